This is an optimization exercise on Yosys and OpenROAD, whose aim is small area and a short achievable clock period, not a production implementation. In this exercise RTL edits were held to simulation tests only and were not proved equivalent to the original. Runs are listed by start time; runs that overlapped did not see each other's results, and the first one shown may already differ from the original design. Some runs may be left out. An edit can pass the tests and still lose a function that they never use. Power and IR drop assume default switching activity.

==> design/flow/run.sh <==
#!/bin/bash
# synth_recipe.tcl (not shown) runs the flow's synth.tcl, then flattens the netlist and writes it again
# the make line also repeats each setting of config.mk as NAME=value (left out here)
make -C /OpenROAD-flow-scripts/flow DESIGN_CONFIG=/design/flow/config.mk WORK_HOME=/design/flow/orfs CLKGATE_MAP_FILE= SYNTH_SCRIPT=/design/flow/synth_recipe.tcl finish
==> design/flow/config.mk <==
export PLATFORM = sky130hd
export DESIGN_NAME = mul_simd_top
export DESIGN_NICKNAME = mul_simd_top
export VERILOG_FILES = /design/flow/design.v
export SDC_FILE = /design/flow/constraint.sdc
export NUM_CORES = 4
export LEC_CHECK = 0
export CAP_MARGIN = 20
export CORE_MARGIN = 2
export CORE_UTILIZATION = 40
export SLEW_MARGIN = 20
==> design/flow/constraint.sdc <==
create_clock -name core_clock -period 9.5 [get_ports {clk}]
set_input_delay 1.9000 -clock core_clock [delete_from_list [all_inputs] [get_ports {clk}]]
set_output_delay 1.9000 -clock core_clock [all_outputs]
set_load 0.01 [all_outputs]
==> design/flow/design.v <==
`timescale 1ns/1ps
module mul_simd_top
(
   input  logic        clk,
   input  logic        rst_n,
   input  logic        in_valid,
   input  logic [1:0]  op,
   input  logic [31:0] a,
   input  logic [31:0] b,
   output logic        out_valid,
   output logic [63:0] result
);
   logic        v1_r;
   logic        w_r, s_r;      
   logic [31:0] b_r;
   logic [31:0] a_r;
   logic [63:0] res_r;
   always_ff @(posedge clk or negedge rst_n) begin
      if (!rst_n) begin
         v1_r      <= 1'b0;
         out_valid <= 1'b0;
      end else begin
         v1_r      <= in_valid;
         out_valid <= v1_r;
      end
   end
   always_ff @(posedge clk) begin
      w_r <= ~op[1];
      s_r <= op[0];
      b_r <= b;
      a_r <= a;
   end
   wire l0_one0 = a_r[0] ^ 1'b0;
   wire l0_two0 = (a_r[1] & ~a_r[0] & ~1'b0) | (~a_r[1] & a_r[0] & 1'b0);
   wire l0_one1 = a_r[2] ^ a_r[1];
   wire l0_two1 = (a_r[3] & ~a_r[2] & ~a_r[1]) | (~a_r[3] & a_r[2] & a_r[1]);
   wire l0_one2 = a_r[4] ^ a_r[3];
   wire l0_two2 = (a_r[5] & ~a_r[4] & ~a_r[3]) | (~a_r[5] & a_r[4] & a_r[3]);
   wire l0_one3 = a_r[6] ^ a_r[5];
   wire l0_two3 = (a_r[7] & ~a_r[6] & ~a_r[5]) | (~a_r[7] & a_r[6] & a_r[5]);
   wire l0_one4 = a_r[8] ^ (w_r & a_r[7]);
   wire l0_two4 = (a_r[9] & ~a_r[8] & ~(w_r & a_r[7])) | (~a_r[9] & a_r[8] & (w_r & a_r[7]));
   wire l0_one5 = a_r[10] ^ a_r[9];
   wire l0_two5 = (a_r[11] & ~a_r[10] & ~a_r[9]) | (~a_r[11] & a_r[10] & a_r[9]);
   wire l0_one6 = a_r[12] ^ a_r[11];
   wire l0_two6 = (a_r[13] & ~a_r[12] & ~a_r[11]) | (~a_r[13] & a_r[12] & a_r[11]);
   wire l0_one7 = a_r[14] ^ a_r[13];
   wire l0_two7 = (a_r[15] & ~a_r[14] & ~a_r[13]) | (~a_r[15] & a_r[14] & a_r[13]);
   wire l0_onew0 = l0_one0 & w_r;
   wire l0_twow0 = l0_two0 & w_r;
   wire l0_nnw0 = ~a_r[1] & w_r;
   wire l0_negw0 = a_r[1] & w_r;
   wire l0_onew1 = l0_one1 & w_r;
   wire l0_twow1 = l0_two1 & w_r;
   wire l0_nnw1 = ~a_r[3] & w_r;
   wire l0_negw1 = a_r[3] & w_r;
   wire l0_onew2 = l0_one2 & w_r;
   wire l0_twow2 = l0_two2 & w_r;
   wire l0_nnw2 = ~a_r[5] & w_r;
   wire l0_negw2 = a_r[5] & w_r;
   wire l0_onew3 = l0_one3 & w_r;
   wire l0_twow3 = l0_two3 & w_r;
   wire l0_nnw3 = ~a_r[7] & w_r;
   wire l0_negw3 = a_r[7] & w_r;
   wire l0_negw4 = a_r[9] & w_r;
   wire l0_negb4 = a_r[9] & ~w_r;
   wire l0_negw5 = a_r[11] & w_r;
   wire l0_negb5 = a_r[11] & ~w_r;
   wire l0_negw6 = a_r[13] & w_r;
   wire l0_negb6 = a_r[13] & ~w_r;
   wire l0_negw7 = a_r[15] & w_r;
   wire l0_negb7 = a_r[15] & ~w_r;
   wire l0_bx16 = s_r & b_r[15];
   wire l0_ml8 = w_r ? b_r[8] : (s_r & b_r[7]);
   wire l0_ml9 = w_r ? b_r[9] : (s_r & b_r[7]);
   wire l0_ml10 = w_r ? b_r[10] : (s_r & b_r[7]);
   wire l0_ml11 = w_r ? b_r[11] : (s_r & b_r[7]);
   wire l0_ml12 = w_r ? b_r[12] : (s_r & b_r[7]);
   wire l0_ml13 = w_r ? b_r[13] : (s_r & b_r[7]);
   wire l0_ml14 = w_r ? b_r[14] : (s_r & b_r[7]);
   wire l0_ml15 = w_r ? b_r[15] : (s_r & b_r[7]);
   wire l0_mh0 = w_r & b_r[0];
   wire l0_mh1 = w_r & b_r[1];
   wire l0_mh2 = w_r & b_r[2];
   wire l0_mh3 = w_r & b_r[3];
   wire l0_mh4 = w_r & b_r[4];
   wire l0_mh5 = w_r & b_r[5];
   wire l0_mh6 = w_r & b_r[6];
   wire l0_mh7 = w_r & b_r[7];
   wire l0_pp0_0 = ((l0_one0 & b_r[0])) ^ a_r[1];
   wire l0_pp0_1 = ((l0_one0 & b_r[1]) | (l0_two0 & b_r[0])) ^ a_r[1];
   wire l0_pp0_2 = ((l0_one0 & b_r[2]) | (l0_two0 & b_r[1])) ^ a_r[1];
   wire l0_pp0_3 = ((l0_one0 & b_r[3]) | (l0_two0 & b_r[2])) ^ a_r[1];
   wire l0_pp0_4 = ((l0_one0 & b_r[4]) | (l0_two0 & b_r[3])) ^ a_r[1];
   wire l0_pp0_5 = ((l0_one0 & b_r[5]) | (l0_two0 & b_r[4])) ^ a_r[1];
   wire l0_pp0_6 = ((l0_one0 & b_r[6]) | (l0_two0 & b_r[5])) ^ a_r[1];
   wire l0_pp0_7 = ((l0_one0 & b_r[7]) | (l0_two0 & b_r[6])) ^ a_r[1];
   wire l0_pp0_8 = ((l0_one0 & l0_ml8) | (l0_two0 & b_r[7])) ^ a_r[1];
   wire l0_pp0_9 = ((l0_one0 & l0_ml9) | (l0_two0 & l0_ml8)) ^ a_r[1];
   wire l0_pp0_10 = ((l0_one0 & l0_ml10) | (l0_two0 & l0_ml9)) ^ a_r[1];
   wire l0_pp0_11 = ((l0_one0 & l0_ml11) | (l0_two0 & l0_ml10)) ^ a_r[1];
   wire l0_pp0_12 = ((l0_one0 & l0_ml12) | (l0_two0 & l0_ml11)) ^ a_r[1];
   wire l0_pp0_13 = ((l0_one0 & l0_ml13) | (l0_two0 & l0_ml12)) ^ a_r[1];
   wire l0_pp0_14 = ((l0_one0 & l0_ml14) | (l0_two0 & l0_ml13)) ^ a_r[1];
   wire l0_pp0_15 = ((l0_one0 & l0_ml15) | (l0_two0 & l0_ml14)) ^ a_r[1];
   wire l0_pp0_16 = ((l0_onew0 & l0_bx16) | (l0_twow0 & l0_ml15)) ^ l0_negw0;
   wire l0_pp0_17 = ((l0_onew0 & l0_bx16) | (l0_twow0 & l0_bx16)) ^ l0_nnw0;
   wire l0_pp1_0 = ((l0_one1 & b_r[0])) ^ a_r[3];
   wire l0_pp1_1 = ((l0_one1 & b_r[1]) | (l0_two1 & b_r[0])) ^ a_r[3];
   wire l0_pp1_2 = ((l0_one1 & b_r[2]) | (l0_two1 & b_r[1])) ^ a_r[3];
   wire l0_pp1_3 = ((l0_one1 & b_r[3]) | (l0_two1 & b_r[2])) ^ a_r[3];
   wire l0_pp1_4 = ((l0_one1 & b_r[4]) | (l0_two1 & b_r[3])) ^ a_r[3];
   wire l0_pp1_5 = ((l0_one1 & b_r[5]) | (l0_two1 & b_r[4])) ^ a_r[3];
   wire l0_pp1_6 = ((l0_one1 & b_r[6]) | (l0_two1 & b_r[5])) ^ a_r[3];
   wire l0_pp1_7 = ((l0_one1 & b_r[7]) | (l0_two1 & b_r[6])) ^ a_r[3];
   wire l0_pp1_8 = ((l0_one1 & l0_ml8) | (l0_two1 & b_r[7])) ^ a_r[3];
   wire l0_pp1_9 = ((l0_one1 & l0_ml9) | (l0_two1 & l0_ml8)) ^ a_r[3];
   wire l0_pp1_10 = ((l0_one1 & l0_ml10) | (l0_two1 & l0_ml9)) ^ a_r[3];
   wire l0_pp1_11 = ((l0_one1 & l0_ml11) | (l0_two1 & l0_ml10)) ^ a_r[3];
   wire l0_pp1_12 = ((l0_one1 & l0_ml12) | (l0_two1 & l0_ml11)) ^ a_r[3];
   wire l0_pp1_13 = ((l0_one1 & l0_ml13) | (l0_two1 & l0_ml12)) ^ a_r[3];
   wire l0_pp1_14 = ((l0_onew1 & l0_ml14) | (l0_twow1 & l0_ml13)) ^ l0_negw1;
   wire l0_pp1_15 = ((l0_onew1 & l0_ml15) | (l0_twow1 & l0_ml14)) ^ l0_negw1;
   wire l0_pp1_16 = ((l0_onew1 & l0_bx16) | (l0_twow1 & l0_ml15)) ^ l0_negw1;
   wire l0_pp1_17 = ((l0_onew1 & l0_bx16) | (l0_twow1 & l0_bx16)) ^ l0_nnw1;
   wire l0_pp2_0 = ((l0_one2 & b_r[0])) ^ a_r[5];
   wire l0_pp2_1 = ((l0_one2 & b_r[1]) | (l0_two2 & b_r[0])) ^ a_r[5];
   wire l0_pp2_2 = ((l0_one2 & b_r[2]) | (l0_two2 & b_r[1])) ^ a_r[5];
   wire l0_pp2_3 = ((l0_one2 & b_r[3]) | (l0_two2 & b_r[2])) ^ a_r[5];
   wire l0_pp2_4 = ((l0_one2 & b_r[4]) | (l0_two2 & b_r[3])) ^ a_r[5];
   wire l0_pp2_5 = ((l0_one2 & b_r[5]) | (l0_two2 & b_r[4])) ^ a_r[5];
   wire l0_pp2_6 = ((l0_one2 & b_r[6]) | (l0_two2 & b_r[5])) ^ a_r[5];
   wire l0_pp2_7 = ((l0_one2 & b_r[7]) | (l0_two2 & b_r[6])) ^ a_r[5];
   wire l0_pp2_8 = ((l0_one2 & l0_ml8) | (l0_two2 & b_r[7])) ^ a_r[5];
   wire l0_pp2_9 = ((l0_one2 & l0_ml9) | (l0_two2 & l0_ml8)) ^ a_r[5];
   wire l0_pp2_10 = ((l0_one2 & l0_ml10) | (l0_two2 & l0_ml9)) ^ a_r[5];
   wire l0_pp2_11 = ((l0_one2 & l0_ml11) | (l0_two2 & l0_ml10)) ^ a_r[5];
   wire l0_pp2_12 = ((l0_onew2 & l0_ml12) | (l0_twow2 & l0_ml11)) ^ l0_negw2;
   wire l0_pp2_13 = ((l0_onew2 & l0_ml13) | (l0_twow2 & l0_ml12)) ^ l0_negw2;
   wire l0_pp2_14 = ((l0_onew2 & l0_ml14) | (l0_twow2 & l0_ml13)) ^ l0_negw2;
   wire l0_pp2_15 = ((l0_onew2 & l0_ml15) | (l0_twow2 & l0_ml14)) ^ l0_negw2;
   wire l0_pp2_16 = ((l0_onew2 & l0_bx16) | (l0_twow2 & l0_ml15)) ^ l0_negw2;
   wire l0_pp2_17 = ((l0_onew2 & l0_bx16) | (l0_twow2 & l0_bx16)) ^ l0_nnw2;
   wire l0_pp3_0 = ((l0_one3 & b_r[0])) ^ a_r[7];
   wire l0_pp3_1 = ((l0_one3 & b_r[1]) | (l0_two3 & b_r[0])) ^ a_r[7];
   wire l0_pp3_2 = ((l0_one3 & b_r[2]) | (l0_two3 & b_r[1])) ^ a_r[7];
   wire l0_pp3_3 = ((l0_one3 & b_r[3]) | (l0_two3 & b_r[2])) ^ a_r[7];
   wire l0_pp3_4 = ((l0_one3 & b_r[4]) | (l0_two3 & b_r[3])) ^ a_r[7];
   wire l0_pp3_5 = ((l0_one3 & b_r[5]) | (l0_two3 & b_r[4])) ^ a_r[7];
   wire l0_pp3_6 = ((l0_one3 & b_r[6]) | (l0_two3 & b_r[5])) ^ a_r[7];
   wire l0_pp3_7 = ((l0_one3 & b_r[7]) | (l0_two3 & b_r[6])) ^ a_r[7];
   wire l0_pp3_8 = ((l0_one3 & l0_ml8) | (l0_two3 & b_r[7])) ^ a_r[7];
   wire l0_pp3_9 = ((l0_one3 & l0_ml9) | (l0_two3 & l0_ml8)) ^ a_r[7];
   wire l0_pp3_10 = ((l0_onew3 & l0_ml10) | (l0_twow3 & l0_ml9)) ^ l0_negw3;
   wire l0_pp3_11 = ((l0_onew3 & l0_ml11) | (l0_twow3 & l0_ml10)) ^ l0_negw3;
   wire l0_pp3_12 = ((l0_onew3 & l0_ml12) | (l0_twow3 & l0_ml11)) ^ l0_negw3;
   wire l0_pp3_13 = ((l0_onew3 & l0_ml13) | (l0_twow3 & l0_ml12)) ^ l0_negw3;
   wire l0_pp3_14 = ((l0_onew3 & l0_ml14) | (l0_twow3 & l0_ml13)) ^ l0_negw3;
   wire l0_pp3_15 = ((l0_onew3 & l0_ml15) | (l0_twow3 & l0_ml14)) ^ l0_negw3;
   wire l0_pp3_16 = ((l0_onew3 & l0_bx16) | (l0_twow3 & l0_ml15)) ^ l0_negw3;
   wire l0_pp3_17 = ((l0_onew3 & l0_bx16) | (l0_twow3 & l0_bx16)) ^ l0_nnw3;
   wire l0_pp4_0 = ((l0_one4 & l0_mh0)) ^ l0_negw4;
   wire l0_pp4_1 = ((l0_one4 & l0_mh1) | (l0_two4 & l0_mh0)) ^ l0_negw4;
   wire l0_pp4_2 = ((l0_one4 & l0_mh2) | (l0_two4 & l0_mh1)) ^ l0_negw4;
   wire l0_pp4_3 = ((l0_one4 & l0_mh3) | (l0_two4 & l0_mh2)) ^ l0_negw4;
   wire l0_pp4_4 = ((l0_one4 & l0_mh4) | (l0_two4 & l0_mh3)) ^ l0_negw4;
   wire l0_pp4_5 = ((l0_one4 & l0_mh5) | (l0_two4 & l0_mh4)) ^ l0_negw4;
   wire l0_pp4_6 = ((l0_one4 & l0_mh6) | (l0_two4 & l0_mh5)) ^ l0_negw4;
   wire l0_pp4_7 = ((l0_one4 & l0_mh7) | (l0_two4 & l0_mh6)) ^ l0_negw4;
   wire l0_pp4_8 = ((l0_one4 & b_r[8]) | (l0_two4 & l0_mh7)) ^ a_r[9];
   wire l0_pp4_9 = ((l0_one4 & b_r[9]) | (l0_two4 & b_r[8])) ^ a_r[9];
   wire l0_pp4_10 = ((l0_one4 & b_r[10]) | (l0_two4 & b_r[9])) ^ a_r[9];
   wire l0_pp4_11 = ((l0_one4 & b_r[11]) | (l0_two4 & b_r[10])) ^ a_r[9];
   wire l0_pp4_12 = ((l0_one4 & b_r[12]) | (l0_two4 & b_r[11])) ^ a_r[9];
   wire l0_pp4_13 = ((l0_one4 & b_r[13]) | (l0_two4 & b_r[12])) ^ a_r[9];
   wire l0_pp4_14 = ((l0_one4 & b_r[14]) | (l0_two4 & b_r[13])) ^ a_r[9];
   wire l0_pp4_15 = ((l0_one4 & b_r[15]) | (l0_two4 & b_r[14])) ^ a_r[9];
   wire l0_pp4_16 = ((l0_one4 & l0_bx16) | (l0_two4 & b_r[15])) ^ a_r[9];
   wire l0_pp4_17 = ~(((l0_one4 & l0_bx16) | (l0_two4 & l0_bx16)) ^ a_r[9]);
   wire l0_pp5_0 = ((l0_one5 & l0_mh0)) ^ l0_negw5;
   wire l0_pp5_1 = ((l0_one5 & l0_mh1) | (l0_two5 & l0_mh0)) ^ l0_negw5;
   wire l0_pp5_2 = ((l0_one5 & l0_mh2) | (l0_two5 & l0_mh1)) ^ l0_negw5;
   wire l0_pp5_3 = ((l0_one5 & l0_mh3) | (l0_two5 & l0_mh2)) ^ l0_negw5;
   wire l0_pp5_4 = ((l0_one5 & l0_mh4) | (l0_two5 & l0_mh3)) ^ l0_negw5;
   wire l0_pp5_5 = ((l0_one5 & l0_mh5) | (l0_two5 & l0_mh4)) ^ l0_negw5;
   wire l0_pp5_6 = ((l0_one5 & l0_mh6) | (l0_two5 & l0_mh5)) ^ l0_negw5;
   wire l0_pp5_7 = ((l0_one5 & l0_mh7) | (l0_two5 & l0_mh6)) ^ l0_negw5;
   wire l0_pp5_8 = ((l0_one5 & b_r[8]) | (l0_two5 & l0_mh7)) ^ a_r[11];
   wire l0_pp5_9 = ((l0_one5 & b_r[9]) | (l0_two5 & b_r[8])) ^ a_r[11];
   wire l0_pp5_10 = ((l0_one5 & b_r[10]) | (l0_two5 & b_r[9])) ^ a_r[11];
   wire l0_pp5_11 = ((l0_one5 & b_r[11]) | (l0_two5 & b_r[10])) ^ a_r[11];
   wire l0_pp5_12 = ((l0_one5 & b_r[12]) | (l0_two5 & b_r[11])) ^ a_r[11];
   wire l0_pp5_13 = ((l0_one5 & b_r[13]) | (l0_two5 & b_r[12])) ^ a_r[11];
   wire l0_pp5_14 = ((l0_one5 & b_r[14]) | (l0_two5 & b_r[13])) ^ a_r[11];
   wire l0_pp5_15 = ((l0_one5 & b_r[15]) | (l0_two5 & b_r[14])) ^ a_r[11];
   wire l0_pp5_16 = ((l0_one5 & l0_bx16) | (l0_two5 & b_r[15])) ^ a_r[11];
   wire l0_pp5_17 = ~(((l0_one5 & l0_bx16) | (l0_two5 & l0_bx16)) ^ a_r[11]);
   wire l0_pp6_0 = ((l0_one6 & l0_mh0)) ^ l0_negw6;
   wire l0_pp6_1 = ((l0_one6 & l0_mh1) | (l0_two6 & l0_mh0)) ^ l0_negw6;
   wire l0_pp6_2 = ((l0_one6 & l0_mh2) | (l0_two6 & l0_mh1)) ^ l0_negw6;
   wire l0_pp6_3 = ((l0_one6 & l0_mh3) | (l0_two6 & l0_mh2)) ^ l0_negw6;
   wire l0_pp6_4 = ((l0_one6 & l0_mh4) | (l0_two6 & l0_mh3)) ^ l0_negw6;
   wire l0_pp6_5 = ((l0_one6 & l0_mh5) | (l0_two6 & l0_mh4)) ^ l0_negw6;
   wire l0_pp6_6 = ((l0_one6 & l0_mh6) | (l0_two6 & l0_mh5)) ^ l0_negw6;
   wire l0_pp6_7 = ((l0_one6 & l0_mh7) | (l0_two6 & l0_mh6)) ^ l0_negw6;
   wire l0_pp6_8 = ((l0_one6 & b_r[8]) | (l0_two6 & l0_mh7)) ^ a_r[13];
   wire l0_pp6_9 = ((l0_one6 & b_r[9]) | (l0_two6 & b_r[8])) ^ a_r[13];
   wire l0_pp6_10 = ((l0_one6 & b_r[10]) | (l0_two6 & b_r[9])) ^ a_r[13];
   wire l0_pp6_11 = ((l0_one6 & b_r[11]) | (l0_two6 & b_r[10])) ^ a_r[13];
   wire l0_pp6_12 = ((l0_one6 & b_r[12]) | (l0_two6 & b_r[11])) ^ a_r[13];
   wire l0_pp6_13 = ((l0_one6 & b_r[13]) | (l0_two6 & b_r[12])) ^ a_r[13];
   wire l0_pp6_14 = ((l0_one6 & b_r[14]) | (l0_two6 & b_r[13])) ^ a_r[13];
   wire l0_pp6_15 = ((l0_one6 & b_r[15]) | (l0_two6 & b_r[14])) ^ a_r[13];
   wire l0_pp6_16 = ((l0_one6 & l0_bx16) | (l0_two6 & b_r[15])) ^ a_r[13];
   wire l0_pp6_17 = ~(((l0_one6 & l0_bx16) | (l0_two6 & l0_bx16)) ^ a_r[13]);
   wire l0_pp7_0 = ((l0_one7 & l0_mh0)) ^ l0_negw7;
   wire l0_pp7_1 = ((l0_one7 & l0_mh1) | (l0_two7 & l0_mh0)) ^ l0_negw7;
   wire l0_pp7_2 = ((l0_one7 & l0_mh2) | (l0_two7 & l0_mh1)) ^ l0_negw7;
   wire l0_pp7_3 = ((l0_one7 & l0_mh3) | (l0_two7 & l0_mh2)) ^ l0_negw7;
   wire l0_pp7_4 = ((l0_one7 & l0_mh4) | (l0_two7 & l0_mh3)) ^ l0_negw7;
   wire l0_pp7_5 = ((l0_one7 & l0_mh5) | (l0_two7 & l0_mh4)) ^ l0_negw7;
   wire l0_pp7_6 = ((l0_one7 & l0_mh6) | (l0_two7 & l0_mh5)) ^ l0_negw7;
   wire l0_pp7_7 = ((l0_one7 & l0_mh7) | (l0_two7 & l0_mh6)) ^ l0_negw7;
   wire l0_pp7_8 = ((l0_one7 & b_r[8]) | (l0_two7 & l0_mh7)) ^ a_r[15];
   wire l0_pp7_9 = ((l0_one7 & b_r[9]) | (l0_two7 & b_r[8])) ^ a_r[15];
   wire l0_pp7_10 = ((l0_one7 & b_r[10]) | (l0_two7 & b_r[9])) ^ a_r[15];
   wire l0_pp7_11 = ((l0_one7 & b_r[11]) | (l0_two7 & b_r[10])) ^ a_r[15];
   wire l0_pp7_12 = ((l0_one7 & b_r[12]) | (l0_two7 & b_r[11])) ^ a_r[15];
   wire l0_pp7_13 = ((l0_one7 & b_r[13]) | (l0_two7 & b_r[12])) ^ a_r[15];
   wire l0_pp7_14 = ((l0_one7 & b_r[14]) | (l0_two7 & b_r[13])) ^ a_r[15];
   wire l0_pp7_15 = ((l0_one7 & b_r[15]) | (l0_two7 & b_r[14])) ^ a_r[15];
   wire l0_pp7_16 = ((l0_one7 & l0_bx16) | (l0_two7 & b_r[15])) ^ a_r[15];
   wire l0_pp7_17 = ~(((l0_one7 & l0_bx16) | (l0_two7 & l0_bx16)) ^ a_r[15]);
   wire l0_cub = ~s_r & ~w_r & a_r[7];
   wire l0_cuw = ~s_r & w_r & a_r[15];
   wire l0_cu = ~s_r & a_r[15];
   wire l0_cr8 = l0_cub & b_r[0];
   wire l0_cr9 = l0_cub & b_r[1];
   wire l0_cr10 = l0_cub & b_r[2];
   wire l0_cr11 = l0_cub & b_r[3];
   wire l0_cr12 = l0_cub & b_r[4];
   wire l0_cr13 = l0_cub & b_r[5];
   wire l0_cr14 = l0_cub & b_r[6];
   wire l0_cr15 = l0_cub & b_r[7];
   wire l0_cr16 = l0_cuw & b_r[0];
   wire l0_cr17 = l0_cuw & b_r[1];
   wire l0_cr18 = l0_cuw & b_r[2];
   wire l0_cr19 = l0_cuw & b_r[3];
   wire l0_cr20 = l0_cuw & b_r[4];
   wire l0_cr21 = l0_cuw & b_r[5];
   wire l0_cr22 = l0_cuw & b_r[6];
   wire l0_cr23 = l0_cuw & b_r[7];
   wire l0_cr24 = l0_cu & b_r[8];
   wire l0_cr25 = l0_cu & b_r[9];
   wire l0_cr26 = l0_cu & b_r[10];
   wire l0_cr27 = l0_cu & b_r[11];
   wire l0_cr28 = l0_cu & b_r[12];
   wire l0_cr29 = l0_cu & b_r[13];
   wire l0_cr30 = l0_cu & b_r[14];
   wire l0_cr31 = l0_cu & b_r[15];
   wire l0_s2_0 = a_r[3] ^ l0_pp0_2 ^ l0_pp1_0;
   wire l0_c2_0 = (a_r[3] & l0_pp0_2) | (a_r[3] & l0_pp1_0) | (l0_pp0_2 & l0_pp1_0);
   wire l0_s3_1 = l0_pp0_3 ^ l0_pp1_1 ^ l0_c2_0;
   wire l0_c3_1 = (l0_pp0_3 & l0_pp1_1) | (l0_pp0_3 & l0_c2_0) | (l0_pp1_1 & l0_c2_0);
   wire l0_s4_2 = a_r[5] ^ l0_pp0_4 ^ l0_pp1_2;
   wire l0_c4_2 = (a_r[5] & l0_pp0_4) | (a_r[5] & l0_pp1_2) | (l0_pp0_4 & l0_pp1_2);
   wire l0_s4_3 = l0_pp2_0 ^ l0_s4_2 ^ l0_c3_1;
   wire l0_c4_3 = (l0_pp2_0 & l0_s4_2) | (l0_pp2_0 & l0_c3_1) | (l0_s4_2 & l0_c3_1);
   wire l0_s5_4 = l0_pp0_5 ^ l0_pp1_3 ^ l0_pp2_1;
   wire l0_c5_4 = (l0_pp0_5 & l0_pp1_3) | (l0_pp0_5 & l0_pp2_1) | (l0_pp1_3 & l0_pp2_1);
   wire l0_s5_5 = l0_c4_2 ^ l0_s5_4 ^ l0_c4_3;
   wire l0_c5_5 = (l0_c4_2 & l0_s5_4) | (l0_c4_2 & l0_c4_3) | (l0_s5_4 & l0_c4_3);
   wire l0_s6_6 = a_r[7] ^ l0_pp0_6 ^ l0_pp1_4;
   wire l0_c6_6 = (a_r[7] & l0_pp0_6) | (a_r[7] & l0_pp1_4) | (l0_pp0_6 & l0_pp1_4);
   wire l0_s6_7 = l0_pp2_2 ^ l0_pp3_0 ^ l0_c5_4;
   wire l0_c6_7 = (l0_pp2_2 & l0_pp3_0) | (l0_pp2_2 & l0_c5_4) | (l0_pp3_0 & l0_c5_4);
   wire l0_s6_8 = l0_s6_6 ^ l0_s6_7 ^ l0_c5_5;
   wire l0_c6_8 = (l0_s6_6 & l0_s6_7) | (l0_s6_6 & l0_c5_5) | (l0_s6_7 & l0_c5_5);
   wire l0_s7_9 = l0_pp0_7 ^ l0_pp1_5 ^ l0_pp2_3;
   wire l0_c7_9 = (l0_pp0_7 & l0_pp1_5) | (l0_pp0_7 & l0_pp2_3) | (l0_pp1_5 & l0_pp2_3);
   wire l0_s7_10 = l0_pp3_1 ^ l0_c6_6 ^ l0_s7_9;
   wire l0_c7_10 = (l0_pp3_1 & l0_c6_6) | (l0_pp3_1 & l0_s7_9) | (l0_c6_6 & l0_s7_9);
   wire l0_s7_11 = l0_c6_7 ^ l0_s7_10 ^ l0_c6_8;
   wire l0_c7_11 = (l0_c6_7 & l0_s7_10) | (l0_c6_7 & l0_c6_8) | (l0_s7_10 & l0_c6_8);
   wire l0_s8_12 = l0_negw4 ^ l0_cr8 ^ l0_pp0_8;
   wire l0_c8_12 = (l0_negw4 & l0_cr8) | (l0_negw4 & l0_pp0_8) | (l0_cr8 & l0_pp0_8);
   wire l0_s8_13 = l0_pp1_6 ^ l0_pp2_4 ^ l0_pp3_2;
   wire l0_c8_13 = (l0_pp1_6 & l0_pp2_4) | (l0_pp1_6 & l0_pp3_2) | (l0_pp2_4 & l0_pp3_2);
   wire l0_s8_14 = l0_pp4_0 ^ l0_c7_9 ^ l0_s8_12;
   wire l0_c8_14 = (l0_pp4_0 & l0_c7_9) | (l0_pp4_0 & l0_s8_12) | (l0_c7_9 & l0_s8_12);
   wire l0_s8_15 = l0_s8_13 ^ l0_c7_10 ^ l0_s8_14;
   wire l0_c8_15 = (l0_s8_13 & l0_c7_10) | (l0_s8_13 & l0_s8_14) | (l0_c7_10 & l0_s8_14);
   wire l0_s9_16 = l0_cr9 ^ l0_pp0_9 ^ l0_pp1_7;
   wire l0_c9_16 = (l0_cr9 & l0_pp0_9) | (l0_cr9 & l0_pp1_7) | (l0_pp0_9 & l0_pp1_7);
   wire l0_s9_17 = l0_pp2_5 ^ l0_pp3_3 ^ l0_pp4_1;
   wire l0_c9_17 = (l0_pp2_5 & l0_pp3_3) | (l0_pp2_5 & l0_pp4_1) | (l0_pp3_3 & l0_pp4_1);
   wire l0_s9_18 = l0_c8_12 ^ l0_c8_13 ^ l0_s9_16;
   wire l0_c9_18 = (l0_c8_12 & l0_c8_13) | (l0_c8_12 & l0_s9_16) | (l0_c8_13 & l0_s9_16);
   wire l0_s9_19 = l0_s9_17 ^ l0_c8_14 ^ l0_s9_18;
   wire l0_c9_19 = (l0_s9_17 & l0_c8_14) | (l0_s9_17 & l0_s9_18) | (l0_c8_14 & l0_s9_18);
   wire l0_s10_20 = l0_negw5 ^ l0_cr10 ^ l0_pp0_10;
   wire l0_c10_20 = (l0_negw5 & l0_cr10) | (l0_negw5 & l0_pp0_10) | (l0_cr10 & l0_pp0_10);
   wire l0_s10_21 = l0_pp1_8 ^ l0_pp2_6 ^ l0_pp3_4;
   wire l0_c10_21 = (l0_pp1_8 & l0_pp2_6) | (l0_pp1_8 & l0_pp3_4) | (l0_pp2_6 & l0_pp3_4);
   wire l0_s10_22 = l0_pp4_2 ^ l0_pp5_0 ^ l0_c9_16;
   wire l0_c10_22 = (l0_pp4_2 & l0_pp5_0) | (l0_pp4_2 & l0_c9_16) | (l0_pp5_0 & l0_c9_16);
   wire l0_s10_23 = l0_c9_17 ^ l0_s10_20 ^ l0_s10_21;
   wire l0_c10_23 = (l0_c9_17 & l0_s10_20) | (l0_c9_17 & l0_s10_21) | (l0_s10_20 & l0_s10_21);
   wire l0_s10_24 = l0_c9_18 ^ l0_s10_22 ^ l0_s10_23;
   wire l0_c10_24 = (l0_c9_18 & l0_s10_22) | (l0_c9_18 & l0_s10_23) | (l0_s10_22 & l0_s10_23);
   wire l0_s11_25 = l0_cr11 ^ l0_pp0_11 ^ l0_pp1_9;
   wire l0_c11_25 = (l0_cr11 & l0_pp0_11) | (l0_cr11 & l0_pp1_9) | (l0_pp0_11 & l0_pp1_9);
   wire l0_s11_26 = l0_pp2_7 ^ l0_pp3_5 ^ l0_pp4_3;
   wire l0_c11_26 = (l0_pp2_7 & l0_pp3_5) | (l0_pp2_7 & l0_pp4_3) | (l0_pp3_5 & l0_pp4_3);
   wire l0_s11_27 = l0_pp5_1 ^ l0_c10_20 ^ l0_c10_21;
   wire l0_c11_27 = (l0_pp5_1 & l0_c10_20) | (l0_pp5_1 & l0_c10_21) | (l0_c10_20 & l0_c10_21);
   wire l0_s11_28 = l0_s11_25 ^ l0_s11_26 ^ l0_c10_22;
   wire l0_c11_28 = (l0_s11_25 & l0_s11_26) | (l0_s11_25 & l0_c10_22) | (l0_s11_26 & l0_c10_22);
   wire l0_s11_29 = l0_c10_23 ^ l0_s11_27 ^ l0_s11_28;
   wire l0_c11_29 = (l0_c10_23 & l0_s11_27) | (l0_c10_23 & l0_s11_28) | (l0_s11_27 & l0_s11_28);
   wire l0_s12_30 = l0_negw6 ^ l0_cr12 ^ l0_pp0_12;
   wire l0_c12_30 = (l0_negw6 & l0_cr12) | (l0_negw6 & l0_pp0_12) | (l0_cr12 & l0_pp0_12);
   wire l0_s12_31 = l0_pp1_10 ^ l0_pp2_8 ^ l0_pp3_6;
   wire l0_c12_31 = (l0_pp1_10 & l0_pp2_8) | (l0_pp1_10 & l0_pp3_6) | (l0_pp2_8 & l0_pp3_6);
   wire l0_s12_32 = l0_pp4_4 ^ l0_pp5_2 ^ l0_pp6_0;
   wire l0_c12_32 = (l0_pp4_4 & l0_pp5_2) | (l0_pp4_4 & l0_pp6_0) | (l0_pp5_2 & l0_pp6_0);
   wire l0_s12_33 = l0_c11_25 ^ l0_c11_26 ^ l0_s12_30;
   wire l0_c12_33 = (l0_c11_25 & l0_c11_26) | (l0_c11_25 & l0_s12_30) | (l0_c11_26 & l0_s12_30);
   wire l0_s12_34 = l0_s12_31 ^ l0_s12_32 ^ l0_c11_27;
   wire l0_c12_34 = (l0_s12_31 & l0_s12_32) | (l0_s12_31 & l0_c11_27) | (l0_s12_32 & l0_c11_27);
   wire l0_s12_35 = l0_s12_33 ^ l0_c11_28 ^ l0_s12_34;
   wire l0_c12_35 = (l0_s12_33 & l0_c11_28) | (l0_s12_33 & l0_s12_34) | (l0_c11_28 & l0_s12_34);
   wire l0_s13_36 = l0_cr13 ^ l0_pp0_13 ^ l0_pp1_11;
   wire l0_c13_36 = (l0_cr13 & l0_pp0_13) | (l0_cr13 & l0_pp1_11) | (l0_pp0_13 & l0_pp1_11);
   wire l0_s13_37 = l0_pp2_9 ^ l0_pp3_7 ^ l0_pp4_5;
   wire l0_c13_37 = (l0_pp2_9 & l0_pp3_7) | (l0_pp2_9 & l0_pp4_5) | (l0_pp3_7 & l0_pp4_5);
   wire l0_s13_38 = l0_pp5_3 ^ l0_pp6_1 ^ l0_c12_30;
   wire l0_c13_38 = (l0_pp5_3 & l0_pp6_1) | (l0_pp5_3 & l0_c12_30) | (l0_pp6_1 & l0_c12_30);
   wire l0_s13_39 = l0_c12_31 ^ l0_c12_32 ^ l0_s13_36;
   wire l0_c13_39 = (l0_c12_31 & l0_c12_32) | (l0_c12_31 & l0_s13_36) | (l0_c12_32 & l0_s13_36);
   wire l0_s13_40 = l0_s13_37 ^ l0_c12_33 ^ l0_s13_38;
   wire l0_c13_40 = (l0_s13_37 & l0_c12_33) | (l0_s13_37 & l0_s13_38) | (l0_c12_33 & l0_s13_38);
   wire l0_s13_41 = l0_s13_39 ^ l0_c12_34 ^ l0_s13_40;
   wire l0_c13_41 = (l0_s13_39 & l0_c12_34) | (l0_s13_39 & l0_s13_40) | (l0_c12_34 & l0_s13_40);
   wire l0_s14_42 = l0_negw7 ^ l0_cr14 ^ l0_pp0_14;
   wire l0_c14_42 = (l0_negw7 & l0_cr14) | (l0_negw7 & l0_pp0_14) | (l0_cr14 & l0_pp0_14);
   wire l0_s14_43 = l0_pp1_12 ^ l0_pp2_10 ^ l0_pp3_8;
   wire l0_c14_43 = (l0_pp1_12 & l0_pp2_10) | (l0_pp1_12 & l0_pp3_8) | (l0_pp2_10 & l0_pp3_8);
   wire l0_s14_44 = l0_pp4_6 ^ l0_pp5_4 ^ l0_pp6_2;
   wire l0_c14_44 = (l0_pp4_6 & l0_pp5_4) | (l0_pp4_6 & l0_pp6_2) | (l0_pp5_4 & l0_pp6_2);
   wire l0_s14_45 = l0_pp7_0 ^ l0_c13_36 ^ l0_c13_37;
   wire l0_c14_45 = (l0_pp7_0 & l0_c13_36) | (l0_pp7_0 & l0_c13_37) | (l0_c13_36 & l0_c13_37);
   wire l0_s14_46 = l0_s14_42 ^ l0_s14_43 ^ l0_s14_44;
   wire l0_c14_46 = (l0_s14_42 & l0_s14_43) | (l0_s14_42 & l0_s14_44) | (l0_s14_43 & l0_s14_44);
   wire l0_s14_47 = l0_c13_38 ^ l0_c13_39 ^ l0_s14_45;
   wire l0_c14_47 = (l0_c13_38 & l0_c13_39) | (l0_c13_38 & l0_s14_45) | (l0_c13_39 & l0_s14_45);
   wire l0_s14_48 = l0_s14_46 ^ l0_c13_40 ^ l0_s14_47;
   wire l0_c14_48 = (l0_s14_46 & l0_c13_40) | (l0_s14_46 & l0_s14_47) | (l0_c13_40 & l0_s14_47);
   wire l0_s15_49 = l0_cr15 ^ l0_pp0_15 ^ l0_pp1_13;
   wire l0_c15_49 = (l0_cr15 & l0_pp0_15) | (l0_cr15 & l0_pp1_13) | (l0_pp0_15 & l0_pp1_13);
   wire l0_c15_49_k = l0_c15_49 & w_r;
   wire l0_s15_50 = l0_pp2_11 ^ l0_pp3_9 ^ l0_pp4_7;
   wire l0_c15_50 = (l0_pp2_11 & l0_pp3_9) | (l0_pp2_11 & l0_pp4_7) | (l0_pp3_9 & l0_pp4_7);
   wire l0_c15_50_k = l0_c15_50 & w_r;
   wire l0_s15_51 = l0_pp5_5 ^ l0_pp6_3 ^ l0_pp7_1;
   wire l0_c15_51 = (l0_pp5_5 & l0_pp6_3) | (l0_pp5_5 & l0_pp7_1) | (l0_pp6_3 & l0_pp7_1);
   wire l0_c15_51_k = l0_c15_51 & w_r;
   wire l0_s15_52 = l0_c14_42 ^ l0_c14_43 ^ l0_c14_44;
   wire l0_c15_52 = (l0_c14_42 & l0_c14_43) | (l0_c14_42 & l0_c14_44) | (l0_c14_43 & l0_c14_44);
   wire l0_c15_52_k = l0_c15_52 & w_r;
   wire l0_s15_53 = l0_s15_49 ^ l0_s15_50 ^ l0_s15_51;
   wire l0_c15_53 = (l0_s15_49 & l0_s15_50) | (l0_s15_49 & l0_s15_51) | (l0_s15_50 & l0_s15_51);
   wire l0_c15_53_k = l0_c15_53 & w_r;
   wire l0_s15_54 = l0_c14_45 ^ l0_c14_46 ^ l0_s15_52;
   wire l0_c15_54 = (l0_c14_45 & l0_c14_46) | (l0_c14_45 & l0_s15_52) | (l0_c14_46 & l0_s15_52);
   wire l0_c15_54_k = l0_c15_54 & w_r;
   wire l0_s15_55 = l0_s15_53 ^ l0_c14_47 ^ l0_s15_54;
   wire l0_c15_55 = (l0_s15_53 & l0_c14_47) | (l0_s15_53 & l0_s15_54) | (l0_c14_47 & l0_s15_54);
   wire l0_c15_55_k = l0_c15_55 & w_r;
   wire l0_s16_56 = l0_negb4 ^ l0_cr16 ^ l0_pp0_16;
   wire l0_c16_56 = (l0_negb4 & l0_cr16) | (l0_negb4 & l0_pp0_16) | (l0_cr16 & l0_pp0_16);
   wire l0_s16_57 = l0_pp1_14 ^ l0_pp2_12 ^ l0_pp3_10;
   wire l0_c16_57 = (l0_pp1_14 & l0_pp2_12) | (l0_pp1_14 & l0_pp3_10) | (l0_pp2_12 & l0_pp3_10);
   wire l0_s16_58 = l0_pp4_8 ^ l0_pp5_6 ^ l0_pp6_4;
   wire l0_c16_58 = (l0_pp4_8 & l0_pp5_6) | (l0_pp4_8 & l0_pp6_4) | (l0_pp5_6 & l0_pp6_4);
   wire l0_s16_59 = l0_pp7_2 ^ l0_c15_49_k ^ l0_c15_50_k;
   wire l0_c16_59 = (l0_pp7_2 & l0_c15_49_k) | (l0_pp7_2 & l0_c15_50_k) | (l0_c15_49_k & l0_c15_50_k);
   wire l0_s16_60 = l0_c15_51_k ^ l0_s16_56 ^ l0_s16_57;
   wire l0_c16_60 = (l0_c15_51_k & l0_s16_56) | (l0_c15_51_k & l0_s16_57) | (l0_s16_56 & l0_s16_57);
   wire l0_s16_61 = l0_s16_58 ^ l0_c15_52_k ^ l0_c15_53_k;
   wire l0_c16_61 = (l0_s16_58 & l0_c15_52_k) | (l0_s16_58 & l0_c15_53_k) | (l0_c15_52_k & l0_c15_53_k);
   wire l0_s16_62 = l0_s16_59 ^ l0_s16_60 ^ l0_c15_54_k;
   wire l0_c16_62 = (l0_s16_59 & l0_s16_60) | (l0_s16_59 & l0_c15_54_k) | (l0_s16_60 & l0_c15_54_k);
   wire l0_s16_63 = l0_s16_61 ^ l0_c15_55_k ^ l0_s16_62;
   wire l0_c16_63 = (l0_s16_61 & l0_c15_55_k) | (l0_s16_61 & l0_s16_62) | (l0_c15_55_k & l0_s16_62);
   wire l0_s17_64 = w_r ^ l0_cr17 ^ l0_pp0_17;
   wire l0_c17_64 = (w_r & l0_cr17) | (w_r & l0_pp0_17) | (l0_cr17 & l0_pp0_17);
   wire l0_s17_65 = l0_pp1_15 ^ l0_pp2_13 ^ l0_pp3_11;
   wire l0_c17_65 = (l0_pp1_15 & l0_pp2_13) | (l0_pp1_15 & l0_pp3_11) | (l0_pp2_13 & l0_pp3_11);
   wire l0_s17_66 = l0_pp4_9 ^ l0_pp5_7 ^ l0_pp6_5;
   wire l0_c17_66 = (l0_pp4_9 & l0_pp5_7) | (l0_pp4_9 & l0_pp6_5) | (l0_pp5_7 & l0_pp6_5);
   wire l0_s17_67 = l0_pp7_3 ^ l0_c16_56 ^ l0_c16_57;
   wire l0_c17_67 = (l0_pp7_3 & l0_c16_56) | (l0_pp7_3 & l0_c16_57) | (l0_c16_56 & l0_c16_57);
   wire l0_s17_68 = l0_c16_58 ^ l0_s17_64 ^ l0_s17_65;
   wire l0_c17_68 = (l0_c16_58 & l0_s17_64) | (l0_c16_58 & l0_s17_65) | (l0_s17_64 & l0_s17_65);
   wire l0_s17_69 = l0_s17_66 ^ l0_c16_59 ^ l0_c16_60;
   wire l0_c17_69 = (l0_s17_66 & l0_c16_59) | (l0_s17_66 & l0_c16_60) | (l0_c16_59 & l0_c16_60);
   wire l0_s17_70 = l0_s17_67 ^ l0_s17_68 ^ l0_s17_69;
   wire l0_c17_70 = (l0_s17_67 & l0_s17_68) | (l0_s17_67 & l0_s17_69) | (l0_s17_68 & l0_s17_69);
   wire l0_s17_71 = l0_c16_61 ^ l0_c16_62 ^ l0_s17_70;
   wire l0_c17_71 = (l0_c16_61 & l0_c16_62) | (l0_c16_61 & l0_s17_70) | (l0_c16_62 & l0_s17_70);
   wire l0_s18_72 = w_r ^ l0_negb5 ^ l0_cr18;
   wire l0_c18_72 = (w_r & l0_negb5) | (w_r & l0_cr18) | (l0_negb5 & l0_cr18);
   wire l0_s18_73 = l0_pp1_16 ^ l0_pp2_14 ^ l0_pp3_12;
   wire l0_c18_73 = (l0_pp1_16 & l0_pp2_14) | (l0_pp1_16 & l0_pp3_12) | (l0_pp2_14 & l0_pp3_12);
   wire l0_s18_74 = l0_pp4_10 ^ l0_pp5_8 ^ l0_pp6_6;
   wire l0_c18_74 = (l0_pp4_10 & l0_pp5_8) | (l0_pp4_10 & l0_pp6_6) | (l0_pp5_8 & l0_pp6_6);
   wire l0_s18_75 = l0_pp7_4 ^ l0_s18_72 ^ l0_c17_64;
   wire l0_c18_75 = (l0_pp7_4 & l0_s18_72) | (l0_pp7_4 & l0_c17_64) | (l0_s18_72 & l0_c17_64);
   wire l0_s18_76 = l0_c17_65 ^ l0_c17_66 ^ l0_s18_73;
   wire l0_c18_76 = (l0_c17_65 & l0_c17_66) | (l0_c17_65 & l0_s18_73) | (l0_c17_66 & l0_s18_73);
   wire l0_s18_77 = l0_s18_74 ^ l0_c17_67 ^ l0_c17_68;
   wire l0_c18_77 = (l0_s18_74 & l0_c17_67) | (l0_s18_74 & l0_c17_68) | (l0_c17_67 & l0_c17_68);
   wire l0_s18_78 = l0_s18_75 ^ l0_s18_76 ^ l0_c17_69;
   wire l0_c18_78 = (l0_s18_75 & l0_s18_76) | (l0_s18_75 & l0_c17_69) | (l0_s18_76 & l0_c17_69);
   wire l0_s18_79 = l0_s18_77 ^ l0_c17_70 ^ l0_s18_78;
   wire l0_c18_79 = (l0_s18_77 & l0_c17_70) | (l0_s18_77 & l0_s18_78) | (l0_c17_70 & l0_s18_78);
   wire l0_s19_80 = l0_cr19 ^ l0_pp1_17 ^ l0_pp2_15;
   wire l0_c19_80 = (l0_cr19 & l0_pp1_17) | (l0_cr19 & l0_pp2_15) | (l0_pp1_17 & l0_pp2_15);
   wire l0_s19_81 = l0_pp3_13 ^ l0_pp4_11 ^ l0_pp5_9;
   wire l0_c19_81 = (l0_pp3_13 & l0_pp4_11) | (l0_pp3_13 & l0_pp5_9) | (l0_pp4_11 & l0_pp5_9);
   wire l0_s19_82 = l0_pp6_7 ^ l0_pp7_5 ^ l0_c18_72;
   wire l0_c19_82 = (l0_pp6_7 & l0_pp7_5) | (l0_pp6_7 & l0_c18_72) | (l0_pp7_5 & l0_c18_72);
   wire l0_s19_83 = l0_c18_73 ^ l0_c18_74 ^ l0_s19_80;
   wire l0_c19_83 = (l0_c18_73 & l0_c18_74) | (l0_c18_73 & l0_s19_80) | (l0_c18_74 & l0_s19_80);
   wire l0_s19_84 = l0_s19_81 ^ l0_s19_82 ^ l0_c18_75;
   wire l0_c19_84 = (l0_s19_81 & l0_s19_82) | (l0_s19_81 & l0_c18_75) | (l0_s19_82 & l0_c18_75);
   wire l0_s19_85 = l0_c18_76 ^ l0_s19_83 ^ l0_s19_84;
   wire l0_c19_85 = (l0_c18_76 & l0_s19_83) | (l0_c18_76 & l0_s19_84) | (l0_s19_83 & l0_s19_84);
   wire l0_s19_86 = l0_c18_77 ^ l0_c18_78 ^ l0_s19_85;
   wire l0_c19_86 = (l0_c18_77 & l0_c18_78) | (l0_c18_77 & l0_s19_85) | (l0_c18_78 & l0_s19_85);
   wire l0_s20_87 = w_r ^ l0_negb6 ^ l0_cr20;
   wire l0_c20_87 = (w_r & l0_negb6) | (w_r & l0_cr20) | (l0_negb6 & l0_cr20);
   wire l0_s20_88 = l0_pp2_16 ^ l0_pp3_14 ^ l0_pp4_12;
   wire l0_c20_88 = (l0_pp2_16 & l0_pp3_14) | (l0_pp2_16 & l0_pp4_12) | (l0_pp3_14 & l0_pp4_12);
   wire l0_s20_89 = l0_pp5_10 ^ l0_pp6_8 ^ l0_pp7_6;
   wire l0_c20_89 = (l0_pp5_10 & l0_pp6_8) | (l0_pp5_10 & l0_pp7_6) | (l0_pp6_8 & l0_pp7_6);
   wire l0_s20_90 = l0_s20_87 ^ l0_c19_80 ^ l0_c19_81;
   wire l0_c20_90 = (l0_s20_87 & l0_c19_80) | (l0_s20_87 & l0_c19_81) | (l0_c19_80 & l0_c19_81);
   wire l0_s20_91 = l0_s20_88 ^ l0_s20_89 ^ l0_c19_82;
   wire l0_c20_91 = (l0_s20_88 & l0_s20_89) | (l0_s20_88 & l0_c19_82) | (l0_s20_89 & l0_c19_82);
   wire l0_s20_92 = l0_c19_83 ^ l0_s20_90 ^ l0_s20_91;
   wire l0_c20_92 = (l0_c19_83 & l0_s20_90) | (l0_c19_83 & l0_s20_91) | (l0_s20_90 & l0_s20_91);
   wire l0_s20_93 = l0_c19_84 ^ l0_s20_92 ^ l0_c19_85;
   wire l0_c20_93 = (l0_c19_84 & l0_s20_92) | (l0_c19_84 & l0_c19_85) | (l0_s20_92 & l0_c19_85);
   wire l0_s21_94 = l0_cr21 ^ l0_pp2_17 ^ l0_pp3_15;
   wire l0_c21_94 = (l0_cr21 & l0_pp2_17) | (l0_cr21 & l0_pp3_15) | (l0_pp2_17 & l0_pp3_15);
   wire l0_s21_95 = l0_pp4_13 ^ l0_pp5_11 ^ l0_pp6_9;
   wire l0_c21_95 = (l0_pp4_13 & l0_pp5_11) | (l0_pp4_13 & l0_pp6_9) | (l0_pp5_11 & l0_pp6_9);
   wire l0_s21_96 = l0_pp7_7 ^ l0_c20_87 ^ l0_c20_88;
   wire l0_c21_96 = (l0_pp7_7 & l0_c20_87) | (l0_pp7_7 & l0_c20_88) | (l0_c20_87 & l0_c20_88);
   wire l0_s21_97 = l0_c20_89 ^ l0_s21_94 ^ l0_s21_95;
   wire l0_c21_97 = (l0_c20_89 & l0_s21_94) | (l0_c20_89 & l0_s21_95) | (l0_s21_94 & l0_s21_95);
   wire l0_s21_98 = l0_c20_90 ^ l0_s21_96 ^ l0_c20_91;
   wire l0_c21_98 = (l0_c20_90 & l0_s21_96) | (l0_c20_90 & l0_c20_91) | (l0_s21_96 & l0_c20_91);
   wire l0_s21_99 = l0_s21_97 ^ l0_c20_92 ^ l0_s21_98;
   wire l0_c21_99 = (l0_s21_97 & l0_c20_92) | (l0_s21_97 & l0_s21_98) | (l0_c20_92 & l0_s21_98);
   wire l0_s22_100 = w_r ^ l0_negb7 ^ l0_cr22;
   wire l0_c22_100 = (w_r & l0_negb7) | (w_r & l0_cr22) | (l0_negb7 & l0_cr22);
   wire l0_s22_101 = l0_pp3_16 ^ l0_pp4_14 ^ l0_pp5_12;
   wire l0_c22_101 = (l0_pp3_16 & l0_pp4_14) | (l0_pp3_16 & l0_pp5_12) | (l0_pp4_14 & l0_pp5_12);
   wire l0_s22_102 = l0_pp6_10 ^ l0_pp7_8 ^ l0_s22_100;
   wire l0_c22_102 = (l0_pp6_10 & l0_pp7_8) | (l0_pp6_10 & l0_s22_100) | (l0_pp7_8 & l0_s22_100);
   wire l0_s22_103 = l0_c21_94 ^ l0_c21_95 ^ l0_s22_101;
   wire l0_c22_103 = (l0_c21_94 & l0_c21_95) | (l0_c21_94 & l0_s22_101) | (l0_c21_95 & l0_s22_101);
   wire l0_s22_104 = l0_c21_96 ^ l0_s22_102 ^ l0_c21_97;
   wire l0_c22_104 = (l0_c21_96 & l0_s22_102) | (l0_c21_96 & l0_c21_97) | (l0_s22_102 & l0_c21_97);
   wire l0_s22_105 = l0_s22_103 ^ l0_c21_98 ^ l0_s22_104;
   wire l0_c22_105 = (l0_s22_103 & l0_c21_98) | (l0_s22_103 & l0_s22_104) | (l0_c21_98 & l0_s22_104);
   wire l0_s23_106 = l0_cr23 ^ l0_pp3_17 ^ l0_pp4_15;
   wire l0_c23_106 = (l0_cr23 & l0_pp3_17) | (l0_cr23 & l0_pp4_15) | (l0_pp3_17 & l0_pp4_15);
   wire l0_s23_107 = l0_pp5_13 ^ l0_pp6_11 ^ l0_pp7_9;
   wire l0_c23_107 = (l0_pp5_13 & l0_pp6_11) | (l0_pp5_13 & l0_pp7_9) | (l0_pp6_11 & l0_pp7_9);
   wire l0_s23_108 = l0_c22_100 ^ l0_c22_101 ^ l0_s23_106;
   wire l0_c23_108 = (l0_c22_100 & l0_c22_101) | (l0_c22_100 & l0_s23_106) | (l0_c22_101 & l0_s23_106);
   wire l0_s23_109 = l0_s23_107 ^ l0_c22_102 ^ l0_c22_103;
   wire l0_c23_109 = (l0_s23_107 & l0_c22_102) | (l0_s23_107 & l0_c22_103) | (l0_c22_102 & l0_c22_103);
   wire l0_s23_110 = l0_s23_108 ^ l0_c22_104 ^ l0_s23_109;
   wire l0_c23_110 = (l0_s23_108 & l0_c22_104) | (l0_s23_108 & l0_s23_109) | (l0_c22_104 & l0_s23_109);
   wire l0_s24_111 = w_r ^ l0_cr24 ^ l0_pp4_16;
   wire l0_c24_111 = (w_r & l0_cr24) | (w_r & l0_pp4_16) | (l0_cr24 & l0_pp4_16);
   wire l0_s24_112 = l0_pp5_14 ^ l0_pp6_12 ^ l0_pp7_10;
   wire l0_c24_112 = (l0_pp5_14 & l0_pp6_12) | (l0_pp5_14 & l0_pp7_10) | (l0_pp6_12 & l0_pp7_10);
   wire l0_s24_113 = l0_c23_106 ^ l0_c23_107 ^ l0_s24_111;
   wire l0_c24_113 = (l0_c23_106 & l0_c23_107) | (l0_c23_106 & l0_s24_111) | (l0_c23_107 & l0_s24_111);
   wire l0_s24_114 = l0_s24_112 ^ l0_c23_108 ^ l0_s24_113;
   wire l0_c24_114 = (l0_s24_112 & l0_c23_108) | (l0_s24_112 & l0_s24_113) | (l0_c23_108 & l0_s24_113);
   wire l0_s24_115 = l0_c23_109 ^ l0_s24_114 ^ l0_c23_110;
   wire l0_c24_115 = (l0_c23_109 & l0_s24_114) | (l0_c23_109 & l0_c23_110) | (l0_s24_114 & l0_c23_110);
   wire l0_s25_116 = ~w_r ^ l0_cr25 ^ l0_pp4_17;
   wire l0_c25_116 = (~w_r & l0_cr25) | (~w_r & l0_pp4_17) | (l0_cr25 & l0_pp4_17);
   wire l0_s25_117 = l0_pp5_15 ^ l0_pp6_13 ^ l0_pp7_11;
   wire l0_c25_117 = (l0_pp5_15 & l0_pp6_13) | (l0_pp5_15 & l0_pp7_11) | (l0_pp6_13 & l0_pp7_11);
   wire l0_s25_118 = l0_c24_111 ^ l0_c24_112 ^ l0_s25_116;
   wire l0_c25_118 = (l0_c24_111 & l0_c24_112) | (l0_c24_111 & l0_s25_116) | (l0_c24_112 & l0_s25_116);
   wire l0_s25_119 = l0_s25_117 ^ l0_c24_113 ^ l0_s25_118;
   wire l0_c25_119 = (l0_s25_117 & l0_c24_113) | (l0_s25_117 & l0_s25_118) | (l0_c24_113 & l0_s25_118);
   wire l0_s25_120 = l0_c24_114 ^ l0_s25_119 ^ l0_c24_115;
   wire l0_c25_120 = (l0_c24_114 & l0_s25_119) | (l0_c24_114 & l0_c24_115) | (l0_s25_119 & l0_c24_115);
   wire l0_s26_121 = 1'b1 ^ l0_cr26 ^ l0_pp5_16;
   wire l0_c26_121 = (1'b1 & l0_cr26) | (1'b1 & l0_pp5_16) | (l0_cr26 & l0_pp5_16);
   wire l0_s26_122 = l0_pp6_14 ^ l0_pp7_12 ^ l0_c25_116;
   wire l0_c26_122 = (l0_pp6_14 & l0_pp7_12) | (l0_pp6_14 & l0_c25_116) | (l0_pp7_12 & l0_c25_116);
   wire l0_s26_123 = l0_c25_117 ^ l0_s26_121 ^ l0_c25_118;
   wire l0_c26_123 = (l0_c25_117 & l0_s26_121) | (l0_c25_117 & l0_c25_118) | (l0_s26_121 & l0_c25_118);
   wire l0_s26_124 = l0_s26_122 ^ l0_s26_123 ^ l0_c25_119;
   wire l0_c26_124 = (l0_s26_122 & l0_s26_123) | (l0_s26_122 & l0_c25_119) | (l0_s26_123 & l0_c25_119);
   wire l0_s27_125 = l0_cr27 ^ l0_pp5_17 ^ l0_pp6_15;
   wire l0_c27_125 = (l0_cr27 & l0_pp5_17) | (l0_cr27 & l0_pp6_15) | (l0_pp5_17 & l0_pp6_15);
   wire l0_s27_126 = l0_pp7_13 ^ l0_c26_121 ^ l0_s27_125;
   wire l0_c27_126 = (l0_pp7_13 & l0_c26_121) | (l0_pp7_13 & l0_s27_125) | (l0_c26_121 & l0_s27_125);
   wire l0_s27_127 = l0_c26_122 ^ l0_s27_126 ^ l0_c26_123;
   wire l0_c27_127 = (l0_c26_122 & l0_s27_126) | (l0_c26_122 & l0_c26_123) | (l0_s27_126 & l0_c26_123);
   wire l0_s28_128 = 1'b1 ^ l0_cr28 ^ l0_pp6_16;
   wire l0_c28_128 = (1'b1 & l0_cr28) | (1'b1 & l0_pp6_16) | (l0_cr28 & l0_pp6_16);
   wire l0_s28_129 = l0_pp7_14 ^ l0_c27_125 ^ l0_s28_128;
   wire l0_c28_129 = (l0_pp7_14 & l0_c27_125) | (l0_pp7_14 & l0_s28_128) | (l0_c27_125 & l0_s28_128);
   wire l0_s28_130 = l0_c27_126 ^ l0_s28_129 ^ l0_c27_127;
   wire l0_c28_130 = (l0_c27_126 & l0_s28_129) | (l0_c27_126 & l0_c27_127) | (l0_s28_129 & l0_c27_127);
   wire l0_s29_131 = l0_cr29 ^ l0_pp6_17 ^ l0_pp7_15;
   wire l0_c29_131 = (l0_cr29 & l0_pp6_17) | (l0_cr29 & l0_pp7_15) | (l0_pp6_17 & l0_pp7_15);
   wire l0_s29_132 = l0_c28_128 ^ l0_s29_131 ^ l0_c28_129;
   wire l0_c29_132 = (l0_c28_128 & l0_s29_131) | (l0_c28_128 & l0_c28_129) | (l0_s29_131 & l0_c28_129);
   wire l0_s30_133 = 1'b1 ^ l0_cr30 ^ l0_pp7_16;
   wire l0_c30_133 = (1'b1 & l0_cr30) | (1'b1 & l0_pp7_16) | (l0_cr30 & l0_pp7_16);
   wire l0_s30_134 = l0_c29_131 ^ l0_s30_133 ^ l0_c29_132;
   wire l0_c30_134 = (l0_c29_131 & l0_s30_133) | (l0_c29_131 & l0_c29_132) | (l0_s30_133 & l0_c29_132);
   wire l0_s31_135 = l0_cr31 ^ l0_pp7_17 ^ l0_c30_133;
   wire l0_c31_135 = (l0_cr31 & l0_pp7_17) | (l0_cr31 & l0_c30_133) | (l0_pp7_17 & l0_c30_133);
   wire l1_one0 = a_r[16] ^ 1'b0;
   wire l1_two0 = (a_r[17] & ~a_r[16] & ~1'b0) | (~a_r[17] & a_r[16] & 1'b0);
   wire l1_one1 = a_r[18] ^ a_r[17];
   wire l1_two1 = (a_r[19] & ~a_r[18] & ~a_r[17]) | (~a_r[19] & a_r[18] & a_r[17]);
   wire l1_one2 = a_r[20] ^ a_r[19];
   wire l1_two2 = (a_r[21] & ~a_r[20] & ~a_r[19]) | (~a_r[21] & a_r[20] & a_r[19]);
   wire l1_one3 = a_r[22] ^ a_r[21];
   wire l1_two3 = (a_r[23] & ~a_r[22] & ~a_r[21]) | (~a_r[23] & a_r[22] & a_r[21]);
   wire l1_one4 = a_r[24] ^ (w_r & a_r[23]);
   wire l1_two4 = (a_r[25] & ~a_r[24] & ~(w_r & a_r[23])) | (~a_r[25] & a_r[24] & (w_r & a_r[23]));
   wire l1_one5 = a_r[26] ^ a_r[25];
   wire l1_two5 = (a_r[27] & ~a_r[26] & ~a_r[25]) | (~a_r[27] & a_r[26] & a_r[25]);
   wire l1_one6 = a_r[28] ^ a_r[27];
   wire l1_two6 = (a_r[29] & ~a_r[28] & ~a_r[27]) | (~a_r[29] & a_r[28] & a_r[27]);
   wire l1_one7 = a_r[30] ^ a_r[29];
   wire l1_two7 = (a_r[31] & ~a_r[30] & ~a_r[29]) | (~a_r[31] & a_r[30] & a_r[29]);
   wire l1_onew0 = l1_one0 & w_r;
   wire l1_twow0 = l1_two0 & w_r;
   wire l1_nnw0 = ~a_r[17] & w_r;
   wire l1_negw0 = a_r[17] & w_r;
   wire l1_onew1 = l1_one1 & w_r;
   wire l1_twow1 = l1_two1 & w_r;
   wire l1_nnw1 = ~a_r[19] & w_r;
   wire l1_negw1 = a_r[19] & w_r;
   wire l1_onew2 = l1_one2 & w_r;
   wire l1_twow2 = l1_two2 & w_r;
   wire l1_nnw2 = ~a_r[21] & w_r;
   wire l1_negw2 = a_r[21] & w_r;
   wire l1_onew3 = l1_one3 & w_r;
   wire l1_twow3 = l1_two3 & w_r;
   wire l1_nnw3 = ~a_r[23] & w_r;
   wire l1_negw3 = a_r[23] & w_r;
   wire l1_negw4 = a_r[25] & w_r;
   wire l1_negb4 = a_r[25] & ~w_r;
   wire l1_negw5 = a_r[27] & w_r;
   wire l1_negb5 = a_r[27] & ~w_r;
   wire l1_negw6 = a_r[29] & w_r;
   wire l1_negb6 = a_r[29] & ~w_r;
   wire l1_negw7 = a_r[31] & w_r;
   wire l1_negb7 = a_r[31] & ~w_r;
   wire l1_bx16 = s_r & b_r[31];
   wire l1_ml8 = w_r ? b_r[24] : (s_r & b_r[23]);
   wire l1_ml9 = w_r ? b_r[25] : (s_r & b_r[23]);
   wire l1_ml10 = w_r ? b_r[26] : (s_r & b_r[23]);
   wire l1_ml11 = w_r ? b_r[27] : (s_r & b_r[23]);
   wire l1_ml12 = w_r ? b_r[28] : (s_r & b_r[23]);
   wire l1_ml13 = w_r ? b_r[29] : (s_r & b_r[23]);
   wire l1_ml14 = w_r ? b_r[30] : (s_r & b_r[23]);
   wire l1_ml15 = w_r ? b_r[31] : (s_r & b_r[23]);
   wire l1_mh0 = w_r & b_r[16];
   wire l1_mh1 = w_r & b_r[17];
   wire l1_mh2 = w_r & b_r[18];
   wire l1_mh3 = w_r & b_r[19];
   wire l1_mh4 = w_r & b_r[20];
   wire l1_mh5 = w_r & b_r[21];
   wire l1_mh6 = w_r & b_r[22];
   wire l1_mh7 = w_r & b_r[23];
   wire l1_pp0_0 = ((l1_one0 & b_r[16])) ^ a_r[17];
   wire l1_pp0_1 = ((l1_one0 & b_r[17]) | (l1_two0 & b_r[16])) ^ a_r[17];
   wire l1_pp0_2 = ((l1_one0 & b_r[18]) | (l1_two0 & b_r[17])) ^ a_r[17];
   wire l1_pp0_3 = ((l1_one0 & b_r[19]) | (l1_two0 & b_r[18])) ^ a_r[17];
   wire l1_pp0_4 = ((l1_one0 & b_r[20]) | (l1_two0 & b_r[19])) ^ a_r[17];
   wire l1_pp0_5 = ((l1_one0 & b_r[21]) | (l1_two0 & b_r[20])) ^ a_r[17];
   wire l1_pp0_6 = ((l1_one0 & b_r[22]) | (l1_two0 & b_r[21])) ^ a_r[17];
   wire l1_pp0_7 = ((l1_one0 & b_r[23]) | (l1_two0 & b_r[22])) ^ a_r[17];
   wire l1_pp0_8 = ((l1_one0 & l1_ml8) | (l1_two0 & b_r[23])) ^ a_r[17];
   wire l1_pp0_9 = ((l1_one0 & l1_ml9) | (l1_two0 & l1_ml8)) ^ a_r[17];
   wire l1_pp0_10 = ((l1_one0 & l1_ml10) | (l1_two0 & l1_ml9)) ^ a_r[17];
   wire l1_pp0_11 = ((l1_one0 & l1_ml11) | (l1_two0 & l1_ml10)) ^ a_r[17];
   wire l1_pp0_12 = ((l1_one0 & l1_ml12) | (l1_two0 & l1_ml11)) ^ a_r[17];
   wire l1_pp0_13 = ((l1_one0 & l1_ml13) | (l1_two0 & l1_ml12)) ^ a_r[17];
   wire l1_pp0_14 = ((l1_one0 & l1_ml14) | (l1_two0 & l1_ml13)) ^ a_r[17];
   wire l1_pp0_15 = ((l1_one0 & l1_ml15) | (l1_two0 & l1_ml14)) ^ a_r[17];
   wire l1_pp0_16 = ((l1_onew0 & l1_bx16) | (l1_twow0 & l1_ml15)) ^ l1_negw0;
   wire l1_pp0_17 = ((l1_onew0 & l1_bx16) | (l1_twow0 & l1_bx16)) ^ l1_nnw0;
   wire l1_pp1_0 = ((l1_one1 & b_r[16])) ^ a_r[19];
   wire l1_pp1_1 = ((l1_one1 & b_r[17]) | (l1_two1 & b_r[16])) ^ a_r[19];
   wire l1_pp1_2 = ((l1_one1 & b_r[18]) | (l1_two1 & b_r[17])) ^ a_r[19];
   wire l1_pp1_3 = ((l1_one1 & b_r[19]) | (l1_two1 & b_r[18])) ^ a_r[19];
   wire l1_pp1_4 = ((l1_one1 & b_r[20]) | (l1_two1 & b_r[19])) ^ a_r[19];
   wire l1_pp1_5 = ((l1_one1 & b_r[21]) | (l1_two1 & b_r[20])) ^ a_r[19];
   wire l1_pp1_6 = ((l1_one1 & b_r[22]) | (l1_two1 & b_r[21])) ^ a_r[19];
   wire l1_pp1_7 = ((l1_one1 & b_r[23]) | (l1_two1 & b_r[22])) ^ a_r[19];
   wire l1_pp1_8 = ((l1_one1 & l1_ml8) | (l1_two1 & b_r[23])) ^ a_r[19];
   wire l1_pp1_9 = ((l1_one1 & l1_ml9) | (l1_two1 & l1_ml8)) ^ a_r[19];
   wire l1_pp1_10 = ((l1_one1 & l1_ml10) | (l1_two1 & l1_ml9)) ^ a_r[19];
   wire l1_pp1_11 = ((l1_one1 & l1_ml11) | (l1_two1 & l1_ml10)) ^ a_r[19];
   wire l1_pp1_12 = ((l1_one1 & l1_ml12) | (l1_two1 & l1_ml11)) ^ a_r[19];
   wire l1_pp1_13 = ((l1_one1 & l1_ml13) | (l1_two1 & l1_ml12)) ^ a_r[19];
   wire l1_pp1_14 = ((l1_onew1 & l1_ml14) | (l1_twow1 & l1_ml13)) ^ l1_negw1;
   wire l1_pp1_15 = ((l1_onew1 & l1_ml15) | (l1_twow1 & l1_ml14)) ^ l1_negw1;
   wire l1_pp1_16 = ((l1_onew1 & l1_bx16) | (l1_twow1 & l1_ml15)) ^ l1_negw1;
   wire l1_pp1_17 = ((l1_onew1 & l1_bx16) | (l1_twow1 & l1_bx16)) ^ l1_nnw1;
   wire l1_pp2_0 = ((l1_one2 & b_r[16])) ^ a_r[21];
   wire l1_pp2_1 = ((l1_one2 & b_r[17]) | (l1_two2 & b_r[16])) ^ a_r[21];
   wire l1_pp2_2 = ((l1_one2 & b_r[18]) | (l1_two2 & b_r[17])) ^ a_r[21];
   wire l1_pp2_3 = ((l1_one2 & b_r[19]) | (l1_two2 & b_r[18])) ^ a_r[21];
   wire l1_pp2_4 = ((l1_one2 & b_r[20]) | (l1_two2 & b_r[19])) ^ a_r[21];
   wire l1_pp2_5 = ((l1_one2 & b_r[21]) | (l1_two2 & b_r[20])) ^ a_r[21];
   wire l1_pp2_6 = ((l1_one2 & b_r[22]) | (l1_two2 & b_r[21])) ^ a_r[21];
   wire l1_pp2_7 = ((l1_one2 & b_r[23]) | (l1_two2 & b_r[22])) ^ a_r[21];
   wire l1_pp2_8 = ((l1_one2 & l1_ml8) | (l1_two2 & b_r[23])) ^ a_r[21];
   wire l1_pp2_9 = ((l1_one2 & l1_ml9) | (l1_two2 & l1_ml8)) ^ a_r[21];
   wire l1_pp2_10 = ((l1_one2 & l1_ml10) | (l1_two2 & l1_ml9)) ^ a_r[21];
   wire l1_pp2_11 = ((l1_one2 & l1_ml11) | (l1_two2 & l1_ml10)) ^ a_r[21];
   wire l1_pp2_12 = ((l1_onew2 & l1_ml12) | (l1_twow2 & l1_ml11)) ^ l1_negw2;
   wire l1_pp2_13 = ((l1_onew2 & l1_ml13) | (l1_twow2 & l1_ml12)) ^ l1_negw2;
   wire l1_pp2_14 = ((l1_onew2 & l1_ml14) | (l1_twow2 & l1_ml13)) ^ l1_negw2;
   wire l1_pp2_15 = ((l1_onew2 & l1_ml15) | (l1_twow2 & l1_ml14)) ^ l1_negw2;
   wire l1_pp2_16 = ((l1_onew2 & l1_bx16) | (l1_twow2 & l1_ml15)) ^ l1_negw2;
   wire l1_pp2_17 = ((l1_onew2 & l1_bx16) | (l1_twow2 & l1_bx16)) ^ l1_nnw2;
   wire l1_pp3_0 = ((l1_one3 & b_r[16])) ^ a_r[23];
   wire l1_pp3_1 = ((l1_one3 & b_r[17]) | (l1_two3 & b_r[16])) ^ a_r[23];
   wire l1_pp3_2 = ((l1_one3 & b_r[18]) | (l1_two3 & b_r[17])) ^ a_r[23];
   wire l1_pp3_3 = ((l1_one3 & b_r[19]) | (l1_two3 & b_r[18])) ^ a_r[23];
   wire l1_pp3_4 = ((l1_one3 & b_r[20]) | (l1_two3 & b_r[19])) ^ a_r[23];
   wire l1_pp3_5 = ((l1_one3 & b_r[21]) | (l1_two3 & b_r[20])) ^ a_r[23];
   wire l1_pp3_6 = ((l1_one3 & b_r[22]) | (l1_two3 & b_r[21])) ^ a_r[23];
   wire l1_pp3_7 = ((l1_one3 & b_r[23]) | (l1_two3 & b_r[22])) ^ a_r[23];
   wire l1_pp3_8 = ((l1_one3 & l1_ml8) | (l1_two3 & b_r[23])) ^ a_r[23];
   wire l1_pp3_9 = ((l1_one3 & l1_ml9) | (l1_two3 & l1_ml8)) ^ a_r[23];
   wire l1_pp3_10 = ((l1_onew3 & l1_ml10) | (l1_twow3 & l1_ml9)) ^ l1_negw3;
   wire l1_pp3_11 = ((l1_onew3 & l1_ml11) | (l1_twow3 & l1_ml10)) ^ l1_negw3;
   wire l1_pp3_12 = ((l1_onew3 & l1_ml12) | (l1_twow3 & l1_ml11)) ^ l1_negw3;
   wire l1_pp3_13 = ((l1_onew3 & l1_ml13) | (l1_twow3 & l1_ml12)) ^ l1_negw3;
   wire l1_pp3_14 = ((l1_onew3 & l1_ml14) | (l1_twow3 & l1_ml13)) ^ l1_negw3;
   wire l1_pp3_15 = ((l1_onew3 & l1_ml15) | (l1_twow3 & l1_ml14)) ^ l1_negw3;
   wire l1_pp3_16 = ((l1_onew3 & l1_bx16) | (l1_twow3 & l1_ml15)) ^ l1_negw3;
   wire l1_pp3_17 = ((l1_onew3 & l1_bx16) | (l1_twow3 & l1_bx16)) ^ l1_nnw3;
   wire l1_pp4_0 = ((l1_one4 & l1_mh0)) ^ l1_negw4;
   wire l1_pp4_1 = ((l1_one4 & l1_mh1) | (l1_two4 & l1_mh0)) ^ l1_negw4;
   wire l1_pp4_2 = ((l1_one4 & l1_mh2) | (l1_two4 & l1_mh1)) ^ l1_negw4;
   wire l1_pp4_3 = ((l1_one4 & l1_mh3) | (l1_two4 & l1_mh2)) ^ l1_negw4;
   wire l1_pp4_4 = ((l1_one4 & l1_mh4) | (l1_two4 & l1_mh3)) ^ l1_negw4;
   wire l1_pp4_5 = ((l1_one4 & l1_mh5) | (l1_two4 & l1_mh4)) ^ l1_negw4;
   wire l1_pp4_6 = ((l1_one4 & l1_mh6) | (l1_two4 & l1_mh5)) ^ l1_negw4;
   wire l1_pp4_7 = ((l1_one4 & l1_mh7) | (l1_two4 & l1_mh6)) ^ l1_negw4;
   wire l1_pp4_8 = ((l1_one4 & b_r[24]) | (l1_two4 & l1_mh7)) ^ a_r[25];
   wire l1_pp4_9 = ((l1_one4 & b_r[25]) | (l1_two4 & b_r[24])) ^ a_r[25];
   wire l1_pp4_10 = ((l1_one4 & b_r[26]) | (l1_two4 & b_r[25])) ^ a_r[25];
   wire l1_pp4_11 = ((l1_one4 & b_r[27]) | (l1_two4 & b_r[26])) ^ a_r[25];
   wire l1_pp4_12 = ((l1_one4 & b_r[28]) | (l1_two4 & b_r[27])) ^ a_r[25];
   wire l1_pp4_13 = ((l1_one4 & b_r[29]) | (l1_two4 & b_r[28])) ^ a_r[25];
   wire l1_pp4_14 = ((l1_one4 & b_r[30]) | (l1_two4 & b_r[29])) ^ a_r[25];
   wire l1_pp4_15 = ((l1_one4 & b_r[31]) | (l1_two4 & b_r[30])) ^ a_r[25];
   wire l1_pp4_16 = ((l1_one4 & l1_bx16) | (l1_two4 & b_r[31])) ^ a_r[25];
   wire l1_pp4_17 = ~(((l1_one4 & l1_bx16) | (l1_two4 & l1_bx16)) ^ a_r[25]);
   wire l1_pp5_0 = ((l1_one5 & l1_mh0)) ^ l1_negw5;
   wire l1_pp5_1 = ((l1_one5 & l1_mh1) | (l1_two5 & l1_mh0)) ^ l1_negw5;
   wire l1_pp5_2 = ((l1_one5 & l1_mh2) | (l1_two5 & l1_mh1)) ^ l1_negw5;
   wire l1_pp5_3 = ((l1_one5 & l1_mh3) | (l1_two5 & l1_mh2)) ^ l1_negw5;
   wire l1_pp5_4 = ((l1_one5 & l1_mh4) | (l1_two5 & l1_mh3)) ^ l1_negw5;
   wire l1_pp5_5 = ((l1_one5 & l1_mh5) | (l1_two5 & l1_mh4)) ^ l1_negw5;
   wire l1_pp5_6 = ((l1_one5 & l1_mh6) | (l1_two5 & l1_mh5)) ^ l1_negw5;
   wire l1_pp5_7 = ((l1_one5 & l1_mh7) | (l1_two5 & l1_mh6)) ^ l1_negw5;
   wire l1_pp5_8 = ((l1_one5 & b_r[24]) | (l1_two5 & l1_mh7)) ^ a_r[27];
   wire l1_pp5_9 = ((l1_one5 & b_r[25]) | (l1_two5 & b_r[24])) ^ a_r[27];
   wire l1_pp5_10 = ((l1_one5 & b_r[26]) | (l1_two5 & b_r[25])) ^ a_r[27];
   wire l1_pp5_11 = ((l1_one5 & b_r[27]) | (l1_two5 & b_r[26])) ^ a_r[27];
   wire l1_pp5_12 = ((l1_one5 & b_r[28]) | (l1_two5 & b_r[27])) ^ a_r[27];
   wire l1_pp5_13 = ((l1_one5 & b_r[29]) | (l1_two5 & b_r[28])) ^ a_r[27];
   wire l1_pp5_14 = ((l1_one5 & b_r[30]) | (l1_two5 & b_r[29])) ^ a_r[27];
   wire l1_pp5_15 = ((l1_one5 & b_r[31]) | (l1_two5 & b_r[30])) ^ a_r[27];
   wire l1_pp5_16 = ((l1_one5 & l1_bx16) | (l1_two5 & b_r[31])) ^ a_r[27];
   wire l1_pp5_17 = ~(((l1_one5 & l1_bx16) | (l1_two5 & l1_bx16)) ^ a_r[27]);
   wire l1_pp6_0 = ((l1_one6 & l1_mh0)) ^ l1_negw6;
   wire l1_pp6_1 = ((l1_one6 & l1_mh1) | (l1_two6 & l1_mh0)) ^ l1_negw6;
   wire l1_pp6_2 = ((l1_one6 & l1_mh2) | (l1_two6 & l1_mh1)) ^ l1_negw6;
   wire l1_pp6_3 = ((l1_one6 & l1_mh3) | (l1_two6 & l1_mh2)) ^ l1_negw6;
   wire l1_pp6_4 = ((l1_one6 & l1_mh4) | (l1_two6 & l1_mh3)) ^ l1_negw6;
   wire l1_pp6_5 = ((l1_one6 & l1_mh5) | (l1_two6 & l1_mh4)) ^ l1_negw6;
   wire l1_pp6_6 = ((l1_one6 & l1_mh6) | (l1_two6 & l1_mh5)) ^ l1_negw6;
   wire l1_pp6_7 = ((l1_one6 & l1_mh7) | (l1_two6 & l1_mh6)) ^ l1_negw6;
   wire l1_pp6_8 = ((l1_one6 & b_r[24]) | (l1_two6 & l1_mh7)) ^ a_r[29];
   wire l1_pp6_9 = ((l1_one6 & b_r[25]) | (l1_two6 & b_r[24])) ^ a_r[29];
   wire l1_pp6_10 = ((l1_one6 & b_r[26]) | (l1_two6 & b_r[25])) ^ a_r[29];
   wire l1_pp6_11 = ((l1_one6 & b_r[27]) | (l1_two6 & b_r[26])) ^ a_r[29];
   wire l1_pp6_12 = ((l1_one6 & b_r[28]) | (l1_two6 & b_r[27])) ^ a_r[29];
   wire l1_pp6_13 = ((l1_one6 & b_r[29]) | (l1_two6 & b_r[28])) ^ a_r[29];
   wire l1_pp6_14 = ((l1_one6 & b_r[30]) | (l1_two6 & b_r[29])) ^ a_r[29];
   wire l1_pp6_15 = ((l1_one6 & b_r[31]) | (l1_two6 & b_r[30])) ^ a_r[29];
   wire l1_pp6_16 = ((l1_one6 & l1_bx16) | (l1_two6 & b_r[31])) ^ a_r[29];
   wire l1_pp6_17 = ~(((l1_one6 & l1_bx16) | (l1_two6 & l1_bx16)) ^ a_r[29]);
   wire l1_pp7_0 = ((l1_one7 & l1_mh0)) ^ l1_negw7;
   wire l1_pp7_1 = ((l1_one7 & l1_mh1) | (l1_two7 & l1_mh0)) ^ l1_negw7;
   wire l1_pp7_2 = ((l1_one7 & l1_mh2) | (l1_two7 & l1_mh1)) ^ l1_negw7;
   wire l1_pp7_3 = ((l1_one7 & l1_mh3) | (l1_two7 & l1_mh2)) ^ l1_negw7;
   wire l1_pp7_4 = ((l1_one7 & l1_mh4) | (l1_two7 & l1_mh3)) ^ l1_negw7;
   wire l1_pp7_5 = ((l1_one7 & l1_mh5) | (l1_two7 & l1_mh4)) ^ l1_negw7;
   wire l1_pp7_6 = ((l1_one7 & l1_mh6) | (l1_two7 & l1_mh5)) ^ l1_negw7;
   wire l1_pp7_7 = ((l1_one7 & l1_mh7) | (l1_two7 & l1_mh6)) ^ l1_negw7;
   wire l1_pp7_8 = ((l1_one7 & b_r[24]) | (l1_two7 & l1_mh7)) ^ a_r[31];
   wire l1_pp7_9 = ((l1_one7 & b_r[25]) | (l1_two7 & b_r[24])) ^ a_r[31];
   wire l1_pp7_10 = ((l1_one7 & b_r[26]) | (l1_two7 & b_r[25])) ^ a_r[31];
   wire l1_pp7_11 = ((l1_one7 & b_r[27]) | (l1_two7 & b_r[26])) ^ a_r[31];
   wire l1_pp7_12 = ((l1_one7 & b_r[28]) | (l1_two7 & b_r[27])) ^ a_r[31];
   wire l1_pp7_13 = ((l1_one7 & b_r[29]) | (l1_two7 & b_r[28])) ^ a_r[31];
   wire l1_pp7_14 = ((l1_one7 & b_r[30]) | (l1_two7 & b_r[29])) ^ a_r[31];
   wire l1_pp7_15 = ((l1_one7 & b_r[31]) | (l1_two7 & b_r[30])) ^ a_r[31];
   wire l1_pp7_16 = ((l1_one7 & l1_bx16) | (l1_two7 & b_r[31])) ^ a_r[31];
   wire l1_pp7_17 = ~(((l1_one7 & l1_bx16) | (l1_two7 & l1_bx16)) ^ a_r[31]);
   wire l1_cub = ~s_r & ~w_r & a_r[23];
   wire l1_cuw = ~s_r & w_r & a_r[31];
   wire l1_cu = ~s_r & a_r[31];
   wire l1_cr8 = l1_cub & b_r[16];
   wire l1_cr9 = l1_cub & b_r[17];
   wire l1_cr10 = l1_cub & b_r[18];
   wire l1_cr11 = l1_cub & b_r[19];
   wire l1_cr12 = l1_cub & b_r[20];
   wire l1_cr13 = l1_cub & b_r[21];
   wire l1_cr14 = l1_cub & b_r[22];
   wire l1_cr15 = l1_cub & b_r[23];
   wire l1_cr16 = l1_cuw & b_r[16];
   wire l1_cr17 = l1_cuw & b_r[17];
   wire l1_cr18 = l1_cuw & b_r[18];
   wire l1_cr19 = l1_cuw & b_r[19];
   wire l1_cr20 = l1_cuw & b_r[20];
   wire l1_cr21 = l1_cuw & b_r[21];
   wire l1_cr22 = l1_cuw & b_r[22];
   wire l1_cr23 = l1_cuw & b_r[23];
   wire l1_cr24 = l1_cu & b_r[24];
   wire l1_cr25 = l1_cu & b_r[25];
   wire l1_cr26 = l1_cu & b_r[26];
   wire l1_cr27 = l1_cu & b_r[27];
   wire l1_cr28 = l1_cu & b_r[28];
   wire l1_cr29 = l1_cu & b_r[29];
   wire l1_cr30 = l1_cu & b_r[30];
   wire l1_cr31 = l1_cu & b_r[31];
   wire l1_s2_0 = a_r[19] ^ l1_pp0_2 ^ l1_pp1_0;
   wire l1_c2_0 = (a_r[19] & l1_pp0_2) | (a_r[19] & l1_pp1_0) | (l1_pp0_2 & l1_pp1_0);
   wire l1_s3_1 = l1_pp0_3 ^ l1_pp1_1 ^ l1_c2_0;
   wire l1_c3_1 = (l1_pp0_3 & l1_pp1_1) | (l1_pp0_3 & l1_c2_0) | (l1_pp1_1 & l1_c2_0);
   wire l1_s4_2 = a_r[21] ^ l1_pp0_4 ^ l1_pp1_2;
   wire l1_c4_2 = (a_r[21] & l1_pp0_4) | (a_r[21] & l1_pp1_2) | (l1_pp0_4 & l1_pp1_2);
   wire l1_s4_3 = l1_pp2_0 ^ l1_s4_2 ^ l1_c3_1;
   wire l1_c4_3 = (l1_pp2_0 & l1_s4_2) | (l1_pp2_0 & l1_c3_1) | (l1_s4_2 & l1_c3_1);
   wire l1_s5_4 = l1_pp0_5 ^ l1_pp1_3 ^ l1_pp2_1;
   wire l1_c5_4 = (l1_pp0_5 & l1_pp1_3) | (l1_pp0_5 & l1_pp2_1) | (l1_pp1_3 & l1_pp2_1);
   wire l1_s5_5 = l1_c4_2 ^ l1_s5_4 ^ l1_c4_3;
   wire l1_c5_5 = (l1_c4_2 & l1_s5_4) | (l1_c4_2 & l1_c4_3) | (l1_s5_4 & l1_c4_3);
   wire l1_s6_6 = a_r[23] ^ l1_pp0_6 ^ l1_pp1_4;
   wire l1_c6_6 = (a_r[23] & l1_pp0_6) | (a_r[23] & l1_pp1_4) | (l1_pp0_6 & l1_pp1_4);
   wire l1_s6_7 = l1_pp2_2 ^ l1_pp3_0 ^ l1_c5_4;
   wire l1_c6_7 = (l1_pp2_2 & l1_pp3_0) | (l1_pp2_2 & l1_c5_4) | (l1_pp3_0 & l1_c5_4);
   wire l1_s6_8 = l1_s6_6 ^ l1_s6_7 ^ l1_c5_5;
   wire l1_c6_8 = (l1_s6_6 & l1_s6_7) | (l1_s6_6 & l1_c5_5) | (l1_s6_7 & l1_c5_5);
   wire l1_s7_9 = l1_pp0_7 ^ l1_pp1_5 ^ l1_pp2_3;
   wire l1_c7_9 = (l1_pp0_7 & l1_pp1_5) | (l1_pp0_7 & l1_pp2_3) | (l1_pp1_5 & l1_pp2_3);
   wire l1_s7_10 = l1_pp3_1 ^ l1_c6_6 ^ l1_s7_9;
   wire l1_c7_10 = (l1_pp3_1 & l1_c6_6) | (l1_pp3_1 & l1_s7_9) | (l1_c6_6 & l1_s7_9);
   wire l1_s7_11 = l1_c6_7 ^ l1_s7_10 ^ l1_c6_8;
   wire l1_c7_11 = (l1_c6_7 & l1_s7_10) | (l1_c6_7 & l1_c6_8) | (l1_s7_10 & l1_c6_8);
   wire l1_s8_12 = l1_negw4 ^ l1_cr8 ^ l1_pp0_8;
   wire l1_c8_12 = (l1_negw4 & l1_cr8) | (l1_negw4 & l1_pp0_8) | (l1_cr8 & l1_pp0_8);
   wire l1_s8_13 = l1_pp1_6 ^ l1_pp2_4 ^ l1_pp3_2;
   wire l1_c8_13 = (l1_pp1_6 & l1_pp2_4) | (l1_pp1_6 & l1_pp3_2) | (l1_pp2_4 & l1_pp3_2);
   wire l1_s8_14 = l1_pp4_0 ^ l1_c7_9 ^ l1_s8_12;
   wire l1_c8_14 = (l1_pp4_0 & l1_c7_9) | (l1_pp4_0 & l1_s8_12) | (l1_c7_9 & l1_s8_12);
   wire l1_s8_15 = l1_s8_13 ^ l1_c7_10 ^ l1_s8_14;
   wire l1_c8_15 = (l1_s8_13 & l1_c7_10) | (l1_s8_13 & l1_s8_14) | (l1_c7_10 & l1_s8_14);
   wire l1_s9_16 = l1_cr9 ^ l1_pp0_9 ^ l1_pp1_7;
   wire l1_c9_16 = (l1_cr9 & l1_pp0_9) | (l1_cr9 & l1_pp1_7) | (l1_pp0_9 & l1_pp1_7);
   wire l1_s9_17 = l1_pp2_5 ^ l1_pp3_3 ^ l1_pp4_1;
   wire l1_c9_17 = (l1_pp2_5 & l1_pp3_3) | (l1_pp2_5 & l1_pp4_1) | (l1_pp3_3 & l1_pp4_1);
   wire l1_s9_18 = l1_c8_12 ^ l1_c8_13 ^ l1_s9_16;
   wire l1_c9_18 = (l1_c8_12 & l1_c8_13) | (l1_c8_12 & l1_s9_16) | (l1_c8_13 & l1_s9_16);
   wire l1_s9_19 = l1_s9_17 ^ l1_c8_14 ^ l1_s9_18;
   wire l1_c9_19 = (l1_s9_17 & l1_c8_14) | (l1_s9_17 & l1_s9_18) | (l1_c8_14 & l1_s9_18);
   wire l1_s10_20 = l1_negw5 ^ l1_cr10 ^ l1_pp0_10;
   wire l1_c10_20 = (l1_negw5 & l1_cr10) | (l1_negw5 & l1_pp0_10) | (l1_cr10 & l1_pp0_10);
   wire l1_s10_21 = l1_pp1_8 ^ l1_pp2_6 ^ l1_pp3_4;
   wire l1_c10_21 = (l1_pp1_8 & l1_pp2_6) | (l1_pp1_8 & l1_pp3_4) | (l1_pp2_6 & l1_pp3_4);
   wire l1_s10_22 = l1_pp4_2 ^ l1_pp5_0 ^ l1_c9_16;
   wire l1_c10_22 = (l1_pp4_2 & l1_pp5_0) | (l1_pp4_2 & l1_c9_16) | (l1_pp5_0 & l1_c9_16);
   wire l1_s10_23 = l1_c9_17 ^ l1_s10_20 ^ l1_s10_21;
   wire l1_c10_23 = (l1_c9_17 & l1_s10_20) | (l1_c9_17 & l1_s10_21) | (l1_s10_20 & l1_s10_21);
   wire l1_s10_24 = l1_c9_18 ^ l1_s10_22 ^ l1_s10_23;
   wire l1_c10_24 = (l1_c9_18 & l1_s10_22) | (l1_c9_18 & l1_s10_23) | (l1_s10_22 & l1_s10_23);
   wire l1_s11_25 = l1_cr11 ^ l1_pp0_11 ^ l1_pp1_9;
   wire l1_c11_25 = (l1_cr11 & l1_pp0_11) | (l1_cr11 & l1_pp1_9) | (l1_pp0_11 & l1_pp1_9);
   wire l1_s11_26 = l1_pp2_7 ^ l1_pp3_5 ^ l1_pp4_3;
   wire l1_c11_26 = (l1_pp2_7 & l1_pp3_5) | (l1_pp2_7 & l1_pp4_3) | (l1_pp3_5 & l1_pp4_3);
   wire l1_s11_27 = l1_pp5_1 ^ l1_c10_20 ^ l1_c10_21;
   wire l1_c11_27 = (l1_pp5_1 & l1_c10_20) | (l1_pp5_1 & l1_c10_21) | (l1_c10_20 & l1_c10_21);
   wire l1_s11_28 = l1_s11_25 ^ l1_s11_26 ^ l1_c10_22;
   wire l1_c11_28 = (l1_s11_25 & l1_s11_26) | (l1_s11_25 & l1_c10_22) | (l1_s11_26 & l1_c10_22);
   wire l1_s11_29 = l1_c10_23 ^ l1_s11_27 ^ l1_s11_28;
   wire l1_c11_29 = (l1_c10_23 & l1_s11_27) | (l1_c10_23 & l1_s11_28) | (l1_s11_27 & l1_s11_28);
   wire l1_s12_30 = l1_negw6 ^ l1_cr12 ^ l1_pp0_12;
   wire l1_c12_30 = (l1_negw6 & l1_cr12) | (l1_negw6 & l1_pp0_12) | (l1_cr12 & l1_pp0_12);
   wire l1_s12_31 = l1_pp1_10 ^ l1_pp2_8 ^ l1_pp3_6;
   wire l1_c12_31 = (l1_pp1_10 & l1_pp2_8) | (l1_pp1_10 & l1_pp3_6) | (l1_pp2_8 & l1_pp3_6);
   wire l1_s12_32 = l1_pp4_4 ^ l1_pp5_2 ^ l1_pp6_0;
   wire l1_c12_32 = (l1_pp4_4 & l1_pp5_2) | (l1_pp4_4 & l1_pp6_0) | (l1_pp5_2 & l1_pp6_0);
   wire l1_s12_33 = l1_c11_25 ^ l1_c11_26 ^ l1_s12_30;
   wire l1_c12_33 = (l1_c11_25 & l1_c11_26) | (l1_c11_25 & l1_s12_30) | (l1_c11_26 & l1_s12_30);
   wire l1_s12_34 = l1_s12_31 ^ l1_s12_32 ^ l1_c11_27;
   wire l1_c12_34 = (l1_s12_31 & l1_s12_32) | (l1_s12_31 & l1_c11_27) | (l1_s12_32 & l1_c11_27);
   wire l1_s12_35 = l1_s12_33 ^ l1_c11_28 ^ l1_s12_34;
   wire l1_c12_35 = (l1_s12_33 & l1_c11_28) | (l1_s12_33 & l1_s12_34) | (l1_c11_28 & l1_s12_34);
   wire l1_s13_36 = l1_cr13 ^ l1_pp0_13 ^ l1_pp1_11;
   wire l1_c13_36 = (l1_cr13 & l1_pp0_13) | (l1_cr13 & l1_pp1_11) | (l1_pp0_13 & l1_pp1_11);
   wire l1_s13_37 = l1_pp2_9 ^ l1_pp3_7 ^ l1_pp4_5;
   wire l1_c13_37 = (l1_pp2_9 & l1_pp3_7) | (l1_pp2_9 & l1_pp4_5) | (l1_pp3_7 & l1_pp4_5);
   wire l1_s13_38 = l1_pp5_3 ^ l1_pp6_1 ^ l1_c12_30;
   wire l1_c13_38 = (l1_pp5_3 & l1_pp6_1) | (l1_pp5_3 & l1_c12_30) | (l1_pp6_1 & l1_c12_30);
   wire l1_s13_39 = l1_c12_31 ^ l1_c12_32 ^ l1_s13_36;
   wire l1_c13_39 = (l1_c12_31 & l1_c12_32) | (l1_c12_31 & l1_s13_36) | (l1_c12_32 & l1_s13_36);
   wire l1_s13_40 = l1_s13_37 ^ l1_c12_33 ^ l1_s13_38;
   wire l1_c13_40 = (l1_s13_37 & l1_c12_33) | (l1_s13_37 & l1_s13_38) | (l1_c12_33 & l1_s13_38);
   wire l1_s13_41 = l1_s13_39 ^ l1_c12_34 ^ l1_s13_40;
   wire l1_c13_41 = (l1_s13_39 & l1_c12_34) | (l1_s13_39 & l1_s13_40) | (l1_c12_34 & l1_s13_40);
   wire l1_s14_42 = l1_negw7 ^ l1_cr14 ^ l1_pp0_14;
   wire l1_c14_42 = (l1_negw7 & l1_cr14) | (l1_negw7 & l1_pp0_14) | (l1_cr14 & l1_pp0_14);
   wire l1_s14_43 = l1_pp1_12 ^ l1_pp2_10 ^ l1_pp3_8;
   wire l1_c14_43 = (l1_pp1_12 & l1_pp2_10) | (l1_pp1_12 & l1_pp3_8) | (l1_pp2_10 & l1_pp3_8);
   wire l1_s14_44 = l1_pp4_6 ^ l1_pp5_4 ^ l1_pp6_2;
   wire l1_c14_44 = (l1_pp4_6 & l1_pp5_4) | (l1_pp4_6 & l1_pp6_2) | (l1_pp5_4 & l1_pp6_2);
   wire l1_s14_45 = l1_pp7_0 ^ l1_c13_36 ^ l1_c13_37;
   wire l1_c14_45 = (l1_pp7_0 & l1_c13_36) | (l1_pp7_0 & l1_c13_37) | (l1_c13_36 & l1_c13_37);
   wire l1_s14_46 = l1_s14_42 ^ l1_s14_43 ^ l1_s14_44;
   wire l1_c14_46 = (l1_s14_42 & l1_s14_43) | (l1_s14_42 & l1_s14_44) | (l1_s14_43 & l1_s14_44);
   wire l1_s14_47 = l1_c13_38 ^ l1_c13_39 ^ l1_s14_45;
   wire l1_c14_47 = (l1_c13_38 & l1_c13_39) | (l1_c13_38 & l1_s14_45) | (l1_c13_39 & l1_s14_45);
   wire l1_s14_48 = l1_s14_46 ^ l1_c13_40 ^ l1_s14_47;
   wire l1_c14_48 = (l1_s14_46 & l1_c13_40) | (l1_s14_46 & l1_s14_47) | (l1_c13_40 & l1_s14_47);
   wire l1_s15_49 = l1_cr15 ^ l1_pp0_15 ^ l1_pp1_13;
   wire l1_c15_49 = (l1_cr15 & l1_pp0_15) | (l1_cr15 & l1_pp1_13) | (l1_pp0_15 & l1_pp1_13);
   wire l1_c15_49_k = l1_c15_49 & w_r;
   wire l1_s15_50 = l1_pp2_11 ^ l1_pp3_9 ^ l1_pp4_7;
   wire l1_c15_50 = (l1_pp2_11 & l1_pp3_9) | (l1_pp2_11 & l1_pp4_7) | (l1_pp3_9 & l1_pp4_7);
   wire l1_c15_50_k = l1_c15_50 & w_r;
   wire l1_s15_51 = l1_pp5_5 ^ l1_pp6_3 ^ l1_pp7_1;
   wire l1_c15_51 = (l1_pp5_5 & l1_pp6_3) | (l1_pp5_5 & l1_pp7_1) | (l1_pp6_3 & l1_pp7_1);
   wire l1_c15_51_k = l1_c15_51 & w_r;
   wire l1_s15_52 = l1_c14_42 ^ l1_c14_43 ^ l1_c14_44;
   wire l1_c15_52 = (l1_c14_42 & l1_c14_43) | (l1_c14_42 & l1_c14_44) | (l1_c14_43 & l1_c14_44);
   wire l1_c15_52_k = l1_c15_52 & w_r;
   wire l1_s15_53 = l1_s15_49 ^ l1_s15_50 ^ l1_s15_51;
   wire l1_c15_53 = (l1_s15_49 & l1_s15_50) | (l1_s15_49 & l1_s15_51) | (l1_s15_50 & l1_s15_51);
   wire l1_c15_53_k = l1_c15_53 & w_r;
   wire l1_s15_54 = l1_c14_45 ^ l1_c14_46 ^ l1_s15_52;
   wire l1_c15_54 = (l1_c14_45 & l1_c14_46) | (l1_c14_45 & l1_s15_52) | (l1_c14_46 & l1_s15_52);
   wire l1_c15_54_k = l1_c15_54 & w_r;
   wire l1_s15_55 = l1_s15_53 ^ l1_c14_47 ^ l1_s15_54;
   wire l1_c15_55 = (l1_s15_53 & l1_c14_47) | (l1_s15_53 & l1_s15_54) | (l1_c14_47 & l1_s15_54);
   wire l1_c15_55_k = l1_c15_55 & w_r;
   wire l1_s16_56 = l1_negb4 ^ l1_cr16 ^ l1_pp0_16;
   wire l1_c16_56 = (l1_negb4 & l1_cr16) | (l1_negb4 & l1_pp0_16) | (l1_cr16 & l1_pp0_16);
   wire l1_s16_57 = l1_pp1_14 ^ l1_pp2_12 ^ l1_pp3_10;
   wire l1_c16_57 = (l1_pp1_14 & l1_pp2_12) | (l1_pp1_14 & l1_pp3_10) | (l1_pp2_12 & l1_pp3_10);
   wire l1_s16_58 = l1_pp4_8 ^ l1_pp5_6 ^ l1_pp6_4;
   wire l1_c16_58 = (l1_pp4_8 & l1_pp5_6) | (l1_pp4_8 & l1_pp6_4) | (l1_pp5_6 & l1_pp6_4);
   wire l1_s16_59 = l1_pp7_2 ^ l1_c15_49_k ^ l1_c15_50_k;
   wire l1_c16_59 = (l1_pp7_2 & l1_c15_49_k) | (l1_pp7_2 & l1_c15_50_k) | (l1_c15_49_k & l1_c15_50_k);
   wire l1_s16_60 = l1_c15_51_k ^ l1_s16_56 ^ l1_s16_57;
   wire l1_c16_60 = (l1_c15_51_k & l1_s16_56) | (l1_c15_51_k & l1_s16_57) | (l1_s16_56 & l1_s16_57);
   wire l1_s16_61 = l1_s16_58 ^ l1_c15_52_k ^ l1_c15_53_k;
   wire l1_c16_61 = (l1_s16_58 & l1_c15_52_k) | (l1_s16_58 & l1_c15_53_k) | (l1_c15_52_k & l1_c15_53_k);
   wire l1_s16_62 = l1_s16_59 ^ l1_s16_60 ^ l1_c15_54_k;
   wire l1_c16_62 = (l1_s16_59 & l1_s16_60) | (l1_s16_59 & l1_c15_54_k) | (l1_s16_60 & l1_c15_54_k);
   wire l1_s16_63 = l1_s16_61 ^ l1_c15_55_k ^ l1_s16_62;
   wire l1_c16_63 = (l1_s16_61 & l1_c15_55_k) | (l1_s16_61 & l1_s16_62) | (l1_c15_55_k & l1_s16_62);
   wire l1_s17_64 = w_r ^ l1_cr17 ^ l1_pp0_17;
   wire l1_c17_64 = (w_r & l1_cr17) | (w_r & l1_pp0_17) | (l1_cr17 & l1_pp0_17);
   wire l1_s17_65 = l1_pp1_15 ^ l1_pp2_13 ^ l1_pp3_11;
   wire l1_c17_65 = (l1_pp1_15 & l1_pp2_13) | (l1_pp1_15 & l1_pp3_11) | (l1_pp2_13 & l1_pp3_11);
   wire l1_s17_66 = l1_pp4_9 ^ l1_pp5_7 ^ l1_pp6_5;
   wire l1_c17_66 = (l1_pp4_9 & l1_pp5_7) | (l1_pp4_9 & l1_pp6_5) | (l1_pp5_7 & l1_pp6_5);
   wire l1_s17_67 = l1_pp7_3 ^ l1_c16_56 ^ l1_c16_57;
   wire l1_c17_67 = (l1_pp7_3 & l1_c16_56) | (l1_pp7_3 & l1_c16_57) | (l1_c16_56 & l1_c16_57);
   wire l1_s17_68 = l1_c16_58 ^ l1_s17_64 ^ l1_s17_65;
   wire l1_c17_68 = (l1_c16_58 & l1_s17_64) | (l1_c16_58 & l1_s17_65) | (l1_s17_64 & l1_s17_65);
   wire l1_s17_69 = l1_s17_66 ^ l1_c16_59 ^ l1_c16_60;
   wire l1_c17_69 = (l1_s17_66 & l1_c16_59) | (l1_s17_66 & l1_c16_60) | (l1_c16_59 & l1_c16_60);
   wire l1_s17_70 = l1_s17_67 ^ l1_s17_68 ^ l1_s17_69;
   wire l1_c17_70 = (l1_s17_67 & l1_s17_68) | (l1_s17_67 & l1_s17_69) | (l1_s17_68 & l1_s17_69);
   wire l1_s17_71 = l1_c16_61 ^ l1_c16_62 ^ l1_s17_70;
   wire l1_c17_71 = (l1_c16_61 & l1_c16_62) | (l1_c16_61 & l1_s17_70) | (l1_c16_62 & l1_s17_70);
   wire l1_s18_72 = w_r ^ l1_negb5 ^ l1_cr18;
   wire l1_c18_72 = (w_r & l1_negb5) | (w_r & l1_cr18) | (l1_negb5 & l1_cr18);
   wire l1_s18_73 = l1_pp1_16 ^ l1_pp2_14 ^ l1_pp3_12;
   wire l1_c18_73 = (l1_pp1_16 & l1_pp2_14) | (l1_pp1_16 & l1_pp3_12) | (l1_pp2_14 & l1_pp3_12);
   wire l1_s18_74 = l1_pp4_10 ^ l1_pp5_8 ^ l1_pp6_6;
   wire l1_c18_74 = (l1_pp4_10 & l1_pp5_8) | (l1_pp4_10 & l1_pp6_6) | (l1_pp5_8 & l1_pp6_6);
   wire l1_s18_75 = l1_pp7_4 ^ l1_s18_72 ^ l1_c17_64;
   wire l1_c18_75 = (l1_pp7_4 & l1_s18_72) | (l1_pp7_4 & l1_c17_64) | (l1_s18_72 & l1_c17_64);
   wire l1_s18_76 = l1_c17_65 ^ l1_c17_66 ^ l1_s18_73;
   wire l1_c18_76 = (l1_c17_65 & l1_c17_66) | (l1_c17_65 & l1_s18_73) | (l1_c17_66 & l1_s18_73);
   wire l1_s18_77 = l1_s18_74 ^ l1_c17_67 ^ l1_c17_68;
   wire l1_c18_77 = (l1_s18_74 & l1_c17_67) | (l1_s18_74 & l1_c17_68) | (l1_c17_67 & l1_c17_68);
   wire l1_s18_78 = l1_s18_75 ^ l1_s18_76 ^ l1_c17_69;
   wire l1_c18_78 = (l1_s18_75 & l1_s18_76) | (l1_s18_75 & l1_c17_69) | (l1_s18_76 & l1_c17_69);
   wire l1_s18_79 = l1_s18_77 ^ l1_c17_70 ^ l1_s18_78;
   wire l1_c18_79 = (l1_s18_77 & l1_c17_70) | (l1_s18_77 & l1_s18_78) | (l1_c17_70 & l1_s18_78);
   wire l1_s19_80 = l1_cr19 ^ l1_pp1_17 ^ l1_pp2_15;
   wire l1_c19_80 = (l1_cr19 & l1_pp1_17) | (l1_cr19 & l1_pp2_15) | (l1_pp1_17 & l1_pp2_15);
   wire l1_s19_81 = l1_pp3_13 ^ l1_pp4_11 ^ l1_pp5_9;
   wire l1_c19_81 = (l1_pp3_13 & l1_pp4_11) | (l1_pp3_13 & l1_pp5_9) | (l1_pp4_11 & l1_pp5_9);
   wire l1_s19_82 = l1_pp6_7 ^ l1_pp7_5 ^ l1_c18_72;
   wire l1_c19_82 = (l1_pp6_7 & l1_pp7_5) | (l1_pp6_7 & l1_c18_72) | (l1_pp7_5 & l1_c18_72);
   wire l1_s19_83 = l1_c18_73 ^ l1_c18_74 ^ l1_s19_80;
   wire l1_c19_83 = (l1_c18_73 & l1_c18_74) | (l1_c18_73 & l1_s19_80) | (l1_c18_74 & l1_s19_80);
   wire l1_s19_84 = l1_s19_81 ^ l1_s19_82 ^ l1_c18_75;
   wire l1_c19_84 = (l1_s19_81 & l1_s19_82) | (l1_s19_81 & l1_c18_75) | (l1_s19_82 & l1_c18_75);
   wire l1_s19_85 = l1_c18_76 ^ l1_s19_83 ^ l1_s19_84;
   wire l1_c19_85 = (l1_c18_76 & l1_s19_83) | (l1_c18_76 & l1_s19_84) | (l1_s19_83 & l1_s19_84);
   wire l1_s19_86 = l1_c18_77 ^ l1_c18_78 ^ l1_s19_85;
   wire l1_c19_86 = (l1_c18_77 & l1_c18_78) | (l1_c18_77 & l1_s19_85) | (l1_c18_78 & l1_s19_85);
   wire l1_s20_87 = w_r ^ l1_negb6 ^ l1_cr20;
   wire l1_c20_87 = (w_r & l1_negb6) | (w_r & l1_cr20) | (l1_negb6 & l1_cr20);
   wire l1_s20_88 = l1_pp2_16 ^ l1_pp3_14 ^ l1_pp4_12;
   wire l1_c20_88 = (l1_pp2_16 & l1_pp3_14) | (l1_pp2_16 & l1_pp4_12) | (l1_pp3_14 & l1_pp4_12);
   wire l1_s20_89 = l1_pp5_10 ^ l1_pp6_8 ^ l1_pp7_6;
   wire l1_c20_89 = (l1_pp5_10 & l1_pp6_8) | (l1_pp5_10 & l1_pp7_6) | (l1_pp6_8 & l1_pp7_6);
   wire l1_s20_90 = l1_s20_87 ^ l1_c19_80 ^ l1_c19_81;
   wire l1_c20_90 = (l1_s20_87 & l1_c19_80) | (l1_s20_87 & l1_c19_81) | (l1_c19_80 & l1_c19_81);
   wire l1_s20_91 = l1_s20_88 ^ l1_s20_89 ^ l1_c19_82;
   wire l1_c20_91 = (l1_s20_88 & l1_s20_89) | (l1_s20_88 & l1_c19_82) | (l1_s20_89 & l1_c19_82);
   wire l1_s20_92 = l1_c19_83 ^ l1_s20_90 ^ l1_s20_91;
   wire l1_c20_92 = (l1_c19_83 & l1_s20_90) | (l1_c19_83 & l1_s20_91) | (l1_s20_90 & l1_s20_91);
   wire l1_s20_93 = l1_c19_84 ^ l1_s20_92 ^ l1_c19_85;
   wire l1_c20_93 = (l1_c19_84 & l1_s20_92) | (l1_c19_84 & l1_c19_85) | (l1_s20_92 & l1_c19_85);
   wire l1_s21_94 = l1_cr21 ^ l1_pp2_17 ^ l1_pp3_15;
   wire l1_c21_94 = (l1_cr21 & l1_pp2_17) | (l1_cr21 & l1_pp3_15) | (l1_pp2_17 & l1_pp3_15);
   wire l1_s21_95 = l1_pp4_13 ^ l1_pp5_11 ^ l1_pp6_9;
   wire l1_c21_95 = (l1_pp4_13 & l1_pp5_11) | (l1_pp4_13 & l1_pp6_9) | (l1_pp5_11 & l1_pp6_9);
   wire l1_s21_96 = l1_pp7_7 ^ l1_c20_87 ^ l1_c20_88;
   wire l1_c21_96 = (l1_pp7_7 & l1_c20_87) | (l1_pp7_7 & l1_c20_88) | (l1_c20_87 & l1_c20_88);
   wire l1_s21_97 = l1_c20_89 ^ l1_s21_94 ^ l1_s21_95;
   wire l1_c21_97 = (l1_c20_89 & l1_s21_94) | (l1_c20_89 & l1_s21_95) | (l1_s21_94 & l1_s21_95);
   wire l1_s21_98 = l1_c20_90 ^ l1_s21_96 ^ l1_c20_91;
   wire l1_c21_98 = (l1_c20_90 & l1_s21_96) | (l1_c20_90 & l1_c20_91) | (l1_s21_96 & l1_c20_91);
   wire l1_s21_99 = l1_s21_97 ^ l1_c20_92 ^ l1_s21_98;
   wire l1_c21_99 = (l1_s21_97 & l1_c20_92) | (l1_s21_97 & l1_s21_98) | (l1_c20_92 & l1_s21_98);
   wire l1_s22_100 = w_r ^ l1_negb7 ^ l1_cr22;
   wire l1_c22_100 = (w_r & l1_negb7) | (w_r & l1_cr22) | (l1_negb7 & l1_cr22);
   wire l1_s22_101 = l1_pp3_16 ^ l1_pp4_14 ^ l1_pp5_12;
   wire l1_c22_101 = (l1_pp3_16 & l1_pp4_14) | (l1_pp3_16 & l1_pp5_12) | (l1_pp4_14 & l1_pp5_12);
   wire l1_s22_102 = l1_pp6_10 ^ l1_pp7_8 ^ l1_s22_100;
   wire l1_c22_102 = (l1_pp6_10 & l1_pp7_8) | (l1_pp6_10 & l1_s22_100) | (l1_pp7_8 & l1_s22_100);
   wire l1_s22_103 = l1_c21_94 ^ l1_c21_95 ^ l1_s22_101;
   wire l1_c22_103 = (l1_c21_94 & l1_c21_95) | (l1_c21_94 & l1_s22_101) | (l1_c21_95 & l1_s22_101);
   wire l1_s22_104 = l1_c21_96 ^ l1_s22_102 ^ l1_c21_97;
   wire l1_c22_104 = (l1_c21_96 & l1_s22_102) | (l1_c21_96 & l1_c21_97) | (l1_s22_102 & l1_c21_97);
   wire l1_s22_105 = l1_s22_103 ^ l1_c21_98 ^ l1_s22_104;
   wire l1_c22_105 = (l1_s22_103 & l1_c21_98) | (l1_s22_103 & l1_s22_104) | (l1_c21_98 & l1_s22_104);
   wire l1_s23_106 = l1_cr23 ^ l1_pp3_17 ^ l1_pp4_15;
   wire l1_c23_106 = (l1_cr23 & l1_pp3_17) | (l1_cr23 & l1_pp4_15) | (l1_pp3_17 & l1_pp4_15);
   wire l1_s23_107 = l1_pp5_13 ^ l1_pp6_11 ^ l1_pp7_9;
   wire l1_c23_107 = (l1_pp5_13 & l1_pp6_11) | (l1_pp5_13 & l1_pp7_9) | (l1_pp6_11 & l1_pp7_9);
   wire l1_s23_108 = l1_c22_100 ^ l1_c22_101 ^ l1_s23_106;
   wire l1_c23_108 = (l1_c22_100 & l1_c22_101) | (l1_c22_100 & l1_s23_106) | (l1_c22_101 & l1_s23_106);
   wire l1_s23_109 = l1_s23_107 ^ l1_c22_102 ^ l1_c22_103;
   wire l1_c23_109 = (l1_s23_107 & l1_c22_102) | (l1_s23_107 & l1_c22_103) | (l1_c22_102 & l1_c22_103);
   wire l1_s23_110 = l1_s23_108 ^ l1_c22_104 ^ l1_s23_109;
   wire l1_c23_110 = (l1_s23_108 & l1_c22_104) | (l1_s23_108 & l1_s23_109) | (l1_c22_104 & l1_s23_109);
   wire l1_s24_111 = w_r ^ l1_cr24 ^ l1_pp4_16;
   wire l1_c24_111 = (w_r & l1_cr24) | (w_r & l1_pp4_16) | (l1_cr24 & l1_pp4_16);
   wire l1_s24_112 = l1_pp5_14 ^ l1_pp6_12 ^ l1_pp7_10;
   wire l1_c24_112 = (l1_pp5_14 & l1_pp6_12) | (l1_pp5_14 & l1_pp7_10) | (l1_pp6_12 & l1_pp7_10);
   wire l1_s24_113 = l1_c23_106 ^ l1_c23_107 ^ l1_s24_111;
   wire l1_c24_113 = (l1_c23_106 & l1_c23_107) | (l1_c23_106 & l1_s24_111) | (l1_c23_107 & l1_s24_111);
   wire l1_s24_114 = l1_s24_112 ^ l1_c23_108 ^ l1_s24_113;
   wire l1_c24_114 = (l1_s24_112 & l1_c23_108) | (l1_s24_112 & l1_s24_113) | (l1_c23_108 & l1_s24_113);
   wire l1_s24_115 = l1_c23_109 ^ l1_s24_114 ^ l1_c23_110;
   wire l1_c24_115 = (l1_c23_109 & l1_s24_114) | (l1_c23_109 & l1_c23_110) | (l1_s24_114 & l1_c23_110);
   wire l1_s25_116 = ~w_r ^ l1_cr25 ^ l1_pp4_17;
   wire l1_c25_116 = (~w_r & l1_cr25) | (~w_r & l1_pp4_17) | (l1_cr25 & l1_pp4_17);
   wire l1_s25_117 = l1_pp5_15 ^ l1_pp6_13 ^ l1_pp7_11;
   wire l1_c25_117 = (l1_pp5_15 & l1_pp6_13) | (l1_pp5_15 & l1_pp7_11) | (l1_pp6_13 & l1_pp7_11);
   wire l1_s25_118 = l1_c24_111 ^ l1_c24_112 ^ l1_s25_116;
   wire l1_c25_118 = (l1_c24_111 & l1_c24_112) | (l1_c24_111 & l1_s25_116) | (l1_c24_112 & l1_s25_116);
   wire l1_s25_119 = l1_s25_117 ^ l1_c24_113 ^ l1_s25_118;
   wire l1_c25_119 = (l1_s25_117 & l1_c24_113) | (l1_s25_117 & l1_s25_118) | (l1_c24_113 & l1_s25_118);
   wire l1_s25_120 = l1_c24_114 ^ l1_s25_119 ^ l1_c24_115;
   wire l1_c25_120 = (l1_c24_114 & l1_s25_119) | (l1_c24_114 & l1_c24_115) | (l1_s25_119 & l1_c24_115);
   wire l1_s26_121 = 1'b1 ^ l1_cr26 ^ l1_pp5_16;
   wire l1_c26_121 = (1'b1 & l1_cr26) | (1'b1 & l1_pp5_16) | (l1_cr26 & l1_pp5_16);
   wire l1_s26_122 = l1_pp6_14 ^ l1_pp7_12 ^ l1_c25_116;
   wire l1_c26_122 = (l1_pp6_14 & l1_pp7_12) | (l1_pp6_14 & l1_c25_116) | (l1_pp7_12 & l1_c25_116);
   wire l1_s26_123 = l1_c25_117 ^ l1_s26_121 ^ l1_c25_118;
   wire l1_c26_123 = (l1_c25_117 & l1_s26_121) | (l1_c25_117 & l1_c25_118) | (l1_s26_121 & l1_c25_118);
   wire l1_s26_124 = l1_s26_122 ^ l1_s26_123 ^ l1_c25_119;
   wire l1_c26_124 = (l1_s26_122 & l1_s26_123) | (l1_s26_122 & l1_c25_119) | (l1_s26_123 & l1_c25_119);
   wire l1_s27_125 = l1_cr27 ^ l1_pp5_17 ^ l1_pp6_15;
   wire l1_c27_125 = (l1_cr27 & l1_pp5_17) | (l1_cr27 & l1_pp6_15) | (l1_pp5_17 & l1_pp6_15);
   wire l1_s27_126 = l1_pp7_13 ^ l1_c26_121 ^ l1_s27_125;
   wire l1_c27_126 = (l1_pp7_13 & l1_c26_121) | (l1_pp7_13 & l1_s27_125) | (l1_c26_121 & l1_s27_125);
   wire l1_s27_127 = l1_c26_122 ^ l1_s27_126 ^ l1_c26_123;
   wire l1_c27_127 = (l1_c26_122 & l1_s27_126) | (l1_c26_122 & l1_c26_123) | (l1_s27_126 & l1_c26_123);
   wire l1_s28_128 = 1'b1 ^ l1_cr28 ^ l1_pp6_16;
   wire l1_c28_128 = (1'b1 & l1_cr28) | (1'b1 & l1_pp6_16) | (l1_cr28 & l1_pp6_16);
   wire l1_s28_129 = l1_pp7_14 ^ l1_c27_125 ^ l1_s28_128;
   wire l1_c28_129 = (l1_pp7_14 & l1_c27_125) | (l1_pp7_14 & l1_s28_128) | (l1_c27_125 & l1_s28_128);
   wire l1_s28_130 = l1_c27_126 ^ l1_s28_129 ^ l1_c27_127;
   wire l1_c28_130 = (l1_c27_126 & l1_s28_129) | (l1_c27_126 & l1_c27_127) | (l1_s28_129 & l1_c27_127);
   wire l1_s29_131 = l1_cr29 ^ l1_pp6_17 ^ l1_pp7_15;
   wire l1_c29_131 = (l1_cr29 & l1_pp6_17) | (l1_cr29 & l1_pp7_15) | (l1_pp6_17 & l1_pp7_15);
   wire l1_s29_132 = l1_c28_128 ^ l1_s29_131 ^ l1_c28_129;
   wire l1_c29_132 = (l1_c28_128 & l1_s29_131) | (l1_c28_128 & l1_c28_129) | (l1_s29_131 & l1_c28_129);
   wire l1_s30_133 = 1'b1 ^ l1_cr30 ^ l1_pp7_16;
   wire l1_c30_133 = (1'b1 & l1_cr30) | (1'b1 & l1_pp7_16) | (l1_cr30 & l1_pp7_16);
   wire l1_s30_134 = l1_c29_131 ^ l1_s30_133 ^ l1_c29_132;
   wire l1_c30_134 = (l1_c29_131 & l1_s30_133) | (l1_c29_131 & l1_c29_132) | (l1_s30_133 & l1_c29_132);
   wire l1_s31_135 = l1_cr31 ^ l1_pp7_17 ^ l1_c30_133;
   wire l1_c31_135 = (l1_cr31 & l1_pp7_17) | (l1_cr31 & l1_c30_133) | (l1_pp7_17 & l1_c30_133);
   wire l0a_g0 = a_r[1] & l0_pp0_0;
   wire l0a_p0 = a_r[1] ^ l0_pp0_0;
   wire l0a_g1 = l0_pp0_1 & 1'b0;
   wire l0a_p1 = l0_pp0_1 ^ 1'b0;
   wire l0a_g2 = l0_s2_0 & 1'b0;
   wire l0a_p2 = l0_s2_0 ^ 1'b0;
   wire l0a_g3 = l0_s3_1 & 1'b0;
   wire l0a_p3 = l0_s3_1 ^ 1'b0;
   wire l0a_g4 = l0_s4_3 & 1'b0;
   wire l0a_p4 = l0_s4_3 ^ 1'b0;
   wire l0a_g5 = l0_s5_5 & 1'b0;
   wire l0a_p5 = l0_s5_5 ^ 1'b0;
   wire l0a_g6 = l0_s6_8 & 1'b0;
   wire l0a_p6 = l0_s6_8 ^ 1'b0;
   wire l0a_g7 = l0_s7_11 & 1'b0;
   wire l0a_p7 = l0_s7_11 ^ 1'b0;
   wire l0a_g8 = l0_s8_15 & l0_c7_11;
   wire l0a_p8 = l0_s8_15 ^ l0_c7_11;
   wire l0a_g9 = l0_c8_15 & l0_s9_19;
   wire l0a_p9 = l0_c8_15 ^ l0_s9_19;
   wire l0a_g10 = l0_c9_19 & l0_s10_24;
   wire l0a_p10 = l0_c9_19 ^ l0_s10_24;
   wire l0a_g11 = l0_c10_24 & l0_s11_29;
   wire l0a_p11 = l0_c10_24 ^ l0_s11_29;
   wire l0a_g12 = l0_c11_29 & l0_s12_35;
   wire l0a_p12 = l0_c11_29 ^ l0_s12_35;
   wire l0a_g13 = l0_c12_35 & l0_s13_41;
   wire l0a_p13 = l0_c12_35 ^ l0_s13_41;
   wire l0a_g14 = l0_c13_41 & l0_s14_48;
   wire l0a_p14 = l0_c13_41 ^ l0_s14_48;
   wire l0a_g15 = l0_c14_48 & l0_s15_55;
   wire l0a_p15 = l0_c14_48 ^ l0_s15_55;
   wire l0a_g16 = l0_s16_63 & 1'b0;
   wire l0a_p16 = l0_s16_63 ^ 1'b0;
   wire l0a_g17 = l0_c16_63 & l0_s17_71;
   wire l0a_p17 = l0_c16_63 ^ l0_s17_71;
   wire l0a_g18 = l0_c17_71 & l0_s18_79;
   wire l0a_p18 = l0_c17_71 ^ l0_s18_79;
   wire l0a_g19 = l0_c18_79 & l0_s19_86;
   wire l0a_p19 = l0_c18_79 ^ l0_s19_86;
   wire l0a_g20 = l0_c19_86 & l0_s20_93;
   wire l0a_p20 = l0_c19_86 ^ l0_s20_93;
   wire l0a_g21 = l0_s21_99 & l0_c20_93;
   wire l0a_p21 = l0_s21_99 ^ l0_c20_93;
   wire l0a_g22 = l0_c21_99 & l0_s22_105;
   wire l0a_p22 = l0_c21_99 ^ l0_s22_105;
   wire l0a_g23 = l0_c22_105 & l0_s23_110;
   wire l0a_p23 = l0_c22_105 ^ l0_s23_110;
   wire l0a_g24 = l0_s24_115 & 1'b0;
   wire l0a_p24 = l0_s24_115 ^ 1'b0;
   wire l0a_g25 = l0_s25_120 & 1'b0;
   wire l0a_p25 = l0_s25_120 ^ 1'b0;
   wire l0a_g26 = l0_s26_124 & l0_c25_120;
   wire l0a_p26 = l0_s26_124 ^ l0_c25_120;
   wire l0a_g27 = l0_c26_124 & l0_s27_127;
   wire l0a_p27 = l0_c26_124 ^ l0_s27_127;
   wire l0a_g28 = l0_s28_130 & 1'b0;
   wire l0a_p28 = l0_s28_130 ^ 1'b0;
   wire l0a_g29 = l0_s29_132 & l0_c28_130;
   wire l0a_p29 = l0_s29_132 ^ l0_c28_130;
   wire l0a_g30 = l0_s30_134 & 1'b0;
   wire l0a_p30 = l0_s30_134 ^ 1'b0;
   wire l0a_g31 = l0_s31_135 & l0_c30_134;
   wire l0a_p31 = l0_s31_135 ^ l0_c30_134;
   wire l0a_gk15 = l0a_g15 & w_r;
   wire l0a_pk15 = l0a_p15 & w_r;
   wire l0a_G0_1 = l0a_g1 | (l0a_p1 & l0a_g0);
   wire l0a_P0_1 = l0a_p1 & l0a_p0;
   wire l0a_G0_3 = l0a_g3 | (l0a_p3 & l0a_g2);
   wire l0a_P0_3 = l0a_p3 & l0a_p2;
   wire l0a_G0_5 = l0a_g5 | (l0a_p5 & l0a_g4);
   wire l0a_P0_5 = l0a_p5 & l0a_p4;
   wire l0a_G0_7 = l0a_g7 | (l0a_p7 & l0a_g6);
   wire l0a_P0_7 = l0a_p7 & l0a_p6;
   wire l0a_G0_9 = l0a_g9 | (l0a_p9 & l0a_g8);
   wire l0a_P0_9 = l0a_p9 & l0a_p8;
   wire l0a_G0_11 = l0a_g11 | (l0a_p11 & l0a_g10);
   wire l0a_P0_11 = l0a_p11 & l0a_p10;
   wire l0a_G0_13 = l0a_g13 | (l0a_p13 & l0a_g12);
   wire l0a_P0_13 = l0a_p13 & l0a_p12;
   wire l0a_G0_15 = l0a_gk15 | (l0a_pk15 & l0a_g14);
   wire l0a_P0_15 = l0a_pk15 & l0a_p14;
   wire l0a_G0_17 = l0a_g17 | (l0a_p17 & l0a_g16);
   wire l0a_P0_17 = l0a_p17 & l0a_p16;
   wire l0a_G0_19 = l0a_g19 | (l0a_p19 & l0a_g18);
   wire l0a_P0_19 = l0a_p19 & l0a_p18;
   wire l0a_G0_21 = l0a_g21 | (l0a_p21 & l0a_g20);
   wire l0a_P0_21 = l0a_p21 & l0a_p20;
   wire l0a_G0_23 = l0a_g23 | (l0a_p23 & l0a_g22);
   wire l0a_P0_23 = l0a_p23 & l0a_p22;
   wire l0a_G0_25 = l0a_g25 | (l0a_p25 & l0a_g24);
   wire l0a_P0_25 = l0a_p25 & l0a_p24;
   wire l0a_G0_27 = l0a_g27 | (l0a_p27 & l0a_g26);
   wire l0a_P0_27 = l0a_p27 & l0a_p26;
   wire l0a_G0_29 = l0a_g29 | (l0a_p29 & l0a_g28);
   wire l0a_P0_29 = l0a_p29 & l0a_p28;
   wire l0a_G0_31 = l0a_g31 | (l0a_p31 & l0a_g30);
   wire l0a_P0_31 = l0a_p31 & l0a_p30;
   wire l0a_G1_2 = l0a_g2 | (l0a_p2 & l0a_G0_1);
   wire l0a_P1_2 = l0a_p2 & l0a_P0_1;
   wire l0a_G1_3 = l0a_G0_3 | (l0a_P0_3 & l0a_G0_1);
   wire l0a_P1_3 = l0a_P0_3 & l0a_P0_1;
   wire l0a_G1_6 = l0a_g6 | (l0a_p6 & l0a_G0_5);
   wire l0a_P1_6 = l0a_p6 & l0a_P0_5;
   wire l0a_G1_7 = l0a_G0_7 | (l0a_P0_7 & l0a_G0_5);
   wire l0a_P1_7 = l0a_P0_7 & l0a_P0_5;
   wire l0a_G1_10 = l0a_g10 | (l0a_p10 & l0a_G0_9);
   wire l0a_P1_10 = l0a_p10 & l0a_P0_9;
   wire l0a_G1_11 = l0a_G0_11 | (l0a_P0_11 & l0a_G0_9);
   wire l0a_P1_11 = l0a_P0_11 & l0a_P0_9;
   wire l0a_G1_14 = l0a_g14 | (l0a_p14 & l0a_G0_13);
   wire l0a_P1_14 = l0a_p14 & l0a_P0_13;
   wire l0a_G1_15 = l0a_G0_15 | (l0a_P0_15 & l0a_G0_13);
   wire l0a_P1_15 = l0a_P0_15 & l0a_P0_13;
   wire l0a_G1_18 = l0a_g18 | (l0a_p18 & l0a_G0_17);
   wire l0a_P1_18 = l0a_p18 & l0a_P0_17;
   wire l0a_G1_19 = l0a_G0_19 | (l0a_P0_19 & l0a_G0_17);
   wire l0a_P1_19 = l0a_P0_19 & l0a_P0_17;
   wire l0a_G1_22 = l0a_g22 | (l0a_p22 & l0a_G0_21);
   wire l0a_P1_22 = l0a_p22 & l0a_P0_21;
   wire l0a_G1_23 = l0a_G0_23 | (l0a_P0_23 & l0a_G0_21);
   wire l0a_P1_23 = l0a_P0_23 & l0a_P0_21;
   wire l0a_G1_26 = l0a_g26 | (l0a_p26 & l0a_G0_25);
   wire l0a_P1_26 = l0a_p26 & l0a_P0_25;
   wire l0a_G1_27 = l0a_G0_27 | (l0a_P0_27 & l0a_G0_25);
   wire l0a_P1_27 = l0a_P0_27 & l0a_P0_25;
   wire l0a_G1_30 = l0a_g30 | (l0a_p30 & l0a_G0_29);
   wire l0a_P1_30 = l0a_p30 & l0a_P0_29;
   wire l0a_G1_31 = l0a_G0_31 | (l0a_P0_31 & l0a_G0_29);
   wire l0a_P1_31 = l0a_P0_31 & l0a_P0_29;
   wire l0a_G2_4 = l0a_g4 | (l0a_p4 & l0a_G1_3);
   wire l0a_P2_4 = l0a_p4 & l0a_P1_3;
   wire l0a_G2_5 = l0a_G0_5 | (l0a_P0_5 & l0a_G1_3);
   wire l0a_P2_5 = l0a_P0_5 & l0a_P1_3;
   wire l0a_G2_6 = l0a_G1_6 | (l0a_P1_6 & l0a_G1_3);
   wire l0a_P2_6 = l0a_P1_6 & l0a_P1_3;
   wire l0a_G2_7 = l0a_G1_7 | (l0a_P1_7 & l0a_G1_3);
   wire l0a_P2_7 = l0a_P1_7 & l0a_P1_3;
   wire l0a_G2_12 = l0a_g12 | (l0a_p12 & l0a_G1_11);
   wire l0a_P2_12 = l0a_p12 & l0a_P1_11;
   wire l0a_G2_13 = l0a_G0_13 | (l0a_P0_13 & l0a_G1_11);
   wire l0a_P2_13 = l0a_P0_13 & l0a_P1_11;
   wire l0a_G2_14 = l0a_G1_14 | (l0a_P1_14 & l0a_G1_11);
   wire l0a_P2_14 = l0a_P1_14 & l0a_P1_11;
   wire l0a_G2_15 = l0a_G1_15 | (l0a_P1_15 & l0a_G1_11);
   wire l0a_P2_15 = l0a_P1_15 & l0a_P1_11;
   wire l0a_G2_20 = l0a_g20 | (l0a_p20 & l0a_G1_19);
   wire l0a_P2_20 = l0a_p20 & l0a_P1_19;
   wire l0a_G2_21 = l0a_G0_21 | (l0a_P0_21 & l0a_G1_19);
   wire l0a_P2_21 = l0a_P0_21 & l0a_P1_19;
   wire l0a_G2_22 = l0a_G1_22 | (l0a_P1_22 & l0a_G1_19);
   wire l0a_P2_22 = l0a_P1_22 & l0a_P1_19;
   wire l0a_G2_23 = l0a_G1_23 | (l0a_P1_23 & l0a_G1_19);
   wire l0a_P2_23 = l0a_P1_23 & l0a_P1_19;
   wire l0a_G2_28 = l0a_g28 | (l0a_p28 & l0a_G1_27);
   wire l0a_P2_28 = l0a_p28 & l0a_P1_27;
   wire l0a_G2_29 = l0a_G0_29 | (l0a_P0_29 & l0a_G1_27);
   wire l0a_P2_29 = l0a_P0_29 & l0a_P1_27;
   wire l0a_G2_30 = l0a_G1_30 | (l0a_P1_30 & l0a_G1_27);
   wire l0a_P2_30 = l0a_P1_30 & l0a_P1_27;
   wire l0a_G2_31 = l0a_G1_31 | (l0a_P1_31 & l0a_G1_27);
   wire l0a_P2_31 = l0a_P1_31 & l0a_P1_27;
   wire l0a_G3_8 = l0a_g8 | (l0a_p8 & l0a_G2_7);
   wire l0a_P3_8 = l0a_p8 & l0a_P2_7;
   wire l0a_G3_9 = l0a_G0_9 | (l0a_P0_9 & l0a_G2_7);
   wire l0a_P3_9 = l0a_P0_9 & l0a_P2_7;
   wire l0a_G3_10 = l0a_G1_10 | (l0a_P1_10 & l0a_G2_7);
   wire l0a_P3_10 = l0a_P1_10 & l0a_P2_7;
   wire l0a_G3_11 = l0a_G1_11 | (l0a_P1_11 & l0a_G2_7);
   wire l0a_P3_11 = l0a_P1_11 & l0a_P2_7;
   wire l0a_G3_12 = l0a_G2_12 | (l0a_P2_12 & l0a_G2_7);
   wire l0a_P3_12 = l0a_P2_12 & l0a_P2_7;
   wire l0a_G3_13 = l0a_G2_13 | (l0a_P2_13 & l0a_G2_7);
   wire l0a_P3_13 = l0a_P2_13 & l0a_P2_7;
   wire l0a_G3_14 = l0a_G2_14 | (l0a_P2_14 & l0a_G2_7);
   wire l0a_P3_14 = l0a_P2_14 & l0a_P2_7;
   wire l0a_G3_15 = l0a_G2_15 | (l0a_P2_15 & l0a_G2_7);
   wire l0a_P3_15 = l0a_P2_15 & l0a_P2_7;
   wire l0a_G3_24 = l0a_g24 | (l0a_p24 & l0a_G2_23);
   wire l0a_P3_24 = l0a_p24 & l0a_P2_23;
   wire l0a_G3_25 = l0a_G0_25 | (l0a_P0_25 & l0a_G2_23);
   wire l0a_P3_25 = l0a_P0_25 & l0a_P2_23;
   wire l0a_G3_26 = l0a_G1_26 | (l0a_P1_26 & l0a_G2_23);
   wire l0a_P3_26 = l0a_P1_26 & l0a_P2_23;
   wire l0a_G3_27 = l0a_G1_27 | (l0a_P1_27 & l0a_G2_23);
   wire l0a_P3_27 = l0a_P1_27 & l0a_P2_23;
   wire l0a_G3_28 = l0a_G2_28 | (l0a_P2_28 & l0a_G2_23);
   wire l0a_P3_28 = l0a_P2_28 & l0a_P2_23;
   wire l0a_G3_29 = l0a_G2_29 | (l0a_P2_29 & l0a_G2_23);
   wire l0a_P3_29 = l0a_P2_29 & l0a_P2_23;
   wire l0a_G3_30 = l0a_G2_30 | (l0a_P2_30 & l0a_G2_23);
   wire l0a_P3_30 = l0a_P2_30 & l0a_P2_23;
   wire l0a_G3_31 = l0a_G2_31 | (l0a_P2_31 & l0a_G2_23);
   wire l0a_P3_31 = l0a_P2_31 & l0a_P2_23;
   wire l0a_G4_16 = l0a_g16 | (l0a_p16 & l0a_G3_15);
   wire l0a_P4_16 = l0a_p16 & l0a_P3_15;
   wire l0a_G4_17 = l0a_G0_17 | (l0a_P0_17 & l0a_G3_15);
   wire l0a_P4_17 = l0a_P0_17 & l0a_P3_15;
   wire l0a_G4_18 = l0a_G1_18 | (l0a_P1_18 & l0a_G3_15);
   wire l0a_P4_18 = l0a_P1_18 & l0a_P3_15;
   wire l0a_G4_19 = l0a_G1_19 | (l0a_P1_19 & l0a_G3_15);
   wire l0a_P4_19 = l0a_P1_19 & l0a_P3_15;
   wire l0a_G4_20 = l0a_G2_20 | (l0a_P2_20 & l0a_G3_15);
   wire l0a_P4_20 = l0a_P2_20 & l0a_P3_15;
   wire l0a_G4_21 = l0a_G2_21 | (l0a_P2_21 & l0a_G3_15);
   wire l0a_P4_21 = l0a_P2_21 & l0a_P3_15;
   wire l0a_G4_22 = l0a_G2_22 | (l0a_P2_22 & l0a_G3_15);
   wire l0a_P4_22 = l0a_P2_22 & l0a_P3_15;
   wire l0a_G4_23 = l0a_G2_23 | (l0a_P2_23 & l0a_G3_15);
   wire l0a_P4_23 = l0a_P2_23 & l0a_P3_15;
   wire l0a_G4_24 = l0a_G3_24 | (l0a_P3_24 & l0a_G3_15);
   wire l0a_P4_24 = l0a_P3_24 & l0a_P3_15;
   wire l0a_G4_25 = l0a_G3_25 | (l0a_P3_25 & l0a_G3_15);
   wire l0a_P4_25 = l0a_P3_25 & l0a_P3_15;
   wire l0a_G4_26 = l0a_G3_26 | (l0a_P3_26 & l0a_G3_15);
   wire l0a_P4_26 = l0a_P3_26 & l0a_P3_15;
   wire l0a_G4_27 = l0a_G3_27 | (l0a_P3_27 & l0a_G3_15);
   wire l0a_P4_27 = l0a_P3_27 & l0a_P3_15;
   wire l0a_G4_28 = l0a_G3_28 | (l0a_P3_28 & l0a_G3_15);
   wire l0a_P4_28 = l0a_P3_28 & l0a_P3_15;
   wire l0a_G4_29 = l0a_G3_29 | (l0a_P3_29 & l0a_G3_15);
   wire l0a_P4_29 = l0a_P3_29 & l0a_P3_15;
   wire l0a_G4_30 = l0a_G3_30 | (l0a_P3_30 & l0a_G3_15);
   wire l0a_P4_30 = l0a_P3_30 & l0a_P3_15;
   wire l0a_G4_31 = l0a_G3_31 | (l0a_P3_31 & l0a_G3_15);
   wire l0a_P4_31 = l0a_P3_31 & l0a_P3_15;
   wire l0_sum0 = l0a_p0;
   wire l0_sum1 = (l0a_p1 ^ l0a_g0);
   wire l0_sum2 = (l0a_p2 ^ l0a_G0_1);
   wire l0_sum3 = (l0a_p3 ^ l0a_G1_2);
   wire l0_sum4 = (l0a_p4 ^ l0a_G1_3);
   wire l0_sum5 = (l0a_p5 ^ l0a_G2_4);
   wire l0_sum6 = (l0a_p6 ^ l0a_G2_5);
   wire l0_sum7 = (l0a_p7 ^ l0a_G2_6);
   wire l0_sum8 = (l0a_p8 ^ l0a_G2_7);
   wire l0_sum9 = (l0a_p9 ^ l0a_G3_8);
   wire l0_sum10 = (l0a_p10 ^ l0a_G3_9);
   wire l0_sum11 = (l0a_p11 ^ l0a_G3_10);
   wire l0_sum12 = (l0a_p12 ^ l0a_G3_11);
   wire l0_sum13 = (l0a_p13 ^ l0a_G3_12);
   wire l0_sum14 = (l0a_p14 ^ l0a_G3_13);
   wire l0_sum15 = (l0a_p15 ^ l0a_G3_14);
   wire l0_sum16 = (l0a_p16 ^ l0a_G3_15);
   wire l0_sum17 = (l0a_p17 ^ l0a_G4_16);
   wire l0_sum18 = (l0a_p18 ^ l0a_G4_17);
   wire l0_sum19 = (l0a_p19 ^ l0a_G4_18);
   wire l0_sum20 = (l0a_p20 ^ l0a_G4_19);
   wire l0_sum21 = (l0a_p21 ^ l0a_G4_20);
   wire l0_sum22 = (l0a_p22 ^ l0a_G4_21);
   wire l0_sum23 = (l0a_p23 ^ l0a_G4_22);
   wire l0_sum24 = (l0a_p24 ^ l0a_G4_23);
   wire l0_sum25 = (l0a_p25 ^ l0a_G4_24);
   wire l0_sum26 = (l0a_p26 ^ l0a_G4_25);
   wire l0_sum27 = (l0a_p27 ^ l0a_G4_26);
   wire l0_sum28 = (l0a_p28 ^ l0a_G4_27);
   wire l0_sum29 = (l0a_p29 ^ l0a_G4_28);
   wire l0_sum30 = (l0a_p30 ^ l0a_G4_29);
   wire l0_sum31 = (l0a_p31 ^ l0a_G4_30);
   wire l1a_g0 = a_r[17] & l1_pp0_0;
   wire l1a_p0 = a_r[17] ^ l1_pp0_0;
   wire l1a_g1 = l1_pp0_1 & 1'b0;
   wire l1a_p1 = l1_pp0_1 ^ 1'b0;
   wire l1a_g2 = l1_s2_0 & 1'b0;
   wire l1a_p2 = l1_s2_0 ^ 1'b0;
   wire l1a_g3 = l1_s3_1 & 1'b0;
   wire l1a_p3 = l1_s3_1 ^ 1'b0;
   wire l1a_g4 = l1_s4_3 & 1'b0;
   wire l1a_p4 = l1_s4_3 ^ 1'b0;
   wire l1a_g5 = l1_s5_5 & 1'b0;
   wire l1a_p5 = l1_s5_5 ^ 1'b0;
   wire l1a_g6 = l1_s6_8 & 1'b0;
   wire l1a_p6 = l1_s6_8 ^ 1'b0;
   wire l1a_g7 = l1_s7_11 & 1'b0;
   wire l1a_p7 = l1_s7_11 ^ 1'b0;
   wire l1a_g8 = l1_s8_15 & l1_c7_11;
   wire l1a_p8 = l1_s8_15 ^ l1_c7_11;
   wire l1a_g9 = l1_c8_15 & l1_s9_19;
   wire l1a_p9 = l1_c8_15 ^ l1_s9_19;
   wire l1a_g10 = l1_c9_19 & l1_s10_24;
   wire l1a_p10 = l1_c9_19 ^ l1_s10_24;
   wire l1a_g11 = l1_c10_24 & l1_s11_29;
   wire l1a_p11 = l1_c10_24 ^ l1_s11_29;
   wire l1a_g12 = l1_c11_29 & l1_s12_35;
   wire l1a_p12 = l1_c11_29 ^ l1_s12_35;
   wire l1a_g13 = l1_c12_35 & l1_s13_41;
   wire l1a_p13 = l1_c12_35 ^ l1_s13_41;
   wire l1a_g14 = l1_c13_41 & l1_s14_48;
   wire l1a_p14 = l1_c13_41 ^ l1_s14_48;
   wire l1a_g15 = l1_c14_48 & l1_s15_55;
   wire l1a_p15 = l1_c14_48 ^ l1_s15_55;
   wire l1a_g16 = l1_s16_63 & 1'b0;
   wire l1a_p16 = l1_s16_63 ^ 1'b0;
   wire l1a_g17 = l1_c16_63 & l1_s17_71;
   wire l1a_p17 = l1_c16_63 ^ l1_s17_71;
   wire l1a_g18 = l1_c17_71 & l1_s18_79;
   wire l1a_p18 = l1_c17_71 ^ l1_s18_79;
   wire l1a_g19 = l1_c18_79 & l1_s19_86;
   wire l1a_p19 = l1_c18_79 ^ l1_s19_86;
   wire l1a_g20 = l1_c19_86 & l1_s20_93;
   wire l1a_p20 = l1_c19_86 ^ l1_s20_93;
   wire l1a_g21 = l1_s21_99 & l1_c20_93;
   wire l1a_p21 = l1_s21_99 ^ l1_c20_93;
   wire l1a_g22 = l1_c21_99 & l1_s22_105;
   wire l1a_p22 = l1_c21_99 ^ l1_s22_105;
   wire l1a_g23 = l1_c22_105 & l1_s23_110;
   wire l1a_p23 = l1_c22_105 ^ l1_s23_110;
   wire l1a_g24 = l1_s24_115 & 1'b0;
   wire l1a_p24 = l1_s24_115 ^ 1'b0;
   wire l1a_g25 = l1_s25_120 & 1'b0;
   wire l1a_p25 = l1_s25_120 ^ 1'b0;
   wire l1a_g26 = l1_s26_124 & l1_c25_120;
   wire l1a_p26 = l1_s26_124 ^ l1_c25_120;
   wire l1a_g27 = l1_c26_124 & l1_s27_127;
   wire l1a_p27 = l1_c26_124 ^ l1_s27_127;
   wire l1a_g28 = l1_s28_130 & 1'b0;
   wire l1a_p28 = l1_s28_130 ^ 1'b0;
   wire l1a_g29 = l1_s29_132 & l1_c28_130;
   wire l1a_p29 = l1_s29_132 ^ l1_c28_130;
   wire l1a_g30 = l1_s30_134 & 1'b0;
   wire l1a_p30 = l1_s30_134 ^ 1'b0;
   wire l1a_g31 = l1_s31_135 & l1_c30_134;
   wire l1a_p31 = l1_s31_135 ^ l1_c30_134;
   wire l1a_gk15 = l1a_g15 & w_r;
   wire l1a_pk15 = l1a_p15 & w_r;
   wire l1a_G0_1 = l1a_g1 | (l1a_p1 & l1a_g0);
   wire l1a_P0_1 = l1a_p1 & l1a_p0;
   wire l1a_G0_3 = l1a_g3 | (l1a_p3 & l1a_g2);
   wire l1a_P0_3 = l1a_p3 & l1a_p2;
   wire l1a_G0_5 = l1a_g5 | (l1a_p5 & l1a_g4);
   wire l1a_P0_5 = l1a_p5 & l1a_p4;
   wire l1a_G0_7 = l1a_g7 | (l1a_p7 & l1a_g6);
   wire l1a_P0_7 = l1a_p7 & l1a_p6;
   wire l1a_G0_9 = l1a_g9 | (l1a_p9 & l1a_g8);
   wire l1a_P0_9 = l1a_p9 & l1a_p8;
   wire l1a_G0_11 = l1a_g11 | (l1a_p11 & l1a_g10);
   wire l1a_P0_11 = l1a_p11 & l1a_p10;
   wire l1a_G0_13 = l1a_g13 | (l1a_p13 & l1a_g12);
   wire l1a_P0_13 = l1a_p13 & l1a_p12;
   wire l1a_G0_15 = l1a_gk15 | (l1a_pk15 & l1a_g14);
   wire l1a_P0_15 = l1a_pk15 & l1a_p14;
   wire l1a_G0_17 = l1a_g17 | (l1a_p17 & l1a_g16);
   wire l1a_P0_17 = l1a_p17 & l1a_p16;
   wire l1a_G0_19 = l1a_g19 | (l1a_p19 & l1a_g18);
   wire l1a_P0_19 = l1a_p19 & l1a_p18;
   wire l1a_G0_21 = l1a_g21 | (l1a_p21 & l1a_g20);
   wire l1a_P0_21 = l1a_p21 & l1a_p20;
   wire l1a_G0_23 = l1a_g23 | (l1a_p23 & l1a_g22);
   wire l1a_P0_23 = l1a_p23 & l1a_p22;
   wire l1a_G0_25 = l1a_g25 | (l1a_p25 & l1a_g24);
   wire l1a_P0_25 = l1a_p25 & l1a_p24;
   wire l1a_G0_27 = l1a_g27 | (l1a_p27 & l1a_g26);
   wire l1a_P0_27 = l1a_p27 & l1a_p26;
   wire l1a_G0_29 = l1a_g29 | (l1a_p29 & l1a_g28);
   wire l1a_P0_29 = l1a_p29 & l1a_p28;
   wire l1a_G0_31 = l1a_g31 | (l1a_p31 & l1a_g30);
   wire l1a_P0_31 = l1a_p31 & l1a_p30;
   wire l1a_G1_2 = l1a_g2 | (l1a_p2 & l1a_G0_1);
   wire l1a_P1_2 = l1a_p2 & l1a_P0_1;
   wire l1a_G1_3 = l1a_G0_3 | (l1a_P0_3 & l1a_G0_1);
   wire l1a_P1_3 = l1a_P0_3 & l1a_P0_1;
   wire l1a_G1_6 = l1a_g6 | (l1a_p6 & l1a_G0_5);
   wire l1a_P1_6 = l1a_p6 & l1a_P0_5;
   wire l1a_G1_7 = l1a_G0_7 | (l1a_P0_7 & l1a_G0_5);
   wire l1a_P1_7 = l1a_P0_7 & l1a_P0_5;
   wire l1a_G1_10 = l1a_g10 | (l1a_p10 & l1a_G0_9);
   wire l1a_P1_10 = l1a_p10 & l1a_P0_9;
   wire l1a_G1_11 = l1a_G0_11 | (l1a_P0_11 & l1a_G0_9);
   wire l1a_P1_11 = l1a_P0_11 & l1a_P0_9;
   wire l1a_G1_14 = l1a_g14 | (l1a_p14 & l1a_G0_13);
   wire l1a_P1_14 = l1a_p14 & l1a_P0_13;
   wire l1a_G1_15 = l1a_G0_15 | (l1a_P0_15 & l1a_G0_13);
   wire l1a_P1_15 = l1a_P0_15 & l1a_P0_13;
   wire l1a_G1_18 = l1a_g18 | (l1a_p18 & l1a_G0_17);
   wire l1a_P1_18 = l1a_p18 & l1a_P0_17;
   wire l1a_G1_19 = l1a_G0_19 | (l1a_P0_19 & l1a_G0_17);
   wire l1a_P1_19 = l1a_P0_19 & l1a_P0_17;
   wire l1a_G1_22 = l1a_g22 | (l1a_p22 & l1a_G0_21);
   wire l1a_P1_22 = l1a_p22 & l1a_P0_21;
   wire l1a_G1_23 = l1a_G0_23 | (l1a_P0_23 & l1a_G0_21);
   wire l1a_P1_23 = l1a_P0_23 & l1a_P0_21;
   wire l1a_G1_26 = l1a_g26 | (l1a_p26 & l1a_G0_25);
   wire l1a_P1_26 = l1a_p26 & l1a_P0_25;
   wire l1a_G1_27 = l1a_G0_27 | (l1a_P0_27 & l1a_G0_25);
   wire l1a_P1_27 = l1a_P0_27 & l1a_P0_25;
   wire l1a_G1_30 = l1a_g30 | (l1a_p30 & l1a_G0_29);
   wire l1a_P1_30 = l1a_p30 & l1a_P0_29;
   wire l1a_G1_31 = l1a_G0_31 | (l1a_P0_31 & l1a_G0_29);
   wire l1a_P1_31 = l1a_P0_31 & l1a_P0_29;
   wire l1a_G2_4 = l1a_g4 | (l1a_p4 & l1a_G1_3);
   wire l1a_P2_4 = l1a_p4 & l1a_P1_3;
   wire l1a_G2_5 = l1a_G0_5 | (l1a_P0_5 & l1a_G1_3);
   wire l1a_P2_5 = l1a_P0_5 & l1a_P1_3;
   wire l1a_G2_6 = l1a_G1_6 | (l1a_P1_6 & l1a_G1_3);
   wire l1a_P2_6 = l1a_P1_6 & l1a_P1_3;
   wire l1a_G2_7 = l1a_G1_7 | (l1a_P1_7 & l1a_G1_3);
   wire l1a_P2_7 = l1a_P1_7 & l1a_P1_3;
   wire l1a_G2_12 = l1a_g12 | (l1a_p12 & l1a_G1_11);
   wire l1a_P2_12 = l1a_p12 & l1a_P1_11;
   wire l1a_G2_13 = l1a_G0_13 | (l1a_P0_13 & l1a_G1_11);
   wire l1a_P2_13 = l1a_P0_13 & l1a_P1_11;
   wire l1a_G2_14 = l1a_G1_14 | (l1a_P1_14 & l1a_G1_11);
   wire l1a_P2_14 = l1a_P1_14 & l1a_P1_11;
   wire l1a_G2_15 = l1a_G1_15 | (l1a_P1_15 & l1a_G1_11);
   wire l1a_P2_15 = l1a_P1_15 & l1a_P1_11;
   wire l1a_G2_20 = l1a_g20 | (l1a_p20 & l1a_G1_19);
   wire l1a_P2_20 = l1a_p20 & l1a_P1_19;
   wire l1a_G2_21 = l1a_G0_21 | (l1a_P0_21 & l1a_G1_19);
   wire l1a_P2_21 = l1a_P0_21 & l1a_P1_19;
   wire l1a_G2_22 = l1a_G1_22 | (l1a_P1_22 & l1a_G1_19);
   wire l1a_P2_22 = l1a_P1_22 & l1a_P1_19;
   wire l1a_G2_23 = l1a_G1_23 | (l1a_P1_23 & l1a_G1_19);
   wire l1a_P2_23 = l1a_P1_23 & l1a_P1_19;
   wire l1a_G2_28 = l1a_g28 | (l1a_p28 & l1a_G1_27);
   wire l1a_P2_28 = l1a_p28 & l1a_P1_27;
   wire l1a_G2_29 = l1a_G0_29 | (l1a_P0_29 & l1a_G1_27);
   wire l1a_P2_29 = l1a_P0_29 & l1a_P1_27;
   wire l1a_G2_30 = l1a_G1_30 | (l1a_P1_30 & l1a_G1_27);
   wire l1a_P2_30 = l1a_P1_30 & l1a_P1_27;
   wire l1a_G2_31 = l1a_G1_31 | (l1a_P1_31 & l1a_G1_27);
   wire l1a_P2_31 = l1a_P1_31 & l1a_P1_27;
   wire l1a_G3_8 = l1a_g8 | (l1a_p8 & l1a_G2_7);
   wire l1a_P3_8 = l1a_p8 & l1a_P2_7;
   wire l1a_G3_9 = l1a_G0_9 | (l1a_P0_9 & l1a_G2_7);
   wire l1a_P3_9 = l1a_P0_9 & l1a_P2_7;
   wire l1a_G3_10 = l1a_G1_10 | (l1a_P1_10 & l1a_G2_7);
   wire l1a_P3_10 = l1a_P1_10 & l1a_P2_7;
   wire l1a_G3_11 = l1a_G1_11 | (l1a_P1_11 & l1a_G2_7);
   wire l1a_P3_11 = l1a_P1_11 & l1a_P2_7;
   wire l1a_G3_12 = l1a_G2_12 | (l1a_P2_12 & l1a_G2_7);
   wire l1a_P3_12 = l1a_P2_12 & l1a_P2_7;
   wire l1a_G3_13 = l1a_G2_13 | (l1a_P2_13 & l1a_G2_7);
   wire l1a_P3_13 = l1a_P2_13 & l1a_P2_7;
   wire l1a_G3_14 = l1a_G2_14 | (l1a_P2_14 & l1a_G2_7);
   wire l1a_P3_14 = l1a_P2_14 & l1a_P2_7;
   wire l1a_G3_15 = l1a_G2_15 | (l1a_P2_15 & l1a_G2_7);
   wire l1a_P3_15 = l1a_P2_15 & l1a_P2_7;
   wire l1a_G3_24 = l1a_g24 | (l1a_p24 & l1a_G2_23);
   wire l1a_P3_24 = l1a_p24 & l1a_P2_23;
   wire l1a_G3_25 = l1a_G0_25 | (l1a_P0_25 & l1a_G2_23);
   wire l1a_P3_25 = l1a_P0_25 & l1a_P2_23;
   wire l1a_G3_26 = l1a_G1_26 | (l1a_P1_26 & l1a_G2_23);
   wire l1a_P3_26 = l1a_P1_26 & l1a_P2_23;
   wire l1a_G3_27 = l1a_G1_27 | (l1a_P1_27 & l1a_G2_23);
   wire l1a_P3_27 = l1a_P1_27 & l1a_P2_23;
   wire l1a_G3_28 = l1a_G2_28 | (l1a_P2_28 & l1a_G2_23);
   wire l1a_P3_28 = l1a_P2_28 & l1a_P2_23;
   wire l1a_G3_29 = l1a_G2_29 | (l1a_P2_29 & l1a_G2_23);
   wire l1a_P3_29 = l1a_P2_29 & l1a_P2_23;
   wire l1a_G3_30 = l1a_G2_30 | (l1a_P2_30 & l1a_G2_23);
   wire l1a_P3_30 = l1a_P2_30 & l1a_P2_23;
   wire l1a_G3_31 = l1a_G2_31 | (l1a_P2_31 & l1a_G2_23);
   wire l1a_P3_31 = l1a_P2_31 & l1a_P2_23;
   wire l1a_G4_16 = l1a_g16 | (l1a_p16 & l1a_G3_15);
   wire l1a_P4_16 = l1a_p16 & l1a_P3_15;
   wire l1a_G4_17 = l1a_G0_17 | (l1a_P0_17 & l1a_G3_15);
   wire l1a_P4_17 = l1a_P0_17 & l1a_P3_15;
   wire l1a_G4_18 = l1a_G1_18 | (l1a_P1_18 & l1a_G3_15);
   wire l1a_P4_18 = l1a_P1_18 & l1a_P3_15;
   wire l1a_G4_19 = l1a_G1_19 | (l1a_P1_19 & l1a_G3_15);
   wire l1a_P4_19 = l1a_P1_19 & l1a_P3_15;
   wire l1a_G4_20 = l1a_G2_20 | (l1a_P2_20 & l1a_G3_15);
   wire l1a_P4_20 = l1a_P2_20 & l1a_P3_15;
   wire l1a_G4_21 = l1a_G2_21 | (l1a_P2_21 & l1a_G3_15);
   wire l1a_P4_21 = l1a_P2_21 & l1a_P3_15;
   wire l1a_G4_22 = l1a_G2_22 | (l1a_P2_22 & l1a_G3_15);
   wire l1a_P4_22 = l1a_P2_22 & l1a_P3_15;
   wire l1a_G4_23 = l1a_G2_23 | (l1a_P2_23 & l1a_G3_15);
   wire l1a_P4_23 = l1a_P2_23 & l1a_P3_15;
   wire l1a_G4_24 = l1a_G3_24 | (l1a_P3_24 & l1a_G3_15);
   wire l1a_P4_24 = l1a_P3_24 & l1a_P3_15;
   wire l1a_G4_25 = l1a_G3_25 | (l1a_P3_25 & l1a_G3_15);
   wire l1a_P4_25 = l1a_P3_25 & l1a_P3_15;
   wire l1a_G4_26 = l1a_G3_26 | (l1a_P3_26 & l1a_G3_15);
   wire l1a_P4_26 = l1a_P3_26 & l1a_P3_15;
   wire l1a_G4_27 = l1a_G3_27 | (l1a_P3_27 & l1a_G3_15);
   wire l1a_P4_27 = l1a_P3_27 & l1a_P3_15;
   wire l1a_G4_28 = l1a_G3_28 | (l1a_P3_28 & l1a_G3_15);
   wire l1a_P4_28 = l1a_P3_28 & l1a_P3_15;
   wire l1a_G4_29 = l1a_G3_29 | (l1a_P3_29 & l1a_G3_15);
   wire l1a_P4_29 = l1a_P3_29 & l1a_P3_15;
   wire l1a_G4_30 = l1a_G3_30 | (l1a_P3_30 & l1a_G3_15);
   wire l1a_P4_30 = l1a_P3_30 & l1a_P3_15;
   wire l1a_G4_31 = l1a_G3_31 | (l1a_P3_31 & l1a_G3_15);
   wire l1a_P4_31 = l1a_P3_31 & l1a_P3_15;
   wire l1_sum0 = l1a_p0;
   wire l1_sum1 = (l1a_p1 ^ l1a_g0);
   wire l1_sum2 = (l1a_p2 ^ l1a_G0_1);
   wire l1_sum3 = (l1a_p3 ^ l1a_G1_2);
   wire l1_sum4 = (l1a_p4 ^ l1a_G1_3);
   wire l1_sum5 = (l1a_p5 ^ l1a_G2_4);
   wire l1_sum6 = (l1a_p6 ^ l1a_G2_5);
   wire l1_sum7 = (l1a_p7 ^ l1a_G2_6);
   wire l1_sum8 = (l1a_p8 ^ l1a_G2_7);
   wire l1_sum9 = (l1a_p9 ^ l1a_G3_8);
   wire l1_sum10 = (l1a_p10 ^ l1a_G3_9);
   wire l1_sum11 = (l1a_p11 ^ l1a_G3_10);
   wire l1_sum12 = (l1a_p12 ^ l1a_G3_11);
   wire l1_sum13 = (l1a_p13 ^ l1a_G3_12);
   wire l1_sum14 = (l1a_p14 ^ l1a_G3_13);
   wire l1_sum15 = (l1a_p15 ^ l1a_G3_14);
   wire l1_sum16 = (l1a_p16 ^ l1a_G3_15);
   wire l1_sum17 = (l1a_p17 ^ l1a_G4_16);
   wire l1_sum18 = (l1a_p18 ^ l1a_G4_17);
   wire l1_sum19 = (l1a_p19 ^ l1a_G4_18);
   wire l1_sum20 = (l1a_p20 ^ l1a_G4_19);
   wire l1_sum21 = (l1a_p21 ^ l1a_G4_20);
   wire l1_sum22 = (l1a_p22 ^ l1a_G4_21);
   wire l1_sum23 = (l1a_p23 ^ l1a_G4_22);
   wire l1_sum24 = (l1a_p24 ^ l1a_G4_23);
   wire l1_sum25 = (l1a_p25 ^ l1a_G4_24);
   wire l1_sum26 = (l1a_p26 ^ l1a_G4_25);
   wire l1_sum27 = (l1a_p27 ^ l1a_G4_26);
   wire l1_sum28 = (l1a_p28 ^ l1a_G4_27);
   wire l1_sum29 = (l1a_p29 ^ l1a_G4_28);
   wire l1_sum30 = (l1a_p30 ^ l1a_G4_29);
   wire l1_sum31 = (l1a_p31 ^ l1a_G4_30);
   always_ff @(posedge clk) begin
      res_r[0] <= l0_sum0;
      res_r[1] <= l0_sum1;
      res_r[2] <= l0_sum2;
      res_r[3] <= l0_sum3;
      res_r[4] <= l0_sum4;
      res_r[5] <= l0_sum5;
      res_r[6] <= l0_sum6;
      res_r[7] <= l0_sum7;
      res_r[8] <= l0_sum8;
      res_r[9] <= l0_sum9;
      res_r[10] <= l0_sum10;
      res_r[11] <= l0_sum11;
      res_r[12] <= l0_sum12;
      res_r[13] <= l0_sum13;
      res_r[14] <= l0_sum14;
      res_r[15] <= l0_sum15;
      res_r[16] <= l0_sum16;
      res_r[17] <= l0_sum17;
      res_r[18] <= l0_sum18;
      res_r[19] <= l0_sum19;
      res_r[20] <= l0_sum20;
      res_r[21] <= l0_sum21;
      res_r[22] <= l0_sum22;
      res_r[23] <= l0_sum23;
      res_r[24] <= l0_sum24;
      res_r[25] <= l0_sum25;
      res_r[26] <= l0_sum26;
      res_r[27] <= l0_sum27;
      res_r[28] <= l0_sum28;
      res_r[29] <= l0_sum29;
      res_r[30] <= l0_sum30;
      res_r[31] <= l0_sum31;
      res_r[32] <= l1_sum0;
      res_r[33] <= l1_sum1;
      res_r[34] <= l1_sum2;
      res_r[35] <= l1_sum3;
      res_r[36] <= l1_sum4;
      res_r[37] <= l1_sum5;
      res_r[38] <= l1_sum6;
      res_r[39] <= l1_sum7;
      res_r[40] <= l1_sum8;
      res_r[41] <= l1_sum9;
      res_r[42] <= l1_sum10;
      res_r[43] <= l1_sum11;
      res_r[44] <= l1_sum12;
      res_r[45] <= l1_sum13;
      res_r[46] <= l1_sum14;
      res_r[47] <= l1_sum15;
      res_r[48] <= l1_sum16;
      res_r[49] <= l1_sum17;
      res_r[50] <= l1_sum18;
      res_r[51] <= l1_sum19;
      res_r[52] <= l1_sum20;
      res_r[53] <= l1_sum21;
      res_r[54] <= l1_sum22;
      res_r[55] <= l1_sum23;
      res_r[56] <= l1_sum24;
      res_r[57] <= l1_sum25;
      res_r[58] <= l1_sum26;
      res_r[59] <= l1_sum27;
      res_r[60] <= l1_sum28;
      res_r[61] <= l1_sum29;
      res_r[62] <= l1_sum30;
      res_r[63] <= l1_sum31;
   end
   assign result = res_r;
endmodule
==> results of run 1 <==
-- synthesized netlist by cell type, types with 19 or more instances --
library cell / count
a211oi_1: 45
a21oi_1: 302
a221oi_1: 51
a22oi_1: 88
a31oi_1: 19
and2_1: 40
buf_1: 60
clkbuf_1: 275
dfxtp_1: 130
fa_1: 258
ha_1: 52
inv_1: 248
maj3_1: 52
nand2_1: 354
nand2b_1: 40
nand3_1: 29
nor2_1: 235
nor2b_1: 37
nor3_1: 22
o211ai_1: 33
o21a_1: 19
o21ai_0: 301
o221ai_1: 31
o22ai_1: 51
o31ai_1: 20
xnor2_1: 52
xor2_1: 41
-- sequential cells by signal (all words and copies together) (netlist names) --
signal	flops
res_r	64
a_r	32
b_r	32
out_valid	1
s_r	1
v1_r	1
w_r	1
-- cells in the final DEF (no fill, tap or decap), types with 31 or more instances in the layout --
cell type / n
clkdlybuf4s50_1: 133
fa_1: 258
nor2b_1: 37
dfxtp_1: 118
a221oi_1: 51
xnor2_1: 52
o211ai_1: 33
nand2_1: 354
ha_1: 52
o221ai_1: 31
o22ai_1: 51
a211oi_1: 45
o21ai_0: 301
a22oi_1: 88
nor2_1: 235
xor2_1: 41
buf_4: 69
a21oi_1: 301
nand2b_1: 40
and2_1: 40
inv_1: 248
maj3_1: 52
-- logic make-up (layout without fill, tap and decap cells) --
logic type / after synthesis / count (layout) / share of synthesized area (%)
and+or+nand+nor: 805 / 805 / 15.8
DFF: 132 / 132 / 11.8
AOI/OAI and AO/OA: 1075 / 1075 / 29.9
muxes: 18 / 18 / 0.829
xor gates and xnor gates: 93 / 93 / 3.62
adders and majority gates: 362 / 362 / 28.2
buffers and inverters: 593 / 489 / 9.95
-- routing by layer --
| metal | routed length (um) | part of all wire (%) |
|---|---|---|
| met5 | 0 | 0 |
| met4 | 2300 | 2.9 |
| met2 | 33700 | 43 |
| met1 | 34100 | 44 |
| met3 | 8110 | 10 |
-- power groups by stage --
stage	clock network [mW]	registers, mW	logic, mW
after floorplan	0	0.905	3.18
after global placement	0	0.860	4.53
after detailed placement	0	0.858	4.65
after CTS	0.698	0.849	4.68
after global routing	0.713	0.861	5.23
final	0.676	0.845	4.70
-- per-stage QoR --
stage                     instance area (um^2)  instances  util [%]
after floorplan                          22500       3078         -
after global placement                   24000       3691      43.5
after detailed placement                 24000       3692      43.5
after CTS                                24600       3722      44.5
after global routing                     24600       3722      44.5
final                                    24600       3722      44.5
-- cell type report --
cell class / instances / share of cell area [%]
Multi-Input combinational cell: 2353 / 71.5
Sequential cell: 132 / 10.8
Timing Repair Buffer: 204 / 7.61
Inverter: 255 / 3.89
Tap cell: 748 / 3.80
Clock buffer: 22 / 2.01
Clock inverter: 8 / 0.305
-- path summary, 6_finish.rpt --
kind                       depth (start not counted)            from             endpoint  slack, ns
max                                               21     w_r$_DFF_P_    res_r[27]$_DFF_P_       1.94
max reg2reg                                       21     w_r$_DFF_P_    res_r[27]$_DFF_P_       1.94
min                                                0  v1_r$_DFF_PN0_  out_valid$_DFF_PN0_       0.36
min in group asynchronous                          1           rst_n       v1_r$_DFF_PN0_       1.56
min reg2reg                                        0  v1_r$_DFF_PN0_  out_valid$_DFF_PN0_       0.36
max in group asynchronous                          1           rst_n  out_valid$_DFF_PN0_       7.82
==> results.txt, run 1 <==
skew final=0.0103 ns; final HPWL from detailed placement=56100 um; M2 GR Usage=39.5%; DR vias/cell=6.10; post_cts resized=0; GR Util All Layers=26.8%; Final ANT Viol Nets=0; clk root buf=clkbuf_16; GRT busiest layer=met2; Synth area leader=fa_1; hold_buf cts=0; Clk pwr share=10.9%; Hold Path Class=register to register; leading post-synthesis cells by cell area=fa_1, dfxtp_1, a21oi_1; routed wire length=78200 um; ratio of cells with drive above 1 in the final layout=4.57%; Max Freq=132 MHz; worst path required time=9.89 ns; CTS Buf Count=17; chip width=241 um; CTS tree=done; critical path arrival=7.95 ns; Pleak=9.68 nW; drt first pass iters=6; num rows=86; Net Count, Synth=3457; status=complete, no violations; CP max stage cell=dfxtp_4; hold_ws=0.363 ns; post-synth top area share=23.0%; RSZ-0062 raised after global routing=no; switching share of power=49.0%; CP max stage delay=0.73 ns; Netlist cell types=76; dpl ws=1.96 ns; Post-synth ARST share=1.52%; Max-slew headroom=28.4%; IO Pins=134; CP startpoint kind=register; Ys Warns=1; Worst-Skew Late Latency=0.50 ns; Psw=3.05 mW; Area Overhead vs Synth=9.45%; most used cell, CP=fa_1; VDD IR max=0.238 mV; initial antenna violation count=0; DRC viols=0; Max Cap Violations=0; setup_tns=0 ns; vias in the first global route=21.1k; Critical Path Sink Type=register; register area=2670 um^2; Final WS setup=1.94 ns; Starting Density=40.7%; DRC marker count from the first detailed-route iteration=3217; GRT met1 Usage=38.8%; register area share after synthesis=11.8%; synthesis-stage register bit count=132; Nets=3342; Hold Fails Final Rpt=0; met3 global-route usage=5.09%; fill count=5623; GPL Wtd Cong=0.957; combinational share of power=75.6%; final-report max-slew violation count=0; CP Buf/Inv Count=2; Multi-input gate area=17600 um^2; Crit Path Max Fanout=54; clock slew at reported path FFs=0.07 ns; minimum clock period=7.56 ns; EDFF count, synth=0; Tot Pwr=6.22 mW; Int Pwr=3.17 mW; classification of the worst setup path=register to register; routed len/inst=21.0 um; Die Height=241 um; GR Overflow Total=0; Post-CTS Setup Bufs=0; Clock Path Buffers=2; area of the core=55300 um^2; largest net degree at the start of global routing=88; Power Density=253 nW/um^2; Mapped Avg Cell Area=7.31 um^2; final setup vio count=0; number of H-tree levels=4; Worst-Margin Slew=1.07 ns; critical-path cell list=inv_2, nand2_1, o21a_1, maj3_1, o221ai_1, fa_1, nand2b_1, fa_1, fa_1, fa_1, fa_1, inv_1, ha_1, and4_1, nand3_1, a2111oi_0, o31ai_2, and2_1, nor3_1, a21oi_1, xnor2_1; Diodes inserted=0; Mapped Area=22500 um^2; Main synth FF type=dfxtp_1; first-pass GRT wire length=121000 um; Mapped Cells=3078; Crit path max-delay family=adder cells; via count=22.7k; die area=58200 um^2; Sink Count=132; crit share post-route=79.6%; I/O Buffers=133; sequential share of power=13.6%
## Run 2: large edit since run 1, in outline
design/flow/design.v: 1630 -> 1679 lines; modules unchanged: 0
  mul_simd_top: edited, 1629 -> 1678 lines, shown in part
==> module mul_simd_top, changes in run 2, first 50 of 1398 lines <==
@@ -12,8 +12,9 @@
    logic        v1_r;
    logic        w_r, s_r;      
    logic [31:0] b_r;
-   logic [31:0] a_r;
-   logic [63:0] res_r;
+   logic [15:0] bo_r, bt_r, bn_r;    
+   logic        w2_r;
+   logic [63:0] csx_r, csy_r;
    always_ff @(posedge clk or negedge rst_n) begin
       if (!rst_n) begin
          v1_r      <= 1'b0;
@@ -23,52 +24,52 @@
          out_valid <= v1_r;
       end
    end
+   logic [15:0] d_one, d_two, d_neg;
+   always_comb begin
+      for (int l = 0; l < 2; l++) begin
+         for (int j = 0; j < 8; j++) begin
+            logic x2, x1, x0;
+            x2 = a[16*l + 2*j + 1];
+            x1 = a[16*l + 2*j];
+            x0 = (j == 0) ? 1'b0 : (j == 4) ? (a[16*l + 7] & ~op[1]) : a[16*l + 2*j - 1];
+            d_one[8*l + j] = x1 ^ x0;
+            d_two[8*l + j] = (x2 & ~x1 & ~x0) | (~x2 & x1 & x0);
+            d_neg[8*l + j] = x2;
+         end
+      end
+   end
    always_ff @(posedge clk) begin
       w_r <= ~op[1];
       s_r <= op[0];
       b_r <= b;
-      a_r <= a;
+      bo_r <= d_one;
+      bt_r <= d_two;
+      bn_r <= d_neg;
    end
-   wire l0_one0 = a_r[0] ^ 1'b0;
-   wire l0_two0 = (a_r[1] & ~a_r[0] & ~1'b0) | (~a_r[1] & a_r[0] & 1'b0);
-   wire l0_one1 = a_r[2] ^ a_r[1];
-   wire l0_two1 = (a_r[3] & ~a_r[2] & ~a_r[1]) | (~a_r[3] & a_r[2] & a_r[1]);
-   wire l0_one2 = a_r[4] ^ a_r[3];
-   wire l0_two2 = (a_r[5] & ~a_r[4] & ~a_r[3]) | (~a_r[5] & a_r[4] & a_r[3]);
-   wire l0_one3 = a_r[6] ^ a_r[5];
-   wire l0_two3 = (a_r[7] & ~a_r[6] & ~a_r[5]) | (~a_r[7] & a_r[6] & a_r[5]);
-   wire l0_one4 = a_r[8] ^ (w_r & a_r[7]);
-   wire l0_two4 = (a_r[9] & ~a_r[8] & ~(w_r & a_r[7])) | (~a_r[9] & a_r[8] & (w_r & a_r[7]));
-   wire l0_one5 = a_r[10] ^ a_r[9];
==> run 2 against run 1 <==
Net effect: largest cell class unchanged; largest power group unchanged; still clean on timing, DRC and antenna; clock-buffer cell count is 3 lower; highest routed layer unchanged; flip-flop and latch count grew 57; wire length shrank 36%; non-clock buffer count is 36 lower; critical path type is now register to output pin; synthesized cell count decreased by 36%; total power decreased by 7.6%.
==> results.txt, run 2 <==
skew final=0.0118 ns (+0.00147 ns); VDD IR max=0.151 mV (-36%); Critical Path Sink Type=output pin; initial antenna violation count=1 (+1); setup_tns=0 ns (unchanged); Power Density=278 nW/um^2 (+10%); Starting Density=40.6% (-0.065 points); utilization after layout=45.6% (+1.0 points); CP max stage cell=a31oi_1; Post-synth ARST share=1.06% (-0.46 points); CP max stage delay=0.70 ns (-0.03 ns); IO Pins=134 (unchanged); first-pass GRT wire length=79400 um (-34%); proportion of synthesized area in mux cells=0.122% (-0.71 points); EDFF count, synth=0 (unchanged); CTS tree=done; Tot Pwr=5.75 mW (-7.6%); most used cell, CP=ha_1; worst r2r src=w_r$_DFF_P_; number of H-tree levels=4 (unchanged); routed wire length=49700 um (-36%); Die Height=219 um (-9.3%); Diodes inserted=0 (unchanged); via count=13.7k (-40%); Synth area leader=fa_1; adder and majority cell fraction of the synthesized area=31.6% (+3.4 points); Final WS setup=3.77 ns (+1.83 ns); worst path required time=7.60 ns (-2.29 ns); DR vias/cell=5.28 (-13%); crit share post-route=60.3% (-19 points); minimum clock period=5.73 ns (-1.83 ns); Netlist cell types=54 (-29%); Main synth FF type=dfxtp_1; num rows=78 (-9.3%); Max Cap Violations=0 (unchanged); worst setup path endpoint=result[61]; routed len/inst=19.1 um (-8.9%); CTS Buf Count=17 (unchanged); largest reg by FF count=csx_r; dpl cells=2564 (-31%); top-count cell post-synth=fa_1; GPL Wtd Cong=0.867 (-9.4%); Crit Path Max Fanout=4 (-93%); Mapped Avg Cell Area=9.35 um^2 (+28%); post-synthesis xor/xnor area fraction=16.5% (+13 points); max FFs per register=64 (unchanged); vias in the first global route=14.3k (-32%); I/O Buffers=133 (unchanged); post-synth top area share=28.0% (+5.1 points); clk root buf=clkbuf_16; switching share of power=43.4% (-5.6 points); area of the core=45400 um^2 (-18%); Worst-Skew Late Latency=0.48 ns (-0.02 ns); die area=47800 um^2 (-18%); reg2reg end=csx_r[16]$_DFF_P_; status=complete, no violations; commonest non-fill, non-tap cell in the layout=fa_1; Clock Path Buffers=2 (unchanged); worst r2r path cells=12 (-43%); DRC marker count from the first detailed-route iteration=970 (-70%); ratio of cells with drive above 1 in the final layout=3.91% (-0.67 points); Area Overhead vs Synth=12.2%; Ys Warns=1 (unchanged); critical-path cell list=ha_1, ha_1, nand3_1, nor4_2, o2111ai_1, a31oi_1, o21ai_1, a21boi_0, xor2_1, clkdlybuf4s50_1; Psw=2.49 mW (-18%); post_cts resized=0 (unchanged); Net Count, Synth=2351 (-32%); DRC viols=0 (unchanged); drt first pass iters=6 (unchanged); Largest regs=csx_r x64, csy_r x40, b_r x32; hold_ws=0.361 ns (-0.00249 ns); largest net degree at the start of global routing=75 (-15%); Finished Cell Area=20700 um^2 (-16%); Final ANT Viol Nets=0 (unchanged); GR Util All Layers=21.5% (-5.3 points); final std cells w/o fill=2596 (-30%); clock slew at reported path FFs=0.08 ns (about the same); dpl ws=4.29 ns (+2.33 ns); Sink Count=189 (+43%); leading post-synthesis cells by cell area=fa_1, dfxtp_1, a22oi_1; Hold Fails Final Rpt=0 (unchanged); final-report max-slew violation count=0 (unchanged); Simple-Gate Fraction of Synth Area=8.71% (-7.0 points); Pleak=8.74 nW (-9.7%); final setup vio count=0 (unchanged); Worst-Margin Slew=0.980 ns (-0.0913 ns); combinational share of power=65.5% (-10 points); critical path arrival=3.83 ns (-4.12 ns); Post-CTS Setup Bufs=0 (unchanged); GR Overflow Total=0 (unchanged); RSZ-0062 raised after global routing=no; Mapped Cells=1972 (-36%); largest family of logic cells by synthesized area=adder cells; Nets=2362 (-29%); Clk pwr share=12.3% (+1.4 points); Crit. Startpoint=csx_r[32]$_DFF_P_; commonest cells after routing, fill and taps aside=fa_1, a22oi_1, inv_1; sequential share of power=22.2% (+8.6 points); Int Pwr=3.25 mW (+2.5%); Hold Path Class=register to register; compound-cell area share of the yosys netlist=14.3% (-16 points); synthesis-stage register bit count=189 (+43%); setup slack, reg-to-reg=4.62 ns (+2.68 ns); classification of the worst setup path=register to output pin; Max-slew headroom=34.6% (+6.1 points); CP startpoint kind=register; register area share after synthesis=20.6% (+8.8 points); final HPWL from detailed placement=35900 um (-36%); Mapped Area=18400 um^2 (-18%); hold_buf cts=0 (unchanged); placed instance area=20100 um^2 (-16%); Max Freq=175 MHz (+32%); Post-synth top cells=fa_1, a22oi_1, inv_1; chip width=219 um (-9.3%)
==> run 2: cell types whose count changed after synthesis, moves of 133 or more <==
| cell | delta |
|---|---|
| nand2_1 | -178 |
| a21oi_1 | -267 |
| a22oi_1 | +144 |
| nor2_1 | -166 |
| xnor2_1 | +133 |
| o21ai_0 | -262 |
==> run 2: layer usage <==
| metal | GRT usage (%) | share of wire (%) |
|---|---|---|
| met1 | 30.6 | 46 |
| met3 | 5.34 | 8.1 |
| met5 | 0 | 0 |
| met4 | 6.78 | 2.1 |
| met2 | 32.1 | 44 |
==> run 2: layout make-up <==
cell class	count	area, um^2
Timing Repair Buffer	168	1590
Inverter	225	845
Multi-Input combinational cell	1382	13100
Clock inverter	13	123
Clock buffer	19	443
Fill cell	4329	24700
Sequential cell	189	3800
Tap cell	600	751
==> run 2: worst min path at each step <==
stage	endpoint	start	cells past startpoint	slack (ns)
CTS	out_valid$_DFF_PN0_	v1_r$_DFF_PN0_	0	0.37
global route	out_valid$_DFF_PN0_	v1_r$_DFF_PN0_	0	0.38
finish	out_valid$_DFF_PN0_	v1_r$_DFF_PN0_	0	0.36
floorplan	csx_r[0]$_DFF_P_	bn_r[0]$_DFF_P_	0	0.33
detailed placement	out_valid$_DFF_PN0_	v1_r$_DFF_PN0_	0	0.35
global placement	out_valid$_DFF_PN0_	v1_r$_DFF_PN0_	0	0.34
==> run 2: kinds of logic (layout without fill, tap and decap cells) <==
logic type	after synthesis	after routing
XOR/XNOR	348	348
AO/OA/AOI/OAI	369	369
adder cells (fa/ha/maj)	310	310
buffers and inverters	401	425
AND/OR/NAND/NOR	353	353
flip-flops	189	189
multiplexers	2	2
==> run 2: power by group through the flow <==
stage	clock, mW	combinational [mW]	sequential, mW
after detailed placement	0	3.80	1.29
final	0.706	3.76	1.28
after global placement	0	3.73	1.29
after floorplan	0	2.35	1.17
after CTS	0.727	3.82	1.28
after global routing	0.760	4.24	1.31
==> run 2: worst max-delay path: cells and delay by family, from the launching register on <==
kind,cells,cell delay (ns)
buffers and inverters,1,0.56
AND/OR/NAND/NOR,2,0.65
XOR/XNOR,1,0.17
AO/OA/AOI/OAI,4,1.34
adder cells (fa/ha/maj),2,0.31
flip-flops,1,0.32
==> run 3: changes to the inputs <==
--- a/design/flow/config.mk
+++ b/design/flow/config.mk
@@ -8,4 +8,5 @@
 export CAP_MARGIN = 20
 export CORE_MARGIN = 2
 export CORE_UTILIZATION = 40
+export SETUP_SLACK_MARGIN = 4
 export SLEW_MARGIN = 20
==> run 3 against run 2 <==
Net effect: clock skew rose by 0.00081 ns; sequential power barely moved; cell count barely moved; cell area rose by 0.19%; maximum frequency rose by 7.0%; critical path depth fell by 1; first-iteration DRC count fell by 1.5%; total power rose by 0.29%; global-route usage barely moved; highest routed layer unchanged; die area did not move; via count rose by 0.31%; still clean.
==> results.txt, run 3 <==
status=complete, no violations; DRC viols=0 (unchanged); Largest regs=csx_r x64, csy_r x40, b_r x32; setup_tns=0 ns (unchanged); EDFF count, synth=0 (unchanged); fill count=4323 (-0.14%); Area Overhead vs Synth=12.4%; via count=13.8k (+0.31%); CP startpoint kind=register; Ys Warns=1 (unchanged); CTS tree=done; clock slew at reported path FFs=0.08 ns (about the same); Worst-Margin Slew=0.981 ns (+0.000978 ns); Clk pwr share=12.3% (about the same); Max Freq=187 MHz (+7.0%); worst r2r path cells=12 (unchanged); critical-path cell list=ha_1, nand4_1, nor4_4, o2111ai_1, a31oi_4, o21ai_1, a21boi_0, xor2_1, clkdlybuf4s50_1; chip width=219 um (unchanged); Psw=2.50 mW (+0.39%); RSZ-0062 raised after global routing=yes; Mapped Area=18400 um^2 (unchanged); Clk. pwr=0.706 mW (about the same); largest net degree at the start of global routing=75 (unchanged); leading post-synthesis cells by cell area=fa_1, dfxtp_1, a22oi_1; classification of the worst setup path=register to output pin; commonest non-fill, non-tap cell in the layout=fa_1; Finished Cell Area=20700 um^2 (+0.19%); hold_buf cts=0 (unchanged); CTS Buf Count=17 (unchanged); Power Density=278 nW/um^2 (about the same); synthesis-stage register bit count=189 (unchanged); ratio of cells with drive above 1 in the final layout=4.11% (+0.20 points); GR Overflow Total=0 (unchanged); DRC marker count from the first detailed-route iteration=955 (-1.5%); Nets=2363 (+0.042%); CP Buf/Inv Count=1 (unchanged); WP depth=9 (-1); register area share after synthesis=20.6% (unchanged); commonest cells after routing, fill and taps aside=fa_1, a22oi_1, inv_1; Max Cap Violations=0 (unchanged); Worst Hold Depth=0 (unchanged); largest reg by FF count=csx_r; CP max stage cell=clkdlybuf4s50_1; Synth area leader=fa_1; minimum clock period=5.35 ns (-0.375 ns); combinational share of power=65.6% (about the same); placed instance area=20100 um^2 (unchanged); vias in the first global route=14.3k (+0.13%); Netlist cell types=54 (unchanged); Final ANT Viol Nets=0 (unchanged); Critical Path Sink Type=output pin; final setup vio count=0 (unchanged); GR Util All Layers=21.6% (+0.024 points); Crit Path Max Fanout=4 (unchanged); number of H-tree levels=4 (unchanged); post-synth top area share=28.0% (unchanged); Mapped Avg Cell Area=9.35 um^2 (unchanged); Post-synth top cells=fa_1, a22oi_1, inv_1; Post-synth ARST share=1.06% (unchanged); final HPWL from detailed placement=35900 um (unchanged); Hold Path Class=register to register; routed len/inst=19.1 um (about the same); Biggest consumer=combinational logic; sequential power=1.28 mW (about the same); Int Pwr=3.26 mW (+0.21%); GPL Wtd Cong=0.867 (unchanged); Clock Path Buffers=2 (unchanged); CP max stage delay=0.56 ns (-0.14 ns); Die Height=219 um (unchanged); first-pass GRT wire length=79500 um (about the same); max FFs per register=64 (unchanged); sequential share of power=22.2% (about the same); Starting Density=40.6% (unchanged); initial antenna violation count=1 (unchanged); area of the core=45400 um^2 (unchanged); final-report max-slew violation count=0 (unchanged); Max-slew headroom=34.5% (-0.065 points); Net Count, Synth=2351 (unchanged); crit share post-route=56.3% (-3.9 points); routed wire length=49700 um (+0.14%); Pleak=8.75 nW (+0.18%); Hold Fails Final Rpt=0 (unchanged); worst path required time=7.60 ns (about the same); Comb group=3.78 mW (about the same); VDD IR max=0.152 mV (+0.30%); skew final=0.0126 ns (+0.000815 ns); Sink Count=189 (unchanged); Worst-Skew Late Latency=0.49 ns (about the same); drt first pass iters=6 (unchanged); num rows=78 (unchanged); top-count cell post-synth=fa_1; clk root buf=clkbuf_16; die area=47800 um^2 (unchanged); critical path arrival=3.45 ns (-0.38 ns); Main synth FF type=dfxtp_1; IO Pins=134 (unchanged); Diodes inserted=0 (unchanged); Mapped Cells=1972 (unchanged); I/O Buffers=133 (unchanged); Crit path max-delay family=compound AO/OA/AOI/OAI gates; switching share of power=43.5% (+0.046 points); DR vias/cell=5.30 (+0.27%)
run 3: cell counts after synthesis:
Identical to the previous run, type by type.
run 3: final cells by class:
type | instances | area (um^2) | share of cell area, %
Clock inverter | 13 | 123 | 0.592
Inverter | 225 | 845 | 4.08
Tap cell | 600 | 751 | 3.62
Timing Repair Buffer | 169 | 1600 | 7.73
Clock buffer | 19 | 443 | 2.14
Multi-Input combinational cell | 1382 | 13200 | 63.5
Sequential cell | 189 | 3800 | 18.3
run 3: through the flow:
stage	cells	util, %	worst slack [ns]	hold slack, ns	power, mW
after floorplan	1972	-	5.06	0.329	3.52
after global placement	2564	44.3	4.35	0.340	5.02
after detailed placement	2564	44.3	4.29	0.348	5.09
after CTS	2596	45.6	4.01	0.366	5.83
after global routing	2597	45.6	3.97	0.381	6.32
final	2597	45.6	4.15	0.361	5.76
run 3: cell families (layout without fill, tap and decap cells):
kind of cell    count (synthesis)  after routing  synth area share, %
compound gates                369            369                 14.3
xor+xnor                      348            348                 16.5
fa+ha+maj                     310            310                 31.6
buf+inv                       401            426                 8.21
flops                         189            189                 20.6
mux                             2              2                0.122
simple gates                  353            353                 8.71
run 3: final timing paths:
| path | startpoint | end | slack [ns] |
|---|---|---|---|
| max in group asynchronous | rst_n | out_valid$_DFF_PN0_ | 7.82 |
| min in group asynchronous | rst_n | v1_r$_DFF_PN0_ | 1.56 |
| max reg2reg | w_r$_DFF_P_ | csx_r[16]$_DFF_P_ | 4.63 |
| max | csx_r[43]$_DFF_P_ | result[61] | 4.15 |
| min | v1_r$_DFF_PN0_ | out_valid$_DFF_PN0_ | 0.36 |
| min reg2reg | v1_r$_DFF_PN0_ | out_valid$_DFF_PN0_ | 0.36 |
run 3: worst reg2reg max path, delay by kind of cell, from the launching register on:
| kind | cells | cell delay [ns] |
|---|---|---|
| and+or+nand+nor | 3 | 0.61 |
| xor gates and xnor gates | 1 | 0.21 |
| adders and majority gates | 5 | 2.44 |
| DFF | 1 | 0.66 |
| AOI/OAI and AO/OA | 1 | 0.12 |
| buffers and inverters | 2 | 0.76 |
run 3: layer usage:
metal	vias up	part of all wire, %	track usage (%)
met5	-	0	0
met4	0	2.1	6.78
met3	73	8.0	5.34
met2	525	44	32.1
met1	6824	46	30.7
li1	6335	-	-
run 3: what timing repair did:
item / CTS / global route
setup endpoints to repair: 5 / 12
gates resized for setup: 3 / 2
setup buffers: 0 / 1
pin swaps: 0 / 3
==> run 4: changes to the inputs <==
--- a/design/flow/config.mk
+++ b/design/flow/config.mk
@@ -5,6 +5,7 @@
 export SDC_FILE = /design/flow/constraint.sdc
 export NUM_CORES = 4
 export LEC_CHECK = 0
+export ABC_CLOCK_PERIOD_IN_PS = 4500
 export CAP_MARGIN = 20
 export CORE_MARGIN = 2
 export CORE_UTILIZATION = 40
==> run 4 against run 3 <==
Net effect: still clean on timing, DRC and antenna; clock power is essentially flat; synthesized area did not move; total power stayed put; combinational power about the same; maximum frequency unchanged; utilization did not move; via count is the same; global-route usage stayed put; worst hold slack is the same; sequential power about the same; die area unchanged; non-clock buffer count stayed put; largest cell class unchanged.
==> results.txt, run 4 <==
Largest regs=csx_r x64, csy_r x40, b_r x32; first-pass GRT wire length=79500 um (unchanged); worst path required time=7.60 ns (about the same); via count=13.8k (unchanged); Finished Cell Area=20700 um^2 (unchanged); DRC marker count from the first detailed-route iteration=955 (unchanged); Crit path max-delay family=compound AO/OA/AOI/OAI gates; IO Pins=134 (unchanged); skew final=0.0126 ns (unchanged); drt first pass iters=6 (unchanged); dpl cells=2564 (unchanged); setup_tns=0 ns (unchanged); critical path arrival=3.45 ns (about the same); classification of the worst setup path=register to output pin; number of H-tree levels=4 (unchanged); reg2reg end=csx_r[16]$_DFF_P_; synthesis-stage register bit count=189 (unchanged); Critical Path Sink Type=output pin; Main synth FF type=dfxtp_1; CP max stage cell=clkdlybuf4s50_1; Hold Path Class=register to register; Diodes inserted=0 (unchanged); Hold Fails Final Rpt=0 (unchanged); Worst Hold Depth=0 (unchanged); routed wire length=49700 um (unchanged); Synth area leader=fa_1; Worst-Margin Slew=0.981 ns (unchanged); setup slack, reg-to-reg=4.63 ns (about the same); Max Cap Violations=0 (unchanged); Area Overhead vs Synth=12.4% (unchanged); Die Height=219 um (unchanged); Nets=2363 (unchanged); Hold Path End=out_valid$_DFF_PN0_; GR Util All Layers=21.6% (unchanged); Starting Density=40.6% (unchanged); fill count=4323 (unchanged); initial antenna violation count=1 (unchanged); Max Freq=187 MHz (unchanged); crit share post-route=56.3% (unchanged); RSZ-0062 raised after global routing=yes; CP Buf/Inv Count=1 (unchanged); max FFs per register=64 (unchanged); critical-path cell list=ha_1, nand4_1, nor4_4, o2111ai_1, a31oi_4, o21ai_1, a21boi_0, xor2_1, clkdlybuf4s50_1; clock slew at reported path FFs=0.08 ns (about the same); largest net degree at the start of global routing=75 (unchanged); CP max stage delay=0.56 ns (about the same); Multi-input gate area=13200 um^2 (unchanged); Netlist cell types=54 (unchanged); VDD IR max=0.152 mV (unchanged); ratio of cells with drive above 1 in the final layout=4.11% (unchanged); register area share after synthesis=20.6% (unchanged); Post-synth top cells=fa_1, a22oi_1, inv_1; GR Overflow Total=0 (unchanged); chip width=219 um (unchanged); Mapped Cells=1972 (unchanged); GPL Wtd Cong=0.867 (unchanged); register area=3800 um^2 (unchanged); DRC viols=0 (unchanged); die area=47800 um^2 (unchanged); vias in the first global route=14.3k (unchanged); final std cells w/o fill=2597 (unchanged); CTS Buf Count=17 (unchanged); num rows=78 (unchanged); minimum clock period=5.35 ns (unchanged); DR vias/cell=5.30 (unchanged); clk root buf=clkbuf_16; CP startpoint kind=register; Final ANT Viol Nets=0 (unchanged); Ys Warns=1 (unchanged); utilization after layout=45.6% (unchanged); commonest cells after routing, fill and taps aside=fa_1, a22oi_1, inv_1; Mapped Area=18400 um^2 (unchanged); Crit Path Max Fanout=4 (unchanged); routed len/inst=19.1 um (unchanged); Max-slew headroom=34.5% (unchanged); post-synth top area share=28.0% (unchanged); Post-synth ARST share=1.06% (unchanged); CTS tree=done; Worst-Skew Late Latency=0.49 ns (about the same); Net Count, Synth=2351 (unchanged); leading post-synthesis cells by cell area=fa_1, dfxtp_1, a22oi_1; status=complete, no violations; top-count cell post-synth=fa_1; Sink Count=189 (unchanged); Hold Startpoint=v1_r$_DFF_PN0_; Pleak=8.75 nW (unchanged); placed instance area=20100 um^2 (unchanged); Final WS setup=4.15 ns (unchanged); Power Density=278 nW/um^2 (unchanged); dpl ws=4.29 ns (unchanged); worst r2r path cells=12 (unchanged); final HPWL from detailed placement=35900 um (unchanged); final-report max-slew violation count=0 (unchanged); EDFF count, synth=0 (unchanged); worst r2r src=w_r$_DFF_P_; area of the core=45400 um^2 (unchanged); I/O Buffers=133 (unchanged); final setup vio count=0 (unchanged); largest reg by FF count=csx_r; Clock Path Buffers=2 (unchanged); commonest non-fill, non-tap cell in the layout=fa_1; hold_buf cts=0 (unchanged); Mapped Avg Cell Area=9.35 um^2 (unchanged)
## run 4: cell counts after synthesis
No cell type changed its count.
## run 4: metal layers
layer / track usage, % / share of wire (%)
met1: 30.7 / 46
met2: 32.1 / 44
met3: 5.34 / 8.0
met4: 6.78 / 2.1
met5: 0 / 0
## run 4: what timing repair did
item / 4_1_cts / 5_1_grt
pin swaps: 0 / 3
setup endpoints to repair: 5 / 12
resized for setup: 3 / 2
cloned: 0 / 0
setup buffers: 0 / 1
## run 4: kinds of logic after synthesis
family | after synthesis | synth area share, %
buffers and inverters | 401 | 8.21
DFF | 189 | 20.6
xor gates and xnor gates | 348 | 16.5
AOI/OAI and AO/OA | 369 | 14.3
muxes | 2 | 0.122
and+or+nand+nor | 353 | 8.71
adders and majority gates | 310 | 31.6
## run 4: final cells by class
cell class                 count  share of cell area [%]
multi-input combinational   1382                    63.5
sequential                   189                    18.3
timing repair buffer         169                    7.73
inverter                     225                    4.08
tap                          600                    3.62
clock buffer                  19                    2.14
clock inverter                13                   0.592
## run 4: metrics by stage
step,power (mW),hold WS [ns]
after floorplan,3.52,0.329
after global placement,5.02,0.340
after detailed placement,5.09,0.348
after CTS,5.83,0.366
after global routing,6.32,0.381
final,5.76,0.361
## run 4: how the worst max path moves through the flow
stage	from	endpoint	cells past startpoint
floorplan	w_r$_DFF_P_	csx_r[57]$_DFF_P_	12
global placement	csx_r[32]$_DFF_P_	result[63]	10
detailed placement	csx_r[32]$_DFF_P_	result[61]	10
CTS	csx_r[50]$_DFF_P_	result[63]	9
global route	csx_r[43]$_DFF_P_	result[61]	9
finish	csx_r[43]$_DFF_P_	result[61]	9
## run 4: power by group
group	switching [mW]	internal, mW	leakage, nW
sequential	0.205	1.07	1.60
clock	0.354	0.352	0.273
combinational	1.95	1.83	6.88
==> run 5: too many edits to list; what changed since run 4 <==
design/flow/design.v: 1679 -> 1094 lines; modules unchanged: 0
  mul_simd_top: edited, 1678 -> 1093 lines, shown in part
==> module mul_simd_top, changes in run 5, first 48 of 2734 lines <==
@@ -9,12 +9,7 @@
    output logic        out_valid,
    output logic [63:0] result
 );
-   logic        v1_r;
-   logic        w_r, s_r;      
-   logic [31:0] b_r;
-   logic [15:0] bo_r, bt_r, bn_r;    
-   logic        w2_r;
-   logic [63:0] csx_r, csy_r;
+   logic v1_r;
    always_ff @(posedge clk or negedge rst_n) begin
       if (!rst_n) begin
          v1_r      <= 1'b0;
@@ -24,1655 +19,1075 @@
          out_valid <= v1_r;
       end
    end
-   logic [15:0] d_one, d_two, d_neg;
+   logic wide, sgn;
+   assign wide = ~op[1];
+   assign sgn  = op[0];
+   logic [3:0] w0_r;    
+   logic       s0_r;
+   logic [15:0] b0_r;
+   logic [7:0]  bo0_r, bt0_r, bn0_r;    
+   logic [7:0]  d0_one, d0_two;
    always_comb begin
-      for (int l = 0; l < 2; l++) begin
-         for (int j = 0; j < 8; j++) begin
-            logic x2, x1, x0;
-            x2 = a[16*l + 2*j + 1];
-            x1 = a[16*l + 2*j];
-            x0 = (j == 0) ? 1'b0 : (j == 4) ? (a[16*l + 7] & ~op[1]) : a[16*l + 2*j - 1];
-            d_one[8*l + j] = x1 ^ x0;
-            d_two[8*l + j] = (x2 & ~x1 & ~x0) | (~x2 & x1 & x0);
-            d_neg[8*l + j] = x2;
-         end
+      for (int j = 0; j < 8; j++) begin
+         logic x2, x1, x0;
+         x2 = a[0 + 2*j + 1];
+         x1 = a[0 + 2*j];
+         x0 = (j == 0) ? 1'b0 : (j == 4) ? (a[7] & wide) : a[0 + 2*j - 1];
+         d0_one[j] = x1 ^ x0;
+         d0_two[j] = (x2 & ~x1 & ~x0) | (~x2 & x1 & x0);
       end
    end
+   logic [7:0] ml0_r, mh0_r;    
==> design/flow/config.mk (replaced) <==
export PLATFORM = sky130hd
export DESIGN_NAME = mul_simd_top
export DESIGN_NICKNAME = mul_simd_top
export VERILOG_FILES = /design/flow/design.v
export SDC_FILE = /design/flow/constraint.sdc
export NUM_CORES = 4
export LEC_CHECK = 0
export CAP_MARGIN = 20
export CORE_MARGIN = 2
export CORE_UTILIZATION = 40
export SETUP_SLACK_MARGIN = 5
export SLEW_MARGIN = 20
==> run 5 against run 4 <==
Net effect: global-route usage fell by 1.2 points; worst setup slack lost 1.2 ns; cell area rose by 21%; utilization increased by 1.8 points; non-clock buffer count rose by 22; first-iteration DRC count is 37% higher; wire length rose by 14%; clock power up 110%; combinational power is 18% higher; clock skew grew 0.0067 ns; critical path type unchanged.
==> results.txt, run 5 <==
Netlist cell types=67 (+24%); post-synth top area share=26.9% (-1.2 points); clk root buf=clkbuf_16; first-pass GRT wire length=90000 um (+13%); CP max stage cell=fa_2; hold_ws=0.347 ns (-0.0133 ns); Mapped Area=21500 um^2 (+16%); Largest regs=x0_r x32, x1_r x32; Clock Path Buffers=3 (+1); Nets=2676 (+13%); ratio of cells with drive above 1 in the final layout=11.3% (+7.2 points); Hold Path Class=register to register; CTS Buf Count=35 (+18); synthesis-stage register bit count=290 (+53%); hold_buf cts=0 (unchanged); area of the core=52800 um^2 (+16%); register area share after synthesis=27.1% (+6.5 points); Sink Count=290 (+53%); Power Density=307 nW/um^2 (+10%); final HPWL from detailed placement=42100 um (+17%); CP Buf/Inv Count=2 (+1); CP startpoint kind=register; Net Count, Synth=2624 (+12%); worst path required time=7.60 ns (about the same); RSZ-0062 raised after global routing=yes; crit share post-route=68.6% (+12 points); minimum clock period=6.51 ns (+1.16 ns); Finished Cell Area=25000 um^2 (+21%); commonest non-fill, non-tap cell in the layout=dfxtp_1; Crit Path Max Fanout=2 (-2); drt first pass iters=5 (-1); IO Pins=134 (unchanged); leading post-synthesis cells by cell area=dfxtp_1, fa_1, xnor2_1; Tot Pwr=7.68 mW (+33%); chip width=236 um (+7.8%); Area Overhead vs Synth=16.5%; Max Cap Violations=0 (unchanged); largest net degree at the start of global routing=71 (-5.3%); commonest cells after routing, fill and taps aside=dfxtp_1, a22oi_1, inv_1; Main synth FF type=dfxtp_1; Mapped Cells=2235 (+13%); Critical Path Sink Type=output pin; initial antenna violation count=7 (+6); DRC marker count from the first detailed-route iteration=1310 (+37%); I/O Buffers=133 (unchanged); Hold Fails Final Rpt=0 (unchanged); worst r2r path cells=10 (-2); Hold Path End=out_valid$_DFF_PN0_; skew final=0.0192 ns (+0.00665 ns); classification of the worst setup path=register to output pin; Worst-Skew Late Latency=0.56 ns (+0.07 ns); number of H-tree levels=2 (-2); Die Height=236 um (+7.8%); CTS tree=done; final setup vio count=0 (unchanged); Mapped Avg Cell Area=9.60 um^2 (+2.8%); Ys Warns=1 (unchanged); GR Util All Layers=20.4% (-1.2 points); CP max stage delay=0.39 ns (-0.17 ns); DR vias/cell=5.28 (-0.40%); placed instance area=23200 um^2 (+15%); vias in the first global route=15.9k (+11%); critical-path cell list=ha_4, ha_4, a21o_1, a21oi_2, nor2b_1, o31a_1, o21ai_2, o21ai_2, and2_4, fa_2, fa_2, a21oi_4, o21ai_4, o41ai_4, o21bai_1, buf_4, a41oi_2, o21bai_1, xor2_1, buf_2; DRC viols=0 (unchanged); VDD IR max=0.137 mV (-9.5%); routed wire length=56900 um (+14%); Max Freq=154 MHz (-18%); worst r2r src=w1_r[0]$_DFF_P_; Synth area leader=dfxtp_1; num rows=84 (+7.7%); final-report max-slew violation count=0 (unchanged); setup slack, reg-to-reg=5.20 ns (+0.57 ns); Worst-Margin Slew=1.14 ns (+0.158 ns); GPL Wtd Cong=0.874 (+0.87%); reg2reg end=y0_r[15]$_DFF_P_; Starting Density=40.7% (+0.070 points); top-count cell post-synth=dfxtp_1; via count=15.9k (+15%); Crit path max-delay family=compound AO/OA/AOI/OAI gates; routed len/inst=19.0 um (-1.0%); setup_tns=0 ns (unchanged); die area=55500 um^2 (+16%); Post-synth ARST share=0.690% (-0.37 points); GR Overflow Total=0 (unchanged); Pleak=10.4 nW (+19%); status=complete, no violations; Final ANT Viol Nets=0 (unchanged); EDFF count, synth=0 (unchanged); clock slew at reported path FFs=0.06 ns (-0.02 ns); critical path arrival=4.61 ns (+1.16 ns); Post-synth top cells=dfxtp_1, xnor2_1, a22oi_1; Worst Hold Depth=0 (unchanged); Max-slew headroom=23.9% (-11 points); Hold Startpoint=v1_r$_DFF_PN0_
run 5: cell count changes in the layout (fill, tap and decap cells not counted), moves of 28 or more:
cell             before  now
clkdlybuf4s50_1     133   81
buf_2                 0   39
xnor2_1             185  255
a22oi_1             232  260
nand2_1             176  108
ha_1                 52   92
inv_1               224  257
fa_1                258  214
xor2_1              163  105
dfxtp_1             186  276
o21ai_0              39   79
run 5: timing repair:
item / 4_1_cts / 5_1_grt
setup buffers: 27 / 21
endpoints found under the setup margin: 52 / 50
pin swaps: 63 / 65
resized for setup: 226 / 54
run 5: worst max path at each step:
stage,startpoint,endpoint,slack (ns),cells after the start
after CTS,x0_r[0]$_DFF_P_,result[30],2.88,20
after floorplan,x0_r[0]$_DFF_P_,result[30],4.00,18
final,x0_r[0]$_DFF_P_,result[30],2.99,20
after global placement,x0_r[0]$_DFF_P_,result[28],2.99,19
after global routing,x0_r[0]$_DFF_P_,result[30],2.78,20
after detailed placement,x0_r[0]$_DFF_P_,result[30],2.96,19
run 5: layout make-up:
class                   instances  area (um^2)
flip-flops and latches        290         5830
clock buffers                  41          940
diodes                          2         5.00
multi-input cells            1510        14500
inverters                     259          972
clock inverters                23          339
fillers                      4992        27800
well taps                     688          861
repair buffers                191         1600
run 5: routing by layer:
metal	global-route usage (%)	routed length, um
met1	29.5	26600
met5	0	73
met3	3.87	3840
met2	30.9	25200
met4	5.73	1190
run 5: where the power goes:
| group | total [mW] | leakage [nW] | switching, mW | internal [mW] |
|---|---|---|---|---|
| Combinational | 4.45 | 7.38 | 2.32 | 2.13 |
| Clock | 1.48 | 0.612 | 0.567 | 0.911 |
| Sequential | 1.76 | 2.44 | 0.225 | 1.53 |
run 5: cells by family (layout without fill, tap and decap cells):
logic type	count (synthesis)	count (layout)	synth area share, %
AO/OA/AOI/OAI	508	508	16.4
XOR/XNOR	372	372	15.2
adder cells (fa/ha/maj)	320	320	26.3
buffers and inverters	435	514	7.85
flip-flops	290	290	27.1
multiplexers	4	4	0.187
other	0	2	0
AND/OR/NAND/NOR	306	306	7.01
run 5: stage by stage:
stage / std cells / setup WS, ns / util [%]
after CTS: 2981 / 2.88 / 46.8
after global placement: 2890 / 2.99 / 43.9
final: 3004 / 2.99 / 47.4
after floorplan: 2235 / 4.00 / -
after global routing: 3002 / 2.78 / 47.4
after detailed placement: 2890 / 2.96 / 43.9
==> run 6: changes to the inputs <==
--- a/design/flow/design.v
+++ b/design/flow/design.v
@@ -101,9 +101,13 @@
       bx1_r <= sgn & b[31];
       r1_r  <= r1_d;
    end
-   logic [31:0] x0_r, y0_r;
+   logic [15:0] lo0_r;
+   logic cy0_r;
+   logic [31:16] x0_r, y0_r;
    logic w20_r;
-   logic [31:0] x1_r, y1_r;
+   logic [15:0] lo1_r;
+   logic cy1_r;
+   logic [31:16] x1_r, y1_r;
    logic w21_r;
    wire l0_onew0 = bo0_r[0] & w0_r[1];
    wire l0_twow0 = bt0_r[0] & w0_r[2];
@@ -527,6 +531,9 @@
    wire l0_s30_107 = r0_r[22] ^ l0_pp7_16 ^ l0_c29_106;
    wire l0_c30_107 = (r0_r[22] & l0_pp7_16) | (r0_r[22] & l0_c29_106) | (l0_pp7_16 & l0_c29_106);
    wire l0_s31_108 = r0_r[23] ^ l0_pp7_17 ^ l0_c30_107;
+   wire [15:0] l0_lx = {l0_hc14_9, l0_s14_38, l0_hc12_8, l0_hs12_8, l0_hc10_7, l0_s10_16, l0_hc8_6, l0_hc7_5, l0_s7_5, l0_hs6_4, l0_s5_1, l0_hs4_2, l0_hc2_0, l0_pp1_0, l0_pp0_1, bn0_r[0]};
+   wire [15:0] l0_ly = {l0_s15_45, l0_hs14_9, l0_s13_32, l0_c11_21, l0_s11_21, l0_hs10_7, l0_s9_12, l0_hs8_6, l0_hs7_5, l0_s6_3, l0_hs5_3, l0_s4_0, l0_hs3_1, l0_hs2_0, 1'b0, l0_pp0_0};
+   wire [16:0] l0_ls = {1'b0, l0_lx} + {1'b0, l0_ly};
    wire l1_onew0 = bo1_r[0] & w1_r[1];
    wire l1_twow0 = bt1_r[0] & w1_r[2];
    wire l1_nnw0 = ~bn1_r[0] & w1_r[3];
@@ -949,41 +956,29 @@
    wire l1_s30_107 = r1_r[22] ^ l1_pp7_16 ^ l1_c29_106;
    wire l1_c30_107 = (r1_r[22] & l1_pp7_16) | (r1_r[22] & l1_c29_106) | (l1_pp7_16 & l1_c29_106);
    wire l1_s31_108 = r1_r[23] ^ l1_pp7_17 ^ l1_c30_107;
+   wire [15:0] l1_lx = {l1_hc14_9, l1_s14_38, l1_hc12_8, l1_hs12_8, l1_hc10_7, l1_s10_16, l1_hc8_6, l1_hc7_5, l1_s7_5, l1_hs6_4, l1_s5_1, l1_hs4_2, l1_hc2_0, l1_pp1_0, l1_pp0_1, bn1_r[0]};
+   wire [15:0] l1_ly = {l1_s15_45, l1_hs14_9, l1_s13_32, l1_c11_21, l1_s11_21, l1_hs10_7, l1_s9_12, l1_hs8_6, l1_hs7_5, l1_s6_3, l1_hs5_3, l1_s4_0, l1_hs3_1, l1_hs2_0, 1'b0, l1_pp0_0};
+   wire [16:0] l1_ls = {1'b0, l1_lx} + {1'b0, l1_ly};
    always_ff @(posedge clk) begin
       w20_r <= w0_r[0];
       w21_r <= w1_r[0];
-      x0_r[0] <= bn0_r[0];
-      y0_r[0] <= l0_pp0_0;
-      x0_r[1] <= l0_pp0_1;
-      y0_r[1] <= 1'b0;
-      x0_r[2] <= l0_pp1_0;
-      y0_r[2] <= l0_hs2_0;
-      x0_r[3] <= l0_hc2_0;
-      y0_r[3] <= l0_hs3_1;
-      x0_r[4] <= l0_hs4_2;
-      y0_r[4] <= l0_s4_0;
-      x0_r[5] <= l0_s5_1;
-      y0_r[5] <= l0_hs5_3;
-      x0_r[6] <= l0_hs6_4;
-      y0_r[6] <= l0_s6_3;
-      x0_r[7] <= l0_s7_5;
-      y0_r[7] <= l0_hs7_5;
-      x0_r[8] <= l0_hc7_5;
-      y0_r[8] <= l0_hs8_6;
-      x0_r[9] <= l0_hc8_6;
-      y0_r[9] <= l0_s9_12;
-      x0_r[10] <= l0_s10_16;
-      y0_r[10] <= l0_hs10_7;
-      x0_r[11] <= l0_hc10_7;
-      y0_r[11] <= l0_s11_21;
-      x0_r[12] <= l0_hs12_8;
-      y0_r[12] <= l0_c11_21;
-      x0_r[13] <= l0_hc12_8;
-      y0_r[13] <= l0_s13_32;
-      x0_r[14] <= l0_s14_38;
-      y0_r[14] <= l0_hs14_9;
-      x0_r[15] <= l0_hc14_9;
-      y0_r[15] <= l0_s15_45;
+      lo0_r[0] <= l0_ls[0];
+      lo0_r[1] <= l0_ls[1];
+      lo0_r[2] <= l0_ls[2];
+      lo0_r[3] <= l0_ls[3];
+      lo0_r[4] <= l0_ls[4];
+      lo0_r[5] <= l0_ls[5];
+      lo0_r[6] <= l0_ls[6];
+      lo0_r[7] <= l0_ls[7];
+      lo0_r[8] <= l0_ls[8];
+      lo0_r[9] <= l0_ls[9];
+      lo0_r[10] <= l0_ls[10];
+      lo0_r[11] <= l0_ls[11];
+      lo0_r[12] <= l0_ls[12];
+      lo0_r[13] <= l0_ls[13];
+      lo0_r[14] <= l0_ls[14];
+      lo0_r[15] <= l0_ls[15];
+      cy0_r <= (l0_ls[16] & w0_r[3]);
       x0_r[16] <= l0_s16_52;
       y0_r[16] <= l0_c15_45_k;
       x0_r[17] <= l0_c16_52;
@@ -1016,38 +1011,23 @@
       y0_r[30] <= l0_s30_107;
       x0_r[31] <= l0_s31_108;
       y0_r[31] <= 1'b0;
-      x1_r[0] <= bn1_r[0];
-      y1_r[0] <= l1_pp0_0;
-      x1_r[1] <= l1_pp0_1;
-      y1_r[1] <= 1'b0;
-      x1_r[2] <= l1_pp1_0;
-      y1_r[2] <= l1_hs2_0;
-      x1_r[3] <= l1_hc2_0;
-      y1_r[3] <= l1_hs3_1;
-      x1_r[4] <= l1_hs4_2;
-      y1_r[4] <= l1_s4_0;
-      x1_r[5] <= l1_s5_1;
-      y1_r[5] <= l1_hs5_3;
-      x1_r[6] <= l1_hs6_4;
-      y1_r[6] <= l1_s6_3;
-      x1_r[7] <= l1_s7_5;
-      y1_r[7] <= l1_hs7_5;
-      x1_r[8] <= l1_hc7_5;
-      y1_r[8] <= l1_hs8_6;
-      x1_r[9] <= l1_hc8_6;
-      y1_r[9] <= l1_s9_12;
-      x1_r[10] <= l1_s10_16;
-      y1_r[10] <= l1_hs10_7;
-      x1_r[11] <= l1_hc10_7;
-      y1_r[11] <= l1_s11_21;
-      x1_r[12] <= l1_hs12_8;
-      y1_r[12] <= l1_c11_21;
-      x1_r[13] <= l1_hc12_8;
-      y1_r[13] <= l1_s13_32;
-      x1_r[14] <= l1_s14_38;
-      y1_r[14] <= l1_hs14_9;
-      x1_r[15] <= l1_hc14_9;
-      y1_r[15] <= l1_s15_45;
+      lo1_r[0] <= l1_ls[0];
+      lo1_r[1] <= l1_ls[1];
+      lo1_r[2] <= l1_ls[2];
+      lo1_r[3] <= l1_ls[3];
+      lo1_r[4] <= l1_ls[4];
+      lo1_r[5] <= l1_ls[5];
+      lo1_r[6] <= l1_ls[6];
+      lo1_r[7] <= l1_ls[7];
+      lo1_r[8] <= l1_ls[8];
+      lo1_r[9] <= l1_ls[9];
+      lo1_r[10] <= l1_ls[10];
+      lo1_r[11] <= l1_ls[11];
+      lo1_r[12] <= l1_ls[12];
+      lo1_r[13] <= l1_ls[13];
+      lo1_r[14] <= l1_ls[14];
+      lo1_r[15] <= l1_ls[15];
+      cy1_r <= (l1_ls[16] & w1_r[3]);
       x1_r[16] <= l1_s16_52;
       y1_r[16] <= l1_c15_45_k;
       x1_r[17] <= l1_c16_52;
@@ -1081,14 +1061,10 @@
       x1_r[31] <= l1_s31_108;
       y1_r[31] <= 1'b0;
    end
-   logic [16:0] f0_lo;
    logic [15:0] f0_hi;
-   assign f0_lo = {1'b0, x0_r[15:0]} + {1'b0, y0_r[15:0]};
-   assign f0_hi = x0_r[31:16] + y0_r[31:16] + {15'd0, f0_lo[16] & w20_r};
-   assign result[31:0] = {f0_hi, f0_lo[15:0]};
-   logic [16:0] f1_lo;
+   assign f0_hi = x0_r[31:16] + y0_r[31:16] + {15'd0, cy0_r};
+   assign result[31:0] = {f0_hi, lo0_r};
    logic [15:0] f1_hi;
-   assign f1_lo = {1'b0, x1_r[15:0]} + {1'b0, y1_r[15:0]};
-   assign f1_hi = x1_r[31:16] + y1_r[31:16] + {15'd0, f1_lo[16] & w21_r};
-   assign result[63:32] = {f1_hi, f1_lo[15:0]};
+   assign f1_hi = x1_r[31:16] + y1_r[31:16] + {15'd0, cy1_r};
+   assign result[63:32] = {f1_hi, lo1_r};
 endmodule
==> run 6 against run 5 <==
Net effect: synthesized cell count shrank 0.18%; wire length shrank 7.9%; total power grew 3.7%; sequential power shrank 9%; first-iteration DRC count shrank 25%; critical endpoint is now result[62]; largest cell class unchanged; largest power group unchanged.
==> results.txt, run 6 <==
Worst-Margin Slew=0.889 ns (-0.251 ns); Area Overhead vs Synth=15.6%; reg2reg end=lo0_r[15]$_DFF_P_; IO Pins=134 (unchanged); Critical Path Sink Type=output pin; crit share post-route=51.6% (-17 points); Max-slew headroom=40.6% (+17 points); Post-synth ARST share=0.766% (+0.077 points); GR Overflow Total=0 (unchanged); worst path required time=7.60 ns (about the same); Ys Warns=1 (unchanged); setup slack, reg-to-reg=5.11 ns (-0.09 ns); DRC viols=0 (unchanged); post-synth top area share=24.6% (-2.3 points); Starting Density=40.3% (-0.42 points); RSZ-0062 raised after global routing=yes; Max Freq=204 MHz (+33%); final std cells w/o fill=2976 (-0.93%); Post-synth top cells=inv_1, dfxtp_1, a22oi_1; GPL Wtd Cong=0.885 (+1.2%); Mapped Cells=2231 (-0.18%); Crit. Startpoint=y1_r[0]$_DFF_P_; Int Pwr=4.55 mW (-0.48%); Netlist cell types=65 (-3.0%); CP max stage cell=fa_2; ratio of cells with drive above 1 in the final layout=11.0% (-0.30 points); via count=15.5k (-2.0%); drt first pass iters=5 (unchanged); clock slew at reported path FFs=0.06 ns (about the same); switching share of power=42.9% (+2.4 points); Finished Cell Area=24400 um^2 (-2.6%); Main synth FF type=dfxtp_1; routed len/inst=17.6 um (-7.0%); WP depth=13 (-35%); Max Cap Violations=0 (unchanged); area of the core=52300 um^2 (-0.80%); DRC marker count from the first detailed-route iteration=989 (-25%); die area=54500 um^2 (-1.8%); number of H-tree levels=1 (-1); Crit Path Max Fanout=3 (+1); top layer used by detailed routing=met4; Hold Fails Final Rpt=0 (unchanged); Clk pwr share=15.0% (-4.2 points); Mapped Area=21100 um^2 (-1.8%); Die Height=234 um (-0.90%); final HPWL from detailed placement=40500 um (-3.7%); Multi-input gate area=14400 um^2 (-0.12%); first-pass GRT wire length=84600 um (-6.0%); CP startpoint kind=register; num rows=84 (unchanged); setup_tns=0 ns (unchanged); Tot Pwr=7.97 mW (+3.7%); Final WS setup=4.60 ns (+1.61 ns); EDFF count, synth=0 (unchanged); CTS tree=done; Final ANT Viol Nets=0 (unchanged); skew final=0.0170 ns (-0.00223 ns); metal3 WL=2610 um (-32%); placed instance area=22600 um^2 (-2.5%); combinational share of power=64.9% (+7.0 points); sequential share of power=20.1% (-2.8 points); minimum clock period=4.90 ns (-1.61 ns); final-report max-slew violation count=0 (unchanged); GR Util All Layers=19.3% (-1.1 points); vias in the first global route=16.0k (+0.59%); hold_ws=0.358 ns (+0.0107 ns); commonest cells after routing, fill and taps aside=inv_1, a22oi_1, xnor2_1; Worst-Skew Late Latency=0.58 ns (+0.02 ns); top-count cell post-synth=inv_1; fill count=4992 (unchanged); dpl ws=4.07 ns (+1.11 ns); initial antenna violation count=2 (-5); Hold Path Class=register to register; Nets=2653 (-0.86%); synthesis-stage register bit count=261 (-10%); Largest regs=r0_r x24, r1_r x24; I/O Buffers=133 (unchanged); final setup vio count=0 (unchanged); critical-path cell list=inv_2, fa_2, inv_2, fa_2, a21oi_4, o22ai_2, nor4_2, a21oi_2, a41oi_2, buf_4, a211oi_2, xor2_1, buf_2; worst setup path endpoint=result[62]; metal1 wirelength=21800 um (-18%); wire length on met2=27000 um (+6.9%); Mapped Avg Cell Area=9.45 um^2 (-1.6%); CP Buf/Inv Count=4 (+2); classification of the worst setup path=register to output pin; CTS Buf Count=30 (-14%); Crit path max-delay family=compound AO/OA/AOI/OAI gates; worst r2r path cells=11 (+1); register area=5370 um^2 (-7.9%); DR vias/cell=5.22 (-1.1%); dpl cells=2883 (-0.24%); VDD IR max=0.222 mV (+62%); worst r2r src=bt0_r[6]$_DFF_P_; routed wire length=52400 um (-7.9%); Psw=3.42 mW (+9.9%); commonest non-fill, non-tap cell in the layout=inv_1; largest net degree at the start of global routing=67 (-5.6%); Pleak=10.2 nW (-2.2%); critical path arrival=3.00 ns (-1.61 ns); Power Density=327 nW/um^2 (+6.5%); Net Count, Synth=2620 (-0.15%); chip width=234 um (-0.90%); utilization after layout=46.6% (-0.84 points); CP max stage delay=0.43 ns (+0.04 ns); Synth area leader=dfxtp_1; clk root buf=clkbuf_16; leading post-synthesis cells by cell area=dfxtp_1, fa_1, xnor2_1; Sink Count=261 (-10%); status=complete, no violations; register area share after synthesis=24.8% (-2.3 points); Clock Path Buffers=3 (unchanged)
run 6: cell count changes after synthesis, moves of 7 or more:
cell | previous run | this run
dfxtp_1 | 288 | 259
clkbuf_1 | 121 | 107
xor2_1 | 108 | 128
a21oi_1 | 58 | 50
clkbuf_2 | 31 | 39
and2_1 | 29 | 44
buf_2 | 3 | 10
xnor2_1 | 264 | 240
nor3_1 | 12 | 23
inv_1 | 257 | 271
run 6: cell families after synthesis:
family,Yosys count,share of synthesized area (%)
AO/OA/AOI/OAI,479,15.8
buffers and inverters,451,8.41
XOR/XNOR,369,15.4
AND/OR/NAND/NOR,343,8.38
adder cells (fa/ha/maj),320,26.8
flip-flops,261,24.8
multiplexers,8,0.392
run 6: power by group through the flow:
| stage | clock network (mW) | registers, mW | logic, mW |
|---|---|---|---|
| floorplan | 0 | 1.52 | 3.52 |
| global placement | 0 | 1.61 | 4.84 |
| detailed placement | 0 | 1.62 | 5.00 |
| CTS | 1.23 | 1.60 | 5.11 |
| global route | 1.28 | 1.63 | 5.92 |
| finish | 1.19 | 1.60 | 5.17 |
run 6: layout make-up:
type	count	share of cell area (%)
Multi-Input combinational cell	1519	59.3
Sequential cell	261	22.0
Timing Repair Buffer	180	6.72
Inverter	272	4.19
Clock buffer	45	3.69
Tap cell	688	3.53
Clock inverter	10	0.555
Antenna cell	1	0.0103
run 6: repair_timing:
action	CTS	global route
pin swaps	23	20
gates resized for setup	183	75
gates cloned	0	1
endpoints found under the hold margin	0	0
setup endpoints to repair	40	33
hold buffers	0	0
setup buffers	19	17
run 6: layer usage:
| metal | global-route usage (%) | vias to the layer above |
|---|---|---|
| li1 | - | 7373 |
| met1 | 23.6 | 7676 |
| met2 | 35.4 | 402 |
| met3 | 2.58 | 86 |
| met4 | 4.67 | 0 |
| met5 | 0 | - |
run 6: worst min path at each step:
stage	start	to	cells after the start
floorplan	v1_r$_DFF_PN0_	out_valid$_DFF_PN0_	0
global placement	v1_r$_DFF_PN0_	out_valid$_DFF_PN0_	0
detailed placement	v1_r$_DFF_PN0_	out_valid$_DFF_PN0_	0
CTS	v1_r$_DFF_PN0_	out_valid$_DFF_PN0_	0
global route	v1_r$_DFF_PN0_	out_valid$_DFF_PN0_	0
finish	v1_r$_DFF_PN0_	out_valid$_DFF_PN0_	0
==> run 7: changes to the inputs <==
==> design/flow/flow/run.sh (new file) <==
#!/bin/bash
# Own layout flow: the standard synthesis unchanged, then the standard ORFS
# steps with a few resizer settings changed:
#  - port buffers are buf cells (the default pick is a slow delay buffer),
#  - the resizer may swap cells across footprints,
#  - repair_timing aims for extra setup slack (see knobs.sh).
# Each step's full output goes to a log file in this folder.
set -euo pipefail
cd "$(dirname "$0")/.."
source flow/knobs.sh
bash standard.sh synth > flow_synth.log 2>&1
bash standard.sh "${KNOBS[@]}" finish > flow_layout.log 2>&1
==> design/flow/flow/knobs.sh (new file) <==
KNOBS=(
  MATCH_CELL_FOOTPRINT=0
  "BUFFER_PORTS_ARGS=-buffer_cell sky130_fd_sc_hd__buf_2"
  SETUP_SLACK_MARGIN=5
)
==> design/flow/standard.sh (new file) <==
#!/bin/bash
# synth_recipe.tcl (not shown) runs the flow's synth.tcl, then flattens the netlist and writes it again
# the make line also repeats each setting of config.mk as NAME=value (left out here)
make -C /OpenROAD-flow-scripts/flow DESIGN_CONFIG=/design/flow/config.mk WORK_HOME=/design/flow/orfs CLKGATE_MAP_FILE= SYNTH_SCRIPT=/design/flow/synth_recipe.tcl "${@:-finish}"
--- a/design/flow/config.mk
+++ b/design/flow/config.mk
@@ -8,5 +8,4 @@
 export CAP_MARGIN = 20
 export CORE_MARGIN = 2
 export CORE_UTILIZATION = 40
-export SETUP_SLACK_MARGIN = 5
 export SLEW_MARGIN = 20
removed: design/flow/run.sh
==> run 7 against run 6 <==
Net effect: synthesized area unchanged; register-to-register slack gained 0.06 ns; clock power about the same; total power fell by 3.6%; first-iteration DRC count up 18%; flip-flop and latch count is the same; largest power group unchanged; highest routed layer unchanged.
==> results.txt, run 7 <==
synthesis-stage register bit count=261 (unchanged); Hold Fails Final Rpt=0 (unchanged); CP startpoint kind=register; GPL Wtd Cong=0.853 (-3.6%); status=complete, no violations; final setup vio count=0 (unchanged); die area=54500 um^2 (unchanged); EDFF count, synth=0 (unchanged); area of the core=52300 um^2 (unchanged); initial antenna violation count=1 (-1); DRC viols=0 (unchanged); first-pass GRT wire length=82400 um (-2.7%); hold_ws=0.359 ns (+0.000997 ns); Critical Path Sink Type=output pin; GR Overflow Total=0 (unchanged); GR Util All Layers=18.7% (-0.53 points); setup slack, reg-to-reg=5.17 ns (+0.06 ns); Psw=3.36 mW (-1.8%); via count=15.4k (-1.0%); DRC marker count from the first detailed-route iteration=1168 (+18%); RSZ-0062 raised after global routing=yes; hold_buf cts=0 (unchanged); DR vias/cell=5.18 (-0.71%); Power Density=326 nW/um^2 (-0.35%); critical-path cell list=inv_2, fa_2, inv_2, fa_2, a21oi_4, o22ai_2, nor4_2, a21oi_2, a41oi_2, a211oi_2, xor2_1, buf_2; vias in the first global route=15.8k (-1.1%); sequential share of power=20.9% (+0.8 points); drt first pass iters=6 (+1); worst r2r src=ml1_r[2]$_DFF_P_; Net Count, Synth=2620 (unchanged); classification of the worst setup path=register to output pin; Max-slew headroom=44.9% (+4.2 points); clock slew at reported path FFs=0.06 ns (about the same); Final WS setup=4.72 ns (+0.127 ns); setup_tns=0 ns (unchanged); Netlist cell types=65 (unchanged); Tot Pwr=7.68 mW (-3.6%); leading post-synthesis cells by cell area=dfxtp_1, fa_1, xnor2_1; Hold Startpoint=v1_r$_DFF_PN0_; Post-synth ARST share=0.766% (unchanged); Starting Density=40.3% (unchanged); worst r2r path cells=15 (+4); post-synth top area share=24.6% (unchanged); routed len/inst=17.3 um (-2.1%); chip width=234 um (unchanged); switching share of power=43.7% (+0.81 points); dpl ws=3.90 ns (-0.171 ns); commonest non-fill, non-tap cell in the layout=inv_1; Max Freq=209 MHz (+2.7%); Worst Hold Depth=0 (unchanged); number of H-tree levels=1 (unchanged); final std cells w/o fill=2966 (-0.34%); ratio of cells with drive above 1 in the final layout=14.6% (+3.6 points); worst path required time=7.60 ns (about the same); CTS tree=done; Hold Path Class=register to register; Mapped Cells=2231 (unchanged); Main synth FF type=dfxtp_1; Worst-Skew Late Latency=0.59 ns (about the same); Worst-Margin Slew=0.825 ns (-0.0632 ns); placed instance area=21900 um^2 (-3.0%); final HPWL from detailed placement=40200 um (-0.94%); top-count cell post-synth=inv_1; reg2reg end=lo1_r[15]$_DFF_P_; Diodes inserted=0 (-1); Finished Cell Area=23600 um^2 (-3.2%); commonest cells after routing, fill and taps aside=inv_1, a22oi_1, xnor2_1; IO Pins=134 (unchanged); Synth area leader=dfxtp_1; Largest regs=r0_r x24, r1_r x24; Mapped Area=21100 um^2 (unchanged); I/O Buffers=133 (unchanged); minimum clock period=4.78 ns (-0.127 ns); largest net degree at the start of global routing=68 (+1.5%); register area share after synthesis=24.8% (unchanged); utilization after layout=45.0% (-1.5 points); Clock Path Buffers=3 (unchanged); Post-synth top cells=inv_1, dfxtp_1, a22oi_1; skew final=0.0149 ns (-0.00207 ns); Hold Path End=out_valid$_DFF_PN0_; Pleak=10.1 nW (-1.3%); num rows=84 (unchanged); CTS Buf Count=31 (+3.3%); CP max stage cell=fa_2; dpl cells=2882 (-0.035%); Sink Count=261 (unchanged); critical path arrival=2.88 ns (-0.12 ns); Mapped Avg Cell Area=9.45 um^2 (unchanged); CP max stage delay=0.43 ns (about the same); crit share post-route=50.3% (-1.3 points); clk root buf=clkbuf_16; Die Height=234 um (unchanged); routed wire length=51200 um (-2.4%); VDD IR max=0.187 mV (-16%); Ys Warns=1 (unchanged); Nets=2642 (-0.41%); Crit Path Max Fanout=3 (unchanged); Area Overhead vs Synth=11.9%; Clk pwr share=15.4% (+0.4 points); combinational share of power=63.7% (-1.2 points); final-report max-slew violation count=0 (unchanged); Final ANT Viol Nets=0 (unchanged); Max Cap Violations=0 (unchanged); Int Pwr=4.32 mW (-4.9%)
==> run 7: cell counts after synthesis <==
No cell type changed its count.
==> run 7: worst max-delay path by stage <==
stage,startpoint,end,slack (ns),depth (start not counted)
global route,y1_r[0]$_DFF_P_,result[62],4.58,12
detailed placement,w1_r[0]$_DFF_P_,lo1_r[14]$_DFF_P_,3.90,13
CTS,y0_r[0]$_DFF_P_,result[30],4.63,12
global placement,w1_r[0]$_DFF_P_,lo1_r[14]$_DFF_P_,4.03,13
finish,y1_r[0]$_DFF_P_,result[62],4.72,12
floorplan,bn1_r[3]$_DFF_P_,lo1_r[14]$_DFF_P_,4.99,13
==> run 7: logic make-up (layout without fill, tap and decap cells) <==
kind of cell / Yosys count / after routing / share of synthesized area [%]
fa+ha+maj: 320 / 320 / 26.8
xor+xnor: 369 / 369 / 15.4
simple gates: 343 / 343 / 8.38
mux: 8 / 8 / 0.392
buf+inv: 451 / 498 / 8.41
compound gates: 479 / 479 / 15.8
flops: 261 / 261 / 24.8
==> run 7: layout make-up <==
class	count	area, um^2
Clock inverter	19	184
Timing Repair Buffer	168	977
Clock buffer	39	856
Fill cell	5085	28800
Tap cell	688	861
Sequential cell	261	5340
Inverter	272	1020
Multi-Input combinational cell	1519	14300
==> run 7: timing repair <==
action,CTS,global route
resized for setup,89,47
setup endpoints to repair,32,25
setup buffers,9,17
pin swaps,29,20
==> run 7: critical path: cells and delay by family, from the launching register on <==
kind / cells / cell delay (ns)
AO/OA/AOI/OAI: 5 / 0.84
XOR/XNOR: 1 / 0.16
adder cells (fa/ha/maj): 2 / 0.66
buffers and inverters: 3 / 0.26
flip-flops: 1 / 0.32
AND/OR/NAND/NOR: 1 / 0.06
==> run 7: power groups by stage <==
stage                     logic, mW  clock network (mW)  registers, mW
after floorplan                3.52                   0           1.52
after global placement         4.52                   0           1.62
after detailed placement       4.64                   0           1.62
after CTS                      4.85                1.23           1.61
after global routing           5.62                1.26           1.64
final                          4.89                1.18           1.61
==> run 7: layer usage <==
layer | routed length, um | vias to the layer above | track usage (%)
met4 | 1390 | 0 | 5.54
met1 | 21000 | 7489 | 22.8
met3 | 2490 | 99 | 2.49
li1 | - | 7362 | -
met2 | 26200 | 425 | 34.1
met5 | 0 | - | 0
==> run 8: changes to the inputs <==
==> design/flow/flow/knobs.sh (replaced) <==
KNOBS=(
  MATCH_CELL_FOOTPRINT=0
  "BUFFER_PORTS_ARGS=-buffer_cell sky130_fd_sc_hd__buf_2"
  SETUP_SLACK_MARGIN=6.5
)
==> run 8 against run 7 <==
Net effect: synthesized cell count unchanged; sequential power about the same; cell area increased by 16%; critical endpoint unchanged; critical path depth unchanged; worst setup slack improved by 0.073 ns; clock-buffer cell count increased by 5.
==> results.txt, run 8 <==
final setup vio count=0 (unchanged); CTS tree=done; Hold Path Class=register to register; CP startpoint kind=register; skew final=0.0380 ns (+0.0231 ns); CP Buf/Inv Count=3 (unchanged); Clock Path Buffers=3 (unchanged); number of H-tree levels=2 (+1); CP max stage cell=fa_2; critical-path cell list=inv_2, fa_2, inv_2, fa_2, a21oi_4, o22ai_4, nor4_2, a21oi_2, a41oi_2, a211oi_2, xor2_1, buf_2; hold_ws=0.359 ns (-0.000114 ns); ratio of cells with drive above 1 in the final layout=37.0% (+22 points); Netlist cell types=65 (unchanged); top-count cell post-synth=inv_1; final-report max-slew violation count=0 (unchanged); Critical Path Sink Type=output pin; dpl cells=2883 (+0.035%); setup_tns=0 ns (unchanged); IO Pins=134 (unchanged); area of the core=52300 um^2 (unchanged); Post-synth top cells=inv_1, dfxtp_1, a22oi_1; final HPWL from detailed placement=42000 um (+4.5%); Main synth FF type=dfxtp_1; Ys Warns=1 (unchanged); drt first pass iters=6 (unchanged); largest net degree at the start of global routing=68 (unchanged); DRC viols=0 (unchanged); clk root buf=clkbuf_16; Net Count, Synth=2620 (unchanged); DR vias/cell=5.29 (+2.1%); VDD IR max=0.309 mV (+65%); Crit path max-delay family=compound AO/OA/AOI/OAI gates; Starting Density=40.3% (unchanged); I/O Buffers=133 (unchanged); dpl ws=4.66 ns (+0.758 ns); Nets=2790 (+5.6%); status=complete, no violations; num rows=84 (unchanged); placed instance area=22900 um^2 (+4.4%); die area=54500 um^2 (unchanged); Max-slew headroom=47.5% (+2.7 points); Area Overhead vs Synth=29.9%; DRC marker count from the first detailed-route iteration=1280 (+9.6%); commonest cells after routing, fill and taps aside=xnor2_1, inv_1, a22oi_1; via count=16.5k (+7.3%); Power Density=353 nW/um^2 (+8.4%); CTS Buf Count=34 (+9.7%); Mapped Area=21100 um^2 (unchanged); Max Freq=213 MHz (+1.6%); Mapped Avg Cell Area=9.45 um^2 (unchanged); Largest regs=r0_r x24, r1_r x24; Hold Fails Final Rpt=0 (unchanged); utilization after layout=52.3% (+7.2 points); Crit Path Max Fanout=3 (unchanged); leading post-synthesis cells by cell area=dfxtp_1, fa_1, xnor2_1; commonest non-fill, non-tap cell in the layout=xnor2_1; classification of the worst setup path=register to output pin; Mapped Cells=2231 (unchanged); Worst-Skew Late Latency=0.55 ns (-0.04 ns); worst path required time=7.60 ns (about the same); synthesis-stage register bit count=261 (unchanged); GR Util All Layers=21.4% (+2.7 points); final std cells w/o fill=3118 (+5.1%); post-synth top area share=24.6% (unchanged); Final ANT Viol Nets=0 (unchanged); Max Cap Violations=0 (unchanged); critical path arrival=2.80 ns (-0.08 ns); Finished Cell Area=27400 um^2 (+16%); crit share post-route=49.5% (-0.77 points); routed wire length=58700 um (+15%); first-pass GRT wire length=91200 um (+11%); GR Overflow Total=0 (unchanged); GPL Wtd Cong=0.844 (-1.0%); Synth area leader=dfxtp_1; Sink Count=261 (unchanged); hold_buf cts=0 (unchanged); Die Height=234 um (unchanged); register area share after synthesis=24.8% (unchanged); Worst-Margin Slew=0.767 ns (-0.0582 ns); clock slew at reported path FFs=0.06 ns (about the same); chip width=234 um (unchanged); CP max stage delay=0.39 ns (-0.04 ns); vias in the first global route=16.4k (+4.0%); Final WS setup=4.80 ns (+0.0734 ns); routed len/inst=18.8 um (+9.1%); minimum clock period=4.70 ns (-0.0734 ns); EDFF count, synth=0 (unchanged); Post-synth ARST share=0.766% (unchanged); fill count=4604 (-9.5%); initial antenna violation count=12 (+11); RSZ-0062 raised after global routing=yes; Pleak=11.3 nW (+12%); Tot Pwr=9.67 mW (+26%)
[run 8: changes by cell type in the layout (fill, tap and decap cells not counted), moves of 29 or more]
cell / delta
inv_2: +68
ha_4: +29
dfxtp_1: -42
fa_1: -70
inv_1: -69
xnor2_1: -33
buf_6: +33
fa_2: +70
buf_4: +97
a22oi_2: +74
a22oi_1: -74
ha_1: -31
[run 8: final timing paths]
kind	startpoint	slack, ns	end	cells after the start
setup / recovery	y1_r[0]$_DFF_P_	4.80	result[62]	12
hold reg to reg	v1_r$_DFF_PN0_	0.36	out_valid$_DFF_PN0_	0
hold / removal	v1_r$_DFF_PN0_	0.36	out_valid$_DFF_PN0_	0
max in group asynchronous	rst_n	8.29	out_valid$_DFF_PN0_	1
setup reg to reg	w1_r[0]$_DFF_P_	5.52	lo0_r[15]$_DFF_P_	14
min in group asynchronous	rst_n	1.12	v1_r$_DFF_PN0_	1
[run 8: cell type report]
cell class	count	area [um^2]	share of cell area (%)
Clock inverter	15	305	1.12
Multi-Input combinational cell	1519	16300	59.5
Clock buffer	44	958	3.50
Timing Repair Buffer	313	2460	8.98
Tap cell	688	861	3.15
Antenna cell	6	15.0	0.0549
Sequential cell	261	5460	19.9
Inverter	272	1030	3.76
[run 8: cells by family (layout without fill, tap and decap cells)]
| logic type | count (synthesis) | after routing | synth area share [%] |
|---|---|---|---|
| AO/OA/AOI/OAI | 479 | 479 | 15.8 |
| buffers and inverters | 451 | 644 | 8.41 |
| XOR/XNOR | 369 | 369 | 15.4 |
| AND/OR/NAND/NOR | 343 | 343 | 8.38 |
| adder cells (fa/ha/maj) | 320 | 320 | 26.8 |
| flip-flops | 261 | 261 | 24.8 |
| multiplexers | 8 | 8 | 0.392 |
| other | 0 | 6 | 0 |
[run 8: timing repair]
| action | 4_1_cts | 5_1_grt |
|---|---|---|
| setup endpoints to repair | 136 | 117 |
| pin swaps | 162 | 115 |
| cloned | 1 | 0 |
| gates resized for setup | 366 | 145 |
| setup buffers | 114 | 55 |
[run 8: where the power goes]
group	internal (mW)	leakage (nW)	total (mW)	switching, mW
logic	3.34	8.48	6.62	3.28
registers	1.40	2.22	1.59	0.189
clock network	0.931	0.606	1.45	0.521
[run 8: routing by layer]
layer	share of wire, %	GRT usage [%]	vias to the layer above
met5	0.097	0	-
met1	45	30.2	8079
li1	-	-	7665
met3	7.6	4.27	115
met4	3.2	6.88	10
met2	44	32.7	629
==> run 9: too many edits to list; what changed since run 8 <==
design/flow/design.v: 1070 -> 1732 lines; modules unchanged: 0
  mul_simd_top: edited, 1069 -> 1731 lines, not shown
==> design/flow/flow/knobs.sh (replaced) <==
KNOBS=(
  MATCH_CELL_FOOTPRINT=0
  "BUFFER_PORTS_ARGS=-buffer_cell sky130_fd_sc_hd__buf_2"
  SETUP_SLACK_MARGIN=5
)
==> run 9 against run 8 <==
Net effect: cell area shrank 16%; synthesized cell count decreased by 1.6%; clock power is 12% lower; still clean on timing, DRC and antenna; synthesized area is 0.38% lower; sequential share of layout area grew 3.0 points.
==> results.txt, run 9 <==
Hold Fails Final Rpt=0 (unchanged); via count=15.0k (-9.1%); area of the core=51600 um^2 (-1.4%); num rows=83 (-1.2%); Hold Path Class=register to register; DR vias/cell=5.20 (-1.8%); register area share after synthesis=24.9% (+0.095 points); Clock Path Buffers=3 (unchanged); Final WS setup=4.97 ns (+0.171 ns); Mapped Cells=2195 (-1.6%); Max Freq=221 MHz (+3.8%); hold_ws=0.382 ns (+0.0234 ns); Critical Path Sink Type=output pin; CP startpoint kind=register; EDFF count, synth=0 (unchanged); utilization after layout=44.7% (-7.6 points); Largest regs=r0_r x24, r1_r x24; critical path arrival=2.63 ns (-0.17 ns); Worst-Skew Late Latency=0.59 ns (+0.04 ns); Post-synth ARST share=0.766% (unchanged); routed len/inst=17.9 um (-4.9%); Crit Path Max Fanout=3 (unchanged); Worst-Margin Slew=0.978 ns (+0.211 ns); post-synthesis xor/xnor area fraction=15.5% (+0.15 points); Final ANT Viol Nets=0 (unchanged); Simple-Gate Fraction of Synth Area=6.82% (-1.6 points); I/O Buffers=133 (unchanged); Pleak=9.91 nW (-12%); worst path required time=7.60 ns (about the same); setup_tns=0 ns (unchanged); final-report max-slew violation count=0 (unchanged); Post-synth top cells=inv_1, a22oi_1, dfxtp_1; drt first pass iters=5 (-1); number of H-tree levels=1 (-1); compound-cell area share of the yosys netlist=15.2% (-0.61 points); Max-slew headroom=34.6% (-13 points); leading post-synthesis cells by cell area=dfxtp_1, fa_1, a22oi_1; Synth area leader=dfxtp_1; Sink Count=261 (unchanged); DRC marker count from the first detailed-route iteration=1204 (-5.9%); Finished Cell Area=23100 um^2 (-16%); crit share post-route=47.7% (-1.8 points); synthesis-stage register bit count=261 (unchanged); post-synth top area share=24.7% (+0.094 points); initial antenna violation count=10 (-2); CTS Buf Count=31 (-8.8%); commonest cells after routing, fill and taps aside=inv_1, a22oi_1, dfxtp_1; clock slew at reported path FFs=0.06 ns (about the same); routed wire length=51700 um (-12%); Netlist cell types=68 (+4.6%); IO Pins=134 (unchanged); proportion of synthesized area in mux cells=0.292% (-0.10 points); RSZ-0062 raised after global routing=yes; first-pass GRT wire length=83300 um (-8.7%); Main synth FF type=dfxtp_1; Mapped Avg Cell Area=9.56 um^2 (+1.3%); placed instance area=21700 um^2 (-5.3%); Die Height=233 um (-0.19%); CTS tree=done; Starting Density=40.7% (+0.41 points); clk root buf=clkbuf_16; setup slack, reg-to-reg=5.09 ns (-0.43 ns); Power Density=308 nW/um^2 (-13%); chip width=233 um (-0.19%); die area=54300 um^2 (-0.38%); skew final=0.0262 ns (-0.0119 ns); top-count cell post-synth=inv_1; Mapped Area=21000 um^2 (-0.38%); Ys Warns=1 (unchanged); adder and majority cell fraction of the synthesized area=27.4% (+0.60 points); ratio of cells with drive above 1 in the final layout=12.6% (-24 points); Max Cap Violations=0 (unchanged); dpl ws=4.47 ns (-0.183 ns); GR Overflow Total=0 (unchanged); GR Util All Layers=19.3% (-2.1 points); GPL Wtd Cong=0.878 (+4.0%); vias in the first global route=15.1k (-7.8%); status=complete, no violations; Nets=2573 (-7.8%); classification of the worst setup path=register to output pin; largest net degree at the start of global routing=71 (+4.4%); minimum clock period=4.53 ns (-0.171 ns); final HPWL from detailed placement=39900 um (-4.9%); largest family of logic cells by synthesized area=adder cells; Net Count, Synth=2590 (-1.1%); VDD IR max=0.222 mV (-28%); final setup vio count=0 (unchanged); fill count=4928 (+7.0%); Area Overhead vs Synth=9.80%; DRC viols=0 (unchanged); commonest non-fill, non-tap cell in the layout=inv_1
-- run 9: final cells by class --
| cell class | instances | area (um^2) | share of cell area, % |
|---|---|---|---|
| well taps | 680 | 851 | 3.69 |
| inverters | 293 | 1100 | 4.77 |
| flip-flops and latches | 261 | 5290 | 23.0 |
| multi-input cells | 1434 | 13800 | 59.9 |
| clock inverters | 14 | 214 | 0.928 |
| clock buffers | 42 | 897 | 3.89 |
| diodes | 4 | 10.0 | 0.0434 |
| repair buffers | 157 | 892 | 3.87 |
-- run 9: path summary, 6_finish.rpt --
path	endpoint	startpoint	depth (start not counted)
max in group asynchronous	out_valid$_DFF_PN0_	rst_n	1
hold reg to reg	out_valid$_DFF_PN0_	v1_r$_DFF_PN0_	0
min in group asynchronous	v1_r$_DFF_PN0_	rst_n	1
setup / recovery	result[59]	y1_r[0]$_DFF_P_	9
setup reg to reg	lo1_r[15]$_DFF_P_	w0_r[0]$_DFF_P_	16
hold / removal	out_valid$_DFF_PN0_	v1_r$_DFF_PN0_	0
-- run 9: what timing repair did --
item	4_1_cts	5_1_grt
gates resized for setup	35	29
hold buffers	0	0
setup endpoints to repair	20	16
setup buffers	8	1
pin swaps	15	3
gates cloned	0	1
-- run 9: routing by layer --
metal	vias up	track usage, %	routed length (um)	share of wire (%)
met5	-	0	89	0.17
met1	7333	28.3	24200	47
met3	85	3.48	3570	6.9
met2	496	28.9	22600	44
met4	14	5.31	1180	2.3
li1	7061	-	-	-
-- run 9: stage by stage --
| stage | cells | total power, mW |
|---|---|---|
| floorplan | 2195 | 4.97 |
| global placement | 2815 | 5.66 |
| detailed placement | 2815 | 5.78 |
| CTS | 2879 | 7.16 |
| global route | 2884 | 7.86 |
| finish | 2885 | 7.10 |
-- run 9: critical path, cell delays in order (launching register included) --
cell	delay (ns)
dfxtp_2	0.34
ha_4	0.23
a22o_1	0.25
a21oi_4	0.18
o21ai_4	0.09
a21o_1	0.24
and2_4	0.17
a311oi_2	0.27
xnor2_1	0.15
buf_2	0.15
-- run 9: report_power, final --
part | total, mW | internal [mW] | switching, mW
logic | 4.22 | 1.92 | 2.31
clock network | 1.27 | 0.793 | 0.479
registers | 1.60 | 1.40 | 0.197
==> run 10: too many edits to list; what changed since run 9 <==
design/flow/design.v: 1732 -> 1782 lines; modules unchanged: 0
  mul_simd_top: edited, 1731 -> 1781 lines, not shown
==> run 10 against run 9 <==
Net effect: synthesized area grew 1.5%; clock-buffer cell count grew 3; largest cell class unchanged; clock power grew about 10%; worst setup slack lost 0.22 ns; largest power group unchanged; die area grew 1.5%; via count grew 2.0%; critical endpoint is now result[63]; flip-flop and latch count grew 17.
==> results.txt, run 10 <==
status=complete, no violations; leading post-synthesis cells by cell area=dfxtp_1, fa_1, xnor2_1; Comb group=4.02 mW (-5%); commonest non-fill, non-tap cell in the layout=inv_1; Main synth FF type=dfxtp_1; register area share after synthesis=26.2% (+1.2 points); CP startpoint kind=register; synthesis-stage register bit count=278 (+6.5%); number of H-tree levels=2 (+1); Crit Path Max Fanout=5 (+2); num rows=84 (+1.2%); final HPWL from detailed placement=41800 um (+4.7%); CTS tree=done; critical-path cell list=ha_4, a22oi_2, nand4b_1, a211oi_4, o21a_1, a41o_4, a31oi_4, o21bai_1, xor2_1, buf_2; Final ANT Viol Nets=0 (unchanged); Mapped Avg Cell Area=9.57 um^2 (about the same); sequential share of power=24.5% (+1.9 points); Int Pwr=4.27 mW (+3.9%); critical path arrival=2.85 ns (+0.22 ns); RSZ-0062 raised after global routing=yes; GPL Wtd Cong=0.871 (-0.79%); DR vias/cell=5.20 (+0.16%); Max-slew headroom=42.3% (+7.7 points); Power Density=299 nW/um^2 (-2.9%); Critical Path Sink Type=output pin; proportion of synthesized area in mux cells=0.0470% (-0.25 points); Post-synth top cells=dfxtp_1, inv_1, a22oi_1; skew final=0.0134 ns (-0.0127 ns); post-synthesis xor/xnor area fraction=15.5% (about the same); EDFF count, synth=0 (unchanged); DRC viols=0 (unchanged); classification of the worst setup path=register to output pin; compound-cell area share of the yosys netlist=15.0% (-0.16 points); Worst-Skew Late Latency=0.54 ns (-0.05 ns); adder and majority cell fraction of the synthesized area=26.8% (-0.67 points); Starting Density=40.5% (-0.20 points); Mapped Cells=2227 (+1.5%); GR Overflow Total=0 (unchanged); sequential power=1.76 mW (+10%); CP max stage delay=0.33 ns (about the same); Nets=2617 (+1.7%); dpl ws=4.82 ns (+0.343 ns); Tot Pwr=7.19 mW (+1.3%); vias in the first global route=15.7k (+3.9%); worst path required time=7.60 ns (about the same); Simple-Gate Fraction of Synth Area=6.77% (-0.043 points); Netlist cell types=59 (-13%); DRC marker count from the first detailed-route iteration=1220 (+1.3%); minimum clock period=4.75 ns (+0.220 ns); I/O Buffers=133 (unchanged); die area=55100 um^2 (+1.5%); clock slew at reported path FFs=0.06 ns (about the same); Mapped Area=21300 um^2 (+1.5%); area of the core=52700 um^2 (+2.0%); largest net degree at the start of global routing=68 (-4.2%); clk root buf=clkbuf_16; post-synth top area share=25.9% (+1.2 points); CP max stage cell=dfxtp_2; Biggest consumer=combinational logic; Max Freq=210 MHz (-4.6%); initial antenna violation count=12 (+2); first-pass GRT wire length=88400 um (+6.2%); switching share of power=40.6% (-1.5 points); Hold Path Class=register to register; Max Cap Violations=0 (unchanged); GR Util All Layers=20.0% (+0.74 points); CTS Buf Count=34 (+9.7%); Net Count, Synth=2620 (+1.2%); drt first pass iters=5 (unchanged); ratio of cells with drive above 1 in the final layout=15.1% (+2.5 points); final-report max-slew violation count=0 (unchanged); Psw=2.92 mW (-2.2%); crit share post-route=50.0% (+2.3 points); Final WS setup=4.75 ns (-0.220 ns); Worst-Margin Slew=0.863 ns (-0.115 ns); largest family of logic cells by synthesized area=adder cells; Clk pwr share=19.5% (+1.6 points); commonest cells after routing, fill and taps aside=inv_1, a22oi_1, dfxtp_1; Area Overhead vs Synth=12.8%; top-count cell post-synth=dfxtp_1; routed len/inst=18.8 um (+5.1%); IO Pins=134 (unchanged); Die Height=235 um (+0.74%); routed wire length=55300 um (+7.0%); final setup vio count=0 (unchanged); Pleak=10.2 nW (+2.7%); Sink Count=278 (+6.5%); combinational share of power=56.0% (-3.5 points); chip width=235 um (+0.74%); hold_buf cts=0 (unchanged); Post-synth ARST share=0.719% (-0.047 points); via count=15.3k (+2.0%); Clock Path Buffers=3 (unchanged); Ys Warns=1 (unchanged); Synth area leader=dfxtp_1; Clk. pwr=1.40 mW (+10%); setup_tns=0 ns (unchanged); VDD IR max=0.172 mV (-23%); Hold Fails Final Rpt=0 (unchanged)
## run 10: layer usage
layer | vias to the layer above | wire length [um] | global-route usage, %
met3 | 94 | 3720 | 3.79
li1 | 7160 | - | -
met5 | - | 104 | 0
met1 | 7500 | 25600 | 28.8
met4 | 16 | 1930 | 7.65
met2 | 514 | 23900 | 29.8
## run 10: layout make-up
cell class	count	area, um^2
clock inverter	14	219
tap	688	861
multi-input combinational	1457	14300
inverter	272	1020
sequential	278	5610
fill	4969	28600
clock buffer	45	1010
timing repair buffer	181	1080
antenna	2	5.00
## run 10: per-stage QoR
stage | hold WS [ns] | utilization, % | cell area (um^2) | instances
CTS | 0.372 | 45.0 | 23700 | 2921
finish | 0.365 | 45.7 | 24100 | 2937
global placement | 0.342 | 41.5 | 21900 | 2839
detailed placement | 0.350 | 41.5 | 21900 | 2839
floorplan | 0.329 | - | 21300 | 2227
global route | 0.377 | 45.7 | 24000 | 2936
## run 10: timing repair
action | in CTS | in global routing
pin swaps | 43 | 50
endpoints found under the hold margin | 0 | 0
setup endpoints to repair | 32 | 32
resized for setup | 84 | 50
setup buffers | 23 | 14
gates cloned | 0 | 0
## run 10: kinds of logic after synthesis
family	count (synthesis)
AND/OR/NAND/NOR	299
flip-flops	278
adder cells (fa/ha/maj)	324
multiplexers	1
buffers and inverters	492
AO/OA/AOI/OAI	455
XOR/XNOR	378
## run 10: path summary, 6_finish.rpt
kind                                  start                  end  slack, ns  cells after the start
hold reg to reg              v1_r$_DFF_PN0_  out_valid$_DFF_PN0_       0.36                      0
hold / removal               v1_r$_DFF_PN0_  out_valid$_DFF_PN0_       0.36                      0
setup reg to reg           bn1_r[4]$_DFF_P_      y1_r[7]$_DFF_P_       5.23                      9
setup / recovery            y1_r[0]$_DFF_P_           result[63]       4.75                     10
min in group asynchronous             rst_n  out_valid$_DFF_PN0_       1.13                      1
max in group asynchronous             rst_n       v1_r$_DFF_PN0_       8.27                      1
## run 10: worst max-delay path, delay by kind of cell, from the launching register on
kind / cells / cell delay [ns]
DFF: 1 / 0.33
and+or+nand+nor: 1 / 0.30
adders and majority gates: 1 / 0.26
xor gates and xnor gates: 1 / 0.14
buffers and inverters: 1 / 0.15
AOI/OAI and AO/OA: 6 / 1.13
--- run 11: outline of the changes from run 10 ---
design/flow/design.v: 1782 -> 1958 lines; modules unchanged: 0
  mul_simd_top: edited, 1781 -> 1957 lines, not shown
==> design/flow/flow/knobs.sh (replaced) <==
KNOBS=(
  MATCH_CELL_FOOTPRINT=0
  "BUFFER_PORTS_ARGS=-buffer_cell sky130_fd_sc_hd__buf_2"
  SETUP_SLACK_MARGIN=5.25
)
==> run 11 against run 10 <==
Net effect: non-clock buffer count shrank 11; global-route usage fell by 1.2 points; critical path depth is 1 lower; clock-buffer cell count down 6; first-iteration DRC count is 20% lower; worst setup slack gained 0.26 ns; flip-flop and latch count is 17 lower; die area fell by 0.56%; sequential power shrank 7%; critical path type unchanged; largest cell class unchanged.
==> results.txt, run 11 <==
status=complete, no violations; hold_buf cts=0 (unchanged); Nets=2620 (+0.11%); GRT met1 Usage=24.1% (-4.7 points); setup_tns=0 ns (unchanged); crit share post-route=47.3% (-2.8 points); Worst-Margin Slew=0.968 ns (+0.105 ns); DRC viols=0 (unchanged); GR Util All Layers=18.8% (-1.2 points); skew final=0.0174 ns (+0.00393 ns); routed len/inst=17.6 um (-6.4%); Max-slew headroom=35.2% (-7.1 points); top-count cell post-synth=dfxtp_1; hold_ws=0.356 ns (-0.00873 ns); final setup vio count=0 (unchanged); Starting Density=40.4% (-0.069 points); area of the core=52400 um^2 (-0.40%); M2 GR Usage=33.8% (+4.0 points); first-pass GRT wire length=83200 um (-5.9%); chip width=234 um (-0.28%); Synth area leader=dfxtp_1; Crit Path Max Fanout=4 (-1); worst path required time=7.60 ns (about the same); clock slew at reported path FFs=0.06 ns (about the same); minimum clock period=4.49 ns (-0.263 ns); ratio of cells with drive above 1 in the final layout=16.6% (+1.5 points); post-synth top area share=24.5% (-1.5 points); initial antenna violation count=1 (-11); drt first pass iters=5 (unchanged); Main synth FF type=dfxtp_1; Mapped Avg Cell Area=9.50 um^2 (-0.75%); Worst-Skew Late Latency=0.59 ns (+0.05 ns); GRT busiest layer=met2; utilization after layout=45.4% (-0.29 points); register area share after synthesis=24.7% (-1.5 points); met3 global-route usage=2.27% (-1.5 points); I/O Buffers=133 (unchanged); num rows=84 (unchanged); number of H-tree levels=1 (-1); via count=15.3k (+0.079%); DR vias/cell=5.21 (+0.18%); GR Overflow Total=0 (unchanged); RSZ-0062 raised after global routing=yes; Post-synth ARST share=0.766% (+0.047 points); commonest non-fill, non-tap cell in the layout=inv_1; Critical Path Sink Type=output pin; Ys Warns=1 (unchanged); routed wire length=51700 um (-6.5%); Pleak=9.90 nW (-2.7%); IO Pins=134 (unchanged); Power Density=322 nW/um^2 (+7.6%); Mapped Cells=2231 (+0.18%); largest net degree at the start of global routing=63 (-7.4%); Final ANT Viol Nets=0 (unchanged); critical path arrival=2.59 ns (-0.26 ns); Net Count, Synth=2626 (+0.23%); placed instance area=21800 um^2 (-0.19%); Crit path max-delay family=compound AO/OA/AOI/OAI gates; die area=54800 um^2 (-0.56%); Final WS setup=5.01 ns (+0.263 ns); GPL Wtd Cong=0.881 (+1.2%); dpl ws=4.54 ns (-0.279 ns); DRC marker count from the first detailed-route iteration=972 (-20%); Max Freq=223 MHz (+5.9%); Post-synth top cells=dfxtp_1, inv_1, a22oi_1; Hold Path Class=register to register; Clock Path Buffers=3 (unchanged); Finished Cell Area=23800 um^2 (-1.0%); Hold Fails Final Rpt=0 (unchanged); synthesis-stage register bit count=261 (-6.1%); Sink Count=261 (-6.1%); vias in the first global route=15.6k (-0.86%); CP Buf/Inv Count=2 (+1); Largest regs=r0_r x24, r1_r x24; leading post-synthesis cells by cell area=dfxtp_1, fa_1, xnor2_1; CTS Buf Count=29 (-15%); VDD IR max=0.196 mV (+14%); CP max stage cell=dfxtp_2; Die Height=234 um (-0.28%); commonest cells after routing, fill and taps aside=inv_1, a22oi_1, xnor2_1; Area Overhead vs Synth=12.3%; classification of the worst setup path=register to output pin; final HPWL from detailed placement=40200 um (-3.9%); clk root buf=clkbuf_16; CP max stage delay=0.33 ns (about the same); CTS tree=done; EDFF count, synth=0 (unchanged); CP startpoint kind=register; Netlist cell types=67 (+14%); critical-path cell list=ha_4, a22o_4, nand4_1, buf_6, a211oi_4, o21ai_2, and3b_1, nor4_1, buf_2; final-report max-slew violation count=0 (unchanged); Max Cap Violations=0 (unchanged); Mapped Area=21200 um^2 (-0.57%)
run 11: changes by cell type in the layout (fill, tap and decap cells not counted), moves of 14 or more:
| cell | delta |
|---|---|
| xnor2_1 | -14 |
| and2_1 | +14 |
| nand2_1 | -34 |
| dfxtp_1 | -62 |
| dfxtp_2 | +21 |
| nor3_1 | +14 |
| inv_1 | -14 |
| dfxtp_4 | +24 |
run 11: cells by family (layout without fill, tap and decap cells):
logic type	Yosys count	count (layout)	share of synthesized area [%]
compound gates	481	481	15.7
xor+xnor	351	351	14.5
fa+ha+maj	326	326	27.2
buf+inv	469	483	9.23
flops	261	261	24.7
mux	10	10	0.484
other cells	0	1	0
simple gates	333	333	8.17
run 11: repair_timing:
action,CTS,global route
setup buffers,18,8
setup endpoints to repair,39,36
endpoints found under the hold margin,0,0
cloned,0,1
resized for setup,105,105
pin swaps,38,24
run 11: area by class of cell:
| cell class | count | area (um^2) |
|---|---|---|
| well taps | 688 | 861 |
| fillers | 4950 | 28600 |
| repair buffers | 170 | 1020 |
| multi-input cells | 1501 | 14600 |
| clock inverters | 12 | 139 |
| clock buffers | 39 | 823 |
| flip-flops and latches | 261 | 5380 |
| inverters | 262 | 991 |
| diodes | 1 | 2.50 |
run 11: where the power goes:
part	leakage, nW	switching, mW	internal, mW
clock	0.464	0.472	0.662
sequential	2.21	0.227	1.41
combinational	7.23	2.60	2.29
total	9.90	3.30	4.35
run 11: worst paths after layout:
| path | startpoint | endpoint | slack [ns] | cells after the start |
|---|---|---|---|---|
| hold reg to reg | v1_r$_DFF_PN0_ | out_valid$_DFF_PN0_ | 0.36 | 0 |
| hold / removal | v1_r$_DFF_PN0_ | out_valid$_DFF_PN0_ | 0.36 | 0 |
| min in group asynchronous | rst_n | v1_r$_DFF_PN0_ | 1.10 | 1 |
| setup / recovery | y0_r[0]$_DFF_P_ | result[30] | 5.01 | 9 |
| max in group asynchronous | rst_n | out_valid$_DFF_PN0_ | 8.31 | 1 |
| setup reg to reg | w0_r[0]$_DFF_P_ | lo0_r[15]$_DFF_P_ | 5.37 | 15 |
run 11: per-stage QoR:
stage | std cells | power [mW]
floorplan | 2231 | 5.09
global route | 2934 | 8.45
CTS | 2924 | 7.29
global placement | 2855 | 5.83
detailed placement | 2855 | 5.94
finish | 2934 | 7.65
run 11: metal layers:
metal	vias to the layer above	part of all wire [%]	wire [um]
met5	-	0	0
met4	0	2.0	1060
met3	68	4.9	2540
met2	452	51	26300
met1	7469	42	21800
li1	7307	-	-
==> run 12: changes to the inputs <==
==> design/flow/flow/knobs.sh (replaced) <==
KNOBS=(
  MATCH_CELL_FOOTPRINT=0
  "BUFFER_PORTS_ARGS=-buffer_cell sky130_fd_sc_hd__buf_2"
  SETUP_SLACK_MARGIN=5.60
)
==> run 12 against run 11 <==
Net effect: worst setup slack gained 0.0055 ns; global-route usage grew 2.0 points; die area is the same; clock power grew 9.7%; sequential share of layout area shrank 1.1 points; maximum frequency grew 0.12%; still clean; highest routed layer is now met5.
==> results.txt, run 12 <==
minimum clock period=4.49 ns (-0.00551 ns); IO Pins=134 (unchanged); leading post-synthesis cells by cell area=dfxtp_1, fa_1, xnor2_1; setup_tns=0 ns (unchanged); placed instance area=21900 um^2 (+0.54%); Mapped Area=21200 um^2 (unchanged); num rows=84 (unchanged); Die Height=234 um (unchanged); die area=54800 um^2 (unchanged); Pleak=10.5 nW (+6.3%); Final WS setup=5.01 ns (+0.00551 ns); Nets=2714 (+3.6%); top-count cell post-synth=dfxtp_1; Largest regs=r0_r x24, r1_r x24; classification of the worst setup path=register to output pin; Sink Count=261 (unchanged); drt first pass iters=6 (+1); Worst-Margin Slew=0.981 ns (+0.0124 ns); via count=16.0k (+4.9%); Main synth FF type=dfxtp_1; Finished Cell Area=25300 um^2 (+6.3%); routed wire length=57800 um (+12%); GR Util All Layers=20.8% (+2.0 points); Power Density=339 nW/um^2 (+5.5%); CP startpoint kind=register; Max Cap Violations=0 (unchanged); Max Freq=223 MHz (+0.12%); Hold Path Class=register to register; Crit Path Max Fanout=3 (-1); EDFF count, synth=0 (unchanged); routed len/inst=19.1 um (+8.3%); skew final=0.0186 ns (+0.00123 ns); largest net degree at the start of global routing=63 (unchanged); CTS tree=done; final setup vio count=0 (unchanged); post-synth top area share=24.5% (unchanged); area of the core=52400 um^2 (unchanged); Ys Warns=1 (unchanged); Area Overhead vs Synth=19.4%; vias in the first global route=16.0k (+2.5%); dpl ws=4.85 ns (+0.311 ns); I/O Buffers=133 (unchanged); register area share after synthesis=24.7% (unchanged); RSZ-0062 raised after global routing=yes; Max-slew headroom=34.4% (-0.83 points); critical path arrival=2.59 ns (about the same); commonest cells after routing, fill and taps aside=inv_1, a22oi_1, xnor2_1; Post-synth top cells=dfxtp_1, inv_1, a22oi_1; clk root buf=clkbuf_16; ratio of cells with drive above 1 in the final layout=24.6% (+8.0 points); chip width=234 um (unchanged); crit share post-route=47.2% (-0.058 points); GR Overflow Total=0 (unchanged); synthesis-stage register bit count=261 (unchanged); status=complete, no violations; clock slew at reported path FFs=0.06 ns (about the same); initial antenna violation count=12 (+11); hold_ws=0.362 ns (+0.00579 ns); DR vias/cell=5.30 (+1.6%); final-report max-slew violation count=0 (unchanged); DRC viols=0 (unchanged); final HPWL from detailed placement=41600 um (+3.7%); Net Count, Synth=2626 (unchanged); commonest non-fill, non-tap cell in the layout=inv_1; dpl cells=2855 (unchanged); VDD IR max=0.233 mV (+19%); Post-synth ARST share=0.766% (unchanged); final std cells w/o fill=3029 (+3.2%); Mapped Cells=2231 (unchanged); Clock Path Buffers=3 (unchanged); worst path required time=7.60 ns (about the same); number of H-tree levels=2 (+1); DRC marker count from the first detailed-route iteration=1424 (+47%); first-pass GRT wire length=89100 um (+7.0%); Final ANT Viol Nets=0 (unchanged); GPL Wtd Cong=0.872 (-1.0%); CTS Buf Count=34 (+17%); Netlist cell types=67 (unchanged); Critical Path Sink Type=output pin; Hold Fails Final Rpt=0 (unchanged); Synth area leader=dfxtp_1; hold_buf cts=0 (unchanged); Starting Density=40.4% (unchanged); Mapped Avg Cell Area=9.50 um^2 (unchanged); Worst-Skew Late Latency=0.54 ns (-0.05 ns)
## run 12: power by group
group	total (mW)	switching, mW	internal, mW
registers	1.62	0.216	1.41
logic	5.73	2.94	2.79
clock network	1.24	0.494	0.742
total	8.59	3.65	4.94
## run 12: per-layer routing
metal | track usage (%) | vias to the layer above | wire length [um]
met5 | 0 | - | 94
met1 | 29.7 | 7841 | 26400
met4 | 7.30 | 16 | 1720
met3 | 5.02 | 99 | 4290
li1 | - | 7514 | -
met2 | 30.6 | 575 | 25300
## run 12: through the flow
stage / total power, mW / utilization [%]
floorplan: 5.26 / -
global placement: 6.04 / 41.9
detailed placement: 6.16 / 41.9
CTS: 8.03 / 46.1
global route: 9.34 / 48.2
finish: 8.59 / 48.2
## run 12: logic make-up (layout without fill, tap and decap cells)
family / after synthesis / after routing / share of synthesized area [%]
other: 0 / 4 / 0
AO/OA/AOI/OAI: 481 / 481 / 15.7
flip-flops: 261 / 261 / 24.7
buffers and inverters: 469 / 575 / 9.23
adder cells (fa/ha/maj): 326 / 326 / 27.2
AND/OR/NAND/NOR: 333 / 333 / 8.17
XOR/XNOR: 351 / 351 / 14.5
multiplexers: 10 / 10 / 0.484
## run 12: what timing repair did
action / in CTS / in global routing
cloned: 2 / 0
resized for setup: 203 / 134
pin swaps: 52 / 78
endpoints found under the setup margin: 61 / 46
setup buffers: 49 / 65
## run 12: worst max-delay path, stage by stage, from the launching register on
cell and delay [ns]:
dfxtp_2 0.33, ha_4 0.25, a22o_1 0.17, nand4_1 0.24, buf_4 0.24, a21oi_2 0.16, o21a_1 0.20, buf_6 0.13
nor2_4 0.03, xnor2_2 0.14, buf_2 0.15
## run 12: worst paths after layout
check,from,endpoint,slack [ns],depth (start not counted)
worst max-delay path,y0_r[0]$_DFF_P_,result[25],5.01,10
worst min-delay path,v1_r$_DFF_PN0_,out_valid$_DFF_PN0_,0.36,0
worst max register to register,w0_r[0]$_DFF_P_,lo1_r[15]$_DFF_P_,5.62,16
worst min register to register,v1_r$_DFF_PN0_,out_valid$_DFF_PN0_,0.36,0
max in group asynchronous,rst_n,v1_r$_DFF_PN0_,8.27,1
min in group asynchronous,rst_n,out_valid$_DFF_PN0_,1.14,1
## run 12: cell type report
cell class,count,area (um^2)
fill,4747,27100
multi-input combinational,1501,15200
sequential,261,5430
timing repair buffer,259,1780
inverter,262,991
clock buffer,44,970
tap,688,861
clock inverter,10,87.6
antenna,4,10.0
## Run 13: large edit since run 12, in outline
design/flow/design.v: 1958 -> 1818 lines; modules unchanged: 0
  mul_simd_top: edited, 1957 -> 1817 lines, not shown
==> design/flow/flow/knobs.sh (replaced) <==
KNOBS=(
  MATCH_CELL_FOOTPRINT=0
  "BUFFER_PORTS_ARGS=-buffer_cell sky130_fd_sc_hd__buf_2"
  SETUP_SLACK_MARGIN=5
)
==> run 13 against run 12 <==
Net effect: still clean; cell count down 6.9%; flip-flop and latch count down 19; total power down 19%; combinational power down 25%; via count down 7.0%; critical endpoint is now result[31]; largest power group unchanged; highest routed layer unchanged.
==> results.txt, run 13 <==
status=complete, no violations; Worst-Skew Late Latency=0.60 ns (+0.06 ns); VDD IR max=0.234 mV (+0.52%); CTS Buf Count=29 (-15%); Post-synth ARST share=0.826% (+0.060 points); initial antenna violation count=5 (-7); Ys Warns=1 (unchanged); worst setup path endpoint=result[31]; Main synth FF type=dfxtp_1; Crit Path Max Fanout=2 (-1); GR Overflow Total=0 (unchanged); GR Util All Layers=19.7% (-1.1 points); CTS tree=done; Max Cap Violations=0 (unchanged); vias in the first global route=14.9k (-6.9%); worst r2r src=ml1_r[2]$_DFF_P_; critical path arrival=2.80 ns (+0.21 ns); drt first pass iters=6 (unchanged); Clock Path Buffers=3 (unchanged); Hold Fails Final Rpt=0 (unchanged); Worst-Margin Slew=1.05 ns (+0.0736 ns); I/O Buffers=133 (unchanged); Mapped Cells=2096 (-6.1%); Post-synth top cells=a22oi_1, inv_1, dfxtp_1; reg2reg end=bs1_r[15]$_DFF_P_; final HPWL from detailed placement=40600 um (-2.5%); dpl ws=4.56 ns (-0.294 ns); critical-path cell list=and4_1, or3b_4, o21ai_4, a21o_1, a21o_1, ha_2, ha_4, ha_4, xor2_1, buf_2; via count=14.9k (-7.0%); combinational share of power=61.6% (-5.1 points); sequential share of power=22.2% (+3.3 points); Nets=2559 (-5.7%); worst path required time=7.60 ns (about the same); skew final=0.0412 ns (+0.0226 ns); routed wire length=53200 um (-8.0%); fill count=4783 (+0.76%); Mapped Area=20500 um^2 (-3.2%); Max Freq=213 MHz (-4.7%); CP max stage delay=0.39 ns (+0.06 ns); Hold Startpoint=v1_r$_DFF_PN0_; setup_tns=0 ns (unchanged); register area share after synthesis=23.7% (-1.0 points); first-pass GRT wire length=83600 um (-6.2%); clk root buf=clkbuf_16; CP max stage cell=or3b_4; commonest cells after routing, fill and taps aside=a22oi_1, inv_1, fa_1; DRC marker count from the first detailed-route iteration=1199 (-16%); final std cells w/o fill=2819 (-6.9%); Final WS setup=4.80 ns (-0.219 ns); classification of the worst setup path=register to output pin; Max-slew headroom=29.6% (-4.8 points); RSZ-0062 raised after global routing=yes; Int Pwr=4.04 mW (-18%); Starting Density=40.7% (+0.30 points); dpl cells=2732 (-4.3%); post-synth top area share=23.4% (-1.0 points); leading post-synthesis cells by cell area=dfxtp_1, fa_1, a22oi_1; worst r2r path cells=12 (-4); num rows=82 (-2.4%); hold_buf cts=0 (unchanged); Clk pwr share=16.2% (+1.8 points); Area Overhead vs Synth=12.3%; routed len/inst=18.9 um (-1.1%); chip width=230 um (-1.6%); Synth area leader=dfxtp_1; Critical Path Sink Type=output pin; final-report max-slew violation count=0 (unchanged); IO Pins=134 (unchanged); DR vias/cell=5.29 (about the same); CP startpoint kind=register; EDFF count, synth=0 (unchanged); synthesis-stage register bit count=242 (-7.3%); GPL Wtd Cong=0.904 (+3.6%); Netlist cell types=61 (-9.0%); ratio of cells with drive above 1 in the final layout=15.6% (-9.0 points); largest net degree at the start of global routing=66 (+4.8%); switching share of power=42.3% (-0.20 points); number of H-tree levels=1 (-1); Hold Path Class=register to register; setup slack, reg-to-reg=5.16 ns (-0.46 ns); clock slew at reported path FFs=0.06 ns (about the same); Crit. Startpoint=bs0_r[16]$_DFF_P_; final setup vio count=0 (unchanged); Pleak=9.96 nW (-5.3%); Mapped Avg Cell Area=9.78 um^2 (+3.0%); Power Density=304 nW/um^2 (-10%); die area=53100 um^2 (-3.2%); Net Count, Synth=2533 (-3.5%); Psw=2.96 mW (-19%); hold_ws=0.362 ns (-0.0000110 ns); Sink Count=242 (-7.3%); area of the core=50400 um^2 (-3.9%); minimum clock period=4.70 ns (+0.219 ns); DRC viols=0 (unchanged); crit share post-route=49.5% (+2.3 points); Die Height=230 um (-1.6%); Final ANT Viol Nets=0 (unchanged)
run 13: changes by cell type after synthesis, sizes merged, moves of 14 or more:
cell,before,now
dfxtp,259,240
xor2,122,163
xnor2,229,196
buf,58,41
nor3,25,11
o21ai,86,67
a21oi,43,26
ha,102,136
nor2,47,32
run 13: cell families after synthesis:
group,Yosys count,synth area share [%]
DFF,242,23.7
adders and majority gates,368,30.9
xor gates and xnor gates,359,15.3
muxes,2,0.0976
buffers and inverters,438,8.49
AOI/OAI and AO/OA,435,15.0
and+or+nand+nor,252,6.48
run 13: per-stage QoR:
stage                     total power, mW  area, um^2  utilization, %
final                                6.99       23000            45.7
after global routing                 7.78       23000            45.7
after CTS                            7.02       22700            45.0
after detailed placement             5.73       21300            42.3
after global placement               5.57       21300            42.3
after floorplan                      4.62       20500               -
run 13: worst min path at each step:
stage                                      to  slack, ns  cells past startpoint
after floorplan                 w20_r$_DFF_P_       0.33                      0
after global placement    out_valid$_DFF_PN0_       0.34                      0
after detailed placement  out_valid$_DFF_PN0_       0.34                      0
after CTS                 out_valid$_DFF_PN0_       0.36                      0
after global routing      out_valid$_DFF_PN0_       0.39                      0
final                     out_valid$_DFF_PN0_       0.36                      0
run 13: what timing repair did:
item                       in CTS  in global routing
cloned                          0                  1
setup endpoints to repair      43                 30
gates resized for setup        94                 48
pin swaps                      12                 13
setup buffers                   9                 21
run 13: area by class of cell:
cell class	count	area [um^2]	share of cell area [%]
antenna	3	7.51	0.0326
clock inverter	16	171	0.745
timing repair buffer	173	1040	4.52
tap	672	841	3.65
multi-input combinational	1416	14200	61.8
inverter	260	980	4.26
clock buffer	37	796	3.46
sequential	242	4970	21.6
run 13: critical path, delay by kind of cell (launching register included):
kind                     cells  cell delay [ns]
buffers and inverters        1             0.14
AO/OA/AOI/OAI                3             0.62
AND/OR/NAND/NOR              2             0.59
flip-flops                   1             0.33
XOR/XNOR                     1             0.12
adder cells (fa/ha/maj)      3             0.44
run 13: routing by layer:
layer | vias to the layer above | part of all wire (%) | track usage [%]
met5 | - | 0.056 | 0
met2 | 530 | 44 | 29.9
li1 | 6925 | - | -
met1 | 7384 | 47 | 29.1
met3 | 81 | 6.7 | 3.29
met4 | 4 | 2.4 | 5.26
run 13: power by group through the flow:
stage	Combinational, mW	Clock [mW]	Sequential (mW)
floorplan	3.21	0	1.42
global placement	4.03	0	1.54
detailed placement	4.19	0	1.54
CTS	4.32	1.16	1.54
global route	5.01	1.20	1.58
finish	4.31	1.13	1.55
--- run 14: outline of the changes from run 13 ---
design/flow/design.v: 1818 -> 1782 lines; modules unchanged: 0
  mul_simd_top: edited, 1817 -> 1781 lines, not shown
==> run 14 against run 13 <==
Net effect: still clean; non-clock buffer count is 1 higher; clock-buffer cell count is 5 lower; total power is 5.1% higher; register-to-register slack worse by 0.07 ns; largest cell class unchanged.
==> results.txt, run 14 <==
Worst-Margin Slew=0.864 ns (-0.190 ns); GR Util All Layers=19.8% (about the same); Die Height=231 um (+0.21%); Finished Cell Area=23000 um^2 (about the same); clock buffers=32 (-14%); Synth area leader=dfxtp_1; Net Count, Synth=2536 (+0.12%); buffering overhead=4.37% (-0.15 points); Multi-input gate area=14200 um^2 (about the same); Clock Path Buffers=3 (unchanged); Power Density=319 nW/um^2 (+5.2%); routed wire length=53200 um (about the same); DR vias/cell=5.30 (+0.19%); ratio of cells with drive above 1 in the final layout=14.3% (-1.3 points); minimum clock period=4.41 ns (-0.291 ns); dpl cells=2784 (+1.9%); Pleak=9.72 nW (-2.5%); Area Overhead vs Synth=11.7%; Mapped Cells=2133 (+1.8%); Diodes inserted=5 (+2); Mapped Area=20600 um^2 (+0.44%); worst r2r path cells=14 (+2); final std cells w/o fill=2870 (+1.8%); Mapped Avg Cell Area=9.66 um^2 (-1.3%); Main synth FF type=dfxtp_1; chip width=231 um (+0.21%); commonest non-fill, non-tap cell in the layout=a22oi_1; IO Pins=134 (unchanged); fill count=4927 (+3.0%); hold_buf cts=0 (unchanged); Non-CTS buffers=174 (+0.58%); Max-slew headroom=42.3% (+13 points); Crit Path Max Fanout=13 (+11); hold_ws=0.347 ns (-0.0143 ns); top-count cell post-synth=a22oi_1; Clock buf/inv share=4.52% (+0.31 points); Post-synth ARST share=0.826% (unchanged); worst path required time=9.96 ns (+2.36 ns); Critical Path Sink Type=register; register area=4970 um^2 (+0.10%); VDD IR max=0.168 mV (-28%); Post-synth top cells=a22oi_1, xnor2_1, dfxtp_1; I/O Buffers=133 (unchanged); placed instance area=21500 um^2 (+0.76%); DRC viols=0 (unchanged); GR Overflow Total=0 (unchanged); Seq/total area=21.6% (+0.042 points); leading post-synthesis cells by cell area=dfxtp_1, fa_1, xnor2_1; fraction of area in multi-input gates=61.9% (+0.095 points); critical path arrival=4.88 ns (+2.08 ns); CTS Buf Count=28 (-3.4%); setup_tns=0 ns (unchanged); area of the core=51100 um^2 (+1.4%); CTS tree=done; Tap Count=680 (+1.2%); Tot Pwr=7.35 mW (+5.1%); largest net degree at the start of global routing=74 (+12%); commonest cells after routing, fill and taps aside=a22oi_1, xnor2_1, inv_1; Worst Hold Depth=0 (unchanged); seq_cells=242 (unchanged); num rows=83 (+1.2%); dpl ws=4.42 ns (-0.141 ns); final HPWL from detailed placement=41000 um (+1.1%); RSZ-0062 raised after global routing=yes; drt first pass iters=7 (+1); die area=53300 um^2 (+0.43%); Netlist cell types=56 (-8.2%); Starting Density=40.3% (-0.40 points); classification of the worst setup path=register to register; vias in the first global route=15.2k (+2.2%); EDFF count, synth=0 (unchanged); Nets=2567 (+0.31%); Sink Count=242 (unchanged); Multi-input comb cells=1482 (+4.7%); post-synth top area share=23.3% (-0.10 points); Biggest Area Class=multi-input gates; Max Cap Violations=0 (unchanged); CP startpoint kind=register; register area share after synthesis=23.6% (-0.10 points); routed len/inst=18.5 um (-1.7%); synthesis-stage register bit count=242 (unchanged); Final WS setup=5.09 ns (+0.291 ns); Inverters=236 (-9.2%); initial antenna violation count=9 (+4); DRC marker count from the first detailed-route iteration=1068 (-11%); Max Freq=227 MHz (+6.6%); skew final=0.0173 ns (-0.0239 ns); clock slew at reported path FFs=0.06 ns (about the same); Hold Path Class=register to register; crit share post-route=46.5% (-3.1 points); first-pass GRT wire length=84200 um (+0.76%); Worst-Skew Late Latency=0.59 ns (about the same); final setup vio count=0 (unchanged); Hold Fails Final Rpt=0 (unchanged); Final ANT Viol Nets=0 (unchanged); status=complete, no violations; Ys Warns=1 (unchanged); via count=15.2k (+2.0%); utilization after layout=45.0% (-0.68 points); number of H-tree levels=1 (unchanged); clk root buf=clkbuf_16; GPL Wtd Cong=0.863 (-4.5%); final-report max-slew violation count=0 (unchanged)
## run 14: cell count changes in the layout (fill, tap and decap cells not counted), sizes merged, moves of 7 or more
cell / delta
ha: -22
nand2: +12
xor2: -27
nand4: +8
fa: -12
inv: -23
xnor2: +56
o22ai: -7
nor3: +7
a32o: +8
o21ai: +21
## run 14: worst max-delay path, stage by stage (launching register included)
cell and delay [ns]:
dfxtp_4 0.40, a22oi_1 0.20, xnor2_1 0.13, and2_1 0.19, fa_2 0.53, inv_1 0.06, fa_1 0.46, fa_1 0.40
inv_1 0.10, fa_1 0.42, fa_1 0.50, ha_4 0.28, a32o_1 0.28, a22o_1 0.20, a21o_1 0.17
## run 14: repair_timing
action	CTS	global route
gates resized for setup	50	48
setup endpoints to repair	33	19
pin swaps	3	6
setup buffers	10	20
hold endpoints to repair	0	0
## run 14: final timing paths
path                                  startpoint                   to  slack (ns)
worst max register to register  bo1_r[1]$_DFF_P_     bg1_r[3]$_DFF_P_        5.09
worst max-delay path            bo1_r[1]$_DFF_P_     bg1_r[3]$_DFF_P_        5.09
worst min register to register    v1_r$_DFF_PN0_  out_valid$_DFF_PN0_        0.35
max in group asynchronous                  rst_n       v1_r$_DFF_PN0_        8.31
min in group asynchronous                  rst_n  out_valid$_DFF_PN0_        1.10
worst min-delay path              v1_r$_DFF_PN0_  out_valid$_DFF_PN0_        0.35
## run 14: report_power, final
part / switching [mW] / total, mW / internal (mW)
clock: 0.480 / 1.22 / 0.744
combinational: 2.39 / 4.54 / 2.15
sequential: 0.270 / 1.59 / 1.32
total: 3.13 / 7.35 / 4.21
## run 14: routing by layer
layer	GRT usage [%]	part of all wire (%)	vias to the layer above
li1	-	-	7133
met1	28.4	46	7428
met2	29.8	44	578
met3	4.06	7.7	76
met4	5.83	2.5	8
met5	0	0.079	-
## run 14: logic make-up (layout without fill, tap and decap cells)
| logic type | count (synthesis) | in the layout | share of synthesized area, % |
|---|---|---|---|
| AND/OR/NAND/NOR | 291 | 291 | 7.54 |
| adder cells (fa/ha/maj) | 334 | 334 | 28.3 |
| other | 0 | 5 | 0 |
| AO/OA/AOI/OAI | 468 | 468 | 16.3 |
| buffers and inverters | 409 | 461 | 7.76 |
| multiplexers | 1 | 1 | 0.0486 |
| XOR/XNOR | 388 | 388 | 16.5 |
| flip-flops | 242 | 242 | 23.6 |
==> run 15: changes to the inputs <==
==> design/flow/flow/run.sh (replaced) <==
#!/bin/bash
# Own layout flow: the standard synthesis unchanged, then
#  - (if POLARITY=1) flow/polarity.py removes inverters between full-adder
#    cells of the synthesized netlist by choosing each adder's polarity
#    (registers, ports and the function are unchanged),
#  - the standard ORFS steps with a few resizer settings changed (knobs.sh):
#    port buffers are buf cells (the default pick is a slow delay buffer),
#    the resizer may swap cells across footprints, and repair_timing aims for
#    extra setup slack.
# Each step's full output goes to a log file in this folder.
set -euo pipefail
cd "$(dirname "$0")/.."
source flow/knobs.sh
R=orfs/results/sky130hd/mul_simd_top/base
bash standard.sh synth > flow_synth.log 2>&1
if [[ "${POLARITY:-0}" == 1 ]]; then
  cp $R/1_2_yosys.v flow_synth_netlist.v
  python3 flow/polarity.py $R/1_2_yosys.v > flow_polarity.log 2>&1
  rm -f $R/1_synth.odb $R/1_synth.sdc
fi
bash standard.sh "${KNOBS[@]}" finish > flow_layout.log 2>&1
==> design/flow/flow/knobs.sh (replaced) <==
POLARITY=1
KNOBS=(
  MATCH_CELL_FOOTPRINT=0
  "BUFFER_PORTS_ARGS=-buffer_cell sky130_fd_sc_hd__buf_2"
  SETUP_SLACK_MARGIN=5
)
==> design/flow/flow/polarity.py (new file) <==
#!/usr/bin/env python3
"""Remove inverters between full-adder cells of a synthesized netlist.

A full adder is self-dual: FA(~a, ~b, ~c) = (~sum, ~carry). Synthesis maps the
carry-save tree into sky130 fa cells, but leaves an inverter on many of the
wires between them. This pass picks, for every fa cell, whether it computes
the true or the inverted values of its wires (flipping all its inputs and
outputs), so that as few inverters as possible are needed, then rewires the
netlist. Registers, ports and all other cells are untouched; the netlist
computes exactly the same function.

usage: polarity.py NETLIST.v   (rewritten in place; a report goes to stdout)
"""
import re, sys, random

path = sys.argv[1]
text = open(path).read()

inst_re = re.compile(r'^(\s*)(sky130_fd_sc_hd__\w+)\s+(\S+)\s*\((.*?)\);\n', re.S | re.M)
pin_re = re.compile(r'\.(\w+)\(\s*(.*?)\s*\)(?=\s*,|\s*$)', re.S)
OUTPINS = {"X", "Y", "Q", "Q_N", "SUM", "COUT", "HI", "LO"}

cells = []
for m in inst_re.finditer(text):
    pins = {}
    for pm in pin_re.finditer(m.group(4)):
        pins[pm.group(1)] = pm.group(2).strip()
    cells.append({"type": m.group(2), "name": m.group(3), "pins": pins,
                  "span": m.span(), "indent": m.group(1)})

hdr_end = text.index(");", text.index("module")) + 2
ports = set()
for m in re.finditer(r'^\s*(input|output|inout)\s*(\[[^\]]*\])?\s*([^;]+);', text, re.M):
    for n in m.group(3).split(","):
        ports.add(n.strip())

def fmt(n):
    return n + " " if n.startswith("\\") else n

def is_port(net):
    base = net.split("[")[0].strip()
    return base in ports or net in ports

driver = {}
for i, c in enumerate(cells):
    for p, n in c["pins"].items():
        if p in OUTPINS:
            driver[n] = (i, p)

def is_inv(c):
    return "__inv_" in c["type"]

def is_fa(c):
    return "__fa_" in c["type"]

def root(net):
    par = 0
    seen = 0
    while net in driver and is_inv(cells[driver[net][0]]) and seen < 50:
        net = cells[driver[net][0]]["pins"]["A"]
        par ^= 1
        seen += 1
    return net, par

fa_ids = [i for i, c in enumerate(cells) if is_fa(c)]
fa_out = {}   # net -> fa index
for i in fa_ids:
    for p in ("SUM", "COUT"):
        if p in cells[i]["pins"]:
            fa_out[cells[i]["pins"][p]] = i

fixed = set()
for i in fa_ids:
    for p in ("SUM", "COUT"):
        n = cells[i]["pins"].get(p)
        if n is not None and is_port(n):
            fixed.add(i)

# managed pins: every input pin of a non-inverter cell whose root is an fa
# output, and every input pin of an fa cell
managed = []   # (cell idx, pin, root net, parity)
for i, c in enumerate(cells):
    if is_inv(c):
        continue
    for p, n in c["pins"].items():
        if p in OUTPINS:
            continue
        r, par = root(n)
        if is_fa(c) or r in fa_out:
            managed.append((i, p, r, par))

# inverter outputs that are ports or feed unmanaged loads stay as they are
x = {i: 0 for i in fa_ids}

def need(m):
    i, p, r, par = m
    v = par
    if is_fa(cells[i]):
        v ^= x[i]
    if r in fa_out:
        v ^= x[fa_out[r]]
    return v

def cost():
    return len({m[2] for m in managed if need(m)})

by_fa = {i: [] for i in fa_ids}
for k, m in enumerate(managed):
    i, p, r, par = m
    if i in by_fa:
        by_fa[i].append(k)
    if r in fa_out:
        by_fa[fa_out[r]].append(k)
by_root = {}
for k, m in enumerate(managed):
    by_root.setdefault(m[2], []).append(k)

def delta(f):
    roots = {managed[k][2] for k in by_fa[f]}
    before = sum(1 for r in roots if any(need(managed[k]) for k in by_root[r]))
    x[f] ^= 1
    after = sum(1 for r in roots if any(need(managed[k]) for k in by_root[r]))
    x[f] ^= 1
    return after - before

c0 = cost()
best = dict(x); best_cost = c0
rng = random.Random(1)
for restart in range(12):
    if restart:
        for f in fa_ids:
            x[f] = best[f]
        for f in rng.sample(fa_ids, max(1, len(fa_ids) // 10)):
            if f not in fixed:
                x[f] ^= 1
    improved = True
    while improved:
        improved = False
        for f in fa_ids:
            if f in fixed:
                continue
            if delta(f) < 0:
                x[f] ^= 1
                improved = True
    cc = cost()
    if cc < best_cost:
        best_cost = cc; best = dict(x)
x = best

# rewrite
new_inv = {}   # root net -> inverted net
extra = []
def inv_of(r):
    if r not in new_inv:
        k = len(new_inv)
        nn = f"_pol{k}_"
        new_inv[r] = nn
        extra.append((f"  wire {nn};\n", f"  sky130_fd_sc_hd__inv_1 _pol{k}_i_ (\n    .A({fmt(r)}),\n    .Y({nn})\n  );\n"))
    return new_inv[r]

for m in managed:
    i, p, r, par = m
    cells[i]["pins"][p] = inv_of(r) if need(m) else r

# drop inverters that drive nothing now (repeat, chains)
loads = {}
def count_loads():
    loads.clear()
    for c in cells:
        if c.get("dead"):
            continue
        for p, n in c["pins"].items():
            if p not in OUTPINS:
                loads[n] = loads.get(n, 0) + 1
changed = True
removed = 0
while changed:
    changed = False
    count_loads()
    for c in cells:
        if c.get("dead") or not is_inv(c):
            continue
        y = c["pins"]["Y"]
        if loads.get(y, 0) == 0 and not is_port(y):
            c["dead"] = True
            removed += 1
            changed = True

out = []
pos = 0
for c in cells:
    s, e = c["span"]
    out.append(text[pos:s])
    if not c.get("dead"):
        ind = c["indent"]
        body = ",\n".join(f"{ind}  .{p}({fmt(n)})" for p, n in c["pins"].items())
        out.append(f"{ind}{c['type']} {c['name']} (\n{body}\n{ind});\n")
    pos = e
out.append(text[pos:])
res = "".join(out)
decl = "".join(d for d, _ in extra)
insts = "".join(i for _, i in extra)
res = res[:hdr_end] + "\n" + decl + res[hdr_end:]
k = res.rindex("endmodule")
res = res[:k] + insts + res[k:]
open(path, "w").write(res)
flipped = sum(1 for f in fa_ids if x[f])
print(f"polarity: {len(fa_ids)} fa cells, {flipped} flipped; inverted roots {c0} -> {best_cost}; "
      f"{removed} inverters removed, {len(new_inv)} added")
==> run 15 against run 14 <==
Net effect: clock-buffer cell count is 5 higher; flip-flop and latch count unchanged; sequential power barely moved; clock power decreased by 7%; total power shrank 3.3%; die area shrank 0.88%; non-clock buffer count is 12 lower; critical path depth decreased by 6; sequential share of layout area is 0.35 points higher; combinational power decreased by 4%; critical endpoint is now result[57]; largest cell class unchanged; largest power group unchanged.
==> results.txt, run 15 <==
final setup vio count=0 (unchanged); Crit Path Max Fanout=6 (-7); GR Util All Layers=19.9% (+0.16 points); Hold Path End=out_valid$_DFF_PN0_; DRC marker count from the first detailed-route iteration=1183 (+11%); area of the core=50300 um^2 (-1.6%); die area=52900 um^2 (-0.88%); Hold Fails Final Rpt=0 (unchanged); Pleak=9.45 nW (-2.7%); worst path required time=7.60 ns (-2.36 ns); Worst-Margin Slew=1.04 ns (+0.180 ns); Hold Startpoint=v1_r$_DFF_PN0_; final-report max-slew violation count=0 (unchanged); Critical Path Sink Type=output pin; critical path arrival=2.49 ns (-2.39 ns); Net Count, Synth=2487 (-1.9%); GRT met1 Usage=28.1% (-0.32 points); classification of the worst setup path=register to output pin; vias in the first global route=15.6k (+2.8%); clock slew at reported path FFs=0.06 ns (about the same); Area Overhead vs Synth=10.8%; Mapped Cells=2084 (-2.3%); drt first pass iters=7 (unchanged); final HPWL from detailed placement=39700 um (-3.3%); Ys Warns=1 (unchanged); RSZ-0062 raised after global routing=yes; M2 GR Usage=32.0% (+2.2 points); placed instance area=21300 um^2 (-1.1%); setup slack, reg-to-reg=5.15 ns (+0.06 ns); Mapped Avg Cell Area=9.80 um^2 (+1.4%); Mapped Area=20400 um^2 (-0.89%); routed wire length=51800 um (-2.7%); Hold Path Class=register to register; worst r2r src=w0_r[0]$_DFF_P_; GR Overflow Total=0 (unchanged); VDD IR max=0.228 mV (+36%); via count=15.1k (-0.92%); critical-path cell list=and3_4, and2b_1, a41oi_4, inv_2, a31o_2, ha_1, xor2_1, buf_2; reg2reg end=bg0_r[3]$_DFF_P_; Power Density=314 nW/um^2 (-1.6%); setup_tns=0 ns (unchanged); met3 global-route usage=2.60% (-1.5 points); crit share post-route=46.2% (-0.22 points); Worst Hold Depth=0 (unchanged); Final WS setup=5.11 ns (+0.0208 ns); status=complete, no violations; GPL Wtd Cong=0.900 (+4.3%); skew final=0.0174 ns (+0.0000356 ns); ratio of cells with drive above 1 in the final layout=14.6% (+0.28 points); GRT busiest layer=met2; Tot Pwr=7.11 mW (-3.3%); Final ANT Viol Nets=0 (unchanged); commonest cells after routing, fill and taps aside=a22oi_1, xnor2_1, fa_1; first-pass GRT wire length=84800 um (+0.70%); worst r2r path cells=13 (-1); Nets=2509 (-2.3%); CTS Buf Count=31 (+11%); routed len/inst=18.5 um (-0.34%); I/O Buffers=133 (unchanged); number of H-tree levels=1 (unchanged); clk root buf=clkbuf_16; dpl cells=2722 (-2.2%); CTS tree=done; DR vias/cell=5.38 (+1.5%); Starting Density=40.6% (+0.29 points); hold_ws=0.359 ns (+0.0121 ns); CP startpoint kind=register; initial antenna violation count=1 (-8); num rows=82 (-1.2%); chip width=230 um (-0.44%); Finished Cell Area=22600 um^2 (-1.7%); CP max stage delay=0.37 ns (-0.16 ns); Clock Path Buffers=3 (unchanged); CP Buf/Inv Count=2 (unchanged); Sink Count=242 (unchanged); Max Cap Violations=0 (unchanged); Max-slew headroom=30.2% (-12 points); final std cells w/o fill=2802 (-2.4%); CP max stage cell=dfxtp_4; Crit. Startpoint=w20_r$_DFF_P_; Crit path max-delay family=compound AO/OA/AOI/OAI gates; DRC viols=0 (unchanged); commonest non-fill, non-tap cell in the layout=a22oi_1; IO Pins=134 (unchanged); Die Height=230 um (-0.44%); largest net degree at the start of global routing=74 (unchanged); dpl ws=4.33 ns (-0.0853 ns); utilization after layout=45.0% (about the same); minimum clock period=4.39 ns (-0.0208 ns); Worst-Skew Late Latency=0.59 ns (about the same); Max Freq=228 MHz (+0.47%)
-- run 15: repair_timing --
| action | in CTS | in global routing |
|---|---|---|
| pin swaps | 3 | 7 |
| endpoints found under the setup margin | 29 | 17 |
| setup buffers | 16 | 7 |
| resized for setup | 59 | 37 |
| hold endpoints to repair | 0 | 0 |
| hold buffers | 0 | 0 |
-- run 15: layout make-up --
cell class	count	area, um^2
Inverter	187	709
Tap cell	672	841
Clock buffer	37	828
Multi-Input combinational cell	1482	14200
Clock inverter	19	153
Antenna cell	1	2.50
Sequential cell	242	4970
Timing Repair Buffer	162	900
Fill cell	4800	27700
-- run 15: layer usage --
metal | share of wire, % | vias to the layer above | wire length, um
li1 | - | 7011 | -
met1 | 46 | 7473 | 23900
met2 | 45 | 518 | 23500
met3 | 6.1 | 79 | 3150
met4 | 2.4 | 2 | 1230
met5 | 0.025 | - | 13
-- run 15: worst max-delay path by stage --
stage / to / slack, ns / cells past startpoint
after floorplan: bg1_r[3]$_DFF_P_ / 5.03 / 14
after global placement: bg0_r[3]$_DFF_P_ / 4.43 / 13
after detailed placement: bg0_r[3]$_DFF_P_ / 4.33 / 13
after CTS: bg0_r[3]$_DFF_P_ / 4.97 / 13
after global routing: bg0_r[2]$_DFF_P_ / 4.95 / 14
final: result[57] / 5.11 / 8
-- run 15: report_power, final --
part / switching (mW) / internal, mW / total (mW)
Clock: 0.492 / 0.649 / 1.14
Sequential: 0.271 / 1.32 / 1.59
Combinational: 2.25 / 2.13 / 4.38
Total: 3.01 / 4.09 / 7.11
==> run 16: changes to the inputs <==
==> design/flow/flow/run.sh (replaced) <==
#!/bin/bash
# Own layout flow: the standard synthesis unchanged, then the standard ORFS
# steps with a few resizer settings changed:
#  - port buffers are buf cells (the default pick is a slow delay buffer),
#  - the resizer may swap cells across footprints,
#  - repair_timing aims for extra setup slack (see knobs.sh).
# Each step's full output goes to a log file in this folder.
set -euo pipefail
cd "$(dirname "$0")/.."
source flow/knobs.sh
bash standard.sh synth > flow_synth.log 2>&1
bash standard.sh "${KNOBS[@]}" finish > flow_layout.log 2>&1
==> design/flow/flow/knobs.sh (replaced) <==
KNOBS=(
  MATCH_CELL_FOOTPRINT=0
  "BUFFER_PORTS_ARGS=-buffer_cell sky130_fd_sc_hd__buf_2"
  SETUP_SLACK_MARGIN=5.3
)
removed: design/flow/flow/polarity.py
==> run 16 against run 15 <==
Net effect: largest power group unchanged; sequential power about the same; synthesized area up 0.90%; clock-buffer cell count down 4; clock skew up 0.0037 ns; sequential share of layout area down 0.78 points; flip-flop and latch count unchanged.
==> results.txt, run 16 <==
Synth area leader=dfxtp_1; CTS tree=done; Clock Path Buffers=3 (unchanged); status=complete, no violations; metal1 wirelength=26300 um (+10%); CP max stage cell=dfxtp_4; metal3 WL=3370 um (+6.9%); commonest cells after routing, fill and taps aside=a22oi_1, xnor2_1, inv_1; Worst-Skew Late Latency=0.58 ns (about the same); first-pass GRT wire length=87400 um (+3.0%); worst r2r src=w0_r[0]$_DFF_P_; Nets=2631 (+4.9%); Critical Path Sink Type=output pin; GPL Wtd Cong=0.891 (-1.0%); Worst Hold Depth=0 (unchanged); Post-synth ARST share=0.826%; met3 global-route usage=3.03% (+0.42 points); M2 GR Usage=31.5% (-0.51 points); Crit Path Max Fanout=5 (-1); DRC viols=0 (unchanged); CTS Buf Count=28 (-9.7%); leading post-synthesis cells by cell area=dfxtp_1, fa_1, xnor2_1; Finished Cell Area=24100 um^2 (+6.6%); Hold Fails Final Rpt=0 (unchanged); ratio of cells with drive above 1 in the final layout=22.0% (+7.4 points); Max Cap Violations=0 (unchanged); commonest non-fill, non-tap cell in the layout=a22oi_1; Worst-Margin Slew=1.01 ns (-0.0339 ns); top-count cell post-synth=a22oi_1; routed len/inst=18.8 um (+1.9%); post-synth top area share=23.3%; Mapped Avg Cell Area=9.66 um^2 (-1.4%); GR Util All Layers=20.6% (+0.66 points); initial antenna violation count=9 (+8); Hold Path End=out_valid$_DFF_PN0_; routed wire length=55300 um (+6.7%); IO Pins=134 (unchanged); Max Freq=232 MHz (+2.0%); RSZ-0062 raised after global routing=yes; reg2reg end=bg1_r[3]$_DFF_P_; Mapped Cells=2133 (+2.4%); GR Overflow Total=0 (unchanged); GRT busiest layer=met2; hold_buf cts=0 (unchanged); via count=15.5k (+2.5%); vias in the first global route=15.8k (+0.94%); CP Buf/Inv Count=1 (-1); wire length on met2=24500 um (+4.1%); Post-synth top cells=a22oi_1, xnor2_1, dfxtp_1; number of H-tree levels=1 (unchanged); CP max stage delay=0.42 ns (+0.05 ns); worst path required time=7.60 ns (about the same); fill count=4792 (-0.17%); chip width=231 um (+0.44%); VDD IR max=0.157 mV (-31%); Die Height=231 um (+0.44%); Power Density=315 nW/um^2 (+0.25%); setup slack, reg-to-reg=5.34 ns (+0.19 ns); clock slew at reported path FFs=0.07 ns (about the same); Pleak=10.2 nW (+7.8%); area of the core=51100 um^2 (+1.6%); Crit path max-delay family=compound AO/OA/AOI/OAI gates; drt first pass iters=5 (-2); register area share after synthesis=23.6%; Starting Density=40.3% (-0.29 points); critical-path cell list=and3_4, nor2b_4, a41oi_4, o21ai_4, a21o_2, ha_4, xor2_1, buf_2; Ys Warns=1 (unchanged); top layer used by detailed routing=met5; GRT met1 Usage=30.5% (+2.4 points); Max-slew headroom=32.5% (+2.3 points); CP startpoint kind=register; DR vias/cell=5.27 (-2.1%); placed instance area=21500 um^2 (+1.2%); Mapped Area=20600 um^2 (+0.90%); classification of the worst setup path=register to output pin; Hold Startpoint=v1_r$_DFF_PN0_; worst r2r path cells=14 (+1); minimum clock period=4.31 ns (-0.0872 ns); Hold Path Class=register to register; final-report max-slew violation count=0 (unchanged); clk root buf=clkbuf_16; EDFF count, synth=0; num rows=83 (+1.2%); critical path arrival=2.41 ns (-0.08 ns); die area=53300 um^2 (+0.89%); I/O Buffers=133 (unchanged); setup_tns=0 ns (unchanged); final setup vio count=0 (unchanged); synthesis-stage register bit count=242; crit share post-route=45.3% (-0.92 points); Netlist cell types=56; Main synth FF type=dfxtp_1; largest net degree at the start of global routing=74 (unchanged); Sink Count=242 (unchanged); skew final=0.0210 ns (+0.00368 ns); Final ANT Viol Nets=0 (unchanged); Net Count, Synth=2536 (+2.0%); DRC marker count from the first detailed-route iteration=1091 (-7.8%); Area Overhead vs Synth=17.1%; final HPWL from detailed placement=40900 um (+3.1%)
==> run 16: worst register-to-register path, stage by stage (launching register included) <==
cell     delay (ns)
dfxtp_4        0.38
buf_12         0.16
buf_2          0.17
and2_1         0.16
fa_2           0.53
inv_1          0.07
fa_2           0.40
fa_2           0.37
inv_2          0.06
fa_1           0.43
fa_2           0.41
ha_4           0.24
a32o_2         0.27
a22o_1         0.20
a21o_1         0.18
==> run 16: what timing repair did <==
item | CTS | global route
cloned | 1 | 1
gates resized for setup | 169 | 110
setup buffers | 77 | 16
endpoints found under the setup margin | 51 | 32
pin swaps | 19 | 28
==> run 16: through the flow <==
step,hold slack [ns],setup WS (ns),utilization [%],cells,power [mW]
finish,0.358,5.19,47.2,2933,7.60
global route,0.369,5.10,47.2,2931,8.39
CTS,0.360,5.16,46.1,2912,7.54
detailed placement,0.336,4.47,42.1,2783,6.17
global placement,0.343,4.59,42.1,2783,6.03
floorplan,0.329,5.28,-,2133,4.97
==> run 16: how the worst max path moves through the flow <==
stage | startpoint | to | slack, ns | cells past startpoint
after global placement | w0_r[0]$_DFF_P_ | bg1_r[2]$_DFF_P_ | 4.59 | 14
after floorplan | bn1_r[5]$_DFF_P_ | bg1_r[3]$_DFF_P_ | 5.28 | 12
final | w20_r$_DFF_P_ | result[29] | 5.19 | 8
after detailed placement | w0_r[0]$_DFF_P_ | bg1_r[2]$_DFF_P_ | 4.47 | 14
after CTS | w20_r$_DFF_P_ | result[29] | 5.16 | 8
after global routing | bs0_r[16]$_DFF_P_ | result[29] | 5.10 | 9
==> run 16: logic make-up after synthesis <==
kind of cell | count (synthesis) | share of synthesized area, %
AO/OA/AOI/OAI | 468 | 16.3
buffers and inverters | 409 | 7.76
XOR/XNOR | 388 | 16.5
adder cells (fa/ha/maj) | 334 | 28.3
AND/OR/NAND/NOR | 291 | 7.54
flip-flops | 242 | 23.6
multiplexers | 1 | 0.0486
==> run 16: final cells by class <==
cell class	instances	area (um^2)	share of cell area, %
flip-flops and latches	242	5110	21.2
clock inverters	18	199	0.825
diodes	4	10.0	0.0415
multi-input cells	1482	14700	60.9
inverters	236	893	3.71
clock buffers	33	759	3.15
repair buffers	238	1610	6.69
well taps	680	851	3.53
==> run 16: where the power goes <==
part | internal (mW) | switching [mW] | total (mW)
Sequential | 1.33 | 0.266 | 1.60
Combinational | 2.35 | 2.53 | 4.88
Clock | 0.656 | 0.465 | 1.12
## Run 17: large edit since run 16, in outline
design/flow/design.v: 1782 -> 1780 lines; modules unchanged: 0
  mul_simd_top: edited, 1781 -> 1779 lines, shown in part
==> module mul_simd_top as of run 17, first 34 of 1779 lines <==
module mul_simd_top
(
   input  logic        clk,
   input  logic        rst_n,
   input  logic        in_valid,
   input  logic [1:0]  op,
   input  logic [31:0] a,
   input  logic [31:0] b,
   output logic        out_valid,
   output logic [63:0] result
);
   logic v1_r;
   always_ff @(posedge clk or negedge rst_n) begin
      if (!rst_n) begin
         v1_r      <= 1'b0;
         out_valid <= 1'b0;
      end else begin
         v1_r      <= in_valid;
         out_valid <= v1_r;
      end
   end
   logic wide, sgn;
   assign wide = ~op[1];
   assign sgn  = op[0];
   logic [3:0] w0_r;    
   logic       s0_r;
   logic [15:0] b0_r;
   logic [7:0]  bo0_r, bt0_r, bn0_r;    
   logic [7:0]  d0_one, d0_two;
   always_comb begin
      for (int j = 0; j < 8; j++) begin
         logic x2, x1, x0;
         x2 = a[0 + 2*j + 1];
         x1 = a[0 + 2*j];
==> design/flow/flow/run.sh (replaced) <==
#!/bin/bash
# Own layout flow: the standard synthesis unchanged, then
#  - (if POLARITY=1) flow/polarity.py removes inverters between full-adder
#    cells of the synthesized netlist by choosing each adder's polarity
#    (registers, ports and the function are unchanged),
#  - the standard ORFS steps with a few resizer settings changed (knobs.sh):
#    port buffers are buf cells (the default pick is a slow delay buffer),
#    the resizer may swap cells across footprints, and repair_timing aims for
#    extra setup slack.
# Each step's full output goes to a log file in this folder.
set -euo pipefail
cd "$(dirname "$0")/.."
source flow/knobs.sh
R=orfs/results/sky130hd/mul_simd_top/base
bash standard.sh synth > flow_synth.log 2>&1
if [[ "${POLARITY:-0}" == 1 ]]; then
  cp $R/1_2_yosys.v flow_synth_netlist.v
  python3 flow/polarity.py $R/1_2_yosys.v > flow_polarity.log 2>&1
  rm -f $R/1_synth.odb $R/1_synth.sdc
fi
bash standard.sh "${KNOBS[@]}" finish > flow_layout.log 2>&1
==> design/flow/flow/knobs.sh (replaced) <==
POLARITY=1
KNOBS=(
  MATCH_CELL_FOOTPRINT=0
  "BUFFER_PORTS_ARGS=-buffer_cell sky130_fd_sc_hd__buf_2"
  SETUP_SLACK_MARGIN=5
)
==> design/flow/flow/polarity.py: back to that of run 15 <==
==> run 17 against run 16 <==
Net effect: critical endpoint is now result[27]; via count is 2.9% lower; first-iteration DRC count up 16%; global-route usage decreased by 0.097 points.
==> results.txt, run 17 <==
Die Height=229 um (-0.64%); largest net degree at the start of global routing=69 (-6.8%); status=complete, no violations; Finished Cell Area=22400 um^2 (-7.1%); die area=52600 um^2 (-1.3%); commonest cells after routing, fill and taps aside=a22oi_1, xnor2_1, fa_1; chip width=229 um (-0.64%); Area Overhead vs Synth=10.2%; clock slew at reported path FFs=0.06 ns (about the same); initial antenna violation count=3 (-6); area of the core=50200 um^2 (-1.8%); Max-slew headroom=37.6% (+5.1 points); worst path required time=7.60 ns (about the same); Power Density=314 nW/um^2 (-0.21%); first-pass GRT wire length=86100 um (-1.4%); drt first pass iters=7 (+2); skew final=0.0250 ns (+0.00397 ns); Max Cap Violations=0 (unchanged); vias in the first global route=15.5k (-1.7%); minimum clock period=4.39 ns (+0.0859 ns); final setup vio count=0 (unchanged); GPL Wtd Cong=0.883 (-0.86%); hold_ws=0.351 ns (-0.00714 ns); placed instance area=21200 um^2 (-1.4%); VDD IR max=0.161 mV (+2.8%); Mapped Area=20300 um^2 (-1.3%); Hold Fails Final Rpt=0 (unchanged); Ys Warns=1 (unchanged); Clk pwr share=16.7% (+1.9 points); RSZ-0062 raised after global routing=yes; ratio of cells with drive above 1 in the final layout=13.0% (-9.0 points); DRC marker count from the first detailed-route iteration=1271 (+16%); Max Freq=228 MHz (-2.0%); Sink Count=242 (unchanged); Int Pwr=4.09 mW (-5.7%); routed wire length=52800 um (-4.4%); Mapped Avg Cell Area=9.84 um^2 (+1.9%); sequential share of power=22.3% (+1.3 points); crit share post-route=46.2% (+0.90 points); CTS Buf Count=30 (+7.1%); Worst-Margin Slew=0.935 ns (-0.0754 ns); Starting Density=40.5% (+0.21 points); Hold Path Class=register to register; Mapped Cells=2066 (-3.1%); clk root buf=clkbuf_16; CP startpoint kind=register; final-report max-slew violation count=0 (unchanged); classification of the worst setup path=register to output pin; Pleak=9.34 nW (-8.3%); Worst-Skew Late Latency=0.59 ns (about the same); DR vias/cell=5.43 (+3.0%); routed len/inst=19.1 um (+1.3%); switching share of power=42.0% (-0.96 points); DRC viols=0 (unchanged); Clock Path Buffers=3 (unchanged); num rows=82 (-1.2%); number of H-tree levels=1 (unchanged); final HPWL from detailed placement=40800 um (-0.21%); Critical Path Sink Type=output pin; Crit Path Max Fanout=4 (-1); GR Overflow Total=0 (unchanged); critical path arrival=2.49 ns (+0.08 ns); GR Util All Layers=20.5% (-0.097 points); combinational share of power=60.9% (-3.3 points); setup_tns=0 ns (unchanged); Final ANT Viol Nets=0 (unchanged); commonest non-fill, non-tap cell in the layout=a22oi_1; CTS tree=done; via count=15.0k (-2.9%); Psw=2.96 mW (-9.3%); IO Pins=134 (unchanged); Nets=2474 (-6.0%); I/O Buffers=133 (unchanged); Net Count, Synth=2469 (-2.6%)
-- run 17: power by group through the flow --
stage / Sequential (mW) / Clock, mW / Combinational [mW]
6_report: 1.57 / 1.18 / 4.29
5_1_grt: 1.61 / 1.25 / 4.93
4_1_cts: 1.56 / 1.21 / 4.35
3_5_place_dp: 1.58 / 0 / 4.31
3_3_place_gp: 1.57 / 0 / 4.20
2_1_floorplan: 1.45 / 0 / 3.35
-- run 17: critical path, stage by stage (launching register included) --
cell and delay, ns:
dfxtp_1 0.40, nand4_1 0.18, o31ai_2 0.33, a41oi_4 0.12, buf_4 0.22, o21bai_2 0.15, nand4_1 0.14, xnor2_1 0.18
buf_2 0.16
-- run 17: final timing paths --
kind	depth (start not counted)	endpoint	slack, ns	from
max	8	result[27]	5.11	bs0_r[21]$_DFF_P_
min	0	out_valid$_DFF_PN0_	0.35	v1_r$_DFF_PN0_
max reg2reg	12	bg1_r[2]$_DFF_P_	5.16	bt1_r[7]$_DFF_P_
min reg2reg	0	out_valid$_DFF_PN0_	0.35	v1_r$_DFF_PN0_
max in group asynchronous	1	out_valid$_DFF_PN0_	8.31	rst_n
min in group asynchronous	1	v1_r$_DFF_PN0_	1.10	rst_n
-- run 17: layer usage --
metal / vias up / wire length (um) / share of wire (%) / global-route usage (%)
met5: - / 38 / 0.072 / 0
li1: 6935 / - / - / -
met4: 6 / 1520 / 2.9 / 6.68
met3: 95 / 3280 / 6.2 / 2.86
met1: 7449 / 24300 / 46 / 29.1
met2: 528 / 23700 / 45 / 32.1
-- run 17: through the flow --
stage / power [mW] / cells / setup WS [ns] / util [%]
after floorplan: 4.80 / 2066 / 5.24 / -
after global placement: 5.78 / 2708 / 4.65 / 42.3
after detailed placement: 5.89 / 2708 / 4.57 / 42.3
after CTS: 7.12 / 2763 / 4.98 / 44.4
after global routing: 7.78 / 2766 / 4.95 / 44.7
final: 7.05 / 2767 / 5.11 / 44.7
-- run 17: final cells by class --
class                      count  area [um^2]
antenna                        1         2.50
clock buffer                  37          838
clock inverter                18          184
fill                        4859        27800
inverter                     176          661
multi-input combinational   1473        14200
sequential                   242         4910
tap                          672          841
timing repair buffer         148          795
-- run 17: repair_timing --
action / 4_1_cts / 5_1_grt
hold buffers: 0 / 0
setup buffers: 0 / 3
gates cloned: 0 / 0
gates resized for setup: 17 / 39
endpoints found under the setup margin: 16 / 21
pin swaps: 0 / 6
==> run 18: changes to the inputs <==
--- a/design/flow/config.mk
+++ b/design/flow/config.mk
@@ -7,5 +7,5 @@
 export LEC_CHECK = 0
 export CAP_MARGIN = 20
 export CORE_MARGIN = 2
-export CORE_UTILIZATION = 40
+export CORE_UTILIZATION = 60
 export SLEW_MARGIN = 20
==> run 18 against run 17 <==
Net effect: still clean; die area fell by 33%; critical path depth fell by 1; flip-flop and latch count did not move; largest cell class unchanged; largest power group unchanged; highest routed layer is now met4.
==> results.txt, run 18 <==
CTS tree=done; classification of the worst setup path=register to output pin; worst path required time=7.60 ns (about the same); Mapped Avg Cell Area=9.84 um^2 (unchanged); IO Pins=134 (unchanged); Hold Fails Final Rpt=0 (unchanged); Clock Path Buffers=3 (unchanged); clock slew at reported path FFs=0.06 ns (about the same); ratio of cells with drive above 1 in the final layout=12.7% (-0.29 points); routed wire length=50400 um (-4.6%); Sink Count=242 (unchanged); die area=35400 um^2 (-33%); Power Density=320 nW/um^2 (+1.8%); Area Overhead vs Synth=8.51%; CP max stage delay=0.51 ns (+0.11 ns); register area=4900 um^2 (-0.15%); Nets=2468 (-0.24%); Final ANT Viol Nets=0 (unchanged); vias in the first global route=15.0k (-3.1%); Max-slew headroom=47.6% (+10 points); worst r2r path cells=11 (-1); Critical Path Sink Type=output pin; Crit Path Max Fanout=6 (+2); routed len/inst=19.9 um (+4.1%); Worst-Margin Slew=0.786 ns (-0.150 ns); area of the core=33400 um^2 (-33%); Die Height=188 um (-18%); skew final=0.0109 ns (-0.0142 ns); Post-CTS Setup Bufs=0 (unchanged); Worst Hold Depth=0 (unchanged); drt first pass iters=6 (-1); CP startpoint kind=register; I/O Buffers=133 (unchanged); final setup vio count=0 (unchanged); Finished Cell Area=22100 um^2 (-1.5%); Net Count, Synth=2469 (unchanged); Worst-Skew Late Latency=0.55 ns (-0.04 ns); Mapped Area=20300 um^2 (unchanged); CTS Buf Count=28 (-6.7%); Ys Warns=1 (unchanged); Starting Density=60.8% (+20 points); first-pass GRT wire length=81500 um (-5.4%); largest net degree at the start of global routing=69 (unchanged); critical-path cell list=nand3_1, o31ai_1, a41oi_4, o21ai_2, ha_1, xor2_1, buf_2; status=complete, no violations; final-report max-slew violation count=0 (unchanged); number of H-tree levels=1 (unchanged); via count=14.8k (-1.3%); crit share post-route=45.6% (-0.57 points); VDD IR max=0.291 mV (+81%); num rows=67 (-18%); Hold Path Class=register to register; Max Freq=231 MHz (+1.3%); fill count=2773 (-43%); placed instance area=20900 um^2 (-1.4%); Multi-input gate area=14200 um^2 (-0.11%); Mapped Cells=2066 (unchanged); final HPWL from detailed placement=38600 um (-5.3%); GPL Wtd Cong=0.936 (+6.0%); DRC marker count from the first detailed-route iteration=1294 (+1.8%); final std cells w/o fill=2537 (-8.3%); dpl cells=2482 (-8.3%); commonest cells after routing, fill and taps aside=a22oi_1, xnor2_1, fa_1; Pleak=9.33 nW (-0.11%); DR vias/cell=5.84 (+7.6%); commonest non-fill, non-tap cell in the layout=a22oi_1; minimum clock period=4.34 ns (-0.0544 ns); critical path arrival=2.44 ns (-0.05 ns); DRC viols=0 (unchanged); GR Util All Layers=29.1% (+8.6 points); RSZ-0062 raised after global routing=yes; clk root buf=clkbuf_16; initial antenna violation count=1 (-2); setup_tns=0 ns (unchanged); GR Overflow Total=0 (unchanged); CP max stage cell=dfxtp_1; chip width=188 um (-18%); Max Cap Violations=0 (unchanged)
==> run 18: metrics by stage <==
step                setup slack (ns)  hold WS [ns]  power, mW  util, %
detailed placement              4.75         0.336       5.92     62.5
global route                    5.00         0.369       7.80     65.9
CTS                             5.03         0.362       7.13     65.7
finish                          5.16         0.360       7.06     66.0
global placement                4.82         0.342       5.79     62.5
floorplan                       5.24         0.329       4.80        -
==> run 18: where the power goes <==
group / total [mW] / internal (mW) / switching [mW]
registers: 1.57 / 1.32 / 0.255
clock network: 1.16 / 0.712 / 0.452
logic: 4.32 / 2.06 / 2.26
total: 7.06 / 4.09 / 2.97
==> run 18: repair_timing <==
action                                  in CTS  in global routing
endpoints found under the setup margin       7                 18
gates resized for setup                     13                 39
hold buffers                                 0                  0
pin swaps                                    0                  0
==> run 18: path summary, 6_finish.rpt <==
kind | start | end | slack [ns]
setup / recovery | w20_r$_DFF_P_ | result[61] | 5.16
hold / removal | v1_r$_DFF_PN0_ | out_valid$_DFF_PN0_ | 0.36
setup reg to reg | bt1_r[6]$_DFF_P_ | bg1_r[3]$_DFF_P_ | 5.19
hold reg to reg | v1_r$_DFF_PN0_ | out_valid$_DFF_PN0_ | 0.36
max in group asynchronous | rst_n | v1_r$_DFF_PN0_ | 8.28
min in group asynchronous | rst_n | out_valid$_DFF_PN0_ | 1.13
==> run 18: final cells by class <==
| class | count | area share, % |
|---|---|---|
| diodes | 2 | 0.0227 |
| clock buffers | 35 | 3.66 |
| clock inverters | 17 | 0.919 |
| inverters | 176 | 2.99 |
| multi-input cells | 1473 | 64.2 |
| flip-flops and latches | 242 | 22.2 |
| well taps | 448 | 2.54 |
| repair buffers | 144 | 3.45 |
==> run 18: routing by layer <==
| metal | track usage [%] | part of all wire, % |
|---|---|---|
| met1 | 41.7 | 45 |
| met2 | 45.9 | 45 |
| met3 | 4.83 | 7.8 |
| met4 | 7.75 | 2.7 |
| met5 | 0 | 0 |
==> run 18: worst max-delay path, delay by kind of cell (launching register included) <==
kind,cells,cell delay [ns]
buffers and inverters,1,0.15
adders and majority gates,1,0.21
and+or+nand+nor,1,0.12
AOI/OAI and AO/OA,3,0.75
xor gates and xnor gates,1,0.14
DFF,1,0.51
==> run 19: changes to the inputs <==
==> design/flow/flow/knobs.sh (replaced) <==
POLARITY=1
KNOBS=(
  MATCH_CELL_FOOTPRINT=0
  "BUFFER_PORTS_ARGS=-buffer_cell sky130_fd_sc_hd__buf_2"
  SETUP_SLACK_MARGIN=4.7
)
==> run 19 against run 18 <==
Net effect: synthesized cell count unchanged; die area is the same; highest routed layer unchanged; register-to-register slack got worse by 0.31 ns; clock power is essentially flat; critical path depth rose by 5; largest cell class unchanged; wire length fell by 0.42%.
==> results.txt, run 19 <==
status=complete, no violations; GR Util All Layers=29.1% (about the same); dpl ws=4.75 ns (unchanged); worst r2r src=bn1_r[5]$_DFF_P_; number of H-tree levels=1 (unchanged); routed len/inst=19.8 um (-0.42%); Nets=2468 (unchanged); I/O Buffers=133 (unchanged); GPL Wtd Cong=0.936 (unchanged); final-report max-slew violation count=0 (unchanged); classification of the worst setup path=register to register; DR vias/cell=5.82 (-0.28%); crit share post-route=48.7% (+3.0 points); Starting Density=60.8% (unchanged); Final WS setup=4.88 ns (-0.286 ns); DRC viols=0 (unchanged); Mapped Area=20300 um^2 (unchanged); drt first pass iters=6 (unchanged); dpl cells=2482 (unchanged); CTS Buf Count=28 (unchanged); Tot Pwr=7.04 mW (-0.34%); Hold Path Class=register to register; placed instance area=20900 um^2 (unchanged); final HPWL from detailed placement=38600 um (unchanged); VDD IR max=0.291 mV (about the same); worst setup path endpoint=bg1_r[2]$_DFF_P_; Hold Fails Final Rpt=0 (unchanged); hold_ws=0.360 ns (+0.00000200 ns); Multi-input gate area=14100 um^2 (-0.41%); fill count=2780 (+0.25%); first-pass GRT wire length=81400 um (about the same); CP startpoint kind=register; Ys Warns=1 (unchanged); IO Pins=134 (unchanged); num rows=67 (unchanged); RSZ-0062 raised after global routing=no; register area=4860 um^2 (-0.79%); Clock Path Buffers=3 (unchanged); final setup vio count=0 (unchanged); CTS tree=done; GR Overflow Total=0 (unchanged); critical path arrival=5.07 ns (+2.63 ns); Worst-Skew Late Latency=0.55 ns (about the same); Mapped Cells=2066 (unchanged); chip width=188 um (unchanged); Die Height=188 um (unchanged); setup_tns=0 ns (unchanged); reg2reg end=bg1_r[2]$_DFF_P_; Area Overhead vs Synth=7.99%; Critical Path Sink Type=register; utilization after layout=65.6% (-0.31 points); area of the core=33400 um^2 (unchanged); DRC marker count from the first detailed-route iteration=1291 (-0.23%); Power Density=320 nW/um^2 (+0.14%); Finished Cell Area=22000 um^2 (-0.48%); Max-slew headroom=45.3% (-2.3 points); largest net degree at the start of global routing=69 (unchanged); Pleak=9.32 nW (-0.16%); Net Count, Synth=2469 (unchanged); clock slew at reported path FFs=0.06 ns (about the same); Crit. Startpoint=bn1_r[5]$_DFF_P_; Final ANT Viol Nets=0 (unchanged); hold_buf cts=0 (unchanged); Worst-Margin Slew=0.820 ns (+0.0343 ns); Sink Count=242 (unchanged); skew final=0.0111 ns (+0.000216 ns); Mapped Avg Cell Area=9.84 um^2 (unchanged); die area=35400 um^2 (unchanged); Max Freq=216 MHz (-6.2%); commonest cells after routing, fill and taps aside=a22oi_1, xnor2_1, dfxtp_1; Max Cap Violations=0 (unchanged); Crit Path Max Fanout=11 (+5); setup slack, reg-to-reg=4.88 ns (-0.31 ns); minimum clock period=4.62 ns (+0.286 ns); ratio of cells with drive above 1 in the final layout=10.9% (-1.8 points); final std cells w/o fill=2537 (unchanged); routed wire length=50200 um (-0.42%); worst r2r path cells=12 (+1); via count=14.8k (-0.28%); initial antenna violation count=1 (unchanged); worst path required time=9.94 ns (+2.34 ns); commonest non-fill, non-tap cell in the layout=a22oi_1; clk root buf=clkbuf_16; vias in the first global route=15.0k (-0.18%)
==> run 19: critical path, cell delays in order, from the launching register on <==
cell and delay, ns:
dfxtp_1 0.69, nand2_1 0.44, xnor2_1 0.27, fa_1 0.38, nand2b_1 0.18, fa_1 0.52, fa_1 0.54, inv_1 0.05
fa_1 0.44, ha_1 0.36, a32o_1 0.26, a22o_1 0.20, a21o_1 0.18
==> run 19: power breakdown <==
group / total (mW) / internal, mW / switching (mW)
Combinational: 4.31 / 2.05 / 2.25
Clock: 1.16 / 0.712 / 0.449
Sequential: 1.57 / 1.31 / 0.252
Total: 7.04 / 4.08 / 2.95
==> run 19: worst min-delay path by stage <==
stage / cells past startpoint / endpoint / slack, ns / startpoint
after floorplan: 0 / w20_r$_DFF_P_ / 0.33 / w0_r[0]$_DFF_P_
after detailed placement: 0 / out_valid$_DFF_PN0_ / 0.34 / v1_r$_DFF_PN0_
after CTS: 0 / out_valid$_DFF_PN0_ / 0.36 / v1_r$_DFF_PN0_
final: 0 / out_valid$_DFF_PN0_ / 0.36 / v1_r$_DFF_PN0_
after global placement: 0 / out_valid$_DFF_PN0_ / 0.34 / v1_r$_DFF_PN0_
after global routing: 0 / out_valid$_DFF_PN0_ / 0.37 / v1_r$_DFF_PN0_
==> run 19: cell type report <==
cell class                      instances  area share, %
Clock buffer                           35           3.68
Sequential cell                       242           22.1
Inverter                              176           3.01
Multi-Input combinational cell       1473           64.2
Tap cell                              448           2.55
Antenna cell                            2         0.0228
Clock inverter                         17          0.923
Timing Repair Buffer                  144           3.42
==> run 19: metal layers <==
metal	track usage [%]	up-vias	part of all wire, %
met5	0	-	0
met4	7.75	0	2.6
met3	4.83	75	7.5
met2	45.8	543	45
met1	41.7	7230	45
li1	-	6927	-
==> run 19: repair_timing <==
| action | 4_1_cts | 5_1_grt |
|---|---|---|
| setup buffers | 0 | 0 |
| gates resized for setup | 0 | 6 |
| endpoints found under the hold margin | 0 | 0 |
| setup endpoints to repair | 0 | 4 |
==> run 20: changes to the inputs <==
==> design/flow/flow/knobs.sh (replaced) <==
POLARITY=1
KNOBS=(
  MATCH_CELL_FOOTPRINT=0
  "BUFFER_PORTS_ARGS=-buffer_cell sky130_fd_sc_hd__buf_2"
  SETUP_SLACK_MARGIN=5.2
)
==> run 20 against run 19 <==
Net effect: still clean; non-clock buffer count up 14; maximum frequency up 8.5%; clock skew rose by 0.0014 ns; sequential power is essentially flat; wire length rose by 1.6%; cell count grew 0.55%; combinational power grew 2%; synthesized cell count is the same; worst hold slack worse by 0.0013 ns; largest cell class unchanged; highest routed layer unchanged.
==> results.txt, run 20 <==
final setup vio count=0 (unchanged); die area=35400 um^2 (unchanged); Multi-input comb cells=1473 (unchanged); DR vias/cell=5.86 (+0.55%); Hold Fails Final Rpt=0 (unchanged); vias in the first global route=15.1k (+0.52%); DRC viols=0 (unchanged); Mapped Avg Cell Area=9.84 um^2 (unchanged); GR Util All Layers=29.2% (+0.095 points); I/O Buffers=133 (unchanged); commonest cells after routing, fill and taps aside=a22oi_1, xnor2_1, fa_1; GPL Wtd Cong=0.936 (unchanged); fraction of area in multi-input gates=63.8% (-0.49 points); Nets=2482 (+0.57%); Diodes inserted=2 (unchanged); crit share post-route=44.9% (-3.8 points); ratio of cells with drive above 1 in the final layout=14.9% (+4.1 points); critical path arrival=2.36 ns (-2.71 ns); Worst-Margin Slew=0.760 ns (-0.0595 ns); Mapped Area=20300 um^2 (unchanged); CP max stage cell=dfxtp_4; classification of the worst setup path=register to output pin; Max-slew headroom=49.1% (+3.8 points); Tap Count=448 (unchanged); num rows=67 (unchanged); status=complete, no violations; worst r2r src=ml1_r[1]$_DFF_P_; minimum clock period=4.26 ns (-0.360 ns); Non-CTS buffers=158 (+9.7%); final-report max-slew violation count=0 (unchanged); Die Height=188 um (unchanged); Clock Path Buffers=3 (unchanged); routed len/inst=20.0 um (+1.0%); initial antenna violation count=1 (unchanged); final HPWL from detailed placement=38600 um (unchanged); clock slew at reported path FFs=0.06 ns (about the same); VDD IR max=0.293 mV (+0.71%); via count=14.9k (+1.1%); setup_tns=0 ns (unchanged); Biggest Area Class=multi-input gates; Final WS setup=5.24 ns (+0.360 ns); Worst-Skew Late Latency=0.55 ns (about the same); clock buffers=35 (unchanged); Pleak=9.45 nW (+1.5%); routed wire length=51000 um (+1.6%); Sink Count=242 (unchanged); Net Count, Synth=2469 (unchanged); worst path required time=7.60 ns (-2.34 ns); largest net degree at the start of global routing=69 (unchanged); Crit Path Max Fanout=4 (-7); Worst Hold Depth=0 (unchanged); first-pass GRT wire length=81700 um (+0.32%); GR Overflow Total=0 (unchanged); dpl ws=4.75 ns (unchanged); Crit path max-delay family=simple AND/OR/NAND/NOR gates; CP max stage delay=0.37 ns (-0.32 ns); worst r2r path cells=12 (unchanged); Ys Warns=1 (unchanged); GRT met1 Usage=41.7% (+0.066 points); met3 global-route usage=4.87% (+0.037 points); reg2reg end=bg1_r[2]$_DFF_P_; drt first pass iters=5 (-1); Mapped Cells=2066 (unchanged); Max Cap Violations=0 (unchanged); register area=4970 um^2 (+2.3%); IO Pins=134 (unchanged); hold_buf cts=0 (unchanged); Power Density=318 nW/um^2 (-0.67%); Hold Startpoint=v1_r$_DFF_PN0_; CTS tree=done; setup slack, reg-to-reg=5.35 ns (+0.47 ns); Final ANT Viol Nets=0 (unchanged); fill count=2733 (-1.7%); RSZ-0062 raised after global routing=yes; clk root buf=clkbuf_16; Seq/total area=22.2% (+0.043 points); Starting Density=60.8% (unchanged); DRC marker count from the first detailed-route iteration=1291 (unchanged); CP startpoint kind=register; critical-path cell list=nand4_1, nor2_2, a41oi_4, o21bai_4, nand4_1, xnor2_1, buf_2; seq_cells=242 (unchanged); skew final=0.0125 ns (+0.00145 ns); Hold Path End=out_valid$_DFF_PN0_; M2 GR Usage=46.1% (+0.24 points); Area Overhead vs Synth=10.2%; CP Buf/Inv Count=1 (unchanged); GRT busiest layer=met2; Inverters=176 (unchanged); chip width=188 um (unchanged); Critical Path Sink Type=output pin; area of the core=33400 um^2 (unchanged); number of H-tree levels=1 (unchanged); commonest non-fill, non-tap cell in the layout=a22oi_1; Hold Path Class=register to register; buffering overhead=4.08% (+0.65 points); CTS Buf Count=28 (unchanged); Max Freq=235 MHz (+8.5%); Clock buf/inv share=4.51% (-0.093 points); most used cell, CP=nand4_1; Multi-input gate area=14300 um^2 (+1.3%)
-- run 20: cell types whose count changed in the layout (fill, tap and decap cells not counted), sizes merged --
cell | previous run | this run
buf | 144 | 156
clkbuf | 35 | 37
-- run 20: worst reg2reg max path, cell delays in order, from the launching register on --
cell and delay, ns:
dfxtp_1 0.58, a22oi_1 0.18, xor2_1 0.19, fa_1 0.40
nand2b_1 0.17, fa_1 0.49, fa_1 0.54, inv_1 0.05
fa_1 0.44, ha_1 0.36, a32o_1 0.26, a22o_1 0.20
a21o_1 0.18
-- run 20: worst max path at each step --
stage | depth (start not counted) | slack (ns) | from | endpoint
5_1_grt | 7 | 5.10 | bs0_r[18]$_DFF_P_ | result[29]
4_1_cts | 7 | 5.21 | cy0_r$_DFF_P_ | result[29]
2_1_floorplan | 14 | 5.24 | w0_r[0]$_DFF_P_ | bg1_r[2]$_DFF_P_
6_report | 7 | 5.24 | bs0_r[21]$_DFF_P_ | result[27]
3_5_place_dp | 13 | 4.75 | w0_r[0]$_DFF_P_ | bg1_r[2]$_DFF_P_
3_3_place_gp | 13 | 4.82 | w0_r[0]$_DFF_P_ | bg1_r[2]$_DFF_P_
-- run 20: timing repair --
| item | CTS | global route |
|---|---|---|
| setup buffers | 0 | 12 |
| setup endpoints to repair | 31 | 29 |
| gates resized for setup | 50 | 65 |
| pin swaps | 3 | 14 |
| cloned | 0 | 2 |
-- run 20: metal layers --
metal | up-vias | wire length [um]
li1 | 6961 | -
met1 | 7305 | 22600
met2 | 591 | 22800
met3 | 81 | 4160
met4 | 0 | 1380
met5 | - | 0
-- run 20: where the power goes --
| group | internal [mW] | switching [mW] | total, mW |
|---|---|---|---|
| sequential | 1.33 | 0.263 | 1.59 |
| combinational | 2.09 | 2.29 | 4.38 |
| clock | 0.712 | 0.456 | 1.17 |
| total | 4.13 | 3.00 | 7.13 |
-- run 20: metrics by stage --
stage / util (%) / hold WS, ns / instance area [um^2] / std cells / power [mW]
finish: 67.0 / 0.359 / 22400 / 2551 / 7.13
global route: 67.0 / 0.369 / 22400 / 2549 / 7.87
CTS: 65.9 / 0.362 / 22100 / 2534 / 7.15
detailed placement: 62.5 / 0.336 / 20900 / 2482 / 5.92
global placement: 62.5 / 0.342 / 20900 / 2482 / 5.79
floorplan: - / 0.329 / 20300 / 2066 / 4.80
==> run 21: changes to the inputs <==
==> design/flow/flow/knobs.sh (replaced) <==
POLARITY=1
KNOBS=(
  MATCH_CELL_FOOTPRINT=0
  "BUFFER_PORTS_ARGS=-buffer_cell sky130_fd_sc_hd__buf_2"
  SETUP_SLACK_MARGIN=5.4
)
==> run 21 against run 20 <==
Net effect: highest routed layer is now met5; cell count is 1.8% higher; largest power group unchanged; cell area is 3.1% higher; clock power is 5% higher; sequential power hardly changed.
==> results.txt, run 21 <==
clk root buf=clkbuf_16; Finished Cell Area=23100 um^2 (+3.1%); commonest non-fill, non-tap cell in the layout=a22oi_1; area of the core=33400 um^2 (unchanged); Power Density=316 nW/um^2 (-0.65%); Worst-Skew Late Latency=0.57 ns (+0.02 ns); WP depth=7 (unchanged); IO Pins=134 (unchanged); Sink Count=242 (unchanged); largest net degree at the start of global routing=69 (unchanged); Hold Startpoint=v1_r$_DFF_PN0_; initial antenna violation count=2 (+1); number of H-tree levels=1 (unchanged); CP max stage cell=dfxtp_2; Max-slew headroom=48.2% (-0.85 points); worst path required time=7.60 ns (about the same); routed len/inst=20.1 um (+0.42%); DRC viols=0 (unchanged); met3 global-route usage=4.77% (-0.094 points); Critical Path Sink Type=output pin; Max Freq=239 MHz (+1.8%); clock slew at reported path FFs=0.06 ns (about the same); CP startpoint kind=register; Final ANT Viol Nets=0 (unchanged); critical-path cell list=nand4_1, nor2_2, a41oi_4, o21ai_4, ha_4, xor2_1, buf_2; RSZ-0062 raised after global routing=yes; worst r2r path cells=11 (-1); M2 GR Usage=47.4% (+1.3 points); Hold Path Class=register to register; commonest cells after routing, fill and taps aside=a22oi_1, xnor2_1, fa_1; final-report max-slew violation count=0 (unchanged); vias in the first global route=15.5k (+2.8%); GR Overflow Total=0 (unchanged); critical path arrival=2.29 ns (-0.07 ns); setup_tns=0 ns (unchanged); skew final=0.0265 ns (+0.0140 ns); ratio of cells with drive above 1 in the final layout=19.2% (+4.3 points); placed instance area=20900 um^2 (+0.14%); routed wire length=52100 um (+2.3%); Pleak=9.74 nW (+3.1%); final setup vio count=0 (unchanged); Crit. Startpoint=bs0_r[18]$_DFF_P_; GR Util All Layers=29.8% (+0.64 points); classification of the worst setup path=register to output pin; Mapped Avg Cell Area=9.84 um^2 (unchanged); CP Buf/Inv Count=1 (unchanged); DR vias/cell=5.86 (+0.16%); Hold Fails Final Rpt=0 (unchanged); Worst-Margin Slew=0.773 ns (+0.0127 ns); Ys Warns=1 (unchanged); final HPWL from detailed placement=39100 um (+1.1%); minimum clock period=4.19 ns (-0.0772 ns); Nets=2530 (+1.9%); Mapped Cells=2066 (unchanged); Starting Density=60.8% (unchanged); VDD IR max=0.261 mV (-11%); GRT met1 Usage=42.7% (+0.99 points); chip width=188 um (unchanged); Net Count, Synth=2469 (unchanged); Crit Path Max Fanout=4 (unchanged); die area=35400 um^2 (unchanged); CTS tree=done; GRT busiest layer=met2; Area Overhead vs Synth=13.7%; num rows=67 (unchanged); Die Height=188 um (unchanged); setup slack, reg-to-reg=5.54 ns (+0.19 ns); Clock Path Buffers=3 (unchanged); Crit path max-delay family=compound AO/OA/AOI/OAI gates; crit share post-route=44.1% (-0.81 points); GPL Wtd Cong=0.968 (+3.4%); hold_buf cts=0 (unchanged); drt first pass iters=5 (unchanged); first-pass GRT wire length=83800 um (+2.6%); Worst Hold Depth=0 (unchanged); Mapped Area=20300 um^2 (unchanged); I/O Buffers=133 (unchanged); via count=15.2k (+2.0%); worst r2r src=bt1_r[3]$_DFF_P_; CP max stage delay=0.38 ns (about the same); CTS Buf Count=28 (unchanged); DRC marker count from the first detailed-route iteration=1285 (-0.46%); Max Cap Violations=0 (unchanged); status=complete, no violations; fill count=2672 (-2.2%)
-- run 21: changes by cell type in the layout (fill, tap and decap cells not counted), sizes merged --
cell,change
buf,+46
clkinv,-4
bufinv,+2
clkbuf,+2
clkinvlp,+1
diode,-1
inv,+1
-- run 21: cell type report --
cell class	instances	area, um^2	area share (%)
Sequential cell	242	5110	22.1
Tap cell	448	561	2.43
Antenna cell	1	2.50	0.0108
Clock inverter	17	265	1.15
Inverter	176	661	2.86
Timing Repair Buffer	206	1350	5.82
Multi-Input combinational cell	1473	14400	62.2
Clock buffer	35	798	3.45
-- run 21: worst paths after layout --
| kind | to |
|---|---|
| setup / recovery | result[29] |
| hold / removal | out_valid$_DFF_PN0_ |
| setup reg to reg | bg1_r[3]$_DFF_P_ |
| hold reg to reg | out_valid$_DFF_PN0_ |
| max in group asynchronous | out_valid$_DFF_PN0_ |
| min in group asynchronous | v1_r$_DFF_PN0_ |
-- run 21: through the flow --
step / util [%] / instances / worst slack, ns / power (mW) / hold WS (ns)
floorplan: - / 2066 / 5.40 / 4.80 / 0.330
detailed placement: 62.6 / 2484 / 4.75 / 5.89 / 0.346
finish: 69.1 / 2598 / 5.31 / 7.31 / 0.356
CTS: 67.5 / 2561 / 5.29 / 7.30 / 0.361
global placement: 62.6 / 2483 / 4.87 / 5.76 / 0.345
global route: 69.1 / 2597 / 5.19 / 8.02 / 0.376
-- run 21: where the power goes --
group          internal (mW)  switching [mW]
Sequential              1.33           0.261
Clock                  0.763           0.463
Combinational           2.18            2.30
Total                   4.28            3.03
-- run 21: metal layers --
metal  part of all wire (%)  vias up
met5                  0.025        -
met4                    2.5        2
met3                    7.3       88
met2                     46      611
met1                     45     7492
li1                       -     7044
-- run 21: what timing repair did --
action / CTS / global route
setup buffers: 23 / 35
pin swaps: 30 / 12
gates cloned: 2 / 1
gates resized for setup: 133 / 83
setup endpoints to repair: 48 / 38
--- run 22: outline of the changes from run 21 ---
design/flow/design.v: 1780 -> 1768 lines; modules unchanged: 0
  mul_simd_top: edited, 1779 -> 1767 lines, shown in part
==> module mul_simd_top, changes in run 22, first 49 of 246 lines <==
@@ -37,6 +37,7 @@
          d0_two[j] = (x2 & ~x1 & ~x0) | (~x2 & x1 & x0);
       end
    end
+   logic [3:0] gow0_r, gtw0_r, gnm0_r, gnn0_r, gnw0_r;   
    logic [7:0] ml0_r, mh0_r;    
    logic       bx0_r;             
    logic [23:0] r0_r, r0_d;
@@ -64,6 +65,11 @@
       mh0_r <= wide ? b[7:0] : 8'd0;
       bx0_r <= sgn & b[15];
       r0_r  <= r0_d;
+      gow0_r <= d0_one[3:0] & {4{wide}};
+      gtw0_r <= d0_two[3:0] & {4{wide}};
+      gnm0_r <= {a[7], a[5], a[3], a[1]} & {4{wide}};
+      gnn0_r <= ~{a[7], a[5], a[3], a[1]} & {4{wide}};
+      gnw0_r <= {a[15], a[13], a[11], a[9]} & {4{wide}};
    end
    logic [3:0] w1_r;    
    logic       s1_r;
@@ -80,6 +86,7 @@
          d1_two[j] = (x2 & ~x1 & ~x0) | (~x2 & x1 & x0);
       end
    end
+   logic [3:0] gow1_r, gtw1_r, gnm1_r, gnn1_r, gnw1_r;   
    logic [7:0] ml1_r, mh1_r;    
    logic       bx1_r;             
    logic [23:0] r1_r, r1_d;
@@ -107,6 +114,11 @@
       mh1_r <= wide ? b[23:16] : 8'd0;
       bx1_r <= sgn & b[31];
       r1_r  <= r1_d;
+      gow1_r <= d1_one[3:0] & {4{wide}};
+      gtw1_r <= d1_two[3:0] & {4{wide}};
+      gnm1_r <= {a[23], a[21], a[19], a[17]} & {4{wide}};
+      gnn1_r <= ~{a[23], a[21], a[19], a[17]} & {4{wide}};
+      gnw1_r <= {a[31], a[29], a[27], a[25]} & {4{wide}};
    end
    logic [7:0] lo0_r;
    logic cy0_r;
@@ -118,26 +130,14 @@
    logic [31:8] bs1_r;    
    logic [5:0] bg1_r;    
    logic w21_r;
-   wire l0_onew0 = bo0_r[0] & w0_r[1];
-   wire l0_twow0 = bt0_r[0] & w0_r[2];
-   wire l0_nnw0 = ~bn0_r[0] & w0_r[3];
-   wire l0_onew1 = bo0_r[1] & w0_r[0];
-   wire l0_twow1 = bt0_r[1] & w0_r[1];
==> design/flow/flow/knobs.sh (replaced) <==
POLARITY=1
KNOBS=(
  MATCH_CELL_FOOTPRINT=0
  "BUFFER_PORTS_ARGS=-buffer_cell sky130_fd_sc_hd__buf_2"
  SETUP_SLACK_MARGIN=5.2
)
==> run 22 against run 21 <==
Net effect: clock-buffer cell count is 11 higher; die area is 2.8% higher; total power is 0.95% lower; via count is 2.1% lower; maximum frequency is 6.8% lower; synthesized area is 2.9% higher; highest routed layer unchanged; critical path type unchanged; worst setup slack worse by 0.31 ns; wire length is 2.4% lower; critical path depth is 1 higher.
==> results.txt, run 22 <==
status=complete, no violations; Crit Path Max Fanout=3 (-1); Area Overhead vs Synth=10.6%; final-report max-slew violation count=0 (unchanged); Worst-Skew Late Latency=0.51 ns (-0.06 ns); DR vias/cell=5.75 (-1.9%); GPL Wtd Cong=0.904 (-6.6%); DRC viols=0 (unchanged); setup_tns=0 ns (unchanged); I/O Buffers=133 (unchanged); Die Height=191 um (+1.4%); hold_buf cts=0 (unchanged); skew final=0.0111 ns (-0.0154 ns); Psw=2.87 mW (-5.1%); CP max stage cell=dfxtp_4; Mapped Avg Cell Area=10.0 um^2 (+1.8%); drt first pass iters=5 (unchanged); Sink Count=282 (+17%); Power Density=313 nW/um^2 (-1.1%); initial antenna violation count=1 (-1); num rows=68 (+1.5%); GR Util All Layers=28.8% (-1.1 points); Crit. Startpoint=w20_r$_DFF_P_; worst r2r src=mh0_r[4]$_SDFF_PP0_; Hold Path Class=register to register; Starting Density=60.7% (-0.089 points); worst path required time=7.60 ns (about the same); clk root buf=clkbuf_16; CP max stage delay=0.39 ns (about the same); RSZ-0062 raised after global routing=yes; Net Count, Synth=2491 (+0.89%); VDD IR max=0.311 mV (+19%); largest net degree at the start of global routing=86 (+25%); classification of the worst setup path=register to output pin; switching share of power=39.7% (-1.7 points); sequential share of power=24.4% (+2.6 points); minimum clock period=4.49 ns (+0.306 ns); CTS tree=done; area of the core=34500 um^2 (+3.0%); Mapped Cells=2088 (+1.1%); first-pass GRT wire length=80900 um (-3.5%); Ys Warns=1 (unchanged); Int Pwr=4.37 mW (+2.0%); Hold Fails Final Rpt=0 (unchanged); routed len/inst=19.6 um (-2.2%); reg2reg end=bg0_r[2]$_DFF_P_; CP startpoint kind=register; Critical Path Sink Type=output pin; Tot Pwr=7.24 mW (-0.95%); critical-path cell list=nand3_4, nor4_4, o211ai_1, o31ai_2, and3_1, nand2_1, xnor2_1, buf_2; number of H-tree levels=2 (+1); Nets=2515 (-0.59%); Pleak=9.95 nW (+2.1%); fill count=2693 (+0.79%); placed instance area=21500 um^2 (+2.6%); critical path arrival=2.59 ns (+0.30 ns); Mapped Area=20900 um^2 (+2.9%); final HPWL from detailed placement=39000 um (-0.22%); commonest cells after routing, fill and taps aside=a22oi_1, fa_1, xnor2_1; final setup vio count=0 (unchanged); GR Overflow Total=0 (unchanged); ratio of cells with drive above 1 in the final layout=15.2% (-4.0 points); Max-slew headroom=39.6% (-8.6 points); IO Pins=134 (unchanged); worst setup path endpoint=result[63]; clock slew at reported path FFs=0.06 ns (about the same); worst r2r path cells=12 (+1); CTS Buf Count=34 (+21%); DRC marker count from the first detailed-route iteration=1036 (-19%); combinational share of power=57.1% (-4.3 points); Final ANT Viol Nets=0 (unchanged); via count=14.9k (-2.1%); routed wire length=50900 um (-2.4%); Worst-Margin Slew=0.903 ns (+0.130 ns); Max Freq=223 MHz (-6.8%); vias in the first global route=14.8k (-4.8%); Diodes inserted=0 (-1); Max Cap Violations=0 (unchanged); Clock Path Buffers=3 (unchanged); die area=36400 um^2 (+2.8%); chip width=191 um (+1.4%); commonest non-fill, non-tap cell in the layout=a22oi_1; Clk pwr share=18.5% (+1.7 points); Finished Cell Area=23100 um^2 (+0.12%); setup slack, reg-to-reg=5.45 ns (-0.09 ns); crit share post-route=47.3% (+3.2 points)
[run 22: worst min path at each step]
stage | start | end | slack (ns) | depth (start not counted)
2_1_floorplan | v1_r$_DFF_PN0_ | out_valid$_DFF_PN0_ | 0.33 | 0
3_3_place_gp | v1_r$_DFF_PN0_ | out_valid$_DFF_PN0_ | 0.34 | 0
3_5_place_dp | v1_r$_DFF_PN0_ | out_valid$_DFF_PN0_ | 0.36 | 0
4_1_cts | v1_r$_DFF_PN0_ | out_valid$_DFF_PN0_ | 0.37 | 0
5_1_grt | v1_r$_DFF_PN0_ | out_valid$_DFF_PN0_ | 0.38 | 0
6_report | v1_r$_DFF_PN0_ | out_valid$_DFF_PN0_ | 0.37 | 0
[run 22: area by class of cell]
type / instances / area [um^2] / area share [%]
Multi-Input combinational cell: 1469 / 14100 / 60.9
Sequential cell: 282 / 5800 / 25.1
Clock buffer: 46 / 1020 / 4.41
Timing Repair Buffer: 157 / 877 / 3.79
Inverter: 168 / 631 / 2.73
Tap cell: 455 / 569 / 2.46
Clock inverter: 15 / 153 / 0.660
[run 22: repair_timing]
item | 4_1_cts | 5_1_grt
setup buffers | 13 | 9
endpoints found under the setup margin | 25 | 26
gates resized for setup | 54 | 78
pin swaps | 15 | 7
[run 22: critical path: cells and delay by family, from the launching register on]
family / cells / cell delay (ns)
AO/OA/AOI/OAI: 2 / 0.64
buffers and inverters: 1 / 0.15
XOR/XNOR: 1 / 0.13
flip-flops: 1 / 0.39
AND/OR/NAND/NOR: 4 / 0.77
[run 22: metrics by stage]
stage | worst slack, ns | std cells | util, % | hold WS, ns
after floorplan | 5.26 | 2088 | - | 0.331
after CTS | 4.95 | 2583 | 66.6 | 0.374
after global placement | 5.16 | 2509 | 62.4 | 0.343
after detailed placement | 5.05 | 2509 | 62.4 | 0.360
after global routing | 4.89 | 2592 | 67.1 | 0.384
final | 5.01 | 2592 | 67.1 | 0.370
[run 22: metal layers]
layer / GRT usage [%] / up-vias / share of wire [%]
li1: - / 6987 / -
met1: 41.1 / 7328 / 45
met2: 46.4 / 514 / 47
met3: 3.86 / 79 / 6.6
met4: 6.71 / 2 / 2.1
met5: 0 / - / 0.029
[run 22: power by group through the flow]
stage	registers, mW	logic (mW)	clock network, mW
2_1_floorplan	1.64	3.24	0
3_3_place_gp	1.76	3.97	0
4_1_cts	1.76	4.17	1.36
3_5_place_dp	1.77	4.05	0
5_1_grt	1.80	4.78	1.41
6_report	1.77	4.13	1.34
## Run 23: large edit since run 22, in outline
design/flow/design.v: 1768 -> 1792 lines; modules unchanged: 0
  mul_simd_top: edited, 1767 -> 1791 lines, shown in part
==> module mul_simd_top, changes in run 23, first 56 of 406 lines <==
@@ -37,7 +37,6 @@
          d0_two[j] = (x2 & ~x1 & ~x0) | (~x2 & x1 & x0);
       end
    end
-   logic [3:0] gow0_r, gtw0_r, gnm0_r, gnn0_r, gnw0_r;   
    logic [7:0] ml0_r, mh0_r;    
    logic       bx0_r;             
    logic [23:0] r0_r, r0_d;
@@ -65,11 +64,6 @@
       mh0_r <= wide ? b[7:0] : 8'd0;
       bx0_r <= sgn & b[15];
       r0_r  <= r0_d;
-      gow0_r <= d0_one[3:0] & {4{wide}};
-      gtw0_r <= d0_two[3:0] & {4{wide}};
-      gnm0_r <= {a[7], a[5], a[3], a[1]} & {4{wide}};
-      gnn0_r <= ~{a[7], a[5], a[3], a[1]} & {4{wide}};
-      gnw0_r <= {a[15], a[13], a[11], a[9]} & {4{wide}};
    end
    logic [3:0] w1_r;    
    logic       s1_r;
@@ -86,7 +80,6 @@
          d1_two[j] = (x2 & ~x1 & ~x0) | (~x2 & x1 & x0);
       end
    end
-   logic [3:0] gow1_r, gtw1_r, gnm1_r, gnn1_r, gnw1_r;   
    logic [7:0] ml1_r, mh1_r;    
    logic       bx1_r;             
    logic [23:0] r1_r, r1_d;
@@ -114,30 +107,39 @@
       mh1_r <= wide ? b[23:16] : 8'd0;
       bx1_r <= sgn & b[31];
       r1_r  <= r1_d;
-      gow1_r <= d1_one[3:0] & {4{wide}};
-      gtw1_r <= d1_two[3:0] & {4{wide}};
-      gnm1_r <= {a[23], a[21], a[19], a[17]} & {4{wide}};
-      gnn1_r <= ~{a[23], a[21], a[19], a[17]} & {4{wide}};
-      gnw1_r <= {a[31], a[29], a[27], a[25]} & {4{wide}};
    end
    logic [7:0] lo0_r;
    logic cy0_r;
    logic [31:8] bs0_r;    
    logic [5:0] bg0_r;    
+   logic [5:0] bp0_r;    
    logic w20_r;
    logic [7:0] lo1_r;
    logic cy1_r;
    logic [31:8] bs1_r;    
    logic [5:0] bg1_r;    
+   logic [5:0] bp1_r;    
    logic w21_r;
-   wire l0_negm0 = gnm0_r[0];
-   wire l0_negm1 = gnm0_r[1];
-   wire l0_negm2 = gnm0_r[2];
-   wire l0_negm3 = gnm0_r[3];
-   wire l0_negw4 = gnw0_r[0];
-   wire l0_negw5 = gnw0_r[1];
==> run 23 against run 22 <==
Net effect: still clean; utilization up 0.081 points; clock-buffer cell count down 15; register-to-register slack worse by 0.09 ns; worst setup slack better by 0.34 ns; non-clock buffer count down 4; cell area down 2.1%; via count up 1.2%; first-iteration DRC count up 18%.
==> results.txt, run 23 <==
Clock Path Buffers=3 (unchanged); clock slew at reported path FFs=0.06 ns (about the same); Area Overhead vs Synth=9.66%; Diodes inserted=0 (unchanged); largest net degree at the start of global routing=66 (-23%); Psw=2.99 mW (+4.0%); CP startpoint kind=register; Sink Count=252 (-11%); minimum clock period=4.15 ns (-0.341 ns); Int Pwr=4.22 mW (-3.4%); Mapped Cells=2094 (+0.29%); Starting Density=61.3% (+0.61 points); Critical Path Sink Type=output pin; drt first pass iters=6 (+1); sequential share of power=22.3% (-2.1 points); CTS tree=done; initial antenna violation count=0 (-1); final HPWL from detailed placement=39400 um (+1.1%); Max-slew headroom=40.8% (+1.1 points); GR Util All Layers=29.3% (+0.55 points); CTS Buf Count=29 (-15%); routed len/inst=20.2 um (+3.1%); Crit Path Max Fanout=5 (+2); Pleak=9.69 nW (-2.6%); Mapped Area=20700 um^2 (-1.2%); register area=5190 um^2 (-11%); final-report max-slew violation count=0 (unchanged); hold_buf cts=0 (unchanged); Hold Fails Final Rpt=0 (unchanged); combinational share of power=60.5% (+3.4 points); CP max stage cell=dfxtp_4; Worst-Margin Slew=0.886 ns (-0.0171 ns); status=complete, no violations; CP max stage delay=0.37 ns (-0.02 ns); via count=15.1k (+1.2%); Ys Warns=1 (unchanged); ratio of cells with drive above 1 in the final layout=13.7% (-1.5 points); num rows=67 (-1.5%); commonest cells after routing, fill and taps aside=a22oi_1, xnor2_1, fa_1; worst path required time=7.60 ns (about the same); Net Count, Synth=2497 (+0.24%); classification of the worst setup path=register to output pin; routed wire length=52000 um (+2.2%); Worst-Skew Late Latency=0.57 ns (+0.06 ns); CP Buf/Inv Count=2 (+1); DRC viols=0 (unchanged); switching share of power=41.4% (+1.8 points); setup_tns=0 ns (unchanged); crit share post-route=43.7% (-3.6 points); final setup vio count=0 (unchanged); GR Overflow Total=0 (unchanged); GPL Wtd Cong=0.916 (+1.4%); utilization after layout=67.2% (+0.081 points); die area=35900 um^2 (-1.2%); Multi-input gate area=14300 um^2 (+1.8%); VDD IR max=0.257 mV (-17%); Clk pwr share=17.1% (-1.4 points); Crit path max-delay family=compound AO/OA/AOI/OAI gates; Nets=2503 (-0.48%); DR vias/cell=5.87 (+2.0%); Mapped Avg Cell Area=9.87 um^2 (-1.5%); fill count=2804 (+4.1%); Power Density=318 nW/um^2 (+1.7%); DRC marker count from the first detailed-route iteration=1226 (+18%); Die Height=190 um (-0.60%); IO Pins=134 (unchanged); Hold Path Class=register to register; critical path arrival=2.25 ns (-0.34 ns); vias in the first global route=15.3k (+3.5%); first-pass GRT wire length=82900 um (+2.5%); Max Cap Violations=0 (unchanged); I/O Buffers=133 (unchanged); number of H-tree levels=1 (-1); Final ANT Viol Nets=0 (unchanged); chip width=190 um (-0.60%); critical-path cell list=a211oi_4, o31ai_4, buf_12, a41o_1, and3_1, nor2_1, buf_2; commonest non-fill, non-tap cell in the layout=a22oi_1; clk root buf=clkbuf_16; RSZ-0062 raised after global routing=yes; Max Freq=241 MHz (+8.2%); area of the core=33700 um^2 (-2.2%); skew final=0.0157 ns (+0.00466 ns)
-- run 23: what timing repair did --
action / 4_1_cts / 5_1_grt
pin swaps: 2 / 2
setup buffers: 3 / 4
gates cloned: 0 / 2
resized for setup: 54 / 59
setup endpoints to repair: 37 / 13
-- run 23: final timing paths --
check	start	end	slack [ns]	cells past startpoint
max in group asynchronous	rst_n	out_valid$_DFF_PN0_	8.31	1
max	cy1_r$_DFF_P_	result[63]	5.35	7
min	v1_r$_DFF_PN0_	out_valid$_DFF_PN0_	0.37	0
min reg2reg	v1_r$_DFF_PN0_	out_valid$_DFF_PN0_	0.37	0
min in group asynchronous	rst_n	v1_r$_DFF_PN0_	1.10	1
max reg2reg	bt0_r[2]$_DFF_P_	bg0_r[3]$_DFF_P_	5.36	11
-- run 23: per-stage QoR --
stage / hold slack [ns] / instances / setup slack (ns) / cell area (um^2) / power (mW)
2_1_floorplan: 0.329 / 2094 / 5.25 / 20700 / 4.88
3_3_place_gp: 0.344 / 2508 / 4.87 / 21200 / 5.78
3_5_place_dp: 0.342 / 2508 / 4.77 / 21200 / 5.94
4_1_cts: 0.366 / 2564 / 5.18 / 22400 / 7.25
5_1_grt: 0.378 / 2570 / 5.15 / 22700 / 7.92
6_report: 0.369 / 2570 / 5.35 / 22700 / 7.21
-- run 23: final cells by class --
type | instances | area share [%]
Clock buffer | 31 | 3.32
Timing Repair Buffer | 153 | 3.90
Inverter | 167 | 2.77
Sequential cell | 252 | 22.9
Multi-Input combinational cell | 1497 | 63.3
Clock inverter | 22 | 1.35
Tap cell | 448 | 2.47
-- run 23: power groups by stage --
stage	sequential (mW)	combinational [mW]	clock, mW
6_report	1.61	4.36	1.23
5_1_grt	1.64	4.98	1.30
4_1_cts	1.60	4.40	1.25
3_5_place_dp	1.62	4.32	0
3_3_place_gp	1.61	4.16	0
2_1_floorplan	1.50	3.39	0
-- run 23: layer usage --
metal	wire length (um)	share of wire, %	up-vias	global-route usage, %
li1	-	-	7057	-
met1	23700	46	7395	42.8
met2	23100	44	548	45.4
met3	3620	7.0	85	4.04
met4	1560	3.0	0	8.94
met5	0	0	-	0
-- run 23: worst register-to-register path: cells and delay by family (launching register included) --
kind	cells	cell delay, ns
simple gates	1	0.18
xor+xnor	1	0.15
fa+ha+maj	5	2.34
flops	1	0.55
compound gates	4	0.83
--- run 24: outline of the changes from run 23 ---
design/flow/design.v: 1792 -> 1792 lines; modules unchanged: 0
  mul_simd_top: edited, 1791 -> 1791 lines, not shown
==> run 24 against run 23 <==
Net effect: largest cell class unchanged; synthesized area shrank 2.4%; utilization is 0.61 points higher; die area fell by 2.3%; sequential power up 4%; clock power barely moved; non-clock buffer count increased by 15; cell area down 0.35%; first-iteration DRC count fell by 1.6%; critical endpoint unchanged; sequential share of layout area down 0.15 points.
==> results.txt, run 24 <==
status=complete, no violations; DRC marker count from the first detailed-route iteration=1206 (-1.6%); crit share post-route=47.8% (+4.1 points); vias in the first global route=15.1k (-1.1%); I/O Buffers=133 (unchanged); Ys Warns=1 (unchanged); GR Overflow Total=0 (unchanged); chip width=187 um (-1.2%); Starting Density=60.6% (-0.71 points); fill count=2635 (-6.0%); ratio of cells with drive above 1 in the final layout=16.2% (+2.5 points); Hold Path Class=register to register; Mapped Area=20200 um^2 (-2.4%); drt first pass iters=6 (unchanged); Hold Fails Final Rpt=0 (unchanged); routed wire length=51700 um (-0.50%); Worst-Skew Late Latency=0.57 ns (about the same); Mapped Cells=2005 (-4.3%); Max-slew headroom=28.4% (-12 points); commonest cells after routing, fill and taps aside=a22oi_1, dfxtp_1, fa_1; CTS tree=done; num rows=67 (unchanged); die area=35100 um^2 (-2.3%); GR Util All Layers=29.9% (+0.56 points); CP startpoint kind=register; Nets=2446 (-2.3%); Mapped Avg Cell Area=10.1 um^2 (+1.9%); CTS Buf Count=29 (unchanged); Die Height=187 um (-1.2%); commonest non-fill, non-tap cell in the layout=a22oi_1; Sink Count=254 (+0.79%); final HPWL from detailed placement=38300 um (-2.8%); routed len/inst=20.7 um (+2.2%); Finished Cell Area=22600 um^2 (-0.35%); final-report max-slew violation count=0 (unchanged); Max Cap Violations=0 (unchanged); Pleak=9.64 nW (-0.57%); worst path required time=7.60 ns (about the same); Diodes inserted=0 (unchanged); area of the core=33300 um^2 (-1.2%); clock slew at reported path FFs=0.06 ns (about the same); number of H-tree levels=1 (unchanged); Worst-Margin Slew=1.07 ns (+0.187 ns); IO Pins=134 (unchanged); final setup vio count=0 (unchanged); first-pass GRT wire length=82800 um (about the same); setup_tns=0 ns (unchanged); Net Count, Synth=2420 (-3.1%); VDD IR max=0.306 mV (+19%); DR vias/cell=5.88 (+0.13%); largest net degree at the start of global routing=70 (+6.1%); GPL Wtd Cong=0.886 (-3.3%); critical path arrival=2.64 ns (+0.39 ns); RSZ-0062 raised after global routing=yes; Area Overhead vs Synth=11.9%; skew final=0.0106 ns (-0.00515 ns); Clock Path Buffers=3 (unchanged); Crit Path Max Fanout=3 (-2); clk root buf=clkbuf_16; classification of the worst setup path=register to output pin; via count=14.7k (-2.5%); initial antenna violation count=1 (+1); placed instance area=20700 um^2 (-2.2%); Power Density=305 nW/um^2 (-4.3%); hold_buf cts=0 (unchanged); Max Freq=220 MHz (-8.7%); Final ANT Viol Nets=0 (unchanged); DRC viols=0 (unchanged); minimum clock period=4.54 ns (+0.393 ns); Critical Path Sink Type=output pin
run 24: worst max-delay path, cell delays in order (launching register included):
cell and delay (ns):
dfxtp_1 0.34, a41oi_2 0.36, nand2_2 0.12, a21oi_4 0.20, nor3_2 0.07, a211o_1 0.32
a31o_2 0.24, ha_4 0.16, xor2_1 0.12, buf_2 0.15
run 24: report_power, final:
part	switching [mW]	leakage [nW]	internal, mW	total, mW
Sequential	0.301	2.14	1.38	1.68
Clock	0.485	0.518	0.779	1.26
Combinational	1.97	6.98	1.96	3.93
Total	2.76	9.64	4.12	6.88
run 24: final timing paths:
path,start,to,cells past startpoint,slack [ns]
min,v1_r$_DFF_PN0_,out_valid$_DFF_PN0_,0,0.36
min reg2reg,v1_r$_DFF_PN0_,out_valid$_DFF_PN0_,0,0.36
min in group asynchronous,rst_n,out_valid$_DFF_PN0_,1,1.10
max in group asynchronous,rst_n,v1_r$_DFF_PN0_,1,8.30
max reg2reg,bn0_r[6]$_DFF_P_,bg0_r[4]$_DFF_P_,8,5.31
max,bs1_r[16]$_DFF_P_,result[63],9,4.96
run 24: repair_timing:
action                                 CTS  global route
setup buffers                           20             8
gates resized for setup                 69            45
pin swaps                               27            19
endpoints found under the hold margin    0             0
setup endpoints to repair               48            38
run 24: per-layer routing:
layer	wire [um]	share of wire, %	up-vias	track usage (%)
met3	3110	6.0	78	4.32
li1	-	-	6740	-
met5	11	0.021	-	0
met4	1430	2.8	2	7.84
met1	23300	45	7390	42.2
met2	23800	46	495	48.3
run 24: final cells by class:
type                    instances  area (um^2)  area share (%)
inverters                     166          623            2.76
multi-input cells            1412        14100            62.6
repair buffers                168         1040            4.60
clock buffers                  35          778            3.45
flip-flops and latches        254         5140            22.7
well taps                     448          561            2.48
clock inverters                19          307            1.36
run 24: through the flow:
| step | hold slack (ns) | worst slack (ns) | std cells | power [mW] | utilization [%] |
|---|---|---|---|---|---|
| finish | 0.356 | 4.96 | 2502 | 6.88 | 67.8 |
| detailed placement | 0.341 | 4.81 | 2420 | 5.23 | 62.3 |
| floorplan | 0.329 | 5.54 | 2005 | 4.28 | - |
| CTS | 0.357 | 4.91 | 2494 | 6.77 | 67.0 |
| global placement | 0.338 | 4.87 | 2420 | 5.11 | 62.3 |
| global route | 0.375 | 4.84 | 2502 | 7.50 | 67.8 |
--- run 25: outline of the changes from run 24 ---
design/flow/design.v: 1792 -> 1792 lines; modules unchanged: 0
  mul_simd_top: edited, 1791 -> 1791 lines, not shown
==> run 25 against run 24 <==
Net effect: largest cell class unchanged; still clean; critical path depth is 5 higher; global-route usage is 3.0 points lower; clock power is 13% lower; largest power group unchanged; highest routed layer is now met4.
==> results.txt, run 25 <==
status=complete, no violations; Hold Path Class=register to register; worst path required time=9.96 ns (+2.36 ns); RSZ-0062 raised after global routing=no; die area=35600 um^2 (+1.5%); Critical Path Sink Type=register; GPL Wtd Cong=0.896 (+1.1%); Power Density=311 nW/um^2 (+2.2%); drt first pass iters=6 (unchanged); clock slew at reported path FFs=0.07 ns (about the same); commonest cells after routing, fill and taps aside=a22oi_1, xnor2_1, fa_1; Max Freq=240 MHz (+8.8%); IO Pins=134 (unchanged); final-report max-slew violation count=0 (unchanged); Diodes inserted=0 (unchanged); Worst-Margin Slew=0.941 ns (-0.132 ns); Clock Path Buffers=3 (unchanged); area of the core=33600 um^2 (+1.0%); hold_ws=0.349 ns (-0.00749 ns); CTS tree=done; Starting Density=60.9% (+0.34 points); final setup vio count=0 (unchanged); Mapped Avg Cell Area=9.88 um^2 (-1.8%); chip width=189 um (+0.77%); CP startpoint kind=register; Area Overhead vs Synth=9.06%; initial antenna violation count=0 (-1); Final ANT Viol Nets=0 (unchanged); worst r2r src=bx1_r$_DFF_P_; Crit. Startpoint=bx1_r$_DFF_P_; Final WS setup=5.33 ns (+0.368 ns); DR vias/cell=5.74 (-2.4%); routed len/inst=18.4 um (-11%); worst setup path endpoint=bg1_r[2]$_DFF_P_; classification of the worst setup path=register to register; Die Height=189 um (+0.77%); GR Util All Layers=26.9% (-3.0 points); Max-slew headroom=37.0% (+8.7 points); Pleak=9.51 nW (-1.3%); critical path arrival=4.64 ns (+2.00 ns); utilization after layout=66.5% (-1.4 points); crit share post-route=43.9% (-3.9 points); Ys Warns=1 (unchanged); DRC marker count from the first detailed-route iteration=1142 (-5.3%); Hold Fails Final Rpt=0 (unchanged); reg2reg end=bg1_r[2]$_DFF_P_; worst r2r path cells=14 (+6); DRC viols=0 (unchanged); clk root buf=clkbuf_16; commonest non-fill, non-tap cell in the layout=a22oi_1; I/O Buffers=133 (unchanged); Sink Count=251 (-1.2%); minimum clock period=4.17 ns (-0.368 ns); number of H-tree levels=1 (unchanged); via count=14.6k (-0.61%); skew final=0.0118 ns (+0.00120 ns); routed wire length=46900 um (-9.3%); setup_tns=0 ns (unchanged); vias in the first global route=14.8k (-2.2%); VDD IR max=0.267 mV (-13%); final HPWL from detailed placement=36500 um (-4.7%); Max Cap Violations=0 (unchanged); dpl cells=2483 (+2.6%); Net Count, Synth=2476 (+2.3%); Crit Path Max Fanout=16 (+13); final std cells w/o fill=2548 (+1.8%); Worst-Skew Late Latency=0.56 ns (about the same); CTS Buf Count=28 (-3.4%); fill count=2734 (+3.8%); Mapped Cells=2073 (+3.4%); largest net degree at the start of global routing=68 (-2.9%); Nets=2481 (+1.4%); GR Overflow Total=0 (unchanged); dpl ws=4.24 ns (-0.578 ns); first-pass GRT wire length=76600 um (-7.5%); ratio of cells with drive above 1 in the final layout=13.6% (-2.6 points); Mapped Area=20500 um^2 (+1.6%); setup slack, reg-to-reg=5.33 ns (+0.02 ns); num rows=67 (unchanged)
-- run 25: critical path: stages (launching register included) --
cell,delay (ns)
dfxtp_2,0.53
a22oi_1,0.13
xnor2_1,0.14
and2_1,0.18
fa_1,0.49
inv_1,0.07
fa_1,0.46
fa_1,0.51
inv_1,0.06
fa_1,0.45
ha_1,0.35
and3_1,0.17
o21ai_0,0.22
o21ai_0,0.13
a21o_1,0.18
-- run 25: worst min path at each step --
stage,from,end,cells after the start
after global placement,v1_r$_DFF_PN0_,out_valid$_DFF_PN0_,0
final,v1_r$_DFF_PN0_,out_valid$_DFF_PN0_,0
after detailed placement,v1_r$_DFF_PN0_,out_valid$_DFF_PN0_,0
after global routing,v1_r$_DFF_PN0_,out_valid$_DFF_PN0_,0
after floorplan,v1_r$_DFF_PN0_,out_valid$_DFF_PN0_,0
after CTS,v1_r$_DFF_PN0_,out_valid$_DFF_PN0_,0
-- run 25: routing by layer --
| metal | track usage [%] | vias up | share of wire, % |
|---|---|---|---|
| li1 | - | 6928 | - |
| met1 | 34.2 | 7127 | 42 |
| met4 | 8.62 | 0 | 2.9 |
| met2 | 47.4 | 472 | 50 |
| met5 | 0 | - | 0 |
| met3 | 3.43 | 88 | 5.3 |
-- run 25: area by class of cell --
type                            count  area, um^2  share of cell area (%)
Multi-Input combinational cell   1482       14200                    63.5
Inverter                          161         604                    2.70
Clock inverter                     16         159                   0.711
Tap cell                          448         561                    2.51
Clock buffer                       36         792                    3.54
Timing Repair Buffer              154         868                    3.89
Sequential cell                   251        5170                    23.1
-- run 25: power by group --
| group | total [mW] | switching, mW | internal (mW) |
|---|---|---|---|
| logic | 4.26 | 2.19 | 2.08 |
| registers | 1.59 | 0.231 | 1.36 |
| clock network | 1.10 | 0.454 | 0.647 |
-- run 25: per-stage QoR --
step / power [mW] / instance area [um^2]
5_1_grt: 7.70 / 22300
3_3_place_gp: 5.77 / 21000
3_5_place_dp: 5.89 / 21000
2_1_floorplan: 4.89 / 20500
6_report: 6.96 / 22300
4_1_cts: 7.04 / 22100
-- run 25: timing repair --
| action | in CTS | in global routing |
|---|---|---|
| endpoints found under the setup margin | 51 | 15 |
| gates cloned | 0 | 1 |
| setup buffers | 1 | 11 |
| hold buffers | 0 | 0 |
| resized for setup | 57 | 57 |
==> run 26: changes to the inputs <==
==> design/flow/design.v: back to that of run 17 <==
--- a/design/flow/config.mk
+++ b/design/flow/config.mk
@@ -8,4 +8,7 @@
 export CAP_MARGIN = 20
 export CORE_MARGIN = 2
 export CORE_UTILIZATION = 60
+export CTS_BUF_LIST = sky130_fd_sc_hd__clkbuf_8 sky130_fd_sc_hd__clkbuf_16
+export CTS_CLUSTER_DIAMETER = 100
+export CTS_CLUSTER_SIZE = 30
 export SLEW_MARGIN = 20
==> run 26 against run 25 <==
Net effect: synthesized area down 0.75%; die area down 0.73%; cell count down 1.2%; sequential share of layout area down 0.31 points; global-route usage up 2.1 points; largest power group unchanged.
==> results.txt, run 26 <==
worst path required time=7.60 ns (-2.36 ns); Hold Path End=out_valid$_DFF_PN0_; first-pass GRT wire length=80900 um (+5.6%); skew final=0.0233 ns (+0.0115 ns); Final ANT Viol Nets=0 (unchanged); setup slack, reg-to-reg=5.31 ns (-0.02 ns); worst r2r path cells=12 (-2); via count=14.8k (+1.2%); clk root buf=clkbuf_16; Crit Path Max Fanout=3 (-13); GR Util All Layers=28.9% (+2.1 points); final-report max-slew violation count=0 (unchanged); largest net degree at the start of global routing=69 (+1.5%); CP startpoint kind=register; status=complete, no violations; routed wire length=50600 um (+7.9%); Finished Cell Area=21800 um^2 (-2.3%); Mapped Avg Cell Area=9.84 um^2 (-0.41%); DRC viols=0 (unchanged); dpl cells=2482 (-0.040%); Hold Path Class=register to register; commonest cells after routing, fill and taps aside=a22oi_1, xnor2_1, fa_1; Worst Hold Depth=0 (unchanged); DR vias/cell=5.87 (+2.4%); VDD IR max=0.283 mV (+6.0%); Ys Warns=1 (unchanged); Critical Path Sink Type=output pin; vias in the first global route=14.8k (+0.29%); Max Cap Violations=0 (unchanged); initial antenna violation count=1 (+1); Tot Pwr=6.69 mW (-3.8%); Nets=2464 (-0.69%); number of H-tree levels=1 (unchanged); fill count=2788 (+2.0%); GR Overflow Total=0 (unchanged); register area=4980 um^2 (-3.6%); Mapped Cells=2066 (-0.34%); commonest non-fill, non-tap cell in the layout=a22oi_1; CTS tree=done; final std cells w/o fill=2518 (-1.2%); Net Count, Synth=2469 (-0.28%); Power Density=306 nW/um^2 (-1.6%); critical path arrival=2.36 ns (-2.28 ns); die area=35400 um^2 (-0.73%); ratio of cells with drive above 1 in the final layout=13.4% (-0.18 points); DRC marker count from the first detailed-route iteration=1326 (+16%); classification of the worst setup path=register to output pin; Worst-Skew Late Latency=0.53 ns (-0.03 ns); Hold Fails Final Rpt=0 (unchanged); Max-slew headroom=51.5% (+14 points); Max Freq=234 MHz (-2.1%); minimum clock period=4.26 ns (+0.0897 ns); routed len/inst=20.1 um (+9.2%); Hold Startpoint=v1_r$_DFF_PN0_; Area Overhead vs Synth=7.41%; reg2reg end=bg1_r[2]$_DFF_P_; worst r2r src=ml1_r[1]$_DFF_P_; area of the core=33400 um^2 (-0.50%); Starting Density=60.8% (-0.15 points); Worst-Margin Slew=0.725 ns (-0.216 ns); Multi-input gate area=14300 um^2 (+0.48%); utilization after layout=65.3% (-1.2 points); CTS Buf Count=14 (-50%); clock slew at reported path FFs=0.11 ns (+0.04 ns); setup_tns=0 ns (unchanged); drt first pass iters=7 (+1); Sink Count=242 (-3.6%); Die Height=188 um (-0.37%); placed instance area=20900 um^2 (-0.34%); crit share post-route=44.9% (+0.94 points); final setup vio count=0 (unchanged); Mapped Area=20300 um^2 (-0.75%); num rows=67 (unchanged); chip width=188 um (-0.37%); RSZ-0062 raised after global routing=yes; GPL Wtd Cong=0.936 (+4.5%); I/O Buffers=133 (unchanged); final HPWL from detailed placement=38600 um (+5.9%); IO Pins=134 (unchanged); hold_buf cts=0 (unchanged); Clock Path Buffers=3 (unchanged); Pleak=9.16 nW (-3.7%)
## run 26: routing by layer
layer | vias up | global-route usage [%] | part of all wire (%)
met4 | 0 | 6.90 | 2.4
met3 | 74 | 4.49 | 7.4
li1 | 6903 | - | -
met5 | - | 0 | 0
met1 | 7245 | 41.5 | 45
met2 | 570 | 46.1 | 45
## run 26: worst max-delay path by stage
stage / start / endpoint / slack (ns) / cells after the start
after floorplan: w0_r[0]$_DFF_P_ / bg1_r[2]$_DFF_P_ / 5.24 / 14
after global placement: w0_r[0]$_DFF_P_ / bg1_r[2]$_DFF_P_ / 4.82 / 13
after detailed placement: w0_r[0]$_DFF_P_ / bg1_r[2]$_DFF_P_ / 4.75 / 13
after CTS: bt1_r[7]$_DFF_P_ / bg1_r[2]$_DFF_P_ / 5.16 / 12
after global routing: bs0_r[18]$_DFF_P_ / result[29] / 5.08 / 7
final: bs0_r[18]$_DFF_P_ / result[29] / 5.24 / 7
## run 26: final cells by class
class,instances,share of cell area [%]
Tap cell,448,2.57
Sequential cell,242,22.8
Clock inverter,8,0.573
Antenna cell,2,0.0229
Multi-Input combinational cell,1473,65.3
Clock buffer,15,1.72
Inverter,176,3.03
Timing Repair Buffer,154,3.99
## run 26: critical path, cell delays in order, from the launching register on
cell,delay [ns]
dfxtp_4,0.38
nand4_1,0.21
nor2_2,0.24
a41oi_4,0.27
o21ai_4,0.27
ha_2,0.21
xor2_1,0.13
buf_2,0.14
## run 26: timing repair
item                                    in CTS  in global routing
setup buffers                                0                  8
resized for setup                           46                 68
pin swaps                                    3                  8
endpoints found under the setup margin      31                 30
cloned                                       0                  2
endpoints found under the hold margin        0                  0
## run 26: metrics by stage
step                      setup slack, ns  hold WS, ns
after floorplan                      5.24        0.329
after global placement               4.82        0.342
after detailed placement             4.75        0.336
after CTS                            5.16        0.373
after global routing                 5.08        0.380
final                                5.24        0.370
## run 26: power breakdown
| part | leakage (nW) | total, mW | switching (mW) | internal, mW |
|---|---|---|---|---|
| combinational | 6.86 | 4.36 | 2.27 | 2.08 |
| clock | 0.244 | 0.747 | 0.407 | 0.340 |
| sequential | 2.05 | 1.59 | 0.261 | 1.33 |
==> run 27: changes to the inputs <==
==> design/flow/design.v: back to that of run 25 <==
--- a/design/flow/config.mk
+++ b/design/flow/config.mk
@@ -10,5 +10,5 @@
 export CORE_UTILIZATION = 60
 export CTS_BUF_LIST = sky130_fd_sc_hd__clkbuf_8 sky130_fd_sc_hd__clkbuf_16
 export CTS_CLUSTER_DIAMETER = 100
-export CTS_CLUSTER_SIZE = 30
+export CTS_CLUSTER_SIZE = 24
 export SLEW_MARGIN = 20
==> run 27 against run 26 <==
Net effect: register-to-register slack improved by 0.04 ns; sequential power barely moved; critical path depth fell by 1; critical endpoint is now result[57].
==> results.txt, run 27 <==
RSZ-0062 raised after global routing=yes; final-report max-slew violation count=0 (unchanged); num rows=67 (unchanged); DR vias/cell=5.78 (-1.7%); routed len/inst=18.4 um (-8.3%); Clock Path Buffers=3 (unchanged); Area Overhead vs Synth=6.10%; Diodes inserted=0 (-2); GR Overflow Total=0 (unchanged); sequential share of power=24.4% (+0.7 points); Psw=2.78 mW (-5.5%); area of the core=33600 um^2 (+0.50%); combinational share of power=65.4% (+0.3 points); Crit Path Max Fanout=5 (+2); Hold Fails Final Rpt=0 (unchanged); die area=35600 um^2 (+0.74%); first-pass GRT wire length=76000 um (-6.1%); Mapped Area=20500 um^2 (+0.76%); clk root buf=clkbuf_16; chip width=189 um (+0.37%); Hold Startpoint=v1_r$_DFF_PN0_; Hold Path Class=register to register; final HPWL from detailed placement=36500 um (-5.6%); placed instance area=21000 um^2 (+0.34%); Power Density=299 nW/um^2 (-2.3%); DRC viols=0 (unchanged); worst path required time=7.60 ns (about the same); I/O Buffers=133 (unchanged); Clk pwr share=10.3% (-0.9 points); switching share of power=42.7% (-1.2 points); Nets=2458 (-0.24%); Die Height=189 um (+0.37%); Starting Density=60.9% (+0.15 points); CP max stage cell=a211oi_2; Hold Path End=out_valid$_DFF_PN0_; setup_tns=0 ns (unchanged); Max Freq=238 MHz (+1.4%); routed wire length=46200 um (-8.7%); classification of the worst setup path=register to output pin; ratio of cells with drive above 1 in the final layout=11.9% (-1.5 points); GPL Wtd Cong=0.896 (-4.3%); vias in the first global route=14.6k (-1.7%); CTS tree=done; DRC marker count from the first detailed-route iteration=1149 (-13%); crit share post-route=44.3% (-0.62 points); Worst-Margin Slew=0.949 ns (+0.224 ns); clock slew at reported path FFs=0.09 ns (-0.02 ns); reg2reg end=bg0_r[2]$_DFF_P_; worst r2r path cells=14 (+2); IO Pins=134 (unchanged); Worst-Skew Late Latency=0.50 ns (-0.03 ns); commonest non-fill, non-tap cell in the layout=a22oi_1; Mapped Avg Cell Area=9.88 um^2 (+0.42%); initial antenna violation count=0 (-1); VDD IR max=0.218 mV (-23%); Ys Warns=1 (unchanged); Int Pwr=3.73 mW (-0.65%); Worst Hold Depth=0 (unchanged); critical path arrival=2.31 ns (-0.05 ns); Final ANT Viol Nets=0 (unchanged); commonest cells after routing, fill and taps aside=a22oi_1, xnor2_1, fa_1; worst r2r src=ml0_r[7]$_DFF_P_; CP startpoint kind=register; Net Count, Synth=2476 (+0.28%); drt first pass iters=5 (-2); Max Cap Violations=0 (unchanged); Critical Path Sink Type=output pin; minimum clock period=4.21 ns (-0.0590 ns); via count=14.5k (-2.1%); skew final=0.0135 ns (-0.00981 ns); CTS Buf Count=15 (+1); GR Util All Layers=26.6% (-2.3 points); fill count=2792 (+0.14%); setup slack, reg-to-reg=5.35 ns (+0.04 ns); utilization after layout=64.7% (-0.63 points); number of H-tree levels=1 (unchanged); CP max stage delay=0.50 ns (+0.12 ns); Pleak=9.20 nW (+0.51%); Finished Cell Area=21700 um^2 (-0.47%); largest net degree at the start of global routing=68 (-1.4%); status=complete, no violations; Max-slew headroom=36.6% (-15 points); Mapped Cells=2073 (+0.34%); Sink Count=251 (+3.7%); critical-path cell list=a211oi_2, o21bai_1, a21o_1, ha_1, xor2_1, buf_2; final setup vio count=0 (unchanged)
## run 27: cell type report
type	count	area, um^2	share of cell area (%)
clock buffers	15	375	1.73
clock inverters	6	56.3	0.259
inverters	161	604	2.78
multi-input cells	1482	14200	65.2
flip-flops and latches	251	5180	23.8
well taps	448	561	2.58
repair buffers	144	782	3.60
## run 27: how the worst max path moves through the flow
stage                                 from          endpoint
after floorplan           bo0_r[6]$_DFF_P_  bg0_r[3]$_DFF_P_
after global placement     w0_r[0]$_DFF_P_  bg0_r[2]$_DFF_P_
after detailed placement   w0_r[0]$_DFF_P_  bg0_r[2]$_DFF_P_
after CTS                 bt0_r[1]$_DFF_P_  bg0_r[2]$_DFF_P_
after global routing      ml0_r[4]$_DFF_P_  bg0_r[2]$_DFF_P_
final                        cy1_r$_DFF_P_        result[57]
## run 27: worst max-delay path: cells and delay by family, from the launching register on
kind | cells | cell delay, ns
DFF | 1 | 0.37
xor gates and xnor gates | 1 | 0.16
buffers and inverters | 1 | 0.15
AOI/OAI and AO/OA | 3 | 0.95
adders and majority gates | 1 | 0.19
## run 27: layer usage
metal	up-vias	wire [um]	track usage, %	share of wire, %
met5	-	0	0	0
met4	0	1460	8.53	3.1
met3	85	2350	2.68	5.1
met2	497	22800	46.6	49
met1	7041	19700	34.7	43
li1	6858	-	-	-
## run 27: power groups by stage
stage | logic, mW | clock network, mW | registers [mW]
after global routing | 4.91 | 0.726 | 1.62
after global placement | 4.16 | 0 | 1.60
after CTS | 4.34 | 0.691 | 1.59
after detailed placement | 4.29 | 0 | 1.61
after floorplan | 3.41 | 0 | 1.48
final | 4.25 | 0.668 | 1.58
## run 27: repair_timing
item / 4_1_cts / 5_1_grt
setup endpoints to repair: 47 / 13
hold buffers: 0 / 0
gates resized for setup: 63 / 53
setup buffers: 3 / 0
## run 27: per-stage QoR
stage	cells	total power, mW	setup slack [ns]	hold slack [ns]
finish	2507	6.51	5.29	0.357
global route	2507	7.25	5.13	0.375
global placement	2483	5.77	4.36	0.339
detailed placement	2483	5.89	4.24	0.342
CTS	2507	6.61	5.20	0.362
floorplan	2073	4.89	5.27	0.331
==> run 28: too many edits to list; what changed since run 27 <==
design/flow/design.v: 1792 -> 1780 lines; modules unchanged: 0
  mul_simd_top: edited, 1791 -> 1779 lines, shown in part
==> module mul_simd_top, changes in run 28, first 53 of 246 lines <==
@@ -37,6 +37,7 @@
          d0_two[j] = (x2 & ~x1 & ~x0) | (~x2 & x1 & x0);
       end
    end
+   logic [3:0] gow0_r, gtw0_r, gnm0_r, gnn0_r, gnw0_r;   
    logic [7:0] ml0_r, mh0_r;    
    logic       bx0_r;             
    logic [23:0] r0_r, r0_d;
@@ -64,6 +65,11 @@
       mh0_r <= wide ? b[7:0] : 8'd0;
       bx0_r <= sgn & b[15];
       r0_r  <= r0_d;
+      gow0_r <= d0_one[3:0] & {4{wide}};
+      gtw0_r <= d0_two[3:0] & {4{wide}};
+      gnm0_r <= {a[7], a[5], a[3], a[1]} & {4{wide}};
+      gnn0_r <= ~{a[7], a[5], a[3], a[1]} & {4{wide}};
+      gnw0_r <= {a[15], a[13], a[11], a[9]} & {4{wide}};
    end
    logic [3:0] w1_r;    
    logic       s1_r;
@@ -80,6 +86,7 @@
          d1_two[j] = (x2 & ~x1 & ~x0) | (~x2 & x1 & x0);
       end
    end
+   logic [3:0] gow1_r, gtw1_r, gnm1_r, gnn1_r, gnw1_r;   
    logic [7:0] ml1_r, mh1_r;    
    logic       bx1_r;             
    logic [23:0] r1_r, r1_d;
@@ -107,6 +114,11 @@
       mh1_r <= wide ? b[23:16] : 8'd0;
       bx1_r <= sgn & b[31];
       r1_r  <= r1_d;
+      gow1_r <= d1_one[3:0] & {4{wide}};
+      gtw1_r <= d1_two[3:0] & {4{wide}};
+      gnm1_r <= {a[23], a[21], a[19], a[17]} & {4{wide}};
+      gnn1_r <= ~{a[23], a[21], a[19], a[17]} & {4{wide}};
+      gnw1_r <= {a[31], a[29], a[27], a[25]} & {4{wide}};
    end
    logic [7:0] lo0_r;
    logic cy0_r;
@@ -120,26 +132,14 @@
    logic [5:0] bg1_r;    
    logic [5:0] bp1_r;    
    logic w21_r;
-   wire l0_onew0 = bo0_r[0] & w0_r[1];
-   wire l0_twow0 = bt0_r[0] & w0_r[2];
-   wire l0_nnw0 = ~bn0_r[0] & w0_r[3];
-   wire l0_onew1 = bo0_r[1] & w0_r[0];
-   wire l0_twow1 = bt0_r[1] & w0_r[1];
-   wire l0_nnw1 = ~bn0_r[1] & w0_r[2];
-   wire l0_onew2 = bo0_r[2] & w0_r[3];
-   wire l0_twow2 = bt0_r[2] & w0_r[0];
-   wire l0_nnw2 = ~bn0_r[2] & w0_r[1];
==> run 28 against run 27 <==
Net effect: highest routed layer unchanged; combinational power increased by 4%; sequential power rose by 13%; flip-flop and latch count rose by 40; via count rose by 2.1%; cell count up 1.6%; worst hold slack improved by 0.0087 ns; clock-buffer cell count rose by 3; global-route usage increased by 1.7 points; still clean; largest power group unchanged.
==> results.txt, run 28 <==
Crit Path Max Fanout=5 (unchanged); register area=5960 um^2 (+15%); CP startpoint kind=register; Sink Count=291 (+16%); worst path required time=7.60 ns (about the same); Hold Path Class=register to register; RSZ-0062 raised after global routing=yes; number of H-tree levels=1 (unchanged); Area Overhead vs Synth=5.52%; chip width=192 um (+1.8%); Power Density=310 nW/um^2 (+3.6%); GR Overflow Total=0 (unchanged); I/O Buffers=133 (unchanged); status=complete, no violations; Clock Path Buffers=3 (unchanged); Worst-Margin Slew=0.880 ns (-0.0690 ns); clock slew at reported path FFs=0.09 ns (about the same); GPL Wtd Cong=0.888 (-0.88%); Max-slew headroom=41.2% (+4.6 points); num rows=68 (+1.5%); vias in the first global route=15.0k (+2.5%); Mapped Avg Cell Area=10.1 um^2 (+2.2%); CP max stage delay=0.38 ns (-0.12 ns); CTS tree=done; classification of the worst setup path=register to output pin; die area=36900 um^2 (+3.7%); Final ANT Viol Nets=0 (unchanged); Die Height=192 um (+1.8%); largest net degree at the start of global routing=79 (+16%); Critical Path Sink Type=output pin; area of the core=34700 um^2 (+3.3%); VDD IR max=0.365 mV (+67%); critical path arrival=2.26 ns (-0.05 ns); Starting Density=61.2% (+0.28 points); Hold Fails Final Rpt=0 (unchanged); final-report max-slew violation count=0 (unchanged); critical-path cell list=a211oi_4, o21bai_1, a21o_1, ha_1, xor2_1, buf_2; routed len/inst=19.9 um (+8.1%); placed instance area=21800 um^2 (+3.9%); commonest cells after routing, fill and taps aside=a22oi_1, dfxtp_1, fa_1; Mapped Cells=2105 (+1.5%); commonest non-fill, non-tap cell in the layout=a22oi_1; routed wire length=50800 um (+9.9%); final std cells w/o fill=2548 (+1.6%); Max Cap Violations=0 (unchanged); dpl cells=2524 (+1.7%); final HPWL from detailed placement=40000 um (+9.6%); CTS Buf Count=16 (+1); DR vias/cell=5.80 (+0.44%); Post-CTS Setup Bufs=0 (-3); Pleak=9.53 nW (+3.6%); Net Count, Synth=2508 (+1.3%); DRC marker count from the first detailed-route iteration=981 (-15%); ratio of cells with drive above 1 in the final layout=11.0% (-0.90 points); IO Pins=134 (unchanged); utilization after layout=64.6% (-0.065 points); Nets=2490 (+1.3%); fill count=2916 (+4.4%); clk root buf=clkbuf_16; minimum clock period=4.16 ns (-0.0496 ns); GR Util All Layers=28.3% (+1.7 points); Mapped Area=21300 um^2 (+3.7%); Multi-input gate area=14100 um^2 (-0.49%); final setup vio count=0 (unchanged); Ys Warns=1 (unchanged); DRC viols=0 (unchanged); via count=14.8k (+2.1%); crit share post-route=43.7% (-0.52 points); Worst-Skew Late Latency=0.52 ns (+0.02 ns); CP max stage cell=dfxtp_1; first-pass GRT wire length=81200 um (+6.9%); initial antenna violation count=1 (+1); Finished Cell Area=22400 um^2 (+3.2%); hold_ws=0.366 ns (+0.00866 ns); setup_tns=0 ns (unchanged); Max Freq=241 MHz (+1.2%); drt first pass iters=8 (+3); skew final=0.0138 ns (+0.000370 ns)
[run 28: final timing paths]
check	from	end	slack, ns	cells past startpoint
setup / recovery	cy1_r$_DFF_P_	result[57]	5.34	6
hold / removal	v1_r$_DFF_PN0_	out_valid$_DFF_PN0_	0.37	0
setup reg to reg	bt1_r[7]$_DFF_P_	bg1_r[2]$_DFF_P_	5.38	12
hold reg to reg	v1_r$_DFF_PN0_	out_valid$_DFF_PN0_	0.37	0
max in group asynchronous	rst_n	out_valid$_DFF_PN0_	8.25	1
min in group asynchronous	rst_n	v1_r$_DFF_PN0_	1.16	1
[run 28: through the flow]
| stage | power (mW) | setup slack, ns |
|---|---|---|
| after floorplan | 5.15 | 5.33 |
| after global placement | 6.12 | 5.11 |
| after detailed placement | 6.25 | 4.96 |
| after CTS | 7.04 | 5.21 |
| after global routing | 7.70 | 5.19 |
| final | 6.95 | 5.34 |
[run 28: routing by layer]
layer	part of all wire, %	track usage [%]	up-vias	wire length, um
li1	-	-	6970	-
met1	42	36.6	7260	21200
met2	51	49.9	464	25700
met3	4.5	2.92	89	2290
met4	3.1	8.69	0	1570
met5	0	0	-	0
[run 28: repair_timing]
item / 4_1_cts / 5_1_grt
gates resized for setup: 33 / 51
hold buffers: 0 / 0
hold endpoints to repair: 0 / 0
endpoints found under the setup margin: 19 / 8
cloned: 0 / 0
[run 28: critical path: cells and delay by family, from the launching register on]
kind	cells	cell delay, ns
adders and majority gates	1	0.19
DFF	1	0.38
xor gates and xnor gates	1	0.15
AOI/OAI and AO/OA	3	0.89
buffers and inverters	1	0.14
[run 28: layout make-up]
cell class / instances / area share, %
repair buffers: 136 / 3.07
clock inverters: 5 / 0.134
diodes: 1 / 0.0112
flip-flops and latches: 291 / 26.6
clock buffers: 18 / 1.96
inverters: 168 / 2.81
well taps: 455 / 2.54
multi-input cells: 1474 / 62.9
[run 28: where the power goes]
part	internal [mW]	total [mW]	switching [mW]
logic	2.14	4.41	2.27
clock network	0.336	0.750	0.414
registers	1.54	1.79	0.248
==> run 29: too many edits to list; what changed since run 28 <==
design/flow/design.v: 1780 -> 1802 lines; modules unchanged: 0
  mul_simd_top: edited, 1779 -> 1801 lines, shown in part
==> module mul_simd_top, changes in run 29, first 58 of 1048 lines <==
@@ -37,7 +37,6 @@
          d0_two[j] = (x2 & ~x1 & ~x0) | (~x2 & x1 & x0);
       end
    end
-   logic [3:0] gow0_r, gtw0_r, gnm0_r, gnn0_r, gnw0_r;   
    logic [7:0] ml0_r, mh0_r;    
    logic       bx0_r;             
    logic [23:0] r0_r, r0_d;
@@ -65,11 +64,6 @@
       mh0_r <= wide ? b[7:0] : 8'd0;
       bx0_r <= sgn & b[15];
       r0_r  <= r0_d;
-      gow0_r <= d0_one[3:0] & {4{wide}};
-      gtw0_r <= d0_two[3:0] & {4{wide}};
-      gnm0_r <= {a[7], a[5], a[3], a[1]} & {4{wide}};
-      gnn0_r <= ~{a[7], a[5], a[3], a[1]} & {4{wide}};
-      gnw0_r <= {a[15], a[13], a[11], a[9]} & {4{wide}};
    end
    logic [3:0] w1_r;    
    logic       s1_r;
@@ -86,7 +80,6 @@
          d1_two[j] = (x2 & ~x1 & ~x0) | (~x2 & x1 & x0);
       end
    end
-   logic [3:0] gow1_r, gtw1_r, gnm1_r, gnn1_r, gnw1_r;   
    logic [7:0] ml1_r, mh1_r;    
    logic       bx1_r;             
    logic [23:0] r1_r, r1_d;
@@ -114,32 +107,39 @@
       mh1_r <= wide ? b[23:16] : 8'd0;
       bx1_r <= sgn & b[31];
       r1_r  <= r1_d;
-      gow1_r <= d1_one[3:0] & {4{wide}};
-      gtw1_r <= d1_two[3:0] & {4{wide}};
-      gnm1_r <= {a[23], a[21], a[19], a[17]} & {4{wide}};
-      gnn1_r <= ~{a[23], a[21], a[19], a[17]} & {4{wide}};
-      gnw1_r <= {a[31], a[29], a[27], a[25]} & {4{wide}};
    end
-   logic [7:0] lo0_r;
+   logic [9:0] lo0_r;
    logic cy0_r;
-   logic [31:8] bs0_r;    
-   logic [5:0] bg0_r;    
-   logic [5:0] bp0_r;    
+   logic [31:10] bs0_r;    
+   logic [7:0] bg0_r;    
+   logic [7:0] bp0_r;    
    logic w20_r;
-   logic [7:0] lo1_r;
+   logic [9:0] lo1_r;
    logic cy1_r;
-   logic [31:8] bs1_r;    
-   logic [5:0] bg1_r;    
-   logic [5:0] bp1_r;    
+   logic [31:10] bs1_r;    
+   logic [7:0] bg1_r;    
+   logic [7:0] bp1_r;    
    logic w21_r;
==> run 29 against run 28 <==
Net effect: still clean on timing, DRC and antenna; via count is 0.32% higher; worst setup slack better by 0.015 ns; utilization is 0.13 points lower; worst hold slack better by 0.013 ns; critical path type is now register to register; largest cell class unchanged.
==> results.txt, run 29 <==
status=complete, no violations; chip width=189 um (-1.5%); IO Pins=134 (unchanged); GR Util All Layers=28.9% (+0.65 points); setup slack, reg-to-reg=5.36 ns (-0.02 ns); Crit path max-delay family=adder cells; first-pass GRT wire length=81900 um (+0.82%); Ys Warns=1 (unchanged); metal1 wirelength=22600 um (+6.6%); register area=5250 um^2 (-12%); WP depth=12 (+6); Hold Fails Final Rpt=0 (unchanged); Hold Path Class=register to register; Largest regs=r0_r x24, r1_r x24; Final ANT Viol Nets=0 (unchanged); Max-slew headroom=39.9% (-1.3 points); clock slew at reported path FFs=0.10 ns (about the same); CP max stage cell=fa_1; Worst-Margin Slew=0.900 ns (+0.0197 ns); VDD IR max=0.263 mV (-28%); Max Cap Violations=0 (unchanged); Sink Count=259 (-11%); Mapped Avg Cell Area=9.94 um^2 (-1.5%); CTS tree=done; setup_tns=0 ns (unchanged); die area=35800 um^2 (-3.0%); initial antenna violation count=0 (-1); CP Buf/Inv Count=2 (+1); routed len/inst=19.9 um (about the same); worst r2r src=w0_r[0]$_DFF_P_; Max Freq=241 MHz (+0.35%); dpl ws=4.46 ns (-0.500 ns); Crit. Startpoint=w0_r[0]$_DFF_P_; Final WS setup=5.36 ns (+0.0147 ns); drt first pass iters=7 (-1); GPL Wtd Cong=0.892 (+0.44%); most used cell, CP=fa_1; hold_buf cts=0 (unchanged); top layer used by detailed routing=met4; number of H-tree levels=1 (unchanged); Pleak=9.23 nW (-3.2%); I/O Buffers=133 (unchanged); CP startpoint kind=register; Multi-input gate area=14100 um^2 (-0.33%); worst r2r path cells=12 (unchanged); classification of the worst setup path=register to register; DR vias/cell=5.92 (+2.0%); Area Overhead vs Synth=5.49% (about the same); critical path arrival=4.55 ns (+2.29 ns); num rows=67 (-1.5%); Net Count, Synth=2478 (-1.2%); ratio of cells with drive above 1 in the final layout=11.2% (+0.18 points); Critical Path Sink Type=register; crit share post-route=43.6% (-0.15 points); commonest cells after routing, fill and taps aside=a22oi_1, xnor2_1, fa_1; final HPWL from detailed placement=38500 um (-3.8%); reg2reg end=bg0_r[1]$_DFF_P_; Mapped Area=20600 um^2 (-3.1%); largest net degree at the start of global routing=64 (-19%); clk root buf=clkbuf_16; Mapped Cells=2071 (-1.6%); Starting Density=61.1% (-0.11 points); Die Height=189 um (-1.5%); via count=14.8k (+0.32%); DRC marker count from the first detailed-route iteration=1300 (+33%); DRC viols=0 (unchanged); wire length on met2=22400 um (-13%); final-report max-slew violation count=0 (unchanged); Hold Startpoint=v1_r$_DFF_PN0_; RSZ-0062 raised after global routing=yes; skew final=0.0164 ns (+0.00262 ns); Diodes inserted=0 (-1); Power Density=299 nW/um^2 (-3.5%); GR Overflow Total=0 (unchanged); vias in the first global route=15.2k (+1.4%); routed wire length=49900 um (-1.7%); area of the core=33700 um^2 (-2.9%); CTS Buf Count=15 (-1); minimum clock period=4.14 ns (-0.0147 ns); critical-path cell list=buf_12, nand2_2, xnor2_1, fa_1, inv_1, fa_1, fa_1, fa_1, ha_1, a32o_1, a21oi_1, nor2b_1; metal3 WL=3670 um (+60%); commonest non-fill, non-tap cell in the layout=a22oi_1; worst setup path endpoint=bg0_r[1]$_DFF_P_; CP max stage delay=0.54 ns (+0.16 ns); final setup vio count=0 (unchanged); Nets=2460 (-1.2%); Tot Pwr=6.50 mW (-6.5%); Worst-Skew Late Latency=0.51 ns (about the same); Crit Path Max Fanout=33 (+28); worst path required time=9.91 ns (+2.31 ns); Clock Path Buffers=3 (unchanged); fill count=2862 (-1.9%)
run 29: where the power goes:
group,internal (mW),switching [mW],total [mW],leakage [nW]
Clock,0.321,0.391,0.713,0.221
Combinational,1.99,2.16,4.15,6.83
Sequential,1.41,0.222,1.63,2.18
Total,3.72,2.77,6.50,9.23
run 29: worst min path at each step:
stage | cells past startpoint | to
global route | 0 | out_valid$_DFF_PN0_
global placement | 0 | out_valid$_DFF_PN0_
detailed placement | 0 | out_valid$_DFF_PN0_
finish | 0 | out_valid$_DFF_PN0_
floorplan | 0 | out_valid$_DFF_PN0_
CTS | 0 | out_valid$_DFF_PN0_
run 29: layout make-up:
cell class | count | area share [%]
clock buffer | 15 | 1.73
inverter | 172 | 2.97
timing repair buffer | 144 | 3.52
multi-input combinational | 1461 | 64.7
sequential | 259 | 24.2
tap | 448 | 2.58
clock inverter | 7 | 0.317
run 29: stage by stage:
stage	instance area (um^2)	std cells	utilization [%]	hold slack [ns]
3_3_place_gp	21100	2483	62.7	0.344
2_1_floorplan	20600	2071	-	0.331
4_1_cts	21600	2505	64.2	0.376
3_5_place_dp	21100	2483	62.7	0.343
6_report	21700	2506	64.5	0.379
5_1_grt	21700	2506	64.5	0.388
run 29: layer usage:
layer / global-route usage (%) / vias up
li1: - / 6883
met1: 42.3 / 7325
met2: 45.2 / 557
met3: 4.36 / 66
met4: 7.42 / 0
met5: 0 / -
run 29: timing repair:
item	4_1_cts	5_1_grt
setup endpoints to repair	42	17
setup buffers	0	1
resized for setup	22	37
cloned	0	0
hold endpoints to repair	0	0
run 29: worst register-to-register path: stages, from the launching register on:
cell	delay [ns]
dfxtp_4	0.52
buf_12	0.23
nand2_2	0.19
xnor2_1	0.21
fa_1	0.54
inv_1	0.05
fa_1	0.44
fa_1	0.51
fa_1	0.53
ha_1	0.37
a32o_1	0.26
a21oi_1	0.13
nor2b_1	0.05
==> run 30: changes to the inputs <==
==> design/flow/design.v: back to that of run 25 <==
==> design/flow/flow/knobs.sh (replaced) <==
POLARITY=1
KNOBS=(
  MATCH_CELL_FOOTPRINT=0
  "BUFFER_PORTS_ARGS=-buffer_cell sky130_fd_sc_hd__buf_2"
  SETUP_SLACK_MARGIN=5.35
)
==> run 30 against run 29 <==
Net effect: still clean; largest power group unchanged; synthesized area down 0.52%; utilization rose by 1.5 points; sequential share of layout area down 0.45 points; worst hold slack worse by 0.024 ns; cell count is 1.1% higher; critical endpoint is now bg0_r[3]$_DFF_P_; synthesized cell count about the same; combinational power increased by 4%; critical path depth fell by 1; total power is 1.6% higher; register-to-register slack improved by 0.08 ns; global-route usage is 2.4 points lower.
==> results.txt, run 30 <==
Hold Path End=out_valid$_DFF_PN0_; DR vias/cell=5.76 (-2.7%); clock slew at reported path FFs=0.09 ns (about the same); GR Overflow Total=0 (unchanged); ratio of cells with drive above 1 in the final layout=14.6% (+3.5 points); Starting Density=60.9% (-0.17 points); Power Density=298 nW/um^2 (-0.35%); Worst Hold Depth=0 (unchanged); CTS Buf Count=15 (unchanged); number of H-tree levels=1 (unchanged); critical path arrival=4.46 ns (-0.09 ns); Tot Pwr=6.60 mW (+1.6%); area of the core=33600 um^2 (-0.25%); initial antenna violation count=1 (+1); worst path required time=9.90 ns (about the same); Crit Path Max Fanout=16 (-52%); commonest non-fill, non-tap cell in the layout=a22oi_1; final setup vio count=0 (unchanged); Sink Count=251 (-3.1%); first-pass GRT wire length=76100 um (-7.1%); Nets=2485 (+1.0%); classification of the worst setup path=register to register; setup_tns=0 ns (unchanged); VDD IR max=0.254 mV (-3.3%); skew final=0.0140 ns (-0.00247 ns); final-report max-slew violation count=0 (unchanged); Die Height=189 um (-0.26%); via count=14.6k (-1.7%); die area=35600 um^2 (-0.51%); CP startpoint kind=register; Max Freq=246 MHz (+1.9%); Hold Path Class=register to register; Critical Path Sink Type=register; minimum clock period=4.06 ns (-0.0776 ns); Area Overhead vs Synth=8.17%; Mapped Area=20500 um^2 (-0.52%); vias in the first global route=14.4k (-4.8%); I/O Buffers=133 (unchanged); worst r2r path cells=11 (-1); Max Cap Violations=0 (unchanged); Final ANT Viol Nets=0 (unchanged); Ys Warns=1 (unchanged); largest net degree at the start of global routing=68 (+6.3%); Hold Startpoint=v1_r$_DFF_PN0_; final HPWL from detailed placement=36700 um (-4.8%); Worst-Margin Slew=0.941 ns (+0.0416 ns); Net Count, Synth=2476 (-0.081%); GPL Wtd Cong=0.898 (+0.72%); routed wire length=47300 um (-5.4%); reg2reg end=bg0_r[3]$_DFF_P_; RSZ-0062 raised after global routing=yes; Mapped Avg Cell Area=9.88 um^2 (-0.62%); num rows=67 (unchanged); worst r2r src=bo0_r[1]$_DFF_P_; DRC viols=0 (unchanged); Mapped Cells=2073 (+0.097%); crit share post-route=42.8% (-0.82 points); Max-slew headroom=37.1% (-2.8 points); commonest cells after routing, fill and taps aside=a22oi_1, xnor2_1, fa_1; routed len/inst=18.6 um (-6.4%); DRC marker count from the first detailed-route iteration=1270 (-2.3%); GR Util All Layers=26.5% (-2.4 points); IO Pins=134 (unchanged); drt first pass iters=6 (-1); Hold Fails Final Rpt=0 (unchanged); clk root buf=clkbuf_16; Clock Path Buffers=3 (unchanged); Pleak=9.39 nW (+1.7%); CTS tree=done; setup slack, reg-to-reg=5.44 ns (+0.08 ns); Worst-Skew Late Latency=0.51 ns (about the same); status=complete, no violations; chip width=189 um (-0.26%)
[run 30: timing repair]
item,4_1_cts,5_1_grt
cloned,0,1
setup buffers,4,26
endpoints found under the setup margin,62,19
resized for setup,97,81
endpoints found under the hold margin,0,0
hold buffers,0,0
[run 30: critical path: stages (launching register included)]
cell,delay (ns)
dfxtp_4,0.48
o21ai_0,0.15
xor2_1,0.16
and2_1,0.18
fa_1,0.46
fa_1,0.59
fa_1,0.45
fa_1,0.47
ha_1,0.35
a32o_1,0.30
a22o_1,0.20
a21o_1,0.17
[run 30: metal layers]
layer | vias up | track usage (%) | routed length [um]
li1 | 6920 | - | -
met5 | - | 0 | 0
met2 | 455 | 47.4 | 23800
met4 | 0 | 5.95 | 1100
met3 | 69 | 2.63 | 2370
met1 | 7141 | 34.9 | 19900
[run 30: cell type report]
class / count / area, um^2
Antenna cell: 1 / 2.50
Clock buffer: 15 / 375
Clock inverter: 5 / 70.1
Fill cell: 2762 / 11500
Multi-Input combinational cell: 1482 / 14300
Tap cell: 448 / 561
Sequential cell: 251 / 5260
Inverter: 161 / 604
Timing Repair Buffer: 171 / 1020
[run 30: worst max-delay path by stage]
stage | end | from | slack [ns]
after floorplan | bg0_r[2]$_DFF_P_ | bt0_r[7]$_DFF_P_ | 5.35
after global placement | bg0_r[2]$_DFF_P_ | w0_r[0]$_DFF_P_ | 4.35
after detailed placement | bg0_r[2]$_DFF_P_ | w0_r[0]$_DFF_P_ | 4.25
after CTS | bg0_r[2]$_DFF_P_ | ml0_r[6]$_DFF_P_ | 5.28
after global routing | result[57] | cy1_r$_DFF_P_ | 5.32
final | bg0_r[3]$_DFF_P_ | bo0_r[1]$_DFF_P_ | 5.44
[run 30: power breakdown]
part           switching (mW)  internal, mW
combinational            2.20          2.12
clock                   0.365         0.322
sequential              0.232          1.36
total                    2.80          3.80
[run 30: through the flow]
stage	setup WS (ns)	hold slack (ns)	utilization [%]	instances	area, um^2
after floorplan	5.35	0.331	-	2073	20500
after global placement	4.35	0.339	62.4	2482	21000
after detailed placement	4.25	0.341	62.4	2482	21000
after CTS	5.28	0.360	64.5	2506	21700
after global routing	5.32	0.374	65.9	2534	22200
final	5.44	0.355	65.9	2534	22200
==> run 31: changes to the inputs <==
==> design/flow/design.v: back to that of run 29 <==
==> run 31 against run 30 <==
Net effect: synthesized cell count about the same; global-route usage increased by 2.1 points; still clean; sequential share of layout area grew 0.35 points; largest cell class unchanged; total power down 1.4%; clock-buffer cell count did not move; flip-flop and latch count increased by 8; worst hold slack improved by 0.021 ns; largest power group unchanged; critical path type unchanged; clock power increased by 3%; utilization is 1.1 points lower; critical path depth decreased by 1.
==> results.txt, run 31 <==
status=complete, no violations; worst path required time=9.90 ns (about the same); utilization after layout=64.9% (-1.1 points); drt first pass iters=6 (unchanged); Pleak=9.29 nW (-1.0%); Max-slew headroom=45.2% (+8.1 points); Largest regs=r0_r x24, r1_r x24; Hold Startpoint=v1_r$_DFF_PN0_; Post-CTS Setup Bufs=0 (-4); WP depth=10 (-1); DRC marker count from the first detailed-route iteration=1253 (-1.3%); skew final=0.0186 ns (+0.00459 ns); ratio of cells with drive above 1 in the final layout=11.8% (-2.8 points); Die Height=189 um (+0.26%); Finished Cell Area=21900 um^2 (-1.4%); Max Freq=245 MHz (-0.33%); most used cell, CP=fa_1; commonest non-fill, non-tap cell in the layout=a22oi_1; setup slack, reg-to-reg=5.42 ns (about the same); final HPWL from detailed placement=38800 um (+5.7%); Starting Density=61.1% (+0.17 points); Worst Hold Depth=0 (unchanged); Critical Path Sink Type=register; vias in the first global route=14.9k (+3.4%); Ys Warns=1 (unchanged); area of the core=33700 um^2 (+0.25%); final-report max-slew violation count=0 (unchanged); clock slew at reported path FFs=0.10 ns (about the same); number of H-tree levels=1 (unchanged); initial antenna violation count=0 (-1); met3 global-route usage=4.17% (+1.5 points); Max Cap Violations=0 (unchanged); GPL Wtd Cong=0.928 (+3.3%); routed wire length=50200 um (+6.2%); DRC viols=0 (unchanged); GRT met1 Usage=41.1% (+6.1 points); num rows=67 (unchanged); M2 GR Usage=46.1% (-1.3 points); CP startpoint kind=register; Final ANT Viol Nets=0 (unchanged); Mapped Avg Cell Area=9.94 um^2 (+0.62%); Multi-input gate area=14100 um^2 (-1.1%); CP Buf/Inv Count=1 (+1); Hold Path End=out_valid$_DFF_PN0_; reg2reg end=bg0_r[2]$_DFF_P_; via count=14.8k (+1.4%); worst r2r path cells=10 (-1); DR vias/cell=5.88 (+2.2%); CP max stage delay=0.74 ns (+0.15 ns); final setup vio count=0 (unchanged); Hold Fails Final Rpt=0 (unchanged); fill count=2894 (+4.8%); Nets=2467 (-0.72%); Net Count, Synth=2478 (+0.081%); Tot Pwr=6.51 mW (-1.4%); dpl cells=2490 (+0.32%); CTS tree=done; crit share post-route=42.9% (+0.14 points); chip width=189 um (+0.26%); GR Util All Layers=28.6% (+2.1 points); GR Overflow Total=0 (unchanged); GRT busiest layer=met2; clk root buf=clkbuf_16; Final WS setup=5.42 ns (-0.0133 ns); die area=35800 um^2 (+0.51%); final std cells w/o fill=2514 (-0.79%); setup_tns=0 ns (unchanged); Sink Count=259 (+3.2%); register area=5260 um^2 (about the same); routed len/inst=20.0 um (+7.0%); VDD IR max=0.274 mV (+7.8%); Crit Path Max Fanout=17 (+1); Mapped Cells=2071 (-0.096%); classification of the worst setup path=register to register; I/O Buffers=133 (unchanged); largest net degree at the start of global routing=67 (-1.5%); first-pass GRT wire length=80800 um (+6.3%); placed instance area=21200 um^2 (+1.0%); Crit path max-delay family=adder cells; Area Overhead vs Synth=6.14%; commonest cells after routing, fill and taps aside=a22oi_1, xnor2_1, fa_1; IO Pins=134 (unchanged); Mapped Area=20600 um^2 (+0.53%); critical path arrival=4.48 ns (+0.02 ns); Worst-Skew Late Latency=0.51 ns (about the same); Clock Path Buffers=3 (unchanged); Hold Path Class=register to register; Power Density=298 nW/um^2 (about the same); hold_ws=0.376 ns (+0.0206 ns); Worst-Margin Slew=0.820 ns (-0.121 ns); minimum clock period=4.08 ns (+0.0133 ns); CTS Buf Count=15 (unchanged); critical-path cell list=a22oi_1, xnor2_1, fa_1, fa_1, fa_1, inv_1, fa_1, ha_1, a32o_1, a21o_1; worst r2r src=bt0_r[6]$_DFF_P_; CP max stage cell=dfxtp_1; dpl ws=5.00 ns (+0.748 ns); RSZ-0062 raised after global routing=yes
==> run 31: layout make-up <==
cell class	instances	share of cell area [%]
repair buffers	151	3.80
flip-flops and latches	259	24.1
inverters	172	2.95
well taps	448	2.56
diodes	1	0.0114
clock buffers	15	1.72
clock inverters	7	0.321
multi-input cells	1461	64.6
==> run 31: how the worst max path moves through the flow <==
stage	from	end	slack [ns]
floorplan	w0_r[0]$_DFF_P_	bg1_r[1]$_DFF_P_	5.43
global placement	w0_r[0]$_DFF_P_	bg1_r[2]$_DFF_P_	5.06
detailed placement	w0_r[0]$_DFF_P_	bg0_r[2]$_DFF_P_	5.00
CTS	bn0_r[0]$_DFF_P_	bg0_r[2]$_DFF_P_	5.28
global route	bt0_r[7]$_DFF_P_	bg0_r[2]$_DFF_P_	5.24
finish	bt0_r[6]$_DFF_P_	bg0_r[2]$_DFF_P_	5.42
==> run 31: routing by layer <==
metal,wire length (um),up-vias
li1,-,6907
met1,22500,7239
met2,22900,565
met3,3550,82
met4,1210,0
met5,0,-
==> run 31: power by group <==
part / switching [mW] / internal, mW / leakage, nW
logic: 2.17 / 2.01 / 6.88
clock network: 0.385 / 0.321 / 0.224
registers: 0.212 / 1.41 / 2.18
==> run 31: repair_timing <==
action / in CTS / in global routing
endpoints found under the hold margin: 0 / 0
resized for setup: 46 / 28
hold buffers: 0 / 0
pin swaps: 3 / 2
cloned: 0 / 1
endpoints found under the setup margin: 32 / 27
==> run 32: changes to the inputs <==
==> design/flow/design.v: back to that of run 25 <==
==> design/flow/flow/knobs.sh (replaced) <==
POLARITY=1
KNOBS=(
  MATCH_CELL_FOOTPRINT=0
  "BUFFER_PORTS_ARGS=-buffer_cell sky130_fd_sc_hd__buf_2"
  SETUP_SLACK_MARGIN=5.2
)
--- a/design/flow/config.mk
+++ b/design/flow/config.mk
@@ -7,8 +7,9 @@
 export LEC_CHECK = 0
 export CAP_MARGIN = 20
 export CORE_MARGIN = 2
-export CORE_UTILIZATION = 60
+export CORE_UTILIZATION = 65
 export CTS_BUF_LIST = sky130_fd_sc_hd__clkbuf_8 sky130_fd_sc_hd__clkbuf_16
 export CTS_CLUSTER_DIAMETER = 100
 export CTS_CLUSTER_SIZE = 24
+export PLACE_DENSITY = 0.75
 export SLEW_MARGIN = 20
==> run 32 against run 31 <==
Net effect: clock skew grew 0.014 ns; worst setup slack lost 0.087 ns; clock power shrank 2%; clock-buffer cell count is the same; synthesized area shrank 0.52%; largest cell class unchanged; largest power group unchanged.
==> results.txt, run 32 <==
Die Height=182 um (-4.1%); hold_buf cts=0 (unchanged); area of the core=31300 um^2 (-7.1%); hold_ws=0.366 ns (-0.00955 ns); GR Overflow Total=0 (unchanged); via count=14.6k (-1.2%); crit share post-route=43.8% (+0.92 points); clk root buf=clkbuf_16; Clock Path Buffers=3 (unchanged); Area Overhead vs Synth=5.56%; Multi-input gate area=14100 um^2 (+0.24%); minimum clock period=4.16 ns (+0.0872 ns); routed len/inst=18.7 um (-6.3%); met3 global-route usage=3.61% (-0.56 points); CP startpoint kind=register; chip width=182 um (-4.1%); status=complete, no violations; Net Count, Synth=2476 (-0.081%); first-pass GRT wire length=75300 um (-6.9%); utilization after layout=69.1% (+4.2 points); CTS Buf Count=15 (unchanged); setup slack, reg-to-reg=5.34 ns (-0.09 ns); Mapped Avg Cell Area=9.88 um^2 (-0.62%); M2 GR Usage=51.3% (+5.2 points); GRT met1 Usage=35.5% (-5.6 points); Mapped Cells=2073 (+0.097%); commonest non-fill, non-tap cell in the layout=a22oi_1; Hold Fails Final Rpt=0 (unchanged); worst path required time=9.89 ns (about the same); Max Freq=240 MHz (-2.1%); initial antenna violation count=0 (unchanged); final HPWL from detailed placement=36300 um (-6.2%); ratio of cells with drive above 1 in the final layout=11.7% (-0.14 points); RSZ-0062 raised after global routing=yes; Hold Path Class=register to register; I/O Buffers=133 (unchanged); final setup vio count=0 (unchanged); Finished Cell Area=21600 um^2 (-1.1%); commonest cells after routing, fill and taps aside=a22oi_1, xnor2_1, fa_1; Mapped Area=20500 um^2 (-0.52%); drt first pass iters=6 (unchanged); Final WS setup=5.34 ns (-0.0872 ns); Starting Density=65.4% (+4.3 points); routed wire length=45900 um (-8.4%); IO Pins=134 (unchanged); GRT busiest layer=met2; critical path arrival=4.56 ns (+0.08 ns); DRC viols=0 (unchanged); CTS tree=done; Final ANT Viol Nets=0 (unchanged); num rows=65 (-3.0%); Worst-Margin Slew=0.971 ns (+0.151 ns); Max Cap Violations=0 (unchanged); placed instance area=20900 um^2 (-1.4%); number of H-tree levels=1 (unchanged); vias in the first global route=14.7k (-1.6%); Power Density=303 nW/um^2 (+1.8%); DRC marker count from the first detailed-route iteration=1018 (-19%); skew final=0.0325 ns (+0.0140 ns); GR Util All Layers=28.1% (-0.50 points); Worst-Skew Late Latency=0.52 ns (about the same); DR vias/cell=5.95 (+1.0%); VDD IR max=0.193 mV (-30%); Pleak=9.17 nW (-1.3%); register area=5160 um^2 (-1.8%); setup_tns=0 ns (unchanged); classification of the worst setup path=register to register; Diodes inserted=0 (-1); Max-slew headroom=35.0% (-10 points); Critical Path Sink Type=register; Sink Count=251 (-3.1%); largest net degree at the start of global routing=68 (+1.5%); final-report max-slew violation count=0 (unchanged); dpl ws=4.24 ns (-0.765 ns); die area=33000 um^2 (-8.0%); GPL Wtd Cong=0.887 (-4.4%); Crit Path Max Fanout=17 (unchanged); fill count=2439 (-16%); clock slew at reported path FFs=0.08 ns (-0.02 ns); Nets=2454 (-0.53%); Ys Warns=1 (unchanged)
## run 32: worst max-delay path, cell delays in order, from the launching register on
cell and delay, ns:
dfxtp_2 0.58, a22oi_1 0.18, xor2_1 0.18, fa_1 0.52
inv_1 0.06, fa_1 0.46, fa_1 0.52, fa_1 0.51
ha_1 0.36, a32o_1 0.30, a22o_1 0.20, a21o_1 0.17
## run 32: through the flow
step                std cells  power (mW)
global placement         2434        5.71
detailed placement       2434        5.92
floorplan                2073        4.89
global route             2458        7.24
finish                   2458        6.56
CTS                      2457        6.63
## run 32: worst paths after layout
check,from,end,depth (start not counted)
max in group asynchronous,rst_n,out_valid$_DFF_PN0_,1
min in group asynchronous,rst_n,v1_r$_DFF_PN0_,1
setup reg to reg,bt0_r[5]$_DFF_P_,bg0_r[3]$_DFF_P_,11
hold / removal,v1_r$_DFF_PN0_,out_valid$_DFF_PN0_,0
setup / recovery,bt0_r[5]$_DFF_P_,bg0_r[3]$_DFF_P_,11
hold reg to reg,v1_r$_DFF_PN0_,out_valid$_DFF_PN0_,0
## run 32: per-layer routing
metal  vias up  part of all wire, %
met3        71                  5.9
met1      7179                   40
met2       512                   52
li1       6851                    -
met4         0                  2.1
met5         -                    0
## run 32: area by class of cell
class / instances / area share [%]
sequential: 251 / 23.9
inverter: 161 / 2.79
tap: 402 / 2.33
multi-input combinational: 1482 / 65.4
clock buffer: 15 / 1.74
timing repair buffer: 140 / 3.47
clock inverter: 7 / 0.388
## run 32: power by group
group	switching [mW]	total, mW	internal, mW
clock network	0.368	0.691	0.324
registers	0.233	1.59	1.36
logic	2.20	4.28	2.08
## run 32: timing repair
item | in CTS | in global routing
gates resized for setup | 60 | 43
pin swaps | 0 | 0
cloned | 0 | 0
endpoints found under the hold margin | 0 | 0
setup buffers | 1 | 1
endpoints found under the setup margin | 41 | 12
==> run 33: changes to the inputs <==
==> design/flow/design.v: back to that of run 29 <==
==> design/flow/flow/knobs.sh (replaced) <==
POLARITY=1
KNOBS=(
  MATCH_CELL_FOOTPRINT=0
  "BUFFER_PORTS_ARGS=-buffer_cell sky130_fd_sc_hd__buf_2"
  SETUP_SLACK_MARGIN=5.5
)
--- a/design/flow/config.mk
+++ b/design/flow/config.mk
@@ -7,9 +7,8 @@
 export LEC_CHECK = 0
 export CAP_MARGIN = 20
 export CORE_MARGIN = 2
-export CORE_UTILIZATION = 65
+export CORE_UTILIZATION = 60
 export CTS_BUF_LIST = sky130_fd_sc_hd__clkbuf_8 sky130_fd_sc_hd__clkbuf_16
 export CTS_CLUSTER_DIAMETER = 100
 export CTS_CLUSTER_SIZE = 24
-export PLACE_DENSITY = 0.75
 export SLEW_MARGIN = 20
==> run 33 against run 32 <==
Net effect: worst hold slack improved by 0.0057 ns; clock-buffer cell count stayed put; utilization shrank 3.1 points; non-clock buffer count increased by 22; critical path depth is 5 lower; clock power rose by 7.5%; flip-flop and latch count up 8; via count increased by 2.9%; cell area up 2.8%; critical path type is now register to output pin; critical endpoint is now result[61]; largest power group unchanged; highest routed layer is now met5.
==> results.txt, run 33 <==
status=complete, no violations; Largest regs=r0_r x24, r1_r x24; DRC marker count from the first detailed-route iteration=1333 (+31%); final std cells w/o fill=2526 (+2.8%); commonest non-fill, non-tap cell in the layout=a22oi_1; initial antenna violation count=2 (+2); worst path required time=7.60 ns (-2.29 ns); final HPWL from detailed placement=38800 um (+6.9%); routed len/inst=20.2 um (+8.1%); commonest cells after routing, fill and taps aside=a22oi_1, xnor2_1, fa_1; ratio of cells with drive above 1 in the final layout=14.3% (+2.6 points); routed wire length=51000 um (+11%); Worst-Margin Slew=0.784 ns (-0.187 ns); I/O Buffers=133 (unchanged); Area Overhead vs Synth=7.94%; num rows=67 (+3.1%); Mapped Cells=2071 (-0.096%); GR Overflow Total=0 (unchanged); clk root buf=clkbuf_16; final setup vio count=0 (unchanged); Worst Hold Depth=0 (unchanged); via count=15.0k (+2.9%); classification of the worst setup path=register to output pin; final-report max-slew violation count=0 (unchanged); Clock Path Buffers=3 (unchanged); area of the core=33700 um^2 (+7.6%); CTS Buf Count=15 (unchanged); Sink Count=259 (+3.2%); IO Pins=134 (unchanged); Hold Startpoint=v1_r$_DFF_PN0_; Max Cap Violations=0 (unchanged); die area=35800 um^2 (+8.7%); setup_tns=0 ns (unchanged); setup slack, reg-to-reg=5.61 ns (+0.27 ns); DR vias/cell=5.95 (about the same); CP max stage delay=0.37 ns (-0.21 ns); CP Buf/Inv Count=1 (unchanged); DRC viols=0 (unchanged); worst r2r path cells=11 (unchanged); skew final=0.0185 ns (-0.0141 ns); Net Count, Synth=2478 (+0.081%); VDD IR max=0.237 mV (+23%); Starting Density=61.1% (-4.3 points); CTS tree=done; vias in the first global route=15.0k (+2.4%); minimum clock period=3.98 ns (-0.187 ns); critical-path cell list=a21oi_4, o211a_4, o31ai_4, ha_2, xor2_1, buf_2; Die Height=189 um (+4.3%); Hold Path Class=register to register; Max-slew headroom=47.7% (+13 points); reg2reg end=bg1_r[1]$_DFF_P_; Hold Path End=out_valid$_DFF_PN0_; Crit Path Max Fanout=3 (-14); Worst-Skew Late Latency=0.52 ns (about the same); placed instance area=21200 um^2 (+1.3%); dpl cells=2486 (+2.1%); Nets=2478 (+0.98%); Ys Warns=1 (unchanged); Hold Fails Final Rpt=0 (unchanged); Power Density=300 nW/um^2 (-1.1%); Mapped Area=20600 um^2 (+0.53%); Pleak=9.43 nW (+2.8%); chip width=189 um (+4.3%); GR Util All Layers=29.1% (+0.93 points); RSZ-0062 raised after global routing=yes; Mapped Avg Cell Area=9.94 um^2 (+0.62%); crit share post-route=41.9% (-2.0 points); largest net degree at the start of global routing=64 (-5.9%); Final ANT Viol Nets=0 (unchanged); CP startpoint kind=register; first-pass GRT wire length=82400 um (+9.5%); number of H-tree levels=1 (unchanged); Finished Cell Area=22200 um^2 (+2.8%); worst r2r src=bt1_r[4]$_DFF_P_; Critical Path Sink Type=output pin; Crit path max-delay family=compound AO/OA/AOI/OAI gates; hold_buf cts=0 (unchanged); drt first pass iters=6 (unchanged); Tot Pwr=6.67 mW (+1.6%); clock slew at reported path FFs=0.10 ns (+0.02 ns); Max Freq=251 MHz (+4.7%); CP max stage cell=dfxtp_4; critical path arrival=2.08 ns (-2.48 ns); GPL Wtd Cong=0.888 (+0.17%)
## run 33: where the power goes
part	switching, mW	internal, mW
registers	0.225	1.41
clock network	0.395	0.348
logic	2.22	2.07
## run 33: cell type report
cell class                 count  area, um^2
multi-input combinational   1461       14200
fill                        2829       11500
sequential                   259        5380
timing repair buffer         162         932
inverter                     172         646
tap                          448         561
clock buffer                  15         375
clock inverter                 7        92.6
antenna                        2        5.00
## run 33: stage by stage
step / hold slack (ns) / utilization, % / setup slack, ns
after floorplan: 0.331 / - / 5.48
final: 0.372 / 66.0 / 5.52
after CTS: 0.377 / 64.9 / 5.47
after global placement: 0.344 / 62.8 / 4.85
after detailed placement: 0.356 / 62.8 / 4.76
after global routing: 0.396 / 65.9 / 5.40
## run 33: worst max-delay path by stage
| stage | startpoint | endpoint | slack, ns | cells past startpoint |
|---|---|---|---|---|
| 3_3_place_gp | w0_r[0]$_DFF_P_ | bg0_r[2]$_DFF_P_ | 4.85 | 11 |
| 4_1_cts | w0_r[0]$_DFF_P_ | bg0_r[2]$_DFF_P_ | 5.47 | 11 |
| 6_report | cy1_r$_DFF_P_ | result[61] | 5.52 | 6 |
| 2_1_floorplan | bt1_r[4]$_DFF_P_ | bg1_r[1]$_DFF_P_ | 5.48 | 13 |
| 5_1_grt | cy1_r$_DFF_P_ | result[61] | 5.40 | 6 |
| 3_5_place_dp | w0_r[0]$_DFF_P_ | bg0_r[2]$_DFF_P_ | 4.76 | 11 |
## run 33: what timing repair did
item	in CTS	in global routing
endpoints found under the setup margin	61	32
setup buffers	5	10
gates cloned	0	1
pin swaps	7	5
resized for setup	87	72
## run 33: metal layers
layer	track usage, %	vias up	wire, um
li1	-	6914	-
met1	42.0	7417	22600
met2	46.4	625	23200
met3	4.13	73	4090
met4	6.98	2	1140
met5	0	-	13
==> run 34: changes to the inputs <==
==> design/flow/flow/knobs.sh (replaced) <==
POLARITY=1
KNOBS=(
  MATCH_CELL_FOOTPRINT=0
  "BUFFER_PORTS_ARGS=-buffer_cell sky130_fd_sc_hd__buf_2"
  SETUP_SLACK_MARGIN=5.35
)
--- a/design/flow/config.mk
+++ b/design/flow/config.mk
@@ -11,4 +11,5 @@
 export CTS_BUF_LIST = sky130_fd_sc_hd__clkbuf_8 sky130_fd_sc_hd__clkbuf_16
 export CTS_CLUSTER_DIAMETER = 100
 export CTS_CLUSTER_SIZE = 24
+export GPL_ROUTABILITY_DRIVEN = 0
 export SLEW_MARGIN = 20
==> run 34 against run 33 <==
Net effect: highest routed layer is now met4; maximum frequency fell by 1.7%; register-to-register slack got worse by 0.13 ns; non-clock buffer count fell by 15; total power fell by 1.3%; cell count fell by 0.59%; critical path type unchanged; synthesized area did not move; synthesized cell count did not move; die area did not move; clock power rose by 1%; still clean; global-route usage fell by 0.56 points; sequential share of layout area fell by 0.16 points.
==> results.txt, run 34 <==
Worst-Skew Late Latency=0.53 ns (about the same); sequential share of power=24.8% (+0.3 points); initial antenna violation count=0 (-2); combinational share of power=63.8% (-0.5 points); ratio of cells with drive above 1 in the final layout=11.9% (-2.3 points); Post-CTS Setup Bufs=0 (-5); Hold Fails Final Rpt=0 (unchanged); Max-slew headroom=42.9% (-4.8 points); routed len/inst=20.0 um (-1.1%); Area Overhead vs Synth=6.34%; GR Overflow Total=0 (unchanged); commonest non-fill, non-tap cell in the layout=a22oi_1; CTS tree=done; RSZ-0062 raised after global routing=yes; worst setup path endpoint=result[29]; clock slew at reported path FFs=0.10 ns (about the same); Psw=2.82 mW (-0.74%); Multi-input gate area=14100 um^2 (-0.86%); Crit path max-delay family=compound AO/OA/AOI/OAI gates; Final WS setup=5.45 ns (-0.0692 ns); routed wire length=50200 um (-1.7%); critical-path cell list=a21oi_2, o211a_4, o31ai_4, ha_2, xor2_1, buf_2; worst r2r src=ml1_r[5]$_DFF_P_; setup_tns=0 ns (unchanged); Worst-Margin Slew=0.855 ns (+0.0708 ns); CP max stage delay=0.38 ns (about the same); DR vias/cell=5.95 (about the same); classification of the worst setup path=register to output pin; switching share of power=42.8% (+0.25 points); critical path arrival=2.15 ns (+0.07 ns); Hold Path Class=register to register; crit share post-route=42.6% (+0.73 points); Hold Startpoint=v1_r$_DFF_PN0_; Starting Density=61.1% (unchanged); Power Density=300 nW/um^2 (+0.17%); vias in the first global route=15.1k (+0.37%); IO Pins=134 (unchanged); final HPWL from detailed placement=38400 um (-1.2%); fill count=2807 (-0.78%); DRC marker count from the first detailed-route iteration=1397 (+4.8%); die area=35800 um^2 (unchanged); CP Buf/Inv Count=1 (unchanged); Critical Path Sink Type=output pin; area of the core=33700 um^2 (unchanged); first-pass GRT wire length=80900 um (-1.8%); Clock Path Buffers=3 (unchanged); Max Freq=247 MHz (-1.7%); num rows=67 (unchanged); reg2reg end=bg1_r[2]$_DFF_P_; Ys Warns=1 (unchanged); CP max stage cell=dfxtp_1; Int Pwr=3.76 mW (-1.7%); number of H-tree levels=1 (unchanged); Final ANT Viol Nets=0 (unchanged); DRC viols=0 (unchanged); final-report max-slew violation count=0 (unchanged); Crit Path Max Fanout=3 (unchanged); CTS Buf Count=16 (+1); Clk pwr share=11.4% (+0.3 points); commonest cells after routing, fill and taps aside=a22oi_1, xnor2_1, fa_1; Net Count, Synth=2478 (unchanged); Crit. Startpoint=cy0_r$_DFF_P_; Die Height=189 um (unchanged); Mapped Area=20600 um^2 (unchanged); clk root buf=clkbuf_16; WP depth=6 (unchanged); Pleak=9.30 nW (-1.4%); VDD IR max=0.211 mV (-11%); Mapped Avg Cell Area=9.94 um^2 (unchanged); I/O Buffers=133 (unchanged); Tot Pwr=6.58 mW (-1.3%); drt first pass iters=6 (unchanged); via count=14.9k (-0.59%); Max Cap Violations=0 (unchanged); status=complete, no violations; skew final=0.0274 ns (+0.00892 ns); Sink Count=259 (unchanged); chip width=189 um (unchanged); largest net degree at the start of global routing=67 (+4.7%); CP startpoint kind=register; worst path required time=7.60 ns (about the same); Mapped Cells=2071 (unchanged); worst r2r path cells=12 (+1); final setup vio count=0 (unchanged); setup slack, reg-to-reg=5.48 ns (-0.13 ns); Largest regs=r0_r x24, r1_r x24; register area=5260 um^2 (-2.1%); dpl ws=4.97 ns (+0.212 ns); hold_buf cts=0 (unchanged); hold_ws=0.367 ns (-0.00502 ns); minimum clock period=4.05 ns (+0.0692 ns); Diodes inserted=0 (-2); GR Util All Layers=28.5% (-0.56 points); Nets=2464 (-0.56%)
[run 34: worst min path at each step]
stage | cells after the start | slack [ns] | to
floorplan | 0 | 0.33 | out_valid$_DFF_PN0_
global placement | 0 | 0.34 | out_valid$_DFF_PN0_
detailed placement | 0 | 0.35 | out_valid$_DFF_PN0_
CTS | 0 | 0.37 | out_valid$_DFF_PN0_
global route | 0 | 0.38 | out_valid$_DFF_PN0_
finish | 0 | 0.37 | out_valid$_DFF_PN0_
[run 34: metal layers]
metal | up-vias | routed length, um | track usage [%]
met5 | - | 0 | 0
met4 | 0 | 1250 | 7.57
met3 | 77 | 3770 | 3.47
met2 | 563 | 22800 | 45.2
met1 | 7406 | 22400 | 41.5
li1 | 6897 | - | -
[run 34: area by class of cell]
type | instances | area share, %
clock buffers | 17 | 1.94
clock inverters | 7 | 0.320
inverters | 172 | 2.95
multi-input cells | 1461 | 64.5
flip-flops and latches | 259 | 24.0
well taps | 448 | 2.56
repair buffers | 147 | 3.74
[run 34: per-stage QoR]
| stage | cell area (um^2) | cells | utilization (%) |
|---|---|---|---|
| global placement | 21200 | 2485 | 62.8 |
| floorplan | 20600 | 2071 | - |
| finish | 21900 | 2511 | 65.0 |
| CTS | 21800 | 2509 | 64.6 |
| detailed placement | 21200 | 2485 | 62.8 |
| global route | 21900 | 2511 | 65.0 |
[run 34: power groups by stage]
stage / logic [mW] / clock network (mW) / registers [mW]
finish: 4.19 / 0.752 / 1.63
global route: 4.83 / 0.809 / 1.66
CTS: 4.23 / 0.771 / 1.62
detailed placement: 4.19 / 0 / 1.64
global placement: 4.06 / 0 / 1.64
floorplan: 3.30 / 0 / 1.53
[run 34: what timing repair did]
| action | in CTS | in global routing |
|---|---|---|
| gates cloned | 0 | 2 |
| endpoints found under the hold margin | 0 | 0 |
| endpoints found under the setup margin | 39 | 25 |
| pin swaps | 3 | 2 |
| resized for setup | 45 | 30 |
==> run 35: changes to the inputs <==
==> design/flow/flow/knobs.sh (replaced) <==
POLARITY=1
KNOBS=(
  MATCH_CELL_FOOTPRINT=0
  "BUFFER_PORTS_ARGS=-buffer_cell sky130_fd_sc_hd__buf_2"
  SETUP_SLACK_MARGIN=5.7
)
==> run 35 against run 34 <==
Net effect: utilization increased by 4.5 points; maximum frequency increased by 1.7%; flip-flop and latch count unchanged; combinational power increased by 13%; still clean; via count increased by 1.3%; cell count increased by 2.4%; largest cell class unchanged; sequential share of layout area decreased by 0.77 points; worst hold slack improved by 0.0076 ns.
==> results.txt, run 35 <==
status=complete, no violations; CP max stage cell=dfxtp_2; Worst-Margin Slew=0.753 ns (-0.102 ns); register area=5450 um^2 (+3.5%); initial antenna violation count=3 (+3); worst r2r src=w0_r[0]$_DFF_P_; vias in the first global route=15.0k (-0.46%); switching share of power=41.9% (-0.98 points); routed len/inst=20.0 um (-0.16%); Final ANT Viol Nets=0 (unchanged); VDD IR max=0.306 mV (+45%); Crit Path Max Fanout=3 (unchanged); commonest non-fill, non-tap cell in the layout=a22oi_1; clock slew at reported path FFs=0.10 ns (about the same); Mapped Avg Cell Area=9.94 um^2 (unchanged); Clk pwr share=10.7% (-0.7 points); dpl ws=5.01 ns (+0.0318 ns); Hold Fails Final Rpt=0 (unchanged); DRC viols=0 (unchanged); CP startpoint kind=register; drt first pass iters=6 (unchanged); setup_tns=0 ns (unchanged); Mapped Area=20600 um^2 (unchanged); GR Util All Layers=28.7% (+0.15 points); die area=35800 um^2 (unchanged); number of H-tree levels=1 (unchanged); Sink Count=259 (unchanged); ratio of cells with drive above 1 in the final layout=21.3% (+9.3 points); area of the core=33700 um^2 (unchanged); Clock Path Buffers=3 (unchanged); critical path arrival=2.08 ns (-0.07 ns); skew final=0.0197 ns (-0.00768 ns); final setup vio count=0 (unchanged); Largest regs=r0_r x24, r1_r x24; num rows=67 (unchanged); Area Overhead vs Synth=13.7%; Power Density=306 nW/um^2 (+1.9%); largest net degree at the start of global routing=64 (-4.5%); Max Cap Violations=0 (unchanged); DRC marker count from the first detailed-route iteration=1250 (-11%); Max Freq=251 MHz (+1.7%); clk root buf=clkbuf_16; Hold Path End=out_valid$_DFF_PN0_; Net Count, Synth=2478 (unchanged); final-report max-slew violation count=0 (unchanged); Pleak=9.77 nW (+5.1%); Int Pwr=4.16 mW (+11%); I/O Buffers=133 (unchanged); Die Height=189 um (unchanged); Multi-input gate area=14800 um^2 (+4.8%); critical-path cell list=a21oi_4, o211a_4, o31ai_4, buf_4, a21oi_2, xnor2_1, buf_2; Psw=3.00 mW (+6.4%); IO Pins=134 (unchanged); Nets=2522 (+2.4%); reg2reg end=bg1_r[2]$_DFF_P_; fill count=2686 (-4.3%); Worst-Skew Late Latency=0.51 ns (-0.02 ns); Critical Path Sink Type=output pin; routed wire length=51300 um (+2.2%); CTS Buf Count=16 (unchanged); Hold Path Class=register to register; Max-slew headroom=49.7% (+6.9 points); minimum clock period=3.98 ns (-0.0696 ns); DR vias/cell=5.89 (-1.1%); Hold Startpoint=v1_r$_DFF_PN0_; Ys Warns=1 (unchanged); Worst Hold Depth=0 (unchanged); via count=15.1k (+1.3%); Starting Density=61.1% (unchanged); sequential share of power=23.1% (-1.7 points); setup slack, reg-to-reg=5.76 ns (+0.28 ns); worst r2r path cells=14 (+2); chip width=189 um (unchanged); CP max stage delay=0.37 ns (about the same); commonest cells after routing, fill and taps aside=a22oi_1, xnor2_1, fa_1; Mapped Cells=2071 (unchanged); classification of the worst setup path=register to output pin; final HPWL from detailed placement=38000 um (-0.86%); first-pass GRT wire length=81000 um (+0.10%); GR Overflow Total=0 (unchanged); combinational share of power=66.2% (+2.4 points); worst path required time=7.60 ns (about the same); Final WS setup=5.52 ns (+0.0696 ns); crit share post-route=41.9% (-0.73 points); RSZ-0062 raised after global routing=yes; CTS tree=done
==> run 35: what timing repair did <==
| item | in CTS | in global routing |
|---|---|---|
| setup endpoints to repair | 80 | 57 |
| pin swaps | 22 | 40 |
| gates resized for setup | 171 | 154 |
| gates cloned | 2 | 1 |
| hold buffers | 0 | 0 |
| setup buffers | 20 | 39 |
==> run 35: worst max path at each step <==
stage / start / cells past startpoint / to / slack, ns
after global routing: cy0_r$_DFF_P_ / 7 / result[31] / 5.42
final: cy0_r$_DFF_P_ / 7 / result[31] / 5.52
after CTS: bp0_r[2]$_DFF_P_ / 6 / result[29] / 5.50
after floorplan: w0_r[0]$_DFF_P_ / 13 / bg1_r[1]$_DFF_P_ / 5.68
after global placement: w0_r[0]$_DFF_P_ / 11 / bg0_r[2]$_DFF_P_ / 5.09
after detailed placement: w0_r[0]$_DFF_P_ / 11 / bg0_r[2]$_DFF_P_ / 5.01
==> run 35: critical path, delay by kind of cell, from the launching register on <==
kind | cells | cell delay [ns]
AO/OA/AOI/OAI | 4 | 0.75
flip-flops | 1 | 0.37
buffers and inverters | 2 | 0.33
XOR/XNOR | 1 | 0.13
==> run 35: through the flow <==
step | instance area (um^2) | power, mW | cells | hold WS (ns) | util [%]
floorplan | 20700 | 4.86 | 2071 | 0.331 | -
global placement | 21200 | 5.71 | 2483 | 0.344 | 62.9
detailed placement | 21200 | 5.86 | 2483 | 0.343 | 62.9
CTS | 22400 | 6.82 | 2529 | 0.376 | 66.5
global route | 23400 | 7.90 | 2569 | 0.387 | 69.5
finish | 23400 | 7.16 | 2571 | 0.374 | 69.5
==> run 35: power by group through the flow <==
stage                     Sequential, mW  Clock [mW]  Combinational, mW
after floorplan                     1.53           0               3.33
after global placement              1.64           0               4.07
after detailed placement            1.65           0               4.21
after CTS                           1.63       0.785               4.40
after global routing                1.68       0.826               5.40
final                               1.66       0.766               4.74
==> run 35: area by class of cell <==
class | count | share of cell area (%)
multi-input cells | 1461 | 63.2
flip-flops and latches | 259 | 23.3
repair buffers | 205 | 6.11
inverters | 172 | 2.77
well taps | 448 | 2.39
clock buffers | 17 | 1.82
clock inverters | 7 | 0.428
diodes | 2 | 0.0214
==> run 35: routing by layer <==
metal / wire length, um / global-route usage [%] / share of wire [%]
met5: 13 / 0 / 0.025
met4: 1570 / 8.71 / 3.1
met3: 3600 / 3.61 / 7.0
met2: 23400 / 45.0 / 46
met1: 22700 / 41.6 / 44
==> run 36: changes to the inputs <==
==> design/flow/flow/knobs.sh (replaced) <==
POLARITY=1
KNOBS=(
  MATCH_CELL_FOOTPRINT=0
  "BUFFER_PORTS_ARGS=-buffer_cell sky130_fd_sc_hd__buf_2"
  SETUP_SLACK_MARGIN=5.55
)
==> run 36 against run 35 <==
Net effect: clock-buffer cell count is the same; wire length fell by 1.9%; utilization is 3.1 points lower; synthesized area stayed put; global-route usage about the same; maximum frequency fell by 0.32%; sequential share of layout area increased by 0.89 points; critical endpoint is now result[29]; largest power group unchanged.
==> results.txt, run 36 <==
status=complete, no violations; Largest regs=r0_r x24, r1_r x24; Clock Path Buffers=3 (unchanged); clk root buf=clkbuf_16; Pleak=9.47 nW (-3.1%); dpl cells=2484 (+0.040%); Max-slew headroom=35.3% (-14 points); Hold Fails Final Rpt=0 (unchanged); final-report max-slew violation count=0 (unchanged); largest net degree at the start of global routing=64 (unchanged); Psw=2.87 mW (-4.2%); CTS tree=done; Final ANT Viol Nets=0 (unchanged); Worst Hold Depth=0 (unchanged); worst path required time=7.60 ns (about the same); CP startpoint kind=register; drt first pass iters=6 (unchanged); chip width=189 um (unchanged); Hold Path Class=register to register; final HPWL from detailed placement=38400 um (+1.1%); CTS Buf Count=16 (unchanged); setup_tns=0 ns (unchanged); setup slack, reg-to-reg=5.61 ns (-0.15 ns); crit share post-route=42.0% (+0.13 points); minimum clock period=3.99 ns (+0.0127 ns); Area Overhead vs Synth=8.54%; first-pass GRT wire length=81200 um (+0.27%); area of the core=33700 um^2 (unchanged); hold_buf cts=0 (unchanged); clock slew at reported path FFs=0.08 ns (-0.02 ns); fill count=2765 (+2.9%); Nets=2480 (-1.7%); IO Pins=134 (unchanged); Critical Path Sink Type=output pin; via count=14.9k (-1.6%); switching share of power=42.5% (+0.59 points); commonest cells after routing, fill and taps aside=a22oi_1, xnor2_1, fa_1; GR Util All Layers=28.7% (about the same); critical path arrival=2.09 ns (about the same); Clk pwr share=11.3% (+0.6 points); commonest non-fill, non-tap cell in the layout=a22oi_1; Mapped Area=20600 um^2 (unchanged); Power Density=303 nW/um^2 (-1.1%); Starting Density=61.1% (unchanged); DRC marker count from the first detailed-route iteration=1408 (+13%); number of H-tree levels=1 (unchanged); sequential share of power=24.2% (+1.1 points); DRC viols=0 (unchanged); Worst-Skew Late Latency=0.52 ns (about the same); skew final=0.0214 ns (+0.00170 ns); worst r2r src=bt0_r[7]$_DFF_P_; num rows=67 (unchanged); Net Count, Synth=2478 (unchanged); Max Cap Violations=0 (unchanged); Sink Count=259 (unchanged); die area=35800 um^2 (unchanged); Die Height=189 um (unchanged); Crit Path Max Fanout=3 (unchanged); ratio of cells with drive above 1 in the final layout=14.8% (-6.5 points); Hold Startpoint=v1_r$_DFF_PN0_; Ys Warns=1 (unchanged); routed len/inst=19.9 um (-0.19%); Max Freq=251 MHz (-0.32%); initial antenna violation count=1 (-2); vias in the first global route=15.1k (+0.31%); classification of the worst setup path=register to output pin; GR Overflow Total=0 (unchanged); Worst-Margin Slew=0.968 ns (+0.215 ns); final setup vio count=0 (unchanged); routed wire length=50300 um (-1.9%); placed instance area=21200 um^2 (-0.11%); combinational share of power=64.5% (-1.7 points); I/O Buffers=133 (unchanged); Mapped Cells=2071 (unchanged); worst r2r path cells=10 (-4); VDD IR max=0.285 mV (-6.9%); RSZ-0062 raised after global routing=yes; final std cells w/o fill=2526 (-1.8%); Mapped Avg Cell Area=9.94 um^2 (unchanged); Diodes inserted=0 (-2); reg2reg end=bg0_r[2]$_DFF_P_; Hold Path End=out_valid$_DFF_PN0_; Int Pwr=3.89 mW (-6.5%); Finished Cell Area=22400 um^2 (-4.5%); DR vias/cell=5.90 (+0.13%)
-- run 36: critical path, cell delays in order (launching register included) --
cell     delay (ns)
dfxtp_2        0.36
a21oi_4        0.07
o211a_4        0.27
o31ai_4        0.33
ha_2           0.23
xor2_1         0.16
buf_2          0.16
-- run 36: power groups by stage --
stage | combinational (mW) | clock (mW) | sequential, mW
3_5_place_dp | 4.19 | 0 | 1.65
3_3_place_gp | 4.05 | 0 | 1.64
5_1_grt | 4.99 | 0.820 | 1.67
6_report | 4.36 | 0.763 | 1.64
4_1_cts | 4.26 | 0.781 | 1.63
2_1_floorplan | 3.31 | 0 | 1.53
-- run 36: how the worst max path moves through the flow --
| stage | startpoint | end | depth (start not counted) |
|---|---|---|---|
| after global routing | cy1_r$_DFF_P_ | result[61] | 6 |
| after floorplan | w0_r[0]$_DFF_P_ | bg1_r[1]$_DFF_P_ | 13 |
| final | cy0_r$_DFF_P_ | result[29] | 6 |
| after detailed placement | w0_r[0]$_DFF_P_ | bg0_r[2]$_DFF_P_ | 11 |
| after global placement | w0_r[0]$_DFF_P_ | bg0_r[2]$_DFF_P_ | 11 |
| after CTS | cy0_r$_DFF_P_ | result[29] | 6 |
-- run 36: cell type report --
class	instances	area [um^2]	area share, %
Multi-Input combinational cell	1461	14300	63.8
Clock buffer	17	425	1.90
Inverter	172	646	2.89
Tap cell	448	561	2.51
Timing Repair Buffer	163	960	4.29
Sequential cell	259	5400	24.1
Clock inverter	6	96.3	0.431
-- run 36: layer usage --
| metal | vias to the layer above | track usage [%] | routed length, um |
|---|---|---|---|
| met5 | - | 0 | 0 |
| met4 | 0 | 7.42 | 1360 |
| met3 | 82 | 4.13 | 3980 |
| met2 | 551 | 46.1 | 22800 |
| met1 | 7329 | 40.9 | 22100 |
| li1 | 6930 | - | - |
-- run 36: timing repair --
action	4_1_cts	5_1_grt
gates cloned	1	0
pin swaps	6	9
setup buffers	8	10
resized for setup	98	78
endpoints found under the setup margin	68	30
hold endpoints to repair	0	0
-- run 36: stage by stage --
stage | setup WS [ns] | hold slack (ns) | power (mW) | util, %
2_1_floorplan | 5.52 | 0.331 | 4.84 | -
6_report | 5.51 | 0.371 | 6.77 | 66.3
3_3_place_gp | 4.86 | 0.344 | 5.69 | 62.8
4_1_cts | 5.47 | 0.379 | 6.67 | 65.3
3_5_place_dp | 4.71 | 0.360 | 5.84 | 62.8
5_1_grt | 5.44 | 0.391 | 7.48 | 66.3
==> run 37: changes to the inputs <==
==> design/flow/flow/knobs.sh (replaced) <==
POLARITY=1
KNOBS=(
  MATCH_CELL_FOOTPRINT=0
  "BUFFER_PORTS_ARGS=-buffer_cell sky130_fd_sc_hd__buf_2"
  SETUP_SLACK_MARGIN=5.45
)
--- a/design/flow/config.mk
+++ b/design/flow/config.mk
@@ -11,5 +11,4 @@
 export CTS_BUF_LIST = sky130_fd_sc_hd__clkbuf_8 sky130_fd_sc_hd__clkbuf_16
 export CTS_CLUSTER_DIAMETER = 100
 export CTS_CLUSTER_SIZE = 24
-export GPL_ROUTABILITY_DRIVEN = 0
 export SLEW_MARGIN = 20
==> run 37 against run 36 <==
Net effect: worst setup slack worse by 0.016 ns; sequential share of layout area hardly changed; first-iteration DRC count decreased by 13%.
==> results.txt, run 37 <==
Hold Fails Final Rpt=0 (unchanged); I/O Buffers=133 (unchanged); num rows=67 (unchanged); commonest non-fill, non-tap cell in the layout=a22oi_1; skew final=0.0186 ns (-0.00276 ns); Net Count, Synth=2478 (unchanged); routed wire length=50800 um (+0.89%); RSZ-0062 raised after global routing=yes; crit share post-route=42.2% (+0.17 points); largest net degree at the start of global routing=64 (unchanged); Ys Warns=1 (unchanged); register area=5350 um^2 (-0.93%); GR Util All Layers=28.9% (+0.25 points); clk root buf=clkbuf_16; status=complete, no violations; Max Cap Violations=0 (unchanged); CP startpoint kind=register; Critical Path Sink Type=output pin; Diodes inserted=0 (unchanged); worst path required time=7.60 ns (about the same); setup_tns=0 ns (unchanged); Starting Density=61.1% (unchanged); Max-slew headroom=44.9% (+9.6 points); Tot Pwr=6.70 mW (-1.0%); final setup vio count=0 (unchanged); Crit Path Max Fanout=3 (unchanged); DRC viols=0 (unchanged); Finished Cell Area=22100 um^2 (-1.0%); dpl cells=2487 (+0.12%); hold_ws=0.372 ns (+0.00101 ns); IO Pins=134 (unchanged); Mapped Area=20600 um^2 (unchanged); first-pass GRT wire length=81400 um (+0.14%); CTS Buf Count=16 (unchanged); area of the core=33700 um^2 (unchanged); DR vias/cell=5.91 (+0.24%); DRC marker count from the first detailed-route iteration=1223 (-13%); drt first pass iters=7 (+1); VDD IR max=0.223 mV (-22%); chip width=189 um (unchanged); ratio of cells with drive above 1 in the final layout=13.0% (-1.8 points); GR Overflow Total=0 (unchanged); Worst-Margin Slew=0.825 ns (-0.143 ns); Worst-Skew Late Latency=0.53 ns (about the same); vias in the first global route=15.0k (-0.54%); routed len/inst=20.2 um (+1.3%); fill count=2808 (+1.6%); final HPWL from detailed placement=39100 um (+1.8%); number of H-tree levels=1 (unchanged); setup slack, reg-to-reg=5.56 ns (-0.05 ns); Max Freq=250 MHz (-0.40%); Pleak=9.38 nW (-0.97%); Final ANT Viol Nets=0 (unchanged); minimum clock period=4.01 ns (+0.0160 ns); via count=14.9k (-0.15%); final std cells w/o fill=2516 (-0.40%); Area Overhead vs Synth=7.42%; clock slew at reported path FFs=0.10 ns (+0.02 ns); GPL Wtd Cong=0.898; Mapped Avg Cell Area=9.94 um^2 (unchanged); Hold Path Class=register to register; Mapped Cells=2071 (unchanged); critical path arrival=2.11 ns (+0.02 ns); initial antenna violation count=2 (+1); hold_buf cts=0 (unchanged); Nets=2468 (-0.48%); Sink Count=259 (unchanged); final-report max-slew violation count=0 (unchanged); die area=35800 um^2 (unchanged); Largest regs=r0_r x24, r1_r x24; Power Density=303 nW/um^2 (about the same); CTS tree=done; Multi-input gate area=14200 um^2 (-0.56%); Clock Path Buffers=3 (unchanged); Die Height=189 um (unchanged); placed instance area=21200 um^2 (about the same); commonest cells after routing, fill and taps aside=a22oi_1, xnor2_1, fa_1; classification of the worst setup path=register to output pin
==> run 37: worst paths after layout <==
| path | cells after the start | end | startpoint |
|---|---|---|---|
| hold / removal | 0 | out_valid$_DFF_PN0_ | v1_r$_DFF_PN0_ |
| min in group asynchronous | 1 | v1_r$_DFF_PN0_ | rst_n |
| max in group asynchronous | 1 | out_valid$_DFF_PN0_ | rst_n |
| setup reg to reg | 11 | bg1_r[2]$_DFF_P_ | w0_r[0]$_DFF_P_ |
| setup / recovery | 6 | result[61] | bp1_r[1]$_DFF_P_ |
| hold reg to reg | 0 | out_valid$_DFF_PN0_ | v1_r$_DFF_PN0_ |
==> run 37: layer usage <==
metal / up-vias / global-route usage, % / part of all wire [%]
met1: 7363 / 41.6 / 44
met2: 544 / 46.4 / 46
met4: 0 / 6.86 / 2.3
li1: 6897 / - / -
met3: 65 / 4.04 / 7.1
met5: - / 0 / 0
==> run 37: per-stage QoR <==
step	utilization, %	setup WS [ns]
floorplan	-	5.46
global placement	62.8	5.03
detailed placement	62.8	5.00
CTS	65.0	5.36
global route	65.6	5.41
finish	65.6	5.49
==> run 37: what timing repair did <==
item | in CTS | in global routing
cloned | 1 | 1
endpoints found under the setup margin | 49 | 24
gates resized for setup | 68 | 60
setup buffers | 1 | 1
pin swaps | 6 | 4
==> run 37: layout make-up <==
class / instances / area share, %
clock inverter: 8 / 0.464
sequential: 259 / 24.2
clock buffer: 17 / 1.92
timing repair buffer: 151 / 3.85
inverter: 172 / 2.92
tap: 448 / 2.53
multi-input combinational: 1461 / 64.1
==> run 37: report_power, final <==
part	internal, mW	switching [mW]	total [mW]
Clock	0.364	0.411	0.776
Combinational	2.07	2.22	4.29
Sequential	1.41	0.222	1.63
==> run 37: worst max-delay path, cell delays in order, from the launching register on <==
cell     delay, ns
dfxtp_2       0.36
nand2_2       0.10
o211a_4       0.30
o31ai_4       0.32
ha_2          0.25
xor2_1        0.12
buf_2         0.14
==> run 38: changes to the inputs <==
==> design/flow/flow/knobs.sh (replaced) <==
POLARITY=1
KNOBS=(
  MATCH_CELL_FOOTPRINT=0
  "BUFFER_PORTS_ARGS=-buffer_cell sky130_fd_sc_hd__buf_2"
  SETUP_SLACK_MARGIN=5.5
)
--- a/design/flow/config.mk
+++ b/design/flow/config.mk
@@ -10,5 +10,5 @@
 export CORE_UTILIZATION = 60
 export CTS_BUF_LIST = sky130_fd_sc_hd__clkbuf_8 sky130_fd_sc_hd__clkbuf_16
 export CTS_CLUSTER_DIAMETER = 100
-export CTS_CLUSTER_SIZE = 24
+export CTS_CLUSTER_SIZE = 28
 export SLEW_MARGIN = 20
==> run 38 against run 37 <==
Net effect: first-iteration DRC count increased by 0.98%; synthesized area unchanged; largest power group unchanged; largest cell class unchanged; sequential share of layout area decreased by 0.055 points; global-route usage increased by 0.19 points; worst hold slack improved by 0.00074 ns; critical path depth unchanged.
==> results.txt, run 38 <==
status=complete, no violations; num rows=67 (unchanged); CTS Buf Count=15 (-1); critical-path cell list=a21oi_4, o211ai_1, a21o_1, ha_2, xor2_1, buf_2; first-pass GRT wire length=82600 um (+1.5%); initial antenna violation count=2 (unchanged); Multi-input gate area=14300 um^2 (+0.51%); register area=5380 um^2 (+0.61%); I/O Buffers=133 (unchanged); Starting Density=61.1% (unchanged); Sink Count=259 (unchanged); skew final=0.0206 ns (+0.00198 ns); CP startpoint kind=register; hold_ws=0.373 ns (+0.000741 ns); dpl ws=4.76 ns (-0.234 ns); Finished Cell Area=22300 um^2 (+0.84%); RSZ-0062 raised after global routing=yes; Crit path max-delay family=compound AO/OA/AOI/OAI gates; setup slack, reg-to-reg=5.58 ns (+0.02 ns); Worst Hold Depth=0 (unchanged); clock slew at reported path FFs=0.12 ns (+0.02 ns); Clock Path Buffers=3 (unchanged); Final WS setup=5.51 ns (+0.0184 ns); via count=15.1k (+1.4%); DRC marker count from the first detailed-route iteration=1235 (+0.98%); Area Overhead vs Synth=8.32%; placed instance area=21200 um^2 (about the same); dpl cells=2486 (-0.040%); Hold Startpoint=v1_r$_DFF_PN0_; critical path arrival=2.09 ns (-0.02 ns); reg2reg end=bg0_r[2]$_DFF_P_; Power Density=299 nW/um^2 (-1.2%); IO Pins=134 (unchanged); Max Freq=251 MHz (+0.46%); crit share post-route=42.0% (-0.19 points); fill count=2823 (+0.53%); Die Height=189 um (unchanged); Pleak=9.47 nW (+0.98%); final std cells w/o fill=2532 (+0.64%); area of the core=33700 um^2 (unchanged); hold_buf cts=0 (unchanged); Crit. Startpoint=cy1_r$_DFF_P_; setup_tns=0 ns (unchanged); GR Util All Layers=29.1% (+0.19 points); Tot Pwr=6.67 mW (-0.38%); Crit Path Max Fanout=3 (unchanged); GRT met1 Usage=41.8% (+0.13 points); Hold Path Class=register to register; final HPWL from detailed placement=38800 um (-0.82%); Final ANT Viol Nets=0 (unchanged); Mapped Avg Cell Area=9.94 um^2 (unchanged); largest net degree at the start of global routing=64 (unchanged); VDD IR max=0.236 mV (+5.8%); Worst-Skew Late Latency=0.53 ns (about the same); final setup vio count=0 (unchanged); ratio of cells with drive above 1 in the final layout=14.7% (+1.8 points); number of H-tree levels=1 (unchanged); worst r2r path cells=11 (unchanged); CP max stage cell=dfxtp_4; die area=35800 um^2 (unchanged); chip width=189 um (unchanged); GR Overflow Total=0 (unchanged); Max Cap Violations=0 (unchanged); CP Buf/Inv Count=1 (unchanged); Max-slew headroom=50.3% (+5.4 points); classification of the worst setup path=register to output pin; GPL Wtd Cong=0.888 (-1.1%); vias in the first global route=15.1k (+0.89%); DRC viols=0 (unchanged); Net Count, Synth=2478 (unchanged); drt first pass iters=8 (+1); Largest regs=r0_r x24, r1_r x24; commonest non-fill, non-tap cell in the layout=a22oi_1; Worst-Margin Slew=0.745 ns (-0.0800 ns); worst r2r src=ml0_r[3]$_DFF_P_; Mapped Area=20600 um^2 (unchanged); Ys Warns=1 (unchanged); commonest cells after routing, fill and taps aside=a22oi_1, xnor2_1, fa_1; routed wire length=51300 um (+1.0%); utilization after layout=66.2% (+0.55 points); DR vias/cell=5.95 (+0.76%); Hold Path End=out_valid$_DFF_PN0_; Hold Fails Final Rpt=0 (unchanged); Mapped Cells=2071 (unchanged); final-report max-slew violation count=0 (unchanged); Nets=2483 (+0.61%); Critical Path Sink Type=output pin; minimum clock period=3.99 ns (-0.0184 ns); worst path required time=7.60 ns (about the same); CTS tree=done; routed len/inst=20.3 um (+0.39%); CP max stage delay=0.37 ns (about the same); GRT busiest layer=met2; clk root buf=clkbuf_16; met3 global-route usage=4.43% (+0.39 points); M2 GR Usage=46.3% (-0.099 points)
[run 38: area by class of cell]
class                           instances  share of cell area (%)
Clock inverter                          9                   0.488
Multi-Input combinational cell       1461                    63.9
Timing Repair Buffer                  167                    4.36
Tap cell                              448                    2.51
Sequential cell                       259                    24.1
Antenna cell                            1                  0.0112
Inverter                              172                    2.89
Clock buffer                           15                    1.68
[run 38: how the worst max path moves through the flow]
stage | to | slack, ns | cells after the start
3_5_place_dp | bg0_r[2]$_DFF_P_ | 4.76 | 11
5_1_grt | bg0_r[2]$_DFF_P_ | 5.41 | 12
2_1_floorplan | bg1_r[1]$_DFF_P_ | 5.48 | 13
4_1_cts | bg0_r[2]$_DFF_P_ | 5.40 | 10
3_3_place_gp | bg0_r[2]$_DFF_P_ | 4.85 | 11
6_report | result[55] | 5.51 | 6
[run 38: per-layer routing]
metal	share of wire [%]	wire length [um]
met5	0.025	13
met4	2.5	1260
met3	7.7	3970
met2	46	23400
met1	44	22700
[run 38: timing repair]
action                                 in CTS  in global routing
gates resized for setup                    84                 82
pin swaps                                   8                  9
setup buffers                               5                 15
gates cloned                                0                  1
endpoints found under the hold margin       0                  0
setup endpoints to repair                  60                 33
[run 38: worst register-to-register path, cell delays in order, from the launching register on]
cell     delay [ns]
dfxtp_1        0.60
a22oi_1        0.19
xnor2_1        0.16
nand2_1        0.08
fa_1           0.48
fa_1           0.49
fa_1           0.52
inv_1          0.06
fa_1           0.44
ha_1           0.36
a32o_1         0.26
a21o_1         0.16
[run 38: power by group]
| group | switching (mW) | total, mW | leakage, nW | internal [mW] |
|---|---|---|---|---|
| Clock | 0.430 | 0.740 | 0.241 | 0.310 |
| Sequential | 0.227 | 1.64 | 2.20 | 1.41 |
| Combinational | 2.22 | 4.29 | 7.03 | 2.08 |

afterwards: timing with drivers on the ports:
The flow's constraints put no driver on any port. The routed layouts listed below were extracted and timed again, unchanged, in two steps.
Step 1: set_driving_cell puts a clkbuf_16 on clk and a buf_2 on each other input, an assumption about the parent block.
Step 2 adds t to the input delays and takes it off the output delays; t is the mean of the earliest and latest rising clock arrival at the registers after step 1. Input paths then give back, and output paths get back, about the clock's delay inside the block.
Slacks: ideal ports / drivers / drivers and shift; pairs: ideal ports / drivers.
run | t (ns) | setup WS [ns] | worst slew at a driven data input, ns
run 1 | 0.548 | 1.939 / 1.939 / 1.939 | 0.04
run 2 | 0.534 | 3.772 / 3.717 / 4.251 | 0.06
run 3 | 0.534 | 4.147 / 4.093 / 4.626 | 0.06
run 4 | 0.534 | 4.147 / 4.093 / 4.626 | 0.06
run 5 | 0.609 | 2.986 / 2.928 / 3.536 | 0.09
run 6 | 0.623 | 4.595 / 4.539 / 4.750 | 0.07
run 7 | 0.631 | 4.722 / 4.669 / 4.727 | 0.08
run 8 | 0.589 | 4.796 / 4.740 / 5.329 | 0.11
run 9 | 0.629 | 4.966 / 4.912 / 4.842 | 0.09
run 10 | 0.587 | 4.746 / 4.692 / 4.897 | 0.10
run 11 | 0.635 | 5.009 / 4.953 / 5.373 | 0.08
run 12 | 0.594 | 5.015 / 4.955 / 5.215 | 0.10
run 13 | 0.635 | 4.796 / 4.738 / 5.164 | 0.10
run 14 | 0.632 | 5.087 / 5.041 / 5.087 | 0.07
run 15 | 0.629 | 5.108 / 5.054 / 4.949 | 0.07
run 16 | 0.624 | 5.195 / 5.140 / 5.219 | 0.08
run 17 | 0.631 | 5.109 / 5.059 / 5.157 | 0.08
run 18 | 0.599 | 5.163 / 5.108 / 5.186 | 0.04
run 19 | 0.599 | 4.877 / 4.877 / 4.877 | 0.04
run 20 | 0.602 | 5.238 / 5.183 / 5.141 | 0.04
run 21 | 0.607 | 5.315 / 5.262 / 5.536 | 0.06
run 22 | 0.565 | 5.009 / 4.954 / 5.142 | 0.09
run 23 | 0.623 | 5.350 / 5.296 / 5.247 | 0.05
run 24 | 0.621 | 4.957 / 4.903 / 5.306 | 0.04
run 25 | 0.612 | 5.325 / 5.308 / 5.239 | 0.06
run 26 | 0.568 | 5.235 / 5.181 / 5.170 | 0.04
run 27 | 0.546 | 5.294 / 5.242 / 5.265 | 0.06
run 28 | 0.566 | 5.344 / 5.287 / 5.077 | 0.08
run 29 | 0.560 | 5.359 / 5.306 / 5.359 | 0.05
run 30 | 0.550 | 5.436 / 5.388 / 5.337 | 0.06
run 31 | 0.555 | 5.423 / 5.404 / 5.423 | 0.06
run 32 | 0.560 | 5.336 / 5.336 / 5.270 | 0.06
run 33 | 0.562 | 5.522 / 5.469 / 5.316 | 0.06
run 34 | 0.576 | 5.453 / 5.397 / 5.322 | 0.05
run 35 | 0.558 | 5.523 / 5.469 / 5.430 | 0.06
run 36 | 0.562 | 5.510 / 5.455 / 5.186 | 0.05
run 37 | 0.577 | 5.494 / 5.440 / 5.330 | 0.06
run 38 | 0.571 | 5.512 / 5.458 / 5.284 | 0.06
After both steps every run listed still meets setup and hold. For run 36, which loses most, drivers alone change the setup slack by -0.055 ns; drivers and shift together by -0.324 ns.
